From an optimization exercise on the open Yosys and OpenROAD flow, aimed at small area, a short achievable clock period and few clock cycles per item; shortcuts taken in it are not production practice. Where RTL was checked, it was by simulation tests only, not by an equivalence proof against the original. Order is by start time. A run may have started before the one above it ended, and the first run may already hold edits. The series may have gaps, and a smaller design here may also do less where the tests do not look. For runs 1 to 3, 8, 10, 11 and 15, only the layout was checked, not whether the RTL still works. No activity file was given, so power comes from the tool's default toggle rates.

==> design.v <==
package pdfi_pkg;
  localparam int VOLT_W   = 11;
  localparam int TEMP_W   = 12;
  localparam int CORNER_W = 2;
  localparam int FACTOR_W = 22;
  localparam int VK   = 8;
  localparam int VGW  = 19;
  localparam int VEW  = 29;
  localparam int VOW  = 6;
  localparam int VSW  = 3;
  localparam int TK   = 11;
  localparam int TGW  = 19;
  localparam int TEW  = 32;
  localparam int TOW  = 8;
  localparam int TSW  = 4;
  localparam logic [VSW-1:0] VSEG_NONE = 3'd7;
  localparam logic [TSW-1:0] TSEG_NONE = 4'd15;
  localparam logic [FACTOR_W-1:0] PF_SLOW = 22'd1231275;
  localparam logic [FACTOR_W-1:0] PF_TYP  = 22'd1048576;
  localparam logic [FACTOR_W-1:0] PF_FAST = 22'd918708;
endpackage
module pdfi_front (
  input  logic [pdfi_pkg::VOLT_W-1:0]        in_voltage_mv,
  input  logic signed [pdfi_pkg::TEMP_W-1:0] in_temperature_decideg,
  output logic [pdfi_pkg::VSW-1:0]           vseg,
  output logic [pdfi_pkg::VOW-1:0]           vofs,
  output logic [pdfi_pkg::TSW-1:0]           tseg,
  output logic [pdfi_pkg::TOW-1:0]           tofs
);
  logic [pdfi_pkg::VOLT_W-1:0]        vanc;
  logic signed [pdfi_pkg::TEMP_W-1:0] tanc;
  logic [pdfi_pkg::VOLT_W-1:0]        vd;
  logic [pdfi_pkg::TEMP_W-1:0]        td;
  always_comb begin
    vseg = pdfi_pkg::VSEG_NONE;
    vanc = 11'd0;
    if (in_voltage_mv >= 11'd1080 && in_voltage_mv <= 11'd1320) begin
      if (in_voltage_mv <= 11'd1120) begin vseg = 3'd0; vanc = 11'd1120; end
      else if (in_voltage_mv <= 11'd1160) begin vseg = 3'd1; vanc = 11'd1160; end
      else if (in_voltage_mv <= 11'd1200) begin vseg = 3'd2; vanc = 11'd1200; end
      else if (in_voltage_mv <= 11'd1240) begin vseg = 3'd3; vanc = 11'd1240; end
      else if (in_voltage_mv <= 11'd1280) begin vseg = 3'd4; vanc = 11'd1280; end
      else if (1'b1) begin vseg = 3'd5; vanc = 11'd1320; end
    end
  end
  always_comb begin
    tseg = pdfi_pkg::TSEG_NONE;
    tanc = 12'sd0;
    if (in_temperature_decideg >= -12'sd250 && in_temperature_decideg <= 12'sd1250) begin
      if (in_temperature_decideg >= 12'sd1150) begin tseg = 4'd13; tanc = 12'sd1150; end
      else if (in_temperature_decideg >= 12'sd1050) begin tseg = 4'd12; tanc = 12'sd1050; end
      else if (in_temperature_decideg >= 12'sd950) begin tseg = 4'd11; tanc = 12'sd950; end
      else if (in_temperature_decideg >= 12'sd850) begin tseg = 4'd10; tanc = 12'sd850; end
      else if (in_temperature_decideg >= 12'sd750) begin tseg = 4'd9; tanc = 12'sd750; end
      else if (in_temperature_decideg >= 12'sd650) begin tseg = 4'd8; tanc = 12'sd650; end
      else if (in_temperature_decideg >= 12'sd550) begin tseg = 4'd7; tanc = 12'sd550; end
      else if (in_temperature_decideg >= 12'sd450) begin tseg = 4'd6; tanc = 12'sd450; end
      else if (in_temperature_decideg >= 12'sd350) begin tseg = 4'd5; tanc = 12'sd350; end
      else if (in_temperature_decideg >= 12'sd250) begin tseg = 4'd4; tanc = 12'sd250; end
      else if (in_temperature_decideg >= 12'sd150) begin tseg = 4'd3; tanc = 12'sd150; end
      else if (in_temperature_decideg >= 12'sd0) begin tseg = 4'd2; tanc = 12'sd0; end
      else if (in_temperature_decideg >= -12'sd150) begin tseg = 4'd1; tanc = -12'sd150; end
      else if (1'b1) begin tseg = 4'd0; tanc = -12'sd250; end
    end
  end
  assign vd   = vanc - in_voltage_mv;
  assign td   = in_temperature_decideg - tanc;
  assign vofs = vd[pdfi_pkg::VOW-1:0];
  assign tofs = td[pdfi_pkg::TOW-1:0];
endmodule
module pdfi_queue (
  input  logic                          clk,
  input  logic                          rst_n,
  input  logic                          in_valid,
  output logic                          in_ready,
  input  logic [pdfi_pkg::VSW-1:0]      vseg_d,
  input  logic [pdfi_pkg::VOW-1:0]      vofs_d,
  input  logic [pdfi_pkg::TSW-1:0]      tseg_d,
  input  logic [pdfi_pkg::TOW-1:0]      tofs_d,
  input  logic [pdfi_pkg::CORNER_W-1:0] corner_d,
  output logic                          out_valid,
  input  logic                          out_ready,
  output logic [pdfi_pkg::VSW-1:0]      vseg_q,
  output logic [pdfi_pkg::VOW-1:0]      vofs_q,
  output logic [pdfi_pkg::TSW-1:0]      tseg_q,
  output logic [pdfi_pkg::TOW-1:0]      tofs_q,
  output logic [pdfi_pkg::CORNER_W-1:0] corner_q
);
  logic valid_r;
  assign out_valid = valid_r;
  assign in_ready  = !valid_r || out_ready;
  always_ff @(posedge clk) begin
    if (!rst_n) begin
      valid_r <= 1'b0;
    end else if (in_ready) begin
      valid_r <= in_valid;
    end
  end
  always_ff @(posedge clk) begin
    if (in_ready) begin
      vseg_q   <= vseg_d;
      vofs_q   <= vofs_d;
      tseg_q   <= tseg_d;
      tofs_q   <= tofs_d;
      corner_q <= corner_d;
    end
  end
endmodule
module pdfi_lane #(
  parameter int EW = 32,
  parameter int GW = 19,
  parameter int OW = 8,
  parameter int K  = 11
) (
  input  logic [EW-1:0] e,
  input  logic [GW-1:0] g,
  input  logic [OW-1:0] ofs,
  output logic [21:0]   f
);
  logic [EW:0] sum;
  assign sum = (EW+1)'(e) + (EW+1)'(g * ofs);
  assign f   = 22'(sum >> K);
endmodule
module pdfi_back (
  input  logic [pdfi_pkg::VSW-1:0]      vseg,
  input  logic [pdfi_pkg::VOW-1:0]      vofs,
  input  logic [pdfi_pkg::TSW-1:0]      tseg,
  input  logic [pdfi_pkg::TOW-1:0]      tofs,
  input  logic [pdfi_pkg::CORNER_W-1:0] corner,
  output logic [pdfi_pkg::FACTOR_W-1:0] out_voltage_factor,
  output logic [pdfi_pkg::FACTOR_W-1:0] out_temperature_factor,
  output logic [pdfi_pkg::FACTOR_W-1:0] out_process_factor,
  output logic                          out_voltage_ok,
  output logic                          out_temperature_ok,
  output logic                          out_process_ok
);
  logic [pdfi_pkg::VEW-1:0] ve;
  logic [pdfi_pkg::VGW-1:0] vg;
  logic [pdfi_pkg::TEW-1:0] te;
  logic [pdfi_pkg::TGW-1:0] tg;
  always_comb begin : vrom
    logic [pdfi_pkg::VEW-1:0] e;
    logic [pdfi_pkg::VGW-1:0] g;
    unique case (vseg)
      3'd0: begin e = 29'd288657368; g = 19'd310210; end
      3'd1: begin e = 29'd277874048; g = 19'd269583; end
      3'd2: begin e = 29'd268435574; g = 19'd235962; end
      3'd3: begin e = 29'd259974496; g = 19'd211527; end
      3'd4: begin e = 29'd252346896; g = 19'd190690; end
      3'd5: begin e = 29'd245479516; g = 19'd171685; end
      default: begin e = '0; g = '0; end
    endcase
    ve = e;
    vg = g;
  end
  always_comb begin : trom
    logic [pdfi_pkg::TEW-1:0] e;
    logic [pdfi_pkg::TGW-1:0] g;
    unique case (tseg)
      4'd0: begin e = 32'd1927363328; g = 19'd430227; end
      4'd1: begin e = 32'd1970385984; g = 19'd441036; end
      4'd2: begin e = 32'd2036541248; g = 19'd442025; end
      4'd3: begin e = 32'd2102844960; g = 19'd446397; end
      4'd4: begin e = 32'd2147484640; g = 19'd436047; end
      4'd5: begin e = 32'd2191089296; g = 19'd434544; end
      4'd6: begin e = 32'd2234543616; g = 19'd457216; end
      4'd7: begin e = 32'd2280265760; g = 19'd454235; end
      4'd8: begin e = 32'd2325689296; g = 19'd447407; end
      4'd9: begin e = 32'd2370430006; g = 19'd436089; end
      4'd10: begin e = 32'd2414038000; g = 19'd432111; end
      4'd11: begin e = 32'd2457248384; g = 19'd436327; end
      4'd12: begin e = 32'd2500881024; g = 19'd425352; end
      4'd13: begin e = 32'd2543416200; g = 19'd442296; end
      default: begin e = '0; g = '0; end
    endcase
    te = e;
    tg = g;
  end
  pdfi_lane #(.EW(pdfi_pkg::VEW), .GW(pdfi_pkg::VGW), .OW(pdfi_pkg::VOW), .K(pdfi_pkg::VK)) u_vlane (
    .e (ve), .g (vg), .ofs (vofs), .f (out_voltage_factor)
  );
  pdfi_lane #(.EW(pdfi_pkg::TEW), .GW(pdfi_pkg::TGW), .OW(pdfi_pkg::TOW), .K(pdfi_pkg::TK)) u_tlane (
    .e (te), .g (tg), .ofs (tofs), .f (out_temperature_factor)
  );
  assign out_voltage_ok     = vseg != pdfi_pkg::VSEG_NONE;
  assign out_temperature_ok = tseg != pdfi_pkg::TSEG_NONE;
  always_comb begin
    unique case (corner)
      2'd0:    out_process_factor = pdfi_pkg::PF_SLOW;
      2'd1:    out_process_factor = pdfi_pkg::PF_TYP;
      2'd2:    out_process_factor = pdfi_pkg::PF_FAST;
      default: out_process_factor = '0;
    endcase
  end
  assign out_process_ok = corner != 2'd3;
endmodule
module pvt_derating_factor_interpolator (
  input  logic                                clk,
  input  logic                                rst_n,
  input  logic                                in_valid,
  output logic                                in_ready,
  input  logic [pdfi_pkg::VOLT_W-1:0]         in_voltage_mv,
  input  logic signed [pdfi_pkg::TEMP_W-1:0]  in_temperature_decideg,
  input  logic [pdfi_pkg::CORNER_W-1:0]       in_process_corner,
  output logic                                out_valid,
  input  logic                                out_ready,
  output logic [pdfi_pkg::FACTOR_W-1:0]       out_voltage_factor,
  output logic [pdfi_pkg::FACTOR_W-1:0]       out_temperature_factor,
  output logic [pdfi_pkg::FACTOR_W-1:0]       out_process_factor,
  output logic                                out_voltage_ok,
  output logic                                out_temperature_ok,
  output logic                                out_process_ok
);
  logic [pdfi_pkg::VSW-1:0]      vseg_d, vseg_q;
  logic [pdfi_pkg::VOW-1:0]      vofs_d, vofs_q;
  logic [pdfi_pkg::TSW-1:0]      tseg_d, tseg_q;
  logic [pdfi_pkg::TOW-1:0]      tofs_d, tofs_q;
  logic [pdfi_pkg::CORNER_W-1:0] corner_q;
  pdfi_front u_front (
    .in_voltage_mv          (in_voltage_mv),
    .in_temperature_decideg (in_temperature_decideg),
    .vseg                   (vseg_d),
    .vofs                   (vofs_d),
    .tseg                   (tseg_d),
    .tofs                   (tofs_d)
  );
  pdfi_queue u_queue (
    .clk       (clk),
    .rst_n     (rst_n),
    .in_valid  (in_valid),
    .in_ready  (in_ready),
    .vseg_d    (vseg_d),
    .vofs_d    (vofs_d),
    .tseg_d    (tseg_d),
    .tofs_d    (tofs_d),
    .corner_d  (in_process_corner),
    .out_valid (out_valid),
    .out_ready (out_ready),
    .vseg_q    (vseg_q),
    .vofs_q    (vofs_q),
    .tseg_q    (tseg_q),
    .tofs_q    (tofs_q),
    .corner_q  (corner_q)
  );
  pdfi_back u_back (
    .vseg                   (vseg_q),
    .vofs                   (vofs_q),
    .tseg                   (tseg_q),
    .tofs                   (tofs_q),
    .corner                 (corner_q),
    .out_voltage_factor     (out_voltage_factor),
    .out_temperature_factor (out_temperature_factor),
    .out_process_factor     (out_process_factor),
    .out_voltage_ok         (out_voltage_ok),
    .out_temperature_ok     (out_temperature_ok),
    .out_process_ok         (out_process_ok)
  );
endmodule
==> run.sh <==
#!/bin/bash
# synth_recipe.tcl (not shown) runs the flow's synth.tcl, then flattens the netlist and writes it again
# the make line also repeats each setting of config.mk as NAME=value (left out here)
make -C /OpenROAD-flow-scripts/flow DESIGN_CONFIG=/design/flow/config.mk WORK_HOME=/design/flow/orfs CLKGATE_MAP_FILE= SYNTH_SCRIPT=/design/flow/synth_recipe.tcl finish
==> config.mk <==
export PLATFORM = sky130hd
export DESIGN_NAME = pvt_derating_factor_interpolator
export DESIGN_NICKNAME = pvt_derating_factor_interpolator
export VERILOG_FILES = /design/flow/design.v
export SDC_FILE = /design/flow/constraint.sdc
export NUM_CORES = 4
export LEC_CHECK = 0
export CAP_MARGIN = 20
export CORE_MARGIN = 2
export CORE_UTILIZATION = 40
export SLEW_MARGIN = 20
==> constraint.sdc <==
create_clock -name core_clock -period 7.0 [get_ports {clk}]
set_input_delay 1.4000 -clock core_clock [delete_from_list [all_inputs] [get_ports {clk}]]
set_output_delay 1.4000 -clock core_clock [all_outputs]
set_load 0.01 [all_outputs]
==> results of run 1 <==
-- final cells by class --
| class | count | area, µm² |
|---|---|---|
| Sequential cell | 24 | 710.7 |
| Fill cell | 2757 | 12650 |
| Clock buffer | 3 | 75.07 |
| Multi-Input combinational cell | 1284 | 12280 |
| Inverter | 270 | 1023 |
| Clock inverter | 1 | 30.03 |
| Timing Repair Buffer | 554 | 4449 |
| Tap cell | 402 | 503.0 |
-- cell usage in the layout (no fill, tap or decap), types with 11 or more instances in the layout --
| cell | count |
|---|---|
| a21o_1 | 38 |
| a21oi_1 | 65 |
| a21oi_2 | 28 |
| a21oi_4 | 11 |
| a31oi_1 | 11 |
| and2_1 | 107 |
| and2_4 | 22 |
| and3_1 | 29 |
| buf_2 | 34 |
| buf_4 | 412 |
| buf_6 | 50 |
| clkdlybuf4s50_1 | 50 |
| edfxtp_1 | 23 |
| fa_1 | 157 |
| ha_1 | 126 |
| ha_4 | 26 |
| inv_1 | 248 |
| inv_2 | 17 |
| nand2_1 | 97 |
| nand2_2 | 13 |
| nand2b_1 | 18 |
| nand3_1 | 21 |
| nand4_1 | 16 |
| nor2_1 | 84 |
| nor2_2 | 11 |
| nor2_4 | 13 |
| nor2b_1 | 32 |
| nor3_1 | 29 |
| o21a_1 | 18 |
| o21ai_0 | 41 |
| o21ai_2 | 12 |
| xnor2_1 | 45 |
| xor2_1 | 18 |
-- worst reg2reg max path: cells and delay by family (launching register included) --
kind	cells	cell delay, ns
buffers and inverters	1	0.31
DFF	1	0.31
and+or+nand+nor	1	0.09
-- final timing paths --
path                                        start                    endpoint  slack (ns)
worst max-delay path            u_queue.tseg_q[0]  out_temperature_factor[19]       -1.78
worst min-delay path              u_queue.valid_r         u_queue.corner_q[0]        0.85
worst max register to register    u_queue.valid_r           u_queue.tseg_q[1]        5.94
worst min register to register    u_queue.valid_r         u_queue.corner_q[0]        0.85
-- registers in the layout, indices dropped and copies added, names as in the netlist --
| signal | cells |
|---|---|
| u_queue.valid_r | 1 |
| u_queue.tofs_q | 8 |
| u_queue.tseg_q | 4 |
| u_queue.corner_q | 2 |
| u_queue.vofs_q | 6 |
| u_queue.vseg_q | 3 |
-- timing repair --
item / CTS / global route
setup buffers: 83 / 13
gates resized for setup: 360 / 53
pin swaps: 180 / 57
setup endpoints to repair: 42 / 42
hold endpoints to repair: 0 / 0
-- layer usage --
metal  share of wire  wire, µm  vias up  track usage
met3           0.047      1842       46      0.02734
met4           0.012       476        0      0.02976
li1                -         -     6372            -
met5               0         0        -            0
met2            0.48     18570      323       0.4071
met1            0.46     18110     6270       0.3226
-- cell families after synthesis --
logic type	count (synthesis)	share of synthesized area
and+or+nand+nor	555	0.2223
buffers and inverters	340	0.1052
AOI/OAI and AO/OA	325	0.1630
adders and majority gates	319	0.4021
xor gates and xnor gates	74	0.04998
DFF	24	0.05480
muxes	3	0.002412
other	1	0.0002892
-- through the flow --
step | instance area (µm²) | hold WS [ns] | utilization | instances | setup WS (ns)
6_report | 19070 | 0.8461 | 0.6012 | 2538 | -1.779
5_1_grt | 19070 | 0.8870 | 0.6012 | 2538 | -2.099
4_1_cts | 18790 | 0.8609 | 0.5923 | 2528 | -1.665
3_5_place_dp | 17360 | 0.8465 | 0.5473 | 2445 | -2.144
3_3_place_gp | 17360 | 0.8279 | 0.5473 | 2445 | -1.942
2_1_floorplan | 13500 | 1.194 | - | 1648 | -1.252
==> results.yml, run 1 <==
setup_path:
  crit_buf_inv: 10
  cp_max_fo: 4
  cp.arrival_ns: 7.38
  cp-start-kind: "flop"
  worstSetupPathDepth: 32
  end_kind: "output pin"
  r2r_cells: 2
  max_stage_delay_ns: 0.60
  worst-setup-path-type: "flop to output pin"
  path_common_cell: "buf_4"
  slowest_stage: "fa_1"
  critPathTopFamily: "adder cells"
  crit_required_ns: 5.60
clocking:
  cts_buffers: 3
  cts_tree: "built"
  clockBufferDepth: 2
  clock_sinks: 24
  h-tree-depth: 1
  cts-hold-fix-buffers: 0
  clkSlewWorstSetupHoldPaths_ns: 0.07
  clock-root-buffer: "clkbuf_16"
  worstSkewPairLatency_ns: 0.26
status:
  status: "failed layout checks"
  violatedChecks: "negative setup slack"
global_routing:
  grt_pass1_wl_mm: 65.47
  grt.overflow.total: 0
  grt_max_degree: 25
  grt_antenna_before_repair: 0
  grt_use_total: 0.2348
  grt_pass1_vias: 13600
synthesis:
  ys_warn_count: 3
  synth_edf_count: 23
  synth.yosys.seq_area_share: 0.05480
  synth_commonest_cells: "inv_1 (267), fa_1 (163), ha_1 (156)"
  yosys.area.top_type: "fa_1"
  syn_inst: 1641
  synth_area_um2: 12970
  ys_ff_latch: 24
  synth.area.top_cells: "fa_1 (25%), ha_1 (15%), inv_1 (7.7%)"
  yosys.cell_types.count: 75
  synth.avg_cell_area_um2: 7.903
  synth_most_common_cell: "inv_1"
  synth-main-ff-cell: "edfxtp_1"
  yosys.area.top_type_share: 0.2516
  synthArstFlopShare: 0
floorplanning:
  die_h_um: 184.1
  start_util: 0.4089
  die-area_um2: 33880
  die_w_um: 184.1
  core-area_um2: 31720
  ios: 100
  placementRows: 65
drt:
  wl_per_cell_um: 15.36
  drt_first_pass_iters: 5
  routed_via_density: 5.126
  drt-total-wl_mm: 39.00
  drtIter0Drc: 610
  final_antenna_net_count: 0
  vias: 13011
  drc_errors: 0
timing:
  fin_skew_ns: 0.004425
  fin_setup_tns_ns: -39.96
  final-setup-viol-count: 37
  finalHoldViolations: 0
  relSlewSlack: 0.5402
  worstMarginPinSlew_ns: 0.6856
  rsz0062_at_grt: "yes"
  fin_crit_ns: 8.779
  fmax_ghz: 0.1139
  fin_ws_ns: -1.779
  fin_crit_sh: 1.254
  slew_violations: 0
final_layout:
  antenna_cells: 0
  layout-drive-gt1-share: 0.3581
  area_delta_synth_final_pct: 47.04
  final_nets: 2485
hold_path:
  hold-path-cell-count: 2
  hp-class: "flop to flop"
place:
  gp_congestion: 0.9526
  post-dp-hpwl_mm: 31.75
  io_buffer_count: 91
run:
  cap_violations: 0
Power of run 1 is not shown: the default activity estimate is doubtful for this run.
==> run 2: changes to the inputs <==
--- a/design.v
+++ b/design.v
@@ -5,12 +5,7 @@
   localparam int FACTOR_W = 22;
-  localparam int VK   = 8;
-  localparam int VGW  = 19;
-  localparam int VEW  = 29;
-  localparam int VOW  = 6;
-  localparam int VSW  = 3;
-  localparam int TK   = 11;
-  localparam int TGW  = 19;
-  localparam int TEW  = 32;
-  localparam int TOW  = 8;
-  localparam int TSW  = 4;
+  localparam int F_W      = 21;   
+  localparam int VOW = 6;
+  localparam int VSW = 3;
+  localparam int TOW = 8;
+  localparam int TSW = 4;
   localparam logic [VSW-1:0] VSEG_NONE = 3'd7;
@@ -73,4 +68,4 @@
   input  logic                          rst_n,
+  input  logic                          en,
   input  logic                          in_valid,
-  output logic                          in_ready,
   input  logic [pdfi_pkg::VSW-1:0]      vseg_d,
@@ -80,4 +75,3 @@
   input  logic [pdfi_pkg::CORNER_W-1:0] corner_d,
-  output logic                          out_valid,
-  input  logic                          out_ready,
+  output logic                          valid_q,
   output logic [pdfi_pkg::VSW-1:0]      vseg_q,
@@ -88,10 +82,7 @@
 );
-  logic valid_r;
-  assign out_valid = valid_r;
-  assign in_ready  = !valid_r || out_ready;
   always_ff @(posedge clk) begin
     if (!rst_n) begin
-      valid_r <= 1'b0;
-    end else if (in_ready) begin
-      valid_r <= in_valid;
+      valid_q <= 1'b0;
+    end else if (en) begin
+      valid_q <= in_valid;
     end
@@ -99,3 +90,3 @@
   always_ff @(posedge clk) begin
-    if (in_ready) begin
+    if (en) begin
       vseg_q   <= vseg_d;
@@ -108,23 +99,777 @@
 endmodule
-module pdfi_lane #(
-  parameter int EW = 32,
-  parameter int GW = 19,
-  parameter int OW = 8,
-  parameter int K  = 11
-) (
-  input  logic [EW-1:0] e,
-  input  logic [GW-1:0] g,
-  input  logic [OW-1:0] ofs,
-  output logic [21:0]   f
-);
-  logic [EW:0] sum;
-  assign sum = (EW+1)'(e) + (EW+1)'(g * ofs);
-  assign f   = 22'(sum >> K);
+module pdfi_vlane (
+  input  logic [2:0] seg,
+  input  logic [5:0] ofs,
+  output logic [20:0] f
+);
+  logic [28:0] e;
+  logic [18:0] g;
+  logic [19:0] g3;
+  always_comb begin
+    unique case (seg)
+      3'd0: begin e = 29'd288657368; g = 19'd310210; g3 = 20'd930630; end
+      3'd1: begin e = 29'd277874048; g = 19'd269583; g3 = 20'd808749; end
+      3'd2: begin e = 29'd268435574; g = 19'd235962; g3 = 20'd707886; end
+      3'd3: begin e = 29'd259974496; g = 19'd211527; g3 = 20'd634581; end
+      3'd4: begin e = 29'd252346896; g = 19'd190690; g3 = 20'd572070; end
+      3'd5: begin e = 29'd245479516; g = 19'd171685; g3 = 20'd515055; end
+      default: begin e = '0; g = '0; g3 = '0; end
+    endcase
+  end
+  logic d0_1, d0_2, d0_3;
+  logic [19:0] r0;
+  logic d1_1, d1_2, d1_3;
+  logic [19:0] r1;
+  logic d2_1, d2_2, d2_3;
+  logic [19:0] r2;
+  logic [28:0] sa, sb;
+  logic [29:0] sum;
+  logic t_w1;
+  logic t_w2;
+  logic t_w3;
+  logic t_w4;
+  logic t_w5;
+  logic t_w6;
+  logic t_w7;
+  logic t_w8;
+  logic t_w9;
+  logic t_w10;
+  logic t_w11;
+  logic t_w12;
+  logic t_w13;
+  logic t_w14;
+  logic t_w15;
+  logic t_w16;
+  logic t_w17;
+  logic t_w18;
+  logic t_w19;
+  logic t_w20;
+  logic t_w21;
+  logic t_w22;
+  logic t_w23;
+  logic t_w24;
+  logic t_w25;
+  logic t_w26;
+  logic t_w27;
+  logic t_w28;
+  logic t_w29;
+  logic t_w30;
+  logic t_w31;
+  logic t_w32;
+  logic t_w33;
+  logic t_w34;
+  logic t_w35;
+  logic t_w36;
+  logic t_w37;
+  logic t_w38;
+  logic t_w39;
+  logic t_w40;
+  logic t_w41;
+  logic t_w42;
+  logic t_w43;
+  logic t_w44;
+  logic t_w45;
+  logic t_w46;
+  logic t_w47;
+  logic t_w48;
+  logic t_w49;
+  logic t_w50;
+  logic t_w51;
+  logic t_w52;
+  logic t_w53;
+  logic t_w54;
+  logic t_w55;
+  logic t_w56;
+  logic t_w57;
+  logic t_w58;
+  logic t_w59;
+  logic t_w60;
+  logic t_w61;
+  logic t_w62;
+  logic t_w63;
+  logic t_w64;
+  logic t_w65;
+  logic t_w66;
+  logic t_w67;
+  logic t_w68;
+  logic t_w69;
+  logic t_w70;
+  logic t_w71;
+  logic t_w72;
+  logic t_w73;
+  logic t_w74;
+  logic t_w75;
+  logic t_w76;
+  logic t_w77;
+  logic t_w78;
+  logic t_w79;
+  logic t_w80;
+  assign d0_1 = ofs[1:0] == 2'd1;
+  assign d0_2 = ofs[1:0] == 2'd2;
+  assign d0_3 = ofs[1:0] == 2'd3;
+  assign r0[0] = (d0_1 & g[0]) | (d0_3 & g3[0]);
+  assign r0[1] = (d0_1 & g[1]) | (d0_2 & g[0]) | (d0_3 & g3[1]);
+  assign r0[2] = (d0_1 & g[2]) | (d0_2 & g[1]) | (d0_3 & g3[2]);
+  assign r0[3] = (d0_1 & g[3]) | (d0_2 & g[2]) | (d0_3 & g3[3]);
+  assign r0[4] = (d0_1 & g[4]) | (d0_2 & g[3]) | (d0_3 & g3[4]);
+  assign r0[5] = (d0_1 & g[5]) | (d0_2 & g[4]) | (d0_3 & g3[5]);
+  assign r0[6] = (d0_1 & g[6]) | (d0_2 & g[5]) | (d0_3 & g3[6]);
+  assign r0[7] = (d0_1 & g[7]) | (d0_2 & g[6]) | (d0_3 & g3[7]);
+  assign r0[8] = (d0_1 & g[8]) | (d0_2 & g[7]) | (d0_3 & g3[8]);
+  assign r0[9] = (d0_1 & g[9]) | (d0_2 & g[8]) | (d0_3 & g3[9]);
+  assign r0[10] = (d0_1 & g[10]) | (d0_2 & g[9]) | (d0_3 & g3[10]);
+  assign r0[11] = (d0_1 & g[11]) | (d0_2 & g[10]) | (d0_3 & g3[11]);
+  assign r0[12] = (d0_1 & g[12]) | (d0_2 & g[11]) | (d0_3 & g3[12]);
+  assign r0[13] = (d0_1 & g[13]) | (d0_2 & g[12]) | (d0_3 & g3[13]);
+  assign r0[14] = (d0_1 & g[14]) | (d0_2 & g[13]) | (d0_3 & g3[14]);
+  assign r0[15] = (d0_1 & g[15]) | (d0_2 & g[14]) | (d0_3 & g3[15]);
+  assign r0[16] = (d0_1 & g[16]) | (d0_2 & g[15]) | (d0_3 & g3[16]);
+  assign r0[17] = (d0_1 & g[17]) | (d0_2 & g[16]) | (d0_3 & g3[17]);
+  assign r0[18] = (d0_1 & g[18]) | (d0_2 & g[17]) | (d0_3 & g3[18]);
+  assign r0[19] = (d0_2 & g[18]) | (d0_3 & g3[19]);
+  assign d1_1 = ofs[3:2] == 2'd1;
+  assign d1_2 = ofs[3:2] == 2'd2;
+  assign d1_3 = ofs[3:2] == 2'd3;
+  assign r1[0] = (d1_1 & g[0]) | (d1_3 & g3[0]);
+  assign r1[1] = (d1_1 & g[1]) | (d1_2 & g[0]) | (d1_3 & g3[1]);
+  assign r1[2] = (d1_1 & g[2]) | (d1_2 & g[1]) | (d1_3 & g3[2]);
+  assign r1[3] = (d1_1 & g[3]) | (d1_2 & g[2]) | (d1_3 & g3[3]);
+  assign r1[4] = (d1_1 & g[4]) | (d1_2 & g[3]) | (d1_3 & g3[4]);
+  assign r1[5] = (d1_1 & g[5]) | (d1_2 & g[4]) | (d1_3 & g3[5]);
+  assign r1[6] = (d1_1 & g[6]) | (d1_2 & g[5]) | (d1_3 & g3[6]);
+  assign r1[7] = (d1_1 & g[7]) | (d1_2 & g[6]) | (d1_3 & g3[7]);
+  assign r1[8] = (d1_1 & g[8]) | (d1_2 & g[7]) | (d1_3 & g3[8]);
+  assign r1[9] = (d1_1 & g[9]) | (d1_2 & g[8]) | (d1_3 & g3[9]);
+  assign r1[10] = (d1_1 & g[10]) | (d1_2 & g[9]) | (d1_3 & g3[10]);
+  assign r1[11] = (d1_1 & g[11]) | (d1_2 & g[10]) | (d1_3 & g3[11]);
+  assign r1[12] = (d1_1 & g[12]) | (d1_2 & g[11]) | (d1_3 & g3[12]);
+  assign r1[13] = (d1_1 & g[13]) | (d1_2 & g[12]) | (d1_3 & g3[13]);
+  assign r1[14] = (d1_1 & g[14]) | (d1_2 & g[13]) | (d1_3 & g3[14]);
+  assign r1[15] = (d1_1 & g[15]) | (d1_2 & g[14]) | (d1_3 & g3[15]);
+  assign r1[16] = (d1_1 & g[16]) | (d1_2 & g[15]) | (d1_3 & g3[16]);
+  assign r1[17] = (d1_1 & g[17]) | (d1_2 & g[16]) | (d1_3 & g3[17]);
+  assign r1[18] = (d1_1 & g[18]) | (d1_2 & g[17]) | (d1_3 & g3[18]);
+  assign r1[19] = (d1_2 & g[18]) | (d1_3 & g3[19]);
+  assign d2_1 = ofs[5:4] == 2'd1;
+  assign d2_2 = ofs[5:4] == 2'd2;
+  assign d2_3 = 1'b0;
+  assign r2[0] = (d2_1 & g[0]);
+  assign r2[1] = (d2_1 & g[1]) | (d2_2 & g[0]);
+  assign r2[2] = (d2_1 & g[2]) | (d2_2 & g[1]);
+  assign r2[3] = (d2_1 & g[3]) | (d2_2 & g[2]);
+  assign r2[4] = (d2_1 & g[4]) | (d2_2 & g[3]);
+  assign r2[5] = (d2_1 & g[5]) | (d2_2 & g[4]);
+  assign r2[6] = (d2_1 & g[6]) | (d2_2 & g[5]);
+  assign r2[7] = (d2_1 & g[7]) | (d2_2 & g[6]);
+  assign r2[8] = (d2_1 & g[8]) | (d2_2 & g[7]);
+  assign r2[9] = (d2_1 & g[9]) | (d2_2 & g[8]);
+  assign r2[10] = (d2_1 & g[10]) | (d2_2 & g[9]);
+  assign r2[11] = (d2_1 & g[11]) | (d2_2 & g[10]);
+  assign r2[12] = (d2_1 & g[12]) | (d2_2 & g[11]);
+  assign r2[13] = (d2_1 & g[13]) | (d2_2 & g[12]);
+  assign r2[14] = (d2_1 & g[14]) | (d2_2 & g[13]);
+  assign r2[15] = (d2_1 & g[15]) | (d2_2 & g[14]);
+  assign r2[16] = (d2_1 & g[16]) | (d2_2 & g[15]);
+  assign r2[17] = (d2_1 & g[17]) | (d2_2 & g[16]);
+  assign r2[18] = (d2_1 & g[18]) | (d2_2 & g[17]);
+  assign r2[19] = (d2_2 & g[18]);
+  assign t_w1 = e[4] ^ r0[4];
+  assign t_w2 = e[4] & r0[4];
+  assign t_w3 = e[5] ^ r0[5] ^ r1[3];
+  assign t_w4 = (e[5] & r0[5]) | (r1[3] & (e[5] ^ r0[5]));
+  assign t_w5 = e[6] ^ r0[6] ^ r1[4];
+  assign t_w6 = (e[6] & r0[6]) | (r1[4] & (e[6] ^ r0[6]));
+  assign t_w7 = e[7] ^ r0[7] ^ r1[5];
+  assign t_w8 = (e[7] & r0[7]) | (r1[5] & (e[7] ^ r0[7]));
+  assign t_w9 = e[8] ^ r0[8] ^ r1[6];
+  assign t_w10 = (e[8] & r0[8]) | (r1[6] & (e[8] ^ r0[8]));
+  assign t_w11 = e[9] ^ r0[9] ^ r1[7];
+  assign t_w12 = (e[9] & r0[9]) | (r1[7] & (e[9] ^ r0[9]));
+  assign t_w13 = e[10] ^ r0[10] ^ r1[8];
+  assign t_w14 = (e[10] & r0[10]) | (r1[8] & (e[10] ^ r0[10]));
+  assign t_w15 = e[11] ^ r0[11] ^ r1[9];
+  assign t_w16 = (e[11] & r0[11]) | (r1[9] & (e[11] ^ r0[11]));
+  assign t_w17 = e[12] ^ r0[12] ^ r1[10];
+  assign t_w18 = (e[12] & r0[12]) | (r1[10] & (e[12] ^ r0[12]));
+  assign t_w19 = e[13] ^ r0[13] ^ r1[11];
+  assign t_w20 = (e[13] & r0[13]) | (r1[11] & (e[13] ^ r0[13]));
+  assign t_w21 = e[14] ^ r0[14] ^ r1[12];
+  assign t_w22 = (e[14] & r0[14]) | (r1[12] & (e[14] ^ r0[14]));
+  assign t_w23 = e[15] ^ r0[15] ^ r1[13];
+  assign t_w24 = (e[15] & r0[15]) | (r1[13] & (e[15] ^ r0[15]));
+  assign t_w25 = e[16] ^ r0[16] ^ r1[14];
+  assign t_w26 = (e[16] & r0[16]) | (r1[14] & (e[16] ^ r0[16]));
+  assign t_w27 = e[17] ^ r0[17] ^ r1[15];
+  assign t_w28 = (e[17] & r0[17]) | (r1[15] & (e[17] ^ r0[17]));
+  assign t_w29 = e[18] ^ r0[18] ^ r1[16];
+  assign t_w30 = (e[18] & r0[18]) | (r1[16] & (e[18] ^ r0[18]));
+  assign t_w31 = e[19] ^ r0[19] ^ r1[17];
+  assign t_w32 = (e[19] & r0[19]) | (r1[17] & (e[19] ^ r0[19]));
+  assign t_w33 = e[20] ^ r1[18];
+  assign t_w34 = e[20] & r1[18];
+  assign t_w35 = e[21] ^ r1[19];
+  assign t_w36 = e[21] & r1[19];
+  assign t_w37 = e[2] ^ r0[2];
+  assign t_w38 = e[2] & r0[2];
+  assign t_w39 = e[3] ^ r0[3] ^ r1[1];
+  assign t_w40 = (e[3] & r0[3]) | (r1[1] & (e[3] ^ r0[3]));
+  assign t_w41 = t_w1 ^ r1[2] ^ r2[0];
+  assign t_w42 = (t_w1 & r1[2]) | (r2[0] & (t_w1 ^ r1[2]));
+  assign t_w43 = t_w2 ^ t_w3 ^ r2[1];
+  assign t_w44 = (t_w2 & t_w3) | (r2[1] & (t_w2 ^ t_w3));
+  assign t_w45 = t_w4 ^ t_w5 ^ r2[2];
+  assign t_w46 = (t_w4 & t_w5) | (r2[2] & (t_w4 ^ t_w5));
+  assign t_w47 = t_w6 ^ t_w7 ^ r2[3];
+  assign t_w48 = (t_w6 & t_w7) | (r2[3] & (t_w6 ^ t_w7));
+  assign t_w49 = t_w8 ^ t_w9 ^ r2[4];
+  assign t_w50 = (t_w8 & t_w9) | (r2[4] & (t_w8 ^ t_w9));
+  assign t_w51 = t_w10 ^ t_w11 ^ r2[5];
+  assign t_w52 = (t_w10 & t_w11) | (r2[5] & (t_w10 ^ t_w11));
+  assign t_w53 = t_w12 ^ t_w13 ^ r2[6];
+  assign t_w54 = (t_w12 & t_w13) | (r2[6] & (t_w12 ^ t_w13));
+  assign t_w55 = t_w14 ^ t_w15 ^ r2[7];
+  assign t_w56 = (t_w14 & t_w15) | (r2[7] & (t_w14 ^ t_w15));
+  assign t_w57 = t_w16 ^ t_w17 ^ r2[8];
+  assign t_w58 = (t_w16 & t_w17) | (r2[8] & (t_w16 ^ t_w17));
+  assign t_w59 = t_w18 ^ t_w19 ^ r2[9];
+  assign t_w60 = (t_w18 & t_w19) | (r2[9] & (t_w18 ^ t_w19));
+  assign t_w61 = t_w20 ^ t_w21 ^ r2[10];
+  assign t_w62 = (t_w20 & t_w21) | (r2[10] & (t_w20 ^ t_w21));
+  assign t_w63 = t_w22 ^ t_w23 ^ r2[11];
+  assign t_w64 = (t_w22 & t_w23) | (r2[11] & (t_w22 ^ t_w23));
+  assign t_w65 = t_w24 ^ t_w25 ^ r2[12];
+  assign t_w66 = (t_w24 & t_w25) | (r2[12] & (t_w24 ^ t_w25));
+  assign t_w67 = t_w26 ^ t_w27 ^ r2[13];
+  assign t_w68 = (t_w26 & t_w27) | (r2[13] & (t_w26 ^ t_w27));
+  assign t_w69 = t_w28 ^ t_w29 ^ r2[14];
+  assign t_w70 = (t_w28 & t_w29) | (r2[14] & (t_w28 ^ t_w29));
+  assign t_w71 = t_w30 ^ t_w31 ^ r2[15];
+  assign t_w72 = (t_w30 & t_w31) | (r2[15] & (t_w30 ^ t_w31));
+  assign t_w73 = t_w32 ^ t_w33 ^ r2[16];
+  assign t_w74 = (t_w32 & t_w33) | (r2[16] & (t_w32 ^ t_w33));
+  assign t_w75 = t_w34 ^ t_w35 ^ r2[17];
+  assign t_w76 = (t_w34 & t_w35) | (r2[17] & (t_w34 ^ t_w35));
+  assign t_w77 = t_w36 ^ e[22] ^ r2[18];
+  assign t_w78 = (t_w36 & e[22]) | (r2[18] & (t_w36 ^ e[22]));
+  assign t_w79 = e[23] ^ r2[19];
+  assign t_w80 = e[23] & r2[19];
+  assign sa[0] = e[0];
+  assign sb[0] = r0[0];
+  assign sa[1] = e[1];
+  assign sb[1] = r0[1];
+  assign sa[2] = t_w37;
+  assign sb[2] = r1[0];
+  assign sa[3] = t_w38;
+  assign sb[3] = t_w39;
+  assign sa[4] = t_w40;
+  assign sb[4] = t_w41;
+  assign sa[5] = t_w42;
+  assign sb[5] = t_w43;
+  assign sa[6] = t_w44;
+  assign sb[6] = t_w45;
+  assign sa[7] = t_w46;
+  assign sb[7] = t_w47;
+  assign sa[8] = t_w48;
+  assign sb[8] = t_w49;
+  assign sa[9] = t_w50;
+  assign sb[9] = t_w51;
+  assign sa[10] = t_w52;
+  assign sb[10] = t_w53;
+  assign sa[11] = t_w54;
+  assign sb[11] = t_w55;
+  assign sa[12] = t_w56;
+  assign sb[12] = t_w57;
+  assign sa[13] = t_w58;
+  assign sb[13] = t_w59;
+  assign sa[14] = t_w60;
+  assign sb[14] = t_w61;
+  assign sa[15] = t_w62;
+  assign sb[15] = t_w63;
+  assign sa[16] = t_w64;
+  assign sb[16] = t_w65;
+  assign sa[17] = t_w66;
+  assign sb[17] = t_w67;
+  assign sa[18] = t_w68;
+  assign sb[18] = t_w69;
+  assign sa[19] = t_w70;
+  assign sb[19] = t_w71;
+  assign sa[20] = t_w72;
+  assign sb[20] = t_w73;
+  assign sa[21] = t_w74;
+  assign sb[21] = t_w75;
+  assign sa[22] = t_w76;
+  assign sb[22] = t_w77;
+  assign sa[23] = t_w78;
+  assign sb[23] = t_w79;
+  assign sa[24] = t_w80;
+  assign sb[24] = e[24];
+  assign sa[25] = e[25];
+  assign sb[25] = 1'b0;
+  assign sa[26] = e[26];
+  assign sb[26] = 1'b0;
+  assign sa[27] = e[27];
+  assign sb[27] = 1'b0;
+  assign sa[28] = e[28];
+  assign sb[28] = 1'b0;
+  assign sum = sa + sb;
+  assign f = sum[28:8];
+endmodule
+module pdfi_tlane (
+  input  logic [3:0] seg,
+  input  logic [7:0] ofs,
+  output logic [20:0] f
+);
+  logic [31:0] e;
+  logic [18:0] g;
+  logic [20:0] g3;
+  always_comb begin
+    unique case (seg)
+      4'd0: begin e = 32'd1927363328; g = 19'd430227; g3 = 21'd1290681; end
+      4'd1: begin e = 32'd1970385984; g = 19'd441036; g3 = 21'd1323108; end
+      4'd2: begin e = 32'd2036541248; g = 19'd442025; g3 = 21'd1326075; end
+      4'd3: begin e = 32'd2102844960; g = 19'd446397; g3 = 21'd1339191; end
+      4'd4: begin e = 32'd2147484640; g = 19'd436047; g3 = 21'd1308141; end
+      4'd5: begin e = 32'd2191089296; g = 19'd434544; g3 = 21'd1303632; end
+      4'd6: begin e = 32'd2234543616; g = 19'd457216; g3 = 21'd1371648; end
+      4'd7: begin e = 32'd2280265760; g = 19'd454235; g3 = 21'd1362705; end
+      4'd8: begin e = 32'd2325689296; g = 19'd447407; g3 = 21'd1342221; end
+      4'd9: begin e = 32'd2370430006; g = 19'd436089; g3 = 21'd1308267; end
+      4'd10: begin e = 32'd2414038000; g = 19'd432111; g3 = 21'd1296333; end
+      4'd11: begin e = 32'd2457248384; g = 19'd436327; g3 = 21'd1308981; end
+      4'd12: begin e = 32'd2500881024; g = 19'd425352; g3 = 21'd1276056; end
+      4'd13: begin e = 32'd2543416200; g = 19'd442296; g3 = 21'd1326888; end
+      default: begin e = '0; g = '0; g3 = '0; end
+    endcase
+  end
+  logic d0_1, d0_2, d0_3;
+  logic [20:0] r0;
+  logic d1_1, d1_2, d1_3;
+  logic [20:0] r1;
+  logic d2_1, d2_2, d2_3;
+  logic [20:0] r2;
+  logic d3_1, d3_2, d3_3;
+  logic [19:0] r3;
+  logic [31:0] sa, sb;
+  logic [32:0] sum;
+  logic t_w1;
+  logic t_w2;
+  logic t_w3;
+  logic t_w4;
+  logic t_w5;
+  logic t_w6;
+  logic t_w7;
+  logic t_w8;
+  logic t_w9;
+  logic t_w10;
+  logic t_w11;
+  logic t_w12;
+  logic t_w13;
+  logic t_w14;
+  logic t_w15;
+  logic t_w16;
+  logic t_w17;
+  logic t_w18;
+  logic t_w19;
+  logic t_w20;
+  logic t_w21;
+  logic t_w22;
+  logic t_w23;
+  logic t_w24;
+  logic t_w25;
+  logic t_w26;
+  logic t_w27;
+  logic t_w28;
+  logic t_w29;
+  logic t_w30;
+  logic t_w31;
+  logic t_w32;
+  logic t_w33;
+  logic t_w34;
+  logic t_w35;
+  logic t_w36;
+  logic t_w37;
+  logic t_w38;
+  logic t_w39;
+  logic t_w40;
+  logic t_w41;
+  logic t_w42;
+  logic t_w43;
+  logic t_w44;
+  logic t_w45;
+  logic t_w46;
+  logic t_w47;
+  logic t_w48;
+  logic t_w49;
+  logic t_w50;
+  logic t_w51;
+  logic t_w52;
+  logic t_w53;
+  logic t_w54;
+  logic t_w55;
+  logic t_w56;
+  logic t_w57;
+  logic t_w58;
+  logic t_w59;
+  logic t_w60;
+  logic t_w61;
+  logic t_w62;
+  logic t_w63;
+  logic t_w64;
+  logic t_w65;
+  logic t_w66;
+  logic t_w67;
+  logic t_w68;
+  logic t_w69;
+  logic t_w70;
+  logic t_w71;
+  logic t_w72;
+  logic t_w73;
+  logic t_w74;
+  logic t_w75;
+  logic t_w76;
+  logic t_w77;
+  logic t_w78;
+  logic t_w79;
+  logic t_w80;
+  logic t_w81;
+  logic t_w82;
+  logic t_w83;
+  logic t_w84;
+  logic t_w85;
+  logic t_w86;
+  logic t_w87;
+  logic t_w88;
+  logic t_w89;
+  logic t_w90;
+  logic t_w91;
+  logic t_w92;
+  logic t_w93;
+  logic t_w94;
+  logic t_w95;
+  logic t_w96;
+  logic t_w97;
+  logic t_w98;
+  logic t_w99;
+  logic t_w100;
+  logic t_w101;
+  logic t_w102;
+  logic t_w103;
+  logic t_w104;
+  logic t_w105;
+  logic t_w106;
+  logic t_w107;
+  logic t_w108;
+  logic t_w109;
+  logic t_w110;
+  logic t_w111;
+  logic t_w112;
+  logic t_w113;
+  logic t_w114;
+  logic t_w115;
+  logic t_w116;
+  logic t_w117;
+  logic t_w118;
+  logic t_w119;
+  logic t_w120;
+  logic t_w121;
+  logic t_w122;
+  logic t_w123;
+  logic t_w124;
+  assign d0_1 = ofs[1:0] == 2'd1;
+  assign d0_2 = ofs[1:0] == 2'd2;
+  assign d0_3 = ofs[1:0] == 2'd3;
+  assign r0[0] = (d0_1 & g[0]) | (d0_3 & g3[0]);
+  assign r0[1] = (d0_1 & g[1]) | (d0_2 & g[0]) | (d0_3 & g3[1]);
+  assign r0[2] = (d0_1 & g[2]) | (d0_2 & g[1]) | (d0_3 & g3[2]);
+  assign r0[3] = (d0_1 & g[3]) | (d0_2 & g[2]) | (d0_3 & g3[3]);
+  assign r0[4] = (d0_1 & g[4]) | (d0_2 & g[3]) | (d0_3 & g3[4]);
+  assign r0[5] = (d0_1 & g[5]) | (d0_2 & g[4]) | (d0_3 & g3[5]);
+  assign r0[6] = (d0_1 & g[6]) | (d0_2 & g[5]) | (d0_3 & g3[6]);
+  assign r0[7] = (d0_1 & g[7]) | (d0_2 & g[6]) | (d0_3 & g3[7]);
+  assign r0[8] = (d0_1 & g[8]) | (d0_2 & g[7]) | (d0_3 & g3[8]);
+  assign r0[9] = (d0_1 & g[9]) | (d0_2 & g[8]) | (d0_3 & g3[9]);
+  assign r0[10] = (d0_1 & g[10]) | (d0_2 & g[9]) | (d0_3 & g3[10]);
+  assign r0[11] = (d0_1 & g[11]) | (d0_2 & g[10]) | (d0_3 & g3[11]);
+  assign r0[12] = (d0_1 & g[12]) | (d0_2 & g[11]) | (d0_3 & g3[12]);
+  assign r0[13] = (d0_1 & g[13]) | (d0_2 & g[12]) | (d0_3 & g3[13]);
+  assign r0[14] = (d0_1 & g[14]) | (d0_2 & g[13]) | (d0_3 & g3[14]);
+  assign r0[15] = (d0_1 & g[15]) | (d0_2 & g[14]) | (d0_3 & g3[15]);
+  assign r0[16] = (d0_1 & g[16]) | (d0_2 & g[15]) | (d0_3 & g3[16]);
+  assign r0[17] = (d0_1 & g[17]) | (d0_2 & g[16]) | (d0_3 & g3[17]);
+  assign r0[18] = (d0_1 & g[18]) | (d0_2 & g[17]) | (d0_3 & g3[18]);
+  assign r0[19] = (d0_2 & g[18]) | (d0_3 & g3[19]);
+  assign r0[20] = (d0_3 & g3[20]);
+  assign d1_1 = ofs[3:2] == 2'd1;
+  assign d1_2 = ofs[3:2] == 2'd2;
+  assign d1_3 = ofs[3:2] == 2'd3;
+  assign r1[0] = (d1_1 & g[0]) | (d1_3 & g3[0]);
+  assign r1[1] = (d1_1 & g[1]) | (d1_2 & g[0]) | (d1_3 & g3[1]);
+  assign r1[2] = (d1_1 & g[2]) | (d1_2 & g[1]) | (d1_3 & g3[2]);
+  assign r1[3] = (d1_1 & g[3]) | (d1_2 & g[2]) | (d1_3 & g3[3]);
+  assign r1[4] = (d1_1 & g[4]) | (d1_2 & g[3]) | (d1_3 & g3[4]);
+  assign r1[5] = (d1_1 & g[5]) | (d1_2 & g[4]) | (d1_3 & g3[5]);
+  assign r1[6] = (d1_1 & g[6]) | (d1_2 & g[5]) | (d1_3 & g3[6]);
+  assign r1[7] = (d1_1 & g[7]) | (d1_2 & g[6]) | (d1_3 & g3[7]);
+  assign r1[8] = (d1_1 & g[8]) | (d1_2 & g[7]) | (d1_3 & g3[8]);
+  assign r1[9] = (d1_1 & g[9]) | (d1_2 & g[8]) | (d1_3 & g3[9]);
+  assign r1[10] = (d1_1 & g[10]) | (d1_2 & g[9]) | (d1_3 & g3[10]);
+  assign r1[11] = (d1_1 & g[11]) | (d1_2 & g[10]) | (d1_3 & g3[11]);
+  assign r1[12] = (d1_1 & g[12]) | (d1_2 & g[11]) | (d1_3 & g3[12]);
+  assign r1[13] = (d1_1 & g[13]) | (d1_2 & g[12]) | (d1_3 & g3[13]);
+  assign r1[14] = (d1_1 & g[14]) | (d1_2 & g[13]) | (d1_3 & g3[14]);
+  assign r1[15] = (d1_1 & g[15]) | (d1_2 & g[14]) | (d1_3 & g3[15]);
+  assign r1[16] = (d1_1 & g[16]) | (d1_2 & g[15]) | (d1_3 & g3[16]);
+  assign r1[17] = (d1_1 & g[17]) | (d1_2 & g[16]) | (d1_3 & g3[17]);
+  assign r1[18] = (d1_1 & g[18]) | (d1_2 & g[17]) | (d1_3 & g3[18]);
+  assign r1[19] = (d1_2 & g[18]) | (d1_3 & g3[19]);
+  assign r1[20] = (d1_3 & g3[20]);
+  assign d2_1 = ofs[5:4] == 2'd1;
+  assign d2_2 = ofs[5:4] == 2'd2;
+  assign d2_3 = ofs[5:4] == 2'd3;
+  assign r2[0] = (d2_1 & g[0]) | (d2_3 & g3[0]);
+  assign r2[1] = (d2_1 & g[1]) | (d2_2 & g[0]) | (d2_3 & g3[1]);
+  assign r2[2] = (d2_1 & g[2]) | (d2_2 & g[1]) | (d2_3 & g3[2]);
+  assign r2[3] = (d2_1 & g[3]) | (d2_2 & g[2]) | (d2_3 & g3[3]);
+  assign r2[4] = (d2_1 & g[4]) | (d2_2 & g[3]) | (d2_3 & g3[4]);
+  assign r2[5] = (d2_1 & g[5]) | (d2_2 & g[4]) | (d2_3 & g3[5]);
+  assign r2[6] = (d2_1 & g[6]) | (d2_2 & g[5]) | (d2_3 & g3[6]);
+  assign r2[7] = (d2_1 & g[7]) | (d2_2 & g[6]) | (d2_3 & g3[7]);
+  assign r2[8] = (d2_1 & g[8]) | (d2_2 & g[7]) | (d2_3 & g3[8]);
+  assign r2[9] = (d2_1 & g[9]) | (d2_2 & g[8]) | (d2_3 & g3[9]);
+  assign r2[10] = (d2_1 & g[10]) | (d2_2 & g[9]) | (d2_3 & g3[10]);
+  assign r2[11] = (d2_1 & g[11]) | (d2_2 & g[10]) | (d2_3 & g3[11]);
+  assign r2[12] = (d2_1 & g[12]) | (d2_2 & g[11]) | (d2_3 & g3[12]);
+  assign r2[13] = (d2_1 & g[13]) | (d2_2 & g[12]) | (d2_3 & g3[13]);
+  assign r2[14] = (d2_1 & g[14]) | (d2_2 & g[13]) | (d2_3 & g3[14]);
+  assign r2[15] = (d2_1 & g[15]) | (d2_2 & g[14]) | (d2_3 & g3[15]);
+  assign r2[16] = (d2_1 & g[16]) | (d2_2 & g[15]) | (d2_3 & g3[16]);
+  assign r2[17] = (d2_1 & g[17]) | (d2_2 & g[16]) | (d2_3 & g3[17]);
+  assign r2[18] = (d2_1 & g[18]) | (d2_2 & g[17]) | (d2_3 & g3[18]);
+  assign r2[19] = (d2_2 & g[18]) | (d2_3 & g3[19]);
+  assign r2[20] = (d2_3 & g3[20]);
+  assign d3_1 = ofs[7:6] == 2'd1;
+  assign d3_2 = ofs[7:6] == 2'd2;
+  assign d3_3 = 1'b0;
+  assign r3[0] = (d3_1 & g[0]);
+  assign r3[1] = (d3_1 & g[1]) | (d3_2 & g[0]);
+  assign r3[2] = (d3_1 & g[2]) | (d3_2 & g[1]);
+  assign r3[3] = (d3_1 & g[3]) | (d3_2 & g[2]);
+  assign r3[4] = (d3_1 & g[4]) | (d3_2 & g[3]);
+  assign r3[5] = (d3_1 & g[5]) | (d3_2 & g[4]);
+  assign r3[6] = (d3_1 & g[6]) | (d3_2 & g[5]);
+  assign r3[7] = (d3_1 & g[7]) | (d3_2 & g[6]);
+  assign r3[8] = (d3_1 & g[8]) | (d3_2 & g[7]);
+  assign r3[9] = (d3_1 & g[9]) | (d3_2 & g[8]);
+  assign r3[10] = (d3_1 & g[10]) | (d3_2 & g[9]);
+  assign r3[11] = (d3_1 & g[11]) | (d3_2 & g[10]);
+  assign r3[12] = (d3_1 & g[12]) | (d3_2 & g[11]);
+  assign r3[13] = (d3_1 & g[13]) | (d3_2 & g[12]);
+  assign r3[14] = (d3_1 & g[14]) | (d3_2 & g[13]);
+  assign r3[15] = (d3_1 & g[15]) | (d3_2 & g[14]);
+  assign r3[16] = (d3_1 & g[16]) | (d3_2 & g[15]);
+  assign r3[17] = (d3_1 & g[17]) | (d3_2 & g[16]);
+  assign r3[18] = (d3_1 & g[18]) | (d3_2 & g[17]);
+  assign r3[19] = (d3_2 & g[18]);
+  assign t_w1 = e[6] ^ r0[6];
+  assign t_w2 = e[6] & r0[6];
+  assign t_w3 = e[7] ^ r0[7] ^ r1[5];
+  assign t_w4 = (e[7] & r0[7]) | (r1[5] & (e[7] ^ r0[7]));
+  assign t_w5 = e[8] ^ r0[8] ^ r1[6];
+  assign t_w6 = (e[8] & r0[8]) | (r1[6] & (e[8] ^ r0[8]));
+  assign t_w7 = e[9] ^ r0[9] ^ r1[7];
+  assign t_w8 = (e[9] & r0[9]) | (r1[7] & (e[9] ^ r0[9]));
+  assign t_w9 = e[10] ^ r0[10] ^ r1[8];
+  assign t_w10 = (e[10] & r0[10]) | (r1[8] & (e[10] ^ r0[10]));
+  assign t_w11 = e[11] ^ r0[11] ^ r1[9];
+  assign t_w12 = (e[11] & r0[11]) | (r1[9] & (e[11] ^ r0[11]));
+  assign t_w13 = e[12] ^ r0[12] ^ r1[10];
+  assign t_w14 = (e[12] & r0[12]) | (r1[10] & (e[12] ^ r0[12]));
+  assign t_w15 = e[13] ^ r0[13] ^ r1[11];
+  assign t_w16 = (e[13] & r0[13]) | (r1[11] & (e[13] ^ r0[13]));
+  assign t_w17 = e[14] ^ r0[14] ^ r1[12];
+  assign t_w18 = (e[14] & r0[14]) | (r1[12] & (e[14] ^ r0[14]));
+  assign t_w19 = e[15] ^ r0[15] ^ r1[13];
+  assign t_w20 = (e[15] & r0[15]) | (r1[13] & (e[15] ^ r0[15]));
+  assign t_w21 = e[16] ^ r0[16] ^ r1[14];
+  assign t_w22 = (e[16] & r0[16]) | (r1[14] & (e[16] ^ r0[16]));
+  assign t_w23 = e[17] ^ r0[17] ^ r1[15];
+  assign t_w24 = (e[17] & r0[17]) | (r1[15] & (e[17] ^ r0[17]));
+  assign t_w25 = e[18] ^ r0[18] ^ r1[16];
+  assign t_w26 = (e[18] & r0[18]) | (r1[16] & (e[18] ^ r0[18]));
+  assign t_w27 = e[19] ^ r0[19] ^ r1[17];
+  assign t_w28 = (e[19] & r0[19]) | (r1[17] & (e[19] ^ r0[19]));
+  assign t_w29 = e[20] ^ r0[20] ^ r1[18];
+  assign t_w30 = (e[20] & r0[20]) | (r1[18] & (e[20] ^ r0[20]));
+  assign t_w31 = e[21] ^ r1[19];
+  assign t_w32 = e[21] & r1[19];
+  assign t_w33 = e[22] ^ r1[20];
+  assign t_w34 = e[22] & r1[20];
+  assign t_w35 = e[4] ^ r0[4];
+  assign t_w36 = e[4] & r0[4];
+  assign t_w37 = e[5] ^ r0[5] ^ r1[3];
+  assign t_w38 = (e[5] & r0[5]) | (r1[3] & (e[5] ^ r0[5]));
+  assign t_w39 = t_w1 ^ r1[4] ^ r2[2];
+  assign t_w40 = (t_w1 & r1[4]) | (r2[2] & (t_w1 ^ r1[4]));
+  assign t_w41 = t_w2 ^ t_w3 ^ r2[3];
+  assign t_w42 = (t_w2 & t_w3) | (r2[3] & (t_w2 ^ t_w3));
+  assign t_w43 = t_w4 ^ t_w5 ^ r2[4];
+  assign t_w44 = (t_w4 & t_w5) | (r2[4] & (t_w4 ^ t_w5));
+  assign t_w45 = t_w6 ^ t_w7 ^ r2[5];
+  assign t_w46 = (t_w6 & t_w7) | (r2[5] & (t_w6 ^ t_w7));
+  assign t_w47 = t_w8 ^ t_w9 ^ r2[6];
+  assign t_w48 = (t_w8 & t_w9) | (r2[6] & (t_w8 ^ t_w9));
+  assign t_w49 = t_w10 ^ t_w11 ^ r2[7];
+  assign t_w50 = (t_w10 & t_w11) | (r2[7] & (t_w10 ^ t_w11));
+  assign t_w51 = t_w12 ^ t_w13 ^ r2[8];
+  assign t_w52 = (t_w12 & t_w13) | (r2[8] & (t_w12 ^ t_w13));
+  assign t_w53 = t_w14 ^ t_w15 ^ r2[9];
+  assign t_w54 = (t_w14 & t_w15) | (r2[9] & (t_w14 ^ t_w15));
+  assign t_w55 = t_w16 ^ t_w17 ^ r2[10];
+  assign t_w56 = (t_w16 & t_w17) | (r2[10] & (t_w16 ^ t_w17));
+  assign t_w57 = t_w18 ^ t_w19 ^ r2[11];
+  assign t_w58 = (t_w18 & t_w19) | (r2[11] & (t_w18 ^ t_w19));
+  assign t_w59 = t_w20 ^ t_w21 ^ r2[12];
+  assign t_w60 = (t_w20 & t_w21) | (r2[12] & (t_w20 ^ t_w21));
+  assign t_w61 = t_w22 ^ t_w23 ^ r2[13];
+  assign t_w62 = (t_w22 & t_w23) | (r2[13] & (t_w22 ^ t_w23));
+  assign t_w63 = t_w24 ^ t_w25 ^ r2[14];
+  assign t_w64 = (t_w24 & t_w25) | (r2[14] & (t_w24 ^ t_w25));
+  assign t_w65 = t_w26 ^ t_w27 ^ r2[15];
+  assign t_w66 = (t_w26 & t_w27) | (r2[15] & (t_w26 ^ t_w27));
+  assign t_w67 = t_w28 ^ t_w29 ^ r2[16];
+  assign t_w68 = (t_w28 & t_w29) | (r2[16] & (t_w28 ^ t_w29));
+  assign t_w69 = t_w30 ^ t_w31 ^ r2[17];
+  assign t_w70 = (t_w30 & t_w31) | (r2[17] & (t_w30 ^ t_w31));
+  assign t_w71 = t_w32 ^ t_w33 ^ r2[18];
+  assign t_w72 = (t_w32 & t_w33) | (r2[18] & (t_w32 ^ t_w33));
+  assign t_w73 = t_w34 ^ e[23] ^ r2[19];
+  assign t_w74 = (t_w34 & e[23]) | (r2[19] & (t_w34 ^ e[23]));
+  assign t_w75 = e[24] ^ r2[20];
+  assign t_w76 = e[24] & r2[20];
+  assign t_w77 = e[2] ^ r0[2];
+  assign t_w78 = e[2] & r0[2];
+  assign t_w79 = e[3] ^ r0[3] ^ r1[1];
+  assign t_w80 = (e[3] & r0[3]) | (r1[1] & (e[3] ^ r0[3]));
+  assign t_w81 = t_w35 ^ r1[2] ^ r2[0];
+  assign t_w82 = (t_w35 & r1[2]) | (r2[0] & (t_w35 ^ r1[2]));
+  assign t_w83 = t_w36 ^ t_w37 ^ r2[1];
+  assign t_w84 = (t_w36 & t_w37) | (r2[1] & (t_w36 ^ t_w37));
+  assign t_w85 = t_w38 ^ t_w39 ^ r3[0];
+  assign t_w86 = (t_w38 & t_w39) | (r3[0] & (t_w38 ^ t_w39));
+  assign t_w87 = t_w40 ^ t_w41 ^ r3[1];
+  assign t_w88 = (t_w40 & t_w41) | (r3[1] & (t_w40 ^ t_w41));
+  assign t_w89 = t_w42 ^ t_w43 ^ r3[2];
+  assign t_w90 = (t_w42 & t_w43) | (r3[2] & (t_w42 ^ t_w43));
+  assign t_w91 = t_w44 ^ t_w45 ^ r3[3];
+  assign t_w92 = (t_w44 & t_w45) | (r3[3] & (t_w44 ^ t_w45));
+  assign t_w93 = t_w46 ^ t_w47 ^ r3[4];
+  assign t_w94 = (t_w46 & t_w47) | (r3[4] & (t_w46 ^ t_w47));
+  assign t_w95 = t_w48 ^ t_w49 ^ r3[5];
+  assign t_w96 = (t_w48 & t_w49) | (r3[5] & (t_w48 ^ t_w49));
+  assign t_w97 = t_w50 ^ t_w51 ^ r3[6];
+  assign t_w98 = (t_w50 & t_w51) | (r3[6] & (t_w50 ^ t_w51));
+  assign t_w99 = t_w52 ^ t_w53 ^ r3[7];
+  assign t_w100 = (t_w52 & t_w53) | (r3[7] & (t_w52 ^ t_w53));
+  assign t_w101 = t_w54 ^ t_w55 ^ r3[8];
+  assign t_w102 = (t_w54 & t_w55) | (r3[8] & (t_w54 ^ t_w55));
+  assign t_w103 = t_w56 ^ t_w57 ^ r3[9];
+  assign t_w104 = (t_w56 & t_w57) | (r3[9] & (t_w56 ^ t_w57));
+  assign t_w105 = t_w58 ^ t_w59 ^ r3[10];
+  assign t_w106 = (t_w58 & t_w59) | (r3[10] & (t_w58 ^ t_w59));
+  assign t_w107 = t_w60 ^ t_w61 ^ r3[11];
+  assign t_w108 = (t_w60 & t_w61) | (r3[11] & (t_w60 ^ t_w61));
+  assign t_w109 = t_w62 ^ t_w63 ^ r3[12];
+  assign t_w110 = (t_w62 & t_w63) | (r3[12] & (t_w62 ^ t_w63));
+  assign t_w111 = t_w64 ^ t_w65 ^ r3[13];
+  assign t_w112 = (t_w64 & t_w65) | (r3[13] & (t_w64 ^ t_w65));
+  assign t_w113 = t_w66 ^ t_w67 ^ r3[14];
+  assign t_w114 = (t_w66 & t_w67) | (r3[14] & (t_w66 ^ t_w67));
+  assign t_w115 = t_w68 ^ t_w69 ^ r3[15];
+  assign t_w116 = (t_w68 & t_w69) | (r3[15] & (t_w68 ^ t_w69));
+  assign t_w117 = t_w70 ^ t_w71 ^ r3[16];
+  assign t_w118 = (t_w70 & t_w71) | (r3[16] & (t_w70 ^ t_w71));
+  assign t_w119 = t_w72 ^ t_w73 ^ r3[17];
+  assign t_w120 = (t_w72 & t_w73) | (r3[17] & (t_w72 ^ t_w73));
+  assign t_w121 = t_w74 ^ t_w75 ^ r3[18];
+  assign t_w122 = (t_w74 & t_w75) | (r3[18] & (t_w74 ^ t_w75));
+  assign t_w123 = t_w76 ^ e[25] ^ r3[19];
+  assign t_w124 = (t_w76 & e[25]) | (r3[19] & (t_w76 ^ e[25]));
+  assign sa[0] = e[0];
+  assign sb[0] = r0[0];
+  assign sa[1] = e[1];
+  assign sb[1] = r0[1];
+  assign sa[2] = t_w77;
+  assign sb[2] = r1[0];
+  assign sa[3] = t_w78;
+  assign sb[3] = t_w79;
+  assign sa[4] = t_w80;
+  assign sb[4] = t_w81;
+  assign sa[5] = t_w82;
+  assign sb[5] = t_w83;
+  assign sa[6] = t_w84;
+  assign sb[6] = t_w85;
+  assign sa[7] = t_w86;
+  assign sb[7] = t_w87;
+  assign sa[8] = t_w88;
+  assign sb[8] = t_w89;
+  assign sa[9] = t_w90;
+  assign sb[9] = t_w91;
+  assign sa[10] = t_w92;
+  assign sb[10] = t_w93;
+  assign sa[11] = t_w94;
+  assign sb[11] = t_w95;
+  assign sa[12] = t_w96;
+  assign sb[12] = t_w97;
+  assign sa[13] = t_w98;
+  assign sb[13] = t_w99;
+  assign sa[14] = t_w100;
+  assign sb[14] = t_w101;
+  assign sa[15] = t_w102;
+  assign sb[15] = t_w103;
+  assign sa[16] = t_w104;
+  assign sb[16] = t_w105;
+  assign sa[17] = t_w106;
+  assign sb[17] = t_w107;
+  assign sa[18] = t_w108;
+  assign sb[18] = t_w109;
+  assign sa[19] = t_w110;
+  assign sb[19] = t_w111;
+  assign sa[20] = t_w112;
+  assign sb[20] = t_w113;
+  assign sa[21] = t_w114;
+  assign sb[21] = t_w115;
+  assign sa[22] = t_w116;
+  assign sb[22] = t_w117;
+  assign sa[23] = t_w118;
+  assign sb[23] = t_w119;
+  assign sa[24] = t_w120;
+  assign sb[24] = t_w121;
+  assign sa[25] = t_w122;
+  assign sb[25] = t_w123;
+  assign sa[26] = t_w124;
+  assign sb[26] = e[26];
+  assign sa[27] = e[27];
+  assign sb[27] = 1'b0;
+  assign sa[28] = e[28];
+  assign sb[28] = 1'b0;
+  assign sa[29] = e[29];
+  assign sb[29] = 1'b0;
+  assign sa[30] = e[30];
+  assign sb[30] = 1'b0;
+  assign sa[31] = e[31];
+  assign sb[31] = 1'b0;
+  assign sum = sa + sb;
+  assign f = sum[31:11];
 endmodule
 module pdfi_back (
-  input  logic [pdfi_pkg::VSW-1:0]      vseg,
-  input  logic [pdfi_pkg::VOW-1:0]      vofs,
-  input  logic [pdfi_pkg::TSW-1:0]      tseg,
-  input  logic [pdfi_pkg::TOW-1:0]      tofs,
-  input  logic [pdfi_pkg::CORNER_W-1:0] corner,
+  input  logic                          clk,
+  input  logic                          rst_n,
+  input  logic                          en,
+  input  logic                          valid_d,
+  input  logic [pdfi_pkg::F_W-1:0]      vf_d,
+  input  logic [pdfi_pkg::F_W-1:0]      tf_d,
+  input  logic                          vok_d,
+  input  logic                          tok_d,
+  input  logic [pdfi_pkg::CORNER_W-1:0] corner_d,
+  output logic                          out_valid,
   output logic [pdfi_pkg::FACTOR_W-1:0] out_voltage_factor,
@@ -136,54 +881,27 @@
 );
-  logic [pdfi_pkg::VEW-1:0] ve;
-  logic [pdfi_pkg::VGW-1:0] vg;
-  logic [pdfi_pkg::TEW-1:0] te;
-  logic [pdfi_pkg::TGW-1:0] tg;
-  always_comb begin : vrom
-    logic [pdfi_pkg::VEW-1:0] e;
-    logic [pdfi_pkg::VGW-1:0] g;
-    unique case (vseg)
-      3'd0: begin e = 29'd288657368; g = 19'd310210; end
-      3'd1: begin e = 29'd277874048; g = 19'd269583; end
-      3'd2: begin e = 29'd268435574; g = 19'd235962; end
-      3'd3: begin e = 29'd259974496; g = 19'd211527; end
-      3'd4: begin e = 29'd252346896; g = 19'd190690; end
-      3'd5: begin e = 29'd245479516; g = 19'd171685; end
-      default: begin e = '0; g = '0; end
-    endcase
-    ve = e;
-    vg = g;
+  logic [pdfi_pkg::F_W-1:0]      vf_r, tf_r;
+  logic                          vok_r, tok_r;
+  logic [pdfi_pkg::CORNER_W-1:0] corner_r;
+  always_ff @(posedge clk) begin
+    if (!rst_n) begin
+      out_valid <= 1'b0;
+    end else if (en) begin
+      out_valid <= valid_d;
+    end
   end
-  always_comb begin : trom
-    logic [pdfi_pkg::TEW-1:0] e;
-    logic [pdfi_pkg::TGW-1:0] g;
-    unique case (tseg)
-      4'd0: begin e = 32'd1927363328; g = 19'd430227; end
-      4'd1: begin e = 32'd1970385984; g = 19'd441036; end
-      4'd2: begin e = 32'd2036541248; g = 19'd442025; end
-      4'd3: begin e = 32'd2102844960; g = 19'd446397; end
-      4'd4: begin e = 32'd2147484640; g = 19'd436047; end
-      4'd5: begin e = 32'd2191089296; g = 19'd434544; end
-      4'd6: begin e = 32'd2234543616; g = 19'd457216; end
-      4'd7: begin e = 32'd2280265760; g = 19'd454235; end
-      4'd8: begin e = 32'd2325689296; g = 19'd447407; end
-      4'd9: begin e = 32'd2370430006; g = 19'd436089; end
-      4'd10: begin e = 32'd2414038000; g = 19'd432111; end
-      4'd11: begin e = 32'd2457248384; g = 19'd436327; end
-      4'd12: begin e = 32'd2500881024; g = 19'd425352; end
-      4'd13: begin e = 32'd2543416200; g = 19'd442296; end
-      default: begin e = '0; g = '0; end
-    endcase
-    te = e;
-    tg = g;
+  always_ff @(posedge clk) begin
+    if (en) begin
+      vf_r     <= vf_d;
+      tf_r     <= tf_d;
+      vok_r    <= vok_d;
+      tok_r    <= tok_d;
+      corner_r <= corner_d;
+    end
   end
-  pdfi_lane #(.EW(pdfi_pkg::VEW), .GW(pdfi_pkg::VGW), .OW(pdfi_pkg::VOW), .K(pdfi_pkg::VK)) u_vlane (
-    .e (ve), .g (vg), .ofs (vofs), .f (out_voltage_factor)
-  );
-  pdfi_lane #(.EW(pdfi_pkg::TEW), .GW(pdfi_pkg::TGW), .OW(pdfi_pkg::TOW), .K(pdfi_pkg::TK)) u_tlane (
-    .e (te), .g (tg), .ofs (tofs), .f (out_temperature_factor)
-  );
-  assign out_voltage_ok     = vseg != pdfi_pkg::VSEG_NONE;
-  assign out_temperature_ok = tseg != pdfi_pkg::TSEG_NONE;
+  assign out_voltage_factor     = {1'b0, vf_r};
+  assign out_temperature_factor = {1'b0, tf_r};
+  assign out_voltage_ok         = vok_r;
+  assign out_temperature_ok     = tok_r;
   always_comb begin
-    unique case (corner)
+    unique case (corner_r)
       2'd0:    out_process_factor = pdfi_pkg::PF_SLOW;
@@ -194,3 +912,3 @@
   end
-  assign out_process_ok = corner != 2'd3;
+  assign out_process_ok = corner_r != 2'd3;
 endmodule
@@ -218,2 +936,9 @@
   logic [pdfi_pkg::CORNER_W-1:0] corner_q;
+  logic                          a_valid;
+  logic                          a_en;
+  logic                          b_en;
+  logic [pdfi_pkg::F_W-1:0]      vf, tf;
+  assign b_en     = !out_valid || out_ready;
+  assign a_en     = !a_valid || b_en;
+  assign in_ready = a_en;
   pdfi_front u_front (
@@ -227,25 +952,39 @@
   pdfi_queue u_queue (
-    .clk       (clk),
-    .rst_n     (rst_n),
-    .in_valid  (in_valid),
-    .in_ready  (in_ready),
-    .vseg_d    (vseg_d),
-    .vofs_d    (vofs_d),
-    .tseg_d    (tseg_d),
-    .tofs_d    (tofs_d),
-    .corner_d  (in_process_corner),
-    .out_valid (out_valid),
-    .out_ready (out_ready),
-    .vseg_q    (vseg_q),
-    .vofs_q    (vofs_q),
-    .tseg_q    (tseg_q),
-    .tofs_q    (tofs_q),
-    .corner_q  (corner_q)
+    .clk      (clk),
+    .rst_n    (rst_n),
+    .en       (a_en),
+    .in_valid (in_valid),
+    .vseg_d   (vseg_d),
+    .vofs_d   (vofs_d),
+    .tseg_d   (tseg_d),
+    .tofs_d   (tofs_d),
+    .corner_d (in_process_corner),
+    .valid_q  (a_valid),
+    .vseg_q   (vseg_q),
+    .vofs_q   (vofs_q),
+    .tseg_q   (tseg_q),
+    .tofs_q   (tofs_q),
+    .corner_q (corner_q)
+  );
+  pdfi_vlane u_vlane (
+    .seg (vseg_q),
+    .ofs (vofs_q),
+    .f   (vf)
+  );
+  pdfi_tlane u_tlane (
+    .seg (tseg_q),
+    .ofs (tofs_q),
+    .f   (tf)
   );
   pdfi_back u_back (
-    .vseg                   (vseg_q),
-    .vofs                   (vofs_q),
-    .tseg                   (tseg_q),
-    .tofs                   (tofs_q),
-    .corner                 (corner_q),
+    .clk                    (clk),
+    .rst_n                  (rst_n),
+    .en                     (b_en),
+    .valid_d                (a_valid),
+    .vf_d                   (vf),
+    .tf_d                   (tf),
+    .vok_d                  (vseg_q != pdfi_pkg::VSEG_NONE),
+    .tok_d                  (tseg_q != pdfi_pkg::TSEG_NONE),
+    .corner_d               (corner_q),
+    .out_valid              (out_valid),
     .out_voltage_factor     (out_voltage_factor),
==> run 2 against run 1 <==
Compared with the run above: now clean on timing, DRC and antenna; critical path depth is 10 lower; utilization decreased by 14 points; clock skew grew 0.0071 ns.
==> results.yml, run 2 <==
place:
  io_buffer_count: 91
  gp_congestion: 0.9359
  post-dp-hpwl_mm: 27.55
  place_area_um2: 12880
  dp_worst_setup_slack_ns: 0.5318
final_layout:
  final_common_cell: "inv_1"
  area_delta_synth_final_pct: 12.28
  final_cell_mix: "inv_1 (199), a21oi_1 (137), nor2_1 (134)"
  layout-drive-gt1-share: 0.03891
  fin_area_um2: 13180
  antenna_cells: 0
  final_nets: 1735
  reg_top3: "u_back.tf_r (21), u_back.vf_r (21), u_queue.tofs_q (8)"
drt:
  drt_first_pass_iters: 7
  vias: 10963
  wl_per_cell_um: 18.49
  final_antenna_net_count: 0
  drc_errors: 0
  routed_via_density: 5.692
  drtIter0Drc: 1263
  drt-total-wl_mm: 35.60
synthesis:
  synth_most_common_cell: "inv_1"
  ys_warn_count: 5
  synth.area.top_cells: "edfxtp_1 (18%), fa_1 (16%), ha_1 (8.2%)"
  synth_edf_count: 69
  synthArstFlopShare: 0
  yosys.area.top_type_share: 0.1765
  yosys.area.top_type: "edfxtp_1"
  synth.avg_cell_area_um2: 7.765
  synth.yosys.seq_area_share: 0.1799
  synth_commonest_cells: "inv_1 (200), a21oi_1 (137), nor2_1 (134)"
  synth_area_um2: 11740
  yosys.cell_types.count: 83
  ys_ff_latch: 71
  syn_inst: 1512
  synth-main-ff-cell: "edfxtp_1"
timing:
  worstMarginPinSlew_ns: 0.9822
  timing.hold.ws_ns: 0.4249
  slew_violations: 0
  fmax_ghz: 0.1530
  fin_setup_tns_ns: 0
  rsz0062_at_grt: "no"
  relSlewSlack: 0.3436
  fin_crit_ns: 6.537
  fin_crit_sh: 0.9339
  fin_ws_ns: 0.4629
  final-setup-viol-count: 0
  fin_skew_ns: 0.01150
  finalHoldViolations: 0
setup_path:
  cp.arrival_ns: 6.64
  cp_max_fo: 10
  cp-start-kind: "flop"
  worst-setup-path-type: "flop to flop"
  end_kind: "flop"
  crit_required_ns: 7.11
floorplanning:
  die_h_um: 175.3
  die_w_um: 175.3
  ios: 100
  start_util: 0.4079
  core-area_um2: 28780
  die-area_um2: 30740
  placementRows: 62
power:
  p_leak_nw: 5.898
  ir_worst_vdd_mv: 0.1887
  pwr_density_cell_nw_per_um2: 311.1
clocking:
  clkSlewWorstSetupHoldPaths_ns: 0.07
  clockBufferDepth: 2
  cts-hold-fix-buffers: 0
  clock_sinks: 71
  cts_tree: "built"
  cts_buffers: 9
  h-tree-depth: 3
  clock-root-buffer: "clkbuf_16"
  worstSkewPairLatency_ns: 0.35
hold_path:
  hp-class: "flop to flop"
global_routing:
  grt_max_degree: 73
  grt_pass1_vias: 10472
  grt.overflow.total: 0
  grt_pass1_wl_mm: 57.50
  grt_use_total: 0.2336
  grt_antenna_before_repair: 0
status:
  status: "complete, no violations"
run:
  cap_violations: 0
run 2: cell count changes after synthesis, sizes merged, moves of 34 or more:
cell	delta
and2	-123
ha	-79
fa	-71
o21ai	+68
inv	-66
edfxtp	+46
a21oi	+34
run 2: worst max-delay path, cell delays in order, from the launching register on:
cell and delay, ns:
edfxtp_1 0.56, inv_1 0.25, ha_1 0.57, nor2_1 0.10
a21oi_1 0.13, nor2_1 0.05, nor2_1 0.46, o21ai_0 0.16
o22ai_1 0.21, fa_1 0.48, fa_1 0.52, inv_1 0.05
fa_1 0.49, inv_1 0.04, ha_1 0.35, inv_1 0.17
o31ai_1 0.12, a2111oi_0 0.51, nand3_2 0.19, o21ai_4 0.23
o2111ai_4 0.24, a211oi_4 0.32, nor2_1 0.06
run 2: cell families (layout without fill, tap and decap cells):
family                   count (synthesis)  in the layout  synth area share
multiplexers                             7              7          0.005968
adder cells (fa/ha/maj)                169            169            0.2389
flip-flops                              71             71            0.1799
XOR/XNOR                                44             44           0.03283
buffers and inverters                  313            336            0.1071
AND/OR/NAND/NOR                        405            405            0.1583
AO/OA/AOI/OAI                          502            502            0.2767
other                                    1              8         0.0003194
run 2: worst paths after layout:
| path | from | to | slack (ns) | depth (start not counted) |
|---|---|---|---|---|
| hold / removal | u_queue.corner_q[1] | u_back.corner_r[1] | 0.42 | 0 |
| hold reg to reg | u_queue.corner_q[1] | u_back.corner_r[1] | 0.42 | 0 |
| setup / recovery | u_queue.tseg_q[0] | u_back.tf_r[20] | 0.46 | 22 |
| setup reg to reg | u_queue.tseg_q[0] | u_back.tf_r[20] | 0.46 | 22 |
run 2: final cells by class:
class	count	area, µm²
repair buffers	118	1126
fillers	2867	15600
multi-input cells	1135	8402
well taps	384	480.5
clock inverters	5	58.81
flip-flops and latches	71	2112
clock buffers	11	242.7
inverters	202	759.5
run 2: power by group:
group | internal, mW | switching (mW) | total [mW]
Clock | 0.286 | 0.207 | 0.493
Combinational | 1.19 | 1.68 | 2.87
Sequential | 0.672 | 0.0634 | 0.735
Total | 2.15 | 1.95 | 4.10
run 2: timing repair:
action	CTS	global route
setup buffers	0	0
resized for setup	0	1
endpoints found under the hold margin	0	0
setup endpoints to repair	0	1
run 2: layer usage:
metal	global-route usage	vias up	wire, µm
li1	-	5284	-
met1	0.3204	5146	15510
met2	0.3837	471	16740
met3	0.03052	62	2402
met4	0.07257	0	951
met5	0	-	0
run 2: per-stage QoR:
stage                 util  total power [mW]  std cells
finish              0.4580             4.101       1926
global route        0.4580             4.480       1926
CTS                 0.4579             4.095       1926
detailed placement  0.4474             3.582       1910
global placement    0.4473             3.542       1910
floorplan                -             2.826       1519
==> run 3: changes to the inputs <==
--- a/config.mk
+++ b/config.mk
@@ -7,2 +7,3 @@
 export LEC_CHECK = 0
+export ABC_CLOCK_PERIOD_IN_PS = 3500
 export CAP_MARGIN = 20
@@ -10,2 +11,3 @@
 export CORE_UTILIZATION = 40
+export SETUP_SLACK_MARGIN = 3.0
 export SLEW_MARGIN = 20
==> run 3 against run 2 <==
Compared with the run above: still clean on timing, DRC and antenna; power increased by 29%; setup slack better by 1.1 ns; clock power rose by 4.9%; fmax increased by 21%; critical path depth unchanged; final area is 27% higher; sequential share of layout area decreased by 3.4 points; sequential power is essentially flat; non-clock buffer count increased by 193; count of clock-buffer cells in the layout shrank 2; critical endpoint is now u_back.tf_r[18]; largest power group unchanged; highest routed layer unchanged.
==> results.yml, run 3 <==
final_layout:
  layout-drive-gt1-share: 0.3059
  n_fill_cell: 2487
  final_nets: 1930
  final_cell_mix: "buf_4 (175), inv_1 (170), nand2_1 (114)"
  final_common_cell: "buf_4"
  final_util: 0.5795
  fin_area_um2: 16680
  reg_top3: "u_back.tf_r (21), u_back.vf_r (21), u_queue.tofs_q (8)"
  antenna_cells: 0
  area_delta_synth_final_pct: 42.07
  fin_cells: 2120
floorplanning:
  ios: 100
  die_w_um: 175.3
  die-area_um2: 30740
  start_util: 0.4079
  placementRows: 62
  die_h_um: 175.3
  core-area_um2: 28780
clocking:
  clkSlewWorstSetupHoldPaths_ns: 0.06
  cts-hold-fix-buffers: 0
  h-tree-depth: 3
  cts_tree: "built"
  clock-root-buffer: "clkbuf_16"
  worstSkewPairLatency_ns: 0.36
  clock_sinks: 71
  clockBufferDepth: 2
  cts_buffers: 9
setup_path:
  cp_max_fo: 6
  crit_required_ns: 7.10
  r2r_end: "u_back.tf_r[18]"
  timing.rr.start: "u_queue.tseg_q[0]"
  r2r_cells: 22
  crit_buf_inv: 4
  crit_chain: "inv_4 > ha_4 > nor2b_4 > o31ai_4 > nor2_1 > a21oi_1 > a22oi_2 > fa_1 > inv_2 > fa_1 > inv_2 > fa_1 > inv_2 > ha_4 > and4_4 > nand2b_1 > o21bai_4 > a32oi_2 > o21ai_4 > o2111ai_4 > a211oi_4 > a31o_1"
  r2r_slack_ns: 1.61
  cp.arrival_ns: 5.49
  worst-setup-path-type: "flop to flop"
  cp-start-kind: "flop"
  end_kind: "flop"
  slowest_stage: "fa_1"
  critPathTopFamily: "adder cells"
  max_stage_delay_ns: 0.57
power:
  p_leak_nw: 7.326
  ir_worst_vdd_mv: 0.2359
  pwr_density_cell_nw_per_um2: 316.8
  p_total_mw: 5.284
drt:
  final_antenna_net_count: 0
  drt_first_pass_iters: 14
  wl_per_cell_um: 20.29
  drc_errors: 0
  drtIter0Drc: 1347
  routed_via_density: 5.895
  drt-total-wl_mm: 43.01
  vias: 12497
global_routing:
  grt_pass1_wl_mm: 65.50
  use_met2: 0.4382
  grt_pass1_vias: 12017
  use_met3: 0.05519
  grt_antenna_before_repair: 0
  grt.overflow.total: 0
  grt_util_met1: 0.3520
  grt_use_total: 0.2670
  grt_max_degree: 73
  busiest_layer: "met2"
timing:
  fin_crit_sh: 0.7699
  relSlewSlack: 0.2174
  fmax_ghz: 0.1856
  fin_ws_ns: 1.611
  slew_violations: 0
  fin_setup_tns_ns: 0
  final-setup-viol-count: 0
  worstMarginPinSlew_ns: 1.172
  finalHoldViolations: 0
  timing.hold.ws_ns: 0.4227
  fin_skew_ns: 0.02236
  fin_crit_ns: 5.389
  rsz0062_at_grt: "yes"
synthesis:
  ys_ff_latch: 71
  synth.area.top_cells: "edfxtp_1 (18%), fa_1 (16%), ha_1 (8.2%)"
  synth.avg_cell_area_um2: 7.765
  yosys.area.top_type: "edfxtp_1"
  syn_inst: 1512
  yosys.cell_types.count: 83
  synth_edf_count: 69
  yosys.area.top_type_share: 0.1765
  synth-main-ff-cell: "edfxtp_1"
  synth_commonest_cells: "inv_1 (200), a21oi_1 (137), nor2_1 (134)"
  synth.yosys.seq_area_share: 0.1799
  synth_area_um2: 11740
  ys_warn_count: 5
  synth_most_common_cell: "inv_1"
  synthArstFlopShare: 0
place:
  place_area_um2: 13060
  post-dp-hpwl_mm: 27.19
  gp_congestion: 0.9603
  dp_worst_setup_slack_ns: 1.090
  dpl.cell_count: 1899
  io_buffer_count: 91
hold_path:
  hold-path-cell-count: 0
  worstHoldStart: "u_queue.corner_q[1]"
  hp-class: "flop to flop"
  hold_end: "u_back.corner_r[1]"
status:
  status: "complete, no violations"
run:
  cap_violations: 0
==> run 3: metal layers <==
layer	routed length, µm	up-vias
li1	-	5681
met1	17530	5875
met2	19820	757
met3	3887	184
met4	1763	0
met5	0	-
==> run 3: worst register-to-register path, delay by kind of cell, from the launching register on <==
family | cells | cell delay, ns
buf+inv | 4 | 0.23
flops | 1 | 0.50
simple gates | 4 | 0.45
compound gates | 9 | 1.75
fa+ha+maj | 5 | 2.22
==> run 3: how the worst max path moves through the flow <==
stage / to / cells after the start / startpoint
CTS: u_back.tf_r[18] / 22 / u_queue.tseg_q[0]
finish: u_back.tf_r[18] / 22 / u_queue.tseg_q[0]
global route: u_back.tf_r[17] / 24 / u_queue.tseg_q[3]
detailed placement: u_back.tf_r[18] / 23 / u_queue.tseg_q[1]
global placement: u_back.tf_r[18] / 23 / u_queue.tseg_q[1]
floorplan: u_back.tf_r[17] / 22 / u_queue.tseg_q[0]
==> run 3: report_power, final <==
group          total, mW  switching, mW  internal, mW
Combinational       4.03           2.17          1.86
Sequential         0.733         0.0609         0.672
Clock              0.517          0.207         0.310
==> run 3: final cells by class <==
class | count | area [µm²] | share of cell area
flip-flops and latches | 71 | 2112 | 0.1266
well taps | 384 | 480.5 | 0.02881
clock buffers | 9 | 225.2 | 0.01350
inverters | 202 | 797.0 | 0.04779
multi-input cells | 1135 | 10020 | 0.6007
clock inverters | 6 | 86.33 | 0.005176
repair inverters | 2 | 16.27 | 0.0009752
repair buffers | 311 | 2943 | 0.1764
==> run 3: timing repair <==
item	CTS	global route
pin swaps	88	94
hold endpoints to repair	0	0
endpoints found under the setup margin	48	45
gates cloned	12	1
resized for setup	277	172
setup buffers	146	47
==> run 3: kinds of logic (layout without fill, tap and decap cells) <==
kind of cell             after synthesis  after routing  share of synthesized area
AO/OA/AOI/OAI                        502            502                     0.2767
XOR/XNOR                              44             44                    0.03283
adder cells (fa/ha/maj)              169            169                     0.2389
buffers and inverters                313            530                     0.1071
flip-flops                            71             71                     0.1799
multiplexers                           7              7                   0.005968
other                                  1              8                  0.0003194
AND/OR/NAND/NOR                      405            405                     0.1583
==> run 4: changes to the inputs <==
--- a/design.v
+++ b/design.v
@@ -6,8 +6,9 @@
   localparam int F_W      = 21;   
-  localparam int VOW = 6;
-  localparam int VSW = 3;
-  localparam int TOW = 8;
-  localparam int TSW = 4;
-  localparam logic [VSW-1:0] VSEG_NONE = 3'd7;
-  localparam logic [TSW-1:0] TSEG_NONE = 4'd15;
+  localparam int NB       = 5;   
+  localparam int VUW = 6;
+  localparam int VSW = 9;
+  localparam int TUW = 8;
+  localparam int TSW = 18;
+  localparam logic [VSW-1:0] VSEG_NONE = '0;
+  localparam logic [TSW-1:0] TSEG_NONE = '0;
   localparam logic [FACTOR_W-1:0] PF_SLOW = 22'd1231275;
@@ -20,46 +21,45 @@
   output logic [pdfi_pkg::VSW-1:0]           vseg,
-  output logic [pdfi_pkg::VOW-1:0]           vofs,
+  output logic [pdfi_pkg::VUW-1:0]           vu,
   output logic [pdfi_pkg::TSW-1:0]           tseg,
-  output logic [pdfi_pkg::TOW-1:0]           tofs
+  output logic [pdfi_pkg::TUW-1:0]           tu
 );
-  logic [pdfi_pkg::VOLT_W-1:0]        vanc;
-  logic signed [pdfi_pkg::TEMP_W-1:0] tanc;
-  logic [pdfi_pkg::VOLT_W-1:0]        vd;
-  logic [pdfi_pkg::TEMP_W-1:0]        td;
   always_comb begin
-    vseg = pdfi_pkg::VSEG_NONE;
-    vanc = 11'd0;
-    if (in_voltage_mv >= 11'd1080 && in_voltage_mv <= 11'd1320) begin
-      if (in_voltage_mv <= 11'd1120) begin vseg = 3'd0; vanc = 11'd1120; end
-      else if (in_voltage_mv <= 11'd1160) begin vseg = 3'd1; vanc = 11'd1160; end
-      else if (in_voltage_mv <= 11'd1200) begin vseg = 3'd2; vanc = 11'd1200; end
-      else if (in_voltage_mv <= 11'd1240) begin vseg = 3'd3; vanc = 11'd1240; end
-      else if (in_voltage_mv <= 11'd1280) begin vseg = 3'd4; vanc = 11'd1280; end
-      else if (1'b1) begin vseg = 3'd5; vanc = 11'd1320; end
-    end
+    logic [9:0] ge;
+    ge[0] = in_voltage_mv >= 11'd1080;
+    ge[1] = in_voltage_mv >= 11'd1088;
+    ge[2] = in_voltage_mv >= 11'd1120;
+    ge[3] = in_voltage_mv >= 11'd1152;
+    ge[4] = in_voltage_mv >= 11'd1160;
+    ge[5] = in_voltage_mv >= 11'd1200;
+    ge[6] = in_voltage_mv >= 11'd1216;
+    ge[7] = in_voltage_mv >= 11'd1240;
+    ge[8] = in_voltage_mv >= 11'd1280;
+    ge[9] = in_voltage_mv > 11'd1320;
+    vseg = ge[8:0] & ~ge[9:1];
   end
   always_comb begin
-    tseg = pdfi_pkg::TSEG_NONE;
-    tanc = 12'sd0;
-    if (in_temperature_decideg >= -12'sd250 && in_temperature_decideg <= 12'sd1250) begin
-      if (in_temperature_decideg >= 12'sd1150) begin tseg = 4'd13; tanc = 12'sd1150; end
-      else if (in_temperature_decideg >= 12'sd1050) begin tseg = 4'd12; tanc = 12'sd1050; end
-      else if (in_temperature_decideg >= 12'sd950) begin tseg = 4'd11; tanc = 12'sd950; end
-      else if (in_temperature_decideg >= 12'sd850) begin tseg = 4'd10; tanc = 12'sd850; end
-      else if (in_temperature_decideg >= 12'sd750) begin tseg = 4'd9; tanc = 12'sd750; end
-      else if (in_temperature_decideg >= 12'sd650) begin tseg = 4'd8; tanc = 12'sd650; end
-      else if (in_temperature_decideg >= 12'sd550) begin tseg = 4'd7; tanc = 12'sd550; end
-      else if (in_temperature_decideg >= 12'sd450) begin tseg = 4'd6; tanc = 12'sd450; end
-      else if (in_temperature_decideg >= 12'sd350) begin tseg = 4'd5; tanc = 12'sd350; end
-      else if (in_temperature_decideg >= 12'sd250) begin tseg = 4'd4; tanc = 12'sd250; end
-      else if (in_temperature_decideg >= 12'sd150) begin tseg = 4'd3; tanc = 12'sd150; end
-      else if (in_temperature_decideg >= 12'sd0) begin tseg = 4'd2; tanc = 12'sd0; end
-      else if (in_temperature_decideg >= -12'sd150) begin tseg = 4'd1; tanc = -12'sd150; end
-      else if (1'b1) begin tseg = 4'd0; tanc = -12'sd250; end
-    end
+    logic [18:0] ge;
+    ge[0] = in_temperature_decideg >= -12'sd250;
+    ge[1] = in_temperature_decideg >= -12'sd150;
+    ge[2] = in_temperature_decideg >= 12'sd0;
+    ge[3] = in_temperature_decideg >= 12'sd150;
+    ge[4] = in_temperature_decideg >= 12'sd250;
+    ge[5] = in_temperature_decideg >= 12'sd256;
+    ge[6] = in_temperature_decideg >= 12'sd350;
+    ge[7] = in_temperature_decideg >= 12'sd450;
+    ge[8] = in_temperature_decideg >= 12'sd512;
+    ge[9] = in_temperature_decideg >= 12'sd550;
+    ge[10] = in_temperature_decideg >= 12'sd650;
+    ge[11] = in_temperature_decideg >= 12'sd750;
+    ge[12] = in_temperature_decideg >= 12'sd768;
+    ge[13] = in_temperature_decideg >= 12'sd850;
+    ge[14] = in_temperature_decideg >= 12'sd950;
+    ge[15] = in_temperature_decideg >= 12'sd1024;
+    ge[16] = in_temperature_decideg >= 12'sd1050;
+    ge[17] = in_temperature_decideg >= 12'sd1150;
+    ge[18] = in_temperature_decideg > 12'sd1250;
+    tseg = ge[17:0] & ~ge[18:1];
   end
-  assign vd   = vanc - in_voltage_mv;
-  assign td   = in_temperature_decideg - tanc;
-  assign vofs = vd[pdfi_pkg::VOW-1:0];
-  assign tofs = td[pdfi_pkg::TOW-1:0];
+  assign vu = in_voltage_mv[pdfi_pkg::VUW-1:0];
+  assign tu = in_temperature_decideg[pdfi_pkg::TUW-1:0];
 endmodule
@@ -71,5 +71,5 @@
   input  logic [pdfi_pkg::VSW-1:0]      vseg_d,
-  input  logic [pdfi_pkg::VOW-1:0]      vofs_d,
+  input  logic [pdfi_pkg::VUW-1:0]      vu_d,
   input  logic [pdfi_pkg::TSW-1:0]      tseg_d,
-  input  logic [pdfi_pkg::TOW-1:0]      tofs_d,
+  input  logic [pdfi_pkg::TUW-1:0]      tu_d,
   input  logic [pdfi_pkg::CORNER_W-1:0] corner_d,
@@ -77,5 +77,5 @@
   output logic [pdfi_pkg::VSW-1:0]      vseg_q,
-  output logic [pdfi_pkg::VOW-1:0]      vofs_q,
+  output logic [pdfi_pkg::VUW-1:0]      vu_q,
   output logic [pdfi_pkg::TSW-1:0]      tseg_q,
-  output logic [pdfi_pkg::TOW-1:0]      tofs_q,
+  output logic [pdfi_pkg::TUW-1:0]      tu_q,
   output logic [pdfi_pkg::CORNER_W-1:0] corner_q
@@ -92,5 +92,5 @@
       vseg_q   <= vseg_d;
-      vofs_q   <= vofs_d;
+      vu_q     <= vu_d;
       tseg_q   <= tseg_d;
-      tofs_q   <= tofs_d;
+      tu_q     <= tu_d;
       corner_q <= corner_d;
@@ -100,28 +100,46 @@
 module pdfi_vlane (
-  input  logic [2:0] seg,
-  input  logic [5:0] ofs,
-  output logic [20:0] f
+  input  logic [8:0] seg,
+  input  logic [5:0] u,
+  output logic [20:0] ls,
+  output logic [4:0] gb,
+  output logic ck
 );
-  logic [28:0] e;
-  logic [18:0] g;
-  logic [19:0] g3;
-  always_comb begin
-    unique case (seg)
-      3'd0: begin e = 29'd288657368; g = 19'd310210; g3 = 20'd930630; end
-      3'd1: begin e = 29'd277874048; g = 19'd269583; g3 = 20'd808749; end
-      3'd2: begin e = 29'd268435574; g = 19'd235962; g3 = 20'd707886; end
-      3'd3: begin e = 29'd259974496; g = 19'd211527; g3 = 20'd634581; end
-      3'd4: begin e = 29'd252346896; g = 19'd190690; g3 = 20'd572070; end
-      3'd5: begin e = 29'd245479516; g = 19'd171685; g3 = 20'd515055; end
-      default: begin e = '0; g = '0; g3 = '0; end
-    endcase
-  end
+  logic [27:0] e;
+  logic [17:0] g;
+  logic [18:0] g3;
+  logic [5:0] m;
+  assign e = ({28{seg[0]}} & 28'd149447104)
+    | ({28{seg[1]}} & 28'd139520384)
+    | ({28{seg[2]}} & 28'd140150204)
+    | ({28{seg[3]}} & 28'd131523840)
+    | ({28{seg[4]}} & 28'd132448072)
+    | ({28{seg[5]}} & 28'd132631344)
+    | ({28{seg[6]}} & 28'd125862444)
+    | ({28{seg[7]}} & 28'd126268792)
+    | ({28{seg[8]}} & 28'd120765400);
+  assign g = ({18{seg[0]}} & 18'd155118)
+    | ({18{seg[1]}} & 18'd155106)
+    | ({18{seg[2]}} & 18'd134788)
+    | ({18{seg[3]}} & 18'd134784)
+    | ({18{seg[4]}} & 18'd117981)
+    | ({18{seg[5]}} & 18'd105762)
+    | ({18{seg[6]}} & 18'd105764)
+    | ({18{seg[7]}} & 18'd95345)
+    | ({18{seg[8]}} & 18'd85842);
+  assign g3 = ({19{seg[0]}} & 19'd465354)
+    | ({19{seg[1]}} & 19'd465318)
+    | ({19{seg[2]}} & 19'd404364)
+    | ({19{seg[3]}} & 19'd404352)
+    | ({19{seg[4]}} & 19'd353943)
+    | ({19{seg[5]}} & 19'd317286)
+    | ({19{seg[6]}} & 19'd317292)
+    | ({19{seg[7]}} & 19'd286035)
+    | ({19{seg[8]}} & 19'd257526);
   logic d0_1, d0_2, d0_3;
-  logic [19:0] r0;
+  logic [18:0] r0;
   logic d1_1, d1_2, d1_3;
-  logic [19:0] r1;
+  logic [18:0] r1;
   logic d2_1, d2_2, d2_3;
-  logic [19:0] r2;
-  logic [28:0] sa, sb;
-  logic [29:0] sum;
+  logic [18:0] r2;
+  logic [27:0] sa, sb;
   logic t_w1;
@@ -202,9 +220,6 @@
   logic t_w76;
-  logic t_w77;
-  logic t_w78;
-  logic t_w79;
-  logic t_w80;
-  assign d0_1 = ofs[1:0] == 2'd1;
-  assign d0_2 = ofs[1:0] == 2'd2;
-  assign d0_3 = ofs[1:0] == 2'd3;
+  assign m = ~u;
+  assign d0_1 = m[1:0] == 2'd1;
+  assign d0_2 = m[1:0] == 2'd2;
+  assign d0_3 = m[1:0] == 2'd3;
   assign r0[0] = (d0_1 & g[0]) | (d0_3 & g3[0]);
@@ -227,7 +242,6 @@
   assign r0[17] = (d0_1 & g[17]) | (d0_2 & g[16]) | (d0_3 & g3[17]);
-  assign r0[18] = (d0_1 & g[18]) | (d0_2 & g[17]) | (d0_3 & g3[18]);
-  assign r0[19] = (d0_2 & g[18]) | (d0_3 & g3[19]);
-  assign d1_1 = ofs[3:2] == 2'd1;
-  assign d1_2 = ofs[3:2] == 2'd2;
-  assign d1_3 = ofs[3:2] == 2'd3;
+  assign r0[18] = (d0_2 & g[17]) | (d0_3 & g3[18]);
+  assign d1_1 = m[3:2] == 2'd1;
+  assign d1_2 = m[3:2] == 2'd2;
+  assign d1_3 = m[3:2] == 2'd3;
   assign r1[0] = (d1_1 & g[0]) | (d1_3 & g3[0]);
@@ -250,27 +264,25 @@
   assign r1[17] = (d1_1 & g[17]) | (d1_2 & g[16]) | (d1_3 & g3[17]);
-  assign r1[18] = (d1_1 & g[18]) | (d1_2 & g[17]) | (d1_3 & g3[18]);
-  assign r1[19] = (d1_2 & g[18]) | (d1_3 & g3[19]);
-  assign d2_1 = ofs[5:4] == 2'd1;
-  assign d2_2 = ofs[5:4] == 2'd2;
-  assign d2_3 = 1'b0;
-  assign r2[0] = (d2_1 & g[0]);
-  assign r2[1] = (d2_1 & g[1]) | (d2_2 & g[0]);
-  assign r2[2] = (d2_1 & g[2]) | (d2_2 & g[1]);
-  assign r2[3] = (d2_1 & g[3]) | (d2_2 & g[2]);
-  assign r2[4] = (d2_1 & g[4]) | (d2_2 & g[3]);
-  assign r2[5] = (d2_1 & g[5]) | (d2_2 & g[4]);
-  assign r2[6] = (d2_1 & g[6]) | (d2_2 & g[5]);
-  assign r2[7] = (d2_1 & g[7]) | (d2_2 & g[6]);
-  assign r2[8] = (d2_1 & g[8]) | (d2_2 & g[7]);
-  assign r2[9] = (d2_1 & g[9]) | (d2_2 & g[8]);
-  assign r2[10] = (d2_1 & g[10]) | (d2_2 & g[9]);
-  assign r2[11] = (d2_1 & g[11]) | (d2_2 & g[10]);
-  assign r2[12] = (d2_1 & g[12]) | (d2_2 & g[11]);
-  assign r2[13] = (d2_1 & g[13]) | (d2_2 & g[12]);
-  assign r2[14] = (d2_1 & g[14]) | (d2_2 & g[13]);
-  assign r2[15] = (d2_1 & g[15]) | (d2_2 & g[14]);
-  assign r2[16] = (d2_1 & g[16]) | (d2_2 & g[15]);
-  assign r2[17] = (d2_1 & g[17]) | (d2_2 & g[16]);
-  assign r2[18] = (d2_1 & g[18]) | (d2_2 & g[17]);
-  assign r2[19] = (d2_2 & g[18]);
+  assign r1[18] = (d1_2 & g[17]) | (d1_3 & g3[18]);
+  assign d2_1 = m[5:4] == 2'd1;
+  assign d2_2 = m[5:4] == 2'd2;
+  assign d2_3 = m[5:4] == 2'd3;
+  assign r2[0] = (d2_1 & g[0]) | (d2_3 & g3[0]);
+  assign r2[1] = (d2_1 & g[1]) | (d2_2 & g[0]) | (d2_3 & g3[1]);
+  assign r2[2] = (d2_1 & g[2]) | (d2_2 & g[1]) | (d2_3 & g3[2]);
+  assign r2[3] = (d2_1 & g[3]) | (d2_2 & g[2]) | (d2_3 & g3[3]);
+  assign r2[4] = (d2_1 & g[4]) | (d2_2 & g[3]) | (d2_3 & g3[4]);
+  assign r2[5] = (d2_1 & g[5]) | (d2_2 & g[4]) | (d2_3 & g3[5]);
+  assign r2[6] = (d2_1 & g[6]) | (d2_2 & g[5]) | (d2_3 & g3[6]);
+  assign r2[7] = (d2_1 & g[7]) | (d2_2 & g[6]) | (d2_3 & g3[7]);
+  assign r2[8] = (d2_1 & g[8]) | (d2_2 & g[7]) | (d2_3 & g3[8]);
+  assign r2[9] = (d2_1 & g[9]) | (d2_2 & g[8]) | (d2_3 & g3[9]);
+  assign r2[10] = (d2_1 & g[10]) | (d2_2 & g[9]) | (d2_3 & g3[10]);
+  assign r2[11] = (d2_1 & g[11]) | (d2_2 & g[10]) | (d2_3 & g3[11]);
+  assign r2[12] = (d2_1 & g[12]) | (d2_2 & g[11]) | (d2_3 & g3[12]);
+  assign r2[13] = (d2_1 & g[13]) | (d2_2 & g[12]) | (d2_3 & g3[13]);
+  assign r2[14] = (d2_1 & g[14]) | (d2_2 & g[13]) | (d2_3 & g3[14]);
+  assign r2[15] = (d2_1 & g[15]) | (d2_2 & g[14]) | (d2_3 & g3[15]);
+  assign r2[16] = (d2_1 & g[16]) | (d2_2 & g[15]) | (d2_3 & g3[16]);
+  assign r2[17] = (d2_1 & g[17]) | (d2_2 & g[16]) | (d2_3 & g3[17]);
+  assign r2[18] = (d2_2 & g[17]) | (d2_3 & g3[18]);
   assign t_w1 = e[4] ^ r0[4];
@@ -305,52 +317,48 @@
   assign t_w30 = (e[18] & r0[18]) | (r1[16] & (e[18] ^ r0[18]));
-  assign t_w31 = e[19] ^ r0[19] ^ r1[17];
-  assign t_w32 = (e[19] & r0[19]) | (r1[17] & (e[19] ^ r0[19]));
+  assign t_w31 = e[19] ^ r1[17];
+  assign t_w32 = e[19] & r1[17];
   assign t_w33 = e[20] ^ r1[18];
   assign t_w34 = e[20] & r1[18];
-  assign t_w35 = e[21] ^ r1[19];
-  assign t_w36 = e[21] & r1[19];
-  assign t_w37 = e[2] ^ r0[2];
-  assign t_w38 = e[2] & r0[2];
-  assign t_w39 = e[3] ^ r0[3] ^ r1[1];
-  assign t_w40 = (e[3] & r0[3]) | (r1[1] & (e[3] ^ r0[3]));
-  assign t_w41 = t_w1 ^ r1[2] ^ r2[0];
-  assign t_w42 = (t_w1 & r1[2]) | (r2[0] & (t_w1 ^ r1[2]));
-  assign t_w43 = t_w2 ^ t_w3 ^ r2[1];
-  assign t_w44 = (t_w2 & t_w3) | (r2[1] & (t_w2 ^ t_w3));
-  assign t_w45 = t_w4 ^ t_w5 ^ r2[2];
-  assign t_w46 = (t_w4 & t_w5) | (r2[2] & (t_w4 ^ t_w5));
-  assign t_w47 = t_w6 ^ t_w7 ^ r2[3];
-  assign t_w48 = (t_w6 & t_w7) | (r2[3] & (t_w6 ^ t_w7));
-  assign t_w49 = t_w8 ^ t_w9 ^ r2[4];
-  assign t_w50 = (t_w8 & t_w9) | (r2[4] & (t_w8 ^ t_w9));
-  assign t_w51 = t_w10 ^ t_w11 ^ r2[5];
-  assign t_w52 = (t_w10 & t_w11) | (r2[5] & (t_w10 ^ t_w11));
-  assign t_w53 = t_w12 ^ t_w13 ^ r2[6];
-  assign t_w54 = (t_w12 & t_w13) | (r2[6] & (t_w12 ^ t_w13));
-  assign t_w55 = t_w14 ^ t_w15 ^ r2[7];
-  assign t_w56 = (t_w14 & t_w15) | (r2[7] & (t_w14 ^ t_w15));
-  assign t_w57 = t_w16 ^ t_w17 ^ r2[8];
-  assign t_w58 = (t_w16 & t_w17) | (r2[8] & (t_w16 ^ t_w17));
-  assign t_w59 = t_w18 ^ t_w19 ^ r2[9];
-  assign t_w60 = (t_w18 & t_w19) | (r2[9] & (t_w18 ^ t_w19));
-  assign t_w61 = t_w20 ^ t_w21 ^ r2[10];
-  assign t_w62 = (t_w20 & t_w21) | (r2[10] & (t_w20 ^ t_w21));
-  assign t_w63 = t_w22 ^ t_w23 ^ r2[11];
-  assign t_w64 = (t_w22 & t_w23) | (r2[11] & (t_w22 ^ t_w23));
-  assign t_w65 = t_w24 ^ t_w25 ^ r2[12];
-  assign t_w66 = (t_w24 & t_w25) | (r2[12] & (t_w24 ^ t_w25));
-  assign t_w67 = t_w26 ^ t_w27 ^ r2[13];
-  assign t_w68 = (t_w26 & t_w27) | (r2[13] & (t_w26 ^ t_w27));
-  assign t_w69 = t_w28 ^ t_w29 ^ r2[14];
-  assign t_w70 = (t_w28 & t_w29) | (r2[14] & (t_w28 ^ t_w29));
-  assign t_w71 = t_w30 ^ t_w31 ^ r2[15];
-  assign t_w72 = (t_w30 & t_w31) | (r2[15] & (t_w30 ^ t_w31));
-  assign t_w73 = t_w32 ^ t_w33 ^ r2[16];
-  assign t_w74 = (t_w32 & t_w33) | (r2[16] & (t_w32 ^ t_w33));
-  assign t_w75 = t_w34 ^ t_w35 ^ r2[17];
-  assign t_w76 = (t_w34 & t_w35) | (r2[17] & (t_w34 ^ t_w35));
-  assign t_w77 = t_w36 ^ e[22] ^ r2[18];
-  assign t_w78 = (t_w36 & e[22]) | (r2[18] & (t_w36 ^ e[22]));
-  assign t_w79 = e[23] ^ r2[19];
-  assign t_w80 = e[23] & r2[19];
+  assign t_w35 = e[2] ^ r0[2];
+  assign t_w36 = e[2] & r0[2];
+  assign t_w37 = e[3] ^ r0[3] ^ r1[1];
+  assign t_w38 = (e[3] & r0[3]) | (r1[1] & (e[3] ^ r0[3]));
+  assign t_w39 = t_w1 ^ r1[2] ^ r2[0];
+  assign t_w40 = (t_w1 & r1[2]) | (r2[0] & (t_w1 ^ r1[2]));
+  assign t_w41 = t_w2 ^ t_w3 ^ r2[1];
+  assign t_w42 = (t_w2 & t_w3) | (r2[1] & (t_w2 ^ t_w3));
+  assign t_w43 = t_w4 ^ t_w5 ^ r2[2];
+  assign t_w44 = (t_w4 & t_w5) | (r2[2] & (t_w4 ^ t_w5));
+  assign t_w45 = t_w6 ^ t_w7 ^ r2[3];
+  assign t_w46 = (t_w6 & t_w7) | (r2[3] & (t_w6 ^ t_w7));
+  assign t_w47 = t_w8 ^ t_w9 ^ r2[4];
+  assign t_w48 = (t_w8 & t_w9) | (r2[4] & (t_w8 ^ t_w9));
+  assign t_w49 = t_w10 ^ t_w11 ^ r2[5];
+  assign t_w50 = (t_w10 & t_w11) | (r2[5] & (t_w10 ^ t_w11));
+  assign t_w51 = t_w12 ^ t_w13 ^ r2[6];
+  assign t_w52 = (t_w12 & t_w13) | (r2[6] & (t_w12 ^ t_w13));
+  assign t_w53 = t_w14 ^ t_w15 ^ r2[7];
+  assign t_w54 = (t_w14 & t_w15) | (r2[7] & (t_w14 ^ t_w15));
+  assign t_w55 = t_w16 ^ t_w17 ^ r2[8];
+  assign t_w56 = (t_w16 & t_w17) | (r2[8] & (t_w16 ^ t_w17));
+  assign t_w57 = t_w18 ^ t_w19 ^ r2[9];
+  assign t_w58 = (t_w18 & t_w19) | (r2[9] & (t_w18 ^ t_w19));
+  assign t_w59 = t_w20 ^ t_w21 ^ r2[10];
+  assign t_w60 = (t_w20 & t_w21) | (r2[10] & (t_w20 ^ t_w21));
+  assign t_w61 = t_w22 ^ t_w23 ^ r2[11];
+  assign t_w62 = (t_w22 & t_w23) | (r2[11] & (t_w22 ^ t_w23));
+  assign t_w63 = t_w24 ^ t_w25 ^ r2[12];
+  assign t_w64 = (t_w24 & t_w25) | (r2[12] & (t_w24 ^ t_w25));
+  assign t_w65 = t_w26 ^ t_w27 ^ r2[13];
+  assign t_w66 = (t_w26 & t_w27) | (r2[13] & (t_w26 ^ t_w27));
+  assign t_w67 = t_w28 ^ t_w29 ^ r2[14];
+  assign t_w68 = (t_w28 & t_w29) | (r2[14] & (t_w28 ^ t_w29));
+  assign t_w69 = t_w30 ^ t_w31 ^ r2[15];
+  assign t_w70 = (t_w30 & t_w31) | (r2[15] & (t_w30 ^ t_w31));
+  assign t_w71 = t_w32 ^ t_w33 ^ r2[16];
+  assign t_w72 = (t_w32 & t_w33) | (r2[16] & (t_w32 ^ t_w33));
+  assign t_w73 = t_w34 ^ e[21] ^ r2[17];
+  assign t_w74 = (t_w34 & e[21]) | (r2[17] & (t_w34 ^ e[21]));
+  assign t_w75 = e[22] ^ r2[18];
+  assign t_w76 = e[22] & r2[18];
   assign sa[0] = e[0];
@@ -359,48 +367,48 @@
   assign sb[1] = r0[1];
-  assign sa[2] = t_w37;
+  assign sa[2] = t_w35;
   assign sb[2] = r1[0];
-  assign sa[3] = t_w38;
-  assign sb[3] = t_w39;
-  assign sa[4] = t_w40;
-  assign sb[4] = t_w41;
-  assign sa[5] = t_w42;
-  assign sb[5] = t_w43;
-  assign sa[6] = t_w44;
-  assign sb[6] = t_w45;
-  assign sa[7] = t_w46;
-  assign sb[7] = t_w47;
-  assign sa[8] = t_w48;
-  assign sb[8] = t_w49;
-  assign sa[9] = t_w50;
-  assign sb[9] = t_w51;
-  assign sa[10] = t_w52;
-  assign sb[10] = t_w53;
-  assign sa[11] = t_w54;
-  assign sb[11] = t_w55;
-  assign sa[12] = t_w56;
-  assign sb[12] = t_w57;
-  assign sa[13] = t_w58;
-  assign sb[13] = t_w59;
-  assign sa[14] = t_w60;
-  assign sb[14] = t_w61;
-  assign sa[15] = t_w62;
-  assign sb[15] = t_w63;
-  assign sa[16] = t_w64;
-  assign sb[16] = t_w65;
-  assign sa[17] = t_w66;
-  assign sb[17] = t_w67;
-  assign sa[18] = t_w68;
-  assign sb[18] = t_w69;
-  assign sa[19] = t_w70;
-  assign sb[19] = t_w71;
-  assign sa[20] = t_w72;
-  assign sb[20] = t_w73;
-  assign sa[21] = t_w74;
-  assign sb[21] = t_w75;
-  assign sa[22] = t_w76;
-  assign sb[22] = t_w77;
-  assign sa[23] = t_w78;
-  assign sb[23] = t_w79;
-  assign sa[24] = t_w80;
-  assign sb[24] = e[24];
+  assign sa[3] = t_w36;
+  assign sb[3] = t_w37;
+  assign sa[4] = t_w38;
+  assign sb[4] = t_w39;
+  assign sa[5] = t_w40;
+  assign sb[5] = t_w41;
+  assign sa[6] = t_w42;
+  assign sb[6] = t_w43;
+  assign sa[7] = t_w44;
+  assign sb[7] = t_w45;
+  assign sa[8] = t_w46;
+  assign sb[8] = t_w47;
+  assign sa[9] = t_w48;
+  assign sb[9] = t_w49;
+  assign sa[10] = t_w50;
+  assign sb[10] = t_w51;
+  assign sa[11] = t_w52;
+  assign sb[11] = t_w53;
+  assign sa[12] = t_w54;
+  assign sb[12] = t_w55;
+  assign sa[13] = t_w56;
+  assign sb[13] = t_w57;
+  assign sa[14] = t_w58;
+  assign sb[14] = t_w59;
+  assign sa[15] = t_w60;
+  assign sb[15] = t_w61;
+  assign sa[16] = t_w62;
+  assign sb[16] = t_w63;
+  assign sa[17] = t_w64;
+  assign sb[17] = t_w65;
+  assign sa[18] = t_w66;
+  assign sb[18] = t_w67;
+  assign sa[19] = t_w68;
+  assign sb[19] = t_w69;
+  assign sa[20] = t_w70;
+  assign sb[20] = t_w71;
+  assign sa[21] = t_w72;
+  assign sb[21] = t_w73;
+  assign sa[22] = t_w74;
+  assign sb[22] = t_w75;
+  assign sa[23] = t_w76;
+  assign sb[23] = e[23];
+  assign sa[24] = e[24];
+  assign sb[24] = 1'b0;
   assign sa[25] = e[25];
@@ -411,11 +419,16 @@
   assign sb[27] = 1'b0;
-  assign sa[28] = e[28];
-  assign sb[28] = 1'b0;
-  assign sum = sa + sb;
-  assign f = sum[28:8];
+  logic [6:0] lo_unused;
+  assign {ck, lo_unused} = 8'(sa[6:0]) + 8'(sb[6:0]);
+  assign {gb[0], ls[3:0]} = 5'(sa[10:7]) + 5'(sb[10:7]);
+  assign {gb[1], ls[7:4]} = 5'(sa[14:11]) + 5'(sb[14:11]);
+  assign {gb[2], ls[11:8]} = 5'(sa[18:15]) + 5'(sb[18:15]);
+  assign {gb[3], ls[15:12]} = 5'(sa[22:19]) + 5'(sb[22:19]);
+  assign {gb[4], ls[20:16]} = 6'(sa[27:23]) + 6'(sb[27:23]);
 endmodule
 module pdfi_tlane (
-  input  logic [3:0] seg,
-  input  logic [7:0] ofs,
-  output logic [20:0] f
+  input  logic [17:0] seg,
+  input  logic [7:0] u,
+  output logic [20:0] ls,
+  output logic [4:0] gb,
+  output logic ck
 );
@@ -424,21 +437,57 @@
   logic [20:0] g3;
-  always_comb begin
-    unique case (seg)
-      4'd0: begin e = 32'd1927363328; g = 19'd430227; g3 = 21'd1290681; end
-      4'd1: begin e = 32'd1970385984; g = 19'd441036; g3 = 21'd1323108; end
-      4'd2: begin e = 32'd2036541248; g = 19'd442025; g3 = 21'd1326075; end
-      4'd3: begin e = 32'd2102844960; g = 19'd446397; g3 = 21'd1339191; end
-      4'd4: begin e = 32'd2147484640; g = 19'd436047; g3 = 21'd1308141; end
-      4'd5: begin e = 32'd2191089296; g = 19'd434544; g3 = 21'd1303632; end
-      4'd6: begin e = 32'd2234543616; g = 19'd457216; g3 = 21'd1371648; end
-      4'd7: begin e = 32'd2280265760; g = 19'd454235; g3 = 21'd1362705; end
-      4'd8: begin e = 32'd2325689296; g = 19'd447407; g3 = 21'd1342221; end
-      4'd9: begin e = 32'd2370430006; g = 19'd436089; g3 = 21'd1308267; end
-      4'd10: begin e = 32'd2414038000; g = 19'd432111; g3 = 21'd1296333; end
-      4'd11: begin e = 32'd2457248384; g = 19'd436327; g3 = 21'd1308981; end
-      4'd12: begin e = 32'd2500881024; g = 19'd425352; g3 = 21'd1276056; end
-      4'd13: begin e = 32'd2543416200; g = 19'd442296; g3 = 21'd1326888; end
-      default: begin e = '0; g = '0; g3 = '0; end
-    endcase
-  end
+  logic [7:0] m;
+  assign e = ({32{seg[0]}} & 32'd1924782080)
+    | ({32{seg[1]}} & 32'd1923636160)
+    | ({32{seg[2]}} & 32'd2036541344)
+    | ({32{seg[3]}} & 32'd2035885408)
+    | ({32{seg[4]}} & 32'd2038427648)
+    | ({32{seg[5]}} & 32'd2150100880)
+    | ({32{seg[6]}} & 32'd2150242160)
+    | ({32{seg[7]}} & 32'd2145842176)
+    | ({32{seg[8]}} & 32'd2262891520)
+    | ({32{seg[9]}} & 32'd2263004832)
+    | ({32{seg[10]}} & 32'd2263947136)
+    | ({32{seg[11]}} & 32'd2266637056)
+    | ({32{seg[12]}} & 32'd2378279616)
+    | ({32{seg[13]}} & 32'd2378605472)
+    | ({32{seg[14]}} & 32'd2377837520)
+    | ({32{seg[15]}} & 32'd2489536960)
+    | ({32{seg[16]}} & 32'd2489821872)
+    | ({32{seg[17]}} & 32'd2487687072);
+  assign g = ({19{seg[0]}} & 19'd430225)
+    | ({19{seg[1]}} & 19'd441036)
+    | ({19{seg[2]}} & 19'd442024)
+    | ({19{seg[3]}} & 19'd446397)
+    | ({19{seg[4]}} & 19'd436224)
+    | ({19{seg[5]}} & 19'd436048)
+    | ({19{seg[6]}} & 19'd434544)
+    | ({19{seg[7]}} & 19'd457224)
+    | ({19{seg[8]}} & 19'd457202)
+    | ({19{seg[9]}} & 19'd454235)
+    | ({19{seg[10]}} & 19'd447407)
+    | ({19{seg[11]}} & 19'd436104)
+    | ({19{seg[12]}} & 19'd436089)
+    | ({19{seg[13]}} & 19'd432107)
+    | ({19{seg[14]}} & 19'd436324)
+    | ({19{seg[15]}} & 19'd436306)
+    | ({19{seg[16]}} & 19'd425352)
+    | ({19{seg[17]}} & 19'd442295);
+  assign g3 = ({21{seg[0]}} & 21'd1290675)
+    | ({21{seg[1]}} & 21'd1323108)
+    | ({21{seg[2]}} & 21'd1326072)
+    | ({21{seg[3]}} & 21'd1339191)
+    | ({21{seg[4]}} & 21'd1308672)
+    | ({21{seg[5]}} & 21'd1308144)
+    | ({21{seg[6]}} & 21'd1303632)
+    | ({21{seg[7]}} & 21'd1371672)
+    | ({21{seg[8]}} & 21'd1371606)
+    | ({21{seg[9]}} & 21'd1362705)
+    | ({21{seg[10]}} & 21'd1342221)
+    | ({21{seg[11]}} & 21'd1308312)
+    | ({21{seg[12]}} & 21'd1308267)
+    | ({21{seg[13]}} & 21'd1296321)
+    | ({21{seg[14]}} & 21'd1308972)
+    | ({21{seg[15]}} & 21'd1308918)
+    | ({21{seg[16]}} & 21'd1276056)
+    | ({21{seg[17]}} & 21'd1326885);
   logic d0_1, d0_2, d0_3;
@@ -450,5 +499,4 @@
   logic d3_1, d3_2, d3_3;
-  logic [19:0] r3;
+  logic [20:0] r3;
   logic [31:0] sa, sb;
-  logic [32:0] sum;
   logic t_w1;
@@ -577,5 +625,8 @@
   logic t_w124;
-  assign d0_1 = ofs[1:0] == 2'd1;
-  assign d0_2 = ofs[1:0] == 2'd2;
-  assign d0_3 = ofs[1:0] == 2'd3;
+  logic t_w125;
+  logic t_w126;
+  assign m = u;
+  assign d0_1 = m[1:0] == 2'd1;
+  assign d0_2 = m[1:0] == 2'd2;
+  assign d0_3 = m[1:0] == 2'd3;
   assign r0[0] = (d0_1 & g[0]) | (d0_3 & g3[0]);
@@ -601,5 +652,5 @@
   assign r0[20] = (d0_3 & g3[20]);
-  assign d1_1 = ofs[3:2] == 2'd1;
-  assign d1_2 = ofs[3:2] == 2'd2;
-  assign d1_3 = ofs[3:2] == 2'd3;
+  assign d1_1 = m[3:2] == 2'd1;
+  assign d1_2 = m[3:2] == 2'd2;
+  assign d1_3 = m[3:2] == 2'd3;
   assign r1[0] = (d1_1 & g[0]) | (d1_3 & g3[0]);
@@ -625,5 +676,5 @@
   assign r1[20] = (d1_3 & g3[20]);
-  assign d2_1 = ofs[5:4] == 2'd1;
-  assign d2_2 = ofs[5:4] == 2'd2;
-  assign d2_3 = ofs[5:4] == 2'd3;
+  assign d2_1 = m[5:4] == 2'd1;
+  assign d2_2 = m[5:4] == 2'd2;
+  assign d2_3 = m[5:4] == 2'd3;
   assign r2[0] = (d2_1 & g[0]) | (d2_3 & g3[0]);
@@ -649,25 +700,26 @@
   assign r2[20] = (d2_3 & g3[20]);
-  assign d3_1 = ofs[7:6] == 2'd1;
-  assign d3_2 = ofs[7:6] == 2'd2;
-  assign d3_3 = 1'b0;
-  assign r3[0] = (d3_1 & g[0]);
-  assign r3[1] = (d3_1 & g[1]) | (d3_2 & g[0]);
-  assign r3[2] = (d3_1 & g[2]) | (d3_2 & g[1]);
-  assign r3[3] = (d3_1 & g[3]) | (d3_2 & g[2]);
-  assign r3[4] = (d3_1 & g[4]) | (d3_2 & g[3]);
-  assign r3[5] = (d3_1 & g[5]) | (d3_2 & g[4]);
-  assign r3[6] = (d3_1 & g[6]) | (d3_2 & g[5]);
-  assign r3[7] = (d3_1 & g[7]) | (d3_2 & g[6]);
-  assign r3[8] = (d3_1 & g[8]) | (d3_2 & g[7]);
-  assign r3[9] = (d3_1 & g[9]) | (d3_2 & g[8]);
-  assign r3[10] = (d3_1 & g[10]) | (d3_2 & g[9]);
-  assign r3[11] = (d3_1 & g[11]) | (d3_2 & g[10]);
-  assign r3[12] = (d3_1 & g[12]) | (d3_2 & g[11]);
-  assign r3[13] = (d3_1 & g[13]) | (d3_2 & g[12]);
-  assign r3[14] = (d3_1 & g[14]) | (d3_2 & g[13]);
-  assign r3[15] = (d3_1 & g[15]) | (d3_2 & g[14]);
-  assign r3[16] = (d3_1 & g[16]) | (d3_2 & g[15]);
-  assign r3[17] = (d3_1 & g[17]) | (d3_2 & g[16]);
-  assign r3[18] = (d3_1 & g[18]) | (d3_2 & g[17]);
-  assign r3[19] = (d3_2 & g[18]);
+  assign d3_1 = m[7:6] == 2'd1;
+  assign d3_2 = m[7:6] == 2'd2;
+  assign d3_3 = m[7:6] == 2'd3;
+  assign r3[0] = (d3_1 & g[0]) | (d3_3 & g3[0]);
+  assign r3[1] = (d3_1 & g[1]) | (d3_2 & g[0]) | (d3_3 & g3[1]);
+  assign r3[2] = (d3_1 & g[2]) | (d3_2 & g[1]) | (d3_3 & g3[2]);
+  assign r3[3] = (d3_1 & g[3]) | (d3_2 & g[2]) | (d3_3 & g3[3]);
+  assign r3[4] = (d3_1 & g[4]) | (d3_2 & g[3]) | (d3_3 & g3[4]);
+  assign r3[5] = (d3_1 & g[5]) | (d3_2 & g[4]) | (d3_3 & g3[5]);
+  assign r3[6] = (d3_1 & g[6]) | (d3_2 & g[5]) | (d3_3 & g3[6]);
+  assign r3[7] = (d3_1 & g[7]) | (d3_2 & g[6]) | (d3_3 & g3[7]);
+  assign r3[8] = (d3_1 & g[8]) | (d3_2 & g[7]) | (d3_3 & g3[8]);
+  assign r3[9] = (d3_1 & g[9]) | (d3_2 & g[8]) | (d3_3 & g3[9]);
+  assign r3[10] = (d3_1 & g[10]) | (d3_2 & g[9]) | (d3_3 & g3[10]);
+  assign r3[11] = (d3_1 & g[11]) | (d3_2 & g[10]) | (d3_3 & g3[11]);
+  assign r3[12] = (d3_1 & g[12]) | (d3_2 & g[11]) | (d3_3 & g3[12]);
+  assign r3[13] = (d3_1 & g[13]) | (d3_2 & g[12]) | (d3_3 & g3[13]);
+  assign r3[14] = (d3_1 & g[14]) | (d3_2 & g[13]) | (d3_3 & g3[14]);
+  assign r3[15] = (d3_1 & g[15]) | (d3_2 & g[14]) | (d3_3 & g3[15]);
+  assign r3[16] = (d3_1 & g[16]) | (d3_2 & g[15]) | (d3_3 & g3[16]);
+  assign r3[17] = (d3_1 & g[17]) | (d3_2 & g[16]) | (d3_3 & g3[17]);
+  assign r3[18] = (d3_1 & g[18]) | (d3_2 & g[17]) | (d3_3 & g3[18]);
+  assign r3[19] = (d3_2 & g[18]) | (d3_3 & g3[19]);
+  assign r3[20] = (d3_3 & g3[20]);
   assign t_w1 = e[6] ^ r0[6];
@@ -796,2 +848,4 @@
   assign t_w124 = (t_w76 & e[25]) | (r3[19] & (t_w76 ^ e[25]));
+  assign t_w125 = e[26] ^ r3[20];
+  assign t_w126 = e[26] & r3[20];
   assign sa[0] = e[0];
@@ -849,5 +903,5 @@
   assign sa[26] = t_w124;
-  assign sb[26] = e[26];
-  assign sa[27] = e[27];
-  assign sb[27] = 1'b0;
+  assign sb[26] = t_w125;
+  assign sa[27] = t_w126;
+  assign sb[27] = e[27];
   assign sa[28] = e[28];
@@ -860,4 +914,34 @@
   assign sb[31] = 1'b0;
-  assign sum = sa + sb;
-  assign f = sum[31:11];
+  logic [10:0] lo_unused;
+  assign {ck, lo_unused} = 12'(sa[10:0]) + 12'(sb[10:0]);
+  assign {gb[0], ls[3:0]} = 5'(sa[14:11]) + 5'(sb[14:11]);
+  assign {gb[1], ls[7:4]} = 5'(sa[18:15]) + 5'(sb[18:15]);
+  assign {gb[2], ls[11:8]} = 5'(sa[22:19]) + 5'(sb[22:19]);
+  assign {gb[3], ls[15:12]} = 5'(sa[26:23]) + 5'(sb[26:23]);
+  assign {gb[4], ls[20:16]} = 6'(sa[31:27]) + 6'(sb[31:27]);
+endmodule
+module pdfi_resolve (
+  input  logic [20:0] ls,
+  input  logic [4:0] gb,
+  input  logic ck,
+  output logic [20:0] f
+);
+  logic [5:0] c;
+  logic [4:0] pb;
+  assign c[0] = ck;
+  assign pb[0] = &ls[3:0];
+  assign c[1] = gb[0] | (pb[0] & c[0]);
+  assign f[3:0] = ls[3:0] + 4'(c[0]);
+  assign pb[1] = &ls[7:4];
+  assign c[2] = gb[1] | (pb[1] & c[1]);
+  assign f[7:4] = ls[7:4] + 4'(c[1]);
+  assign pb[2] = &ls[11:8];
+  assign c[3] = gb[2] | (pb[2] & c[2]);
+  assign f[11:8] = ls[11:8] + 4'(c[2]);
+  assign pb[3] = &ls[15:12];
+  assign c[4] = gb[3] | (pb[3] & c[3]);
+  assign f[15:12] = ls[15:12] + 4'(c[3]);
+  assign pb[4] = &ls[20:16];
+  assign c[5] = gb[4] | (pb[4] & c[4]);
+  assign f[20:16] = ls[20:16] + 5'(c[4]);
 endmodule
@@ -868,4 +952,8 @@
   input  logic                          valid_d,
-  input  logic [pdfi_pkg::F_W-1:0]      vf_d,
-  input  logic [pdfi_pkg::F_W-1:0]      tf_d,
+  input  logic [pdfi_pkg::F_W-1:0]      vls_d,
+  input  logic [pdfi_pkg::NB-1:0]       vgb_d,
+  input  logic                          vck_d,
+  input  logic [pdfi_pkg::F_W-1:0]      tls_d,
+  input  logic [pdfi_pkg::NB-1:0]       tgb_d,
+  input  logic                          tck_d,
   input  logic                          vok_d,
@@ -881,3 +969,5 @@
 );
-  logic [pdfi_pkg::F_W-1:0]      vf_r, tf_r;
+  logic [pdfi_pkg::F_W-1:0]      vls_r, tls_r;
+  logic [pdfi_pkg::NB-1:0]       vgb_r, tgb_r;
+  logic                          vck_r, tck_r;
   logic                          vok_r, tok_r;
@@ -893,4 +983,8 @@
     if (en) begin
-      vf_r     <= vf_d;
-      tf_r     <= tf_d;
+      vls_r    <= vls_d;
+      vgb_r    <= vgb_d;
+      vck_r    <= vck_d;
+      tls_r    <= tls_d;
+      tgb_r    <= tgb_d;
+      tck_r    <= tck_d;
       vok_r    <= vok_d;
@@ -900,4 +994,7 @@
   end
-  assign out_voltage_factor     = {1'b0, vf_r};
-  assign out_temperature_factor = {1'b0, tf_r};
+  logic [pdfi_pkg::F_W-1:0] vf, tf;
+  pdfi_resolve u_vres (.ls (vls_r), .gb (vgb_r), .ck (vck_r), .f (vf));
+  pdfi_resolve u_tres (.ls (tls_r), .gb (tgb_r), .ck (tck_r), .f (tf));
+  assign out_voltage_factor     = {1'b0, vf};
+  assign out_temperature_factor = {1'b0, tf};
   assign out_voltage_ok         = vok_r;
@@ -932,5 +1029,5 @@
   logic [pdfi_pkg::VSW-1:0]      vseg_d, vseg_q;
-  logic [pdfi_pkg::VOW-1:0]      vofs_d, vofs_q;
+  logic [pdfi_pkg::VUW-1:0]      vu_d, vu_q;
   logic [pdfi_pkg::TSW-1:0]      tseg_d, tseg_q;
-  logic [pdfi_pkg::TOW-1:0]      tofs_d, tofs_q;
+  logic [pdfi_pkg::TUW-1:0]      tu_d, tu_q;
   logic [pdfi_pkg::CORNER_W-1:0] corner_q;
@@ -939,3 +1036,5 @@
   logic                          b_en;
-  logic [pdfi_pkg::F_W-1:0]      vf, tf;
+  logic [pdfi_pkg::F_W-1:0]      vls, tls;
+  logic [pdfi_pkg::NB-1:0]       vgb, tgb;
+  logic                          vck, tck;
   assign b_en     = !out_valid || out_ready;
@@ -947,5 +1046,5 @@
     .vseg                   (vseg_d),
-    .vofs                   (vofs_d),
+    .vu                     (vu_d),
     .tseg                   (tseg_d),
-    .tofs                   (tofs_d)
+    .tu                     (tu_d)
   );
@@ -957,5 +1056,5 @@
     .vseg_d   (vseg_d),
-    .vofs_d   (vofs_d),
+    .vu_d     (vu_d),
     .tseg_d   (tseg_d),
-    .tofs_d   (tofs_d),
+    .tu_d     (tu_d),
     .corner_d (in_process_corner),
@@ -963,5 +1062,5 @@
     .vseg_q   (vseg_q),
-    .vofs_q   (vofs_q),
+    .vu_q     (vu_q),
     .tseg_q   (tseg_q),
-    .tofs_q   (tofs_q),
+    .tu_q     (tu_q),
     .corner_q (corner_q)
@@ -970,4 +1069,6 @@
     .seg (vseg_q),
-    .ofs (vofs_q),
-    .f   (vf)
+    .u   (vu_q),
+    .ls  (vls),
+    .gb  (vgb),
+    .ck  (vck)
   );
@@ -975,4 +1076,6 @@
     .seg (tseg_q),
-    .ofs (tofs_q),
-    .f   (tf)
+    .u   (tu_q),
+    .ls  (tls),
+    .gb  (tgb),
+    .ck  (tck)
   );
@@ -983,4 +1086,8 @@
     .valid_d                (a_valid),
-    .vf_d                   (vf),
-    .tf_d                   (tf),
+    .vls_d                  (vls),
+    .vgb_d                  (vgb),
+    .vck_d                  (vck),
+    .tls_d                  (tls),
+    .tgb_d                  (tgb),
+    .tck_d                  (tck),
     .vok_d                  (vseg_q != pdfi_pkg::VSEG_NONE),
--- a/config.mk
+++ b/config.mk
@@ -7,3 +7,2 @@
 export LEC_CHECK = 0
-export ABC_CLOCK_PERIOD_IN_PS = 3500
 export CAP_MARGIN = 20
@@ -11,3 +10,2 @@
 export CORE_UTILIZATION = 40
-export SETUP_SLACK_MARGIN = 3.0
 export SLEW_MARGIN = 20
==> run 4 against run 3 <==
Compared with the run above: sequential share of layout area up 9.9 points; synthesized area rose by 0.83%; clock power increased by 2%; flip-flop and latch count grew 29; die area increased by 0.81%.
==> results.yml, run 4 <==
status:
  status: "complete, no violations"
synthesis:
  synth.avg_cell_area_um2: 8.914
  synth.yosys.seq_area_share: 0.2520
  synth_mux_area_frac: 0.005179
  synth_edf_count: 98
  yosys.area.top_type_share: 0.2486
  synth-main-ff-cell: "edfxtp_1"
  yosys.cell_types.count: 74
  yosys.area_share.simple: 0.2278
  synth-adder-area-share: 0.2490
  synth.area.top_cells: "edfxtp_1 (25%), fa_1 (16%), ha_1 (8.7%)"
  synth-xor-area-share: 0.02812
  syn_inst: 1328
  synth_compound_area_frac: 0.1505
  ys_ff_latch: 100
  synth_comb_area_leader: "adder cells"
  synthArstFlopShare: 0
  yosys.area.top_type: "edfxtp_1"
  synth_most_common_cell: "inv_1"
  synth_area_um2: 11840
  ys_warn_count: 3
  synth_commonest_cells: "inv_1 (146), nand2_1 (116), edfxtp_1 (98)"
clocking:
  worstSkewPairLatency_ns: 0.36
  clkSlewWorstSetupHoldPaths_ns: 0.07
  cts_tree: "built"
  cts-hold-fix-buffers: 0
  clock_sinks: 100
  h-tree-depth: 3
  cts_setup_buffers: 0
  clockBufferDepth: 2
  cts_buffers: 9
  clock-root-buffer: "clkbuf_16"
  cts_resized: 0
timing:
  slew_violations: 0
  fin_crit_ns: 5.177
  fin_setup_tns_ns: 0
  fin_skew_ns: 0.01062
  timing.hold.ws_ns: 0.4200
  worstMarginPinSlew_ns: 1.050
  fin_ws_ns: 1.823
  rsz0062_at_grt: "no"
  fin_crit_sh: 0.7396
  final-setup-viol-count: 0
  fmax_ghz: 0.1931
  relSlewSlack: 0.2934
  finalHoldViolations: 0
hold_path:
  worstHoldStart: "u_queue.corner_q[1]"
  hp-class: "flop to flop"
power:
  pwr_density_cell_nw_per_um2: 281.6
  p_leak_nw: 6.013
  intPower_mw: 2.222
  pwr-share-clk: 0.141
  pwr-share-comb: 0.585
  seq_power_share: 0.273
  p_total_mw: 3.718
  net-switching-power_mw: 1.496
  ir_worst_vdd_mv: 0.1177
  power.share.switching: 0.4023
final_layout:
  final_common_cell: "inv_1"
  multiInputGateArea_um2: 7865
  top_register: "u_back.tls_r"
  final_cell_mix: "inv_1 (145), nand2_1 (115), edfxtp_1 (98)"
  fin_area_um2: 13200
  fin_cells: 1734
  layout-drive-gt1-share: 0.06667
  largest_register_ffs: 21
  n_fill_cell: 2864
  final_nets: 1552
  seq_area_um2: 2983
  final_util: 0.4563
  antenna_cells: 0
  area_delta_synth_final_pct: 11.54
  reg_top3: "u_back.tls_r (21), u_back.vls_r (20), u_queue.tseg_q (18)"
setup_path:
  cp_max_fo: 12
  startpoint: "u_queue.tseg_q[6]"
  crit_required_ns: 7.11
  timing.rr.start: "u_queue.tseg_q[6]"
  path_common_cell: "fa_1"
  crit_chain: "nor4_1 > nand4_1 > a22o_1 > fa_1 > fa_1 > inv_1 > fa_1 > inv_1 > ha_1 > a21o_1 > a21oi_1 > xnor2_1"
  worst-setup-path-type: "flop to flop"
  slowest_stage: "nor4_1"
  cp.arrival_ns: 5.28
  cp-start-kind: "flop"
  critPathTopFamily: "adder cells"
  end_kind: "flop"
  max_stage_delay_ns: 0.96
  crit_buf_inv: 2
floorplanning:
  start_util: 0.4091
  die_h_um: 176.0
  die_w_um: 176.0
  die-area_um2: 30990
  placementRows: 62
  core-area_um2: 28940
  ios: 100
global_routing:
  grt.overflow.total: 0
  grt_antenna_before_repair: 0
  grt_max_degree: 56
  grt_use_total: 0.2227
  grt_pass1_wl_mm: 54.74
  grt_pass1_vias: 9746
place:
  dp_worst_setup_slack_ns: 1.989
  dpl.cell_count: 1718
  post-dp-hpwl_mm: 25.48
  io_buffer_count: 91
  gp_congestion: 1.002
  place_area_um2: 12890
drt:
  drt_first_pass_iters: 7
  vias: 10214
  drc_errors: 0
  final_antenna_net_count: 0
  wl_per_cell_um: 19.48
  drtIter0Drc: 1274
  drt-total-wl_mm: 33.78
  routed_via_density: 5.890
run:
  cap_violations: 0
run 4: worst paths after layout:
| kind | to | slack [ns] | cells after the start |
|---|---|---|---|
| max reg2reg | u_back.tls_r[7] | 1.82 | 12 |
| min reg2reg | u_back.corner_r[1] | 0.42 | 0 |
| max | u_back.tls_r[7] | 1.82 | 12 |
| min | u_back.corner_r[1] | 0.42 | 0 |
run 4: layout make-up:
cell class	count	area share
multi-input combinational	983	0.5957
sequential	100	0.2259
timing repair buffer	105	0.07694
inverter	146	0.04150
tap	384	0.03639
clock buffer	10	0.01810
clock inverter	6	0.005496
run 4: cells by family (layout without fill, tap and decap cells):
family,Yosys count,count (layout)
AND/OR/NAND/NOR,498,498
AO/OA/AOI/OAI,255,255
buffers and inverters,252,267
adder cells (fa/ha/maj),178,178
flip-flops,100,100
XOR/XNOR,38,38
multiplexers,6,6
other,1,8
run 4: power groups by stage:
stage	clock, mW	sequential (mW)	combinational [mW]
3_5_place_dp	0	1.03	2.18
3_3_place_gp	0	1.03	2.13
5_1_grt	0.562	1.03	2.49
2_1_floorplan	0	0.968	1.52
6_report	0.526	1.02	2.18
4_1_cts	0.541	1.02	2.20
run 4: worst register-to-register path, stage by stage (launching register included):
cell	delay, ns
edfxtp_1	0.60
nor4_1	0.96
nand4_1	0.57
a22o_1	0.40
fa_1	0.47
fa_1	0.51
inv_1	0.05
fa_1	0.57
inv_1	0.06
ha_1	0.28
a21o_1	0.18
a21oi_1	0.18
xnor2_1	0.09
run 4: routing by layer:
metal	up-vias	share of wire	global-route usage
met5	-	0	0
met4	0	0.017	0.04614
met3	59	0.091	0.03488
met2	568	0.43	0.3340
met1	4877	0.46	0.3385
li1	4710	-	-
Testbench counts for the RTL of run 4, summed over its fixed seeds: cycles 16,016, items 16,000.
==> run 5: changes to the inputs <==
--- a/config.mk
+++ b/config.mk
@@ -10,2 +10,3 @@
 export CORE_UTILIZATION = 40
+export SETUP_SLACK_MARGIN = 2.5
 export SLEW_MARGIN = 20
==> run 5 against run 4 <==
Compared with the run above: still clean on timing, DRC and antenna; clock power is essentially flat; hold slack improved by 0.00068 ns; power grew 6.6%; first-iteration DRC count down 2.8%; fmax up 13%; largest cell class unchanged.
==> results.yml, run 5 <==
status:
  status: "complete, no violations"
final_layout:
  reg_top3: "u_back.tls_r (21), u_back.vls_r (20), u_queue.tseg_q (18)"
  n_fill_cell: 2766
  layout-drive-gt1-share: 0.1760
  top_register: "u_back.tls_r"
  final_util: 0.4964
  antenna_cells: 0
  final_cell_mix: "inv_1 (136), nand2_1 (114), buf_4 (103)"
  largest_register_ffs: 21
  area_delta_synth_final_pct: 21.33
  fin_cells: 1833
  final_nets: 1651
  final_common_cell: "inv_1"
setup_path:
  crit_chain: "buf_6 > or4_4 > or3_4 > or2_0 > a32o_1 > fa_1 > inv_1 > fa_1 > inv_1 > fa_1 > ha_4 > a21o_1 > nand3_1 > o211ai_1 > o21bai_1"
  crit_required_ns: 7.10
  cp-start-kind: "flop"
  path_common_cell: "fa_1"
  timing.rr.start: "u_queue.tseg_q[8]"
  cp_max_fo: 4
  cp.arrival_ns: 4.69
  end_kind: "flop"
  startpoint: "u_queue.tseg_q[8]"
  max_stage_delay_ns: 0.53
  worst-setup-path-type: "flop to flop"
  slowest_stage: "or4_4"
drt:
  drc_errors: 0
  drt_first_pass_iters: 6
  vias: 10700
  final_antenna_net_count: 0
  drt-total-wl_mm: 36.06
  drtIter0Drc: 1238
  wl_per_cell_um: 19.67
  routed_via_density: 5.837
synthesis:
  synth_edf_count: 98
  synth-main-ff-cell: "edfxtp_1"
  synth_most_common_cell: "inv_1"
  synthArstFlopShare: 0
  synth.area.top_cells: "edfxtp_1 (25%), fa_1 (16%), ha_1 (8.7%)"
  synth.avg_cell_area_um2: 8.914
  yosys.area.top_type: "edfxtp_1"
  ys_ff_latch: 100
  synth.yosys.seq_area_share: 0.2520
  yosys.cell_types.count: 74
  ys_warn_count: 3
  synth_area_um2: 11840
  syn_inst: 1328
  synth_commonest_cells: "inv_1 (146), nand2_1 (116), edfxtp_1 (98)"
  yosys.area.top_type_share: 0.2486
timing:
  relSlewSlack: 0.3372
  fmax_ghz: 0.2181
  fin_crit_sh: 0.6551
  rsz0062_at_grt: "yes"
  fin_crit_ns: 4.586
  final-setup-viol-count: 0
  fin_skew_ns: 0.01169
  slew_violations: 0
  fin_ws_ns: 2.414
  fin_setup_tns_ns: 0
  finalHoldViolations: 0
  worstMarginPinSlew_ns: 0.9942
clocking:
  cts_buffers: 9
  clock-root-buffer: "clkbuf_16"
  cts_tree: "built"
  clock_sinks: 100
  h-tree-depth: 3
  cts-hold-fix-buffers: 0
  worstSkewPairLatency_ns: 0.36
  clkSlewWorstSetupHoldPaths_ns: 0.07
  clockBufferDepth: 2
power:
  p_leak_nw: 6.617
  pwr_density_cell_nw_per_um2: 275.9
  seq_power_share: 0.254
  net-switching-power_mw: 1.579
  pwr-share-clk: 0.133
  p_total_mw: 3.962
  intPower_mw: 2.383
  ir_worst_vdd_mv: 0.1172
  power.share.switching: 0.3986
  pwr-share-comb: 0.613
global_routing:
  grt_util_met1: 0.3420
  busiest_layer: "met2"
  grt_use_total: 0.2326
  use_met2: 0.3544
  grt_antenna_before_repair: 0
  grt_max_degree: 56
  grt_pass1_wl_mm: 57.10
  grt.overflow.total: 0
  grt_pass1_vias: 10242
  use_met3: 0.04199
place:
  io_buffer_count: 91
  gp_congestion: 1.002
  dpl.cell_count: 1718
  dp_worst_setup_slack_ns: 1.989
  post-dp-hpwl_mm: 25.48
floorplanning:
  die_h_um: 176.0
  start_util: 0.4091
  die-area_um2: 30990
  placementRows: 62
  core-area_um2: 28940
  die_w_um: 176.0
  ios: 100
hold_path:
  worstHoldStart: "u_queue.corner_q[1]"
  hp-class: "flop to flop"
run:
  cap_violations: 0
run 5: cell count changes in the layout (fill, tap and decap cells not counted), sizes merged:
| cell | before | now |
|---|---|---|
| dlymetal6s2s | 0 | 1 |
| buf | 14 | 113 |
| clkdlybuf4s50 | 91 | 90 |
run 5: through the flow:
stage	cell area (µm²)	hold WS [ns]
3_5_place_dp	12890	0.4045
3_3_place_gp	12890	0.4177
4_1_cts	13900	0.4212
2_1_floorplan	11860	0.4003
6_report	14360	0.4207
5_1_grt	14360	0.4463
run 5: area by class of cell:
type	count	area [µm²]	area share
clock buffers	10	239.0	0.01664
clock inverters	6	72.57	0.005053
repair buffers	204	1808	0.1259
flip-flops and latches	100	2983	0.2077
inverters	146	548.0	0.03816
multi-input cells	983	8232	0.5731
well taps	384	480.5	0.03345
run 5: kinds of logic after synthesis:
| family | Yosys count | share of synthesized area |
|---|---|---|
| compound gates | 255 | 0.1505 |
| xor+xnor | 38 | 0.02812 |
| fa+ha+maj | 178 | 0.2490 |
| buf+inv | 252 | 0.08709 |
| flops | 100 | 0.2520 |
| mux | 6 | 0.005179 |
| other cells | 1 | 0.0003168 |
| simple gates | 498 | 0.2278 |
run 5: worst max-delay path, delay by kind of cell, from the launching register on:
family / cells / cell delay [ns]
DFF: 1 / 0.41
buffers and inverters: 3 / 0.27
AOI/OAI and AO/OA: 4 / 0.66
adders and majority gates: 4 / 1.76
and+or+nand+nor: 4 / 1.24
run 5: power by group through the flow:
stage	sequential [mW]	combinational (mW)	clock, mW
5_1_grt	1.03	2.75	0.563
4_1_cts	1.01	2.29	0.541
3_3_place_gp	1.03	2.13	0
3_5_place_dp	1.03	2.18	0
2_1_floorplan	0.968	1.52	0
6_report	1.01	2.43	0.526
run 5: routing by layer:
layer	vias to the layer above	wire (µm)
met4	0	928
met1	5042	16130
met2	631	15670
met5	-	0
li1	4908	-
met3	119	3332
run 5: timing repair:
item	CTS	global route
gates resized for setup	30	63
setup buffers	68	31
hold endpoints to repair	0	0
setup endpoints to repair	17	28
pin swaps	15	42
run 5: final timing paths:
check | end | slack [ns] | cells after the start
min | u_back.corner_r[1] | 0.42 | 0
max | u_back.tck_r | 2.41 | 15
max reg2reg | u_back.tck_r | 2.41 | 15
min reg2reg | u_back.corner_r[1] | 0.42 | 0
==> run 6: changes to the inputs <==
--- a/config.mk
+++ b/config.mk
@@ -10,3 +10,3 @@
 export CORE_UTILIZATION = 40
-export SETUP_SLACK_MARGIN = 2.5
+export SETUP_SLACK_MARGIN = 3.5
 export SLEW_MARGIN = 20
==> run 6 against run 5 <==
Compared with the run above: global-route usage up 1.5 points; die area unchanged; largest cell class unchanged; still clean; register-to-register slack better by 0.02 ns.
==> results.yml, run 6 <==
synthesis:
  synthArstFlopShare: 0
  synth_most_common_cell: "inv_1"
  synth_area_um2: 11840
  ys_warn_count: 3
  ys_ff_latch: 100
  yosys.area.top_type: "edfxtp_1"
  synth-xor-area-share: 0.02812
  synth_compound_area_frac: 0.1505
  synth_commonest_cells: "inv_1 (146), nand2_1 (116), edfxtp_1 (98)"
  synth_edf_count: 98
  synth_comb_area_leader: "adder cells"
  synth-adder-area-share: 0.2490
  synth.area.top_cells: "edfxtp_1 (25%), fa_1 (16%), ha_1 (8.7%)"
  synth_mux_area_frac: 0.005179
  yosys.area.top_type_share: 0.2486
  syn_inst: 1328
  synth.yosys.seq_area_share: 0.2520
  synth-main-ff-cell: "edfxtp_1"
  yosys.cell_types.count: 74
  yosys.area_share.simple: 0.2278
  synth.avg_cell_area_um2: 8.914
clocking:
  clock_sinks: 100
  clkSlewWorstSetupHoldPaths_ns: 0.09
  h-tree-depth: 3
  clockBufferDepth: 2
  cts-hold-fix-buffers: 0
  cts_buffers: 9
  cts_tree: "built"
  clock-root-buffer: "clkbuf_16"
  worstSkewPairLatency_ns: 0.37
timing:
  final-setup-viol-count: 0
  slew_violations: 0
  fin_crit_ns: 4.566
  worstMarginPinSlew_ns: 1.011
  fin_setup_tns_ns: 0
  relSlewSlack: 0.3257
  fmax_ghz: 0.2190
  rsz0062_at_grt: "yes"
  fin_skew_ns: 0.02252
  fin_crit_sh: 0.6523
  finalHoldViolations: 0
floorplanning:
  start_util: 0.4091
  die-area_um2: 30990
  die_w_um: 176.0
  core-area_um2: 28940
  placementRows: 62
  die_h_um: 176.0
  ios: 100
global_routing:
  grt_antenna_before_repair: 0
  grt_max_degree: 56
  grt_pass1_wl_mm: 60.31
  grt_pass1_vias: 10950
  grt.overflow.total: 0
  grt_use_total: 0.2475
final_layout:
  fin_cells: 1926
  n_fill_cell: 2566
  top_register: "u_back.tls_r"
  final_cell_mix: "buf_4 (169), inv_1 (118), nand2_1 (108)"
  layout-drive-gt1-share: 0.3184
  multiInputGateArea_um2: 8945
  fin_area_um2: 15890
  largest_register_ffs: 21
  final_util: 0.5490
  seq_area_um2: 2983
  final_nets: 1744
  antenna_cells: 0
  reg_top3: "u_back.tls_r (21), u_back.vls_r (20), u_queue.tseg_q (18)"
  area_delta_synth_final_pct: 34.19
  final_common_cell: "buf_4"
power:
  p_leak_nw: 7.368
  pwr_density_cell_nw_per_um2: 261.9
  p_total_mw: 4.160
  ir_worst_vdd_mv: 0.1523
setup_path:
  cp_max_fo: 4
  cp.arrival_ns: 4.79
  crit_chain: "or4_4 > or3_4 > or2_0 > a32o_1 > fa_1 > inv_1 > fa_1 > inv_1 > fa_1 > ha_1 > nand4_1 > nor3_2 > nand2_1 > o21bai_1"
  crit_required_ns: 7.22
  slowest_stage: "or4_4"
  cp-start-kind: "flop"
  max_stage_delay_ns: 0.60
  worst-setup-path-type: "flop to flop"
  end_kind: "flop"
  path_common_cell: "fa_1"
place:
  dpl.cell_count: 1720
  place_area_um2: 13010
  io_buffer_count: 91
  gp_congestion: 1.015
  post-dp-hpwl_mm: 25.59
drt:
  drc_errors: 0
  final_antenna_net_count: 0
  drt-total-wl_mm: 39.14
  routed_via_density: 5.895
  drt_first_pass_iters: 6
  drtIter0Drc: 1128
  vias: 11354
  wl_per_cell_um: 20.32
hold_path:
  hp-class: "flop to flop"
status:
  status: "complete, no violations"
run:
  cap_violations: 0
==> run 6: stage by stage <==
step	hold WS [ns]	worst slack (ns)
3_5_place_dp	0.4125	2.132
2_1_floorplan	0.4003	2.595
5_1_grt	0.4430	2.227
6_report	0.4273	2.434
3_3_place_gp	0.4143	2.152
4_1_cts	0.4308	2.467
==> run 6: final timing paths <==
kind | from | end | slack [ns] | depth (start not counted)
worst max-delay path | u_queue.tseg_q[11] | u_back.tck_r | 2.43 | 14
worst min-delay path | u_queue.corner_q[1] | u_back.corner_r[1] | 0.43 | 0
worst max register to register | u_queue.tseg_q[11] | u_back.tck_r | 2.43 | 14
worst min register to register | u_queue.corner_q[1] | u_back.corner_r[1] | 0.43 | 0
==> run 6: logic make-up after synthesis <==
kind of cell | after synthesis
buffers and inverters | 252
other | 1
AOI/OAI and AO/OA | 255
muxes | 6
DFF | 100
xor gates and xnor gates | 38
adders and majority gates | 178
and+or+nand+nor | 498
==> run 6: timing repair <==
| item | in CTS | in global routing |
|---|---|---|
| pin swaps | 79 | 75 |
| gates resized for setup | 225 | 157 |
| setup buffers | 149 | 38 |
| endpoints found under the setup margin | 72 | 66 |
| endpoints found under the hold margin | 0 | 0 |
| gates cloned | 2 | 1 |
==> run 6: worst max-delay path, delay by kind of cell, from the launching register on <==
family          cells  cell delay [ns]
buf+inv             2             0.12
flops               1             0.50
fa+ha+maj           4             1.77
compound gates      2             0.41
simple gates        6             1.63
==> run 6: routing by layer <==
layer	part of all wire	track usage	wire length, µm	vias to the layer above
li1	-	-	-	5096
met1	0.41	0.3374	16210	5490
met2	0.46	0.3995	18070	642
met3	0.092	0.04996	3592	126
met4	0.032	0.07197	1271	0
met5	0	0	0	-
==> run 6: where the power goes <==
group / switching (mW) / total [mW] / internal, mW
Sequential: 0.118 / 1.01 / 0.890
Combinational: 1.32 / 2.61 / 1.29
Clock: 0.260 / 0.544 / 0.284
==> run 6: area by class of cell <==
type	instances	area share
multi-input combinational	983	0.5631
sequential	100	0.1878
timing repair buffer	297	0.1651
inverter	146	0.03450
tap	384	0.03025
clock buffer	9	0.01418
clock inverter	7	0.005120
==> run 7: changes to the inputs <==
--- a/design.v
+++ b/design.v
@@ -110,29 +110,2 @@
   logic [5:0] m;
-  assign e = ({28{seg[0]}} & 28'd149447104)
-    | ({28{seg[1]}} & 28'd139520384)
-    | ({28{seg[2]}} & 28'd140150204)
-    | ({28{seg[3]}} & 28'd131523840)
-    | ({28{seg[4]}} & 28'd132448072)
-    | ({28{seg[5]}} & 28'd132631344)
-    | ({28{seg[6]}} & 28'd125862444)
-    | ({28{seg[7]}} & 28'd126268792)
-    | ({28{seg[8]}} & 28'd120765400);
-  assign g = ({18{seg[0]}} & 18'd155118)
-    | ({18{seg[1]}} & 18'd155106)
-    | ({18{seg[2]}} & 18'd134788)
-    | ({18{seg[3]}} & 18'd134784)
-    | ({18{seg[4]}} & 18'd117981)
-    | ({18{seg[5]}} & 18'd105762)
-    | ({18{seg[6]}} & 18'd105764)
-    | ({18{seg[7]}} & 18'd95345)
-    | ({18{seg[8]}} & 18'd85842);
-  assign g3 = ({19{seg[0]}} & 19'd465354)
-    | ({19{seg[1]}} & 19'd465318)
-    | ({19{seg[2]}} & 19'd404364)
-    | ({19{seg[3]}} & 19'd404352)
-    | ({19{seg[4]}} & 19'd353943)
-    | ({19{seg[5]}} & 19'd317286)
-    | ({19{seg[6]}} & 19'd317292)
-    | ({19{seg[7]}} & 19'd286035)
-    | ({19{seg[8]}} & 19'd257526);
   logic d0_1, d0_2, d0_3;
@@ -220,2 +193,67 @@
   logic t_w76;
+  assign e[0] = 1'b0;
+  assign e[1] = 1'b0;
+  assign e[2] = seg[2] | seg[6];
+  assign e[3] = ~(seg[0] | seg[1] | seg[3] | seg[5]);
+  assign e[4] = seg[2] | seg[5] | seg[7] | seg[8];
+  assign e[5] = seg[2] | seg[5] | seg[6] | seg[7];
+  assign e[6] = seg[0] | seg[4] | seg[7] | seg[8];
+  assign e[7] = seg[0] | seg[1] | seg[2] | seg[8];
+  assign e[8] = ~(seg[6]);
+  assign e[9] = seg[4] | seg[5] | seg[6] | seg[8];
+  assign e[10] = seg[2] | seg[3] | seg[4] | seg[7];
+  assign e[11] = seg[1] | seg[4] | seg[5] | seg[8];
+  assign e[12] = seg[4] | seg[7] | seg[8];
+  assign e[13] = ~(seg[2] | seg[5] | seg[6]);
+  assign e[14] = ~(seg[2] | seg[6] | seg[7] | seg[8]);
+  assign e[15] = ~(seg[0]);
+  assign e[16] = seg[5];
+  assign e[17] = ~(seg[0] | seg[1] | seg[4] | seg[6]);
+  assign e[18] = seg[3] | seg[4] | seg[5] | seg[7];
+  assign e[19] = seg[0] | seg[2];
+  assign e[20] = seg[1] | seg[2] | seg[3] | seg[8];
+  assign e[21] = seg[0] | seg[4] | seg[5] | seg[8];
+  assign e[22] = ~(seg[6] | seg[7] | seg[8]);
+  assign e[23] = ~(seg[1] | seg[2] | seg[8]);
+  assign e[24] = ~(seg[0] | seg[1] | seg[2]);
+  assign e[25] = ~(seg[0] | seg[1] | seg[2]);
+  assign e[26] = ~(seg[0] | seg[1] | seg[2]);
+  assign e[27] = seg[0] | seg[1] | seg[2];
+  assign g[0] = seg[4] | seg[7];
+  assign g[1] = seg[0] | seg[1] | seg[5] | seg[8];
+  assign g[2] = seg[0] | seg[2] | seg[4] | seg[6];
+  assign g[3] = seg[0] | seg[4];
+  assign g[4] = seg[4] | seg[7] | seg[8];
+  assign g[5] = ~(seg[2] | seg[3] | seg[4] | seg[8]);
+  assign g[6] = ~(seg[2] | seg[3] | seg[5] | seg[6]);
+  assign g[7] = ~(seg[5] | seg[6] | seg[7] | seg[8]);
+  assign g[8] = ~(seg[2] | seg[3] | seg[4] | seg[7]);
+  assign g[9] = seg[2] | seg[3] | seg[8];
+  assign g[10] = 1'b1;
+  assign g[11] = ~(seg[7]);
+  assign g[12] = ~(seg[2] | seg[3] | seg[4] | seg[8]);
+  assign g[13] = seg[7];
+  assign g[14] = ~(seg[2] | seg[3] | seg[5] | seg[6]);
+  assign g[15] = seg[4] | seg[5] | seg[6];
+  assign g[16] = ~(seg[0] | seg[1] | seg[2] | seg[3]);
+  assign g[17] = seg[0] | seg[1] | seg[2] | seg[3];
+  assign g3[0] = seg[4] | seg[7];
+  assign g3[1] = ~(seg[2] | seg[3] | seg[6]);
+  assign g3[2] = ~(seg[0] | seg[3] | seg[7]);
+  assign g3[3] = seg[0] | seg[2] | seg[6];
+  assign g3[4] = seg[4] | seg[7] | seg[8];
+  assign g3[5] = seg[1] | seg[5] | seg[6] | seg[8];
+  assign g3[6] = ~(seg[1] | seg[2] | seg[3] | seg[4]);
+  assign g3[7] = ~(seg[5] | seg[6] | seg[7]);
+  assign g3[8] = ~(seg[4]);
+  assign g3[9] = ~(seg[0] | seg[1] | seg[7] | seg[8]);
+  assign g3[10] = ~(seg[0] | seg[1] | seg[2] | seg[3]);
+  assign g3[11] = ~(seg[4] | seg[5] | seg[6]);
+  assign g3[12] = ~(seg[2] | seg[3] | seg[4] | seg[8]);
+  assign g3[13] = seg[2] | seg[3] | seg[4] | seg[8];
+  assign g3[14] = ~(seg[0] | seg[1] | seg[2] | seg[3]);
+  assign g3[15] = seg[5] | seg[6] | seg[8];
+  assign g3[16] = seg[0] | seg[1] | seg[4] | seg[8];
+  assign g3[17] = ~(seg[4] | seg[5] | seg[6] | seg[7]);
+  assign g3[18] = ~(seg[8]);
   assign m = ~u;
@@ -438,56 +476,2 @@
   logic [7:0] m;
-  assign e = ({32{seg[0]}} & 32'd1924782080)
-    | ({32{seg[1]}} & 32'd1923636160)
-    | ({32{seg[2]}} & 32'd2036541344)
-    | ({32{seg[3]}} & 32'd2035885408)
-    | ({32{seg[4]}} & 32'd2038427648)
-    | ({32{seg[5]}} & 32'd2150100880)
-    | ({32{seg[6]}} & 32'd2150242160)
-    | ({32{seg[7]}} & 32'd2145842176)
-    | ({32{seg[8]}} & 32'd2262891520)
-    | ({32{seg[9]}} & 32'd2263004832)
-    | ({32{seg[10]}} & 32'd2263947136)
-    | ({32{seg[11]}} & 32'd2266637056)
-    | ({32{seg[12]}} & 32'd2378279616)
-    | ({32{seg[13]}} & 32'd2378605472)
-    | ({32{seg[14]}} & 32'd2377837520)
-    | ({32{seg[15]}} & 32'd2489536960)
-    | ({32{seg[16]}} & 32'd2489821872)
-    | ({32{seg[17]}} & 32'd2487687072);
-  assign g = ({19{seg[0]}} & 19'd430225)
-    | ({19{seg[1]}} & 19'd441036)
-    | ({19{seg[2]}} & 19'd442024)
-    | ({19{seg[3]}} & 19'd446397)
-    | ({19{seg[4]}} & 19'd436224)
-    | ({19{seg[5]}} & 19'd436048)
-    | ({19{seg[6]}} & 19'd434544)
-    | ({19{seg[7]}} & 19'd457224)
-    | ({19{seg[8]}} & 19'd457202)
-    | ({19{seg[9]}} & 19'd454235)
-    | ({19{seg[10]}} & 19'd447407)
-    | ({19{seg[11]}} & 19'd436104)
-    | ({19{seg[12]}} & 19'd436089)
-    | ({19{seg[13]}} & 19'd432107)
-    | ({19{seg[14]}} & 19'd436324)
-    | ({19{seg[15]}} & 19'd436306)
-    | ({19{seg[16]}} & 19'd425352)
-    | ({19{seg[17]}} & 19'd442295);
-  assign g3 = ({21{seg[0]}} & 21'd1290675)
-    | ({21{seg[1]}} & 21'd1323108)
-    | ({21{seg[2]}} & 21'd1326072)
-    | ({21{seg[3]}} & 21'd1339191)
-    | ({21{seg[4]}} & 21'd1308672)
-    | ({21{seg[5]}} & 21'd1308144)
-    | ({21{seg[6]}} & 21'd1303632)
-    | ({21{seg[7]}} & 21'd1371672)
-    | ({21{seg[8]}} & 21'd1371606)
-    | ({21{seg[9]}} & 21'd1362705)
-    | ({21{seg[10]}} & 21'd1342221)
-    | ({21{seg[11]}} & 21'd1308312)
-    | ({21{seg[12]}} & 21'd1308267)
-    | ({21{seg[13]}} & 21'd1296321)
-    | ({21{seg[14]}} & 21'd1308972)
-    | ({21{seg[15]}} & 21'd1308918)
-    | ({21{seg[16]}} & 21'd1276056)
-    | ({21{seg[17]}} & 21'd1326885);
   logic d0_1, d0_2, d0_3;
@@ -627,2 +611,74 @@
   logic t_w126;
+  assign e[0] = 1'b0;
+  assign e[1] = 1'b0;
+  assign e[2] = 1'b0;
+  assign e[3] = 1'b0;
+  assign e[4] = seg[5] | seg[6] | seg[14] | seg[16];
+  assign e[5] = seg[2] | seg[3] | seg[6] | seg[9] | seg[13] | seg[16] | seg[17];
+  assign e[6] = seg[1] | seg[3] | seg[6] | seg[12] | seg[14] | seg[15];
+  assign e[7] = ~(seg[0] | seg[3] | seg[4] | seg[6] | seg[7] | seg[8] | seg[11]);
+  assign e[8] = ~(seg[0] | seg[4] | seg[7] | seg[8] | seg[9] | seg[12] | seg[16]);
+  assign e[9] = ~(seg[0] | seg[3] | seg[4] | seg[7] | seg[8] | seg[15]);
+  assign e[10] = seg[2] | seg[3] | seg[5] | seg[6] | seg[7] | seg[8] | seg[9] | seg[10] | seg[17];
+  assign e[11] = seg[0] | seg[1] | seg[5] | seg[8] | seg[12] | seg[14] | seg[16];
+  assign e[12] = ~(seg[2] | seg[3] | seg[5] | seg[11] | seg[12] | seg[13] | seg[14] | seg[16]);
+  assign e[13] = ~(seg[0] | seg[1] | seg[6] | seg[10] | seg[15] | seg[17]);
+  assign e[14] = seg[0] | seg[1] | seg[4] | seg[5] | seg[7] | seg[8] | seg[14] | seg[15];
+  assign e[15] = ~(seg[1] | seg[2] | seg[3] | seg[6] | seg[10] | seg[11] | seg[15] | seg[17]);
+  assign e[16] = ~(seg[1] | seg[6] | seg[7] | seg[8] | seg[9] | seg[11] | seg[13] | seg[14]);
+  assign e[17] = ~(seg[0] | seg[1] | seg[3] | seg[8] | seg[10] | seg[12]);
+  assign e[18] = seg[4] | seg[5] | seg[7] | seg[13] | seg[16] | seg[17];
+  assign e[19] = seg[0] | seg[1] | seg[3] | seg[4] | seg[6] | seg[11] | seg[14];
+  assign e[20] = seg[0] | seg[3] | seg[4] | seg[10] | seg[11] | seg[14];
+  assign e[21] = ~(seg[3] | seg[11] | seg[12] | seg[13] | seg[17]);
+  assign e[22] = ~(seg[0] | seg[1] | seg[5] | seg[6] | seg[11] | seg[14]);
+  assign e[23] = seg[0] | seg[1] | seg[7] | seg[8] | seg[9] | seg[10] | seg[12] | seg[13] | seg[14];
+  assign e[24] = seg[2] | seg[3] | seg[4] | seg[7] | seg[11] | seg[12] | seg[13] | seg[14];
+  assign e[25] = seg[0] | seg[1] | seg[7] | seg[8] | seg[9] | seg[10] | seg[11];
+  assign e[26] = ~(seg[0] | seg[1] | seg[2] | seg[3] | seg[4] | seg[5] | seg[6]);
+  assign e[27] = seg[2] | seg[3] | seg[4] | seg[7] | seg[12] | seg[13] | seg[14];
+  assign e[28] = seg[0] | seg[1] | seg[2] | seg[3] | seg[4] | seg[7] | seg[15] | seg[16] | seg[17];
+  assign e[29] = seg[0] | seg[1] | seg[2] | seg[3] | seg[4] | seg[7];
+  assign e[30] = seg[0] | seg[1] | seg[2] | seg[3] | seg[4] | seg[7];
+  assign e[31] = ~(seg[0] | seg[1] | seg[2] | seg[3] | seg[4] | seg[7]);
+  assign g[0] = seg[0] | seg[3] | seg[9] | seg[10] | seg[12] | seg[13] | seg[17];
+  assign g[1] = seg[8] | seg[9] | seg[10] | seg[13] | seg[15] | seg[17];
+  assign g[2] = seg[1] | seg[3] | seg[10] | seg[14] | seg[17];
+  assign g[3] = ~(seg[0] | seg[4] | seg[5] | seg[6] | seg[8] | seg[14] | seg[15] | seg[17]);
+  assign g[4] = seg[0] | seg[3] | seg[5] | seg[6] | seg[8] | seg[9] | seg[12] | seg[15] | seg[17];
+  assign g[5] = seg[2] | seg[3] | seg[6] | seg[8] | seg[10] | seg[12] | seg[13] | seg[14] | seg[17];
+  assign g[6] = seg[1] | seg[5] | seg[6] | seg[8] | seg[9] | seg[12] | seg[13] | seg[14] | seg[15];
+  assign g[7] = ~(seg[4] | seg[5] | seg[6] | seg[7] | seg[9] | seg[12] | seg[14] | seg[15]);
+  assign g[8] = ~(seg[0] | seg[1] | seg[2] | seg[4] | seg[7] | seg[9] | seg[14] | seg[15]);
+  assign g[9] = ~(seg[0] | seg[4] | seg[6] | seg[8] | seg[14] | seg[15] | seg[16]);
+  assign g[10] = seg[2] | seg[3] | seg[5] | seg[9] | seg[11] | seg[12] | seg[13] | seg[16] | seg[17];
+  assign g[11] = ~(seg[0] | seg[5] | seg[6] | seg[10] | seg[11] | seg[12] | seg[13]);
+  assign g[12] = seg[0] | seg[1] | seg[2] | seg[7] | seg[8] | seg[10] | seg[13] | seg[16] | seg[17];
+  assign g[13] = ~(seg[0] | seg[3] | seg[10] | seg[13]);
+  assign g[14] = seg[3] | seg[7] | seg[8] | seg[9] | seg[10] | seg[16];
+  assign g[15] = ~(seg[16]);
+  assign g[16] = 1'b0;
+  assign g[17] = 1'b1;
+  assign g[18] = 1'b1;
+  assign g3[0] = seg[0] | seg[3] | seg[9] | seg[10] | seg[12] | seg[13] | seg[17];
+  assign g3[1] = seg[0] | seg[3] | seg[8] | seg[12] | seg[15];
+  assign g3[2] = seg[1] | seg[3] | seg[8] | seg[10] | seg[14] | seg[15] | seg[17];
+  assign g3[3] = seg[2] | seg[7] | seg[10] | seg[11] | seg[12] | seg[14] | seg[16];
+  assign g3[4] = ~(seg[1] | seg[4] | seg[10] | seg[12] | seg[13] | seg[14] | seg[17]);
+  assign g3[5] = seg[0] | seg[1] | seg[2] | seg[3] | seg[5] | seg[12] | seg[14] | seg[15] | seg[17];
+  assign g3[6] = seg[1] | seg[2] | seg[5] | seg[6] | seg[8] | seg[12] | seg[13] | seg[15];
+  assign g3[7] = seg[0] | seg[2] | seg[5] | seg[8] | seg[11] | seg[13] | seg[15] | seg[16];
+  assign g3[8] = ~(seg[1] | seg[4] | seg[6] | seg[7] | seg[11] | seg[12] | seg[15] | seg[16]);
+  assign g3[9] = seg[2] | seg[3] | seg[7] | seg[9] | seg[10] | seg[11] | seg[12] | seg[13] | seg[17];
+  assign g3[10] = seg[3] | seg[5] | seg[6] | seg[7] | seg[8] | seg[11] | seg[12] | seg[13] | seg[17];
+  assign g3[11] = ~(seg[0] | seg[1] | seg[5] | seg[6] | seg[11] | seg[12] | seg[13]);
+  assign g3[12] = ~(seg[3] | seg[6] | seg[7] | seg[8] | seg[9] | seg[13]);
+  assign g3[13] = ~(seg[9] | seg[13]);
+  assign g3[14] = ~(seg[0] | seg[1] | seg[2] | seg[17]);
+  assign g3[15] = ~(seg[1] | seg[2] | seg[3] | seg[10] | seg[16] | seg[17]);
+  assign g3[16] = ~(seg[1] | seg[2] | seg[3] | seg[7] | seg[8] | seg[9] | seg[10] | seg[17]);
+  assign g3[17] = ~(seg[1] | seg[2] | seg[3] | seg[7] | seg[8] | seg[9] | seg[10] | seg[17]);
+  assign g3[18] = seg[1] | seg[2] | seg[3] | seg[7] | seg[8] | seg[9] | seg[10] | seg[17];
+  assign g3[19] = 1'b0;
+  assign g3[20] = 1'b1;
   assign m = u;
@@ -997,4 +1053,4 @@
   pdfi_resolve u_tres (.ls (tls_r), .gb (tgb_r), .ck (tck_r), .f (tf));
-  assign out_voltage_factor     = {1'b0, vf};
-  assign out_temperature_factor = {1'b0, tf};
+  assign out_voltage_factor     = {1'b0, vf & {pdfi_pkg::F_W{vok_r}}};
+  assign out_temperature_factor = {1'b0, tf & {pdfi_pkg::F_W{tok_r}}};
   assign out_voltage_ok         = vok_r;
--- a/config.mk
+++ b/config.mk
@@ -10,3 +10,3 @@
 export CORE_UTILIZATION = 40
-export SETUP_SLACK_MARGIN = 3.5
+export SETUP_SLACK_MARGIN = 3.0
 export SLEW_MARGIN = 20
==> run 7 against run 6 <==
Compared with the run above: clock skew hardly changed; synthesized cell count fell by 6.8%; setup slack gained 0.21 ns; critical endpoint is now u_back.tgb_r[0]; non-clock buffer count fell by 77; highest routed layer unchanged; still clean; global-route usage decreased by 3.2 points.
==> results.yml, run 7 <==
status:
  status: "complete, no violations"
drt:
  drc_errors: 0
  drt-total-wl_mm: 33.54
  final_antenna_net_count: 0
  drtIter0Drc: 1345
  routed_via_density: 5.762
  drt_first_pass_iters: 8
  wl_per_cell_um: 18.95
  vias: 10199
final_layout:
  final_nets: 1600
  fin_area_um2: 14350
  layout-drive-gt1-share: 0.1811
  antenna_cells: 0
  top_register: "u_back.tls_r"
  final_cell_mix: "inv_1 (173), buf_4 (106), edfxtp_1 (98)"
  final_common_cell: "inv_1"
  reg_top3: "u_back.tls_r (21), u_back.vls_r (20), u_queue.tseg_q (18)"
  largest_register_ffs: 21
  area_delta_synth_final_pct: 24.71
power:
  net-switching-power_mw: 1.644
  ir_worst_vdd_mv: 0.1039
  intPower_mw: 2.468
  power.share.switching: 0.3998
  p_leak_nw: 6.714
  pwr-share-comb: 0.608
  pwr-share-clk: 0.135
  seq_power_share: 0.257
  pwr_density_cell_nw_per_um2: 286.6
timing:
  final-setup-viol-count: 0
  fin_skew_ns: 0.02227
  relSlewSlack: 0.2768
  fin_crit_sh: 0.6228
  worstMarginPinSlew_ns: 1.085
  fin_setup_tns_ns: 0
  fin_crit_ns: 4.360
  finalHoldViolations: 0
  fmax_ghz: 0.2294
  rsz0062_at_grt: "yes"
  slew_violations: 0
setup_path:
  end_kind: "flop"
  worst-setup-path-type: "flop to flop"
  max_stage_delay_ns: 0.59
  r2r_cells: 13
  r2r_end: "u_back.tgb_r[0]"
  timing.rr.start: "u_queue.tseg_q[4]"
  crit_chain: "or4_4 > nor4_4 > a222oi_1 > inv_1 > fa_1 > fa_1 > inv_1 > fa_1 > inv_2 > ha_4 > fa_2 > a21o_1 > a21o_1"
  slowest_stage: "or4_4"
  startpoint: "u_queue.tseg_q[4]"
  cp_max_fo: 4
  crit_required_ns: 7.14
  crit_end: "u_back.tgb_r[0]"
  cp-start-kind: "flop"
  r2r_slack_ns: 2.64
  cp.arrival_ns: 4.50
  path_common_cell: "fa_1"
synthesis:
  yosys.cell_types.count: 70
  synth_edf_count: 98
  synth_commonest_cells: "inv_1 (186), edfxtp_1 (98), fa_1 (96)"
  yosys.area.top_type: "edfxtp_1"
  synth.area.top_cells: "edfxtp_1 (26%), fa_1 (17%), ha_1 (10%)"
  synth_area_um2: 11500
  synth.yosys.seq_area_share: 0.2593
  synth_most_common_cell: "inv_1"
  synthArstFlopShare: 0
  synth.avg_cell_area_um2: 9.292
  ys_ff_latch: 100
  syn_inst: 1238
  yosys.area.top_type_share: 0.2558
  ys_warn_count: 3
  synth-main-ff-cell: "edfxtp_1"
hold_path:
  hp-class: "flop to flop"
  hold-path-cell-count: 0
global_routing:
  grt_max_degree: 56
  grt_use_total: 0.2159
  grt.overflow.total: 0
  grt_pass1_vias: 9619
  grt_pass1_wl_mm: 52.20
  grt_antenna_before_repair: 1
floorplanning:
  ios: 100
  die_h_um: 173.6
  die-area_um2: 30130
  core-area_um2: 28550
  start_util: 0.4030
  placementRows: 62
  die_w_um: 173.6
place:
  io_buffer_count: 91
  place_area_um2: 12560
  gp_congestion: 0.9538
  post-dp-hpwl_mm: 22.98
clocking:
  clkSlewWorstSetupHoldPaths_ns: 0.09
  clockBufferDepth: 2
  cts-hold-fix-buffers: 0
  clock-root-buffer: "clkbuf_16"
  clock_sinks: 100
  cts_tree: "built"
  h-tree-depth: 3
  cts_buffers: 9
  worstSkewPairLatency_ns: 0.37
run:
  cap_violations: 0
[run 7: how the worst min path moves through the flow]
stage / start / endpoint / slack [ns]
5_1_grt: u_queue.corner_q[1] / u_back.corner_r[1] / 0.43
6_report: u_queue.corner_q[0] / u_back.corner_r[0] / 0.42
4_1_cts: u_queue.corner_q[0] / u_back.corner_r[0] / 0.42
3_3_place_gp: u_queue.corner_q[0] / u_back.corner_r[0] / 0.40
3_5_place_dp: u_queue.corner_q[1] / u_back.corner_r[1] / 0.41
2_1_floorplan: u_queue.corner_q[0] / u_back.corner_r[0] / 0.40
[run 7: per-layer routing]
| metal | vias to the layer above | share of wire | global-route usage |
|---|---|---|---|
| li1 | 4649 | - | - |
| met1 | 4764 | 0.44 | 0.3155 |
| met2 | 673 | 0.41 | 0.3103 |
| met3 | 113 | 0.11 | 0.05022 |
| met4 | 0 | 0.037 | 0.08088 |
| met5 | - | 0 | 0 |
[run 7: through the flow]
stage	worst slack [ns]	utilization	instances	hold slack, ns	total power [mW]
floorplan	2.817	-	1245	0.4003	2.593
global placement	2.416	0.4400	1630	0.4039	3.210
detailed placement	2.346	0.4400	1630	0.4084	3.258
CTS	2.694	0.4805	1722	0.4221	3.969
global route	2.516	0.5025	1770	0.4347	4.514
finish	2.640	0.5025	1770	0.4179	4.111
[run 7: logic make-up after synthesis]
family,share of synthesized area
other,0.0003260
multiplexers,0.004459
XOR/XNOR,0.02741
buffers and inverters,0.1001
flip-flops,0.2593
adder cells (fa/ha/maj),0.2693
AO/OA/AOI/OAI,0.1509
AND/OR/NAND/NOR,0.1883
[run 7: repair_timing]
action                                  in CTS  in global routing
gates resized for setup                     64                 60
endpoints found under the setup margin      42                 40
setup buffers                               74                 47
cloned                                       2                  1
pin swaps                                   30                 52
[run 7: final cells by class]
| class | count | area, µm² |
|---|---|---|
| inverter | 187 | 704.4 |
| clock buffer | 9 | 225.2 |
| sequential | 100 | 2983 |
| multi-input combinational | 863 | 7797 |
| fill | 2670 | 14200 |
| timing repair buffer | 220 | 2064 |
| tap | 384 | 480.5 |
| clock inverter | 7 | 91.34 |
[run 7: worst max-delay path, delay by kind of cell (launching register included)]
kind / cells / cell delay [ns]
simple gates: 2 / 0.97
compound gates: 3 / 0.48
buf+inv: 3 / 0.24
fa+ha+maj: 5 / 1.98
flops: 1 / 0.48
[run 7: power by group through the flow]
stage | Sequential, mW | Combinational, mW | Clock [mW]
floorplan | 1.01 | 1.59 | 0
finish | 1.06 | 2.50 | 0.554
detailed placement | 1.08 | 2.18 | 0
global route | 1.08 | 2.85 | 0.584
global placement | 1.07 | 2.14 | 0
CTS | 1.06 | 2.34 | 0.561
Testbench counts for the RTL of run 7, summed over its fixed seeds: cycles 16,016, items 16,000.
==> run 8: changes to the inputs <==
--- a/design.v
+++ b/design.v
@@ -6,9 +6,8 @@
   localparam int F_W      = 21;   
-  localparam int NB       = 5;   
   localparam int VUW = 6;
   localparam int VSW = 9;
-  localparam int TUW = 8;
-  localparam int TSW = 18;
-  localparam logic [VSW-1:0] VSEG_NONE = '0;
-  localparam logic [TSW-1:0] TSEG_NONE = '0;
+  localparam int TUW = 12;
+  localparam int TSW = 20;
+  localparam int VNB = 5;
+  localparam int TNB = 10;
   localparam logic [FACTOR_W-1:0] PF_SLOW = 22'd1231275;
@@ -25,41 +24,50 @@
 );
-  always_comb begin
-    logic [9:0] ge;
-    ge[0] = in_voltage_mv >= 11'd1080;
-    ge[1] = in_voltage_mv >= 11'd1088;
-    ge[2] = in_voltage_mv >= 11'd1120;
-    ge[3] = in_voltage_mv >= 11'd1152;
-    ge[4] = in_voltage_mv >= 11'd1160;
-    ge[5] = in_voltage_mv >= 11'd1200;
-    ge[6] = in_voltage_mv >= 11'd1216;
-    ge[7] = in_voltage_mv >= 11'd1240;
-    ge[8] = in_voltage_mv >= 11'd1280;
-    ge[9] = in_voltage_mv > 11'd1320;
-    vseg = ge[8:0] & ~ge[9:1];
-  end
-  always_comb begin
-    logic [18:0] ge;
-    ge[0] = in_temperature_decideg >= -12'sd250;
-    ge[1] = in_temperature_decideg >= -12'sd150;
-    ge[2] = in_temperature_decideg >= 12'sd0;
-    ge[3] = in_temperature_decideg >= 12'sd150;
-    ge[4] = in_temperature_decideg >= 12'sd250;
-    ge[5] = in_temperature_decideg >= 12'sd256;
-    ge[6] = in_temperature_decideg >= 12'sd350;
-    ge[7] = in_temperature_decideg >= 12'sd450;
-    ge[8] = in_temperature_decideg >= 12'sd512;
-    ge[9] = in_temperature_decideg >= 12'sd550;
-    ge[10] = in_temperature_decideg >= 12'sd650;
-    ge[11] = in_temperature_decideg >= 12'sd750;
-    ge[12] = in_temperature_decideg >= 12'sd768;
-    ge[13] = in_temperature_decideg >= 12'sd850;
-    ge[14] = in_temperature_decideg >= 12'sd950;
-    ge[15] = in_temperature_decideg >= 12'sd1024;
-    ge[16] = in_temperature_decideg >= 12'sd1050;
-    ge[17] = in_temperature_decideg >= 12'sd1150;
-    ge[18] = in_temperature_decideg > 12'sd1250;
-    tseg = ge[17:0] & ~ge[18:1];
-  end
+  logic [pdfi_pkg::VSW:0] vge;
+  logic [pdfi_pkg::TSW:0] tge;
+  assign vge[0] = in_voltage_mv >= 11'd1080;
+  assign vge[1] = in_voltage_mv >= 11'd1088;
+  assign vge[2] = in_voltage_mv >= 11'd1120;
+  assign vge[3] = in_voltage_mv >= 11'd1152;
+  assign vge[4] = in_voltage_mv >= 11'd1160;
+  assign vge[5] = in_voltage_mv >= 11'd1200;
+  assign vge[6] = in_voltage_mv >= 11'd1216;
+  assign vge[7] = in_voltage_mv >= 11'd1240;
+  assign vge[8] = in_voltage_mv >= 11'd1280;
+  assign vge[9] = in_voltage_mv > 11'd1320;
+  assign vseg = vge[8:0] & ~vge[9:1];
+  assign tge[0] = in_temperature_decideg >= -12'sd250;
+  assign tge[1] = in_temperature_decideg >= -12'sd150;
+  assign tge[2] = in_temperature_decideg >= 12'sd0;
+  assign tge[3] = in_temperature_decideg >= 12'sd150;
+  assign tge[4] = in_temperature_decideg >= 12'sd250;
+  assign tge[5] = in_temperature_decideg >= 12'sd256;
+  assign tge[6] = in_temperature_decideg >= 12'sd350;
+  assign tge[7] = in_temperature_decideg >= 12'sd450;
+  assign tge[8] = in_temperature_decideg >= 12'sd512;
+  assign tge[9] = in_temperature_decideg >= 12'sd550;
+  assign tge[10] = in_temperature_decideg >= 12'sd589;
+  assign tge[11] = in_temperature_decideg >= 12'sd650;
+  assign tge[12] = in_temperature_decideg >= 12'sd738;
+  assign tge[13] = in_temperature_decideg >= 12'sd750;
+  assign tge[14] = in_temperature_decideg >= 12'sd768;
+  assign tge[15] = in_temperature_decideg >= 12'sd850;
+  assign tge[16] = in_temperature_decideg >= 12'sd950;
+  assign tge[17] = in_temperature_decideg >= 12'sd1024;
+  assign tge[18] = in_temperature_decideg >= 12'sd1050;
+  assign tge[19] = in_temperature_decideg >= 12'sd1150;
+  assign tge[20] = in_temperature_decideg > 12'sd1250;
+  assign tseg = tge[19:0] & ~tge[20:1];
   assign vu = in_voltage_mv[pdfi_pkg::VUW-1:0];
-  assign tu = in_temperature_decideg[pdfi_pkg::TUW-1:0];
+  assign tu[0] = in_temperature_decideg[1:0] == 2'd1;
+  assign tu[1] = in_temperature_decideg[1:0] == 2'd2;
+  assign tu[2] = in_temperature_decideg[1:0] == 2'd3;
+  assign tu[3] = in_temperature_decideg[3:2] == 2'd1;
+  assign tu[4] = in_temperature_decideg[3:2] == 2'd2;
+  assign tu[5] = in_temperature_decideg[3:2] == 2'd3;
+  assign tu[6] = in_temperature_decideg[5:4] == 2'd1;
+  assign tu[7] = in_temperature_decideg[5:4] == 2'd2;
+  assign tu[8] = in_temperature_decideg[5:4] == 2'd3;
+  assign tu[9] = in_temperature_decideg[7:6] == 2'd1;
+  assign tu[10] = in_temperature_decideg[7:6] == 2'd2;
+  assign tu[11] = in_temperature_decideg[7:6] == 2'd3;
 endmodule
@@ -466,21 +474,20 @@
 module pdfi_tlane (
-  input  logic [17:0] seg,
-  input  logic [7:0] u,
+  input  logic [19:0] seg,
+  input  logic [11:0] dsel,
   output logic [20:0] ls,
-  output logic [4:0] gb,
+  output logic [9:0] gb,
   output logic ck
 );
-  logic [31:0] e;
-  logic [18:0] g;
-  logic [20:0] g3;
-  logic [7:0] m;
+  logic [29:0] e;
+  logic [16:0] g;
+  logic [18:0] g3;
   logic d0_1, d0_2, d0_3;
-  logic [20:0] r0;
+  logic [18:0] r0;
   logic d1_1, d1_2, d1_3;
-  logic [20:0] r1;
+  logic [18:0] r1;
   logic d2_1, d2_2, d2_3;
-  logic [20:0] r2;
+  logic [18:0] r2;
   logic d3_1, d3_2, d3_3;
-  logic [20:0] r3;
-  logic [31:0] sa, sb;
+  logic [18:0] r3;
+  logic [29:0] sa, sb;
   logic t_w1;
@@ -599,90 +606,71 @@
   logic t_w114;
-  logic t_w115;
-  logic t_w116;
-  logic t_w117;
-  logic t_w118;
-  logic t_w119;
-  logic t_w120;
-  logic t_w121;
-  logic t_w122;
-  logic t_w123;
-  logic t_w124;
-  logic t_w125;
-  logic t_w126;
-  assign e[0] = 1'b0;
-  assign e[1] = 1'b0;
-  assign e[2] = 1'b0;
-  assign e[3] = 1'b0;
-  assign e[4] = seg[5] | seg[6] | seg[14] | seg[16];
-  assign e[5] = seg[2] | seg[3] | seg[6] | seg[9] | seg[13] | seg[16] | seg[17];
-  assign e[6] = seg[1] | seg[3] | seg[6] | seg[12] | seg[14] | seg[15];
-  assign e[7] = ~(seg[0] | seg[3] | seg[4] | seg[6] | seg[7] | seg[8] | seg[11]);
-  assign e[8] = ~(seg[0] | seg[4] | seg[7] | seg[8] | seg[9] | seg[12] | seg[16]);
-  assign e[9] = ~(seg[0] | seg[3] | seg[4] | seg[7] | seg[8] | seg[15]);
-  assign e[10] = seg[2] | seg[3] | seg[5] | seg[6] | seg[7] | seg[8] | seg[9] | seg[10] | seg[17];
-  assign e[11] = seg[0] | seg[1] | seg[5] | seg[8] | seg[12] | seg[14] | seg[16];
-  assign e[12] = ~(seg[2] | seg[3] | seg[5] | seg[11] | seg[12] | seg[13] | seg[14] | seg[16]);
-  assign e[13] = ~(seg[0] | seg[1] | seg[6] | seg[10] | seg[15] | seg[17]);
-  assign e[14] = seg[0] | seg[1] | seg[4] | seg[5] | seg[7] | seg[8] | seg[14] | seg[15];
-  assign e[15] = ~(seg[1] | seg[2] | seg[3] | seg[6] | seg[10] | seg[11] | seg[15] | seg[17]);
-  assign e[16] = ~(seg[1] | seg[6] | seg[7] | seg[8] | seg[9] | seg[11] | seg[13] | seg[14]);
-  assign e[17] = ~(seg[0] | seg[1] | seg[3] | seg[8] | seg[10] | seg[12]);
-  assign e[18] = seg[4] | seg[5] | seg[7] | seg[13] | seg[16] | seg[17];
-  assign e[19] = seg[0] | seg[1] | seg[3] | seg[4] | seg[6] | seg[11] | seg[14];
-  assign e[20] = seg[0] | seg[3] | seg[4] | seg[10] | seg[11] | seg[14];
-  assign e[21] = ~(seg[3] | seg[11] | seg[12] | seg[13] | seg[17]);
-  assign e[22] = ~(seg[0] | seg[1] | seg[5] | seg[6] | seg[11] | seg[14]);
-  assign e[23] = seg[0] | seg[1] | seg[7] | seg[8] | seg[9] | seg[10] | seg[12] | seg[13] | seg[14];
-  assign e[24] = seg[2] | seg[3] | seg[4] | seg[7] | seg[11] | seg[12] | seg[13] | seg[14];
-  assign e[25] = seg[0] | seg[1] | seg[7] | seg[8] | seg[9] | seg[10] | seg[11];
-  assign e[26] = ~(seg[0] | seg[1] | seg[2] | seg[3] | seg[4] | seg[5] | seg[6]);
-  assign e[27] = seg[2] | seg[3] | seg[4] | seg[7] | seg[12] | seg[13] | seg[14];
-  assign e[28] = seg[0] | seg[1] | seg[2] | seg[3] | seg[4] | seg[7] | seg[15] | seg[16] | seg[17];
-  assign e[29] = seg[0] | seg[1] | seg[2] | seg[3] | seg[4] | seg[7];
-  assign e[30] = seg[0] | seg[1] | seg[2] | seg[3] | seg[4] | seg[7];
-  assign e[31] = ~(seg[0] | seg[1] | seg[2] | seg[3] | seg[4] | seg[7]);
-  assign g[0] = seg[0] | seg[3] | seg[9] | seg[10] | seg[12] | seg[13] | seg[17];
-  assign g[1] = seg[8] | seg[9] | seg[10] | seg[13] | seg[15] | seg[17];
-  assign g[2] = seg[1] | seg[3] | seg[10] | seg[14] | seg[17];
-  assign g[3] = ~(seg[0] | seg[4] | seg[5] | seg[6] | seg[8] | seg[14] | seg[15] | seg[17]);
-  assign g[4] = seg[0] | seg[3] | seg[5] | seg[6] | seg[8] | seg[9] | seg[12] | seg[15] | seg[17];
-  assign g[5] = seg[2] | seg[3] | seg[6] | seg[8] | seg[10] | seg[12] | seg[13] | seg[14] | seg[17];
-  assign g[6] = seg[1] | seg[5] | seg[6] | seg[8] | seg[9] | seg[12] | seg[13] | seg[14] | seg[15];
-  assign g[7] = ~(seg[4] | seg[5] | seg[6] | seg[7] | seg[9] | seg[12] | seg[14] | seg[15]);
-  assign g[8] = ~(seg[0] | seg[1] | seg[2] | seg[4] | seg[7] | seg[9] | seg[14] | seg[15]);
-  assign g[9] = ~(seg[0] | seg[4] | seg[6] | seg[8] | seg[14] | seg[15] | seg[16]);
-  assign g[10] = seg[2] | seg[3] | seg[5] | seg[9] | seg[11] | seg[12] | seg[13] | seg[16] | seg[17];
-  assign g[11] = ~(seg[0] | seg[5] | seg[6] | seg[10] | seg[11] | seg[12] | seg[13]);
-  assign g[12] = seg[0] | seg[1] | seg[2] | seg[7] | seg[8] | seg[10] | seg[13] | seg[16] | seg[17];
-  assign g[13] = ~(seg[0] | seg[3] | seg[10] | seg[13]);
-  assign g[14] = seg[3] | seg[7] | seg[8] | seg[9] | seg[10] | seg[16];
-  assign g[15] = ~(seg[16]);
-  assign g[16] = 1'b0;
-  assign g[17] = 1'b1;
-  assign g[18] = 1'b1;
-  assign g3[0] = seg[0] | seg[3] | seg[9] | seg[10] | seg[12] | seg[13] | seg[17];
-  assign g3[1] = seg[0] | seg[3] | seg[8] | seg[12] | seg[15];
-  assign g3[2] = seg[1] | seg[3] | seg[8] | seg[10] | seg[14] | seg[15] | seg[17];
-  assign g3[3] = seg[2] | seg[7] | seg[10] | seg[11] | seg[12] | seg[14] | seg[16];
-  assign g3[4] = ~(seg[1] | seg[4] | seg[10] | seg[12] | seg[13] | seg[14] | seg[17]);
-  assign g3[5] = seg[0] | seg[1] | seg[2] | seg[3] | seg[5] | seg[12] | seg[14] | seg[15] | seg[17];
-  assign g3[6] = seg[1] | seg[2] | seg[5] | seg[6] | seg[8] | seg[12] | seg[13] | seg[15];
-  assign g3[7] = seg[0] | seg[2] | seg[5] | seg[8] | seg[11] | seg[13] | seg[15] | seg[16];
-  assign g3[8] = ~(seg[1] | seg[4] | seg[6] | seg[7] | seg[11] | seg[12] | seg[15] | seg[16]);
-  assign g3[9] = seg[2] | seg[3] | seg[7] | seg[9] | seg[10] | seg[11] | seg[12] | seg[13] | seg[17];
-  assign g3[10] = seg[3] | seg[5] | seg[6] | seg[7] | seg[8] | seg[11] | seg[12] | seg[13] | seg[17];
-  assign g3[11] = ~(seg[0] | seg[1] | seg[5] | seg[6] | seg[11] | seg[12] | seg[13]);
-  assign g3[12] = ~(seg[3] | seg[6] | seg[7] | seg[8] | seg[9] | seg[13]);
-  assign g3[13] = ~(seg[9] | seg[13]);
-  assign g3[14] = ~(seg[0] | seg[1] | seg[2] | seg[17]);
-  assign g3[15] = ~(seg[1] | seg[2] | seg[3] | seg[10] | seg[16] | seg[17]);
-  assign g3[16] = ~(seg[1] | seg[2] | seg[3] | seg[7] | seg[8] | seg[9] | seg[10] | seg[17]);
-  assign g3[17] = ~(seg[1] | seg[2] | seg[3] | seg[7] | seg[8] | seg[9] | seg[10] | seg[17]);
-  assign g3[18] = seg[1] | seg[2] | seg[3] | seg[7] | seg[8] | seg[9] | seg[10] | seg[17];
-  assign g3[19] = 1'b0;
-  assign g3[20] = 1'b1;
-  assign m = u;
-  assign d0_1 = m[1:0] == 2'd1;
-  assign d0_2 = m[1:0] == 2'd2;
-  assign d0_3 = m[1:0] == 2'd3;
+  assign e[0] = seg[0];
+  assign e[1] = seg[3] | seg[10] | seg[14] | seg[19];
+  assign e[2] = seg[0] | seg[5] | seg[6] | seg[15] | seg[16] | seg[18] | seg[19];
+  assign e[3] = seg[2] | seg[3] | seg[6] | seg[10] | seg[11] | seg[18] | seg[19];
+  assign e[4] = seg[0] | seg[1] | seg[6] | seg[11] | seg[16] | seg[19];
+  assign e[5] = seg[1] | seg[2] | seg[5] | seg[9] | seg[10] | seg[11] | seg[16] | seg[18] | seg[19];
+  assign e[6] = seg[0] | seg[1] | seg[2] | seg[5] | seg[6] | seg[12] | seg[13] | seg[14] | seg[15] | seg[16];
+  assign e[7] = ~(seg[4] | seg[7] | seg[8]);
+  assign e[8] = seg[0] | seg[2] | seg[3] | seg[5] | seg[6] | seg[7] | seg[8] | seg[9] | seg[11] | seg[19];
+  assign e[9] = seg[1] | seg[5] | seg[8] | seg[12] | seg[14] | seg[16] | seg[18];
+  assign e[10] = ~(seg[2] | seg[3] | seg[5] | seg[13] | seg[14] | seg[15] | seg[16] | seg[18]);
+  assign e[11] = ~(seg[0] | seg[1] | seg[6] | seg[11] | seg[17] | seg[19]);
+  assign e[12] = seg[0] | seg[1] | seg[4] | seg[5] | seg[7] | seg[8] | seg[12] | seg[16] | seg[17];
+  assign e[13] = ~(seg[1] | seg[2] | seg[3] | seg[6] | seg[11] | seg[12] | seg[13] | seg[17] | seg[19]);
+  assign e[14] = seg[0] | seg[2] | seg[3] | seg[4] | seg[5] | seg[11] | seg[14] | seg[17] | seg[18] | seg[19];
+  assign e[15] = ~(seg[0] | seg[1] | seg[3] | seg[8] | seg[11] | seg[12] | seg[14]);
+  assign e[16] = seg[4] | seg[5] | seg[7] | seg[15] | seg[18] | seg[19];
+  assign e[17] = seg[0] | seg[1] | seg[3] | seg[4] | seg[6] | seg[13] | seg[16];
+  assign e[18] = seg[0] | seg[3] | seg[4] | seg[11] | seg[12] | seg[13] | seg[16];
+  assign e[19] = ~(seg[3] | seg[13] | seg[14] | seg[15] | seg[19]);
+  assign e[20] = ~(seg[0] | seg[1] | seg[5] | seg[6] | seg[13] | seg[16]);
+  assign e[21] = ~(seg[2] | seg[3] | seg[4] | seg[5] | seg[6] | seg[13] | seg[17] | seg[18] | seg[19]);
+  assign e[22] = seg[2] | seg[3] | seg[4] | seg[7] | seg[13] | seg[14] | seg[15] | seg[16];
+  assign e[23] = seg[0] | seg[1] | seg[7] | seg[8] | seg[9] | seg[10] | seg[11] | seg[12] | seg[13];
+  assign e[24] = ~(seg[0] | seg[1] | seg[2] | seg[3] | seg[4] | seg[5] | seg[6]);
+  assign e[25] = seg[2] | seg[3] | seg[4] | seg[7] | seg[14] | seg[15] | seg[16];
+  assign e[26] = seg[0] | seg[1] | seg[2] | seg[3] | seg[4] | seg[7] | seg[17] | seg[18] | seg[19];
+  assign e[27] = seg[0] | seg[1] | seg[2] | seg[3] | seg[4] | seg[7];
+  assign e[28] = seg[0] | seg[1] | seg[2] | seg[3] | seg[4] | seg[7];
+  assign e[29] = ~(seg[0] | seg[1] | seg[2] | seg[3] | seg[4] | seg[7]);
+  assign g[0] = seg[0] | seg[1] | seg[3] | seg[8] | seg[9] | seg[10] | seg[12] | seg[15] | seg[16];
+  assign g[1] = ~(seg[0] | seg[4] | seg[5] | seg[6] | seg[8] | seg[10] | seg[11] | seg[16] | seg[17]);
+  assign g[2] = ~(seg[1] | seg[2] | seg[4] | seg[7] | seg[10] | seg[13] | seg[15] | seg[16] | seg[18]);
+  assign g[3] = seg[2] | seg[3] | seg[6] | seg[8] | seg[10] | seg[11] | seg[14] | seg[15] | seg[16] | seg[19];
+  assign g[4] = ~(seg[0] | seg[2] | seg[3] | seg[4] | seg[7] | seg[11] | seg[13] | seg[18] | seg[19]);
+  assign g[5] = seg[0] | seg[1] | seg[2] | seg[3] | seg[8] | seg[11] | seg[13] | seg[15] | seg[18] | seg[19];
+  assign g[6] = seg[3] | seg[5] | seg[6] | seg[8] | seg[11] | seg[13] | seg[14] | seg[15] | seg[18] | seg[19];
+  assign g[7] = ~(seg[0] | seg[4] | seg[6] | seg[8] | seg[12] | seg[16] | seg[17] | seg[18]);
+  assign g[8] = ~(seg[0] | seg[1] | seg[4] | seg[6] | seg[7] | seg[8] | seg[11] | seg[16] | seg[17]);
+  assign g[9] = ~(seg[0] | seg[5] | seg[6] | seg[11] | seg[12] | seg[13] | seg[14] | seg[15]);
+  assign g[10] = seg[0] | seg[1] | seg[2] | seg[7] | seg[8] | seg[11] | seg[12] | seg[15] | seg[18] | seg[19];
+  assign g[11] = ~(seg[0] | seg[3] | seg[11] | seg[12] | seg[15]);
+  assign g[12] = seg[3] | seg[7] | seg[8] | seg[9] | seg[10] | seg[11] | seg[12] | seg[18];
+  assign g[13] = ~(seg[18]);
+  assign g[14] = 1'b0;
+  assign g[15] = 1'b1;
+  assign g[16] = 1'b1;
+  assign g3[0] = seg[0] | seg[1] | seg[3] | seg[8] | seg[9] | seg[10] | seg[12] | seg[15] | seg[16];
+  assign g3[1] = seg[0] | seg[2] | seg[7] | seg[8] | seg[10] | seg[13] | seg[14] | seg[16] | seg[18] | seg[19];
+  assign g3[2] = ~(seg[1] | seg[4] | seg[10] | seg[14] | seg[15] | seg[16] | seg[19]);
+  assign g3[3] = seg[0] | seg[1] | seg[2] | seg[3] | seg[5] | seg[10] | seg[14] | seg[16] | seg[17] | seg[19];
+  assign g3[4] = seg[1] | seg[2] | seg[5] | seg[6] | seg[8] | seg[14] | seg[15] | seg[17];
+  assign g3[5] = seg[0] | seg[2] | seg[5] | seg[8] | seg[13] | seg[15] | seg[17] | seg[18];
+  assign g3[6] = ~(seg[1] | seg[4] | seg[6] | seg[7] | seg[13] | seg[14] | seg[17] | seg[18]);
+  assign g3[7] = seg[2] | seg[3] | seg[7] | seg[9] | seg[10] | seg[11] | seg[13] | seg[14] | seg[15] | seg[19];
+  assign g3[8] = seg[3] | seg[5] | seg[6] | seg[7] | seg[8] | seg[12] | seg[13] | seg[14] | seg[15] | seg[19];
+  assign g3[9] = ~(seg[0] | seg[1] | seg[5] | seg[6] | seg[13] | seg[14] | seg[15]);
+  assign g3[10] = ~(seg[3] | seg[6] | seg[7] | seg[8] | seg[9] | seg[10] | seg[15]);
+  assign g3[11] = ~(seg[9] | seg[10] | seg[15]);
+  assign g3[12] = ~(seg[0] | seg[1] | seg[2] | seg[19]);
+  assign g3[13] = ~(seg[1] | seg[2] | seg[3] | seg[11] | seg[12] | seg[18] | seg[19]);
+  assign g3[14] = seg[0] | seg[4] | seg[5] | seg[6] | seg[13] | seg[14] | seg[15] | seg[16] | seg[17] | seg[18];
+  assign g3[15] = seg[0] | seg[4] | seg[5] | seg[6] | seg[13] | seg[14] | seg[15] | seg[16] | seg[17] | seg[18];
+  assign g3[16] = seg[1] | seg[2] | seg[3] | seg[7] | seg[8] | seg[9] | seg[10] | seg[11] | seg[12] | seg[19];
+  assign g3[17] = 1'b0;
+  assign g3[18] = 1'b1;
+  assign d0_1 = dsel[0];
+  assign d0_2 = dsel[1];
+  assign d0_3 = dsel[2];
   assign r0[0] = (d0_1 & g[0]) | (d0_3 & g3[0]);
@@ -704,9 +692,7 @@
   assign r0[16] = (d0_1 & g[16]) | (d0_2 & g[15]) | (d0_3 & g3[16]);
-  assign r0[17] = (d0_1 & g[17]) | (d0_2 & g[16]) | (d0_3 & g3[17]);
-  assign r0[18] = (d0_1 & g[18]) | (d0_2 & g[17]) | (d0_3 & g3[18]);
-  assign r0[19] = (d0_2 & g[18]) | (d0_3 & g3[19]);
-  assign r0[20] = (d0_3 & g3[20]);
-  assign d1_1 = m[3:2] == 2'd1;
-  assign d1_2 = m[3:2] == 2'd2;
-  assign d1_3 = m[3:2] == 2'd3;
+  assign r0[17] = (d0_2 & g[16]) | (d0_3 & g3[17]);
+  assign r0[18] = (d0_3 & g3[18]);
+  assign d1_1 = dsel[3];
+  assign d1_2 = dsel[4];
+  assign d1_3 = dsel[5];
   assign r1[0] = (d1_1 & g[0]) | (d1_3 & g3[0]);
@@ -728,9 +714,7 @@
   assign r1[16] = (d1_1 & g[16]) | (d1_2 & g[15]) | (d1_3 & g3[16]);
-  assign r1[17] = (d1_1 & g[17]) | (d1_2 & g[16]) | (d1_3 & g3[17]);
-  assign r1[18] = (d1_1 & g[18]) | (d1_2 & g[17]) | (d1_3 & g3[18]);
-  assign r1[19] = (d1_2 & g[18]) | (d1_3 & g3[19]);
-  assign r1[20] = (d1_3 & g3[20]);
-  assign d2_1 = m[5:4] == 2'd1;
-  assign d2_2 = m[5:4] == 2'd2;
-  assign d2_3 = m[5:4] == 2'd3;
+  assign r1[17] = (d1_2 & g[16]) | (d1_3 & g3[17]);
+  assign r1[18] = (d1_3 & g3[18]);
+  assign d2_1 = dsel[6];
+  assign d2_2 = dsel[7];
+  assign d2_3 = dsel[8];
   assign r2[0] = (d2_1 & g[0]) | (d2_3 & g3[0]);
@@ -752,9 +736,7 @@
   assign r2[16] = (d2_1 & g[16]) | (d2_2 & g[15]) | (d2_3 & g3[16]);
-  assign r2[17] = (d2_1 & g[17]) | (d2_2 & g[16]) | (d2_3 & g3[17]);
-  assign r2[18] = (d2_1 & g[18]) | (d2_2 & g[17]) | (d2_3 & g3[18]);
-  assign r2[19] = (d2_2 & g[18]) | (d2_3 & g3[19]);
-  assign r2[20] = (d2_3 & g3[20]);
-  assign d3_1 = m[7:6] == 2'd1;
-  assign d3_2 = m[7:6] == 2'd2;
-  assign d3_3 = m[7:6] == 2'd3;
+  assign r2[17] = (d2_2 & g[16]) | (d2_3 & g3[17]);
+  assign r2[18] = (d2_3 & g3[18]);
+  assign d3_1 = dsel[9];
+  assign d3_2 = dsel[10];
+  assign d3_3 = dsel[11];
   assign r3[0] = (d3_1 & g[0]) | (d3_3 & g3[0]);
@@ -776,6 +758,4 @@
   assign r3[16] = (d3_1 & g[16]) | (d3_2 & g[15]) | (d3_3 & g3[16]);
-  assign r3[17] = (d3_1 & g[17]) | (d3_2 & g[16]) | (d3_3 & g3[17]);
-  assign r3[18] = (d3_1 & g[18]) | (d3_2 & g[17]) | (d3_3 & g3[18]);
-  assign r3[19] = (d3_2 & g[18]) | (d3_3 & g3[19]);
-  assign r3[20] = (d3_3 & g3[20]);
+  assign r3[17] = (d3_2 & g[16]) | (d3_3 & g3[17]);
+  assign r3[18] = (d3_3 & g3[18]);
   assign t_w1 = e[6] ^ r0[6];
@@ -806,102 +786,90 @@
   assign t_w26 = (e[18] & r0[18]) | (r1[16] & (e[18] ^ r0[18]));
-  assign t_w27 = e[19] ^ r0[19] ^ r1[17];
-  assign t_w28 = (e[19] & r0[19]) | (r1[17] & (e[19] ^ r0[19]));
-  assign t_w29 = e[20] ^ r0[20] ^ r1[18];
-  assign t_w30 = (e[20] & r0[20]) | (r1[18] & (e[20] ^ r0[20]));
-  assign t_w31 = e[21] ^ r1[19];
-  assign t_w32 = e[21] & r1[19];
-  assign t_w33 = e[22] ^ r1[20];
-  assign t_w34 = e[22] & r1[20];
-  assign t_w35 = e[4] ^ r0[4];
-  assign t_w36 = e[4] & r0[4];
-  assign t_w37 = e[5] ^ r0[5] ^ r1[3];
-  assign t_w38 = (e[5] & r0[5]) | (r1[3] & (e[5] ^ r0[5]));
-  assign t_w39 = t_w1 ^ r1[4] ^ r2[2];
-  assign t_w40 = (t_w1 & r1[4]) | (r2[2] & (t_w1 ^ r1[4]));
-  assign t_w41 = t_w2 ^ t_w3 ^ r2[3];
-  assign t_w42 = (t_w2 & t_w3) | (r2[3] & (t_w2 ^ t_w3));
-  assign t_w43 = t_w4 ^ t_w5 ^ r2[4];
-  assign t_w44 = (t_w4 & t_w5) | (r2[4] & (t_w4 ^ t_w5));
-  assign t_w45 = t_w6 ^ t_w7 ^ r2[5];
-  assign t_w46 = (t_w6 & t_w7) | (r2[5] & (t_w6 ^ t_w7));
-  assign t_w47 = t_w8 ^ t_w9 ^ r2[6];
-  assign t_w48 = (t_w8 & t_w9) | (r2[6] & (t_w8 ^ t_w9));
-  assign t_w49 = t_w10 ^ t_w11 ^ r2[7];
-  assign t_w50 = (t_w10 & t_w11) | (r2[7] & (t_w10 ^ t_w11));
-  assign t_w51 = t_w12 ^ t_w13 ^ r2[8];
-  assign t_w52 = (t_w12 & t_w13) | (r2[8] & (t_w12 ^ t_w13));
-  assign t_w53 = t_w14 ^ t_w15 ^ r2[9];
-  assign t_w54 = (t_w14 & t_w15) | (r2[9] & (t_w14 ^ t_w15));
-  assign t_w55 = t_w16 ^ t_w17 ^ r2[10];
-  assign t_w56 = (t_w16 & t_w17) | (r2[10] & (t_w16 ^ t_w17));
-  assign t_w57 = t_w18 ^ t_w19 ^ r2[11];
-  assign t_w58 = (t_w18 & t_w19) | (r2[11] & (t_w18 ^ t_w19));
-  assign t_w59 = t_w20 ^ t_w21 ^ r2[12];
-  assign t_w60 = (t_w20 & t_w21) | (r2[12] & (t_w20 ^ t_w21));
-  assign t_w61 = t_w22 ^ t_w23 ^ r2[13];
-  assign t_w62 = (t_w22 & t_w23) | (r2[13] & (t_w22 ^ t_w23));
-  assign t_w63 = t_w24 ^ t_w25 ^ r2[14];
-  assign t_w64 = (t_w24 & t_w25) | (r2[14] & (t_w24 ^ t_w25));
-  assign t_w65 = t_w26 ^ t_w27 ^ r2[15];
-  assign t_w66 = (t_w26 & t_w27) | (r2[15] & (t_w26 ^ t_w27));
-  assign t_w67 = t_w28 ^ t_w29 ^ r2[16];
-  assign t_w68 = (t_w28 & t_w29) | (r2[16] & (t_w28 ^ t_w29));
-  assign t_w69 = t_w30 ^ t_w31 ^ r2[17];
-  assign t_w70 = (t_w30 & t_w31) | (r2[17] & (t_w30 ^ t_w31));
-  assign t_w71 = t_w32 ^ t_w33 ^ r2[18];
-  assign t_w72 = (t_w32 & t_w33) | (r2[18] & (t_w32 ^ t_w33));
-  assign t_w73 = t_w34 ^ e[23] ^ r2[19];
-  assign t_w74 = (t_w34 & e[23]) | (r2[19] & (t_w34 ^ e[23]));
-  assign t_w75 = e[24] ^ r2[20];
-  assign t_w76 = e[24] & r2[20];
-  assign t_w77 = e[2] ^ r0[2];
-  assign t_w78 = e[2] & r0[2];
-  assign t_w79 = e[3] ^ r0[3] ^ r1[1];
-  assign t_w80 = (e[3] & r0[3]) | (r1[1] & (e[3] ^ r0[3]));
-  assign t_w81 = t_w35 ^ r1[2] ^ r2[0];
-  assign t_w82 = (t_w35 & r1[2]) | (r2[0] & (t_w35 ^ r1[2]));
-  assign t_w83 = t_w36 ^ t_w37 ^ r2[1];
-  assign t_w84 = (t_w36 & t_w37) | (r2[1] & (t_w36 ^ t_w37));
-  assign t_w85 = t_w38 ^ t_w39 ^ r3[0];
-  assign t_w86 = (t_w38 & t_w39) | (r3[0] & (t_w38 ^ t_w39));
-  assign t_w87 = t_w40 ^ t_w41 ^ r3[1];
-  assign t_w88 = (t_w40 & t_w41) | (r3[1] & (t_w40 ^ t_w41));
-  assign t_w89 = t_w42 ^ t_w43 ^ r3[2];
-  assign t_w90 = (t_w42 & t_w43) | (r3[2] & (t_w42 ^ t_w43));
-  assign t_w91 = t_w44 ^ t_w45 ^ r3[3];
-  assign t_w92 = (t_w44 & t_w45) | (r3[3] & (t_w44 ^ t_w45));
-  assign t_w93 = t_w46 ^ t_w47 ^ r3[4];
-  assign t_w94 = (t_w46 & t_w47) | (r3[4] & (t_w46 ^ t_w47));
-  assign t_w95 = t_w48 ^ t_w49 ^ r3[5];
-  assign t_w96 = (t_w48 & t_w49) | (r3[5] & (t_w48 ^ t_w49));
-  assign t_w97 = t_w50 ^ t_w51 ^ r3[6];
-  assign t_w98 = (t_w50 & t_w51) | (r3[6] & (t_w50 ^ t_w51));
-  assign t_w99 = t_w52 ^ t_w53 ^ r3[7];
-  assign t_w100 = (t_w52 & t_w53) | (r3[7] & (t_w52 ^ t_w53));
-  assign t_w101 = t_w54 ^ t_w55 ^ r3[8];
-  assign t_w102 = (t_w54 & t_w55) | (r3[8] & (t_w54 ^ t_w55));
-  assign t_w103 = t_w56 ^ t_w57 ^ r3[9];
-  assign t_w104 = (t_w56 & t_w57) | (r3[9] & (t_w56 ^ t_w57));
-  assign t_w105 = t_w58 ^ t_w59 ^ r3[10];
-  assign t_w106 = (t_w58 & t_w59) | (r3[10] & (t_w58 ^ t_w59));
-  assign t_w107 = t_w60 ^ t_w61 ^ r3[11];
-  assign t_w108 = (t_w60 & t_w61) | (r3[11] & (t_w60 ^ t_w61));
-  assign t_w109 = t_w62 ^ t_w63 ^ r3[12];
-  assign t_w110 = (t_w62 & t_w63) | (r3[12] & (t_w62 ^ t_w63));
-  assign t_w111 = t_w64 ^ t_w65 ^ r3[13];
-  assign t_w112 = (t_w64 & t_w65) | (r3[13] & (t_w64 ^ t_w65));
-  assign t_w113 = t_w66 ^ t_w67 ^ r3[14];
-  assign t_w114 = (t_w66 & t_w67) | (r3[14] & (t_w66 ^ t_w67));
-  assign t_w115 = t_w68 ^ t_w69 ^ r3[15];
-  assign t_w116 = (t_w68 & t_w69) | (r3[15] & (t_w68 ^ t_w69));
-  assign t_w117 = t_w70 ^ t_w71 ^ r3[16];
-  assign t_w118 = (t_w70 & t_w71) | (r3[16] & (t_w70 ^ t_w71));
-  assign t_w119 = t_w72 ^ t_w73 ^ r3[17];
-  assign t_w120 = (t_w72 & t_w73) | (r3[17] & (t_w72 ^ t_w73));
-  assign t_w121 = t_w74 ^ t_w75 ^ r3[18];
-  assign t_w122 = (t_w74 & t_w75) | (r3[18] & (t_w74 ^ t_w75));
-  assign t_w123 = t_w76 ^ e[25] ^ r3[19];
-  assign t_w124 = (t_w76 & e[25]) | (r3[19] & (t_w76 ^ e[25]));
-  assign t_w125 = e[26] ^ r3[20];
-  assign t_w126 = e[26] & r3[20];
+  assign t_w27 = e[19] ^ r1[17];
+  assign t_w28 = e[19] & r1[17];
+  assign t_w29 = e[20] ^ r1[18];
+  assign t_w30 = e[20] & r1[18];
+  assign t_w31 = e[4] ^ r0[4];
+  assign t_w32 = e[4] & r0[4];
+  assign t_w33 = e[5] ^ r0[5] ^ r1[3];
+  assign t_w34 = (e[5] & r0[5]) | (r1[3] & (e[5] ^ r0[5]));
+  assign t_w35 = t_w1 ^ r1[4] ^ r2[2];
+  assign t_w36 = (t_w1 & r1[4]) | (r2[2] & (t_w1 ^ r1[4]));
+  assign t_w37 = t_w2 ^ t_w3 ^ r2[3];
+  assign t_w38 = (t_w2 & t_w3) | (r2[3] & (t_w2 ^ t_w3));
+  assign t_w39 = t_w4 ^ t_w5 ^ r2[4];
+  assign t_w40 = (t_w4 & t_w5) | (r2[4] & (t_w4 ^ t_w5));
+  assign t_w41 = t_w6 ^ t_w7 ^ r2[5];
+  assign t_w42 = (t_w6 & t_w7) | (r2[5] & (t_w6 ^ t_w7));
+  assign t_w43 = t_w8 ^ t_w9 ^ r2[6];
+  assign t_w44 = (t_w8 & t_w9) | (r2[6] & (t_w8 ^ t_w9));
+  assign t_w45 = t_w10 ^ t_w11 ^ r2[7];
+  assign t_w46 = (t_w10 & t_w11) | (r2[7] & (t_w10 ^ t_w11));
+  assign t_w47 = t_w12 ^ t_w13 ^ r2[8];
+  assign t_w48 = (t_w12 & t_w13) | (r2[8] & (t_w12 ^ t_w13));
+  assign t_w49 = t_w14 ^ t_w15 ^ r2[9];
+  assign t_w50 = (t_w14 & t_w15) | (r2[9] & (t_w14 ^ t_w15));
+  assign t_w51 = t_w16 ^ t_w17 ^ r2[10];
+  assign t_w52 = (t_w16 & t_w17) | (r2[10] & (t_w16 ^ t_w17));
+  assign t_w53 = t_w18 ^ t_w19 ^ r2[11];
+  assign t_w54 = (t_w18 & t_w19) | (r2[11] & (t_w18 ^ t_w19));
+  assign t_w55 = t_w20 ^ t_w21 ^ r2[12];
+  assign t_w56 = (t_w20 & t_w21) | (r2[12] & (t_w20 ^ t_w21));
+  assign t_w57 = t_w22 ^ t_w23 ^ r2[13];
+  assign t_w58 = (t_w22 & t_w23) | (r2[13] & (t_w22 ^ t_w23));
+  assign t_w59 = t_w24 ^ t_w25 ^ r2[14];
+  assign t_w60 = (t_w24 & t_w25) | (r2[14] & (t_w24 ^ t_w25));
+  assign t_w61 = t_w26 ^ t_w27 ^ r2[15];
+  assign t_w62 = (t_w26 & t_w27) | (r2[15] & (t_w26 ^ t_w27));
+  assign t_w63 = t_w28 ^ t_w29 ^ r2[16];
+  assign t_w64 = (t_w28 & t_w29) | (r2[16] & (t_w28 ^ t_w29));
+  assign t_w65 = t_w30 ^ e[21] ^ r2[17];
+  assign t_w66 = (t_w30 & e[21]) | (r2[17] & (t_w30 ^ e[21]));
+  assign t_w67 = e[22] ^ r2[18];
+  assign t_w68 = e[22] & r2[18];
+  assign t_w69 = e[2] ^ r0[2];
+  assign t_w70 = e[2] & r0[2];
+  assign t_w71 = e[3] ^ r0[3] ^ r1[1];
+  assign t_w72 = (e[3] & r0[3]) | (r1[1] & (e[3] ^ r0[3]));
+  assign t_w73 = t_w31 ^ r1[2] ^ r2[0];
+  assign t_w74 = (t_w31 & r1[2]) | (r2[0] & (t_w31 ^ r1[2]));
+  assign t_w75 = t_w32 ^ t_w33 ^ r2[1];
+  assign t_w76 = (t_w32 & t_w33) | (r2[1] & (t_w32 ^ t_w33));
+  assign t_w77 = t_w34 ^ t_w35 ^ r3[0];
+  assign t_w78 = (t_w34 & t_w35) | (r3[0] & (t_w34 ^ t_w35));
+  assign t_w79 = t_w36 ^ t_w37 ^ r3[1];
+  assign t_w80 = (t_w36 & t_w37) | (r3[1] & (t_w36 ^ t_w37));
+  assign t_w81 = t_w38 ^ t_w39 ^ r3[2];
+  assign t_w82 = (t_w38 & t_w39) | (r3[2] & (t_w38 ^ t_w39));
+  assign t_w83 = t_w40 ^ t_w41 ^ r3[3];
+  assign t_w84 = (t_w40 & t_w41) | (r3[3] & (t_w40 ^ t_w41));
+  assign t_w85 = t_w42 ^ t_w43 ^ r3[4];
+  assign t_w86 = (t_w42 & t_w43) | (r3[4] & (t_w42 ^ t_w43));
+  assign t_w87 = t_w44 ^ t_w45 ^ r3[5];
+  assign t_w88 = (t_w44 & t_w45) | (r3[5] & (t_w44 ^ t_w45));
+  assign t_w89 = t_w46 ^ t_w47 ^ r3[6];
+  assign t_w90 = (t_w46 & t_w47) | (r3[6] & (t_w46 ^ t_w47));
+  assign t_w91 = t_w48 ^ t_w49 ^ r3[7];
+  assign t_w92 = (t_w48 & t_w49) | (r3[7] & (t_w48 ^ t_w49));
+  assign t_w93 = t_w50 ^ t_w51 ^ r3[8];
+  assign t_w94 = (t_w50 & t_w51) | (r3[8] & (t_w50 ^ t_w51));
+  assign t_w95 = t_w52 ^ t_w53 ^ r3[9];
+  assign t_w96 = (t_w52 & t_w53) | (r3[9] & (t_w52 ^ t_w53));
+  assign t_w97 = t_w54 ^ t_w55 ^ r3[10];
+  assign t_w98 = (t_w54 & t_w55) | (r3[10] & (t_w54 ^ t_w55));
+  assign t_w99 = t_w56 ^ t_w57 ^ r3[11];
+  assign t_w100 = (t_w56 & t_w57) | (r3[11] & (t_w56 ^ t_w57));
+  assign t_w101 = t_w58 ^ t_w59 ^ r3[12];
+  assign t_w102 = (t_w58 & t_w59) | (r3[12] & (t_w58 ^ t_w59));
+  assign t_w103 = t_w60 ^ t_w61 ^ r3[13];
+  assign t_w104 = (t_w60 & t_w61) | (r3[13] & (t_w60 ^ t_w61));
+  assign t_w105 = t_w62 ^ t_w63 ^ r3[14];
+  assign t_w106 = (t_w62 & t_w63) | (r3[14] & (t_w62 ^ t_w63));
+  assign t_w107 = t_w64 ^ t_w65 ^ r3[15];
+  assign t_w108 = (t_w64 & t_w65) | (r3[15] & (t_w64 ^ t_w65));
+  assign t_w109 = t_w66 ^ t_w67 ^ r3[16];
+  assign t_w110 = (t_w66 & t_w67) | (r3[16] & (t_w66 ^ t_w67));
+  assign t_w111 = t_w68 ^ e[23] ^ r3[17];
+  assign t_w112 = (t_w68 & e[23]) | (r3[17] & (t_w68 ^ e[23]));
+  assign t_w113 = e[24] ^ r3[18];
+  assign t_w114 = e[24] & r3[18];
   assign sa[0] = e[0];
@@ -910,54 +878,54 @@
   assign sb[1] = r0[1];
-  assign sa[2] = t_w77;
+  assign sa[2] = t_w69;
   assign sb[2] = r1[0];
-  assign sa[3] = t_w78;
-  assign sb[3] = t_w79;
-  assign sa[4] = t_w80;
-  assign sb[4] = t_w81;
-  assign sa[5] = t_w82;
-  assign sb[5] = t_w83;
-  assign sa[6] = t_w84;
-  assign sb[6] = t_w85;
-  assign sa[7] = t_w86;
-  assign sb[7] = t_w87;
-  assign sa[8] = t_w88;
-  assign sb[8] = t_w89;
-  assign sa[9] = t_w90;
-  assign sb[9] = t_w91;
-  assign sa[10] = t_w92;
-  assign sb[10] = t_w93;
-  assign sa[11] = t_w94;
-  assign sb[11] = t_w95;
-  assign sa[12] = t_w96;
-  assign sb[12] = t_w97;
-  assign sa[13] = t_w98;
-  assign sb[13] = t_w99;
-  assign sa[14] = t_w100;
-  assign sb[14] = t_w101;
-  assign sa[15] = t_w102;
-  assign sb[15] = t_w103;
-  assign sa[16] = t_w104;
-  assign sb[16] = t_w105;
-  assign sa[17] = t_w106;
-  assign sb[17] = t_w107;
-  assign sa[18] = t_w108;
-  assign sb[18] = t_w109;
-  assign sa[19] = t_w110;
-  assign sb[19] = t_w111;
-  assign sa[20] = t_w112;
-  assign sb[20] = t_w113;
-  assign sa[21] = t_w114;
-  assign sb[21] = t_w115;
-  assign sa[22] = t_w116;
-  assign sb[22] = t_w117;
-  assign sa[23] = t_w118;
-  assign sb[23] = t_w119;
-  assign sa[24] = t_w120;
-  assign sb[24] = t_w121;
-  assign sa[25] = t_w122;
-  assign sb[25] = t_w123;
-  assign sa[26] = t_w124;
-  assign sb[26] = t_w125;
-  assign sa[27] = t_w126;
-  assign sb[27] = e[27];
+  assign sa[3] = t_w70;
+  assign sb[3] = t_w71;
+  assign sa[4] = t_w72;
+  assign sb[4] = t_w73;
+  assign sa[5] = t_w74;
+  assign sb[5] = t_w75;
+  assign sa[6] = t_w76;
+  assign sb[6] = t_w77;
+  assign sa[7] = t_w78;
+  assign sb[7] = t_w79;
+  assign sa[8] = t_w80;
+  assign sb[8] = t_w81;
+  assign sa[9] = t_w82;
+  assign sb[9] = t_w83;
+  assign sa[10] = t_w84;
+  assign sb[10] = t_w85;
+  assign sa[11] = t_w86;
+  assign sb[11] = t_w87;
+  assign sa[12] = t_w88;
+  assign sb[12] = t_w89;
+  assign sa[13] = t_w90;
+  assign sb[13] = t_w91;
+  assign sa[14] = t_w92;
+  assign sb[14] = t_w93;
+  assign sa[15] = t_w94;
+  assign sb[15] = t_w95;
+  assign sa[16] = t_w96;
+  assign sb[16] = t_w97;
+  assign sa[17] = t_w98;
+  assign sb[17] = t_w99;
+  assign sa[18] = t_w100;
+  assign sb[18] = t_w101;
+  assign sa[19] = t_w102;
+  assign sb[19] = t_w103;
+  assign sa[20] = t_w104;
+  assign sb[20] = t_w105;
+  assign sa[21] = t_w106;
+  assign sb[21] = t_w107;
+  assign sa[22] = t_w108;
+  assign sb[22] = t_w109;
+  assign sa[23] = t_w110;
+  assign sb[23] = t_w111;
+  assign sa[24] = t_w112;
+  assign sb[24] = t_w113;
+  assign sa[25] = t_w114;
+  assign sb[25] = e[25];
+  assign sa[26] = e[26];
+  assign sb[26] = 1'b0;
+  assign sa[27] = e[27];
+  assign sb[27] = 1'b0;
   assign sa[28] = e[28];
@@ -966,15 +934,16 @@
   assign sb[29] = 1'b0;
-  assign sa[30] = e[30];
-  assign sb[30] = 1'b0;
-  assign sa[31] = e[31];
-  assign sb[31] = 1'b0;
-  logic [10:0] lo_unused;
-  assign {ck, lo_unused} = 12'(sa[10:0]) + 12'(sb[10:0]);
-  assign {gb[0], ls[3:0]} = 5'(sa[14:11]) + 5'(sb[14:11]);
-  assign {gb[1], ls[7:4]} = 5'(sa[18:15]) + 5'(sb[18:15]);
-  assign {gb[2], ls[11:8]} = 5'(sa[22:19]) + 5'(sb[22:19]);
-  assign {gb[3], ls[15:12]} = 5'(sa[26:23]) + 5'(sb[26:23]);
-  assign {gb[4], ls[20:16]} = 6'(sa[31:27]) + 6'(sb[31:27]);
+  logic [8:0] lo_unused;
+  assign {ck, lo_unused} = 10'(sa[8:0]) + 10'(sb[8:0]);
+  assign {gb[0], ls[1:0]} = 3'(sa[10:9]) + 3'(sb[10:9]);
+  assign {gb[1], ls[3:2]} = 3'(sa[12:11]) + 3'(sb[12:11]);
+  assign {gb[2], ls[5:4]} = 3'(sa[14:13]) + 3'(sb[14:13]);
+  assign {gb[3], ls[7:6]} = 3'(sa[16:15]) + 3'(sb[16:15]);
+  assign {gb[4], ls[9:8]} = 3'(sa[18:17]) + 3'(sb[18:17]);
+  assign {gb[5], ls[11:10]} = 3'(sa[20:19]) + 3'(sb[20:19]);
+  assign {gb[6], ls[13:12]} = 3'(sa[22:21]) + 3'(sb[22:21]);
+  assign {gb[7], ls[15:14]} = 3'(sa[24:23]) + 3'(sb[24:23]);
+  assign {gb[8], ls[17:16]} = 3'(sa[26:25]) + 3'(sb[26:25]);
+  assign {gb[9], ls[20:18]} = 4'(sa[29:27]) + 4'(sb[29:27]);
 endmodule
-module pdfi_resolve (
+module pdfi_vresolve (
   input  logic [20:0] ls,
@@ -1003,2 +972,42 @@
 endmodule
+module pdfi_tresolve (
+  input  logic [20:0] ls,
+  input  logic [9:0] gb,
+  input  logic ck,
+  output logic [20:0] f
+);
+  logic [10:0] c;
+  logic [9:0] pb;
+  assign c[0] = ck;
+  assign pb[0] = &ls[1:0];
+  assign c[1] = gb[0] | (pb[0] & c[0]);
+  assign f[1:0] = ls[1:0] + 2'(c[0]);
+  assign pb[1] = &ls[3:2];
+  assign c[2] = gb[1] | (pb[1] & c[1]);
+  assign f[3:2] = ls[3:2] + 2'(c[1]);
+  assign pb[2] = &ls[5:4];
+  assign c[3] = gb[2] | (pb[2] & c[2]);
+  assign f[5:4] = ls[5:4] + 2'(c[2]);
+  assign pb[3] = &ls[7:6];
+  assign c[4] = gb[3] | (pb[3] & c[3]);
+  assign f[7:6] = ls[7:6] + 2'(c[3]);
+  assign pb[4] = &ls[9:8];
+  assign c[5] = gb[4] | (pb[4] & c[4]);
+  assign f[9:8] = ls[9:8] + 2'(c[4]);
+  assign pb[5] = &ls[11:10];
+  assign c[6] = gb[5] | (pb[5] & c[5]);
+  assign f[11:10] = ls[11:10] + 2'(c[5]);
+  assign pb[6] = &ls[13:12];
+  assign c[7] = gb[6] | (pb[6] & c[6]);
+  assign f[13:12] = ls[13:12] + 2'(c[6]);
+  assign pb[7] = &ls[15:14];
+  assign c[8] = gb[7] | (pb[7] & c[7]);
+  assign f[15:14] = ls[15:14] + 2'(c[7]);
+  assign pb[8] = &ls[17:16];
+  assign c[9] = gb[8] | (pb[8] & c[8]);
+  assign f[17:16] = ls[17:16] + 2'(c[8]);
+  assign pb[9] = &ls[20:18];
+  assign c[10] = gb[9] | (pb[9] & c[9]);
+  assign f[20:18] = ls[20:18] + 3'(c[9]);
+endmodule
 module pdfi_back (
@@ -1008,8 +1017,8 @@
   input  logic                          valid_d,
-  input  logic [pdfi_pkg::F_W-1:0]      vls_d,
-  input  logic [pdfi_pkg::NB-1:0]       vgb_d,
-  input  logic                          vck_d,
-  input  logic [pdfi_pkg::F_W-1:0]      tls_d,
-  input  logic [pdfi_pkg::NB-1:0]       tgb_d,
-  input  logic                          tck_d,
+  input  logic [pdfi_pkg::F_W-1:0] vls_d,
+  input  logic [pdfi_pkg::VNB-1:0] vgb_d,
+  input  logic vck_d,
+  input  logic [pdfi_pkg::F_W-1:0] tls_d,
+  input  logic [pdfi_pkg::TNB-1:0] tgb_d,
+  input  logic tck_d,
   input  logic                          vok_d,
@@ -1025,5 +1034,8 @@
 );
-  logic [pdfi_pkg::F_W-1:0]      vls_r, tls_r;
-  logic [pdfi_pkg::NB-1:0]       vgb_r, tgb_r;
-  logic                          vck_r, tck_r;
+  logic [pdfi_pkg::F_W-1:0] vls_r;
+  logic [pdfi_pkg::VNB-1:0] vgb_r;
+  logic vck_r;
+  logic [pdfi_pkg::F_W-1:0] tls_r;
+  logic [pdfi_pkg::TNB-1:0] tgb_r;
+  logic tck_r;
   logic                          vok_r, tok_r;
@@ -1039,10 +1051,10 @@
     if (en) begin
-      vls_r    <= vls_d;
-      vgb_r    <= vgb_d;
-      vck_r    <= vck_d;
-      tls_r    <= tls_d;
-      tgb_r    <= tgb_d;
-      tck_r    <= tck_d;
-      vok_r    <= vok_d;
-      tok_r    <= tok_d;
+      vls_r <= vls_d;
+      vgb_r <= vgb_d;
+      vck_r <= vck_d;
+      tls_r <= tls_d;
+      tgb_r <= tgb_d;
+      tck_r <= tck_d;
+      vok_r <= vok_d;
+      tok_r <= tok_d;
       corner_r <= corner_d;
@@ -1050,5 +1062,6 @@
   end
-  logic [pdfi_pkg::F_W-1:0] vf, tf;
-  pdfi_resolve u_vres (.ls (vls_r), .gb (vgb_r), .ck (vck_r), .f (vf));
-  pdfi_resolve u_tres (.ls (tls_r), .gb (tgb_r), .ck (tck_r), .f (tf));
+  logic [pdfi_pkg::F_W-1:0] vf;
+  pdfi_vresolve u_vres (.ls (vls_r), .gb (vgb_r), .ck (vck_r), .f (vf));
+  logic [pdfi_pkg::F_W-1:0] tf;
+  pdfi_tresolve u_tres (.ls (tls_r), .gb (tgb_r), .ck (tck_r), .f (tf));
   assign out_voltage_factor     = {1'b0, vf & {pdfi_pkg::F_W{vok_r}}};
@@ -1092,5 +1105,8 @@
   logic                          b_en;
-  logic [pdfi_pkg::F_W-1:0]      vls, tls;
-  logic [pdfi_pkg::NB-1:0]       vgb, tgb;
-  logic                          vck, tck;
+  logic [pdfi_pkg::F_W-1:0] vls;
+  logic [pdfi_pkg::VNB-1:0] vgb;
+  logic vck;
+  logic [pdfi_pkg::F_W-1:0] tls;
+  logic [pdfi_pkg::TNB-1:0] tgb;
+  logic tck;
   assign b_en     = !out_valid || out_ready;
@@ -1125,3 +1141,3 @@
     .seg (vseg_q),
-    .u   (vu_q),
+    .u    (vu_q),
     .ls  (vls),
@@ -1132,3 +1148,3 @@
     .seg (tseg_q),
-    .u   (tu_q),
+    .dsel (tu_q),
     .ls  (tls),
@@ -1142,10 +1158,10 @@
     .valid_d                (a_valid),
-    .vls_d                  (vls),
-    .vgb_d                  (vgb),
-    .vck_d                  (vck),
-    .tls_d                  (tls),
-    .tgb_d                  (tgb),
-    .tck_d                  (tck),
-    .vok_d                  (vseg_q != pdfi_pkg::VSEG_NONE),
-    .tok_d                  (tseg_q != pdfi_pkg::TSEG_NONE),
+    .vls_d                 (vls),
+    .vgb_d                 (vgb),
+    .vck_d                 (vck),
+    .tls_d                 (tls),
+    .tgb_d                 (tgb),
+    .tck_d                 (tck),
+    .vok_d                  (|vseg_q),
+    .tok_d                  (|tseg_q),
     .corner_d               (corner_q),
--- a/config.mk
+++ b/config.mk
@@ -7,2 +7,3 @@
 export LEC_CHECK = 0
+export ABC_AREA = 1
 export CAP_MARGIN = 20
@@ -10,3 +11,3 @@
 export CORE_UTILIZATION = 40
-export SETUP_SLACK_MARGIN = 3.0
+export SETUP_SLACK_MARGIN = 3.4
 export SLEW_MARGIN = 20
==> run 8 against run 7 <==
Compared with the run above: utilization rose by 3.3 points; sequential share of layout area up 1.4 points; clock skew shrank 0.0048 ns; synthesized area down 2.8%; first-iteration DRC count shrank 13%.
==> results.yml, run 8 <==
floorplanning:
  ios: 100
  die-area_um2: 29300
  die_h_um: 171.2
  placementRows: 61
  die_w_um: 171.2
  core-area_um2: 27630
  start_util: 0.4046
final_layout:
  layout-drive-gt1-share: 0.2665
  antenna_cells: 0
  final_common_cell: "inv_1"
  final_nets: 1766
  final_util: 0.5356
  reg_top3: "u_back.tls_r (20), u_back.vls_r (20), u_queue.tseg_q (20)"
  final_cell_mix: "inv_1 (258), nand2_1 (146), buf_4 (141)"
  area_delta_synth_final_pct: 32.39
  n_fill_cell: 2580
drt:
  vias: 10629
  wl_per_cell_um: 18.85
  drt_first_pass_iters: 9
  drt-total-wl_mm: 36.76
  drtIter0Drc: 1165
  drc_errors: 0
  routed_via_density: 5.451
  final_antenna_net_count: 0
global_routing:
  grt_antenna_before_repair: 0
  grt.overflow.total: 0
  grt_pass1_wl_mm: 56.49
  grt_max_degree: 61
  grt_pass1_vias: 10508
  grt_use_total: 0.2514
timing:
  fin_setup_tns_ns: 0
  fin_skew_ns: 0.01746
  fmax_ghz: 0.2528
  slew_violations: 0
  final-setup-viol-count: 0
  finalHoldViolations: 0
  worstMarginPinSlew_ns: 0.8967
  fin_crit_ns: 3.956
  fin_ws_ns: 3.044
  relSlewSlack: 0.3967
  rsz0062_at_grt: "yes"
  fin_crit_sh: 0.5652
place:
  io_buffer_count: 91
  dp_worst_setup_slack_ns: 2.683
  post-dp-hpwl_mm: 27.03
  gp_congestion: 1.050
synthesis:
  synth_most_common_cell: "inv_1"
  ys_ff_latch: 110
  synth_commonest_cells: "inv_1 (292), nand2_1 (166), nor2_1 (155)"
  syn_inst: 1337
  synthArstFlopShare: 0
  yosys.cell_types.count: 49
  ys_warn_count: 2
  synth_comb_area_leader: "adder cells"
  synth.avg_cell_area_um2: 8.361
  synth-main-ff-cell: "edfxtp_1"
  yosys.area.top_type_share: 0.2901
  synth.yosys.seq_area_share: 0.2937
  synth.area.top_cells: "edfxtp_1 (29%), fa_1 (17%), inv_1 (9.8%)"
  yosys.area_share.simple: 0.1820
  synth-adder-area-share: 0.2541
  synth_edf_count: 108
  synth_compound_area_frac: 0.1370
  synth_area_um2: 11180
  yosys.area.top_type: "edfxtp_1"
  synth-xor-area-share: 0.006268
  synth_mux_area_frac: 0
power:
  pwr-share-comb: 0.598
  ir_worst_vdd_mv: 0.1053
  intPower_mw: 2.425
  seq_power_share: 0.270
  pwr_density_cell_nw_per_um2: 283.0
  pwr-share-clk: 0.132
  p_total_mw: 4.188
  net-switching-power_mw: 1.763
  p_leak_nw: 7.116
  power.share.switching: 0.4210
setup_path:
  slowest_stage: "fa_1"
  critPathTopFamily: "adder cells"
  end_kind: "flop"
  worst-setup-path-type: "flop to flop"
  r2r_slack_ns: 3.04
  crit_buf_inv: 6
  cp-start-kind: "flop"
  cp_max_fo: 4
  crit_chain: "buf_6 > nor2_4 > inv_2 > nor2_4 > inv_2 > nor4_4 > inv_2 > nand2_2 > o221ai_2 > fa_1 > fa_1 > inv_2 > fa_1 > inv_2 > ha_4 > fa_2"
  max_stage_delay_ns: 0.56
  cp.arrival_ns: 4.08
  crit_required_ns: 7.12
  path_common_cell: "inv_2"
hold_path:
  hp-class: "flop to flop"
clocking:
  clkSlewWorstSetupHoldPaths_ns: 0.09
  clock-root-buffer: "clkbuf_16"
  cts_buffers: 9
  clock_sinks: 110
  clockBufferDepth: 2
  cts-hold-fix-buffers: 0
  h-tree-depth: 3
  worstSkewPairLatency_ns: 0.37
  cts_tree: "built"
run:
  cap_violations: 0
status:
  status: "complete, no violations"
## run 8: timing repair
action,in CTS,in global routing
cloned,0,0
setup endpoints to repair,66,70
gates resized for setup,223,130
setup buffers,119,45
pin swaps,63,39
## run 8: stage by stage
| step | instance area (µm²) | std cells | hold WS (ns) |
|---|---|---|---|
| 4_1_cts | 14060 | 1905 | 0.4289 |
| 2_1_floorplan | 11290 | 1344 | 0.4003 |
| 5_1_grt | 14800 | 1950 | 0.4351 |
| 3_5_place_dp | 12430 | 1770 | 0.4061 |
| 6_report | 14800 | 1950 | 0.4273 |
| 3_3_place_gp | 12430 | 1770 | 0.4023 |
## run 8: kinds of logic after synthesis
kind of cell    after synthesis
simple gates                458
buf+inv                     353
compound gates              237
fa+ha+maj                   170
flops                       110
xor+xnor                      8
other cells                   1
## run 8: power groups by stage
stage               registers, mW  logic, mW  clock network [mW]
floorplan                    1.09       1.45                   0
global placement             1.14       2.09                   0
detailed placement           1.15       2.14                   0
CTS                          1.12       2.33               0.562
global route                 1.15       2.89               0.581
finish                       1.13       2.50               0.553
## run 8: worst paths after layout
path | depth (start not counted) | start | end
worst max-delay path | 16 | u_queue.tseg_q[15] | u_back.tls_r[3]
worst min register to register | 0 | u_queue.corner_q[0] | u_back.corner_r[0]
worst min-delay path | 0 | u_queue.corner_q[0] | u_back.corner_r[0]
worst max register to register | 16 | u_queue.tseg_q[15] | u_back.tls_r[3]
## run 8: routing by layer
metal,vias up,global-route usage,part of all wire
li1,4898,-,-
met1,4951,0.3432,0.43
met2,606,0.3838,0.43
met3,174,0.04763,0.090
met4,0,0.1245,0.055
met5,-,0,0
## run 8: final cells by class
cell class | instances | area (µm²) | share of cell area
clock inverters | 7 | 81.33 | 0.005495
clock buffers | 9 | 225.2 | 0.01522
flip-flops and latches | 110 | 3283 | 0.2218
multi-input cells | 881 | 7347 | 0.4964
inverters | 306 | 1162 | 0.07854
well taps | 378 | 473.0 | 0.03196
repair buffers | 259 | 2227 | 0.1505
==> run 9: changes to the inputs <==
--- a/design.v
+++ b/design.v
@@ -6,3 +6,3 @@
   localparam int F_W      = 21;   
-  localparam int VUW = 6;
+  localparam int VUW = 9;
   localparam int VSW = 9;
@@ -10,3 +10,3 @@
   localparam int TSW = 20;
-  localparam int VNB = 5;
+  localparam int VNB = 10;
   localparam int TNB = 10;
@@ -59,3 +59,11 @@
   assign tseg = tge[19:0] & ~tge[20:1];
-  assign vu = in_voltage_mv[pdfi_pkg::VUW-1:0];
+  assign vu[0] = ~in_voltage_mv[1:0] == 2'd1;
+  assign vu[1] = ~in_voltage_mv[1:0] == 2'd2;
+  assign vu[2] = ~in_voltage_mv[1:0] == 2'd3;
+  assign vu[3] = ~in_voltage_mv[3:2] == 2'd1;
+  assign vu[4] = ~in_voltage_mv[3:2] == 2'd2;
+  assign vu[5] = ~in_voltage_mv[3:2] == 2'd3;
+  assign vu[6] = ~in_voltage_mv[5:4] == 2'd1;
+  assign vu[7] = ~in_voltage_mv[5:4] == 2'd2;
+  assign vu[8] = ~in_voltage_mv[5:4] == 2'd3;
   assign tu[0] = in_temperature_decideg[1:0] == 2'd1;
@@ -109,5 +117,5 @@
   input  logic [8:0] seg,
-  input  logic [5:0] u,
+  input  logic [8:0] dsel,
   output logic [20:0] ls,
-  output logic [4:0] gb,
+  output logic [9:0] gb,
   output logic ck
@@ -117,3 +125,2 @@
   logic [18:0] g3;
-  logic [5:0] m;
   logic d0_1, d0_2, d0_3;
@@ -266,6 +273,5 @@
   assign g3[18] = ~(seg[8]);
-  assign m = ~u;
-  assign d0_1 = m[1:0] == 2'd1;
-  assign d0_2 = m[1:0] == 2'd2;
-  assign d0_3 = m[1:0] == 2'd3;
+  assign d0_1 = dsel[0];
+  assign d0_2 = dsel[1];
+  assign d0_3 = dsel[2];
   assign r0[0] = (d0_1 & g[0]) | (d0_3 & g3[0]);
@@ -289,5 +295,5 @@
   assign r0[18] = (d0_2 & g[17]) | (d0_3 & g3[18]);
-  assign d1_1 = m[3:2] == 2'd1;
-  assign d1_2 = m[3:2] == 2'd2;
-  assign d1_3 = m[3:2] == 2'd3;
+  assign d1_1 = dsel[3];
+  assign d1_2 = dsel[4];
+  assign d1_3 = dsel[5];
   assign r1[0] = (d1_1 & g[0]) | (d1_3 & g3[0]);
@@ -311,5 +317,5 @@
   assign r1[18] = (d1_2 & g[17]) | (d1_3 & g3[18]);
-  assign d2_1 = m[5:4] == 2'd1;
-  assign d2_2 = m[5:4] == 2'd2;
-  assign d2_3 = m[5:4] == 2'd3;
+  assign d2_1 = dsel[6];
+  assign d2_2 = dsel[7];
+  assign d2_3 = dsel[8];
   assign r2[0] = (d2_1 & g[0]) | (d2_3 & g3[0]);
@@ -467,7 +473,12 @@
   assign {ck, lo_unused} = 8'(sa[6:0]) + 8'(sb[6:0]);
-  assign {gb[0], ls[3:0]} = 5'(sa[10:7]) + 5'(sb[10:7]);
-  assign {gb[1], ls[7:4]} = 5'(sa[14:11]) + 5'(sb[14:11]);
-  assign {gb[2], ls[11:8]} = 5'(sa[18:15]) + 5'(sb[18:15]);
-  assign {gb[3], ls[15:12]} = 5'(sa[22:19]) + 5'(sb[22:19]);
-  assign {gb[4], ls[20:16]} = 6'(sa[27:23]) + 6'(sb[27:23]);
+  assign {gb[0], ls[1:0]} = 3'(sa[8:7]) + 3'(sb[8:7]);
+  assign {gb[1], ls[3:2]} = 3'(sa[10:9]) + 3'(sb[10:9]);
+  assign {gb[2], ls[5:4]} = 3'(sa[12:11]) + 3'(sb[12:11]);
+  assign {gb[3], ls[7:6]} = 3'(sa[14:13]) + 3'(sb[14:13]);
+  assign {gb[4], ls[9:8]} = 3'(sa[16:15]) + 3'(sb[16:15]);
+  assign {gb[5], ls[11:10]} = 3'(sa[18:17]) + 3'(sb[18:17]);
+  assign {gb[6], ls[13:12]} = 3'(sa[20:19]) + 3'(sb[20:19]);
+  assign {gb[7], ls[15:14]} = 3'(sa[22:21]) + 3'(sb[22:21]);
+  assign {gb[8], ls[17:16]} = 3'(sa[24:23]) + 3'(sb[24:23]);
+  assign {gb[9], ls[20:18]} = 4'(sa[27:25]) + 4'(sb[27:25]);
 endmodule
@@ -949,3 +960,3 @@
   input  logic [20:0] ls,
-  input  logic [4:0] gb,
+  input  logic [9:0] gb,
   input  logic ck,
@@ -953,20 +964,35 @@
 );
-  logic [5:0] c;
-  logic [4:0] pb;
+  logic [10:0] c;
+  logic [9:0] pb;
   assign c[0] = ck;
-  assign pb[0] = &ls[3:0];
+  assign pb[0] = &ls[1:0];
   assign c[1] = gb[0] | (pb[0] & c[0]);
-  assign f[3:0] = ls[3:0] + 4'(c[0]);
-  assign pb[1] = &ls[7:4];
+  assign f[1:0] = ls[1:0] + 2'(c[0]);
+  assign pb[1] = &ls[3:2];
   assign c[2] = gb[1] | (pb[1] & c[1]);
-  assign f[7:4] = ls[7:4] + 4'(c[1]);
-  assign pb[2] = &ls[11:8];
+  assign f[3:2] = ls[3:2] + 2'(c[1]);
+  assign pb[2] = &ls[5:4];
   assign c[3] = gb[2] | (pb[2] & c[2]);
-  assign f[11:8] = ls[11:8] + 4'(c[2]);
-  assign pb[3] = &ls[15:12];
+  assign f[5:4] = ls[5:4] + 2'(c[2]);
+  assign pb[3] = &ls[7:6];
   assign c[4] = gb[3] | (pb[3] & c[3]);
-  assign f[15:12] = ls[15:12] + 4'(c[3]);
-  assign pb[4] = &ls[20:16];
+  assign f[7:6] = ls[7:6] + 2'(c[3]);
+  assign pb[4] = &ls[9:8];
   assign c[5] = gb[4] | (pb[4] & c[4]);
-  assign f[20:16] = ls[20:16] + 5'(c[4]);
+  assign f[9:8] = ls[9:8] + 2'(c[4]);
+  assign pb[5] = &ls[11:10];
+  assign c[6] = gb[5] | (pb[5] & c[5]);
+  assign f[11:10] = ls[11:10] + 2'(c[5]);
+  assign pb[6] = &ls[13:12];
+  assign c[7] = gb[6] | (pb[6] & c[6]);
+  assign f[13:12] = ls[13:12] + 2'(c[6]);
+  assign pb[7] = &ls[15:14];
+  assign c[8] = gb[7] | (pb[7] & c[7]);
+  assign f[15:14] = ls[15:14] + 2'(c[7]);
+  assign pb[8] = &ls[17:16];
+  assign c[9] = gb[8] | (pb[8] & c[8]);
+  assign f[17:16] = ls[17:16] + 2'(c[8]);
+  assign pb[9] = &ls[20:18];
+  assign c[10] = gb[9] | (pb[9] & c[9]);
+  assign f[20:18] = ls[20:18] + 3'(c[9]);
 endmodule
@@ -1141,3 +1167,3 @@
     .seg (vseg_q),
-    .u    (vu_q),
+    .dsel (vu_q),
     .ls  (vls),
--- a/config.mk
+++ b/config.mk
@@ -11,3 +11,3 @@
 export CORE_UTILIZATION = 40
-export SETUP_SLACK_MARGIN = 3.4
+export SETUP_SLACK_MARGIN = 3.0
 export SLEW_MARGIN = 20
==> run 9 against run 8 <==
Compared with the run above: synthesized cell count down 0.90%; critical path depth grew 3; flip-flop and latch count rose by 8; largest cell class unchanged; highest routed layer unchanged.
==> results.yml, run 9 <==
final_layout:
  seq_area_um2: 3523
  final_cell_mix: "inv_1 (280), nand2_1 (142), nor2_1 (133)"
  final_nets: 1659
  multiInputGateArea_um2: 6738
  final_util: 0.5011
  antenna_cells: 0
  n_fill_cell: 2690
  reg_top3: "u_back.tls_r (20), u_back.vls_r (20), u_queue.tseg_q (20)"
  fin_area_um2: 13920
  layout-drive-gt1-share: 0.1604
  final_common_cell: "inv_1"
  area_delta_synth_final_pct: 23.13
hold_path:
  worstHoldStart: "u_queue.corner_q[1]"
  hp-class: "flop to flop"
setup_path:
  worstSetupPathDepth: 19
  path_common_cell: "nand2_2"
  crit_required_ns: 5.60
  r2r_cells: 9
  r2r_slack_ns: 3.06
  critPathTopFamily: "simple AND/OR/NAND/NOR gates"
  end_kind: "output pin"
  cp-start-kind: "flop"
  slowest_stage: "edfxtp_1"
  worst-setup-path-type: "flop to output pin"
  timing.rr.start: "u_queue.tu_q[4]"
  r2r_end: "u_back.tls_r[5]"
  cp.arrival_ns: 2.55
  startpoint: "u_back.vck_r"
  max_stage_delay_ns: 0.42
  crit_chain: "nand3_2 > nand2_4 > nand2_2 > nand2_2 > nand2_2 > nand2_2 > nand2_2 > nand2_2 > nand2_2 > nand2_2 > nand2_2 > nand2_2 > nand2_2 > nand2_2 > buf_4 > ha_1 > o21ai_0 > a21oi_1 > dlygate4sd2_1"
  cp_max_fo: 2
  crit_buf_inv: 2
  crit_end: "out_voltage_factor[15]"
timing:
  fin_skew_ns: 0.01187
  fin_ws_ns: 3.046
  fin_setup_tns_ns: 0
  worstMarginPinSlew_ns: 0.8994
  fin_crit_sh: 0.5649
  fin_crit_ns: 3.954
  slew_violations: 0
  finalHoldViolations: 0
  relSlewSlack: 0.4004
  fmax_ghz: 0.2529
  final-setup-viol-count: 0
  rsz0062_at_grt: "yes"
synthesis:
  yosys.cell_types.count: 49
  synth_most_common_cell: "inv_1"
  syn_inst: 1325
  ys_ff_latch: 118
  synth.yosys.seq_area_share: 0.3116
  synth_commonest_cells: "inv_1 (295), nor2_1 (152), nand2_1 (147)"
  synth.area.top_cells: "edfxtp_1 (31%), fa_1 (18%), inv_1 (9.8%)"
  synth_edf_count: 116
  ys_warn_count: 2
  synth.avg_cell_area_um2: 8.533
  synth-main-ff-cell: "edfxtp_1"
  synth_area_um2: 11310
  yosys.area.top_type_share: 0.3081
  synthArstFlopShare: 0
  yosys.area.top_type: "edfxtp_1"
clocking:
  cts_buffers: 17
  clock_sinks: 118
  h-tree-depth: 4
  worstSkewPairLatency_ns: 0.43
  clkSlewWorstSetupHoldPaths_ns: 0.06
  clock-root-buffer: "clkbuf_16"
  clockBufferDepth: 2
  cts-hold-fix-buffers: 0
  cts_tree: "built"
place:
  place_area_um2: 12460
  post-dp-hpwl_mm: 26.80
  dp_worst_setup_slack_ns: 2.658
  gp_congestion: 1.006
  io_buffer_count: 91
drt:
  wl_per_cell_um: 18.62
  vias: 9969
  drc_errors: 0
  drtIter0Drc: 1087
  drt-total-wl_mm: 34.56
  routed_via_density: 5.371
  final_antenna_net_count: 0
  drt_first_pass_iters: 6
floorplanning:
  core-area_um2: 27780
  start_util: 0.4070
  die-area_um2: 29630
  die_h_um: 172.1
  placementRows: 61
  die_w_um: 172.1
  ios: 100
global_routing:
  grt_max_degree: 66
  grt_antenna_before_repair: 0
  grt_pass1_wl_mm: 52.90
  grt_pass1_vias: 9360
  grt_use_total: 0.2384
  grt.overflow.total: 0
run:
  cap_violations: 0
power:
  p_leak_nw: 6.715
  p_total_mw: 4.148
  pwr_density_cell_nw_per_um2: 298.0
  ir_worst_vdd_mv: 0.1324
status:
  status: "complete, no violations"
## run 9: layout make-up
cell class,instances,area share
clock buffer,20,0.03137
clock inverter,12,0.007999
inverter,310,0.08413
multi-input combinational,851,0.4840
sequential,118,0.2531
tap,378,0.03397
timing repair buffer,167,0.1054
## run 9: worst min-delay path by stage
| stage | endpoint | slack [ns] | depth (start not counted) |
|---|---|---|---|
| floorplan | u_back.corner_r[0] | 0.40 | 0 |
| global placement | u_back.corner_r[1] | 0.40 | 0 |
| detailed placement | u_back.corner_r[1] | 0.41 | 0 |
| CTS | u_back.corner_r[1] | 0.42 | 0 |
| global route | u_back.corner_r[0] | 0.43 | 0 |
| finish | u_back.corner_r[1] | 0.42 | 0 |
## run 9: kinds of logic (layout without fill, tap and decap cells)
logic type	count (synthesis)	count (layout)	synth area share
AOI/OAI and AO/OA	231	231	0.1305
adders and majority gates	165	165	0.2483
buffers and inverters	363	509	0.1283
DFF	118	118	0.3116
other	1	8	0.0003317
and+or+nand+nor	447	447	0.1809
## run 9: repair_timing
item,CTS,global route
setup endpoints to repair,28,34
setup buffers,33,40
pin swaps,7,35
gates resized for setup,43,108
## run 9: per-layer routing
| metal | wire length [µm] | global-route usage | up-vias |
|---|---|---|---|
| met5 | 0 | 0 | - |
| met4 | 1010 | 0.07161 | 0 |
| met3 | 3430 | 0.05608 | 78 |
| met2 | 14440 | 0.3546 | 548 |
| met1 | 15680 | 0.3455 | 4689 |
| li1 | - | - | 4654 |
## run 9: power breakdown
part           switching (mW)  internal [mW]
logic                    1.16          0.970
registers               0.123           1.06
clock network           0.320          0.515
## run 9: worst register-to-register path, delay by kind of cell, from the launching register on
family / cells / cell delay [ns]
fa+ha+maj: 5 / 2.12
flops: 1 / 0.63
compound gates: 1 / 0.38
buf+inv: 3 / 0.55
## run 9: metrics by stage
stage / std cells / hold WS (ns)
floorplan: 1332 / 0.4003
global placement: 1751 / 0.4035
detailed placement: 1751 / 0.4079
CTS: 1816 / 0.4198
global route: 1856 / 0.4301
finish: 1856 / 0.4159
Testbench counts for the RTL of run 9, summed over its fixed seeds: cycles 16,016, items 16,000.
==> run 10: changes to the inputs <==
--- a/design.v
+++ b/design.v
@@ -6,6 +6,6 @@
   localparam int F_W      = 21;   
-  localparam int VUW = 9;
+  localparam int VUW = 6;
   localparam int VSW = 9;
-  localparam int TUW = 12;
-  localparam int TSW = 20;
+  localparam int TUW = 6;
+  localparam int TSW = 36;
   localparam int VNB = 10;
@@ -38,44 +38,41 @@
   assign tge[0] = in_temperature_decideg >= -12'sd250;
-  assign tge[1] = in_temperature_decideg >= -12'sd150;
-  assign tge[2] = in_temperature_decideg >= 12'sd0;
-  assign tge[3] = in_temperature_decideg >= 12'sd150;
-  assign tge[4] = in_temperature_decideg >= 12'sd250;
-  assign tge[5] = in_temperature_decideg >= 12'sd256;
-  assign tge[6] = in_temperature_decideg >= 12'sd350;
-  assign tge[7] = in_temperature_decideg >= 12'sd450;
-  assign tge[8] = in_temperature_decideg >= 12'sd512;
-  assign tge[9] = in_temperature_decideg >= 12'sd550;
-  assign tge[10] = in_temperature_decideg >= 12'sd589;
-  assign tge[11] = in_temperature_decideg >= 12'sd650;
-  assign tge[12] = in_temperature_decideg >= 12'sd738;
-  assign tge[13] = in_temperature_decideg >= 12'sd750;
-  assign tge[14] = in_temperature_decideg >= 12'sd768;
-  assign tge[15] = in_temperature_decideg >= 12'sd850;
-  assign tge[16] = in_temperature_decideg >= 12'sd950;
-  assign tge[17] = in_temperature_decideg >= 12'sd1024;
-  assign tge[18] = in_temperature_decideg >= 12'sd1050;
-  assign tge[19] = in_temperature_decideg >= 12'sd1150;
-  assign tge[20] = in_temperature_decideg > 12'sd1250;
-  assign tseg = tge[19:0] & ~tge[20:1];
-  assign vu[0] = ~in_voltage_mv[1:0] == 2'd1;
-  assign vu[1] = ~in_voltage_mv[1:0] == 2'd2;
-  assign vu[2] = ~in_voltage_mv[1:0] == 2'd3;
-  assign vu[3] = ~in_voltage_mv[3:2] == 2'd1;
-  assign vu[4] = ~in_voltage_mv[3:2] == 2'd2;
-  assign vu[5] = ~in_voltage_mv[3:2] == 2'd3;
-  assign vu[6] = ~in_voltage_mv[5:4] == 2'd1;
-  assign vu[7] = ~in_voltage_mv[5:4] == 2'd2;
-  assign vu[8] = ~in_voltage_mv[5:4] == 2'd3;
-  assign tu[0] = in_temperature_decideg[1:0] == 2'd1;
-  assign tu[1] = in_temperature_decideg[1:0] == 2'd2;
-  assign tu[2] = in_temperature_decideg[1:0] == 2'd3;
-  assign tu[3] = in_temperature_decideg[3:2] == 2'd1;
-  assign tu[4] = in_temperature_decideg[3:2] == 2'd2;
-  assign tu[5] = in_temperature_decideg[3:2] == 2'd3;
-  assign tu[6] = in_temperature_decideg[5:4] == 2'd1;
-  assign tu[7] = in_temperature_decideg[5:4] == 2'd2;
-  assign tu[8] = in_temperature_decideg[5:4] == 2'd3;
-  assign tu[9] = in_temperature_decideg[7:6] == 2'd1;
-  assign tu[10] = in_temperature_decideg[7:6] == 2'd2;
-  assign tu[11] = in_temperature_decideg[7:6] == 2'd3;
+  assign tge[1] = in_temperature_decideg >= -12'sd192;
+  assign tge[2] = in_temperature_decideg >= -12'sd150;
+  assign tge[3] = in_temperature_decideg >= -12'sd128;
+  assign tge[4] = in_temperature_decideg >= -12'sd64;
+  assign tge[5] = in_temperature_decideg >= 12'sd0;
+  assign tge[6] = in_temperature_decideg >= 12'sd64;
+  assign tge[7] = in_temperature_decideg >= 12'sd128;
+  assign tge[8] = in_temperature_decideg >= 12'sd150;
+  assign tge[9] = in_temperature_decideg >= 12'sd192;
+  assign tge[10] = in_temperature_decideg >= 12'sd250;
+  assign tge[11] = in_temperature_decideg >= 12'sd256;
+  assign tge[12] = in_temperature_decideg >= 12'sd320;
+  assign tge[13] = in_temperature_decideg >= 12'sd350;
+  assign tge[14] = in_temperature_decideg >= 12'sd384;
+  assign tge[15] = in_temperature_decideg >= 12'sd448;
+  assign tge[16] = in_temperature_decideg >= 12'sd450;
+  assign tge[17] = in_temperature_decideg >= 12'sd512;
+  assign tge[18] = in_temperature_decideg >= 12'sd550;
+  assign tge[19] = in_temperature_decideg >= 12'sd576;
+  assign tge[20] = in_temperature_decideg >= 12'sd640;
+  assign tge[21] = in_temperature_decideg >= 12'sd650;
+  assign tge[22] = in_temperature_decideg >= 12'sd704;
+  assign tge[23] = in_temperature_decideg >= 12'sd750;
+  assign tge[24] = in_temperature_decideg >= 12'sd768;
+  assign tge[25] = in_temperature_decideg >= 12'sd832;
+  assign tge[26] = in_temperature_decideg >= 12'sd850;
+  assign tge[27] = in_temperature_decideg >= 12'sd896;
+  assign tge[28] = in_temperature_decideg >= 12'sd950;
+  assign tge[29] = in_temperature_decideg >= 12'sd960;
+  assign tge[30] = in_temperature_decideg >= 12'sd1024;
+  assign tge[31] = in_temperature_decideg >= 12'sd1050;
+  assign tge[32] = in_temperature_decideg >= 12'sd1088;
+  assign tge[33] = in_temperature_decideg >= 12'sd1150;
+  assign tge[34] = in_temperature_decideg >= 12'sd1152;
+  assign tge[35] = in_temperature_decideg >= 12'sd1216;
+  assign tge[36] = in_temperature_decideg > 12'sd1250;
+  assign tseg = tge[35:0] & ~tge[36:1];
+  assign vu = in_voltage_mv[pdfi_pkg::VUW-1:0];
+  assign tu = in_temperature_decideg[pdfi_pkg::TUW-1:0];
 endmodule
@@ -117,3 +114,3 @@
   input  logic [8:0] seg,
-  input  logic [8:0] dsel,
+  input  logic [5:0] u,
   output logic [20:0] ls,
@@ -125,2 +122,3 @@
   logic [18:0] g3;
+  logic [5:0] m;
   logic d0_1, d0_2, d0_3;
@@ -273,5 +271,6 @@
   assign g3[18] = ~(seg[8]);
-  assign d0_1 = dsel[0];
-  assign d0_2 = dsel[1];
-  assign d0_3 = dsel[2];
+  assign m = ~u;
+  assign d0_1 = m[1:0] == 2'd1;
+  assign d0_2 = m[1:0] == 2'd2;
+  assign d0_3 = m[1:0] == 2'd3;
   assign r0[0] = (d0_1 & g[0]) | (d0_3 & g3[0]);
@@ -295,5 +294,5 @@
   assign r0[18] = (d0_2 & g[17]) | (d0_3 & g3[18]);
-  assign d1_1 = dsel[3];
-  assign d1_2 = dsel[4];
-  assign d1_3 = dsel[5];
+  assign d1_1 = m[3:2] == 2'd1;
+  assign d1_2 = m[3:2] == 2'd2;
+  assign d1_3 = m[3:2] == 2'd3;
   assign r1[0] = (d1_1 & g[0]) | (d1_3 & g3[0]);
@@ -317,5 +316,5 @@
   assign r1[18] = (d1_2 & g[17]) | (d1_3 & g3[18]);
-  assign d2_1 = dsel[6];
-  assign d2_2 = dsel[7];
-  assign d2_3 = dsel[8];
+  assign d2_1 = m[5:4] == 2'd1;
+  assign d2_2 = m[5:4] == 2'd2;
+  assign d2_3 = m[5:4] == 2'd3;
   assign r2[0] = (d2_1 & g[0]) | (d2_3 & g3[0]);
@@ -485,4 +484,4 @@
 module pdfi_tlane (
-  input  logic [19:0] seg,
-  input  logic [11:0] dsel,
+  input  logic [35:0] seg,
+  input  logic [5:0] u,
   output logic [20:0] ls,
@@ -494,2 +493,3 @@
   logic [18:0] g3;
+  logic [5:0] m;
   logic d0_1, d0_2, d0_3;
@@ -500,4 +500,2 @@
   logic [18:0] r2;
-  logic d3_1, d3_2, d3_3;
-  logic [18:0] r3;
   logic [29:0] sa, sb;
@@ -579,84 +577,46 @@
   logic t_w76;
-  logic t_w77;
-  logic t_w78;
-  logic t_w79;
-  logic t_w80;
-  logic t_w81;
-  logic t_w82;
-  logic t_w83;
-  logic t_w84;
-  logic t_w85;
-  logic t_w86;
-  logic t_w87;
-  logic t_w88;
-  logic t_w89;
-  logic t_w90;
-  logic t_w91;
-  logic t_w92;
-  logic t_w93;
-  logic t_w94;
-  logic t_w95;
-  logic t_w96;
-  logic t_w97;
-  logic t_w98;
-  logic t_w99;
-  logic t_w100;
-  logic t_w101;
-  logic t_w102;
-  logic t_w103;
-  logic t_w104;
-  logic t_w105;
-  logic t_w106;
-  logic t_w107;
-  logic t_w108;
-  logic t_w109;
-  logic t_w110;
-  logic t_w111;
-  logic t_w112;
-  logic t_w113;
-  logic t_w114;
-  assign e[0] = seg[0];
-  assign e[1] = seg[3] | seg[10] | seg[14] | seg[19];
-  assign e[2] = seg[0] | seg[5] | seg[6] | seg[15] | seg[16] | seg[18] | seg[19];
-  assign e[3] = seg[2] | seg[3] | seg[6] | seg[10] | seg[11] | seg[18] | seg[19];
-  assign e[4] = seg[0] | seg[1] | seg[6] | seg[11] | seg[16] | seg[19];
-  assign e[5] = seg[1] | seg[2] | seg[5] | seg[9] | seg[10] | seg[11] | seg[16] | seg[18] | seg[19];
-  assign e[6] = seg[0] | seg[1] | seg[2] | seg[5] | seg[6] | seg[12] | seg[13] | seg[14] | seg[15] | seg[16];
-  assign e[7] = ~(seg[4] | seg[7] | seg[8]);
-  assign e[8] = seg[0] | seg[2] | seg[3] | seg[5] | seg[6] | seg[7] | seg[8] | seg[9] | seg[11] | seg[19];
-  assign e[9] = seg[1] | seg[5] | seg[8] | seg[12] | seg[14] | seg[16] | seg[18];
-  assign e[10] = ~(seg[2] | seg[3] | seg[5] | seg[13] | seg[14] | seg[15] | seg[16] | seg[18]);
-  assign e[11] = ~(seg[0] | seg[1] | seg[6] | seg[11] | seg[17] | seg[19]);
-  assign e[12] = seg[0] | seg[1] | seg[4] | seg[5] | seg[7] | seg[8] | seg[12] | seg[16] | seg[17];
-  assign e[13] = ~(seg[1] | seg[2] | seg[3] | seg[6] | seg[11] | seg[12] | seg[13] | seg[17] | seg[19]);
-  assign e[14] = seg[0] | seg[2] | seg[3] | seg[4] | seg[5] | seg[11] | seg[14] | seg[17] | seg[18] | seg[19];
-  assign e[15] = ~(seg[0] | seg[1] | seg[3] | seg[8] | seg[11] | seg[12] | seg[14]);
-  assign e[16] = seg[4] | seg[5] | seg[7] | seg[15] | seg[18] | seg[19];
-  assign e[17] = seg[0] | seg[1] | seg[3] | seg[4] | seg[6] | seg[13] | seg[16];
-  assign e[18] = seg[0] | seg[3] | seg[4] | seg[11] | seg[12] | seg[13] | seg[16];
-  assign e[19] = ~(seg[3] | seg[13] | seg[14] | seg[15] | seg[19]);
-  assign e[20] = ~(seg[0] | seg[1] | seg[5] | seg[6] | seg[13] | seg[16]);
-  assign e[21] = ~(seg[2] | seg[3] | seg[4] | seg[5] | seg[6] | seg[13] | seg[17] | seg[18] | seg[19]);
-  assign e[22] = seg[2] | seg[3] | seg[4] | seg[7] | seg[13] | seg[14] | seg[15] | seg[16];
-  assign e[23] = seg[0] | seg[1] | seg[7] | seg[8] | seg[9] | seg[10] | seg[11] | seg[12] | seg[13];
-  assign e[24] = ~(seg[0] | seg[1] | seg[2] | seg[3] | seg[4] | seg[5] | seg[6]);
-  assign e[25] = seg[2] | seg[3] | seg[4] | seg[7] | seg[14] | seg[15] | seg[16];
-  assign e[26] = seg[0] | seg[1] | seg[2] | seg[3] | seg[4] | seg[7] | seg[17] | seg[18] | seg[19];
-  assign e[27] = seg[0] | seg[1] | seg[2] | seg[3] | seg[4] | seg[7];
-  assign e[28] = seg[0] | seg[1] | seg[2] | seg[3] | seg[4] | seg[7];
-  assign e[29] = ~(seg[0] | seg[1] | seg[2] | seg[3] | seg[4] | seg[7]);
-  assign g[0] = seg[0] | seg[1] | seg[3] | seg[8] | seg[9] | seg[10] | seg[12] | seg[15] | seg[16];
-  assign g[1] = ~(seg[0] | seg[4] | seg[5] | seg[6] | seg[8] | seg[10] | seg[11] | seg[16] | seg[17]);
-  assign g[2] = ~(seg[1] | seg[2] | seg[4] | seg[7] | seg[10] | seg[13] | seg[15] | seg[16] | seg[18]);
-  assign g[3] = seg[2] | seg[3] | seg[6] | seg[8] | seg[10] | seg[11] | seg[14] | seg[15] | seg[16] | seg[19];
-  assign g[4] = ~(seg[0] | seg[2] | seg[3] | seg[4] | seg[7] | seg[11] | seg[13] | seg[18] | seg[19]);
-  assign g[5] = seg[0] | seg[1] | seg[2] | seg[3] | seg[8] | seg[11] | seg[13] | seg[15] | seg[18] | seg[19];
-  assign g[6] = seg[3] | seg[5] | seg[6] | seg[8] | seg[11] | seg[13] | seg[14] | seg[15] | seg[18] | seg[19];
-  assign g[7] = ~(seg[0] | seg[4] | seg[6] | seg[8] | seg[12] | seg[16] | seg[17] | seg[18]);
-  assign g[8] = ~(seg[0] | seg[1] | seg[4] | seg[6] | seg[7] | seg[8] | seg[11] | seg[16] | seg[17]);
-  assign g[9] = ~(seg[0] | seg[5] | seg[6] | seg[11] | seg[12] | seg[13] | seg[14] | seg[15]);
-  assign g[10] = seg[0] | seg[1] | seg[2] | seg[7] | seg[8] | seg[11] | seg[12] | seg[15] | seg[18] | seg[19];
-  assign g[11] = ~(seg[0] | seg[3] | seg[11] | seg[12] | seg[15]);
-  assign g[12] = seg[3] | seg[7] | seg[8] | seg[9] | seg[10] | seg[11] | seg[12] | seg[18];
-  assign g[13] = ~(seg[18]);
+  assign e[0] = seg[13];
+  assign e[1] = seg[9];
+  assign e[2] = seg[2] | seg[11] | seg[13] | seg[22] | seg[29];
+  assign e[3] = seg[5] | seg[7] | seg[9] | seg[12] | seg[13] | seg[14] | seg[21] | seg[27] | seg[32] | seg[35];
+  assign e[4] = seg[4] | seg[13] | seg[14] | seg[18] | seg[19] | seg[21] | seg[29] | seg[31] | seg[35];
+  assign e[5] = seg[4] | seg[5] | seg[6] | seg[8] | seg[11] | seg[13] | seg[18] | seg[22] | seg[25] | seg[29] | seg[32] | seg[35];
+  assign e[6] = seg[2] | seg[9] | seg[11] | seg[14] | seg[18] | seg[19] | seg[20] | seg[21] | seg[23] | seg[24] | seg[31] | seg[34];
+  assign e[7] = seg[3] | seg[5] | seg[6] | seg[9] | seg[11] | seg[13] | seg[14] | seg[16] | seg[18] | seg[21] | seg[22] | seg[24] | seg[27] | seg[29] | seg[30] | seg[31] | seg[34];
+  assign e[8] = seg[1] | seg[2] | seg[4] | seg[5] | seg[7] | seg[11] | seg[12] | seg[14] | seg[17] | seg[18] | seg[19] | seg[20] | seg[21] | seg[29] | seg[32];
+  assign e[9] = seg[0] | seg[1] | seg[7] | seg[11] | seg[14] | seg[15] | seg[16] | seg[17] | seg[19] | seg[21] | seg[22] | seg[23] | seg[24] | seg[25] | seg[26] | seg[27] | seg[31] | seg[32];
+  assign e[10] = ~(seg[3] | seg[5] | seg[8] | seg[11] | seg[12] | seg[14] | seg[15] | seg[19] | seg[20] | seg[21] | seg[23] | seg[24] | seg[25] | seg[31] | seg[32] | seg[35]);
+  assign e[11] = ~(seg[0] | seg[2] | seg[3] | seg[6] | seg[8] | seg[12] | seg[14] | seg[19] | seg[22] | seg[23] | seg[25] | seg[26] | seg[27] | seg[30] | seg[32]);
+  assign e[12] = ~(seg[2] | seg[5] | seg[8] | seg[15] | seg[18] | seg[24] | seg[25] | seg[26] | seg[27] | seg[28] | seg[29] | seg[31] | seg[32]);
+  assign e[13] = ~(seg[2] | seg[4] | seg[5] | seg[7] | seg[8] | seg[13] | seg[15] | seg[16] | seg[19] | seg[28] | seg[29] | seg[30] | seg[32]);
+  assign e[14] = ~(seg[4] | seg[6] | seg[7] | seg[9] | seg[13] | seg[14] | seg[16] | seg[17] | seg[18] | seg[19] | seg[21] | seg[26] | seg[27] | seg[33] | seg[34] | seg[35]);
+  assign e[15] = ~(seg[0] | seg[1] | seg[3] | seg[4] | seg[8] | seg[9] | seg[10] | seg[12] | seg[17] | seg[20] | seg[24] | seg[26] | seg[29]);
+  assign e[16] = seg[1] | seg[2] | seg[3] | seg[4] | seg[9] | seg[10] | seg[11] | seg[19] | seg[22] | seg[23] | seg[26] | seg[28] | seg[31] | seg[32] | seg[33] | seg[34] | seg[35];
+  assign e[17] = seg[0] | seg[1] | seg[10] | seg[14] | seg[19] | seg[20] | seg[21] | seg[22] | seg[25] | seg[26] | seg[28] | seg[29];
+  assign e[18] = seg[0] | seg[1] | seg[2] | seg[4] | seg[6] | seg[9] | seg[10] | seg[12] | seg[13] | seg[14] | seg[19] | seg[20] | seg[21] | seg[23] | seg[27] | seg[29] | seg[33] | seg[35];
+  assign e[19] = seg[0] | seg[4] | seg[5] | seg[9] | seg[10] | seg[11] | seg[14] | seg[15] | seg[16] | seg[17] | seg[18] | seg[25] | seg[26] | seg[29] | seg[30] | seg[31] | seg[33] | seg[34];
+  assign e[20] = ~(seg[0] | seg[3] | seg[4] | seg[6] | seg[11] | seg[15] | seg[16] | seg[19] | seg[22] | seg[23] | seg[27] | seg[28] | seg[29] | seg[32] | seg[34]);
+  assign e[21] = seg[0] | seg[4] | seg[7] | seg[8] | seg[12] | seg[13] | seg[17] | seg[18] | seg[19] | seg[24] | seg[29] | seg[33] | seg[34];
+  assign e[22] = seg[4] | seg[5] | seg[6] | seg[12] | seg[13] | seg[14] | seg[15] | seg[16] | seg[24] | seg[25] | seg[26] | seg[27] | seg[28] | seg[33] | seg[34] | seg[35];
+  assign e[23] = seg[0] | seg[3] | seg[4] | seg[6] | seg[9] | seg[10] | seg[14] | seg[17] | seg[18] | seg[20] | seg[21] | seg[25] | seg[26] | seg[29] | seg[32] | seg[34];
+  assign e[24] = ~(seg[0] | seg[5] | seg[6] | seg[11] | seg[12] | seg[13] | seg[14] | seg[19] | seg[20] | seg[21] | seg[27] | seg[28] | seg[29] | seg[35]);
+  assign e[25] = seg[5] | seg[6] | seg[7] | seg[8] | seg[9] | seg[10] | seg[19] | seg[20] | seg[21] | seg[22] | seg[23] | seg[24] | seg[25] | seg[26] | seg[35];
+  assign e[26] = ~(seg[11] | seg[12] | seg[13] | seg[14] | seg[15] | seg[16] | seg[17] | seg[18] | seg[19] | seg[20] | seg[21] | seg[22] | seg[23] | seg[24] | seg[25] | seg[26]);
+  assign e[27] = seg[0] | seg[1] | seg[2] | seg[3] | seg[4] | seg[5] | seg[6] | seg[7] | seg[8] | seg[9] | seg[10];
+  assign e[28] = seg[0] | seg[1] | seg[2] | seg[3] | seg[4] | seg[5] | seg[6] | seg[7] | seg[8] | seg[9] | seg[10];
+  assign e[29] = ~(seg[0] | seg[1] | seg[2] | seg[3] | seg[4] | seg[5] | seg[6] | seg[7] | seg[8] | seg[9] | seg[10]);
+  assign g[0] = seg[1] | seg[2] | seg[3] | seg[4] | seg[9] | seg[13] | seg[17] | seg[18] | seg[19] | seg[21] | seg[29] | seg[31];
+  assign g[1] = seg[2] | seg[3] | seg[4] | seg[7] | seg[9] | seg[12] | seg[16] | seg[19] | seg[20] | seg[21] | seg[23] | seg[24] | seg[25] | seg[27] | seg[32] | seg[34] | seg[35];
+  assign g[2] = ~(seg[2] | seg[3] | seg[4] | seg[6] | seg[10] | seg[12] | seg[15] | seg[16] | seg[21] | seg[23] | seg[25] | seg[26] | seg[28] | seg[29] | seg[31] | seg[32] | seg[33]);
+  assign g[3] = seg[2] | seg[5] | seg[6] | seg[9] | seg[13] | seg[14] | seg[17] | seg[20] | seg[21] | seg[22] | seg[24] | seg[29] | seg[34] | seg[35];
+  assign g[4] = seg[3] | seg[4] | seg[8] | seg[11] | seg[12] | seg[13] | seg[14] | seg[17] | seg[18] | seg[19] | seg[24] | seg[27] | seg[29] | seg[30];
+  assign g[5] = ~(seg[10] | seg[11] | seg[12] | seg[13] | seg[14] | seg[15] | seg[16] | seg[18] | seg[19] | seg[20] | seg[24] | seg[26] | seg[28] | seg[29] | seg[30] | seg[33]);
+  assign g[6] = seg[8] | seg[9] | seg[11] | seg[12] | seg[13] | seg[14] | seg[17] | seg[21] | seg[22] | seg[23] | seg[24] | seg[25] | seg[27] | seg[31] | seg[32] | seg[34] | seg[35];
+  assign g[7] = ~(seg[0] | seg[1] | seg[10] | seg[13] | seg[14] | seg[15] | seg[17] | seg[26] | seg[28] | seg[29] | seg[30] | seg[31] | seg[32] | seg[33]);
+  assign g[8] = seg[5] | seg[6] | seg[7] | seg[8] | seg[9] | seg[11] | seg[12] | seg[18] | seg[19] | seg[20] | seg[23] | seg[24] | seg[25] | seg[27] | seg[31] | seg[32] | seg[34] | seg[35];
+  assign g[9] = ~(seg[0] | seg[1] | seg[11] | seg[12] | seg[13] | seg[14] | seg[15] | seg[21] | seg[22] | seg[23] | seg[24] | seg[25] | seg[27] | seg[33]);
+  assign g[10] = seg[0] | seg[1] | seg[2] | seg[3] | seg[4] | seg[5] | seg[6] | seg[7] | seg[16] | seg[17] | seg[21] | seg[22] | seg[26] | seg[27] | seg[31] | seg[32] | seg[34] | seg[35];
+  assign g[11] = ~(seg[0] | seg[1] | seg[8] | seg[9] | seg[21] | seg[22] | seg[26] | seg[27] | seg[33]);
+  assign g[12] = seg[8] | seg[9] | seg[16] | seg[17] | seg[18] | seg[19] | seg[20] | seg[21] | seg[22] | seg[31] | seg[32] | seg[33];
+  assign g[13] = ~(seg[31] | seg[32]);
   assign g[14] = 1'b0;
@@ -664,24 +624,25 @@
   assign g[16] = 1'b1;
-  assign g3[0] = seg[0] | seg[1] | seg[3] | seg[8] | seg[9] | seg[10] | seg[12] | seg[15] | seg[16];
-  assign g3[1] = seg[0] | seg[2] | seg[7] | seg[8] | seg[10] | seg[13] | seg[14] | seg[16] | seg[18] | seg[19];
-  assign g3[2] = ~(seg[1] | seg[4] | seg[10] | seg[14] | seg[15] | seg[16] | seg[19]);
-  assign g3[3] = seg[0] | seg[1] | seg[2] | seg[3] | seg[5] | seg[10] | seg[14] | seg[16] | seg[17] | seg[19];
-  assign g3[4] = seg[1] | seg[2] | seg[5] | seg[6] | seg[8] | seg[14] | seg[15] | seg[17];
-  assign g3[5] = seg[0] | seg[2] | seg[5] | seg[8] | seg[13] | seg[15] | seg[17] | seg[18];
-  assign g3[6] = ~(seg[1] | seg[4] | seg[6] | seg[7] | seg[13] | seg[14] | seg[17] | seg[18]);
-  assign g3[7] = seg[2] | seg[3] | seg[7] | seg[9] | seg[10] | seg[11] | seg[13] | seg[14] | seg[15] | seg[19];
-  assign g3[8] = seg[3] | seg[5] | seg[6] | seg[7] | seg[8] | seg[12] | seg[13] | seg[14] | seg[15] | seg[19];
-  assign g3[9] = ~(seg[0] | seg[1] | seg[5] | seg[6] | seg[13] | seg[14] | seg[15]);
-  assign g3[10] = ~(seg[3] | seg[6] | seg[7] | seg[8] | seg[9] | seg[10] | seg[15]);
-  assign g3[11] = ~(seg[9] | seg[10] | seg[15]);
-  assign g3[12] = ~(seg[0] | seg[1] | seg[2] | seg[19]);
-  assign g3[13] = ~(seg[1] | seg[2] | seg[3] | seg[11] | seg[12] | seg[18] | seg[19]);
-  assign g3[14] = seg[0] | seg[4] | seg[5] | seg[6] | seg[13] | seg[14] | seg[15] | seg[16] | seg[17] | seg[18];
-  assign g3[15] = seg[0] | seg[4] | seg[5] | seg[6] | seg[13] | seg[14] | seg[15] | seg[16] | seg[17] | seg[18];
-  assign g3[16] = seg[1] | seg[2] | seg[3] | seg[7] | seg[8] | seg[9] | seg[10] | seg[11] | seg[12] | seg[19];
+  assign g3[0] = seg[1] | seg[2] | seg[3] | seg[4] | seg[9] | seg[13] | seg[17] | seg[18] | seg[19] | seg[21] | seg[29] | seg[31];
+  assign g3[1] = seg[1] | seg[7] | seg[12] | seg[13] | seg[16] | seg[17] | seg[18] | seg[20] | seg[23] | seg[24] | seg[25] | seg[27] | seg[29] | seg[31] | seg[32] | seg[34] | seg[35];
+  assign g3[2] = seg[0] | seg[1] | seg[5] | seg[8] | seg[9] | seg[11] | seg[12] | seg[13] | seg[14] | seg[16] | seg[17] | seg[18] | seg[19] | seg[22] | seg[23] | seg[25] | seg[30] | seg[32];
+  assign g3[3] = seg[0] | seg[1] | seg[3] | seg[4] | seg[6] | seg[8] | seg[9] | seg[11] | seg[18] | seg[20] | seg[24] | seg[29] | seg[30] | seg[34] | seg[35];
+  assign g3[4] = seg[3] | seg[4] | seg[6] | seg[7] | seg[8] | seg[11] | seg[12] | seg[13] | seg[14] | seg[17] | seg[18] | seg[24] | seg[30];
+  assign g3[5] = seg[0] | seg[1] | seg[6] | seg[7] | seg[11] | seg[12] | seg[17] | seg[18] | seg[20] | seg[23] | seg[25] | seg[27] | seg[30] | seg[31] | seg[32];
+  assign g3[6] = seg[0] | seg[1] | seg[6] | seg[7] | seg[8] | seg[9] | seg[11] | seg[12] | seg[17] | seg[19] | seg[21] | seg[22] | seg[27] | seg[29] | seg[34] | seg[35];
+  assign g3[7] = seg[6] | seg[7] | seg[8] | seg[9] | seg[16] | seg[18] | seg[19] | seg[20] | seg[21] | seg[22] | seg[23] | seg[24] | seg[25] | seg[27] | seg[34] | seg[35];
+  assign g3[8] = seg[5] | seg[8] | seg[9] | seg[11] | seg[12] | seg[13] | seg[14] | seg[16] | seg[17] | seg[23] | seg[24] | seg[25] | seg[27] | seg[34] | seg[35];
+  assign g3[9] = ~(seg[0] | seg[1] | seg[2] | seg[3] | seg[4] | seg[11] | seg[12] | seg[13] | seg[14] | seg[15] | seg[23] | seg[24] | seg[25] | seg[27] | seg[33]);
+  assign g3[10] = ~(seg[8] | seg[9] | seg[13] | seg[14] | seg[15] | seg[16] | seg[17] | seg[18] | seg[19] | seg[20] | seg[26] | seg[27] | seg[33]);
+  assign g3[11] = ~(seg[18] | seg[19] | seg[20] | seg[26] | seg[27] | seg[33]);
+  assign g3[12] = ~(seg[0] | seg[1] | seg[2] | seg[3] | seg[4] | seg[5] | seg[6] | seg[7] | seg[34] | seg[35]);
+  assign g3[13] = ~(seg[2] | seg[3] | seg[4] | seg[5] | seg[6] | seg[7] | seg[8] | seg[9] | seg[21] | seg[22] | seg[31] | seg[32] | seg[33] | seg[34] | seg[35]);
+  assign g3[14] = seg[0] | seg[1] | seg[10] | seg[11] | seg[12] | seg[13] | seg[14] | seg[15] | seg[23] | seg[24] | seg[25] | seg[26] | seg[27] | seg[28] | seg[29] | seg[30] | seg[31] | seg[32];
+  assign g3[15] = seg[0] | seg[1] | seg[10] | seg[11] | seg[12] | seg[13] | seg[14] | seg[15] | seg[23] | seg[24] | seg[25] | seg[26] | seg[27] | seg[28] | seg[29] | seg[30] | seg[31] | seg[32];
+  assign g3[16] = seg[2] | seg[3] | seg[4] | seg[5] | seg[6] | seg[7] | seg[8] | seg[9] | seg[16] | seg[17] | seg[18] | seg[19] | seg[20] | seg[21] | seg[22] | seg[33] | seg[34] | seg[35];
   assign g3[17] = 1'b0;
   assign g3[18] = 1'b1;
-  assign d0_1 = dsel[0];
-  assign d0_2 = dsel[1];
-  assign d0_3 = dsel[2];
+  assign m = u;
+  assign d0_1 = m[1:0] == 2'd1;
+  assign d0_2 = m[1:0] == 2'd2;
+  assign d0_3 = m[1:0] == 2'd3;
   assign r0[0] = (d0_1 & g[0]) | (d0_3 & g3[0]);
@@ -705,5 +666,5 @@
   assign r0[18] = (d0_3 & g3[18]);
-  assign d1_1 = dsel[3];
-  assign d1_2 = dsel[4];
-  assign d1_3 = dsel[5];
+  assign d1_1 = m[3:2] == 2'd1;
+  assign d1_2 = m[3:2] == 2'd2;
+  assign d1_3 = m[3:2] == 2'd3;
   assign r1[0] = (d1_1 & g[0]) | (d1_3 & g3[0]);
@@ -727,5 +688,5 @@
   assign r1[18] = (d1_3 & g3[18]);
-  assign d2_1 = dsel[6];
-  assign d2_2 = dsel[7];
-  assign d2_3 = dsel[8];
+  assign d2_1 = m[5:4] == 2'd1;
+  assign d2_2 = m[5:4] == 2'd2;
+  assign d2_3 = m[5:4] == 2'd3;
   assign r2[0] = (d2_1 & g[0]) | (d2_3 & g3[0]);
@@ -749,138 +710,78 @@
   assign r2[18] = (d2_3 & g3[18]);
-  assign d3_1 = dsel[9];
-  assign d3_2 = dsel[10];
-  assign d3_3 = dsel[11];
-  assign r3[0] = (d3_1 & g[0]) | (d3_3 & g3[0]);
-  assign r3[1] = (d3_1 & g[1]) | (d3_2 & g[0]) | (d3_3 & g3[1]);
-  assign r3[2] = (d3_1 & g[2]) | (d3_2 & g[1]) | (d3_3 & g3[2]);
-  assign r3[3] = (d3_1 & g[3]) | (d3_2 & g[2]) | (d3_3 & g3[3]);
-  assign r3[4] = (d3_1 & g[4]) | (d3_2 & g[3]) | (d3_3 & g3[4]);
-  assign r3[5] = (d3_1 & g[5]) | (d3_2 & g[4]) | (d3_3 & g3[5]);
-  assign r3[6] = (d3_1 & g[6]) | (d3_2 & g[5]) | (d3_3 & g3[6]);
-  assign r3[7] = (d3_1 & g[7]) | (d3_2 & g[6]) | (d3_3 & g3[7]);
-  assign r3[8] = (d3_1 & g[8]) | (d3_2 & g[7]) | (d3_3 & g3[8]);
-  assign r3[9] = (d3_1 & g[9]) | (d3_2 & g[8]) | (d3_3 & g3[9]);
-  assign r3[10] = (d3_1 & g[10]) | (d3_2 & g[9]) | (d3_3 & g3[10]);
-  assign r3[11] = (d3_1 & g[11]) | (d3_2 & g[10]) | (d3_3 & g3[11]);
-  assign r3[12] = (d3_1 & g[12]) | (d3_2 & g[11]) | (d3_3 & g3[12]);
-  assign r3[13] = (d3_1 & g[13]) | (d3_2 & g[12]) | (d3_3 & g3[13]);
-  assign r3[14] = (d3_1 & g[14]) | (d3_2 & g[13]) | (d3_3 & g3[14]);
-  assign r3[15] = (d3_1 & g[15]) | (d3_2 & g[14]) | (d3_3 & g3[15]);
-  assign r3[16] = (d3_1 & g[16]) | (d3_2 & g[15]) | (d3_3 & g3[16]);
-  assign r3[17] = (d3_2 & g[16]) | (d3_3 & g3[17]);
-  assign r3[18] = (d3_3 & g3[18]);
-  assign t_w1 = e[6] ^ r0[6];
-  assign t_w2 = e[6] & r0[6];
-  assign t_w3 = e[7] ^ r0[7] ^ r1[5];
-  assign t_w4 = (e[7] & r0[7]) | (r1[5] & (e[7] ^ r0[7]));
-  assign t_w5 = e[8] ^ r0[8] ^ r1[6];
-  assign t_w6 = (e[8] & r0[8]) | (r1[6] & (e[8] ^ r0[8]));
-  assign t_w7 = e[9] ^ r0[9] ^ r1[7];
-  assign t_w8 = (e[9] & r0[9]) | (r1[7] & (e[9] ^ r0[9]));
-  assign t_w9 = e[10] ^ r0[10] ^ r1[8];
-  assign t_w10 = (e[10] & r0[10]) | (r1[8] & (e[10] ^ r0[10]));
-  assign t_w11 = e[11] ^ r0[11] ^ r1[9];
-  assign t_w12 = (e[11] & r0[11]) | (r1[9] & (e[11] ^ r0[11]));
-  assign t_w13 = e[12] ^ r0[12] ^ r1[10];
-  assign t_w14 = (e[12] & r0[12]) | (r1[10] & (e[12] ^ r0[12]));
-  assign t_w15 = e[13] ^ r0[13] ^ r1[11];
-  assign t_w16 = (e[13] & r0[13]) | (r1[11] & (e[13] ^ r0[13]));
-  assign t_w17 = e[14] ^ r0[14] ^ r1[12];
-  assign t_w18 = (e[14] & r0[14]) | (r1[12] & (e[14] ^ r0[14]));
-  assign t_w19 = e[15] ^ r0[15] ^ r1[13];
-  assign t_w20 = (e[15] & r0[15]) | (r1[13] & (e[15] ^ r0[15]));
-  assign t_w21 = e[16] ^ r0[16] ^ r1[14];
-  assign t_w22 = (e[16] & r0[16]) | (r1[14] & (e[16] ^ r0[16]));
-  assign t_w23 = e[17] ^ r0[17] ^ r1[15];
-  assign t_w24 = (e[17] & r0[17]) | (r1[15] & (e[17] ^ r0[17]));
-  assign t_w25 = e[18] ^ r0[18] ^ r1[16];
-  assign t_w26 = (e[18] & r0[18]) | (r1[16] & (e[18] ^ r0[18]));
-  assign t_w27 = e[19] ^ r1[17];
-  assign t_w28 = e[19] & r1[17];
-  assign t_w29 = e[20] ^ r1[18];
-  assign t_w30 = e[20] & r1[18];
-  assign t_w31 = e[4] ^ r0[4];
-  assign t_w32 = e[4] & r0[4];
-  assign t_w33 = e[5] ^ r0[5] ^ r1[3];
-  assign t_w34 = (e[5] & r0[5]) | (r1[3] & (e[5] ^ r0[5]));
-  assign t_w35 = t_w1 ^ r1[4] ^ r2[2];
-  assign t_w36 = (t_w1 & r1[4]) | (r2[2] & (t_w1 ^ r1[4]));
-  assign t_w37 = t_w2 ^ t_w3 ^ r2[3];
-  assign t_w38 = (t_w2 & t_w3) | (r2[3] & (t_w2 ^ t_w3));
-  assign t_w39 = t_w4 ^ t_w5 ^ r2[4];
-  assign t_w40 = (t_w4 & t_w5) | (r2[4] & (t_w4 ^ t_w5));
-  assign t_w41 = t_w6 ^ t_w7 ^ r2[5];
-  assign t_w42 = (t_w6 & t_w7) | (r2[5] & (t_w6 ^ t_w7));
-  assign t_w43 = t_w8 ^ t_w9 ^ r2[6];
-  assign t_w44 = (t_w8 & t_w9) | (r2[6] & (t_w8 ^ t_w9));
-  assign t_w45 = t_w10 ^ t_w11 ^ r2[7];
-  assign t_w46 = (t_w10 & t_w11) | (r2[7] & (t_w10 ^ t_w11));
-  assign t_w47 = t_w12 ^ t_w13 ^ r2[8];
-  assign t_w48 = (t_w12 & t_w13) | (r2[8] & (t_w12 ^ t_w13));
-  assign t_w49 = t_w14 ^ t_w15 ^ r2[9];
-  assign t_w50 = (t_w14 & t_w15) | (r2[9] & (t_w14 ^ t_w15));
-  assign t_w51 = t_w16 ^ t_w17 ^ r2[10];
-  assign t_w52 = (t_w16 & t_w17) | (r2[10] & (t_w16 ^ t_w17));
-  assign t_w53 = t_w18 ^ t_w19 ^ r2[11];
-  assign t_w54 = (t_w18 & t_w19) | (r2[11] & (t_w18 ^ t_w19));
-  assign t_w55 = t_w20 ^ t_w21 ^ r2[12];
-  assign t_w56 = (t_w20 & t_w21) | (r2[12] & (t_w20 ^ t_w21));
-  assign t_w57 = t_w22 ^ t_w23 ^ r2[13];
-  assign t_w58 = (t_w22 & t_w23) | (r2[13] & (t_w22 ^ t_w23));
-  assign t_w59 = t_w24 ^ t_w25 ^ r2[14];
-  assign t_w60 = (t_w24 & t_w25) | (r2[14] & (t_w24 ^ t_w25));
-  assign t_w61 = t_w26 ^ t_w27 ^ r2[15];
-  assign t_w62 = (t_w26 & t_w27) | (r2[15] & (t_w26 ^ t_w27));
-  assign t_w63 = t_w28 ^ t_w29 ^ r2[16];
-  assign t_w64 = (t_w28 & t_w29) | (r2[16] & (t_w28 ^ t_w29));
-  assign t_w65 = t_w30 ^ e[21] ^ r2[17];
-  assign t_w66 = (t_w30 & e[21]) | (r2[17] & (t_w30 ^ e[21]));
-  assign t_w67 = e[22] ^ r2[18];
-  assign t_w68 = e[22] & r2[18];
-  assign t_w69 = e[2] ^ r0[2];
-  assign t_w70 = e[2] & r0[2];
-  assign t_w71 = e[3] ^ r0[3] ^ r1[1];
-  assign t_w72 = (e[3] & r0[3]) | (r1[1] & (e[3] ^ r0[3]));
-  assign t_w73 = t_w31 ^ r1[2] ^ r2[0];
-  assign t_w74 = (t_w31 & r1[2]) | (r2[0] & (t_w31 ^ r1[2]));
-  assign t_w75 = t_w32 ^ t_w33 ^ r2[1];
-  assign t_w76 = (t_w32 & t_w33) | (r2[1] & (t_w32 ^ t_w33));
-  assign t_w77 = t_w34 ^ t_w35 ^ r3[0];
-  assign t_w78 = (t_w34 & t_w35) | (r3[0] & (t_w34 ^ t_w35));
-  assign t_w79 = t_w36 ^ t_w37 ^ r3[1];
-  assign t_w80 = (t_w36 & t_w37) | (r3[1] & (t_w36 ^ t_w37));
-  assign t_w81 = t_w38 ^ t_w39 ^ r3[2];
-  assign t_w82 = (t_w38 & t_w39) | (r3[2] & (t_w38 ^ t_w39));
-  assign t_w83 = t_w40 ^ t_w41 ^ r3[3];
-  assign t_w84 = (t_w40 & t_w41) | (r3[3] & (t_w40 ^ t_w41));
-  assign t_w85 = t_w42 ^ t_w43 ^ r3[4];
-  assign t_w86 = (t_w42 & t_w43) | (r3[4] & (t_w42 ^ t_w43));
-  assign t_w87 = t_w44 ^ t_w45 ^ r3[5];
-  assign t_w88 = (t_w44 & t_w45) | (r3[5] & (t_w44 ^ t_w45));
-  assign t_w89 = t_w46 ^ t_w47 ^ r3[6];
-  assign t_w90 = (t_w46 & t_w47) | (r3[6] & (t_w46 ^ t_w47));
-  assign t_w91 = t_w48 ^ t_w49 ^ r3[7];
-  assign t_w92 = (t_w48 & t_w49) | (r3[7] & (t_w48 ^ t_w49));
-  assign t_w93 = t_w50 ^ t_w51 ^ r3[8];
-  assign t_w94 = (t_w50 & t_w51) | (r3[8] & (t_w50 ^ t_w51));
-  assign t_w95 = t_w52 ^ t_w53 ^ r3[9];
-  assign t_w96 = (t_w52 & t_w53) | (r3[9] & (t_w52 ^ t_w53));
-  assign t_w97 = t_w54 ^ t_w55 ^ r3[10];
-  assign t_w98 = (t_w54 & t_w55) | (r3[10] & (t_w54 ^ t_w55));
-  assign t_w99 = t_w56 ^ t_w57 ^ r3[11];
-  assign t_w100 = (t_w56 & t_w57) | (r3[11] & (t_w56 ^ t_w57));
-  assign t_w101 = t_w58 ^ t_w59 ^ r3[12];
-  assign t_w102 = (t_w58 & t_w59) | (r3[12] & (t_w58 ^ t_w59));
-  assign t_w103 = t_w60 ^ t_w61 ^ r3[13];
-  assign t_w104 = (t_w60 & t_w61) | (r3[13] & (t_w60 ^ t_w61));
-  assign t_w105 = t_w62 ^ t_w63 ^ r3[14];
-  assign t_w106 = (t_w62 & t_w63) | (r3[14] & (t_w62 ^ t_w63));
-  assign t_w107 = t_w64 ^ t_w65 ^ r3[15];
-  assign t_w108 = (t_w64 & t_w65) | (r3[15] & (t_w64 ^ t_w65));
-  assign t_w109 = t_w66 ^ t_w67 ^ r3[16];
-  assign t_w110 = (t_w66 & t_w67) | (r3[16] & (t_w66 ^ t_w67));
-  assign t_w111 = t_w68 ^ e[23] ^ r3[17];
-  assign t_w112 = (t_w68 & e[23]) | (r3[17] & (t_w68 ^ e[23]));
-  assign t_w113 = e[24] ^ r3[18];
-  assign t_w114 = e[24] & r3[18];
+  assign t_w1 = e[4] ^ r0[4];
+  assign t_w2 = e[4] & r0[4];
+  assign t_w3 = e[5] ^ r0[5] ^ r1[3];
+  assign t_w4 = (e[5] & r0[5]) | (r1[3] & (e[5] ^ r0[5]));
+  assign t_w5 = e[6] ^ r0[6] ^ r1[4];
+  assign t_w6 = (e[6] & r0[6]) | (r1[4] & (e[6] ^ r0[6]));
+  assign t_w7 = e[7] ^ r0[7] ^ r1[5];
+  assign t_w8 = (e[7] & r0[7]) | (r1[5] & (e[7] ^ r0[7]));
+  assign t_w9 = e[8] ^ r0[8] ^ r1[6];
+  assign t_w10 = (e[8] & r0[8]) | (r1[6] & (e[8] ^ r0[8]));
+  assign t_w11 = e[9] ^ r0[9] ^ r1[7];
+  assign t_w12 = (e[9] & r0[9]) | (r1[7] & (e[9] ^ r0[9]));
+  assign t_w13 = e[10] ^ r0[10] ^ r1[8];
+  assign t_w14 = (e[10] & r0[10]) | (r1[8] & (e[10] ^ r0[10]));
+  assign t_w15 = e[11] ^ r0[11] ^ r1[9];
+  assign t_w16 = (e[11] & r0[11]) | (r1[9] & (e[11] ^ r0[11]));
+  assign t_w17 = e[12] ^ r0[12] ^ r1[10];
+  assign t_w18 = (e[12] & r0[12]) | (r1[10] & (e[12] ^ r0[12]));
+  assign t_w19 = e[13] ^ r0[13] ^ r1[11];
+  assign t_w20 = (e[13] & r0[13]) | (r1[11] & (e[13] ^ r0[13]));
+  assign t_w21 = e[14] ^ r0[14] ^ r1[12];
+  assign t_w22 = (e[14] & r0[14]) | (r1[12] & (e[14] ^ r0[14]));
+  assign t_w23 = e[15] ^ r0[15] ^ r1[13];
+  assign t_w24 = (e[15] & r0[15]) | (r1[13] & (e[15] ^ r0[15]));
+  assign t_w25 = e[16] ^ r0[16] ^ r1[14];
+  assign t_w26 = (e[16] & r0[16]) | (r1[14] & (e[16] ^ r0[16]));
+  assign t_w27 = e[17] ^ r0[17] ^ r1[15];
+  assign t_w28 = (e[17] & r0[17]) | (r1[15] & (e[17] ^ r0[17]));
+  assign t_w29 = e[18] ^ r0[18] ^ r1[16];
+  assign t_w30 = (e[18] & r0[18]) | (r1[16] & (e[18] ^ r0[18]));
+  assign t_w31 = e[19] ^ r1[17];
+  assign t_w32 = e[19] & r1[17];
+  assign t_w33 = e[20] ^ r1[18];
+  assign t_w34 = e[20] & r1[18];
+  assign t_w35 = e[2] ^ r0[2];
+  assign t_w36 = e[2] & r0[2];
+  assign t_w37 = e[3] ^ r0[3] ^ r1[1];
+  assign t_w38 = (e[3] & r0[3]) | (r1[1] & (e[3] ^ r0[3]));
+  assign t_w39 = t_w1 ^ r1[2] ^ r2[0];
+  assign t_w40 = (t_w1 & r1[2]) | (r2[0] & (t_w1 ^ r1[2]));
+  assign t_w41 = t_w2 ^ t_w3 ^ r2[1];
+  assign t_w42 = (t_w2 & t_w3) | (r2[1] & (t_w2 ^ t_w3));
+  assign t_w43 = t_w4 ^ t_w5 ^ r2[2];
+  assign t_w44 = (t_w4 & t_w5) | (r2[2] & (t_w4 ^ t_w5));
+  assign t_w45 = t_w6 ^ t_w7 ^ r2[3];
+  assign t_w46 = (t_w6 & t_w7) | (r2[3] & (t_w6 ^ t_w7));
+  assign t_w47 = t_w8 ^ t_w9 ^ r2[4];
+  assign t_w48 = (t_w8 & t_w9) | (r2[4] & (t_w8 ^ t_w9));
+  assign t_w49 = t_w10 ^ t_w11 ^ r2[5];
+  assign t_w50 = (t_w10 & t_w11) | (r2[5] & (t_w10 ^ t_w11));
+  assign t_w51 = t_w12 ^ t_w13 ^ r2[6];
+  assign t_w52 = (t_w12 & t_w13) | (r2[6] & (t_w12 ^ t_w13));
+  assign t_w53 = t_w14 ^ t_w15 ^ r2[7];
+  assign t_w54 = (t_w14 & t_w15) | (r2[7] & (t_w14 ^ t_w15));
+  assign t_w55 = t_w16 ^ t_w17 ^ r2[8];
+  assign t_w56 = (t_w16 & t_w17) | (r2[8] & (t_w16 ^ t_w17));
+  assign t_w57 = t_w18 ^ t_w19 ^ r2[9];
+  assign t_w58 = (t_w18 & t_w19) | (r2[9] & (t_w18 ^ t_w19));
+  assign t_w59 = t_w20 ^ t_w21 ^ r2[10];
+  assign t_w60 = (t_w20 & t_w21) | (r2[10] & (t_w20 ^ t_w21));
+  assign t_w61 = t_w22 ^ t_w23 ^ r2[11];
+  assign t_w62 = (t_w22 & t_w23) | (r2[11] & (t_w22 ^ t_w23));
+  assign t_w63 = t_w24 ^ t_w25 ^ r2[12];
+  assign t_w64 = (t_w24 & t_w25) | (r2[12] & (t_w24 ^ t_w25));
+  assign t_w65 = t_w26 ^ t_w27 ^ r2[13];
+  assign t_w66 = (t_w26 & t_w27) | (r2[13] & (t_w26 ^ t_w27));
+  assign t_w67 = t_w28 ^ t_w29 ^ r2[14];
+  assign t_w68 = (t_w28 & t_w29) | (r2[14] & (t_w28 ^ t_w29));
+  assign t_w69 = t_w30 ^ t_w31 ^ r2[15];
+  assign t_w70 = (t_w30 & t_w31) | (r2[15] & (t_w30 ^ t_w31));
+  assign t_w71 = t_w32 ^ t_w33 ^ r2[16];
+  assign t_w72 = (t_w32 & t_w33) | (r2[16] & (t_w32 ^ t_w33));
+  assign t_w73 = t_w34 ^ e[21] ^ r2[17];
+  assign t_w74 = (t_w34 & e[21]) | (r2[17] & (t_w34 ^ e[21]));
+  assign t_w75 = e[22] ^ r2[18];
+  assign t_w76 = e[22] & r2[18];
   assign sa[0] = e[0];
@@ -889,50 +790,50 @@
   assign sb[1] = r0[1];
-  assign sa[2] = t_w69;
+  assign sa[2] = t_w35;
   assign sb[2] = r1[0];
-  assign sa[3] = t_w70;
-  assign sb[3] = t_w71;
-  assign sa[4] = t_w72;
-  assign sb[4] = t_w73;
-  assign sa[5] = t_w74;
-  assign sb[5] = t_w75;
-  assign sa[6] = t_w76;
-  assign sb[6] = t_w77;
-  assign sa[7] = t_w78;
-  assign sb[7] = t_w79;
-  assign sa[8] = t_w80;
-  assign sb[8] = t_w81;
-  assign sa[9] = t_w82;
-  assign sb[9] = t_w83;
-  assign sa[10] = t_w84;
-  assign sb[10] = t_w85;
-  assign sa[11] = t_w86;
-  assign sb[11] = t_w87;
-  assign sa[12] = t_w88;
-  assign sb[12] = t_w89;
-  assign sa[13] = t_w90;
-  assign sb[13] = t_w91;
-  assign sa[14] = t_w92;
-  assign sb[14] = t_w93;
-  assign sa[15] = t_w94;
-  assign sb[15] = t_w95;
-  assign sa[16] = t_w96;
-  assign sb[16] = t_w97;
-  assign sa[17] = t_w98;
-  assign sb[17] = t_w99;
-  assign sa[18] = t_w100;
-  assign sb[18] = t_w101;
-  assign sa[19] = t_w102;
-  assign sb[19] = t_w103;
-  assign sa[20] = t_w104;
-  assign sb[20] = t_w105;
-  assign sa[21] = t_w106;
-  assign sb[21] = t_w107;
-  assign sa[22] = t_w108;
-  assign sb[22] = t_w109;
-  assign sa[23] = t_w110;
-  assign sb[23] = t_w111;
-  assign sa[24] = t_w112;
-  assign sb[24] = t_w113;
-  assign sa[25] = t_w114;
-  assign sb[25] = e[25];
+  assign sa[3] = t_w36;
+  assign sb[3] = t_w37;
+  assign sa[4] = t_w38;
+  assign sb[4] = t_w39;
+  assign sa[5] = t_w40;
+  assign sb[5] = t_w41;
+  assign sa[6] = t_w42;
+  assign sb[6] = t_w43;
+  assign sa[7] = t_w44;
+  assign sb[7] = t_w45;
+  assign sa[8] = t_w46;
+  assign sb[8] = t_w47;
+  assign sa[9] = t_w48;
+  assign sb[9] = t_w49;
+  assign sa[10] = t_w50;
+  assign sb[10] = t_w51;
+  assign sa[11] = t_w52;
+  assign sb[11] = t_w53;
+  assign sa[12] = t_w54;
+  assign sb[12] = t_w55;
+  assign sa[13] = t_w56;
+  assign sb[13] = t_w57;
+  assign sa[14] = t_w58;
+  assign sb[14] = t_w59;
+  assign sa[15] = t_w60;
+  assign sb[15] = t_w61;
+  assign sa[16] = t_w62;
+  assign sb[16] = t_w63;
+  assign sa[17] = t_w64;
+  assign sb[17] = t_w65;
+  assign sa[18] = t_w66;
+  assign sb[18] = t_w67;
+  assign sa[19] = t_w68;
+  assign sb[19] = t_w69;
+  assign sa[20] = t_w70;
+  assign sb[20] = t_w71;
+  assign sa[21] = t_w72;
+  assign sb[21] = t_w73;
+  assign sa[22] = t_w74;
+  assign sb[22] = t_w75;
+  assign sa[23] = t_w76;
+  assign sb[23] = e[23];
+  assign sa[24] = e[24];
+  assign sb[24] = 1'b0;
+  assign sa[25] = e[25];
+  assign sb[25] = 1'b0;
   assign sa[26] = e[26];
@@ -1167,3 +1068,3 @@
     .seg (vseg_q),
-    .dsel (vu_q),
+    .u    (vu_q),
     .ls  (vls),
@@ -1174,3 +1075,3 @@
     .seg (tseg_q),
-    .dsel (tu_q),
+    .u    (tu_q),
     .ls  (tls),
--- a/config.mk
+++ b/config.mk
@@ -11,3 +11,3 @@
 export CORE_UTILIZATION = 40
-export SETUP_SLACK_MARGIN = 3.0
+export SETUP_SLACK_MARGIN = 3.2
 export SLEW_MARGIN = 20
==> run 10 against run 9 <==
Compared with the run above: utilization up 0.72 points; critical path depth up 3; power down 6.9%; hold slack better by 0.0023 ns; still clean on timing, DRC and antenna; first-iteration DRC count up 7.2%; highest routed layer unchanged; register-to-register slack better by 0.18 ns; routed wire length up 17%.
==> results.yml, run 10 <==
timing:
  slew_violations: 0
  fin_setup_tns_ns: 0
  timing.hold.ws_ns: 0.4182
  finalHoldViolations: 0
  rsz0062_at_grt: "yes"
  final-setup-viol-count: 0
  fin_crit_ns: 3.949
  fin_crit_sh: 0.5641
  fin_skew_ns: 0.009515
  fmax_ghz: 0.2533
  worstMarginPinSlew_ns: 0.8760
  relSlewSlack: 0.4115
global_routing:
  use_met3: 0.05173
  grt_max_degree: 65
  busiest_layer: "met1"
  use_met2: 0.3883
  grt_pass1_wl_mm: 61.93
  grt_pass1_vias: 10457
  grt.overflow.total: 0
  grt_use_total: 0.2656
  grt_antenna_before_repair: 1
  grt_util_met1: 0.3910
clocking:
  clockBufferDepth: 2
  clock-root-buffer: "clkbuf_16"
  clkSlewWorstSetupHoldPaths_ns: 0.07
  cts-hold-fix-buffers: 0
  worstSkewPairLatency_ns: 0.43
  clock_sinks: 124
  h-tree-depth: 4
  cts_buffers: 17
  cts_tree: "built"
final_layout:
  layout-drive-gt1-share: 0.1929
  largest_register_ffs: 36
  fin_cells: 1991
  seq_area_um2: 3704
  final_common_cell: "inv_1"
  final_cell_mix: "inv_1 (304), nor2_1 (166), nand2_1 (165)"
  n_fill_cell: 2794
  final_nets: 1776
  reg_top3: "u_queue.tseg_q (36), u_back.tls_r (20), u_back.vls_r (20)"
  multiInputGateArea_um2: 6997
  top_register: "u_queue.tseg_q"
  fin_area_um2: 14670
  area_delta_synth_final_pct: 24.64
  antenna_cells: 0
synthesis:
  synth_edf_count: 122
  yosys.area.top_type: "edfxtp_1"
  syn_inst: 1419
  yosys.cell_types.count: 53
  synth_most_common_cell: "inv_1"
  synth.area.top_cells: "edfxtp_1 (31%), fa_1 (14%), inv_1 (9.8%)"
  ys_warn_count: 2
  synth_commonest_cells: "inv_1 (306), nor2_1 (180), nand2_1 (168)"
  synth_mux_area_frac: 0
  yosys.area.top_type_share: 0.3113
  synth_comb_area_leader: "simple AND/OR/NAND/NOR gates"
  synth_area_um2: 11770
  ys_ff_latch: 124
  synth-main-ff-cell: "edfxtp_1"
  synth-adder-area-share: 0.2144
  synth_compound_area_frac: 0.1153
  synth-xor-area-share: 0
  synthArstFlopShare: 0
  yosys.area_share.simple: 0.2263
  synth.yosys.seq_area_share: 0.3147
  synth.avg_cell_area_um2: 8.293
floorplanning:
  die-area_um2: 30810
  ios: 100
  die_h_um: 175.5
  placementRows: 62
  start_util: 0.4078
  die_w_um: 175.5
  core-area_um2: 28860
setup_path:
  cp_max_fo: 2
  crit_required_ns: 5.60
  cp-start-kind: "flop"
  cp.arrival_ns: 2.55
  worst-setup-path-type: "flop to output pin"
  end_kind: "output pin"
power:
  pwr_density_cell_nw_per_um2: 263.2
  seq_power_share: 0.300
  ir_worst_vdd_mv: 0.1150
  net-switching-power_mw: 1.488
  power.share.switching: 0.3853
  pwr-share-clk: 0.224
  intPower_mw: 2.373
  pwr-share-comb: 0.477
  p_total_mw: 3.861
  p_leak_nw: 7.153
status:
  status: "complete, no violations"
drt:
  final_antenna_net_count: 0
  drc_errors: 0
  drtIter0Drc: 1165
  drt_first_pass_iters: 6
  vias: 10988
  drt-total-wl_mm: 40.61
  wl_per_cell_um: 20.40
  routed_via_density: 5.519
place:
  gp_congestion: 1.045
  io_buffer_count: 91
  dpl.cell_count: 1853
  post-dp-hpwl_mm: 31.37
  place_area_um2: 12920
hold_path:
  hp-class: "flop to flop"
run:
  cap_violations: 0
==> run 10: kinds of logic (layout without fill, tap and decap cells) <==
| family | after synthesis | after routing |
|---|---|---|
| other | 1 | 8 |
| AND/OR/NAND/NOR | 559 | 559 |
| adder cells (fa/ha/maj) | 153 | 153 |
| buffers and inverters | 378 | 559 |
| flip-flops | 124 | 124 |
| AO/OA/AOI/OAI | 204 | 204 |
==> run 10: metrics by stage <==
step,util,setup WS (ns)
6_report,0.5082,3.051
5_1_grt,0.5082,2.865
4_1_cts,0.4777,3.058
3_5_place_dp,0.4477,2.755
3_3_place_gp,0.4477,2.619
2_1_floorplan,-,3.300
==> run 10: worst paths after layout <==
path	startpoint	end	slack [ns]	cells past startpoint
worst max-delay path	u_back.vls_r[0]	out_voltage_factor[20]	3.05	22
worst min-delay path	u_queue.corner_q[0]	u_back.corner_r[0]	0.42	0
worst min register to register	u_queue.corner_q[0]	u_back.corner_r[0]	0.42	0
worst max register to register	u_queue.tseg_q[32]	u_back.tls_r[3]	3.24	13
==> run 10: per-layer routing <==
metal,vias up,routed length (µm)
li1,5050,-
met1,5222,18320
met2,620,16840
met3,96,4137
met4,0,1307
met5,-,0
==> run 10: layout make-up <==
cell class,instances,share of cell area
Clock inverter,14,0.009299
Clock buffer,18,0.02926
Tap cell,384,0.03276
Inverter,328,0.08505
Timing Repair Buffer,199,0.1141
Sequential cell,124,0.2525
Multi-Input combinational cell,924,0.4771
==> run 10: worst max-delay path: stages (launching register included) <==
cell and delay (ns):
edfxtp_1 0.39, nand3_2 0.11, nand2_4 0.10, nand2_2 0.05, nand2_2 0.07, nand2_2 0.05, nand2_2 0.07, nand2_2 0.05
nand2_2 0.07, nand2_2 0.05, nand2_2 0.08, nand2_2 0.05, nand2_2 0.07, nand2_2 0.05, nand2_2 0.08, nand2_2 0.06
nand2_4 0.07, nand2_2 0.04, nand2_2 0.08, ha_4 0.13, o21ai_1 0.05, a21oi_1 0.17, buf_2 0.16
==> run 10: repair_timing <==
action,CTS,global route
gates resized for setup,82,101
pin swaps,3,34
setup buffers,32,74
setup endpoints to repair,34,54
==> run 10: power groups by stage <==
stage	clock network, mW	logic [mW]	registers (mW)
final	0.863	1.84	1.16
after global routing	0.914	2.09	1.18
after CTS	0.887	1.69	1.15
after detailed placement	0	1.63	1.18
after global placement	0	1.59	1.17
after floorplan	0	1.05	1.12
==> run 11: changes to the inputs <==
--- a/config.mk
+++ b/config.mk
@@ -11,3 +11,3 @@
 export CORE_UTILIZATION = 40
-export SETUP_SLACK_MARGIN = 3.2
+export SETUP_SLACK_MARGIN = 3.6
 export SLEW_MARGIN = 20
==> run 11 against run 10 <==
Compared with the run above: routed wire length up 6.1%; first-iteration DRC count increased by 19%; final area grew 9.5%; largest cell class unchanged.
==> results.yml, run 11 <==
status:
  status: "complete, no violations"
setup_path:
  slowest_stage: "edfxtp_1"
  cp.arrival_ns: 2.54
  crit_buf_inv: 1
  worstSetupPathDepth: 22
  worst-setup-path-type: "flop to output pin"
  crit_required_ns: 5.60
  r2r_slack_ns: 3.43
  startpoint: "u_back.vck_r"
  crit_chain: "nand3_2 > nand2_2 > nand2_2 > nand2_2 > nand2_2 > nand2_2 > nand2_2 > nand2_2 > nand2_2 > nand2_4 > nand2_2 > nand2_4 > nand2_2 > nand2_2 > nand2_2 > nand2_4 > nand2_2 > nand2_2 > ha_4 > o21ai_2 > a21oi_1 > buf_2"
  timing.rr.start: "u_queue.tseg_q[26]"
  critPathTopFamily: "simple AND/OR/NAND/NOR gates"
  r2r_cells: 13
  cp-start-kind: "flop"
  cp_max_fo: 3
  end_kind: "output pin"
  crit_end: "out_voltage_factor[20]"
  max_stage_delay_ns: 0.38
  path_common_cell: "nand2_2"
  r2r_end: "u_back.tls_r[5]"
clocking:
  clock-root-buffer: "clkbuf_16"
  cts_buffers: 17
  h-tree-depth: 4
  clockBufferDepth: 2
  clock_sinks: 124
  worstSkewPairLatency_ns: 0.43
  clkSlewWorstSetupHoldPaths_ns: 0.06
  cts_tree: "built"
  cts-hold-fix-buffers: 0
global_routing:
  grt_antenna_before_repair: 0
  grt_pass1_wl_mm: 64.24
  grt_use_total: 0.2737
  grt.overflow.total: 0
  grt_pass1_vias: 11031
  grt_max_degree: 65
hold_path:
  hp-class: "flop to flop"
power:
  p_leak_nw: 7.665
  pwr-share-comb: 0.493
  p_total_mw: 4.227
  pwr-share-clk: 0.232
  seq_power_share: 0.275
  ir_worst_vdd_mv: 0.1368
  power.share.switching: 0.3828
  net-switching-power_mw: 1.618
  intPower_mw: 2.609
  pwr_density_cell_nw_per_um2: 263.1
final_layout:
  fin_area_um2: 16060
  reg_top3: "u_queue.tseg_q (36), u_back.tls_r (20), u_back.vls_r (20)"
  layout-drive-gt1-share: 0.3138
  final_cell_mix: "inv_1 (279), buf_4 (165), nand2_1 (152)"
  final_common_cell: "inv_1"
  largest_register_ffs: 36
  antenna_cells: 0
  area_delta_synth_final_pct: 36.51
  final_nets: 1858
  top_register: "u_queue.tseg_q"
synthesis:
  syn_inst: 1419
  synth_edf_count: 122
  synth-main-ff-cell: "edfxtp_1"
  synth.avg_cell_area_um2: 8.293
  yosys.cell_types.count: 53
  ys_warn_count: 2
  ys_ff_latch: 124
  synth_area_um2: 11770
  synth_commonest_cells: "inv_1 (306), nor2_1 (180), nand2_1 (168)"
  synth.area.top_cells: "edfxtp_1 (31%), fa_1 (14%), inv_1 (9.8%)"
  synth_most_common_cell: "inv_1"
  yosys.area.top_type_share: 0.3113
  synthArstFlopShare: 0
  yosys.area.top_type: "edfxtp_1"
  synth.yosys.seq_area_share: 0.3147
timing:
  final-setup-viol-count: 0
  fin_skew_ns: 0.007657
  fin_crit_sh: 0.5630
  worstMarginPinSlew_ns: 0.8535
  fmax_ghz: 0.2538
  slew_violations: 0
  relSlewSlack: 0.4310
  fin_crit_ns: 3.941
  finalHoldViolations: 0
  rsz0062_at_grt: "yes"
  fin_setup_tns_ns: 0
drt:
  final_antenna_net_count: 0
  wl_per_cell_um: 20.78
  routed_via_density: 5.517
  drt-total-wl_mm: 43.07
  drc_errors: 0
  drtIter0Drc: 1389
  vias: 11436
  drt_first_pass_iters: 6
run:
  cap_violations: 0
place:
  place_area_um2: 12930
  gp_congestion: 1.014
  post-dp-hpwl_mm: 30.81
  io_buffer_count: 91
floorplanning:
  die_h_um: 175.5
  placementRows: 62
  ios: 100
  start_util: 0.4078
  die_w_um: 175.5
  die-area_um2: 30810
  core-area_um2: 28860
## run 11: cell counts after synthesis
Identical to the previous run, type by type.
## run 11: routing by layer
metal	share of wire	track usage	wire length (µm)
met5	0	0	0
met4	0.051	0.1291	2178
met3	0.10	0.06450	4383
met2	0.42	0.3947	17950
met1	0.43	0.3877	18560
## run 11: kinds of logic (layout without fill, tap and decap cells)
group | Yosys count | in the layout | share of synthesized area
AOI/OAI and AO/OA | 204 | 204 | 0.1153
adders and majority gates | 153 | 153 | 0.2144
buffers and inverters | 378 | 641 | 0.1291
DFF | 124 | 124 | 0.3147
other | 1 | 8 | 0.0003187
and+or+nand+nor | 559 | 559 | 0.2263
## run 11: per-stage QoR
step	util	setup slack, ns	hold slack [ns]	std cells
floorplan	-	3.625	0.4003	1426
CTS	0.5226	3.071	0.4275	2014
global route	0.5567	2.876	0.4422	2073
finish	0.5567	3.059	0.4261	2073
detailed placement	0.4482	2.920	0.4115	1854
global placement	0.4482	2.923	0.4170	1854
## run 11: power by group through the flow
| stage | Sequential, mW | Clock, mW | Combinational [mW] |
|---|---|---|---|
| 3_3_place_gp | 1.17 | 0 | 1.60 |
| 2_1_floorplan | 1.12 | 0 | 1.05 |
| 4_1_cts | 1.15 | 0.997 | 1.83 |
| 6_report | 1.16 | 0.981 | 2.08 |
| 5_1_grt | 1.18 | 1.03 | 2.33 |
| 3_5_place_dp | 1.17 | 0 | 1.62 |
## run 11: layout make-up
class | instances | area [µm²]
Fill cell | 2669 | 12790
Tap cell | 384 | 480.5
Multi-Input combinational cell | 924 | 7640
Sequential cell | 124 | 3704
Clock inverter | 15 | 212.7
Clock buffer | 17 | 425.4
Timing Repair inverter | 1 | 5.005
Timing Repair Buffer | 280 | 2335
Inverter | 328 | 1262
## run 11: worst min-delay path by stage
stage / from / end / slack (ns) / cells past startpoint
6_report: u_queue.corner_q[0] / u_back.corner_r[0] / 0.43 / 0
5_1_grt: u_queue.corner_q[1] / u_back.corner_r[1] / 0.44 / 0
4_1_cts: u_queue.corner_q[1] / u_back.corner_r[1] / 0.43 / 0
3_5_place_dp: u_queue.corner_q[1] / u_back.corner_r[1] / 0.41 / 0
3_3_place_gp: u_queue.corner_q[1] / u_back.corner_r[1] / 0.42 / 0
2_1_floorplan: u_queue.corner_q[0] / u_back.corner_r[0] / 0.40 / 0
## run 11: repair_timing
item	4_1_cts	5_1_grt
gates resized for setup	291	154
pin swaps	49	66
cloned	0	1
setup buffers	128	58
endpoints found under the setup margin	81	65
==> run 12: changes to the inputs <==
--- a/design.v
+++ b/design.v
@@ -24,53 +24,55 @@
 );
-  logic [pdfi_pkg::VSW:0] vge;
-  logic [pdfi_pkg::TSW:0] tge;
-  assign vge[0] = in_voltage_mv >= 11'd1080;
-  assign vge[1] = in_voltage_mv >= 11'd1088;
-  assign vge[2] = in_voltage_mv >= 11'd1120;
-  assign vge[3] = in_voltage_mv >= 11'd1152;
-  assign vge[4] = in_voltage_mv >= 11'd1160;
-  assign vge[5] = in_voltage_mv >= 11'd1200;
-  assign vge[6] = in_voltage_mv >= 11'd1216;
-  assign vge[7] = in_voltage_mv >= 11'd1240;
-  assign vge[8] = in_voltage_mv >= 11'd1280;
-  assign vge[9] = in_voltage_mv > 11'd1320;
-  assign vseg = vge[8:0] & ~vge[9:1];
-  assign tge[0] = in_temperature_decideg >= -12'sd250;
-  assign tge[1] = in_temperature_decideg >= -12'sd192;
-  assign tge[2] = in_temperature_decideg >= -12'sd150;
-  assign tge[3] = in_temperature_decideg >= -12'sd128;
-  assign tge[4] = in_temperature_decideg >= -12'sd64;
-  assign tge[5] = in_temperature_decideg >= 12'sd0;
-  assign tge[6] = in_temperature_decideg >= 12'sd64;
-  assign tge[7] = in_temperature_decideg >= 12'sd128;
-  assign tge[8] = in_temperature_decideg >= 12'sd150;
-  assign tge[9] = in_temperature_decideg >= 12'sd192;
-  assign tge[10] = in_temperature_decideg >= 12'sd250;
-  assign tge[11] = in_temperature_decideg >= 12'sd256;
-  assign tge[12] = in_temperature_decideg >= 12'sd320;
-  assign tge[13] = in_temperature_decideg >= 12'sd350;
-  assign tge[14] = in_temperature_decideg >= 12'sd384;
-  assign tge[15] = in_temperature_decideg >= 12'sd448;
-  assign tge[16] = in_temperature_decideg >= 12'sd450;
-  assign tge[17] = in_temperature_decideg >= 12'sd512;
-  assign tge[18] = in_temperature_decideg >= 12'sd550;
-  assign tge[19] = in_temperature_decideg >= 12'sd576;
-  assign tge[20] = in_temperature_decideg >= 12'sd640;
-  assign tge[21] = in_temperature_decideg >= 12'sd650;
-  assign tge[22] = in_temperature_decideg >= 12'sd704;
-  assign tge[23] = in_temperature_decideg >= 12'sd750;
-  assign tge[24] = in_temperature_decideg >= 12'sd768;
-  assign tge[25] = in_temperature_decideg >= 12'sd832;
-  assign tge[26] = in_temperature_decideg >= 12'sd850;
-  assign tge[27] = in_temperature_decideg >= 12'sd896;
-  assign tge[28] = in_temperature_decideg >= 12'sd950;
-  assign tge[29] = in_temperature_decideg >= 12'sd960;
-  assign tge[30] = in_temperature_decideg >= 12'sd1024;
-  assign tge[31] = in_temperature_decideg >= 12'sd1050;
-  assign tge[32] = in_temperature_decideg >= 12'sd1088;
-  assign tge[33] = in_temperature_decideg >= 12'sd1150;
-  assign tge[34] = in_temperature_decideg >= 12'sd1152;
-  assign tge[35] = in_temperature_decideg >= 12'sd1216;
-  assign tge[36] = in_temperature_decideg > 12'sd1250;
-  assign tseg = tge[35:0] & ~tge[36:1];
+  logic [4:0] vblk;
+  logic [5:0] vlo;
+  assign vblk = in_voltage_mv[10:6];
+  assign vlo = in_voltage_mv[5:0];
+  assign vseg[0] = vblk == 5'd16 && vlo >= 6'd56;   
+  assign vseg[1] = vblk == 5'd17 && vlo <= 6'd31;   
+  assign vseg[2] = vblk == 5'd17 && vlo >= 6'd32;   
+  assign vseg[3] = vblk == 5'd18 && vlo <= 6'd7;   
+  assign vseg[4] = vblk == 5'd18 && vlo >= 6'd8 && vlo <= 6'd47;   
+  assign vseg[5] = vblk == 5'd18 && vlo >= 6'd48;   
+  assign vseg[6] = vblk == 5'd19 && vlo <= 6'd23;   
+  assign vseg[7] = vblk == 5'd19 && vlo >= 6'd24;   
+  assign vseg[8] = vblk == 5'd20 && vlo <= 6'd40;   
+  logic [5:0] tblk;
+  logic [5:0] tlo;
+  assign tblk = in_temperature_decideg[11:6];
+  assign tlo = in_temperature_decideg[5:0];
+  assign tseg[0] = tblk == 6'd60 && tlo >= 6'd6;   
+  assign tseg[1] = tblk == 6'd61 && tlo <= 6'd41;   
+  assign tseg[2] = tblk == 6'd61 && tlo >= 6'd42;   
+  assign tseg[3] = tblk == 6'd62;   
+  assign tseg[4] = tblk == 6'd63;   
+  assign tseg[5] = tblk == 6'd0;   
+  assign tseg[6] = tblk == 6'd1;   
+  assign tseg[7] = tblk == 6'd2 && tlo <= 6'd21;   
+  assign tseg[8] = tblk == 6'd2 && tlo >= 6'd22;   
+  assign tseg[9] = tblk == 6'd3 && tlo <= 6'd57;   
+  assign tseg[10] = tblk == 6'd3 && tlo >= 6'd58;   
+  assign tseg[11] = tblk == 6'd4;   
+  assign tseg[12] = tblk == 6'd5 && tlo <= 6'd29;   
+  assign tseg[13] = tblk == 6'd5 && tlo >= 6'd30;   
+  assign tseg[14] = tblk == 6'd6;   
+  assign tseg[15] = tblk == 6'd7 && tlo <= 6'd1;   
+  assign tseg[16] = tblk == 6'd7 && tlo >= 6'd2;   
+  assign tseg[17] = tblk == 6'd8 && tlo <= 6'd37;   
+  assign tseg[18] = tblk == 6'd8 && tlo >= 6'd38;   
+  assign tseg[19] = tblk == 6'd9;   
+  assign tseg[20] = tblk == 6'd10 && tlo <= 6'd9;   
+  assign tseg[21] = tblk == 6'd10 && tlo >= 6'd10;   
+  assign tseg[22] = tblk == 6'd11 && tlo <= 6'd45;   
+  assign tseg[23] = tblk == 6'd11 && tlo >= 6'd46;   
+  assign tseg[24] = tblk == 6'd12;   
+  assign tseg[25] = tblk == 6'd13 && tlo <= 6'd17;   
+  assign tseg[26] = tblk == 6'd13 && tlo >= 6'd18;   
+  assign tseg[27] = tblk == 6'd14 && tlo <= 6'd53;   
+  assign tseg[28] = tblk == 6'd14 && tlo >= 6'd54;   
+  assign tseg[29] = tblk == 6'd15;   
+  assign tseg[30] = tblk == 6'd16 && tlo <= 6'd25;   
+  assign tseg[31] = tblk == 6'd16 && tlo >= 6'd26;   
+  assign tseg[32] = tblk == 6'd17 && tlo <= 6'd61;   
+  assign tseg[33] = tblk == 6'd17 && tlo >= 6'd62;   
+  assign tseg[34] = tblk == 6'd18;   
+  assign tseg[35] = tblk == 6'd19 && tlo <= 6'd34;   
   assign vu = in_voltage_mv[pdfi_pkg::VUW-1:0];
@@ -865,34 +867,82 @@
 );
-  logic [10:0] c;
   logic [9:0] pb;
-  assign c[0] = ck;
+  logic [10:0] c;
   assign pb[0] = &ls[1:0];
-  assign c[1] = gb[0] | (pb[0] & c[0]);
-  assign f[1:0] = ls[1:0] + 2'(c[0]);
   assign pb[1] = &ls[3:2];
-  assign c[2] = gb[1] | (pb[1] & c[1]);
-  assign f[3:2] = ls[3:2] + 2'(c[1]);
   assign pb[2] = &ls[5:4];
-  assign c[3] = gb[2] | (pb[2] & c[2]);
-  assign f[5:4] = ls[5:4] + 2'(c[2]);
   assign pb[3] = &ls[7:6];
-  assign c[4] = gb[3] | (pb[3] & c[3]);
-  assign f[7:6] = ls[7:6] + 2'(c[3]);
   assign pb[4] = &ls[9:8];
-  assign c[5] = gb[4] | (pb[4] & c[4]);
-  assign f[9:8] = ls[9:8] + 2'(c[4]);
   assign pb[5] = &ls[11:10];
-  assign c[6] = gb[5] | (pb[5] & c[5]);
-  assign f[11:10] = ls[11:10] + 2'(c[5]);
   assign pb[6] = &ls[13:12];
-  assign c[7] = gb[6] | (pb[6] & c[6]);
-  assign f[13:12] = ls[13:12] + 2'(c[6]);
   assign pb[7] = &ls[15:14];
-  assign c[8] = gb[7] | (pb[7] & c[7]);
-  assign f[15:14] = ls[15:14] + 2'(c[7]);
   assign pb[8] = &ls[17:16];
-  assign c[9] = gb[8] | (pb[8] & c[8]);
-  assign f[17:16] = ls[17:16] + 2'(c[8]);
   assign pb[9] = &ls[20:18];
-  assign c[10] = gb[9] | (pb[9] & c[9]);
+  logic g0_1;
+  assign g0_1 = gb[0] | (pb[0] & ck);
+  logic g0_3;
+  assign g0_3 = gb[2] | (pb[2] & gb[1]);
+  logic p0_3;
+  assign p0_3 = pb[2] & pb[1];
+  logic g0_5;
+  assign g0_5 = gb[4] | (pb[4] & gb[3]);
+  logic p0_5;
+  assign p0_5 = pb[4] & pb[3];
+  logic g0_7;
+  assign g0_7 = gb[6] | (pb[6] & gb[5]);
+  logic p0_7;
+  assign p0_7 = pb[6] & pb[5];
+  logic g0_9;
+  assign g0_9 = gb[8] | (pb[8] & gb[7]);
+  logic p0_9;
+  assign p0_9 = pb[8] & pb[7];
+  logic g1_2;
+  assign g1_2 = gb[1] | (pb[1] & g0_1);
+  logic g1_3;
+  assign g1_3 = g0_3 | (p0_3 & g0_1);
+  logic g1_6;
+  assign g1_6 = gb[5] | (pb[5] & g0_5);
+  logic p1_6;
+  assign p1_6 = pb[5] & p0_5;
+  logic g1_7;
+  assign g1_7 = g0_7 | (p0_7 & g0_5);
+  logic p1_7;
+  assign p1_7 = p0_7 & p0_5;
+  logic g1_10;
+  assign g1_10 = gb[9] | (pb[9] & g0_9);
+  logic p1_10;
+  assign p1_10 = pb[9] & p0_9;
+  logic g2_4;
+  assign g2_4 = gb[3] | (pb[3] & g1_3);
+  logic g2_5;
+  assign g2_5 = g0_5 | (p0_5 & g1_3);
+  logic g2_6;
+  assign g2_6 = g1_6 | (p1_6 & g1_3);
+  logic g2_7;
+  assign g2_7 = g1_7 | (p1_7 & g1_3);
+  logic g3_8;
+  assign g3_8 = gb[7] | (pb[7] & g2_7);
+  logic g3_9;
+  assign g3_9 = g0_9 | (p0_9 & g2_7);
+  logic g3_10;
+  assign g3_10 = g1_10 | (p1_10 & g2_7);
+  assign c[0] = ck;
+  assign c[1] = g0_1;
+  assign c[2] = g1_2;
+  assign c[3] = g1_3;
+  assign c[4] = g2_4;
+  assign c[5] = g2_5;
+  assign c[6] = g2_6;
+  assign c[7] = g2_7;
+  assign c[8] = g3_8;
+  assign c[9] = g3_9;
+  assign c[10] = g3_10;
+  assign f[1:0] = ls[1:0] + 2'(c[0]);
+  assign f[3:2] = ls[3:2] + 2'(c[1]);
+  assign f[5:4] = ls[5:4] + 2'(c[2]);
+  assign f[7:6] = ls[7:6] + 2'(c[3]);
+  assign f[9:8] = ls[9:8] + 2'(c[4]);
+  assign f[11:10] = ls[11:10] + 2'(c[5]);
+  assign f[13:12] = ls[13:12] + 2'(c[6]);
+  assign f[15:14] = ls[15:14] + 2'(c[7]);
+  assign f[17:16] = ls[17:16] + 2'(c[8]);
   assign f[20:18] = ls[20:18] + 3'(c[9]);
@@ -905,34 +955,82 @@
 );
-  logic [10:0] c;
   logic [9:0] pb;
-  assign c[0] = ck;
+  logic [10:0] c;
   assign pb[0] = &ls[1:0];
-  assign c[1] = gb[0] | (pb[0] & c[0]);
-  assign f[1:0] = ls[1:0] + 2'(c[0]);
   assign pb[1] = &ls[3:2];
-  assign c[2] = gb[1] | (pb[1] & c[1]);
-  assign f[3:2] = ls[3:2] + 2'(c[1]);
   assign pb[2] = &ls[5:4];
-  assign c[3] = gb[2] | (pb[2] & c[2]);
-  assign f[5:4] = ls[5:4] + 2'(c[2]);
   assign pb[3] = &ls[7:6];
-  assign c[4] = gb[3] | (pb[3] & c[3]);
-  assign f[7:6] = ls[7:6] + 2'(c[3]);
   assign pb[4] = &ls[9:8];
-  assign c[5] = gb[4] | (pb[4] & c[4]);
-  assign f[9:8] = ls[9:8] + 2'(c[4]);
   assign pb[5] = &ls[11:10];
-  assign c[6] = gb[5] | (pb[5] & c[5]);
-  assign f[11:10] = ls[11:10] + 2'(c[5]);
   assign pb[6] = &ls[13:12];
-  assign c[7] = gb[6] | (pb[6] & c[6]);
-  assign f[13:12] = ls[13:12] + 2'(c[6]);
   assign pb[7] = &ls[15:14];
-  assign c[8] = gb[7] | (pb[7] & c[7]);
-  assign f[15:14] = ls[15:14] + 2'(c[7]);
   assign pb[8] = &ls[17:16];
-  assign c[9] = gb[8] | (pb[8] & c[8]);
-  assign f[17:16] = ls[17:16] + 2'(c[8]);
   assign pb[9] = &ls[20:18];
-  assign c[10] = gb[9] | (pb[9] & c[9]);
+  logic g0_1;
+  assign g0_1 = gb[0] | (pb[0] & ck);
+  logic g0_3;
+  assign g0_3 = gb[2] | (pb[2] & gb[1]);
+  logic p0_3;
+  assign p0_3 = pb[2] & pb[1];
+  logic g0_5;
+  assign g0_5 = gb[4] | (pb[4] & gb[3]);
+  logic p0_5;
+  assign p0_5 = pb[4] & pb[3];
+  logic g0_7;
+  assign g0_7 = gb[6] | (pb[6] & gb[5]);
+  logic p0_7;
+  assign p0_7 = pb[6] & pb[5];
+  logic g0_9;
+  assign g0_9 = gb[8] | (pb[8] & gb[7]);
+  logic p0_9;
+  assign p0_9 = pb[8] & pb[7];
+  logic g1_2;
+  assign g1_2 = gb[1] | (pb[1] & g0_1);
+  logic g1_3;
+  assign g1_3 = g0_3 | (p0_3 & g0_1);
+  logic g1_6;
+  assign g1_6 = gb[5] | (pb[5] & g0_5);
+  logic p1_6;
+  assign p1_6 = pb[5] & p0_5;
+  logic g1_7;
+  assign g1_7 = g0_7 | (p0_7 & g0_5);
+  logic p1_7;
+  assign p1_7 = p0_7 & p0_5;
+  logic g1_10;
+  assign g1_10 = gb[9] | (pb[9] & g0_9);
+  logic p1_10;
+  assign p1_10 = pb[9] & p0_9;
+  logic g2_4;
+  assign g2_4 = gb[3] | (pb[3] & g1_3);
+  logic g2_5;
+  assign g2_5 = g0_5 | (p0_5 & g1_3);
+  logic g2_6;
+  assign g2_6 = g1_6 | (p1_6 & g1_3);
+  logic g2_7;
+  assign g2_7 = g1_7 | (p1_7 & g1_3);
+  logic g3_8;
+  assign g3_8 = gb[7] | (pb[7] & g2_7);
+  logic g3_9;
+  assign g3_9 = g0_9 | (p0_9 & g2_7);
+  logic g3_10;
+  assign g3_10 = g1_10 | (p1_10 & g2_7);
+  assign c[0] = ck;
+  assign c[1] = g0_1;
+  assign c[2] = g1_2;
+  assign c[3] = g1_3;
+  assign c[4] = g2_4;
+  assign c[5] = g2_5;
+  assign c[6] = g2_6;
+  assign c[7] = g2_7;
+  assign c[8] = g3_8;
+  assign c[9] = g3_9;
+  assign c[10] = g3_10;
+  assign f[1:0] = ls[1:0] + 2'(c[0]);
+  assign f[3:2] = ls[3:2] + 2'(c[1]);
+  assign f[5:4] = ls[5:4] + 2'(c[2]);
+  assign f[7:6] = ls[7:6] + 2'(c[3]);
+  assign f[9:8] = ls[9:8] + 2'(c[4]);
+  assign f[11:10] = ls[11:10] + 2'(c[5]);
+  assign f[13:12] = ls[13:12] + 2'(c[6]);
+  assign f[15:14] = ls[15:14] + 2'(c[7]);
+  assign f[17:16] = ls[17:16] + 2'(c[8]);
   assign f[20:18] = ls[20:18] + 3'(c[9]);
--- a/config.mk
+++ b/config.mk
@@ -11,3 +11,3 @@
 export CORE_UTILIZATION = 40
-export SETUP_SLACK_MARGIN = 3.6
+export SETUP_SLACK_MARGIN = 3.1
 export SLEW_MARGIN = 20
==> run 12 against run 11 <==
Compared with the run above: largest cell class unchanged; non-clock buffer count down 181; synthesized cell count rose by 5.2%; sequential power about the same; combinational power decreased by 18%; hold slack lost 0.0066 ns; routed wire length decreased by 9.5%; clock skew is 0.0074 ns higher; count of clock-buffer cells in the layout unchanged; utilization is 8.4 points lower.
==> results.yml, run 12 <==
status:
  status: "complete, no violations"
synthesis:
  yosys.area_share.simple: 0.2817
  synth_mux_area_frac: 0
  synth.avg_cell_area_um2: 7.886
  synth_most_common_cell: "nand2_1"
  yosys.area.top_type: "edfxtp_1"
  ys_ff_latch: 124
  synthArstFlopShare: 0
  synth_commonest_cells: "nand2_1 (314), inv_1 (257), nor2_1 (191)"
  synth-adder-area-share: 0.2142
  synth_area_um2: 11770
  synth.area.top_cells: "edfxtp_1 (31%), fa_1 (14%), nand2_1 (10%)"
  syn_inst: 1493
  synth_comb_area_leader: "simple AND/OR/NAND/NOR gates"
  synth-main-ff-cell: "edfxtp_1"
  yosys.cell_types.count: 44
  synth_edf_count: 122
  yosys.area.top_type_share: 0.3112
  ys_warn_count: 2
  synth-xor-area-share: 0
  synth_compound_area_frac: 0.08172
  synth.yosys.seq_area_share: 0.3146
clocking:
  clkSlewWorstSetupHoldPaths_ns: 0.07
  cts_tree: "built"
  clockBufferDepth: 2
  h-tree-depth: 4
  worstSkewPairLatency_ns: 0.44
  cts-hold-fix-buffers: 0
  clock_sinks: 124
  clock-root-buffer: "clkbuf_16"
  cts_buffers: 17
setup_path:
  cp_max_fo: 5
  crit_required_ns: 7.17
  worst-setup-path-type: "flop to flop"
  cp.arrival_ns: 4.00
  cp-start-kind: "flop"
  end_kind: "flop"
final_layout:
  final_common_cell: "nand2_1"
  layout-drive-gt1-share: 0.06742
  seq_area_um2: 3704
  antenna_cells: 0
  n_fill_cell: 2854
  final_nets: 1756
  final_cell_mix: "nand2_1 (310), inv_1 (257), nor2_1 (189)"
  top_register: "u_queue.tseg_q"
  largest_register_ffs: 36
  multiInputGateArea_um2: 6872
  reg_top3: "u_queue.tseg_q (36), u_back.tls_r (20), u_back.vls_r (20)"
  area_delta_synth_final_pct: 15.89
floorplanning:
  die_w_um: 175.6
  placementRows: 62
  die-area_um2: 30820
  core-area_um2: 28860
  ios: 100
  start_util: 0.4080
  die_h_um: 175.6
place:
  dp_worst_setup_slack_ns: 2.971
  post-dp-hpwl_mm: 31.07
  gp_congestion: 1.026
  io_buffer_count: 91
power:
  ir_worst_vdd_mv: 0.1281
  pwr_density_cell_nw_per_um2: 279.1
  p_total_mw: 3.808
  p_leak_nw: 7.057
global_routing:
  grt_antenna_before_repair: 2
  grt_pass1_vias: 10621
  grt_use_total: 0.2626
  grt_pass1_wl_mm: 61.48
  grt.overflow.total: 0
  grt_max_degree: 62
drt:
  drtIter0Drc: 1142
  drc_errors: 0
  routed_via_density: 5.397
  drt_first_pass_iters: 6
  drt-total-wl_mm: 38.98
  final_antenna_net_count: 0
  vias: 10637
  wl_per_cell_um: 19.78
timing:
  worstMarginPinSlew_ns: 0.9028
  final-setup-viol-count: 0
  relSlewSlack: 0.3926
  slew_violations: 0
  fin_crit_sh: 0.5472
  rsz0062_at_grt: "yes"
  fin_ws_ns: 3.170
  finalHoldViolations: 0
  fin_crit_ns: 3.830
  fin_skew_ns: 0.01509
  fin_setup_tns_ns: 0
  fmax_ghz: 0.2611
run:
  cap_violations: 0
hold_path:
  hp-class: "flop to flop"
==> run 12: kinds of logic (layout without fill, tap and decap cells) <==
group	count (synthesis)	after routing
DFF	124	124
other	1	8
AOI/OAI and AO/OA	158	158
buffers and inverters	312	399
and+or+nand+nor	745	745
adders and majority gates	153	153
==> run 12: area by class of cell <==
type / count / area share
Clock buffer: 17 / 0.03118
Clock inverter: 15 / 0.01238
Inverter: 268 / 0.07373
Multi-Input combinational cell: 1064 / 0.5036
Sequential cell: 124 / 0.2714
Tap cell: 384 / 0.03521
Timing Repair Buffer: 99 / 0.07244
==> run 12: critical path: stages (launching register included) <==
cell,delay (ns)
edfxtp_1,0.51
nor2_2,0.35
nand2_1,0.14
nor2_1,0.34
nand4_1,0.30
nand2_1,0.13
nand3_1,0.10
fa_1,0.49
inv_1,0.05
fa_1,0.50
inv_1,0.04
ha_1,0.19
fa_1,0.43
==> run 12: per-layer routing <==
layer	vias up	global-route usage	wire [µm]
met4	0	0.09745	1305
met1	4971	0.3694	17530
met3	94	0.04329	3062
li1	5043	-	-
met2	529	0.4086	17080
met5	-	0	0
==> run 12: repair_timing <==
action | 4_1_cts | 5_1_grt
endpoints found under the hold margin | 0 | 0
setup buffers | 1 | 4
setup endpoints to repair | 9 | 19
resized for setup | 8 | 18
==> run 12: per-stage QoR <==
step	instance area, µm²	std cells	hold slack [ns]	utilization
final	13640	1971	0.4195	0.4728
after global routing	13640	1971	0.4275	0.4728
after CTS	13560	1967	0.4215	0.4700
after detailed placement	12960	1934	0.4054	0.4492
after global placement	12960	1934	0.4043	0.4492
after floorplan	11810	1500	0.4003	-
==> run 12: power breakdown <==
part | internal, mW | total, mW | leakage, nW | switching [mW]
Combinational | 0.741 | 1.71 | 5.39 | 0.965
Clock | 0.509 | 0.922 | 0.284 | 0.413
Sequential | 1.05 | 1.18 | 1.39 | 0.126
==> run 12: final timing paths <==
check	startpoint	end	slack (ns)	depth (start not counted)
setup / recovery	u_queue.tseg_q[6]	u_back.tls_r[5]	3.17	12
hold reg to reg	u_queue.corner_q[1]	u_back.corner_r[1]	0.42	0
setup reg to reg	u_queue.tseg_q[6]	u_back.tls_r[5]	3.17	12
hold / removal	u_queue.corner_q[1]	u_back.corner_r[1]	0.42	0
Testbench counts for the RTL of run 12, summed over its fixed seeds: cycles 16,016, items 16,000.
==> run 13: changes to the inputs <==
--- a/config.mk
+++ b/config.mk
@@ -11,3 +11,3 @@
 export CORE_UTILIZATION = 40
-export SETUP_SLACK_MARGIN = 3.1
+export SETUP_SLACK_MARGIN = 3.4
 export SLEW_MARGIN = 20
==> run 13 against run 12 <==
Compared with the run above: still clean; non-clock buffer count is 44 higher; sequential share of layout area down 0.99 points; global-route usage is 0.30 points lower; combinational power hardly changed; clock power up 3.6%; hold slack improved by 0.0040 ns; critical path depth stayed put; power grew 1.1%.
==> results.yml, run 13 <==
global_routing:
  grt_use_total: 0.2596
  use_met2: 0.4049
  grt_pass1_wl_mm: 60.96
  grt_max_degree: 62
  use_met3: 0.03550
  grt_pass1_vias: 10570
  grt.overflow.total: 0
  busiest_layer: "met2"
  grt_antenna_before_repair: 1
  grt_util_met1: 0.3678
hold_path:
  hp-class: "flop to flop"
  worstHoldStart: "u_queue.corner_q[0]"
  hold-path-cell-count: 0
  hold_end: "u_back.corner_r[0]"
power:
  pwr-share-clk: 0.248
  pwr_density_cell_nw_per_um2: 271.8
  net-switching-power_mw: 1.513
  pwr-share-comb: 0.446
  seq_power_share: 0.306
  ir_worst_vdd_mv: 0.1254
  p_leak_nw: 7.389
  power.share.switching: 0.3933
  intPower_mw: 2.335
clocking:
  clock-root-buffer: "clkbuf_16"
  cts_tree: "built"
  cts_buffers: 17
  worstSkewPairLatency_ns: 0.44
  clockBufferDepth: 2
  clock_sinks: 124
  clkSlewWorstSetupHoldPaths_ns: 0.06
  h-tree-depth: 4
place:
  dpl.cell_count: 1934
  post-dp-hpwl_mm: 30.80
  io_buffer_count: 91
  gp_congestion: 1.027
  place_area_um2: 12970
floorplanning:
  die_h_um: 175.6
  placementRows: 62
  die_w_um: 175.6
  start_util: 0.4080
  core-area_um2: 28860
  die-area_um2: 30820
  ios: 100
final_layout:
  area_delta_synth_final_pct: 20.26
  fin_area_um2: 14160
  final_nets: 1800
  n_fill_cell: 2851
  fin_cells: 2015
  largest_register_ffs: 36
  final_util: 0.4906
  final_common_cell: "nand2_1"
  top_register: "u_queue.tseg_q"
  reg_top3: "u_queue.tseg_q (36), u_back.tls_r (20), u_back.vls_r (20)"
  final_cell_mix: "nand2_1 (299), inv_1 (247), nor2_1 (174)"
  antenna_cells: 0
  layout-drive-gt1-share: 0.1281
timing:
  slew_violations: 0
  finalHoldViolations: 0
  fin_crit_ns: 3.577
  rsz0062_at_grt: "yes"
  fin_crit_sh: 0.5110
  worstMarginPinSlew_ns: 0.8104
  fin_setup_tns_ns: 0
  fmax_ghz: 0.2795
  final-setup-viol-count: 0
  fin_skew_ns: 0.02231
  relSlewSlack: 0.4597
setup_path:
  r2r_slack_ns: 3.42
  timing.rr.start: "u_queue.tseg_q[21]"
  max_stage_delay_ns: 0.61
  end_kind: "flop"
  r2r_cells: 12
  cp-start-kind: "flop"
  crit_chain: "nor2_4 > nand2_1 > inv_1 > nand4_1 > fa_1 > inv_1 > fa_1 > inv_1 > ha_1 > inv_1 > fa_1 > inv_1"
  cp.arrival_ns: 3.77
  slowest_stage: "fa_1"
  cp_max_fo: 5
  startpoint: "u_queue.tseg_q[21]"
  path_common_cell: "inv_1"
  crit_required_ns: 7.19
  r2r_end: "u_back.tls_r[11]"
  worst-setup-path-type: "flop to flop"
synthesis:
  synth.area.top_cells: "edfxtp_1 (31%), fa_1 (14%), nand2_1 (10%)"
  synth_edf_count: 122
  synth_commonest_cells: "nand2_1 (314), inv_1 (257), nor2_1 (191)"
  yosys.cell_types.count: 44
  synthArstFlopShare: 0
  synth-main-ff-cell: "edfxtp_1"
  yosys.area.top_type: "edfxtp_1"
  syn_inst: 1493
  synth_area_um2: 11770
  synth_most_common_cell: "nand2_1"
  ys_ff_latch: 124
  synth.yosys.seq_area_share: 0.3146
  ys_warn_count: 2
  yosys.area.top_type_share: 0.3112
  synth.avg_cell_area_um2: 7.886
drt:
  vias: 11016
  wl_per_cell_um: 19.64
  drc_errors: 0
  drtIter0Drc: 1085
  routed_via_density: 5.467
  final_antenna_net_count: 0
  drt_first_pass_iters: 6
  drt-total-wl_mm: 39.58
run:
  cap_violations: 0
status:
  status: "complete, no violations"
## run 13: changes by cell type in the layout (fill, tap and decap cells not counted), moves of 9 or more
cell,previous run,this run
clkdlybuf4s50_1,75,55
nor2_1,189,174
inv_1,257,247
inv_2,9,18
dlygate4sd2_1,6,18
nand2_1,310,299
buf_4,8,52
## run 13: power groups by stage
stage                     Sequential (mW)  Combinational (mW)  Clock (mW)
final                                1.18                1.72       0.955
after global routing                 1.20                1.98       0.997
after CTS                            1.18                1.68       0.958
after detailed placement             1.19                1.70           0
after global placement               1.19                1.65           0
after floorplan                      1.15                1.11           0
## run 13: kinds of logic (layout without fill, tap and decap cells)
family / Yosys count / in the layout / share of synthesized area
fa+ha+maj: 153 / 153 / 0.2142
compound gates: 158 / 158 / 0.08172
flops: 124 / 124 / 0.3146
buf+inv: 312 / 443 / 0.1074
other cells: 1 / 8 / 0.0003185
simple gates: 745 / 745 / 0.2817
## run 13: layout make-up
cell class                      instances  area (µm²)  share of cell area
Tap cell                              384       480.5             0.03393
Clock buffer                           18       439.2             0.03102
Clock inverter                         14       172.7             0.01220
Multi-Input combinational cell       1064        7091              0.5008
Sequential cell                       124        3704              0.2616
Timing Repair Buffer                  143        1262             0.08917
Inverter                              268        1010             0.07131
## run 13: worst max path at each step
| stage | endpoint | slack, ns | depth (start not counted) |
|---|---|---|---|
| detailed placement | in_ready | 2.99 | 4 |
| floorplan | in_ready | 3.63 | 2 |
| finish | u_back.tls_r[11] | 3.42 | 12 |
| CTS | out_voltage_factor[17] | 3.36 | 12 |
| global placement | in_ready | 2.99 | 4 |
| global route | u_back.tck_r | 3.25 | 14 |
## run 13: through the flow
stage / total power [mW] / hold WS (ns) / setup WS (ns)
after floorplan: 2.252 / 0.4003 / 3.625
after global placement: 2.842 / 0.4017 / 2.993
final: 3.848 / 0.4234 / 3.423
after global routing: 4.182 / 0.4413 / 3.255
after detailed placement: 2.891 / 0.4057 / 2.992
after CTS: 3.818 / 0.4211 / 3.362
## run 13: worst max-delay path: cells and delay by family (launching register included)
family | cells | cell delay [ns]
flip-flops | 1 | 0.54
buffers and inverters | 5 | 0.43
adder cells (fa/ha/maj) | 4 | 1.60
AND/OR/NAND/NOR | 3 | 0.76
## run 13: layer usage
layer,up-vias,part of all wire
met4,0,0.036
met3,105,0.075
met5,-,0
li1,5136,-
met2,574,0.44
met1,5201,0.45
## run 13: timing repair
item | in CTS | in global routing
gates resized for setup | 52 | 79
setup buffers | 11 | 38
hold buffers | 0 | 0
pin swaps | 0 | 12
endpoints found under the setup margin | 42 | 46
==> run 14: changes to the inputs <==
--- a/config.mk
+++ b/config.mk
@@ -11,3 +11,3 @@
 export CORE_UTILIZATION = 40
-export SETUP_SLACK_MARGIN = 3.4
+export SETUP_SLACK_MARGIN = 3.7
 export SLEW_MARGIN = 20
==> run 14 against run 13 <==
Compared with the run above: first-iteration DRC count up 14%; count of clock-buffer cells in the layout shrank 1; routed wire length increased by 11%; largest power group unchanged; non-clock buffer count is 139 higher.
==> results.yml, run 14 <==
place:
  io_buffer_count: 91
  place_area_um2: 12980
  post-dp-hpwl_mm: 31.77
  gp_congestion: 1.028
  dpl.cell_count: 1934
  dp_worst_setup_slack_ns: 2.552
clocking:
  clock-root-buffer: "clkbuf_16"
  clock_sinks: 124
  cts_buffers: 17
  cts_tree: "built"
  h-tree-depth: 4
  clkSlewWorstSetupHoldPaths_ns: 0.08
  cts-hold-fix-buffers: 0
  clockBufferDepth: 2
  worstSkewPairLatency_ns: 0.45
power:
  pwr_density_cell_nw_per_um2: 264.3
  p_total_mw: 4.350
  ir_worst_vdd_mv: 0.1192
  p_leak_nw: 8.216
floorplanning:
  die_h_um: 175.6
  start_util: 0.4080
  placementRows: 62
  die_w_um: 175.6
  ios: 100
  die-area_um2: 30820
  core-area_um2: 28860
global_routing:
  grt.overflow.total: 0
  grt_antenna_before_repair: 0
  grt_use_total: 0.2824
  grt_max_degree: 62
  grt_pass1_wl_mm: 65.49
  grt_pass1_vias: 11237
timing:
  fin_crit_ns: 3.464
  slew_violations: 0
  fmax_ghz: 0.2887
  final-setup-viol-count: 0
  finalHoldViolations: 0
  fin_setup_tns_ns: 0
  relSlewSlack: 0.4460
  rsz0062_at_grt: "yes"
  timing.hold.ws_ns: 0.4258
  worstMarginPinSlew_ns: 0.8310
  fin_crit_sh: 0.4949
  fin_skew_ns: 0.01894
  fin_ws_ns: 3.536
drt:
  drtIter0Drc: 1232
  final_antenna_net_count: 0
  drt_first_pass_iters: 5
  drc_errors: 0
  wl_per_cell_um: 20.45
  vias: 11697
  drt-total-wl_mm: 44.06
  routed_via_density: 5.428
final_layout:
  fin_cells: 2155
  largest_register_ffs: 36
  final_nets: 1941
  antenna_cells: 0
  layout-drive-gt1-share: 0.3388
  area_delta_synth_final_pct: 39.80
  fin_area_um2: 16460
  final_common_cell: "nand2_1"
  final_cell_mix: "nand2_1 (242), inv_1 (219), buf_4 (163)"
  n_fill_cell: 2599
  reg_top3: "u_queue.tseg_q (36), u_back.tls_r (20), u_back.vls_r (20)"
  final_util: 0.5704
  top_register: "u_queue.tseg_q"
setup_path:
  crit_chain: "buf_4 > nor2_2 > nand3_2 > nor2_2 > nand2_2 > nand2_2 > nand3_2 > fa_1 > inv_2 > fa_2 > inv_2 > ha_4 > a21oi_2 > o31a_1 > nand2_2"
  worst-setup-path-type: "flop to flop"
  crit_required_ns: 7.21
  max_stage_delay_ns: 0.56
  end_kind: "flop"
  cp-start-kind: "flop"
  cp.arrival_ns: 3.67
  cp_max_fo: 4
  path_common_cell: "nand2_2"
  slowest_stage: "fa_2"
synthesis:
  yosys.cell_types.count: 44
  synth.yosys.seq_area_share: 0.3146
  ys_ff_latch: 124
  synth.avg_cell_area_um2: 7.886
  synth_most_common_cell: "nand2_1"
  syn_inst: 1493
  synth_edf_count: 122
  synth_commonest_cells: "nand2_1 (314), inv_1 (257), nor2_1 (191)"
  yosys.area.top_type: "edfxtp_1"
  synth_area_um2: 11770
  ys_warn_count: 2
  synth.area.top_cells: "edfxtp_1 (31%), fa_1 (14%), nand2_1 (10%)"
  synth-main-ff-cell: "edfxtp_1"
  synthArstFlopShare: 0
  yosys.area.top_type_share: 0.3112
run:
  cap_violations: 0
status:
  status: "complete, no violations"
hold_path:
  hp-class: "flop to flop"
## run 14: changes by cell type in the layout (fill, tap and decap cells not counted), moves of 26 or more
cell,before,now
nor2_1,174,136
buf_4,52,163
buf_6,1,31
nand2_1,299,242
nand2_2,17,54
nor2_4,19,48
ha_1,69,43
inv_1,247,219
## run 14: worst max-delay path, delay by kind of cell (launching register included)
kind | cells | cell delay, ns
adder cells (fa/ha/maj) | 3 | 1.31
flip-flops | 1 | 0.52
buffers and inverters | 3 | 0.30
AND/OR/NAND/NOR | 7 | 0.82
AO/OA/AOI/OAI | 2 | 0.27
## run 14: report_power, final
group | leakage, nW | total, mW | internal (mW) | switching (mW)
clock | 0.270 | 0.881 | 0.494 | 0.387
sequential | 1.39 | 1.19 | 1.06 | 0.134
combinational | 6.56 | 2.28 | 1.04 | 1.24
total | 8.22 | 4.35 | 2.59 | 1.76
## run 14: timing repair
action / 4_1_cts / 5_1_grt
cloned: 1 / 1
setup buffers: 103 / 85
pin swaps: 76 / 101
endpoints found under the setup margin: 82 / 69
resized for setup: 341 / 236
## run 14: kinds of logic after synthesis
family	Yosys count	share of synthesized area
AND/OR/NAND/NOR	745	0.2817
buffers and inverters	312	0.1074
AO/OA/AOI/OAI	158	0.08172
adder cells (fa/ha/maj)	153	0.2142
flip-flops	124	0.3146
other	1	0.0003185
## run 14: per-layer routing
layer / GRT usage / share of wire / up-vias
met5: 0 / 0 / -
met4: 0.1102 / 0.043 / 0
met3: 0.04762 / 0.084 / 140
met2: 0.4434 / 0.45 / 639
met1: 0.3907 / 0.43 / 5498
li1: - / - / 5420
## run 14: area by class of cell
type,instances,area [µm²],share of cell area
clock buffer,17,425.4,0.02585
clock inverter,14,137.6,0.008362
inverter,268,1046,0.06355
sequential,124,3704,0.2250
timing repair buffer,282,2354,0.1430
tap,384,480.5,0.02919
multi-input combinational,1066,8313,0.5051
## run 14: path summary, 6_finish.rpt
path,start,to,slack [ns],cells after the start
setup / recovery,u_queue.tseg_q[21],u_back.tck_r,3.54,15
hold / removal,u_queue.corner_q[1],u_back.corner_r[1],0.43,0
setup reg to reg,u_queue.tseg_q[21],u_back.tck_r,3.54,15
hold reg to reg,u_queue.corner_q[1],u_back.corner_r[1],0.43,0
==> run 15: changes to the inputs <==
--- a/design.v
+++ b/design.v
@@ -10,2 +10,4 @@
   localparam int TSW = 36;
+  localparam int VGN = 1;   
+  localparam int TGN = 1;
   localparam int VNB = 10;
--- a/config.mk
+++ b/config.mk
@@ -11,3 +11,4 @@
 export CORE_UTILIZATION = 40
-export SETUP_SLACK_MARGIN = 3.7
+export PLACE_DENSITY = 0.75
+export SETUP_SLACK_MARGIN = 3.4
 export SLEW_MARGIN = 20
==> run 15 against run 14 <==
Compared with the run above: clock skew is 0.0041 ns lower; via count is 3.8% lower; cell count is 6.0% lower; still clean; largest power group unchanged; utilization is 7.4 points lower.
==> results.yml, run 15 <==
synthesis:
  ys_warn_count: 2
  synth_most_common_cell: "nand2_1"
  synth.yosys.seq_area_share: 0.3146
  synthArstFlopShare: 0
  syn_inst: 1493
  synth.avg_cell_area_um2: 7.886
  yosys.area.top_type_share: 0.3112
  ys_ff_latch: 124
  synth_commonest_cells: "nand2_1 (314), inv_1 (257), nor2_1 (191)"
  synth_area_um2: 11770
  yosys.area.top_type: "edfxtp_1"
  synth.area.top_cells: "edfxtp_1 (31%), fa_1 (14%), nand2_1 (10%)"
  synth-main-ff-cell: "edfxtp_1"
  yosys.cell_types.count: 44
  synth_edf_count: 122
final_layout:
  final_cell_mix: "nand2_1 (298), inv_1 (245), nor2_1 (170)"
  seq_area_um2: 3704
  top_register: "u_queue.tseg_q"
  area_delta_synth_final_pct: 21.67
  largest_register_ffs: 36
  antenna_cells: 0
  final_util: 0.4964
  final_nets: 1810
  reg_top3: "u_queue.tseg_q (36), u_back.tls_r (20), u_back.vls_r (20)"
  final_common_cell: "nand2_1"
  n_fill_cell: 2829
  multiInputGateArea_um2: 7163
  layout-drive-gt1-share: 0.1414
timing:
  fmax_ghz: 0.2767
  slew_violations: 0
  rsz0062_at_grt: "yes"
  fin_skew_ns: 0.01487
  fin_ws_ns: 3.386
  fin_setup_tns_ns: 0
  worstMarginPinSlew_ns: 0.8251
  relSlewSlack: 0.4499
  fin_crit_sh: 0.5163
  fin_crit_ns: 3.614
  finalHoldViolations: 0
  final-setup-viol-count: 0
clocking:
  h-tree-depth: 4
  clkSlewWorstSetupHoldPaths_ns: 0.06
  clockBufferDepth: 2
  worstSkewPairLatency_ns: 0.44
  cts_tree: "built"
  clock_sinks: 124
  cts_buffers: 17
  clock-root-buffer: "clkbuf_16"
floorplanning:
  placementRows: 62
  die-area_um2: 30820
  core-area_um2: 28860
  die_w_um: 175.6
  ios: 100
  die_h_um: 175.6
  start_util: 0.4080
place:
  dp_worst_setup_slack_ns: 2.795
  gp_congestion: 1.063
  post-dp-hpwl_mm: 31.19
  io_buffer_count: 91
drt:
  vias: 11251
  final_antenna_net_count: 0
  wl_per_cell_um: 20.08
  drc_errors: 0
  drtIter0Drc: 1358
  drt-total-wl_mm: 40.66
  drt_first_pass_iters: 6
  routed_via_density: 5.556
power:
  p_total_mw: 3.957
  p_leak_nw: 7.426
  ir_worst_vdd_mv: 0.1604
  pwr_density_cell_nw_per_um2: 276.2
setup_path:
  cp-start-kind: "input port"
  worst-setup-path-type: "input port to output pin"
  cp_max_fo: 3
  r2r_slack_ns: 3.44
  end_kind: "output pin"
  crit_required_ns: 5.60
  cp.arrival_ns: 2.21
status:
  status: "complete, no violations"
global_routing:
  grt_max_degree: 62
  grt_pass1_wl_mm: 61.92
  grt.overflow.total: 0
  grt_antenna_before_repair: 1
  grt_pass1_vias: 10861
  grt_use_total: 0.2635
hold_path:
  hp-class: "flop to flop"
run:
  cap_violations: 0
==> run 15: cell counts after synthesis <==
Identical to the previous run, type by type.
==> run 15: layout make-up <==
class,instances,share of cell area
Multi-Input combinational cell,1065,0.5000
Sequential cell,124,0.2585
Timing Repair Buffer,152,0.09215
Inverter,268,0.07049
Tap cell,384,0.03354
Clock buffer,17,0.02970
Clock inverter,15,0.01555
==> run 15: repair_timing <==
item	4_1_cts	5_1_grt
pin swaps	6	14
cloned	1	0
gates resized for setup	57	97
setup buffers	8	49
hold buffers	0	0
endpoints found under the setup margin	49	50
endpoints found under the hold margin	0	0
==> run 15: layer usage <==
metal  GRT usage  up-vias  share of wire
met2      0.4213      663           0.45
met3     0.04286      127          0.081
met1      0.3481     5303           0.42
li1            -     5158              -
met4      0.1302        0          0.047
met5           0        -              0
==> run 15: power breakdown <==
group / leakage, nW / internal [mW] / switching, mW
Sequential: 1.39 / 1.05 / 0.120
Combinational: 5.72 / 0.743 / 1.03
Clock: 0.315 / 0.611 / 0.400
==> run 15: kinds of logic after synthesis <==
| group | after synthesis | synth area share |
|---|---|---|
| compound gates | 158 | 0.08172 |
| fa+ha+maj | 153 | 0.2142 |
| buf+inv | 312 | 0.1074 |
| flops | 124 | 0.3146 |
| other cells | 1 | 0.0003185 |
| simple gates | 745 | 0.2817 |
==> run 15: path summary, 6_finish.rpt <==
| check | startpoint | endpoint | cells after the start |
|---|---|---|---|
| max | out_ready | in_ready | 4 |
| min reg2reg | u_queue.corner_q[0] | u_back.corner_r[0] | 0 |
| max reg2reg | u_queue.tseg_q[29] | u_back.tls_r[13] | 11 |
| min | u_queue.corner_q[0] | u_back.corner_r[0] | 0 |
==> run 15: metrics by stage <==
step	instances	hold slack [ns]	instance area, µm²
after detailed placement	1935	0.4056	12980
after floorplan	1500	0.4003	11810
after global placement	1935	0.4041	12980
after global routing	2025	0.4296	14330
after CTS	1976	0.4209	13750
final	2025	0.4188	14330
==> run 15: worst max-delay path: stages <==
cell and delay [ns]:
clkdlybuf4s50_1 0.41, inv_2 0.11, nand3_4 0.13, clkbuf_2 0.16
==> run 16: changes to the inputs <==
--- a/design.v
+++ b/design.v
@@ -10,4 +10,4 @@
   localparam int TSW = 36;
-  localparam int VGN = 1;   
-  localparam int TGN = 1;
+  localparam int VGN = 6;   
+  localparam int TGN = 14;
   localparam int VNB = 10;
@@ -24,3 +24,5 @@
   output logic [pdfi_pkg::TSW-1:0]           tseg,
-  output logic [pdfi_pkg::TUW-1:0]           tu
+  output logic [pdfi_pkg::TUW-1:0]           tu,
+  output logic [pdfi_pkg::VGN-1:0]           vgs,
+  output logic [pdfi_pkg::TGN-1:0]           tgs
 );
@@ -81,2 +83,22 @@
   assign tu = in_temperature_decideg[pdfi_pkg::TUW-1:0];
+  assign vgs[0] = vseg[0] | vseg[1];
+  assign vgs[1] = vseg[2] | vseg[3];
+  assign vgs[2] = vseg[4];
+  assign vgs[3] = vseg[5] | vseg[6];
+  assign vgs[4] = vseg[7];
+  assign vgs[5] = vseg[8];
+  assign tgs[0] = tseg[0] | tseg[1];
+  assign tgs[1] = tseg[2] | tseg[3] | tseg[4];
+  assign tgs[2] = tseg[5] | tseg[6] | tseg[7];
+  assign tgs[3] = tseg[8] | tseg[9];
+  assign tgs[4] = tseg[10] | tseg[11] | tseg[12];
+  assign tgs[5] = tseg[13] | tseg[14] | tseg[15];
+  assign tgs[6] = tseg[16] | tseg[17];
+  assign tgs[7] = tseg[18] | tseg[19] | tseg[20];
+  assign tgs[8] = tseg[21] | tseg[22];
+  assign tgs[9] = tseg[23] | tseg[24] | tseg[25];
+  assign tgs[10] = tseg[26] | tseg[27];
+  assign tgs[11] = tseg[28] | tseg[29] | tseg[30];
+  assign tgs[12] = tseg[31] | tseg[32];
+  assign tgs[13] = tseg[33] | tseg[34] | tseg[35];
 endmodule
@@ -92,2 +114,6 @@
   input  logic [pdfi_pkg::CORNER_W-1:0] corner_d,
+  input  logic [pdfi_pkg::VGN-1:0]      vgs_d,
+  input  logic [pdfi_pkg::TGN-1:0]      tgs_d,
+  output logic [pdfi_pkg::VGN-1:0]      vgs_q,
+  output logic [pdfi_pkg::TGN-1:0]      tgs_q,
   output logic                          valid_q,
@@ -113,2 +139,4 @@
       corner_q <= corner_d;
+      vgs_q    <= vgs_d;
+      tgs_q    <= tgs_d;
     end
@@ -118,2 +146,3 @@
   input  logic [8:0] seg,
+  input  logic [5:0] gseg,
   input  logic [5:0] u,
@@ -214,9 +243,9 @@
   assign e[3] = ~(seg[0] | seg[1] | seg[3] | seg[5]);
-  assign e[4] = seg[2] | seg[5] | seg[7] | seg[8];
-  assign e[5] = seg[2] | seg[5] | seg[6] | seg[7];
+  assign e[4] = seg[7] | seg[8];
+  assign e[5] = seg[0] | seg[5] | seg[6] | seg[7];
   assign e[6] = seg[0] | seg[4] | seg[7] | seg[8];
-  assign e[7] = seg[0] | seg[1] | seg[2] | seg[8];
+  assign e[7] = ~(seg[4] | seg[5] | seg[6] | seg[7]);
   assign e[8] = ~(seg[6]);
-  assign e[9] = seg[4] | seg[5] | seg[6] | seg[8];
-  assign e[10] = seg[2] | seg[3] | seg[4] | seg[7];
+  assign e[9] = ~(seg[0] | seg[1] | seg[2] | seg[7]);
+  assign e[10] = seg[2] | seg[4] | seg[7];
   assign e[11] = seg[1] | seg[4] | seg[5] | seg[8];
@@ -238,39 +267,39 @@
   assign e[27] = seg[0] | seg[1] | seg[2];
-  assign g[0] = seg[4] | seg[7];
-  assign g[1] = seg[0] | seg[1] | seg[5] | seg[8];
-  assign g[2] = seg[0] | seg[2] | seg[4] | seg[6];
-  assign g[3] = seg[0] | seg[4];
-  assign g[4] = seg[4] | seg[7] | seg[8];
-  assign g[5] = ~(seg[2] | seg[3] | seg[4] | seg[8]);
-  assign g[6] = ~(seg[2] | seg[3] | seg[5] | seg[6]);
-  assign g[7] = ~(seg[5] | seg[6] | seg[7] | seg[8]);
-  assign g[8] = ~(seg[2] | seg[3] | seg[4] | seg[7]);
-  assign g[9] = seg[2] | seg[3] | seg[8];
+  assign g[0] = gseg[1] | gseg[2] | gseg[4];
+  assign g[1] = gseg[0] | gseg[1] | gseg[5];
+  assign g[2] = gseg[1] | gseg[2] | gseg[3];
+  assign g[3] = gseg[2];
+  assign g[4] = gseg[2] | gseg[4] | gseg[5];
+  assign g[5] = gseg[0] | gseg[3] | gseg[4];
+  assign g[6] = ~(gseg[1] | gseg[3]);
+  assign g[7] = gseg[0] | gseg[1] | gseg[2];
+  assign g[8] = gseg[0] | gseg[3] | gseg[5];
+  assign g[9] = gseg[1] | gseg[5];
   assign g[10] = 1'b1;
-  assign g[11] = ~(seg[7]);
-  assign g[12] = ~(seg[2] | seg[3] | seg[4] | seg[8]);
-  assign g[13] = seg[7];
-  assign g[14] = ~(seg[2] | seg[3] | seg[5] | seg[6]);
-  assign g[15] = seg[4] | seg[5] | seg[6];
-  assign g[16] = ~(seg[0] | seg[1] | seg[2] | seg[3]);
-  assign g[17] = seg[0] | seg[1] | seg[2] | seg[3];
-  assign g3[0] = seg[4] | seg[7];
-  assign g3[1] = ~(seg[2] | seg[3] | seg[6]);
-  assign g3[2] = ~(seg[0] | seg[3] | seg[7]);
-  assign g3[3] = seg[0] | seg[2] | seg[6];
-  assign g3[4] = seg[4] | seg[7] | seg[8];
-  assign g3[5] = seg[1] | seg[5] | seg[6] | seg[8];
-  assign g3[6] = ~(seg[1] | seg[2] | seg[3] | seg[4]);
-  assign g3[7] = ~(seg[5] | seg[6] | seg[7]);
-  assign g3[8] = ~(seg[4]);
-  assign g3[9] = ~(seg[0] | seg[1] | seg[7] | seg[8]);
-  assign g3[10] = ~(seg[0] | seg[1] | seg[2] | seg[3]);
-  assign g3[11] = ~(seg[4] | seg[5] | seg[6]);
-  assign g3[12] = ~(seg[2] | seg[3] | seg[4] | seg[8]);
-  assign g3[13] = seg[2] | seg[3] | seg[4] | seg[8];
-  assign g3[14] = ~(seg[0] | seg[1] | seg[2] | seg[3]);
-  assign g3[15] = seg[5] | seg[6] | seg[8];
-  assign g3[16] = seg[0] | seg[1] | seg[4] | seg[8];
-  assign g3[17] = ~(seg[4] | seg[5] | seg[6] | seg[7]);
-  assign g3[18] = ~(seg[8]);
+  assign g[11] = ~(gseg[4]);
+  assign g[12] = gseg[0] | gseg[3] | gseg[4];
+  assign g[13] = gseg[4];
+  assign g[14] = ~(gseg[1] | gseg[3]);
+  assign g[15] = gseg[2] | gseg[3];
+  assign g[16] = ~(gseg[0] | gseg[1]);
+  assign g[17] = gseg[0] | gseg[1];
+  assign g3[0] = gseg[1] | gseg[2] | gseg[4];
+  assign g3[1] = ~(gseg[1] | gseg[3]);
+  assign g3[2] = ~(gseg[4]);
+  assign g3[3] = gseg[3];
+  assign g3[4] = ~(gseg[0] | gseg[3]);
+  assign g3[5] = gseg[0] | gseg[3] | gseg[5];
+  assign g3[6] = gseg[3] | gseg[4] | gseg[5];
+  assign g3[7] = ~(gseg[3] | gseg[4]);
+  assign g3[8] = ~(gseg[2]);
+  assign g3[9] = gseg[1] | gseg[2] | gseg[3];
+  assign g3[10] = ~(gseg[0] | gseg[1]);
+  assign g3[11] = ~(gseg[2] | gseg[3]);
+  assign g3[12] = gseg[0] | gseg[3] | gseg[4];
+  assign g3[13] = gseg[1] | gseg[2] | gseg[5];
+  assign g3[14] = ~(gseg[0] | gseg[1]);
+  assign g3[15] = gseg[3] | gseg[5];
+  assign g3[16] = gseg[0] | gseg[2] | gseg[5];
+  assign g3[17] = gseg[0] | gseg[1] | gseg[5];
+  assign g3[18] = ~(gseg[5]);
   assign m = ~u;
@@ -342,84 +371,84 @@
   assign r2[18] = (d2_2 & g[17]) | (d2_3 & g3[18]);
-  assign t_w1 = e[4] ^ r0[4];
-  assign t_w2 = e[4] & r0[4];
-  assign t_w3 = e[5] ^ r0[5] ^ r1[3];
-  assign t_w4 = (e[5] & r0[5]) | (r1[3] & (e[5] ^ r0[5]));
-  assign t_w5 = e[6] ^ r0[6] ^ r1[4];
-  assign t_w6 = (e[6] & r0[6]) | (r1[4] & (e[6] ^ r0[6]));
-  assign t_w7 = e[7] ^ r0[7] ^ r1[5];
-  assign t_w8 = (e[7] & r0[7]) | (r1[5] & (e[7] ^ r0[7]));
-  assign t_w9 = e[8] ^ r0[8] ^ r1[6];
-  assign t_w10 = (e[8] & r0[8]) | (r1[6] & (e[8] ^ r0[8]));
-  assign t_w11 = e[9] ^ r0[9] ^ r1[7];
-  assign t_w12 = (e[9] & r0[9]) | (r1[7] & (e[9] ^ r0[9]));
-  assign t_w13 = e[10] ^ r0[10] ^ r1[8];
-  assign t_w14 = (e[10] & r0[10]) | (r1[8] & (e[10] ^ r0[10]));
-  assign t_w15 = e[11] ^ r0[11] ^ r1[9];
-  assign t_w16 = (e[11] & r0[11]) | (r1[9] & (e[11] ^ r0[11]));
-  assign t_w17 = e[12] ^ r0[12] ^ r1[10];
-  assign t_w18 = (e[12] & r0[12]) | (r1[10] & (e[12] ^ r0[12]));
-  assign t_w19 = e[13] ^ r0[13] ^ r1[11];
-  assign t_w20 = (e[13] & r0[13]) | (r1[11] & (e[13] ^ r0[13]));
-  assign t_w21 = e[14] ^ r0[14] ^ r1[12];
-  assign t_w22 = (e[14] & r0[14]) | (r1[12] & (e[14] ^ r0[14]));
-  assign t_w23 = e[15] ^ r0[15] ^ r1[13];
-  assign t_w24 = (e[15] & r0[15]) | (r1[13] & (e[15] ^ r0[15]));
-  assign t_w25 = e[16] ^ r0[16] ^ r1[14];
-  assign t_w26 = (e[16] & r0[16]) | (r1[14] & (e[16] ^ r0[16]));
-  assign t_w27 = e[17] ^ r0[17] ^ r1[15];
-  assign t_w28 = (e[17] & r0[17]) | (r1[15] & (e[17] ^ r0[17]));
-  assign t_w29 = e[18] ^ r0[18] ^ r1[16];
-  assign t_w30 = (e[18] & r0[18]) | (r1[16] & (e[18] ^ r0[18]));
-  assign t_w31 = e[19] ^ r1[17];
-  assign t_w32 = e[19] & r1[17];
-  assign t_w33 = e[20] ^ r1[18];
-  assign t_w34 = e[20] & r1[18];
-  assign t_w35 = e[2] ^ r0[2];
-  assign t_w36 = e[2] & r0[2];
-  assign t_w37 = e[3] ^ r0[3] ^ r1[1];
-  assign t_w38 = (e[3] & r0[3]) | (r1[1] & (e[3] ^ r0[3]));
-  assign t_w39 = t_w1 ^ r1[2] ^ r2[0];
-  assign t_w40 = (t_w1 & r1[2]) | (r2[0] & (t_w1 ^ r1[2]));
-  assign t_w41 = t_w2 ^ t_w3 ^ r2[1];
-  assign t_w42 = (t_w2 & t_w3) | (r2[1] & (t_w2 ^ t_w3));
-  assign t_w43 = t_w4 ^ t_w5 ^ r2[2];
-  assign t_w44 = (t_w4 & t_w5) | (r2[2] & (t_w4 ^ t_w5));
-  assign t_w45 = t_w6 ^ t_w7 ^ r2[3];
-  assign t_w46 = (t_w6 & t_w7) | (r2[3] & (t_w6 ^ t_w7));
-  assign t_w47 = t_w8 ^ t_w9 ^ r2[4];
-  assign t_w48 = (t_w8 & t_w9) | (r2[4] & (t_w8 ^ t_w9));
-  assign t_w49 = t_w10 ^ t_w11 ^ r2[5];
-  assign t_w50 = (t_w10 & t_w11) | (r2[5] & (t_w10 ^ t_w11));
-  assign t_w51 = t_w12 ^ t_w13 ^ r2[6];
-  assign t_w52 = (t_w12 & t_w13) | (r2[6] & (t_w12 ^ t_w13));
-  assign t_w53 = t_w14 ^ t_w15 ^ r2[7];
-  assign t_w54 = (t_w14 & t_w15) | (r2[7] & (t_w14 ^ t_w15));
-  assign t_w55 = t_w16 ^ t_w17 ^ r2[8];
-  assign t_w56 = (t_w16 & t_w17) | (r2[8] & (t_w16 ^ t_w17));
-  assign t_w57 = t_w18 ^ t_w19 ^ r2[9];
-  assign t_w58 = (t_w18 & t_w19) | (r2[9] & (t_w18 ^ t_w19));
-  assign t_w59 = t_w20 ^ t_w21 ^ r2[10];
-  assign t_w60 = (t_w20 & t_w21) | (r2[10] & (t_w20 ^ t_w21));
-  assign t_w61 = t_w22 ^ t_w23 ^ r2[11];
-  assign t_w62 = (t_w22 & t_w23) | (r2[11] & (t_w22 ^ t_w23));
-  assign t_w63 = t_w24 ^ t_w25 ^ r2[12];
-  assign t_w64 = (t_w24 & t_w25) | (r2[12] & (t_w24 ^ t_w25));
-  assign t_w65 = t_w26 ^ t_w27 ^ r2[13];
-  assign t_w66 = (t_w26 & t_w27) | (r2[13] & (t_w26 ^ t_w27));
-  assign t_w67 = t_w28 ^ t_w29 ^ r2[14];
-  assign t_w68 = (t_w28 & t_w29) | (r2[14] & (t_w28 ^ t_w29));
-  assign t_w69 = t_w30 ^ t_w31 ^ r2[15];
-  assign t_w70 = (t_w30 & t_w31) | (r2[15] & (t_w30 ^ t_w31));
-  assign t_w71 = t_w32 ^ t_w33 ^ r2[16];
-  assign t_w72 = (t_w32 & t_w33) | (r2[16] & (t_w32 ^ t_w33));
-  assign t_w73 = t_w34 ^ e[21] ^ r2[17];
-  assign t_w74 = (t_w34 & e[21]) | (r2[17] & (t_w34 ^ e[21]));
-  assign t_w75 = e[22] ^ r2[18];
-  assign t_w76 = e[22] & r2[18];
-  assign sa[0] = e[0];
-  assign sb[0] = r0[0];
-  assign sa[1] = e[1];
-  assign sb[1] = r0[1];
+  assign t_w1 = r0[4] ^ r1[2];
+  assign t_w2 = r0[4] & r1[2];
+  assign t_w3 = r0[5] ^ r1[3] ^ r2[1];
+  assign t_w4 = (r0[5] & r1[3]) | (r2[1] & (r0[5] ^ r1[3]));
+  assign t_w5 = r0[6] ^ r1[4] ^ r2[2];
+  assign t_w6 = (r0[6] & r1[4]) | (r2[2] & (r0[6] ^ r1[4]));
+  assign t_w7 = r0[7] ^ r1[5] ^ r2[3];
+  assign t_w8 = (r0[7] & r1[5]) | (r2[3] & (r0[7] ^ r1[5]));
+  assign t_w9 = r0[8] ^ r1[6] ^ r2[4];
+  assign t_w10 = (r0[8] & r1[6]) | (r2[4] & (r0[8] ^ r1[6]));
+  assign t_w11 = r0[9] ^ r1[7] ^ r2[5];
+  assign t_w12 = (r0[9] & r1[7]) | (r2[5] & (r0[9] ^ r1[7]));
+  assign t_w13 = r0[10] ^ r1[8] ^ r2[6];
+  assign t_w14 = (r0[10] & r1[8]) | (r2[6] & (r0[10] ^ r1[8]));
+  assign t_w15 = r0[11] ^ r1[9] ^ r2[7];
+  assign t_w16 = (r0[11] & r1[9]) | (r2[7] & (r0[11] ^ r1[9]));
+  assign t_w17 = r0[12] ^ r1[10] ^ r2[8];
+  assign t_w18 = (r0[12] & r1[10]) | (r2[8] & (r0[12] ^ r1[10]));
+  assign t_w19 = r0[13] ^ r1[11] ^ r2[9];
+  assign t_w20 = (r0[13] & r1[11]) | (r2[9] & (r0[13] ^ r1[11]));
+  assign t_w21 = r0[14] ^ r1[12] ^ r2[10];
+  assign t_w22 = (r0[14] & r1[12]) | (r2[10] & (r0[14] ^ r1[12]));
+  assign t_w23 = r0[15] ^ r1[13] ^ r2[11];
+  assign t_w24 = (r0[15] & r1[13]) | (r2[11] & (r0[15] ^ r1[13]));
+  assign t_w25 = r0[16] ^ r1[14] ^ r2[12];
+  assign t_w26 = (r0[16] & r1[14]) | (r2[12] & (r0[16] ^ r1[14]));
+  assign t_w27 = r0[17] ^ r1[15] ^ r2[13];
+  assign t_w28 = (r0[17] & r1[15]) | (r2[13] & (r0[17] ^ r1[15]));
+  assign t_w29 = r0[18] ^ r1[16] ^ r2[14];
+  assign t_w30 = (r0[18] & r1[16]) | (r2[14] & (r0[18] ^ r1[16]));
+  assign t_w31 = r1[17] ^ r2[15];
+  assign t_w32 = r1[17] & r2[15];
+  assign t_w33 = r1[18] ^ r2[16];
+  assign t_w34 = r1[18] & r2[16];
+  assign t_w35 = r0[2] ^ r1[0];
+  assign t_w36 = r0[2] & r1[0];
+  assign t_w37 = r0[3] ^ r1[1] ^ e[3];
+  assign t_w38 = (r0[3] & r1[1]) | (e[3] & (r0[3] ^ r1[1]));
+  assign t_w39 = t_w1 ^ r2[0] ^ e[4];
+  assign t_w40 = (t_w1 & r2[0]) | (e[4] & (t_w1 ^ r2[0]));
+  assign t_w41 = t_w2 ^ t_w3 ^ e[5];
+  assign t_w42 = (t_w2 & t_w3) | (e[5] & (t_w2 ^ t_w3));
+  assign t_w43 = t_w4 ^ t_w5 ^ e[6];
+  assign t_w44 = (t_w4 & t_w5) | (e[6] & (t_w4 ^ t_w5));
+  assign t_w45 = t_w6 ^ t_w7 ^ e[7];
+  assign t_w46 = (t_w6 & t_w7) | (e[7] & (t_w6 ^ t_w7));
+  assign t_w47 = t_w8 ^ t_w9 ^ e[8];
+  assign t_w48 = (t_w8 & t_w9) | (e[8] & (t_w8 ^ t_w9));
+  assign t_w49 = t_w10 ^ t_w11 ^ e[9];
+  assign t_w50 = (t_w10 & t_w11) | (e[9] & (t_w10 ^ t_w11));
+  assign t_w51 = t_w12 ^ t_w13 ^ e[10];
+  assign t_w52 = (t_w12 & t_w13) | (e[10] & (t_w12 ^ t_w13));
+  assign t_w53 = t_w14 ^ t_w15 ^ e[11];
+  assign t_w54 = (t_w14 & t_w15) | (e[11] & (t_w14 ^ t_w15));
+  assign t_w55 = t_w16 ^ t_w17 ^ e[12];
+  assign t_w56 = (t_w16 & t_w17) | (e[12] & (t_w16 ^ t_w17));
+  assign t_w57 = t_w18 ^ t_w19 ^ e[13];
+  assign t_w58 = (t_w18 & t_w19) | (e[13] & (t_w18 ^ t_w19));
+  assign t_w59 = t_w20 ^ t_w21 ^ e[14];
+  assign t_w60 = (t_w20 & t_w21) | (e[14] & (t_w20 ^ t_w21));
+  assign t_w61 = t_w22 ^ t_w23 ^ e[15];
+  assign t_w62 = (t_w22 & t_w23) | (e[15] & (t_w22 ^ t_w23));
+  assign t_w63 = t_w24 ^ t_w25 ^ e[16];
+  assign t_w64 = (t_w24 & t_w25) | (e[16] & (t_w24 ^ t_w25));
+  assign t_w65 = t_w26 ^ t_w27 ^ e[17];
+  assign t_w66 = (t_w26 & t_w27) | (e[17] & (t_w26 ^ t_w27));
+  assign t_w67 = t_w28 ^ t_w29 ^ e[18];
+  assign t_w68 = (t_w28 & t_w29) | (e[18] & (t_w28 ^ t_w29));
+  assign t_w69 = t_w30 ^ t_w31 ^ e[19];
+  assign t_w70 = (t_w30 & t_w31) | (e[19] & (t_w30 ^ t_w31));
+  assign t_w71 = t_w32 ^ t_w33 ^ e[20];
+  assign t_w72 = (t_w32 & t_w33) | (e[20] & (t_w32 ^ t_w33));
+  assign t_w73 = t_w34 ^ r2[17] ^ e[21];
+  assign t_w74 = (t_w34 & r2[17]) | (e[21] & (t_w34 ^ r2[17]));
+  assign t_w75 = r2[18] ^ e[22];
+  assign t_w76 = r2[18] & e[22];
+  assign sa[0] = r0[0];
+  assign sb[0] = e[0];
+  assign sa[1] = r0[1];
+  assign sb[1] = e[1];
   assign sa[2] = t_w35;
-  assign sb[2] = r1[0];
+  assign sb[2] = e[2];
   assign sa[3] = t_w36;
@@ -489,2 +518,3 @@
   input  logic [35:0] seg,
+  input  logic [13:0] gseg,
   input  logic [5:0] u,
@@ -581,18 +611,18 @@
   logic t_w76;
-  assign e[0] = seg[13];
-  assign e[1] = seg[9];
-  assign e[2] = seg[2] | seg[11] | seg[13] | seg[22] | seg[29];
-  assign e[3] = seg[5] | seg[7] | seg[9] | seg[12] | seg[13] | seg[14] | seg[21] | seg[27] | seg[32] | seg[35];
-  assign e[4] = seg[4] | seg[13] | seg[14] | seg[18] | seg[19] | seg[21] | seg[29] | seg[31] | seg[35];
-  assign e[5] = seg[4] | seg[5] | seg[6] | seg[8] | seg[11] | seg[13] | seg[18] | seg[22] | seg[25] | seg[29] | seg[32] | seg[35];
-  assign e[6] = seg[2] | seg[9] | seg[11] | seg[14] | seg[18] | seg[19] | seg[20] | seg[21] | seg[23] | seg[24] | seg[31] | seg[34];
-  assign e[7] = seg[3] | seg[5] | seg[6] | seg[9] | seg[11] | seg[13] | seg[14] | seg[16] | seg[18] | seg[21] | seg[22] | seg[24] | seg[27] | seg[29] | seg[30] | seg[31] | seg[34];
-  assign e[8] = seg[1] | seg[2] | seg[4] | seg[5] | seg[7] | seg[11] | seg[12] | seg[14] | seg[17] | seg[18] | seg[19] | seg[20] | seg[21] | seg[29] | seg[32];
-  assign e[9] = seg[0] | seg[1] | seg[7] | seg[11] | seg[14] | seg[15] | seg[16] | seg[17] | seg[19] | seg[21] | seg[22] | seg[23] | seg[24] | seg[25] | seg[26] | seg[27] | seg[31] | seg[32];
-  assign e[10] = ~(seg[3] | seg[5] | seg[8] | seg[11] | seg[12] | seg[14] | seg[15] | seg[19] | seg[20] | seg[21] | seg[23] | seg[24] | seg[25] | seg[31] | seg[32] | seg[35]);
-  assign e[11] = ~(seg[0] | seg[2] | seg[3] | seg[6] | seg[8] | seg[12] | seg[14] | seg[19] | seg[22] | seg[23] | seg[25] | seg[26] | seg[27] | seg[30] | seg[32]);
-  assign e[12] = ~(seg[2] | seg[5] | seg[8] | seg[15] | seg[18] | seg[24] | seg[25] | seg[26] | seg[27] | seg[28] | seg[29] | seg[31] | seg[32]);
-  assign e[13] = ~(seg[2] | seg[4] | seg[5] | seg[7] | seg[8] | seg[13] | seg[15] | seg[16] | seg[19] | seg[28] | seg[29] | seg[30] | seg[32]);
-  assign e[14] = ~(seg[4] | seg[6] | seg[7] | seg[9] | seg[13] | seg[14] | seg[16] | seg[17] | seg[18] | seg[19] | seg[21] | seg[26] | seg[27] | seg[33] | seg[34] | seg[35]);
-  assign e[15] = ~(seg[0] | seg[1] | seg[3] | seg[4] | seg[8] | seg[9] | seg[10] | seg[12] | seg[17] | seg[20] | seg[24] | seg[26] | seg[29]);
+  assign e[0] = 1'b0;
+  assign e[1] = seg[9] | seg[25];
+  assign e[2] = seg[11] | seg[22] | seg[27] | seg[31];
+  assign e[3] = seg[6] | seg[9] | seg[14] | seg[21] | seg[29] | seg[31] | seg[32] | seg[35];
+  assign e[4] = seg[2] | seg[4] | seg[14] | seg[19] | seg[21] | seg[29] | seg[35];
+  assign e[5] = seg[1] | seg[2] | seg[4] | seg[5] | seg[6] | seg[11] | seg[12] | seg[13] | seg[18] | seg[21] | seg[22] | seg[23] | seg[31] | seg[32] | seg[35];
+  assign e[6] = seg[5] | seg[6] | seg[9] | seg[11] | seg[12] | seg[13] | seg[14] | seg[19] | seg[24] | seg[25] | seg[27] | seg[34];
+  assign e[7] = seg[2] | seg[3] | seg[5] | seg[9] | seg[11] | seg[12] | seg[13] | seg[14] | seg[16] | seg[17] | seg[18] | seg[21] | seg[22] | seg[24] | seg[29] | seg[31] | seg[34];
+  assign e[8] = seg[1] | seg[2] | seg[4] | seg[5] | seg[7] | seg[8] | seg[10] | seg[11] | seg[14] | seg[18] | seg[19] | seg[20] | seg[21] | seg[23] | seg[28] | seg[29] | seg[32];
+  assign e[9] = ~(seg[3] | seg[4] | seg[5] | seg[6] | seg[8] | seg[9] | seg[12] | seg[13] | seg[18] | seg[20] | seg[26] | seg[29] | seg[30] | seg[34] | seg[35]);
+  assign e[10] = seg[0] | seg[1] | seg[4] | seg[6] | seg[7] | seg[9] | seg[10] | seg[13] | seg[16] | seg[17] | seg[18] | seg[22] | seg[27] | seg[28] | seg[29] | seg[30] | seg[34];
+  assign e[11] = ~(seg[0] | seg[2] | seg[3] | seg[6] | seg[8] | seg[10] | seg[12] | seg[14] | seg[19] | seg[22] | seg[23] | seg[25] | seg[27] | seg[28] | seg[30] | seg[32] | seg[33]);
+  assign e[12] = ~(seg[2] | seg[5] | seg[8] | seg[10] | seg[15] | seg[18] | seg[24] | seg[25] | seg[26] | seg[27] | seg[28] | seg[29] | seg[31] | seg[32] | seg[33]);
+  assign e[13] = ~(seg[2] | seg[4] | seg[5] | seg[7] | seg[8] | seg[10] | seg[13] | seg[15] | seg[16] | seg[19] | seg[28] | seg[29] | seg[30] | seg[32] | seg[33]);
+  assign e[14] = ~(seg[4] | seg[6] | seg[7] | seg[9] | seg[10] | seg[13] | seg[14] | seg[16] | seg[17] | seg[18] | seg[19] | seg[21] | seg[26] | seg[27] | seg[34] | seg[35]);
+  assign e[15] = ~(seg[0] | seg[1] | seg[3] | seg[4] | seg[8] | seg[9] | seg[12] | seg[17] | seg[20] | seg[24] | seg[26] | seg[29]);
   assign e[16] = seg[1] | seg[2] | seg[3] | seg[4] | seg[9] | seg[10] | seg[11] | seg[19] | seg[22] | seg[23] | seg[26] | seg[28] | seg[31] | seg[32] | seg[33] | seg[34] | seg[35];
@@ -611,16 +641,16 @@
   assign e[29] = ~(seg[0] | seg[1] | seg[2] | seg[3] | seg[4] | seg[5] | seg[6] | seg[7] | seg[8] | seg[9] | seg[10]);
-  assign g[0] = seg[1] | seg[2] | seg[3] | seg[4] | seg[9] | seg[13] | seg[17] | seg[18] | seg[19] | seg[21] | seg[29] | seg[31];
-  assign g[1] = seg[2] | seg[3] | seg[4] | seg[7] | seg[9] | seg[12] | seg[16] | seg[19] | seg[20] | seg[21] | seg[23] | seg[24] | seg[25] | seg[27] | seg[32] | seg[34] | seg[35];
-  assign g[2] = ~(seg[2] | seg[3] | seg[4] | seg[6] | seg[10] | seg[12] | seg[15] | seg[16] | seg[21] | seg[23] | seg[25] | seg[26] | seg[28] | seg[29] | seg[31] | seg[32] | seg[33]);
-  assign g[3] = seg[2] | seg[5] | seg[6] | seg[9] | seg[13] | seg[14] | seg[17] | seg[20] | seg[21] | seg[22] | seg[24] | seg[29] | seg[34] | seg[35];
-  assign g[4] = seg[3] | seg[4] | seg[8] | seg[11] | seg[12] | seg[13] | seg[14] | seg[17] | seg[18] | seg[19] | seg[24] | seg[27] | seg[29] | seg[30];
-  assign g[5] = ~(seg[10] | seg[11] | seg[12] | seg[13] | seg[14] | seg[15] | seg[16] | seg[18] | seg[19] | seg[20] | seg[24] | seg[26] | seg[28] | seg[29] | seg[30] | seg[33]);
-  assign g[6] = seg[8] | seg[9] | seg[11] | seg[12] | seg[13] | seg[14] | seg[17] | seg[21] | seg[22] | seg[23] | seg[24] | seg[25] | seg[27] | seg[31] | seg[32] | seg[34] | seg[35];
-  assign g[7] = ~(seg[0] | seg[1] | seg[10] | seg[13] | seg[14] | seg[15] | seg[17] | seg[26] | seg[28] | seg[29] | seg[30] | seg[31] | seg[32] | seg[33]);
-  assign g[8] = seg[5] | seg[6] | seg[7] | seg[8] | seg[9] | seg[11] | seg[12] | seg[18] | seg[19] | seg[20] | seg[23] | seg[24] | seg[25] | seg[27] | seg[31] | seg[32] | seg[34] | seg[35];
-  assign g[9] = ~(seg[0] | seg[1] | seg[11] | seg[12] | seg[13] | seg[14] | seg[15] | seg[21] | seg[22] | seg[23] | seg[24] | seg[25] | seg[27] | seg[33]);
-  assign g[10] = seg[0] | seg[1] | seg[2] | seg[3] | seg[4] | seg[5] | seg[6] | seg[7] | seg[16] | seg[17] | seg[21] | seg[22] | seg[26] | seg[27] | seg[31] | seg[32] | seg[34] | seg[35];
-  assign g[11] = ~(seg[0] | seg[1] | seg[8] | seg[9] | seg[21] | seg[22] | seg[26] | seg[27] | seg[33]);
-  assign g[12] = seg[8] | seg[9] | seg[16] | seg[17] | seg[18] | seg[19] | seg[20] | seg[21] | seg[22] | seg[31] | seg[32] | seg[33];
-  assign g[13] = ~(seg[31] | seg[32]);
+  assign g[0] = gseg[1] | gseg[3] | gseg[6] | gseg[7] | gseg[10];
+  assign g[1] = ~(gseg[0] | gseg[4] | gseg[5] | gseg[6] | gseg[8]);
+  assign g[2] = ~(gseg[1] | gseg[2] | gseg[6] | gseg[10] | gseg[11] | gseg[12]);
+  assign g[3] = ~(gseg[0] | gseg[1] | gseg[4] | gseg[6] | gseg[7] | gseg[12]);
+  assign g[4] = gseg[1] | gseg[4] | gseg[5] | gseg[7] | gseg[9] | gseg[10] | gseg[11];
+  assign g[5] = ~(gseg[4] | gseg[5] | gseg[6] | gseg[7] | gseg[9] | gseg[11]);
+  assign g[6] = ~(gseg[0] | gseg[1] | gseg[2] | gseg[6] | gseg[7] | gseg[11]);
+  assign g[7] = ~(gseg[0] | gseg[5] | gseg[11] | gseg[12]);
+  assign g[8] = ~(gseg[0] | gseg[1] | gseg[5] | gseg[6] | gseg[8] | gseg[11]);
+  assign g[9] = ~(gseg[0] | gseg[4] | gseg[5] | gseg[8] | gseg[9] | gseg[10]);
+  assign g[10] = ~(gseg[3] | gseg[4] | gseg[5] | gseg[7] | gseg[9] | gseg[11]);
+  assign g[11] = ~(gseg[0] | gseg[3] | gseg[8] | gseg[10]);
+  assign g[12] = gseg[3] | gseg[6] | gseg[7] | gseg[8] | gseg[12];
+  assign g[13] = ~(gseg[12]);
   assign g[14] = 1'b0;
@@ -628,19 +658,19 @@
   assign g[16] = 1'b1;
-  assign g3[0] = seg[1] | seg[2] | seg[3] | seg[4] | seg[9] | seg[13] | seg[17] | seg[18] | seg[19] | seg[21] | seg[29] | seg[31];
-  assign g3[1] = seg[1] | seg[7] | seg[12] | seg[13] | seg[16] | seg[17] | seg[18] | seg[20] | seg[23] | seg[24] | seg[25] | seg[27] | seg[29] | seg[31] | seg[32] | seg[34] | seg[35];
-  assign g3[2] = seg[0] | seg[1] | seg[5] | seg[8] | seg[9] | seg[11] | seg[12] | seg[13] | seg[14] | seg[16] | seg[17] | seg[18] | seg[19] | seg[22] | seg[23] | seg[25] | seg[30] | seg[32];
-  assign g3[3] = seg[0] | seg[1] | seg[3] | seg[4] | seg[6] | seg[8] | seg[9] | seg[11] | seg[18] | seg[20] | seg[24] | seg[29] | seg[30] | seg[34] | seg[35];
-  assign g3[4] = seg[3] | seg[4] | seg[6] | seg[7] | seg[8] | seg[11] | seg[12] | seg[13] | seg[14] | seg[17] | seg[18] | seg[24] | seg[30];
-  assign g3[5] = seg[0] | seg[1] | seg[6] | seg[7] | seg[11] | seg[12] | seg[17] | seg[18] | seg[20] | seg[23] | seg[25] | seg[27] | seg[30] | seg[31] | seg[32];
-  assign g3[6] = seg[0] | seg[1] | seg[6] | seg[7] | seg[8] | seg[9] | seg[11] | seg[12] | seg[17] | seg[19] | seg[21] | seg[22] | seg[27] | seg[29] | seg[34] | seg[35];
-  assign g3[7] = seg[6] | seg[7] | seg[8] | seg[9] | seg[16] | seg[18] | seg[19] | seg[20] | seg[21] | seg[22] | seg[23] | seg[24] | seg[25] | seg[27] | seg[34] | seg[35];
-  assign g3[8] = seg[5] | seg[8] | seg[9] | seg[11] | seg[12] | seg[13] | seg[14] | seg[16] | seg[17] | seg[23] | seg[24] | seg[25] | seg[27] | seg[34] | seg[35];
-  assign g3[9] = ~(seg[0] | seg[1] | seg[2] | seg[3] | seg[4] | seg[11] | seg[12] | seg[13] | seg[14] | seg[15] | seg[23] | seg[24] | seg[25] | seg[27] | seg[33]);
-  assign g3[10] = ~(seg[8] | seg[9] | seg[13] | seg[14] | seg[15] | seg[16] | seg[17] | seg[18] | seg[19] | seg[20] | seg[26] | seg[27] | seg[33]);
-  assign g3[11] = ~(seg[18] | seg[19] | seg[20] | seg[26] | seg[27] | seg[33]);
-  assign g3[12] = ~(seg[0] | seg[1] | seg[2] | seg[3] | seg[4] | seg[5] | seg[6] | seg[7] | seg[34] | seg[35]);
-  assign g3[13] = ~(seg[2] | seg[3] | seg[4] | seg[5] | seg[6] | seg[7] | seg[8] | seg[9] | seg[21] | seg[22] | seg[31] | seg[32] | seg[33] | seg[34] | seg[35]);
-  assign g3[14] = seg[0] | seg[1] | seg[10] | seg[11] | seg[12] | seg[13] | seg[14] | seg[15] | seg[23] | seg[24] | seg[25] | seg[26] | seg[27] | seg[28] | seg[29] | seg[30] | seg[31] | seg[32];
-  assign g3[15] = seg[0] | seg[1] | seg[10] | seg[11] | seg[12] | seg[13] | seg[14] | seg[15] | seg[23] | seg[24] | seg[25] | seg[26] | seg[27] | seg[28] | seg[29] | seg[30] | seg[31] | seg[32];
-  assign g3[16] = seg[2] | seg[3] | seg[4] | seg[5] | seg[6] | seg[7] | seg[8] | seg[9] | seg[16] | seg[17] | seg[18] | seg[19] | seg[20] | seg[21] | seg[22] | seg[33] | seg[34] | seg[35];
+  assign g3[0] = gseg[1] | gseg[3] | gseg[6] | gseg[7] | gseg[10];
+  assign g3[1] = gseg[2] | gseg[6] | gseg[9] | gseg[11] | gseg[12] | gseg[13];
+  assign g3[2] = ~(gseg[1] | gseg[6] | gseg[9] | gseg[10] | gseg[13]);
+  assign g3[3] = ~(gseg[5] | gseg[6] | gseg[7] | gseg[8] | gseg[10] | gseg[12]);
+  assign g3[4] = gseg[1] | gseg[2] | gseg[4] | gseg[5] | gseg[9] | gseg[10];
+  assign g3[5] = gseg[0] | gseg[2] | gseg[4] | gseg[10] | gseg[12];
+  assign g3[6] = ~(gseg[1] | gseg[5] | gseg[6] | gseg[9] | gseg[12]);
+  assign g3[7] = ~(gseg[0] | gseg[1] | gseg[4] | gseg[5] | gseg[11] | gseg[12]);
+  assign g3[8] = gseg[3] | gseg[4] | gseg[5] | gseg[6] | gseg[9] | gseg[10] | gseg[13];
+  assign g3[9] = ~(gseg[0] | gseg[1] | gseg[4] | gseg[5] | gseg[9] | gseg[10]);
+  assign g3[10] = ~(gseg[3] | gseg[5] | gseg[6] | gseg[7] | gseg[10]);
+  assign g3[11] = ~(gseg[7] | gseg[10]);
+  assign g3[12] = ~(gseg[0] | gseg[1] | gseg[2] | gseg[13]);
+  assign g3[13] = ~(gseg[1] | gseg[2] | gseg[3] | gseg[8] | gseg[12] | gseg[13]);
+  assign g3[14] = gseg[0] | gseg[4] | gseg[5] | gseg[9] | gseg[10] | gseg[11] | gseg[12];
+  assign g3[15] = gseg[0] | gseg[4] | gseg[5] | gseg[9] | gseg[10] | gseg[11] | gseg[12];
+  assign g3[16] = gseg[1] | gseg[2] | gseg[3] | gseg[6] | gseg[7] | gseg[8] | gseg[13];
   assign g3[17] = 1'b0;
@@ -714,84 +744,84 @@
   assign r2[18] = (d2_3 & g3[18]);
-  assign t_w1 = e[4] ^ r0[4];
-  assign t_w2 = e[4] & r0[4];
-  assign t_w3 = e[5] ^ r0[5] ^ r1[3];
-  assign t_w4 = (e[5] & r0[5]) | (r1[3] & (e[5] ^ r0[5]));
-  assign t_w5 = e[6] ^ r0[6] ^ r1[4];
-  assign t_w6 = (e[6] & r0[6]) | (r1[4] & (e[6] ^ r0[6]));
-  assign t_w7 = e[7] ^ r0[7] ^ r1[5];
-  assign t_w8 = (e[7] & r0[7]) | (r1[5] & (e[7] ^ r0[7]));
-  assign t_w9 = e[8] ^ r0[8] ^ r1[6];
-  assign t_w10 = (e[8] & r0[8]) | (r1[6] & (e[8] ^ r0[8]));
-  assign t_w11 = e[9] ^ r0[9] ^ r1[7];
-  assign t_w12 = (e[9] & r0[9]) | (r1[7] & (e[9] ^ r0[9]));
-  assign t_w13 = e[10] ^ r0[10] ^ r1[8];
-  assign t_w14 = (e[10] & r0[10]) | (r1[8] & (e[10] ^ r0[10]));
-  assign t_w15 = e[11] ^ r0[11] ^ r1[9];
-  assign t_w16 = (e[11] & r0[11]) | (r1[9] & (e[11] ^ r0[11]));
-  assign t_w17 = e[12] ^ r0[12] ^ r1[10];
-  assign t_w18 = (e[12] & r0[12]) | (r1[10] & (e[12] ^ r0[12]));
-  assign t_w19 = e[13] ^ r0[13] ^ r1[11];
-  assign t_w20 = (e[13] & r0[13]) | (r1[11] & (e[13] ^ r0[13]));
-  assign t_w21 = e[14] ^ r0[14] ^ r1[12];
-  assign t_w22 = (e[14] & r0[14]) | (r1[12] & (e[14] ^ r0[14]));
-  assign t_w23 = e[15] ^ r0[15] ^ r1[13];
-  assign t_w24 = (e[15] & r0[15]) | (r1[13] & (e[15] ^ r0[15]));
-  assign t_w25 = e[16] ^ r0[16] ^ r1[14];
-  assign t_w26 = (e[16] & r0[16]) | (r1[14] & (e[16] ^ r0[16]));
-  assign t_w27 = e[17] ^ r0[17] ^ r1[15];
-  assign t_w28 = (e[17] & r0[17]) | (r1[15] & (e[17] ^ r0[17]));
-  assign t_w29 = e[18] ^ r0[18] ^ r1[16];
-  assign t_w30 = (e[18] & r0[18]) | (r1[16] & (e[18] ^ r0[18]));
-  assign t_w31 = e[19] ^ r1[17];
-  assign t_w32 = e[19] & r1[17];
-  assign t_w33 = e[20] ^ r1[18];
-  assign t_w34 = e[20] & r1[18];
-  assign t_w35 = e[2] ^ r0[2];
-  assign t_w36 = e[2] & r0[2];
-  assign t_w37 = e[3] ^ r0[3] ^ r1[1];
-  assign t_w38 = (e[3] & r0[3]) | (r1[1] & (e[3] ^ r0[3]));
-  assign t_w39 = t_w1 ^ r1[2] ^ r2[0];
-  assign t_w40 = (t_w1 & r1[2]) | (r2[0] & (t_w1 ^ r1[2]));
-  assign t_w41 = t_w2 ^ t_w3 ^ r2[1];
-  assign t_w42 = (t_w2 & t_w3) | (r2[1] & (t_w2 ^ t_w3));
-  assign t_w43 = t_w4 ^ t_w5 ^ r2[2];
-  assign t_w44 = (t_w4 & t_w5) | (r2[2] & (t_w4 ^ t_w5));
-  assign t_w45 = t_w6 ^ t_w7 ^ r2[3];
-  assign t_w46 = (t_w6 & t_w7) | (r2[3] & (t_w6 ^ t_w7));
-  assign t_w47 = t_w8 ^ t_w9 ^ r2[4];
-  assign t_w48 = (t_w8 & t_w9) | (r2[4] & (t_w8 ^ t_w9));
-  assign t_w49 = t_w10 ^ t_w11 ^ r2[5];
-  assign t_w50 = (t_w10 & t_w11) | (r2[5] & (t_w10 ^ t_w11));
-  assign t_w51 = t_w12 ^ t_w13 ^ r2[6];
-  assign t_w52 = (t_w12 & t_w13) | (r2[6] & (t_w12 ^ t_w13));
-  assign t_w53 = t_w14 ^ t_w15 ^ r2[7];
-  assign t_w54 = (t_w14 & t_w15) | (r2[7] & (t_w14 ^ t_w15));
-  assign t_w55 = t_w16 ^ t_w17 ^ r2[8];
-  assign t_w56 = (t_w16 & t_w17) | (r2[8] & (t_w16 ^ t_w17));
-  assign t_w57 = t_w18 ^ t_w19 ^ r2[9];
-  assign t_w58 = (t_w18 & t_w19) | (r2[9] & (t_w18 ^ t_w19));
-  assign t_w59 = t_w20 ^ t_w21 ^ r2[10];
-  assign t_w60 = (t_w20 & t_w21) | (r2[10] & (t_w20 ^ t_w21));
-  assign t_w61 = t_w22 ^ t_w23 ^ r2[11];
-  assign t_w62 = (t_w22 & t_w23) | (r2[11] & (t_w22 ^ t_w23));
-  assign t_w63 = t_w24 ^ t_w25 ^ r2[12];
-  assign t_w64 = (t_w24 & t_w25) | (r2[12] & (t_w24 ^ t_w25));
-  assign t_w65 = t_w26 ^ t_w27 ^ r2[13];
-  assign t_w66 = (t_w26 & t_w27) | (r2[13] & (t_w26 ^ t_w27));
-  assign t_w67 = t_w28 ^ t_w29 ^ r2[14];
-  assign t_w68 = (t_w28 & t_w29) | (r2[14] & (t_w28 ^ t_w29));
-  assign t_w69 = t_w30 ^ t_w31 ^ r2[15];
-  assign t_w70 = (t_w30 & t_w31) | (r2[15] & (t_w30 ^ t_w31));
-  assign t_w71 = t_w32 ^ t_w33 ^ r2[16];
-  assign t_w72 = (t_w32 & t_w33) | (r2[16] & (t_w32 ^ t_w33));
-  assign t_w73 = t_w34 ^ e[21] ^ r2[17];
-  assign t_w74 = (t_w34 & e[21]) | (r2[17] & (t_w34 ^ e[21]));
-  assign t_w75 = e[22] ^ r2[18];
-  assign t_w76 = e[22] & r2[18];
-  assign sa[0] = e[0];
-  assign sb[0] = r0[0];
-  assign sa[1] = e[1];
-  assign sb[1] = r0[1];
+  assign t_w1 = r0[4] ^ r1[2];
+  assign t_w2 = r0[4] & r1[2];
+  assign t_w3 = r0[5] ^ r1[3] ^ r2[1];
+  assign t_w4 = (r0[5] & r1[3]) | (r2[1] & (r0[5] ^ r1[3]));
+  assign t_w5 = r0[6] ^ r1[4] ^ r2[2];
+  assign t_w6 = (r0[6] & r1[4]) | (r2[2] & (r0[6] ^ r1[4]));
+  assign t_w7 = r0[7] ^ r1[5] ^ r2[3];
+  assign t_w8 = (r0[7] & r1[5]) | (r2[3] & (r0[7] ^ r1[5]));
+  assign t_w9 = r0[8] ^ r1[6] ^ r2[4];
+  assign t_w10 = (r0[8] & r1[6]) | (r2[4] & (r0[8] ^ r1[6]));
+  assign t_w11 = r0[9] ^ r1[7] ^ r2[5];
+  assign t_w12 = (r0[9] & r1[7]) | (r2[5] & (r0[9] ^ r1[7]));
+  assign t_w13 = r0[10] ^ r1[8] ^ r2[6];
+  assign t_w14 = (r0[10] & r1[8]) | (r2[6] & (r0[10] ^ r1[8]));
+  assign t_w15 = r0[11] ^ r1[9] ^ r2[7];
+  assign t_w16 = (r0[11] & r1[9]) | (r2[7] & (r0[11] ^ r1[9]));
+  assign t_w17 = r0[12] ^ r1[10] ^ r2[8];
+  assign t_w18 = (r0[12] & r1[10]) | (r2[8] & (r0[12] ^ r1[10]));
+  assign t_w19 = r0[13] ^ r1[11] ^ r2[9];
+  assign t_w20 = (r0[13] & r1[11]) | (r2[9] & (r0[13] ^ r1[11]));
+  assign t_w21 = r0[14] ^ r1[12] ^ r2[10];
+  assign t_w22 = (r0[14] & r1[12]) | (r2[10] & (r0[14] ^ r1[12]));
+  assign t_w23 = r0[15] ^ r1[13] ^ r2[11];
+  assign t_w24 = (r0[15] & r1[13]) | (r2[11] & (r0[15] ^ r1[13]));
+  assign t_w25 = r0[16] ^ r1[14] ^ r2[12];
+  assign t_w26 = (r0[16] & r1[14]) | (r2[12] & (r0[16] ^ r1[14]));
+  assign t_w27 = r0[17] ^ r1[15] ^ r2[13];
+  assign t_w28 = (r0[17] & r1[15]) | (r2[13] & (r0[17] ^ r1[15]));
+  assign t_w29 = r0[18] ^ r1[16] ^ r2[14];
+  assign t_w30 = (r0[18] & r1[16]) | (r2[14] & (r0[18] ^ r1[16]));
+  assign t_w31 = r1[17] ^ r2[15];
+  assign t_w32 = r1[17] & r2[15];
+  assign t_w33 = r1[18] ^ r2[16];
+  assign t_w34 = r1[18] & r2[16];
+  assign t_w35 = r0[2] ^ r1[0];
+  assign t_w36 = r0[2] & r1[0];
+  assign t_w37 = r0[3] ^ r1[1] ^ e[3];
+  assign t_w38 = (r0[3] & r1[1]) | (e[3] & (r0[3] ^ r1[1]));
+  assign t_w39 = t_w1 ^ r2[0] ^ e[4];
+  assign t_w40 = (t_w1 & r2[0]) | (e[4] & (t_w1 ^ r2[0]));
+  assign t_w41 = t_w2 ^ t_w3 ^ e[5];
+  assign t_w42 = (t_w2 & t_w3) | (e[5] & (t_w2 ^ t_w3));
+  assign t_w43 = t_w4 ^ t_w5 ^ e[6];
+  assign t_w44 = (t_w4 & t_w5) | (e[6] & (t_w4 ^ t_w5));
+  assign t_w45 = t_w6 ^ t_w7 ^ e[7];
+  assign t_w46 = (t_w6 & t_w7) | (e[7] & (t_w6 ^ t_w7));
+  assign t_w47 = t_w8 ^ t_w9 ^ e[8];
+  assign t_w48 = (t_w8 & t_w9) | (e[8] & (t_w8 ^ t_w9));
+  assign t_w49 = t_w10 ^ t_w11 ^ e[9];
+  assign t_w50 = (t_w10 & t_w11) | (e[9] & (t_w10 ^ t_w11));
+  assign t_w51 = t_w12 ^ t_w13 ^ e[10];
+  assign t_w52 = (t_w12 & t_w13) | (e[10] & (t_w12 ^ t_w13));
+  assign t_w53 = t_w14 ^ t_w15 ^ e[11];
+  assign t_w54 = (t_w14 & t_w15) | (e[11] & (t_w14 ^ t_w15));
+  assign t_w55 = t_w16 ^ t_w17 ^ e[12];
+  assign t_w56 = (t_w16 & t_w17) | (e[12] & (t_w16 ^ t_w17));
+  assign t_w57 = t_w18 ^ t_w19 ^ e[13];
+  assign t_w58 = (t_w18 & t_w19) | (e[13] & (t_w18 ^ t_w19));
+  assign t_w59 = t_w20 ^ t_w21 ^ e[14];
+  assign t_w60 = (t_w20 & t_w21) | (e[14] & (t_w20 ^ t_w21));
+  assign t_w61 = t_w22 ^ t_w23 ^ e[15];
+  assign t_w62 = (t_w22 & t_w23) | (e[15] & (t_w22 ^ t_w23));
+  assign t_w63 = t_w24 ^ t_w25 ^ e[16];
+  assign t_w64 = (t_w24 & t_w25) | (e[16] & (t_w24 ^ t_w25));
+  assign t_w65 = t_w26 ^ t_w27 ^ e[17];
+  assign t_w66 = (t_w26 & t_w27) | (e[17] & (t_w26 ^ t_w27));
+  assign t_w67 = t_w28 ^ t_w29 ^ e[18];
+  assign t_w68 = (t_w28 & t_w29) | (e[18] & (t_w28 ^ t_w29));
+  assign t_w69 = t_w30 ^ t_w31 ^ e[19];
+  assign t_w70 = (t_w30 & t_w31) | (e[19] & (t_w30 ^ t_w31));
+  assign t_w71 = t_w32 ^ t_w33 ^ e[20];
+  assign t_w72 = (t_w32 & t_w33) | (e[20] & (t_w32 ^ t_w33));
+  assign t_w73 = t_w34 ^ r2[17] ^ e[21];
+  assign t_w74 = (t_w34 & r2[17]) | (e[21] & (t_w34 ^ r2[17]));
+  assign t_w75 = r2[18] ^ e[22];
+  assign t_w76 = r2[18] & e[22];
+  assign sa[0] = r0[0];
+  assign sb[0] = e[0];
+  assign sa[1] = r0[1];
+  assign sb[1] = e[1];
   assign sa[2] = t_w35;
-  assign sb[2] = r1[0];
+  assign sb[2] = e[2];
   assign sa[3] = t_w36;
@@ -1129,2 +1159,4 @@
   logic [pdfi_pkg::CORNER_W-1:0] corner_q;
+  logic [pdfi_pkg::VGN-1:0]      vgs_d, vgs_q;
+  logic [pdfi_pkg::TGN-1:0]      tgs_d, tgs_q;
   logic                          a_valid;
@@ -1147,3 +1179,5 @@
     .tseg                   (tseg_d),
-    .tu                     (tu_d)
+    .tu                     (tu_d),
+    .vgs                    (vgs_d),
+    .tgs                    (tgs_d)
   );
@@ -1159,2 +1193,6 @@
     .corner_d (in_process_corner),
+    .vgs_d    (vgs_d),
+    .tgs_d    (tgs_d),
+    .vgs_q    (vgs_q),
+    .tgs_q    (tgs_q),
     .valid_q  (a_valid),
@@ -1168,2 +1206,3 @@
     .seg (vseg_q),
+    .gseg (vgs_q),
     .u    (vu_q),
@@ -1175,2 +1214,3 @@
     .seg (tseg_q),
+    .gseg (tgs_q),
     .u    (tu_q),
--- a/config.mk
+++ b/config.mk
@@ -11,3 +11,2 @@
 export CORE_UTILIZATION = 40
-export PLACE_DENSITY = 0.75
 export SETUP_SLACK_MARGIN = 3.4
==> run 16 against run 15 <==
Compared with the run above: count of clock-buffer cells in the layout is the same; flip-flop and latch count is 17 higher; sequential power grew about 10%; still clean; register-to-register slack is essentially flat; critical path type is now flop to flop; critical path depth is 4 higher.
==> results.yml, run 16 <==
clocking:
  h-tree-depth: 4
  clock_sinks: 141
  cts_tree: "built"
  cts_buffers: 17
  clock-root-buffer: "clkbuf_16"
  clkSlewWorstSetupHoldPaths_ns: 0.06
  clockBufferDepth: 2
  worstSkewPairLatency_ns: 0.43
timing:
  fmax_ghz: 0.2807
  fin_crit_sh: 0.5090
  fin_setup_tns_ns: 0
  slew_violations: 0
  rsz0062_at_grt: "yes"
  finalHoldViolations: 0
  fin_skew_ns: 0.01453
  timing.hold.ws_ns: 0.4196
  worstMarginPinSlew_ns: 0.8346
  fin_crit_ns: 3.563
  relSlewSlack: 0.4436
  final-setup-viol-count: 0
status:
  status: "complete, no violations"
synthesis:
  synth_area_um2: 11720
  synth.yosys.seq_area_share: 0.3594
  synth_most_common_cell: "inv_1"
  ys_ff_latch: 141
  syn_inst: 1363
  synth_commonest_cells: "inv_1 (271), nor2_1 (178), nand2_1 (172)"
  synth.avg_cell_area_um2: 8.602
  synth-main-ff-cell: "edfxtp_1"
  synth_edf_count: 139
  yosys.area.top_type_share: 0.3560
  yosys.cell_types.count: 44
  yosys.area.top_type: "edfxtp_1"
  ys_warn_count: 2
  synthArstFlopShare: 0
  synth.area.top_cells: "edfxtp_1 (36%), fa_1 (14%), inv_1 (8.7%)"
setup_path:
  r2r_cells: 8
  r2r_slack_ns: 3.44
  timing.rr.start: "u_queue.vgs_q[5]"
  cp.arrival_ns: 3.73
  worst-setup-path-type: "flop to flop"
  cp_max_fo: 6
  cp-start-kind: "flop"
  end_kind: "flop"
  crit_required_ns: 7.17
  r2r_end: "u_back.vls_r[7]"
place:
  place_area_um2: 12940
  gp_congestion: 0.9638
  dpl.cell_count: 1806
  post-dp-hpwl_mm: 29.51
  io_buffer_count: 91
hold_path:
  hp-class: "flop to flop"
  worstHoldStart: "u_queue.corner_q[0]"
  hold_end: "u_back.corner_r[0]"
  hold-path-cell-count: 0
floorplanning:
  die_w_um: 175.2
  core-area_um2: 28780
  ios: 100
  die_h_um: 175.2
  die-area_um2: 30700
  placementRows: 62
  start_util: 0.4074
final_layout:
  largest_register_ffs: 36
  top_register: "u_queue.tseg_q"
  n_fill_cell: 2805
  layout-drive-gt1-share: 0.1355
  seq_area_um2: 4214
  antenna_cells: 0
  final_nets: 1666
  area_delta_synth_final_pct: 20.21
  final_common_cell: "inv_1"
  reg_top3: "u_queue.tseg_q (36), u_back.tls_r (20), u_back.vls_r (20)"
  fin_cells: 1882
  fin_area_um2: 14090
  final_cell_mix: "inv_1 (268), nor2_1 (170), nand2_1 (154)"
  multiInputGateArea_um2: 6556
drt:
  drtIter0Drc: 955
  routed_via_density: 5.436
  drt_first_pass_iters: 5
  drt-total-wl_mm: 37.67
  drc_errors: 0
  vias: 10230
  final_antenna_net_count: 0
  wl_per_cell_um: 20.01
power:
  p_leak_nw: 6.893
  pwr_density_cell_nw_per_um2: 274.4
  ir_worst_vdd_mv: 0.1474
global_routing:
  grt_max_degree: 65
  grt_pass1_wl_mm: 57.93
  grt.overflow.total: 0
  grt_antenna_before_repair: 0
  grt_pass1_vias: 9777
  grt_use_total: 0.2476
run:
  cap_violations: 0
-- run 16: area by class of cell --
class	count	area share
multi-input cells	903	0.4652
flip-flops and latches	141	0.2990
repair buffers	137	0.08344
inverters	285	0.07723
well taps	384	0.03409
clock buffers	17	0.03018
clock inverters	15	0.01092
-- run 16: kinds of logic after synthesis --
logic type	Yosys count	synth area share
fa+ha+maj	152	0.2141
flops	141	0.3594
compound gates	214	0.1124
buf+inv	327	0.1118
simple gates	528	0.2020
other cells	1	0.0003198
-- run 16: where the power goes --
part	internal, mW	switching (mW)
registers	1.16	0.127
logic	0.738	0.941
clock network	0.502	0.400
-- run 16: what timing repair did --
| item | CTS | global route |
|---|---|---|
| hold buffers | 0 | 0 |
| setup endpoints to repair | 50 | 58 |
| resized for setup | 82 | 106 |
| setup buffers | 16 | 27 |
| pin swaps | 8 | 22 |
| gates cloned | 1 | 0 |
-- run 16: worst max path at each step --
| stage | from | endpoint | slack, ns | depth (start not counted) |
|---|---|---|---|---|
| after floorplan | out_ready | in_ready | 3.51 | 2 |
| after global placement | out_ready | in_ready | 2.71 | 4 |
| after detailed placement | out_ready | in_ready | 2.73 | 4 |
| after CTS | out_ready | in_ready | 3.24 | 4 |
| after global routing | u_queue.tgs_q[10] | u_back.tck_r | 3.24 | 13 |
| final | u_queue.vgs_q[5] | u_back.vls_r[7] | 3.44 | 8 |
-- run 16: metal layers --
metal  vias to the layer above  routed length (µm)  global-route usage  share of wire
li1                       4798                   -                   -              -
met1                      4924               17700              0.3846           0.47
met2                       472               16150              0.3555           0.43
met3                        36                3271             0.04634          0.087
met4                         0                 550             0.05556          0.015
met5                         -                   0                   0              0
-- run 16: critical path: stages (launching register included) --
cell,delay (ns)
edfxtp_1,0.50
buf_4,0.19
nor2_2,0.29
nand2_1,0.20
a221o_1,0.42
fa_1,0.63
fa_1,0.44
ha_1,0.22
fa_1,0.43
-- run 16: per-stage QoR --
| stage | power, mW | utilization | worst slack, ns |
|---|---|---|---|
| floorplan | 2.227 | - | 3.508 |
| global route | 4.198 | 0.4897 | 3.241 |
| finish | 3.867 | 0.4897 | 3.437 |
| detailed placement | 2.856 | 0.4496 | 2.735 |
| CTS | 3.772 | 0.4734 | 3.235 |
| global placement | 2.817 | 0.4496 | 2.712 |
Testbench counts for the RTL of run 16, summed over its fixed seeds: cycles 16,016, items 16,000.
==> run 17: changes to the inputs <==
--- a/config.mk
+++ b/config.mk
@@ -11,3 +11,3 @@
 export CORE_UTILIZATION = 40
-export SETUP_SLACK_MARGIN = 3.4
+export SETUP_SLACK_MARGIN = 3.6
 export SLEW_MARGIN = 20
==> run 17 against run 16 <==
Compared with the run above: still clean on timing, DRC and antenna; global-route usage increased by 0.34 points; synthesized area did not move; cell count grew 4.0%; count of clock-buffer cells in the layout unchanged; setup slack better by 0.0081 ns; final area grew 9.5%; sequential share of layout area decreased by 2.6 points; via count increased by 4.4%; clock power up 1%; power increased by 7.8%; critical endpoint is now out_voltage_factor[9]; largest power group unchanged.
==> results.yml, run 17 <==
status:
  status: "complete, no violations"
run:
  cap_violations: 0
clocking:
  cts_tree: "built"
  clockBufferDepth: 2
  cts_buffers: 17
  clock-root-buffer: "clkbuf_16"
  clkSlewWorstSetupHoldPaths_ns: 0.07
  clock_sinks: 141
  worstSkewPairLatency_ns: 0.43
  h-tree-depth: 4
  cts-hold-fix-buffers: 0
drt:
  drtIter0Drc: 931
  drt-total-wl_mm: 39.57
  wl_per_cell_um: 20.21
  drt_first_pass_iters: 5
  routed_via_density: 5.453
  vias: 10676
  drc_errors: 0
  final_antenna_net_count: 0
final_layout:
  layout-drive-gt1-share: 0.2687
  final_common_cell: "inv_1"
  reg_top3: "u_queue.tseg_q (36), u_back.tls_r (20), u_back.vls_r (20)"
  area_delta_synth_final_pct: 31.68
  final_cell_mix: "inv_1 (240), nor2_1 (157), edfxtp_1 (139)"
  fin_cells: 1958
  antenna_cells: 0
  top_register: "u_queue.tseg_q"
  largest_register_ffs: 36
  final_nets: 1742
synthesis:
  yosys.cell_types.count: 44
  ys_warn_count: 2
  ys_ff_latch: 141
  yosys.area.top_type_share: 0.3560
  synth-main-ff-cell: "edfxtp_1"
  synth.avg_cell_area_um2: 8.602
  synth.yosys.seq_area_share: 0.3594
  synth_commonest_cells: "inv_1 (271), nor2_1 (178), nand2_1 (172)"
  synthArstFlopShare: 0
  syn_inst: 1363
  synth_area_um2: 11720
  synth_most_common_cell: "inv_1"
  synth_edf_count: 139
  synth.area.top_cells: "edfxtp_1 (36%), fa_1 (14%), inv_1 (8.7%)"
  yosys.area.top_type: "edfxtp_1"
global_routing:
  grt_util_met1: 0.3821
  busiest_layer: "met1"
  grt_max_degree: 77
  grt_antenna_before_repair: 0
  grt_pass1_vias: 10074
  grt_pass1_wl_mm: 58.57
  grt.overflow.total: 0
  use_met2: 0.3579
  grt_use_total: 0.2510
  use_met3: 0.05222
floorplanning:
  die_h_um: 175.2
  start_util: 0.4074
  placementRows: 62
  die-area_um2: 30700
  die_w_um: 175.2
  core-area_um2: 28780
  ios: 100
power:
  power.share.switching: 0.3874
  pwr-share-comb: 0.470
  net-switching-power_mw: 1.616
  pwr_density_cell_nw_per_um2: 270.1
  seq_power_share: 0.310
  p_leak_nw: 7.383
  pwr-share-clk: 0.219
  intPower_mw: 2.555
  ir_worst_vdd_mv: 0.1321
setup_path:
  cp_max_fo: 3
  crit_required_ns: 5.60
  cp-start-kind: "flop"
  worst-setup-path-type: "flop to output pin"
  end_kind: "output pin"
  cp.arrival_ns: 2.15
timing:
  worstMarginPinSlew_ns: 0.9713
  fin_skew_ns: 0.02002
  finalHoldViolations: 0
  fin_crit_ns: 3.555
  slew_violations: 0
  fin_crit_sh: 0.5078
  rsz0062_at_grt: "yes"
  final-setup-viol-count: 0
  fin_setup_tns_ns: 0
  relSlewSlack: 0.3524
  fmax_ghz: 0.2813
place:
  io_buffer_count: 91
  dpl.cell_count: 1805
  post-dp-hpwl_mm: 29.23
  gp_congestion: 0.9833
hold_path:
  hp-class: "flop to flop"
[run 17: cell counts after synthesis]
Identical to the previous run, type by type.
[run 17: power groups by stage]
| stage | clock, mW | sequential (mW) | combinational [mW] |
|---|---|---|---|
| after global routing | 0.966 | 1.31 | 2.22 |
| final | 0.915 | 1.29 | 1.96 |
| after global placement | 0 | 1.30 | 1.52 |
| after detailed placement | 0 | 1.30 | 1.54 |
| after floorplan | 0 | 1.25 | 0.978 |
| after CTS | 0.935 | 1.28 | 1.60 |
[run 17: stage by stage]
step | setup WS (ns) | hold WS (ns) | utilization | power (mW) | cell area [µm²]
2_1_floorplan | 3.583 | 0.4003 | - | 2.228 | 11780
5_1_grt | 3.340 | 0.4304 | 0.5365 | 4.496 | 15440
3_5_place_dp | 2.895 | 0.4066 | 0.4497 | 2.841 | 12940
4_1_cts | 3.373 | 0.4219 | 0.4886 | 3.816 | 14060
3_3_place_gp | 2.900 | 0.4028 | 0.4497 | 2.814 | 12940
6_report | 3.445 | 0.4199 | 0.5365 | 4.171 | 15440
[run 17: what timing repair did]
item,CTS,global route
pin swaps,25,77
setup buffers,47,73
endpoints found under the setup margin,69,63
gates cloned,0,1
resized for setup,197,239
[run 17: logic make-up after synthesis]
logic type,after synthesis,share of synthesized area
flip-flops,141,0.3594
AND/OR/NAND/NOR,528,0.2020
buffers and inverters,327,0.1118
other,1,0.0003198
adder cells (fa/ha/maj),152,0.2141
AO/OA/AOI/OAI,214,0.1124
[run 17: per-layer routing]
layer	vias to the layer above	wire length, µm	share of wire
met4	0	808	0.020
met3	72	3539	0.089
met1	5125	18490	0.47
li1	4970	-	-
met5	-	0	0
met2	509	16730	0.42
[run 17: area by class of cell]
cell class | count | area (µm²)
flip-flops and latches | 141 | 4214
clock buffers | 17 | 425.4
repair buffers | 213 | 1777
clock inverters | 15 | 150.1
multi-input cells | 903 | 7263
well taps | 384 | 480.5
inverters | 285 | 1130
fillers | 2658 | 13340
[run 17: worst paths after layout]
kind              slack [ns]                    end                 from  depth (start not counted)
setup / recovery        3.45  out_voltage_factor[9]      u_back.vls_r[1]                         14
hold / removal          0.42     u_back.corner_r[0]  u_queue.corner_q[0]                          0
setup reg to reg        3.55        u_back.tls_r[3]    u_queue.tgs_q[11]                         12
hold reg to reg         0.42     u_back.corner_r[0]  u_queue.corner_q[0]                          0
[run 17: critical path, stage by stage, from the launching register on]
cell and delay [ns]:
edfxtp_1 0.43, nand3_2 0.11, nand2_2 0.07, nand3_2 0.07, nand2_2 0.07, nand2_2 0.08
nand2_4 0.07, buf_4 0.14, buf_6 0.11, nand3_2 0.05, nand2_2 0.07, ha_4 0.16
o21ai_2 0.12, a21oi_2 0.04, buf_2 0.13
==> run 18: changes to the inputs <==
==> flow/run.sh (new file) <==
#!/bin/bash
# The standard layout (standard.sh, unchanged synthesis and steps),
# with the port buffers that ORFS's buffer_ports inserts made of the plain
# buf_1 cell instead of the delay buffer it picks by default. Every port
# still gets its own buffer. make's full output goes to standard.log here;
# each ORFS step keeps its own log under orfs/logs.
set -euo pipefail
export BUFFER_PORTS_ARGS="-buffer_cell sky130_fd_sc_hd__buf_1"
bash standard.sh > standard.log 2>&1
==> standard.sh (new file) <==
#!/bin/bash
# synth_recipe.tcl (not shown) runs the flow's synth.tcl, then flattens the netlist and writes it again
# the make line also repeats each setting of config.mk as NAME=value (left out here)
make -C /OpenROAD-flow-scripts/flow DESIGN_CONFIG=/design/flow/config.mk WORK_HOME=/design/flow/orfs CLKGATE_MAP_FILE= SYNTH_SCRIPT=/design/flow/synth_recipe.tcl "${@:-finish}"
--- a/config.mk
+++ b/config.mk
@@ -11,3 +11,3 @@
 export CORE_UTILIZATION = 40
-export SETUP_SLACK_MARGIN = 3.6
+export SETUP_SLACK_MARGIN = 3.4
 export SLEW_MARGIN = 20
removed: run.sh
==> run 18 against run 17 <==
Compared with the run above: sequential power about the same; power shrank 8.2%; sequential share of layout area increased by 3.2 points; die area unchanged; largest power group unchanged.
==> results.yml, run 18 <==
timing:
  relSlewSlack: 0.4127
  fin_crit_ns: 3.561
  rsz0062_at_grt: "yes"
  timing.hold.ws_ns: 0.4433
  slew_violations: 0
  worstMarginPinSlew_ns: 0.8809
  final-setup-viol-count: 0
  fin_crit_sh: 0.5088
  fin_setup_tns_ns: 0
  finalHoldViolations: 0
  fmax_ghz: 0.2808
  fin_skew_ns: 0.01368
clocking:
  clockBufferDepth: 2
  cts_tree: "built"
  cts_buffers: 17
  cts-hold-fix-buffers: 0
  worstSkewPairLatency_ns: 0.43
  clock-root-buffer: "clkbuf_16"
  clock_sinks: 141
  h-tree-depth: 4
  clkSlewWorstSetupHoldPaths_ns: 0.06
synthesis:
  synth.area.top_cells: "edfxtp_1 (36%), fa_1 (14%), inv_1 (8.7%)"
  synth_edf_count: 139
  synth.yosys.seq_area_share: 0.3594
  syn_inst: 1363
  synthArstFlopShare: 0
  yosys.area.top_type: "edfxtp_1"
  synth_most_common_cell: "inv_1"
  synth_area_um2: 11720
  ys_warn_count: 2
  synth_commonest_cells: "inv_1 (271), nor2_1 (178), nand2_1 (172)"
  yosys.cell_types.count: 44
  synth-main-ff-cell: "edfxtp_1"
  ys_ff_latch: 141
  yosys.area.top_type_share: 0.3560
  synth.avg_cell_area_um2: 8.602
floorplanning:
  ios: 100
  die-area_um2: 30700
  die_h_um: 175.2
  start_util: 0.4074
  die_w_um: 175.2
  placementRows: 62
  core-area_um2: 28780
global_routing:
  grt.overflow.total: 0
  grt_antenna_before_repair: 0
  grt_pass1_wl_mm: 54.80
  grt_use_total: 0.2325
  grt_pass1_vias: 9388
  grt_max_degree: 65
place:
  post-dp-hpwl_mm: 27.69
  io_buffer_count: 91
  gp_congestion: 1.002
drt:
  drc_errors: 0
  drt-total-wl_mm: 36.30
  drtIter0Drc: 1048
  wl_per_cell_um: 19.26
  vias: 10273
  final_antenna_net_count: 0
  routed_via_density: 5.450
  drt_first_pass_iters: 6
setup_path:
  crit_required_ns: 5.60
  r2r_cells: 14
  timing.rr.start: "u_queue.tgs_q[11]"
  r2r_slack_ns: 3.48
  cp-start-kind: "flop"
  cp_max_fo: 3
  cp.arrival_ns: 2.16
  end_kind: "output pin"
  worst-setup-path-type: "flop to output pin"
  r2r_end: "u_back.tck_r"
final_layout:
  layout-drive-gt1-share: 0.1506
  reg_top3: "u_queue.tseg_q (36), u_back.tls_r (20), u_back.vls_r (20)"
  n_fill_cell: 2811
  multiInputGateArea_um2: 6701
  final_util: 0.4799
  final_cell_mix: "inv_1 (264), nor2_1 (171), nand2_1 (143)"
  final_nets: 1669
  seq_area_um2: 4214
  area_delta_synth_final_pct: 17.80
  final_common_cell: "inv_1"
  top_register: "u_queue.tseg_q"
  antenna_cells: 0
  largest_register_ffs: 36
power:
  pwr_density_cell_nw_per_um2: 277.3
  ir_worst_vdd_mv: 0.1216
  p_total_mw: 3.831
  p_leak_nw: 6.666
hold_path:
  hp-class: "flop to flop"
  hold_end: "u_back.corner_r[1]"
  worstHoldStart: "u_queue.corner_q[1]"
  hold-path-cell-count: 0
run:
  cap_violations: 0
status:
  status: "complete, no violations"
==> run 18: power by group <==
group / total [mW] / internal [mW] / leakage (nW) / switching (mW)
registers: 1.30 / 1.16 / 1.59 / 0.143
clock network: 0.856 / 0.461 / 0.257 / 0.395
logic: 1.67 / 0.711 / 4.82 / 0.961
==> run 18: kinds of logic after synthesis <==
logic type	Yosys count	share of synthesized area
buffers and inverters	327	0.1118
flip-flops	141	0.3594
AO/OA/AOI/OAI	214	0.1124
AND/OR/NAND/NOR	528	0.2020
adder cells (fa/ha/maj)	152	0.2141
other	1	0.0003198
==> run 18: what timing repair did <==
item                                    4_1_cts  5_1_grt
endpoints found under the setup margin       22       45
gates resized for setup                      16      153
pin swaps                                     9       38
setup buffers                                11       36
gates cloned                                  1        0
==> run 18: critical path: stages (launching register included) <==
cell and delay, ns:
edfxtp_1 0.44, nand3_2 0.10, nand2_2 0.09, nand3_2 0.07, nand2_2 0.08, nand2_2 0.07, nand2_4 0.09, nand2_4 0.05
nand2_4 0.10, nand3_2 0.07, nand2_2 0.08, ha_4 0.13, o21ai_2 0.04, a21oi_1 0.16, buf_2 0.15
==> run 18: metal layers <==
layer  part of all wire  track usage
met5                  0            0
met4              0.012      0.04063
met3              0.087      0.04678
met2               0.42       0.3346
met1               0.48       0.3627
==> run 18: area by class of cell <==
type | count | share of cell area
sequential | 141 | 0.3051
inverter | 285 | 0.07854
tap | 384 | 0.03479
timing repair buffer | 140 | 0.05743
multi-input combinational | 903 | 0.4852
clock buffer | 19 | 0.03134
clock inverter | 13 | 0.007609
==> run 18: how the worst max path moves through the flow <==
stage                 startpoint                     end  cells after the start
3_5_place_dp    u_queue.vgs_q[1]        u_back.vls_r[11]                      8
3_3_place_gp     u_queue.tu_q[4]         u_back.tls_r[3]                     11
6_report            u_back.vck_r  out_voltage_factor[17]                     14
2_1_floorplan          out_ready                in_ready                      2
5_1_grt        u_queue.tgs_q[11]            u_back.tck_r                     14
4_1_cts             u_back.vck_r  out_voltage_factor[17]                     14
==> run 18: stage by stage <==
stage / setup WS (ns) / cells / area (µm²)
global placement: 3.331 / 1805 / 12360
global route: 3.280 / 1885 / 13810
finish: 3.439 / 1885 / 13810
floorplan: 3.508 / 1370 / 11760
detailed placement: 3.299 / 1805 / 12360
CTS: 3.381 / 1849 / 13020
==> run 19: changes to the inputs <==
--- a/config.mk
+++ b/config.mk
@@ -11,3 +11,3 @@
 export CORE_UTILIZATION = 40
-export SETUP_SLACK_MARGIN = 3.4
+export SETUP_SLACK_MARGIN = 3.5
 export SLEW_MARGIN = 20
==> run 19 against run 18 <==
Compared with the run above: still clean on timing, DRC and antenna; clock skew up 0.0015 ns; non-clock buffer count up 27; sequential power about the same; synthesized area unchanged; hold slack better by 0.0027 ns; synthesized cell count unchanged; sequential share of layout area down 0.91 points.
==> results.yml, run 19 <==
setup_path:
  end_kind: "output pin"
  slowest_stage: "edfxtp_1"
  r2r_cells: 15
  cp.arrival_ns: 2.15
  max_stage_delay_ns: 0.44
  r2r_slack_ns: 3.53
  cp-start-kind: "flop"
  path_common_cell: "nand2_2"
  r2r_end: "u_back.tck_r"
  worst-setup-path-type: "flop to output pin"
  cp_max_fo: 3
  timing.rr.start: "u_queue.tgs_q[6]"
  crit_chain: "nand3_2 > nand2_2 > nand3_2 > nand2_2 > nand2_2 > nand2_4 > nand2_4 > nand2_4 > nand3_2 > nand2_2 > ha_4 > o21ai_2 > a21oi_1 > buf_2"
  crit_required_ns: 5.60
final_layout:
  final_cell_mix: "inv_1 (256), nor2_1 (164), nand2_1 (141)"
  fin_area_um2: 14240
  final_nets: 1696
  layout-drive-gt1-share: 0.1963
  fin_cells: 1912
  multiInputGateArea_um2: 6902
  top_register: "u_queue.tseg_q"
  antenna_cells: 0
  largest_register_ffs: 36
  final_common_cell: "inv_1"
  seq_area_um2: 4214
  n_fill_cell: 2768
  reg_top3: "u_queue.tseg_q (36), u_back.tls_r (20), u_back.vls_r (20)"
  area_delta_synth_final_pct: 21.43
place:
  gp_congestion: 1.002
  dpl.cell_count: 1805
  dp_worst_setup_slack_ns: 3.299
  post-dp-hpwl_mm: 27.69
  place_area_um2: 12360
  io_buffer_count: 91
global_routing:
  grt_pass1_vias: 9483
  grt_pass1_wl_mm: 55.34
  grt_antenna_before_repair: 0
  grt_max_degree: 65
  grt_use_total: 0.2346
  grt.overflow.total: 0
timing:
  fin_crit_sh: 0.5071
  fin_skew_ns: 0.01519
  fin_ws_ns: 3.450
  worstMarginPinSlew_ns: 0.8714
  final-setup-viol-count: 0
  relSlewSlack: 0.4191
  fin_crit_ns: 3.550
  finalHoldViolations: 0
  rsz0062_at_grt: "yes"
  fin_setup_tns_ns: 0
  fmax_ghz: 0.2817
  slew_violations: 0
floorplanning:
  die-area_um2: 30700
  core-area_um2: 28780
  ios: 100
  start_util: 0.4074
  die_w_um: 175.2
  placementRows: 62
  die_h_um: 175.2
drt:
  vias: 10379
  drc_errors: 0
  drt_first_pass_iters: 7
  routed_via_density: 5.428
  drtIter0Drc: 1011
  wl_per_cell_um: 19.21
  final_antenna_net_count: 0
  drt-total-wl_mm: 36.72
synthesis:
  synth-main-ff-cell: "edfxtp_1"
  syn_inst: 1363
  yosys.area.top_type_share: 0.3560
  synth_most_common_cell: "inv_1"
  ys_ff_latch: 141
  synth_edf_count: 139
  synth_commonest_cells: "inv_1 (271), nor2_1 (178), nand2_1 (172)"
  yosys.cell_types.count: 44
  synth.yosys.seq_area_share: 0.3594
  synth_area_um2: 11720
  synthArstFlopShare: 0
  synth.area.top_cells: "edfxtp_1 (36%), fa_1 (14%), inv_1 (8.7%)"
  yosys.area.top_type: "edfxtp_1"
  ys_warn_count: 2
  synth.avg_cell_area_um2: 8.602
clocking:
  clock_sinks: 141
  cts_tree: "built"
  clock-root-buffer: "clkbuf_16"
  clockBufferDepth: 2
  clkSlewWorstSetupHoldPaths_ns: 0.06
  worstSkewPairLatency_ns: 0.43
  cts_buffers: 17
  cts-hold-fix-buffers: 0
  h-tree-depth: 4
run:
  cap_violations: 0
hold_path:
  hp-class: "flop to flop"
  hold_end: "u_back.corner_r[1]"
  worstHoldStart: "u_queue.corner_q[1]"
  hold-path-cell-count: 0
power:
  ir_worst_vdd_mv: 0.1227
  pwr_density_cell_nw_per_um2: 274.1
  p_leak_nw: 6.847
status:
  status: "complete, no violations"
[run 19: cell counts after synthesis]
No cell type changed its count.
[run 19: area by class of cell]
type | count | area share
Clock buffer | 19 | 0.03041
Clock inverter | 13 | 0.007382
Inverter | 285 | 0.07725
Multi-Input combinational cell | 903 | 0.4848
Sequential cell | 141 | 0.2960
Tap cell | 384 | 0.03375
Timing Repair Buffer | 167 | 0.07048
[run 19: routing by layer]
metal	vias up	routed length, µm	GRT usage
li1	4864	-	-
met1	4912	17480	0.3645
met2	557	15630	0.3419
met3	46	3218	0.04352
met4	0	392	0.04167
met5	-	0	0
[run 19: cell families after synthesis]
| family | Yosys count | share of synthesized area |
|---|---|---|
| and+or+nand+nor | 528 | 0.2020 |
| buffers and inverters | 327 | 0.1118 |
| AOI/OAI and AO/OA | 214 | 0.1124 |
| adders and majority gates | 152 | 0.2141 |
| DFF | 141 | 0.3594 |
| other | 1 | 0.0003198 |
[run 19: worst max-delay path, delay by kind of cell (launching register included)]
kind | cells | cell delay, ns
flip-flops | 1 | 0.44
AND/OR/NAND/NOR | 10 | 0.79
adder cells (fa/ha/maj) | 1 | 0.13
buffers and inverters | 1 | 0.15
AO/OA/AOI/OAI | 2 | 0.19
[run 19: worst max-delay path by stage]
stage | start | to | cells past startpoint
CTS | u_back.vck_r | out_voltage_factor[18] | 14
global placement | u_queue.tu_q[4] | u_back.tls_r[3] | 11
detailed placement | u_queue.vgs_q[1] | u_back.vls_r[11] | 8
global route | u_back.vck_r | out_voltage_factor[20] | 14
floorplan | out_ready | in_ready | 2
finish | u_back.vck_r | out_voltage_factor[17] | 14
[run 19: stage by stage]
step | power, mW | hold slack [ns] | util
final | 3.902 | 0.4460 | 0.4947
after global routing | 4.223 | 0.4600 | 0.4947
after floorplan | 2.227 | 0.4003 | -
after global placement | 2.641 | 0.4344 | 0.4295
after CTS | 3.665 | 0.4531 | 0.4592
after detailed placement | 2.666 | 0.4373 | 0.4295
[run 19: power by group]
part           switching (mW)  leakage (nW)  internal (mW)
clock                   0.397         0.257          0.461
sequential              0.141          1.59           1.16
combinational           0.984          5.00          0.761
total                    1.52          6.85           2.38
[run 19: timing repair]
item                       CTS  global route
setup buffers               20            54
setup endpoints to repair   41            56
resized for setup           54           172
gates cloned                 1             0
pin swaps                   22            45
==> run 20: changes to the inputs <==
--- a/config.mk
+++ b/config.mk
@@ -11,3 +11,4 @@
 export CORE_UTILIZATION = 40
-export SETUP_SLACK_MARGIN = 3.5
+export CTS_CLUSTER_SIZE = 40
+export SETUP_SLACK_MARGIN = 3.4
 export SLEW_MARGIN = 20
==> run 20 against run 19 <==
Compared with the run above: critical path type unchanged; sequential share of layout area up 0.91 points; register-to-register slack worse by 0.05 ns; utilization down 1.5 points.
==> results.yml, run 20 <==
setup_path:
  timing.rr.start: "u_queue.tgs_q[11]"
  r2r_slack_ns: 3.48
  crit_required_ns: 5.60
  cp_max_fo: 3
  end_kind: "output pin"
  cp.arrival_ns: 2.16
  worst-setup-path-type: "flop to output pin"
  startpoint: "u_back.vck_r"
  r2r_cells: 14
  r2r_end: "u_back.tck_r"
  crit_end: "out_voltage_factor[17]"
  cp-start-kind: "flop"
clocking:
  worstSkewPairLatency_ns: 0.43
  clock-root-buffer: "clkbuf_16"
  cts-hold-fix-buffers: 0
  clockBufferDepth: 2
  cts_buffers: 17
  cts_tree: "built"
  clkSlewWorstSetupHoldPaths_ns: 0.06
  clock_sinks: 141
  h-tree-depth: 4
drt:
  vias: 10273
  wl_per_cell_um: 19.26
  drc_errors: 0
  drtIter0Drc: 1048
  drt-total-wl_mm: 36.30
  routed_via_density: 5.450
  drt_first_pass_iters: 6
  final_antenna_net_count: 0
global_routing:
  grt_antenna_before_repair: 0
  grt_use_total: 0.2325
  grt.overflow.total: 0
  grt_pass1_vias: 9388
  grt_max_degree: 65
  grt_pass1_wl_mm: 54.80
floorplanning:
  core-area_um2: 28780
  placementRows: 62
  die_h_um: 175.2
  die_w_um: 175.2
  die-area_um2: 30700
  start_util: 0.4074
  ios: 100
synthesis:
  ys_ff_latch: 141
  synthArstFlopShare: 0
  synth_area_um2: 11720
  syn_inst: 1363
  synth-main-ff-cell: "edfxtp_1"
  synth_commonest_cells: "inv_1 (271), nor2_1 (178), nand2_1 (172)"
  synth_most_common_cell: "inv_1"
  synth_edf_count: 139
  ys_warn_count: 2
  synth.avg_cell_area_um2: 8.602
  yosys.area.top_type_share: 0.3560
  synth.area.top_cells: "edfxtp_1 (36%), fa_1 (14%), inv_1 (8.7%)"
  yosys.cell_types.count: 44
  yosys.area.top_type: "edfxtp_1"
  synth.yosys.seq_area_share: 0.3594
timing:
  slew_violations: 0
  fmax_ghz: 0.2808
  rsz0062_at_grt: "yes"
  fin_crit_ns: 3.561
  relSlewSlack: 0.4127
  worstMarginPinSlew_ns: 0.8809
  fin_crit_sh: 0.5088
  finalHoldViolations: 0
  fin_skew_ns: 0.01368
  fin_setup_tns_ns: 0
  final-setup-viol-count: 0
power:
  seq_power_share: 0.340
  ir_worst_vdd_mv: 0.1216
  pwr-share-comb: 0.436
  pwr-share-clk: 0.224
  intPower_mw: 2.331
  p_leak_nw: 6.666
  pwr_density_cell_nw_per_um2: 277.3
  power.share.switching: 0.3915
  net-switching-power_mw: 1.500
  p_total_mw: 3.831
final_layout:
  reg_top3: "u_queue.tseg_q (36), u_back.tls_r (20), u_back.vls_r (20)"
  final_nets: 1669
  top_register: "u_queue.tseg_q"
  area_delta_synth_final_pct: 17.80
  layout-drive-gt1-share: 0.1506
  final_cell_mix: "inv_1 (264), nor2_1 (171), nand2_1 (143)"
  antenna_cells: 0
  largest_register_ffs: 36
  final_common_cell: "inv_1"
hold_path:
  hp-class: "flop to flop"
place:
  io_buffer_count: 91
  post-dp-hpwl_mm: 27.69
  gp_congestion: 1.002
status:
  status: "complete, no violations"
run:
  cap_violations: 0
-- run 20: cell counts after synthesis --
Identical to the previous run, type by type.
-- run 20: cell type report --
cell class                      count  area (µm²)
Clock inverter                     13       105.1
Tap cell                          384       480.5
Inverter                          285        1085
Multi-Input combinational cell    903        6701
Timing Repair Buffer              140       793.3
Clock buffer                       19       432.9
Fill cell                        2811       14970
Sequential cell                   141        4214
-- run 20: logic make-up after synthesis --
family | share of synthesized area
other cells | 0.0003198
buf+inv | 0.1118
flops | 0.3594
compound gates | 0.1124
simple gates | 0.2020
fa+ha+maj | 0.2141
-- run 20: power groups by stage --
stage | combinational, mW | sequential [mW] | clock [mW]
detailed placement | 1.37 | 1.30 | 0
CTS | 1.43 | 1.28 | 0.876
floorplan | 0.978 | 1.25 | 0
finish | 1.67 | 1.30 | 0.856
global route | 1.92 | 1.32 | 0.913
global placement | 1.35 | 1.29 | 0
-- run 20: per-stage QoR --
step                worst slack [ns]  instance area [µm²]  instances  utilization  hold WS, ns
detailed placement             3.299                12360       1805       0.4295       0.4373
global placement               3.331                12360       1805       0.4295       0.4344
floorplan                      3.508                11760       1370            -       0.4003
CTS                            3.381                13020       1849       0.4524       0.4531
finish                         3.439                13810       1885       0.4799       0.4433
global route                   3.280                13810       1885       0.4799       0.4601
-- run 20: how the worst min path moves through the flow --
stage,from,to,slack (ns),depth (start not counted)
detailed placement,u_queue.corner_q[1],u_back.corner_r[1],0.44,0
finish,u_queue.corner_q[1],u_back.corner_r[1],0.44,0
CTS,u_queue.corner_q[1],u_back.corner_r[1],0.45,0
global placement,u_queue.corner_q[1],u_back.corner_r[1],0.43,0
floorplan,u_queue.corner_q[0],u_back.corner_r[0],0.40,0
global route,u_queue.corner_q[0],u_back.corner_r[0],0.46,0
-- run 20: timing repair --
action	in CTS	in global routing
gates resized for setup	16	153
setup buffers	11	36
pin swaps	9	38
setup endpoints to repair	22	45
cloned	1	0
-- run 20: critical path, stage by stage, from the launching register on --
cell and delay (ns):
edfxtp_1 0.44, nand3_2 0.10, nand2_2 0.09, nand3_2 0.07, nand2_2 0.08, nand2_2 0.07, nand2_4 0.09, nand2_4 0.05
nand2_4 0.10, nand3_2 0.07, nand2_2 0.08, ha_4 0.13, o21ai_2 0.04, a21oi_1 0.16, buf_2 0.15
-- run 20: per-layer routing --
| layer | GRT usage | share of wire | vias to the layer above |
|---|---|---|---|
| met5 | 0 | 0 | - |
| met4 | 0.04063 | 0.012 | 0 |
| met3 | 0.04678 | 0.087 | 61 |
| met2 | 0.3346 | 0.42 | 513 |
| met1 | 0.3627 | 0.48 | 4883 |
| li1 | - | - | 4816 |
==> run 21: changes to the inputs <==
--- a/config.mk
+++ b/config.mk
@@ -10,4 +10,3 @@
 export CORE_MARGIN = 2
-export CORE_UTILIZATION = 40
-export CTS_CLUSTER_SIZE = 40
+export CORE_UTILIZATION = 45
 export SETUP_SLACK_MARGIN = 3.4
==> run 21 against run 20 <==
Compared with the run above: sequential share of layout area rose by 0.37 points; fmax is 0.89% lower; setup slack got worse by 0.032 ns; count of clock-buffer cells in the layout rose by 1; global-route usage increased by 3.0 points; combinational power fell by 6%; hold slack improved by 0.0071 ns; cell count decreased by 3.4%; routed wire length shrank 2.1%; final area down 1.2%; clock skew increased by 0.0060 ns; synthesized area unchanged.
==> results.yml, run 21 <==
setup_path:
  slowest_stage: "edfxtp_1"
  end_kind: "output pin"
  cp_max_fo: 3
  crit_required_ns: 5.60
  worst-setup-path-type: "flop to output pin"
  max_stage_delay_ns: 0.43
  cp-start-kind: "flop"
  crit_buf_inv: 1
  critPathTopFamily: "simple AND/OR/NAND/NOR gates"
  crit_chain: "nand3_1 > nand2_2 > nand3_2 > nand2_2 > nand2_2 > nand2_4 > nand2_4 > nand2_4 > nand2_2 > nand2_4 > ha_4 > o21ai_1 > a21oi_1 > buf_2"
  cp.arrival_ns: 2.19
drt:
  wl_per_cell_um: 19.52
  drt_first_pass_iters: 6
  final_antenna_net_count: 0
  vias: 10059
  drt-total-wl_mm: 35.54
  drc_errors: 0
  routed_via_density: 5.524
  drtIter0Drc: 1121
power:
  ir_worst_vdd_mv: 0.1949
  p_leak_nw: 6.627
  pwr_density_cell_nw_per_um2: 284.6
synthesis:
  syn_inst: 1363
  synth.avg_cell_area_um2: 8.602
  synth-main-ff-cell: "edfxtp_1"
  synth_area_um2: 11720
  synth_most_common_cell: "inv_1"
  yosys.area.top_type_share: 0.3560
  ys_ff_latch: 141
  synthArstFlopShare: 0
  yosys.area.top_type: "edfxtp_1"
  synth_edf_count: 139
  synth_commonest_cells: "inv_1 (271), nor2_1 (178), nand2_1 (172)"
  yosys.cell_types.count: 44
  ys_warn_count: 2
  synth.area.top_cells: "edfxtp_1 (36%), fa_1 (14%), inv_1 (8.7%)"
  synth.yosys.seq_area_share: 0.3594
timing:
  final-setup-viol-count: 0
  timing.hold.ws_ns: 0.4504
  fin_skew_ns: 0.01965
  fin_ws_ns: 3.407
  slew_violations: 0
  fin_crit_ns: 3.593
  relSlewSlack: 0.3496
  fin_setup_tns_ns: 0
  worstMarginPinSlew_ns: 0.9756
  fmax_ghz: 0.2783
  rsz0062_at_grt: "yes"
  finalHoldViolations: 0
  fin_crit_sh: 0.5133
global_routing:
  grt_antenna_before_repair: 0
  grt_use_total: 0.2629
  grt_pass1_vias: 9175
  grt_pass1_wl_mm: 53.72
  grt.overflow.total: 0
  grt_max_degree: 78
final_layout:
  fin_area_um2: 13650
  final_cell_mix: "inv_1 (266), nor2_1 (169), nand2_1 (152)"
  top_register: "u_queue.tseg_q"
  largest_register_ffs: 36
  final_nets: 1654
  area_delta_synth_final_pct: 16.40
  layout-drive-gt1-share: 0.1359
  final_util: 0.5282
  final_common_cell: "inv_1"
  antenna_cells: 0
  reg_top3: "u_queue.tseg_q (36), u_back.tls_r (20), u_back.vls_r (20)"
floorplanning:
  start_util: 0.4538
  core-area_um2: 25840
  ios: 100
  die-area_um2: 27360
  die_w_um: 165.4
  die_h_um: 165.4
  placementRows: 59
clocking:
  cts-hold-fix-buffers: 0
  cts_buffers: 17
  worstSkewPairLatency_ns: 0.44
  clkSlewWorstSetupHoldPaths_ns: 0.08
  h-tree-depth: 4
  clock_sinks: 141
  clock-root-buffer: "clkbuf_16"
  clockBufferDepth: 2
  cts_tree: "built"
hold_path:
  hp-class: "flop to flop"
place:
  gp_congestion: 1.012
  io_buffer_count: 91
  place_area_um2: 12300
  post-dp-hpwl_mm: 27.99
  dp_worst_setup_slack_ns: 3.280
status:
  status: "complete, no violations"
run:
  cap_violations: 0
[run 21: final timing paths]
kind,start,endpoint,slack [ns],cells past startpoint
max reg2reg,u_queue.tu_q[1],u_back.tls_r[5],3.45,12
min reg2reg,u_queue.corner_q[0],u_back.corner_r[0],0.45,0
max,u_back.vck_r,out_voltage_factor[20],3.41,14
min,u_queue.corner_q[0],u_back.corner_r[0],0.45,0
[run 21: through the flow]
stage	cells	total power, mW
after floorplan	1370	2.227
after global placement	1756	2.641
after detailed placement	1756	2.676
after CTS	1794	3.762
after global routing	1821	4.213
final	1821	3.884
[run 21: final cells by class]
| class | instances | area (µm²) |
|---|---|---|
| clock inverter | 12 | 207.7 |
| tap | 335 | 419.2 |
| clock buffer | 20 | 446.7 |
| fill | 2437 | 12190 |
| sequential | 141 | 4214 |
| multi-input combinational | 902 | 6611 |
| timing repair buffer | 126 | 664.4 |
| inverter | 285 | 1085 |
[run 21: report_power, final]
group | switching, mW | internal (mW) | total, mW
clock network | 0.368 | 0.647 | 1.01
registers | 0.136 | 1.16 | 1.30
logic | 0.935 | 0.640 | 1.57
total | 1.44 | 2.45 | 3.88
[run 21: metal layers]
metal / track usage / routed length, µm / up-vias
met4: 0.06074 / 716 / 0
met1: 0.4134 / 17030 / 4758
met3: 0.04246 / 2813 / 59
met2: 0.3778 / 14980 / 464
met5: 0 / 0 / -
li1: - / - / 4778
[run 21: kinds of logic after synthesis]
kind of cell               synth area share
and+or+nand+nor                      0.2020
AOI/OAI and AO/OA                    0.1124
other                             0.0003198
DFF                                  0.3594
buffers and inverters                0.1118
adders and majority gates            0.2141
[run 21: what timing repair did]
item	CTS	global route
pin swaps	12	34
setup buffers	6	27
gates cloned	0	0
resized for setup	33	110
setup endpoints to repair	17	42

[what the ideal ports hide]
How much do the figures lean on ideal ports? The routed layouts below were timed once more, with nothing changed but the port constraints. Step 1 sets driving cells, clkbuf_16 on the clock port and buf_2 on the other inputs (assumed; they add their load-dependent delay and slew). Step 2 also shifts input and output timing later by t, the mid clock arrival at the registers, as if the neighbouring blocks saw the same clock. Slacks: no drivers / after step 1 / after step 2; pairs: no drivers / after step 1.
run	t (ns)	slack for setup (ns)	hold WS [ns]	worst setup path after step 2	worst register clock-pin slew, ns
run 1	0.292	-1.779 / -1.814 / -1.521	0.846 / 0.846 / 0.846	register to output	0.07 / 0.07
run 2	0.399	0.463 / 0.463 / 0.463	0.425 / 0.425 / 0.425	register to register	0.07 / 0.07
run 3	0.401	1.611 / 1.611 / 1.611	0.423 / 0.423 / 0.423	register to register	0.08 / 0.08
run 4	0.402	1.823 / 1.823 / 1.823	0.420 / 0.420 / 0.420	register to register	0.08 / 0.08
run 5	0.405	2.414 / 2.414 / 2.414	0.421 / 0.421 / 0.421	register to register	0.08 / 0.08
run 6	0.410	2.434 / 2.434 / 2.434	0.427 / 0.427 / 0.427	register to register	0.09 / 0.09
run 7	0.411	2.640 / 2.640 / 2.640	0.418 / 0.418 / 0.418	register to register	0.09 / 0.09
run 8	0.404	3.044 / 3.044 / 3.044	0.427 / 0.427 / 0.427	register to register	0.09 / 0.09
run 9	0.476	3.046 / 2.998 / 3.059	0.416 / 0.416 / 0.416	register to register	0.06 / 0.06
run 10	0.469	3.051 / 3.007 / 3.026	0.418 / 0.418 / 0.418	input to register	0.07 / 0.07
run 11	0.479	3.059 / 3.007 / 3.429	0.426 / 0.426 / 0.426	register to register	0.06 / 0.06
run 12	0.481	3.170 / 3.153 / 3.170	0.419 / 0.419 / 0.419	register to register	0.08 / 0.08
run 13	0.480	3.423 / 3.423 / 3.423	0.423 / 0.423 / 0.423	register to register	0.08 / 0.08
run 14	0.487	3.536 / 3.500 / 3.536	0.426 / 0.426 / 0.426	register to register	0.08 / 0.08
run 15	0.478	3.386 / 3.362 / 3.362	0.419 / 0.419 / 0.419	input to output	0.07 / 0.07
run 16	0.470	3.437 / 3.421 / 3.421	0.420 / 0.420 / 0.420	input to output	0.07 / 0.07
run 17	0.469	3.445 / 3.399 / 3.454	0.420 / 0.420 / 0.420	input to register	0.08 / 0.08
run 18	0.468	3.439 / 3.393 / 3.470	0.443 / 0.443 / 0.443	input to output	0.07 / 0.07
run 19	0.468	3.450 / 3.404 / 3.529	0.446 / 0.446 / 0.446	register to register	0.07 / 0.07
run 20	0.468	3.439 / 3.393 / 3.470	0.443 / 0.443 / 0.443	input to output	0.07 / 0.07
run 21	0.477	3.407 / 3.357 / 3.451	0.450 / 0.450 / 0.450	register to register	0.08 / 0.08
The setup slack of run 10, which loses most, moves by -0.044 ns with the drivers and by -0.025 ns with both steps.
